What follows belongs to an exercise in optimizing a design on an open flow for small area, a short achievable clock period and few clock cycles per item; a production flow would make more cautious choices. RTL that was checked went through simulation tests only; none was proved equivalent to the original. The runs stand in the order in which they began. Some may have run side by side, so a run need not build on the results above it, and the first need not be the original design. Some runs may be left out. An edit can pass the tests and still lose a function that they never use. Function not checked in runs 5 to 8, 11 to 14, 16 to 20, 23, 29, 42 and 43: the RTL went through the layout flow alone.

===== flow/config.mk =====
export PLATFORM = sky130hd
export DESIGN_NAME = multDivUnit
export DESIGN_NICKNAME = multDivUnit
export VERILOG_FILES = /design/flow/design.v
export SDC_FILE = /design/flow/constraint.sdc
export NUM_CORES = 4
export LEC_CHECK = 0
export CAP_MARGIN = 20
export CORE_MARGIN = 2
export CORE_UTILIZATION = 40
export SLEW_MARGIN = 20

===== flow/constraint.sdc =====
create_clock -name core_clock -period 6.0 [get_ports {clk}]
set_input_delay 1.2000 -clock core_clock [delete_from_list [all_inputs] [get_ports {clk}]]
set_output_delay 1.2000 -clock core_clock [all_outputs]
set_load 0.01 [all_outputs]

===== flow/design.v =====
`timescale 1ns/1ns
`default_nettype none
package mdPkg;
  localparam int XLen           = 32;
  localparam int CountWidth     = 6;
  localparam int MaxRespCredits = 2;
  localparam int ReqCredits     = 1;
  typedef enum logic [2:0] {
    opMul    = 3'b000,
    opMulh   = 3'b001,
    opMulhsu = 3'b010,
    opMulhu  = 3'b011,
    opDiv    = 3'b100,
    opDivu   = 3'b101,
    opRem    = 3'b110,
    opRemu   = 3'b111
  } mdOp_t;
  typedef struct packed {
    mdOp_t           op;
    logic [XLen-1:0] lOp;
    logic [XLen-1:0] rOp;
  } mdReq_t;
  typedef struct packed {
    mdOp_t           op;
    logic [XLen-1:0] magL;
    logic [XLen-1:0] magR;
    logic            negResult;
    logic            negRem;
    logic            divByZero;
    logic            divOverflow;
  } mdOperands_t;
  typedef struct packed {
    logic [XLen-1:0] result;
    logic            divByZero;
    logic            divOverflow;
  } mdResp_t;
endpackage
`default_nettype wire
`timescale 1ns/1ns
`default_nettype none
import mdPkg::*;
module operandPrep (
  input  mdPkg::mdReq_t      req,
  output mdPkg::mdOperands_t ops
);
  logic            signedL;
  logic            signedR;
  logic            negL;
  logic            negR;
  logic [XLen-1:0] magL;
  logic [XLen-1:0] magR;
  logic            divByZero;
  logic            divOverflow;
  always_comb begin
    case (req.op)
      opMulh, opDiv, opRem: begin
        signedL = 1'b1;
        signedR = 1'b1;
      end
      opMulhsu: begin
        signedL = 1'b1;
        signedR = 1'b0;
      end
      default: begin
        signedL = 1'b0;
        signedR = 1'b0;
      end
    endcase
  end
  assign negL = signedL & req.lOp[XLen-1];
  assign negR = signedR & req.rOp[XLen-1];
  assign magL = negL ? -req.lOp : req.lOp;
  assign magR = negR ? -req.rOp : req.rOp;
  assign divByZero   = req.op[2] && (req.lOp == '0);
  assign divOverflow = req.op[2] && signedR && (req.lOp == '1) &&
                       (req.rOp == {1'b1, {(XLen-1){1'b0}}});
  assign ops.op          = req.op;
  assign ops.magL        = magL;
  assign ops.magR        = magR;
  assign ops.negResult   = negL ^ negR;
  assign ops.negRem      = negR;
  assign ops.divByZero   = divByZero;
  assign ops.divOverflow = divOverflow;
endmodule
`default_nettype wire
`timescale 1ns/1ns
`default_nettype none
import mdPkg::*;
module shiftAddMultiplier (
  input  logic                     clk,
  input  logic                     reset,
  input  logic                     startMul,
  input  logic [mdPkg::XLen-1:0]   multiplicand,
  input  logic [mdPkg::XLen-1:0]   multiplier,
  output logic                     done,
  output logic [2*mdPkg::XLen-1:0] product
);
  logic [CountWidth-1:0] count;
  logic [XLen-1:0]       mcand;
  logic [2*XLen-1:0]     prodReg;
  logic [XLen:0]         partialSum;
  assign partialSum = {1'b0, prodReg[2*XLen-1:XLen]} +
                      (prodReg[0] ? {1'b0, mcand} : {(XLen+1){1'b0}});
  always_ff @(posedge clk) begin
    if (reset) begin
      count <= '0;
      done  <= 1'b0;
    end else begin
      done <= 1'b0;
      if (startMul) begin
        count <= CountWidth'(XLen);
      end else if (count != '0) begin
        count <= count - 1'b1;
        done  <= (count == CountWidth'(1));
      end
    end
  end
  always_ff @(posedge clk) begin
    if (startMul) begin
      mcand   <= multiplicand;
      prodReg <= {{XLen{1'b0}}, multiplier};
    end else if (count != '0) begin
      prodReg <= {partialSum, prodReg[XLen-1:1]};
    end
  end
  assign product = prodReg;
endmodule
`default_nettype wire
`timescale 1ns/1ns
`default_nettype none
import mdPkg::*;
module nonRestoringDivider (
  input  logic                   clk,
  input  logic                   reset,
  input  logic                   startDiv,
  input  logic [mdPkg::XLen-1:0] dividend,
  input  logic [mdPkg::XLen-1:0] divisor,
  output logic                   done,
  output logic [mdPkg::XLen-1:0] quotient,
  output logic [mdPkg::XLen-1:0] remainder
);
  logic [CountWidth-1:0] count;
  logic [XLen-1:0]       divisorReg;
  logic [XLen:0]         partRem;
  logic [XLen-1:0]       quotReg;
  logic [XLen:0]         shifted;
  logic [XLen:0]         nextRem;
  logic                  iterate;
  logic                  correct;
  assign iterate = (count > CountWidth'(1));
  assign correct = (count == CountWidth'(1));
  assign shifted = {partRem[XLen-1:0], quotReg[XLen-1]};
  assign nextRem = partRem[XLen] ? shifted + {1'b0, divisorReg}
                                 : shifted - {1'b0, divisorReg};
  always_ff @(posedge clk) begin
    if (reset) begin
      count <= '0;
      done  <= 1'b0;
    end else begin
      done <= 1'b0;
      if (startDiv) begin
        count <= CountWidth'(XLen + 1);
      end else if (count != '0) begin
        count <= count - 1'b1;
        done  <= correct;
      end
    end
  end
  always_ff @(posedge clk) begin
    if (startDiv) begin
      divisorReg <= divisor;
      partRem    <= '0;
      quotReg    <= dividend;
    end else if (iterate) begin
      partRem <= nextRem;
      quotReg <= {quotReg[XLen-2:0], ~nextRem[XLen]};
    end else if (correct && partRem[XLen]) begin
      partRem <= partRem + {1'b0, divisorReg};
    end
  end
  assign quotient  = quotReg;
  assign remainder = partRem[XLen-1:0];
endmodule
`default_nettype wire
`timescale 1ns/1ns
`default_nettype none
import mdPkg::*;
module resultFormat (
  input  mdPkg::mdOperands_t         ops,
  input  logic [2*mdPkg::XLen-1:0]   product,
  input  logic [mdPkg::XLen-1:0]     quotient,
  input  logic [mdPkg::XLen-1:0]     remainder,
  output mdPkg::mdResp_t             resp
);
  logic [2*XLen-1:0] signedProd;
  logic [XLen-1:0]   signedQuot;
  logic [XLen-1:0]   signedRem;
  logic [XLen-1:0]   dividendVal;
  logic [XLen-1:0]   result;
  assign signedProd = ops.negResult ? -product : product;
  assign signedQuot = ops.negResult ? -quotient : quotient;
  assign signedRem  = ops.negRem ? -remainder : remainder;
  assign dividendVal = ops.negRem ? -ops.magR : ops.magR;
  always_comb begin
    case (ops.op)
      opMul: begin
        result = signedProd[XLen-1:0];
      end
      opMulh, opMulhsu, opMulhu: begin
        result = signedProd[2*XLen-1:XLen];
      end
      opDiv, opDivu: begin
        result = signedQuot;
      end
      default: begin
        result = signedRem;
      end
    endcase
    if (ops.divByZero) begin
      result = ops.op[1] ? dividendVal : {XLen{1'b1}};
    end else if (ops.divOverflow) begin
      result = ops.op[1] ? {XLen{1'b0}} : {1'b1, {(XLen-1){1'b0}}};
    end
  end
  assign resp.result      = result;
  assign resp.divByZero   = ops.divByZero;
  assign resp.divOverflow = ops.divOverflow;
endmodule
`default_nettype wire
`timescale 1ns/1ns
`default_nettype none
import mdPkg::*;
module mdSequencer (
  input  logic           clk,
  input  logic           reset,
  input  mdPkg::mdReq_t  req,
  input  logic           reqValid,
  output logic           reqCredit,
  input  logic           respCredit,
  output logic           respValid,
  output mdPkg::mdResp_t resp,
  output mdPkg::mdReq_t  heldReq,
  output logic           startMul,
  output logic           startDiv,
  input  logic           mulDone,
  input  logic           divDone,
  input  mdPkg::mdResp_t formatted
);
  typedef enum logic [1:0] {
    idle,
    busy,
    holding,
    sending
  } seqState_t;
  seqState_t                           state;
  logic [$clog2(MaxRespCredits+1)-1:0] respCredits;
  logic [$clog2(ReqCredits+1)-1:0]     reqCreditsOut;
  logic                                accept;
  logic                                engineDone;
  logic                                grantReq;
  logic                                spendResp;
  assign accept     = (state == idle) && reqValid;
  assign engineDone = (state == busy) && (mulDone || divDone);
  assign spendResp  = (state == holding) && (respCredits != '0);
  assign grantReq = ((state == idle) || (state == sending)) && (reqCreditsOut < ReqCredits);
  always_ff @(posedge clk) begin
    if (reset) begin
      state     <= idle;
      startMul  <= 1'b0;
      startDiv  <= 1'b0;
      respValid <= 1'b0;
      reqCredit <= 1'b0;
    end else begin
      startMul  <= 1'b0;
      startDiv  <= 1'b0;
      respValid <= 1'b0;
      reqCredit <= grantReq;
      case (state)
        idle: begin
          if (accept) begin
            state    <= busy;
            startDiv <= req.op[2];
            startMul <= !req.op[2];
          end
        end
        busy: begin
          if (engineDone) state <= holding;
        end
        holding: begin
          if (spendResp) begin
            respValid <= 1'b1;
            state     <= sending;
          end
        end
        default: begin
          state <= idle;
        end
      endcase
    end
  end
  always_ff @(posedge clk) begin
    if (reset) begin
      reqCreditsOut <= '0;
      respCredits   <= '0;
    end else begin
      if (grantReq && !accept) begin
        reqCreditsOut <= reqCreditsOut + 1'b1;
      end else if (accept && !grantReq) begin
        reqCreditsOut <= reqCreditsOut - 1'b1;
      end
      if (respCredit && !spendResp && (respCredits < MaxRespCredits)) begin
        respCredits <= respCredits + 1'b1;
      end else if (spendResp && !respCredit) begin
        respCredits <= respCredits - 1'b1;
      end
    end
  end
  always_ff @(posedge clk) begin
    if (accept) heldReq <= req;
    if (engineDone) resp <= formatted;
  end
endmodule
`default_nettype wire
`timescale 1ns/1ns
`default_nettype none
import mdPkg::*;
module multDivUnit (
  input  logic        clk,
  input  logic        reset,
  input  logic [2:0]  reqOp,
  input  logic [31:0] reqLOp,
  input  logic [31:0] reqROp,
  input  logic        reqValid,
  output logic        reqCredit,
  output logic [31:0] respResult,
  output logic        respDivByZero,
  output logic        respDivOverflow,
  output logic        respValid,
  input  logic        respCredit
);
  mdPkg::mdReq_t            req;
  mdPkg::mdResp_t           resp;
  assign req             = {reqOp, reqLOp, reqROp};
  assign respResult      = resp.result;
  assign respDivByZero   = resp.divByZero;
  assign respDivOverflow = resp.divOverflow;
  mdPkg::mdReq_t            heldReq;
  mdPkg::mdOperands_t       ops;
  mdPkg::mdResp_t           formatted;
  logic              startMul;
  logic              startDiv;
  logic              mulDone;
  logic              divDone;
  logic [2*XLen-1:0] product;
  logic [XLen-1:0]   quotient;
  logic [XLen-1:0]   remainder;
  mdSequencer i_sequencer (
    .clk        (clk),
    .reset      (reset),
    .req        (req),
    .reqValid   (reqValid),
    .reqCredit  (reqCredit),
    .respCredit (respCredit),
    .respValid  (respValid),
    .resp       (resp),
    .heldReq    (heldReq),
    .startMul   (startMul),
    .startDiv   (startDiv),
    .mulDone    (mulDone),
    .divDone    (divDone),
    .formatted  (formatted)
  );
  operandPrep i_operandPrep (
    .req (heldReq),
    .ops (ops)
  );
  shiftAddMultiplier i_multiplier (
    .clk          (clk),
    .reset        (reset),
    .startMul     (startMul),
    .multiplicand (ops.magL),
    .multiplier   (ops.magR),
    .done         (mulDone),
    .product      (product)
  );
  nonRestoringDivider i_divider (
    .clk       (clk),
    .reset     (reset),
    .startDiv  (startDiv),
    .dividend  (ops.magR),
    .divisor   (ops.magL),
    .done      (divDone),
    .quotient  (quotient),
    .remainder (remainder)
  );
  resultFormat i_resultFormat (
    .ops       (ops),
    .product   (product),
    .quotient  (quotient),
    .remainder (remainder),
    .resp      (formatted)
  );
endmodule
`default_nettype wire

===== flow/run.sh =====
#!/bin/bash
# synth_recipe.tcl (not shown) runs the flow's synth.tcl, then flattens the netlist and writes it again
# the make line also repeats each setting of config.mk as NAME=value (left out here)
make -C /OpenROAD-flow-scripts/flow DESIGN_CONFIG=/design/flow/config.mk WORK_HOME=/design/flow/orfs CLKGATE_MAP_FILE= SYNTH_SCRIPT=/design/flow/synth_recipe.tcl finish

==> impl_metrics.json, run 1 <==
{
  "endpoint_kind": "register",
  "timing.rr.start": "i_divider.divisorReg[2]",
  "dp_hpwl_um": 58820,
  "cts_sinks": 317,
  "ys_warn_count": 5,
  "multi_input_area_um2": 13320,
  "status": "no timing/DRC/antenna violations",
  "r2r_cells": 19,
  "dp_slack_ns": 0.9825,
  "yosys_register_bits": 317,
  "grt_max_degree": 85,
  "synthArstFlopShare_pct": 0,
  "syn_area_um2": 22660,
  "initial_core_util_pct": 40.35,
  "fin_skew_ns": 0.04293,
  "core_um2": 56170,
  "cp-startpoint": "i_divider.divisorReg[2]",
  "dr.pass1.iters": 5,
  "via_per_inst": 6.021,
  "cts_tree": "done",
  "setup_ws_ns": 0.8707,
  "setup_viol": 0,
  "die_h_um": 242.0,
  "grt_pass1_wl_um": 117800,
  "synth_compound_area_share_pct": 21.40,
  "rows": 87,
  "cts_resized": 0,
  "finalCriticalPeriod_ns": 5.129,
  "timing.rr.end": "i_divider.partRem[32]",
  "gp_congestion": 0.9767,
  "holdBufCountCts": 0,
  "hold_viol": 0,
  "antenna_cells": 0,
  "post_cts.repair.setup_buffers": 0,
  "hold_class": "register to register",
  "drtIter0Drc": 1964,
  "drv_slew": 0,
  "maxCapViolCount": 0,
  "final.setup.tns_ns": 0,
  "critPathRequiredTime_ns": 6.46,
  "hp-start": "i_sequencer.reqCreditsOut",
  "crit_chain": "nor2_1, nand4b_1, nor3_1, nand2b_1, or4_1, nor2_1, a21oi_1, xor2_1, ha_1, nand2_1, o21ai_0, o21a_1, o21ai_0, o31ai_1, a21oi_1, a31oi_1, and3_1, o21ai_0, a221oi_1",
  "synthesis.nets": 2732,
  "slowest_stage": "o31ai_1",
  "cts_root_buffer": "clkbuf_16",
  "startpoint_type": "register",
  "antenna_found_initial": 0,
  "critPathMaxFanout": 5,
  "synth_cells": 2545,
  "insertion_delay_ns": 0.59,
  "endpoint": "i_divider.partRem[32]",
  "detail_route.wl_per_cell_um": 22.97,
  "worst_pin_slew_ns": 0.9956,
  "port_buffers": 106,
  "crit_family": "compound AO/OA/AOI/OAI gates",
  "path_buf_inv": 0,
  "antenna_left": 0,
  "grt_usage_pct": 25.91,
  "htreeDepth": 2,
  "grt_pass1_vias": 19300,
  "grt-ovfl-total": 0,
  "ioPinCount": 107,
  "clk_path_buf_depth": 3,
  "max_freq_ghz": 0.1950,
  "chipWidth_um": 242.0,
  "worstPathArrival_ns": 5.59,
  "layout-drive-gt1-share_pct": 5.543,
  "ff2ff_setup_slack_ns": 0.87,
  "post-route-period-util_pct": 85.49,
  "cp_common_cell": "o21ai_0",
  "cp.depth": 19,
  "max_slew_margin_pct": 33.63,
  "synthMuxAreaShare_pct": 0.8778,
  "yosys.area_share.simple_pct": 18.54,
  "criticalPathCategory": "register to register",
  "rsz0062_at_grt": "no",
  "nFillCells": 5505,
  "drc": 0,
  "avgSynthCellArea_um2": 8.905,
  "vias": 20410,
  "area_growth_pct": 13.33,
  "synthDistinctLibCells": 93,
  "synth-main-ff-cell": "edfxtp_1",
  "totalWireLength_um": 77860,
  "yosysSeqAreaShare_pct": 38.12,
  "synth_fa_ha_area_share_pct": 6.504,
  "synth_comb_area_leader": "compound AO/OA/AOI/OAI gates",
  "seqCellArea_um2": 8646,
  "synth-xor-area-share_pct": 11.31,
  "clk_pin_slew_ns": 0.06,
  "fin_nets": 2790,
  "cts_buffers": 39,
  "hold_path_depth": 1,
  "synth_edf_count": 229,
  "die-area_um2": 58580,
  "crit_path_max_incr_delay_ns": 0.64
}
stage by stage:
stage                     cell area, µm²  util, %  hold slack, ns  instances
after floorplan                    22660        -          0.4437       2545
final                              25680    45.73          0.4900       3390
after detailed placement           24430    43.50          0.4754       3318
after global routing               25680    45.73          0.5153       3390
after CTS                          25680    45.73          0.4994       3390
after global placement             24430    43.50          0.4684       3318
synthesized netlist by cell type (7+ instances only):
| master | n | share of area [%] |
|---|---|---|
| or4_1 | 18 | 0.60 |
| nand2b_1 | 25 | 0.69 |
| nor2b_1 | 21 | 0.58 |
| o211ai_1 | 20 | 0.66 |
| buf_2 | 8 | 0.18 |
| or2_2 | 12 | 0.33 |
| o21a_1 | 20 | 0.66 |
| ha_1 | 113 | 6.2 |
| o22ai_1 | 20 | 0.55 |
| o21bai_1 | 18 | 0.60 |
| mux2_2 | 7 | 0.35 |
| o21ai_0 | 154 | 3.4 |
| or3_1 | 23 | 0.63 |
| a41oi_1 | 17 | 0.66 |
| a211oi_1 | 36 | 1.2 |
| a211o_1 | 8 | 0.31 |
| nor4_1 | 30 | 0.83 |
| inv_1 | 71 | 1.2 |
| nor3_1 | 84 | 1.9 |
| nor2_1 | 277 | 4.6 |
| a31oi_1 | 35 | 0.97 |
| nand4_1 | 21 | 0.58 |
| and2_1 | 48 | 1.3 |
| a21o_1 | 44 | 1.5 |
| mux2i_1 | 12 | 0.53 |
| xnor2_1 | 161 | 6.2 |
| clkbuf_1 | 93 | 1.5 |
| xor2_1 | 126 | 4.9 |
| buf_1 | 7 | 0.12 |
| nand2_1 | 179 | 3.0 |
| and3_1 | 14 | 0.39 |
| o41ai_1 | 15 | 0.58 |
| nor3b_1 | 8 | 0.27 |
| o31ai_1 | 39 | 1.3 |
| edfxtp_1 | 229 | 30 |
| a21oi_1 | 272 | 6.0 |
| nand3_1 | 42 | 0.93 |
| dfxtp_1 | 88 | 7.8 |
| a221oi_1 | 7 | 0.27 |
state kept, by name, summed over array words and instances (netlist names):
name / cells
i_sequencer.startMul: 1
i_multiplier.done: 1
i_divider.count: 6
i_sequencer.respValid: 1
i_multiplier.mcand: 32
i_sequencer.state: 2
i_sequencer.resp: 34
i_divider.partRem: 33
i_sequencer.heldReq: 67
i_sequencer.reqCreditsOut: 1
i_multiplier.count: 6
i_multiplier.prodReg: 64
i_divider.quotReg: 32
i_sequencer.respCredits: 2
i_divider.divisorReg: 32
i_divider.done: 1
i_sequencer.reqCredit: 1
i_sequencer.startDiv: 1
per-layer routing:
layer	routed length, µm	global-route usage [%]	vias to the layer above
li1	-	-	9541
met1	33000	34.15	9875
met2	35170	41.34	808
met3	5182	3.490	186
met4	4502	13.91	0
met5	0	0	-
how the worst min path moves through the flow:
stage / end / slack (ns)
floorplan: i_sequencer.reqCredit / 0.44
CTS: i_sequencer.reqCredit / 0.50
detailed placement: i_sequencer.reqCredit / 0.48
global route: i_sequencer.reqCredit / 0.52
finish: i_sequencer.reqCredit / 0.49
global placement: i_sequencer.reqCredit / 0.47
worst reg2reg max path, stage by stage, from the launching register on:
cell      delay (ns)
edfxtp_1        0.44
nor2_1          0.23
nand4b_1        0.16
nor3_1          0.24
nand2b_1        0.12
or4_1           0.43
nor2_1          0.21
a21oi_1         0.11
xor2_1          0.15
ha_1            0.37
nand2_1         0.07
o21ai_0         0.30
o21a_1          0.17
o21ai_0         0.19
o31ai_1         0.64
a21oi_1         0.26
a31oi_1         0.36
and3_1          0.20
o21ai_0         0.09
a221oi_1        0.28
layout make-up:
class | count | area share [%]
Clock inverter | 22 | 0.8428
Inverter | 71 | 1.038
Multi-Input combinational cell | 2043 | 51.88
Clock buffer | 50 | 4.038
Tap cell | 756 | 3.683
Timing Repair Buffer | 131 | 4.862
Sequential cell | 317 | 33.66
cells in the final DEF, fill, tap and decap left out, types with 15 or more instances in the layout:
master and n:
a211oi_1 36, a21o_1 44, a21oi_1 272, a31oi_1 35
a41oi_1 17, and2_1 48, buf_4 25, clkbuf_16 39
clkdlybuf4s50_1 106, dfxtp_1 86, edfxtp_1 229, ha_1 113
inv_1 70, nand2_1 179, nand2b_1 25, nand3_1 42
nand4_1 21, nor2_1 277, nor2b_1 20, nor3_1 84
nor4_1 30, o211ai_1 20, o21a_1 19, o21ai_0 153
o21bai_1 18, o22ai_1 20, o31ai_1 39, o41ai_1 15
or3_1 23, or4_1 18, xnor2_1 159, xor2_1 126
cell families after synthesis:
logic type | Yosys count
AND/OR/NAND/NOR | 844
AO/OA/AOI/OAI | 774
adder cells (fa/ha/maj) | 116
flip-flops | 317
buffers and inverters | 185
multiplexers | 19
XOR/XNOR | 290
Testbench counts, summed over its fixed seeds: cycles 123,185, ops 3,200.
Power of run 1 is not shown: the default activity estimate is doubtful for this run.
==> inputs of run 2 (changes only) <==
==> flow/design.v (replaced) <==
`timescale 1ns/1ns
`default_nettype none
package mdPkg;
  localparam int XLen = 32;
  localparam logic [2:0] opMul    = 3'b000;
  localparam logic [2:0] opMulh   = 3'b001;
  localparam logic [2:0] opMulhsu = 3'b010;
  localparam logic [2:0] opMulhu  = 3'b011;
  localparam logic [2:0] opDiv    = 3'b100;
  localparam logic [2:0] opDivu   = 3'b101;
  localparam logic [2:0] opRem    = 3'b110;
  localparam logic [2:0] opRemu   = 3'b111;
endpackage
`default_nettype wire
`timescale 1ns/1ns
`default_nettype none
import mdPkg::*;
module multDivUnit (
  input  logic        clk,
  input  logic        reset,
  input  logic [2:0]  reqOp,
  input  logic [31:0] reqLOp,
  input  logic [31:0] reqROp,
  input  logic        reqValid,
  output logic        reqCredit,
  output logic [31:0] respResult,
  output logic        respDivByZero,
  output logic        respDivOverflow,
  output logic        respValid,
  input  logic        respCredit
);
  localparam logic [2:0] sGrant = 3'd0;   
  localparam logic [2:0] sWait  = 3'd1;   
  localparam logic [2:0] sPrep  = 3'd2;   
  localparam logic [2:0] sMul   = 3'd3;   
  localparam logic [2:0] sDiv   = 3'd4;   
  localparam logic [2:0] sCorr  = 3'd5;   
  localparam logic [2:0] sHold  = 3'd6;   
  logic [2:0]  state;
  logic [1:0]  respCnt;
  logic [32:0] A;
  logic [34:0] H;
  logic [31:0] Lo;
  logic        bp;
  logic [4:0]  count;
  logic        corr;
  logic        selLo;
  logic        negOut;
  logic        dbz;
  logic        ovf;
  logic        inDiv;
  logic        inSgnDiv;
  logic        inNegL;
  logic        inNegR;
  logic [31:0] magL;
  logic [31:0] magR;
  logic        inLZero;
  assign inDiv    = reqOp[2];
  assign inSgnDiv = reqOp[2] & ~reqOp[0];
  assign inNegL   = inSgnDiv & reqLOp[31];
  assign inNegR   = inSgnDiv & reqROp[31];
  assign magL     = inNegL ? -reqLOp : reqLOp;
  assign magR     = inNegR ? -reqROp : reqROp;
  assign inLZero  = (reqLOp == 32'd0);
  logic [1:0] respCntNext;
  logic       avail;
  assign respCntNext = respCnt + {1'b0, respCredit} - {1'b0, respValid};
  assign avail       = (respCntNext != 2'd0);
  logic [2:0]  bsel;
  logic        bOne;
  logic        bTwo;
  logic        bNeg;
  logic        yOne;
  logic        yTwo;
  logic        ySub;
  logic [34:0] aExt;
  logic [34:0] yVal;
  logic [34:0] sum;
  assign bsel = {Lo[1], Lo[0], bp};
  assign bOne = bsel[0] ^ bsel[1];
  assign bTwo = (bsel == 3'b011) | (bsel == 3'b100);
  assign bNeg = bsel[2];
  assign yOne = (state == sMul) ? bOne : 1'b1;
  assign yTwo = (state == sMul) & bTwo;
  assign ySub = (state == sMul) ? bNeg : (state == sDiv);
  assign aExt = {{2{A[32]}}, A};
  assign yVal = ({35{yOne}} & aExt) | ({35{yTwo}} & {aExt[33:0], 1'b0});
  assign sum  = H + (yVal ^ {35{ySub}}) + {34'd0, ySub};
  function automatic logic [5:0] clz32(input logic [31:0] v);
    logic [5:0] n;
    n = 6'd32;
    for (int i = 0; i < 32; i++) begin
      if (v[i]) n = 31 - i;
    end
    clz32 = n;
  endfunction
  logic [5:0] lzA;
  logic [5:0] lzH;
  logic [5:0] shAmt;
  logic       skipDiv;
  assign lzA     = clz32(A[31:0]);
  assign lzH     = clz32(H[31:0]);
  assign shAmt   = lzA - lzH;
  assign skipDiv = dbz | (lzA < lzH);
  logic qBit;
  assign qBit = ~sum[34];
  always_ff @(posedge clk) begin
    if (reset) begin
      state     <= sGrant;
      respCnt   <= 2'd0;
      reqCredit <= 1'b0;
      respValid <= 1'b0;
    end else begin
      respCnt   <= respCntNext;
      reqCredit <= 1'b0;
      respValid <= 1'b0;
      case (state)
        sGrant: begin
          reqCredit <= 1'b1;
          state     <= sWait;
        end
        sWait: begin
          if (reqValid) state <= inDiv ? sPrep : sMul;
        end
        sPrep: begin
          if (skipDiv) begin
            if (avail) begin
              respValid <= 1'b1;
              state     <= sGrant;
            end else begin
              state <= sHold;
            end
          end else begin
            state <= sDiv;
          end
        end
        sMul: begin
          if (count == 5'd0) begin
            if (corr) begin
              state <= sCorr;
            end else if (avail) begin
              respValid <= 1'b1;
              state     <= sGrant;
            end else begin
              state <= sHold;
            end
          end
        end
        default: begin   
          if ((state != sDiv) || (count == 5'd0)) begin
            if (avail) begin
              respValid <= 1'b1;
              state     <= sGrant;
            end else begin
              state <= sHold;
            end
          end
        end
      endcase
    end
  end
  always_ff @(posedge clk) begin
    case (state)
      sWait: begin
        if (reqValid) begin
          A       <= {(reqOp == opMulh || reqOp == opMulhsu) & reqLOp[31], magL};
          H       <= {3'd0, magR & {32{inDiv}}};
          Lo      <= reqROp & {32{~inDiv}};
          bp      <= 1'b0;
          count   <= 5'd15;
          corr    <= ~reqOp[2] & reqOp[1] & reqROp[31];
          selLo   <= (reqOp == opMul) | (reqOp[2:1] == 2'b10);
          negOut  <= reqOp[1] ? inNegR : ((inNegL ^ inNegR) & ~inLZero);
          dbz     <= inDiv & inLZero;
          ovf     <= inSgnDiv & (reqLOp == 32'hffff_ffff) & (reqROp == 32'h8000_0000);
        end
      end
      sPrep: begin
        if (dbz) Lo <= 32'hffff_ffff;
        A     <= {1'b0, A[31:0] << shAmt[4:0]};
        count <= shAmt[4:0];
      end
      sMul: begin
        H     <= {{2{sum[34]}}, sum[34:2]};
        Lo    <= {sum[1:0], Lo[31:2]};
        bp    <= Lo[1];
        count <= count - 5'd1;
      end
      sDiv: begin
        if (qBit) H <= sum;
        Lo    <= {Lo[30:0], qBit};
        A     <= {1'b0, A[32:1]};
        count <= count - 5'd1;
      end
      sCorr: begin
        H <= sum;
      end
      default: begin
      end
    endcase
  end
  logic [31:0] resVal;
  assign resVal          = selLo ? Lo : H[31:0];
  assign respResult      = negOut ? -resVal : resVal;
  assign respDivByZero   = dbz;
  assign respDivOverflow = ovf;
endmodule
`default_nettype wire
==> run 2 against run 1 <==
  * Worst hold slack better by 0.12 ns
  * Register-to-register slack got worse by 0.19 ns
  * Clock skew down 0.027 ns
  * Sequential share of layout area decreased by 10 points
  * Non-clock buffer count increased by 10
  * Critical path type is now register to output pin
==> impl_metrics.json, run 2 <==
{
  "status": "no timing/DRC/antenna violations",
  "initial_core_util_pct": 40.64,
  "top_register": "H",
  "synth_cells": 1553,
  "layout-drive-gt1-share_pct": 6.997,
  "ys_warn_count": 1,
  "slowest_stage": "or4_1",
  "layout.cells.non_filler": 2017,
  "largest_register_ff_count": 35,
  "synthesis.nets": 1675,
  "endpoint_kind": "output pin",
  "post-route-period-util_pct": 94.79,
  "final.setup.tns_ns": 0,
  "die-area_um2": 33600,
  "yosys.area.top_type_share_pct": 25.92,
  "worst_pin_slew_ns": 1.069,
  "synth_top_cell_by_area": "edfxtp_1",
  "drc": 0,
  "drtIter0Drc": 1074,
  "rsz0062_at_grt": "no",
  "maxCapViolCount": 0,
  "yosys_register_bits": 118,
  "crit_path_max_incr_delay_ns": 0.58,
  "fin_nets": 1724,
  "rows": 65,
  "synth_most_common_cell": "nand2_1",
  "insertion_delay_ns": 0.44,
  "cts_root_buffer": "clkbuf_16",
  "ioPinCount": 107,
  "gp_congestion": 0.9523,
  "cts_resized": 0,
  "cts_tree": "done",
  "setup_viol": 0,
  "synthDistinctLibCells": 74,
  "placed_area_um2": 14310,
  "chipWidth_um": 183.3,
  "grt_usage_pct": 25.13,
  "holdBufCountCts": 0,
  "post_cts.repair.setup_buffers": 0,
  "dp_hpwl_um": 32120,
  "crit_family": "simple AND/OR/NAND/NOR gates",
  "yosysSeqAreaShare_pct": 27.01,
  "synthArstFlopShare_pct": 0,
  "critPathRequiredTime_ns": 4.80,
  "antenna_found_initial": 0,
  "max_freq_ghz": 0.1758,
  "syn_area_um2": 12860,
  "grt-ovfl-total": 0,
  "core_um2": 31640,
  "dp.cells": 1984,
  "startpoint_type": "register",
  "cp_common_cell": "o21ai_1",
  "area_growth_pct": 15.92,
  "htreeDepth": 4,
  "final_cell_mix": "nand2_1 (137), a21oi_1 (128), nor2_1 (112)",
  "fin_skew_ns": 0.01589,
  "path_buf_inv": 2,
  "port_buffers": 106,
  "grt_max_degree": 74,
  "reg_top3": "H x35, A x33, Lo x32",
  "vias": 12520,
  "worstPathArrival_ns": 4.49,
  "antenna_left": 0,
  "antenna_cells": 0,
  "stdcell_area_um2": 14910,
  "drv_slew": 0,
  "detail_route.wl_per_cell_um": 20.94,
  "avgSynthCellArea_um2": 8.280,
  "grt_pass1_vias": 11810,
  "cts_buffers": 17,
  "cts_sinks": 118,
  "grt_pass1_wl_um": 66030,
  "max_slew_margin_pct": 28.76,
  "totalWireLength_um": 42230,
  "clk_path_buf_depth": 2,
  "layout_commonest_cell": "nand2_1",
  "criticalPathCategory": "register to output pin",
  "finalCriticalPeriod_ns": 5.688,
  "synthTopCellsByCount": "nand2_1 (137), a21oi_1 (128), nor2_1 (113)",
  "hold_viol": 0,
  "dr.pass1.iters": 6,
  "synth-main-ff-cell": "edfxtp_1",
  "hold_class": "register to register",
  "critPathMaxFanout": 73,
  "clk_pin_slew_ns": 0.06,
  "synth_edf_count": 111,
  "crit_chain": "buf_12, o21a_1, ha_1, o21ai_0, or2_2, nor3_1, and2_1, o21ai_1, nand2b_1, or4_1, o21ai_1, xor2_1, clkdlybuf4s50_1",
  "via_per_inst": 6.208,
  "die_h_um": 183.3,
  "synth_area_leaders": "edfxtp_1 (26%), xnor2_1 (6.7%), a21oi_1 (5.0%)"
}
[run 2: cell types whose count changed after synthesis, sizes merged, moves of 42 or more]
cell | before | now
a21oi | 272 | 128
a221o | 1 | 53
dfxtp | 88 | 7
ha | 113 | 49
o21ai | 158 | 109
a22oi | 5 | 61
xor2 | 126 | 63
edfxtp | 229 | 111
nor2 | 277 | 113
nand2 | 179 | 137
xnor2 | 164 | 98
mux2i | 12 | 60
[run 2: kinds of logic after synthesis]
family | synth area share [%]
adder cells (fa/ha/maj) | 5.079
multiplexers | 8.174
XOR/XNOR | 11.15
AO/OA/AOI/OAI | 26.49
buffers and inverters | 5.605
flip-flops | 27.01
AND/OR/NAND/NOR | 16.49
[run 2: per-stage QoR]
stage,hold slack [ns],worst slack [ns],util (%)
floorplan,0.5702,0.2527,-
global placement,0.5825,0.7959,45.18
detailed placement,0.6001,0.7437,45.22
CTS,0.6147,0.2751,47.08
global route,0.6274,0.07102,47.11
finish,0.6144,0.3124,47.11
[run 2: layout make-up]
type | count | area (µm²)
clock buffers | 18 | 429.2
clock inverters | 14 | 158.9
fillers | 3062 | 16730
inverters | 76 | 285.3
multi-input cells | 1248 | 8702
flip-flops and latches | 118 | 3475
well taps | 402 | 503.0
repair buffers | 141 | 1353
[run 2: final timing paths]
path	from	to	slack, ns	cells past startpoint
worst max register to register	Lo[0]	H[23]	0.68	18
worst max-delay path	selLo	respResult[30]	0.31	13
worst min register to register	Lo[8]	Lo[9]	0.61	1
worst min-delay path	Lo[8]	Lo[9]	0.61	1
[run 2: worst reg2reg max path, cell delays in order (launching register included)]
cell       delay (ns)
edfxtp_1         0.43
inv_1            0.07
ha_1             0.28
nand4bb_1        0.35
buf_4            0.34
a22oi_1          0.26
xnor2_1          0.15
ha_1             0.31
a21o_1           0.21
a21oi_1          0.30
o2bb2ai_1        0.17
a211o_1          0.36
a21oi_1          0.25
o211ai_1         0.17
o41ai_1          0.36
buf_4            0.20
xor3_1           0.16
o22a_1           0.14
buf_4            0.41
[run 2: routing by layer]
metal	routed length, µm	share of wire, %	vias to the layer above	global-route usage, %
met2	19680	47	525	41.68
met1	18960	45	6003	33.79
met4	1094	2.6	0	8.000
met3	2504	5.9	60	3.614
met5	0	0	-	0
li1	-	-	5933	-
Testbench counts for the RTL of run 2, summed over its fixed seeds: cycles 46,815, ops 3,200.
Power of run 2 is not shown: default switching activity piles up to over one toggle a cycle in this logic, so the estimate is an artifact.
==> inputs of run 3 (changes only) <==
--- a/flow/config.mk
+++ b/flow/config.mk
@@ -5,7 +5,9 @@
 export SDC_FILE = /design/flow/constraint.sdc
 export NUM_CORES = 4
 export LEC_CHECK = 0
+export ABC_CLOCK_PERIOD_IN_PS = 3000
 export CAP_MARGIN = 20
 export CORE_MARGIN = 2
 export CORE_UTILIZATION = 40
+export SETUP_SLACK_MARGIN = 2.0
 export SLEW_MARGIN = 20
==> run 3 against run 2 <==
  * Critical endpoint is now A[30]
  * Register-to-register slack improved by 0.66 ns
  * Still clean on timing, DRC and antenna
  * Wire length increased by 17%
  * Sequential share of layout area decreased by 4.1 points
==> impl_metrics.json, run 3 <==
{
  "status": "no timing/DRC/antenna violations",
  "rsz0062_at_grt": "yes",
  "dp_hpwl_um": 31960,
  "crit_family": "compound AO/OA/AOI/OAI gates",
  "gp_congestion": 0.9375,
  "htreeDepth": 4,
  "worst_pin_slew_ns": 1.115,
  "grt_usage_pct": 27.63,
  "core_um2": 31640,
  "max_freq_ghz": 0.2144,
  "clk_path_buf_depth": 2,
  "synth_area_leaders": "edfxtp_1 (26%), xnor2_1 (6.7%), a21oi_1 (5.0%)",
  "cts_buffers": 17,
  "synthArstFlopShare_pct": 0,
  "hold_viol": 0,
  "synth_top_cell_by_area": "edfxtp_1",
  "setup_viol": 0,
  "grt_max_degree": 72,
  "grt_pass1_vias": 12940,
  "drtIter0Drc": 1350,
  "top_register": "H",
  "antenna_left": 0,
  "drc": 0,
  "fin_skew_ns": 0.01498,
  "synth_edf_count": 111,
  "die-area_um2": 33600,
  "maxCapViolCount": 0,
  "via_per_inst": 6.345,
  "chipWidth_um": 183.3,
  "endpoint_kind": "register",
  "crit_path_max_incr_delay_ns": 0.50,
  "post-route-period-util_pct": 77.72,
  "grt_pass1_wl_um": 72590,
  "drv_slew": 0,
  "clk_pin_slew_ns": 0.06,
  "synth_cells": 1553,
  "startpoint_type": "register",
  "cts_sinks": 118,
  "reg_top3": "H x35, A x33, Lo x32",
  "cts_tree": "done",
  "layout-drive-gt1-share_pct": 29.92,
  "port_buffers": 106,
  "fin_nets": 1907,
  "area_growth_pct": 41.16,
  "dp_slack_ns": 0.7506,
  "grt-ovfl-total": 0,
  "hold_class": "register to register",
  "synth_most_common_cell": "nand2_1",
  "rows": 65,
  "avgSynthCellArea_um2": 8.280,
  "ioPinCount": 107,
  "final_cell_mix": "buf_4 (146), nand2_1 (124), edfxtp_1 (111)",
  "setup_ws_ns": 1.337,
  "max_slew_margin_pct": 25.43,
  "final.setup.tns_ns": 0,
  "dr.pass1.iters": 6,
  "criticalPathCategory": "register to register",
  "synthDistinctLibCells": 74,
  "path_buf_inv": 4,
  "yosys_register_bits": 118,
  "cts_root_buffer": "clkbuf_16",
  "synthTopCellsByCount": "nand2_1 (137), a21oi_1 (128), nor2_1 (113)",
  "crit_chain": "buf_4, a21oi_1, o21bai_1, a21oi_1, o21bai_1, a21oi_1, nor2_1, o31ai_1, a31oi_1, o41ai_2, ha_2, fa_2, buf_12, buf_16, buf_4, mux4_2, mux2i_2, mux2i_1, a21oi_1, o221ai_1",
  "syn_area_um2": 12860,
  "antenna_cells": 0,
  "worstPathArrival_ns": 4.80,
  "finalCriticalPeriod_ns": 4.663,
  "ys_warn_count": 1,
  "initial_core_util_pct": 40.64,
  "yosys.area.top_type_share_pct": 25.92,
  "antenna_found_initial": 1,
  "detail_route.wl_per_cell_um": 22.43,
  "slowest_stage": "fa_2",
  "critPathRequiredTime_ns": 6.14,
  "critPathMaxFanout": 17,
  "die_h_um": 183.3,
  "insertion_delay_ns": 0.43,
  "cp_common_cell": "a21oi_1",
  "layout_commonest_cell": "buf_4",
  "vias": 13960,
  "yosysSeqAreaShare_pct": 27.01,
  "synthesis.nets": 1675,
  "totalWireLength_um": 49340,
  "synth-main-ff-cell": "edfxtp_1",
  "largest_register_ff_count": 35
}
-- run 3: cell types whose count changed in the layout (fill, tap and decap cells not counted), moves of 18 or more --
cell / delta
buf_4: +114
o21ai_0: -45
buf_6: +41
a21oi_1: -26
a21oi_2: +24
clkdlybuf4s50_1: -24
a22oi_1: -22
a22oi_2: +22
o21ai_1: +20
o21ai_2: +19
buf_2: +18
mux2i_1: -18
-- run 3: layer usage --
metal	share of wire, %	GRT usage [%]	vias to the layer above	wire [µm]
li1	-	-	6333	-
met1	41	35.50	6780	20250
met2	48	47.18	706	23710
met3	6.9	4.011	139	3426
met4	3.9	10.14	2	1936
met5	0.026	0	-	13
-- run 3: stage by stage --
stage / util (%) / hold WS [ns] / area (µm²) / std cells
floorplan: - / 0.5702 / 13150 / 1553
global placement: 45.51 / 0.5828 / 14400 / 1981
detailed placement: 45.51 / 0.5903 / 14400 / 1981
CTS: 53.08 / 0.6019 / 16790 / 2137
global route: 57.37 / 0.6325 / 18150 / 2200
finish: 57.37 / 0.6064 / 18150 / 2200
-- run 3: path summary, 6_finish.rpt --
kind / start / to / slack [ns] / cells after the start
min: Lo[17] / Lo[18] / 0.61 / 1
max reg2reg: A[0] / A[30] / 1.34 / 20
max: A[0] / A[30] / 1.34 / 20
min reg2reg: Lo[17] / Lo[18] / 0.61 / 1
-- run 3: logic make-up (layout without fill, tap and decap cells) --
family | Yosys count | count (layout) | synth area share (%)
AND/OR/NAND/NOR | 445 | 446 | 16.49
AO/OA/AOI/OAI | 506 | 512 | 26.49
buffers and inverters | 187 | 425 | 5.605
XOR/XNOR | 162 | 162 | 11.15
adder cells (fa/ha/maj) | 51 | 51 | 5.079
multiplexers | 84 | 84 | 8.174
flip-flops | 118 | 118 | 27.01
-- run 3: worst register-to-register path: cells and delay by family (launching register included) --
family          cells  cell delay [ns]
buf+inv             4             0.66
compound gates     10             1.71
simple gates        1             0.06
mux                 3             0.73
fa+ha+maj           2             0.76
flops               1             0.47
-- run 3: cell type report --
| type | count | area, µm² |
|---|---|---|
| fillers | 2706 | 13490 |
| multi-input cells | 1255 | 10210 |
| flip-flops and latches | 118 | 3478 |
| repair buffers | 317 | 3067 |
| well taps | 402 | 503.0 |
| clock buffers | 17 | 425.4 |
| inverters | 76 | 287.8 |
| clock inverters | 15 | 176.4 |
-- run 3: timing repair --
action,in CTS,in global routing
pin swaps,96,84
setup buffers,112,58
hold buffers,0,0
setup endpoints to repair,122,122
gates cloned,12,5
gates resized for setup,253,200
Power of run 3 is left out for the same reason.
==> inputs of run 4 (changes only) <==
--- a/flow/config.mk
+++ b/flow/config.mk
@@ -9,5 +9,4 @@
 export CAP_MARGIN = 20
 export CORE_MARGIN = 2
 export CORE_UTILIZATION = 40
-export SETUP_SLACK_MARGIN = 2.0
 export SLEW_MARGIN = 20
==> run 4 against run 3 <==
  * Wire length fell by 14%
  * Core utilization fell by 10 points
  * Count of clock-buffer cells in the layout rose by 1
  * First-iteration DRC count fell by 20%
  * Sequential share of layout area rose by 4.1 points
  * Register-to-register slack got worse by 0.66 ns
  * Design area fell by 18%
  * Synthesized cell count did not move
  * Largest cell class unchanged
==> impl_metrics.json, run 4 <==
{
  "max_freq_ghz": 0.1758,
  "clk_pin_slew_ns": 0.06,
  "die_h_um": 183.3,
  "post-route-period-util_pct": 94.79,
  "synth-main-ff-cell": "edfxtp_1",
  "worst_pin_slew_ns": 1.069,
  "hold_class": "register to register",
  "largest_register_ff_count": 35,
  "clk_path_buf_depth": 2,
  "chipWidth_um": 183.3,
  "holdBufCountCts": 0,
  "max_slew_margin_pct": 28.76,
  "synthesis.nets": 1675,
  "worstPathArrival_ns": 4.49,
  "detail_route.wl_per_cell_um": 20.94,
  "synth_area_leaders": "edfxtp_1 (26%), xnor2_1 (6.7%), a21oi_1 (5.0%)",
  "grt_pass1_vias": 11810,
  "avgSynthCellArea_um2": 8.280,
  "rsz0062_at_grt": "no",
  "utilization_pct": 47.11,
  "setup_viol": 0,
  "core_um2": 31640,
  "gp_congestion": 0.9523,
  "cts_root_buffer": "clkbuf_16",
  "fin_skew_ns": 0.01589,
  "htreeDepth": 4,
  "drc": 0,
  "hold_path_depth": 1,
  "r2r_cells": 18,
  "setup_ws_ns": 0.3124,
  "initial_core_util_pct": 40.64,
  "final_cell_mix": "nand2_1 (137), a21oi_1 (128), nor2_1 (112)",
  "yosys_register_bits": 118,
  "critPathRequiredTime_ns": 4.80,
  "endpoint_kind": "output pin",
  "via_per_inst": 6.208,
  "cts_resized": 0,
  "area_growth_pct": 15.92,
  "syn_area_um2": 12860,
  "layout_commonest_cell": "nand2_1",
  "final.setup.tns_ns": 0,
  "fin_nets": 1724,
  "cts_sinks": 118,
  "maxCapViolCount": 0,
  "post_cts.repair.setup_buffers": 0,
  "ff2ff_setup_slack_ns": 0.68,
  "startpoint_type": "register",
  "ys_warn_count": 1,
  "drv_slew": 0,
  "yosysSeqAreaShare_pct": 27.01,
  "insertion_delay_ns": 0.44,
  "layout-drive-gt1-share_pct": 6.997,
  "synth_cells": 1553,
  "status": "no timing/DRC/antenna violations",
  "yosys.area.top_type_share_pct": 25.92,
  "top_register": "H",
  "synthArstFlopShare_pct": 0,
  "criticalPathCategory": "register to output pin",
  "ioPinCount": 107,
  "dp_hpwl_um": 32120,
  "dp_slack_ns": 0.7437,
  "vias": 12520,
  "rows": 65,
  "synthDistinctLibCells": 74,
  "grt_max_degree": 74,
  "cts_tree": "done",
  "synth_top_cell_by_area": "edfxtp_1",
  "cts_buffers": 17,
  "grt_usage_pct": 25.13,
  "die-area_um2": 33600,
  "antenna_found_initial": 0,
  "synthTopCellsByCount": "nand2_1 (137), a21oi_1 (128), nor2_1 (113)",
  "finalCriticalPeriod_ns": 5.688,
  "synth_edf_count": 111,
  "reg_top3": "H x35, A x33, Lo x32",
  "critPathMaxFanout": 73,
  "hold_viol": 0,
  "drtIter0Drc": 1074,
  "totalWireLength_um": 42230,
  "antenna_cells": 0,
  "dr.pass1.iters": 6,
  "grt-ovfl-total": 0,
  "antenna_left": 0,
  "port_buffers": 106,
  "synth_most_common_cell": "nand2_1",
  "grt_pass1_wl_um": 66030
}
run 4: cell counts after synthesis:
Identical to the previous run, type by type.
run 4: kinds of logic (layout without fill, tap and decap cells):
kind of cell | count (synthesis) | count (layout) | synth area share, %
AO/OA/AOI/OAI | 506 | 506 | 26.49
AND/OR/NAND/NOR | 445 | 445 | 16.49
buffers and inverters | 187 | 249 | 5.605
XOR/XNOR | 162 | 162 | 11.15
flip-flops | 118 | 118 | 27.01
multiplexers | 84 | 84 | 8.174
adder cells (fa/ha/maj) | 51 | 51 | 5.079
run 4: layer usage:
metal  vias to the layer above  global-route usage [%]  share of wire (%)
met4                         0                   8.000                2.6
met1                      6003                   33.79                 45
met5                         -                       0                  0
met2                       525                   41.68                 47
li1                       5933                       -                  -
met3                        60                   3.614                5.9
run 4: worst max-delay path, stage by stage (launching register included):
cell and delay [ns]:
edfxtp_1 0.52, buf_12 0.34, o21a_1 0.23, ha_1 0.18
o21ai_0 0.11, or2_2 0.34, nor3_1 0.30, and2_1 0.20
o21ai_1 0.09, nand2b_1 0.25, or4_1 0.58, o21ai_1 0.17
xor2_1 0.19, clkdlybuf4s50_1 0.56
run 4: layout make-up:
class | count | area, µm²
Clock buffer | 18 | 429.2
Clock inverter | 14 | 158.9
Fill cell | 3062 | 16730
Inverter | 76 | 285.3
Multi-Input combinational cell | 1248 | 8702
Sequential cell | 118 | 3475
Tap cell | 402 | 503.0
Timing Repair Buffer | 141 | 1353
run 4: path summary, 6_finish.rpt:
check,from,to
worst min-delay path,Lo[8],Lo[9]
worst max register to register,Lo[0],H[23]
worst max-delay path,selLo,respResult[30]
worst min register to register,Lo[8],Lo[9]
run 4: stage by stage:
| step | hold slack (ns) | std cells | cell area [µm²] |
|---|---|---|---|
| 4_1_cts | 0.6147 | 2016 | 14890 |
| 5_1_grt | 0.6274 | 2017 | 14910 |
| 3_5_place_dp | 0.6001 | 1984 | 14310 |
| 3_3_place_gp | 0.5825 | 1984 | 14300 |
| 2_1_floorplan | 0.5702 | 1553 | 12860 |
| 6_report | 0.6144 | 2017 | 14910 |
Power of run 4 is left out for the same reason.
==> inputs of run 5 (changes only) <==
==> flow/design.v (replaced) <==
`timescale 1ns/1ns
`default_nettype none
package mdPkg;
  localparam int XLen = 32;
  localparam logic [2:0] opMul    = 3'b000;
  localparam logic [2:0] opMulh   = 3'b001;
  localparam logic [2:0] opMulhsu = 3'b010;
  localparam logic [2:0] opMulhu  = 3'b011;
  localparam logic [2:0] opDiv    = 3'b100;
  localparam logic [2:0] opDivu   = 3'b101;
  localparam logic [2:0] opRem    = 3'b110;
  localparam logic [2:0] opRemu   = 3'b111;
endpackage
`default_nettype wire
`timescale 1ns/1ns
`default_nettype none
import mdPkg::*;
module multDivUnit (
  input  logic        clk,
  input  logic        reset,
  input  logic [2:0]  reqOp,
  input  logic [31:0] reqLOp,
  input  logic [31:0] reqROp,
  input  logic        reqValid,
  output logic        reqCredit,
  output logic [31:0] respResult,
  output logic        respDivByZero,
  output logic        respDivOverflow,
  output logic        respValid,
  input  logic        respCredit
);
  localparam logic [2:0] sGrant = 3'd0;   
  localparam logic [2:0] sWait  = 3'd1;   
  localparam logic [2:0] sPrep  = 3'd2;   
  localparam logic [2:0] sMul   = 3'd3;   
  localparam logic [2:0] sDiv   = 3'd4;   
  localparam logic [2:0] sCorr  = 3'd5;   
  localparam logic [2:0] sHold  = 3'd6;   
  logic [2:0]  state;
  logic [1:0]  respCnt;
  logic [33:0] A;
  logic [34:0] H;
  logic [31:0] Lo;
  logic [4:0]  count;
  logic [5:0]  lzR;
  logic        isRem;
  logic        negR;
  logic        divAdd;
  logic        corr;
  logic        selLo;
  logic        dbz;
  logic        ovf;
  logic        yOne;
  logic        yTwo;
  logic        yInv;
  logic        yCin;
  function automatic logic [5:0] clz32(input logic [31:0] v);
    logic [5:0] n;
    n = 6'd32;
    for (int i = 0; i < 32; i++) begin
      if (v[i]) n = 31 - i;
    end
    clz32 = n;
  endfunction
  function automatic logic [2:0] booth(input logic b1, input logic b0, input logic bm);
    booth = {b0 ^ bm, (b1 & ~b0 & ~bm) | (~b1 & b0 & bm), b1};
  endfunction
  logic        inDiv;
  logic        inSgnDiv;
  logic        inNegL;
  logic        inNegR;
  logic        inLZero;
  logic [5:0]  inLzL;
  logic [5:0]  inLzR;
  logic [2:0]  inBooth;
  assign inDiv    = reqOp[2];
  assign inSgnDiv = reqOp[2] & ~reqOp[0];
  assign inNegL   = inSgnDiv & reqLOp[31];
  assign inNegR   = inSgnDiv & reqROp[31];
  assign inLZero  = (reqLOp == 32'd0);
  assign inLzL    = clz32(reqLOp ^ {32{inNegL}});
  assign inLzR    = clz32(reqROp ^ {32{inNegR}});
  assign inBooth  = booth(reqROp[1], reqROp[0], 1'b0);
  logic [2:0]  nextBooth;
  assign nextBooth = booth(Lo[3], Lo[2], Lo[1]);
  logic [1:0] respCntNext;
  logic       avail;
  assign respCntNext = respCnt + {1'b0, respCredit} - {1'b0, respValid};
  assign avail       = (respCntNext != 2'd0);
  logic [34:0] aExt;
  logic [34:0] yVal;
  logic [34:0] sum;
  assign aExt = {A[33], A};
  assign yVal = ({35{yOne}} & aExt) | ({35{yTwo}} & {aExt[33:0], 1'b0});
  assign sum  = H + (yVal ^ {35{yInv}}) + {34'd0, yCin};
  logic [6:0] shAmt;
  logic       skipDiv;
  logic       qBit;
  logic       fixNeed;
  assign shAmt   = {2'b0, count} - {1'b0, lzR} + {6'd0, negR};
  assign skipDiv = dbz | shAmt[6];
  assign qBit    = ~(sum[34] ^ negR);
  assign fixNeed = isRem ? negR : (divAdd & ~dbz);
  logic lastStep;
  assign lastStep = (count == 5'd0);
  always_ff @(posedge clk) begin
    if (reset) begin
      state     <= sGrant;
      respCnt   <= 2'd0;
      reqCredit <= 1'b0;
      respValid <= 1'b0;
    end else begin
      respCnt   <= respCntNext;
      reqCredit <= 1'b0;
      respValid <= 1'b0;
      case (state)
        sGrant: begin
          reqCredit <= 1'b1;
          state     <= sWait;
        end
        sWait: begin
          if (reqValid) state <= inDiv ? sPrep : sMul;
        end
        sPrep: begin
          if (!skipDiv) begin
            state <= sDiv;
          end else if (avail) begin
            respValid <= 1'b1;
            state     <= sGrant;
          end else begin
            state <= sHold;
          end
        end
        sMul: begin
          if (lastStep) begin
            if (corr) begin
              state <= sCorr;
            end else if (avail) begin
              respValid <= 1'b1;
              state     <= sGrant;
            end else begin
              state <= sHold;
            end
          end
        end
        sDiv: begin
          if (lastStep) begin
            if (fixNeed) begin
              state <= sCorr;
            end else if (avail) begin
              respValid <= 1'b1;
              state     <= sGrant;
            end else begin
              state <= sHold;
            end
          end
        end
        default: begin   
          if (avail) begin
            respValid <= 1'b1;
            state     <= sGrant;
          end else begin
            state <= sHold;
          end
        end
      endcase
    end
  end
  always_ff @(posedge clk) begin
    case (state)
      sWait: begin
        if (reqValid) begin
          A      <= {{2{reqLOp[31] & (inNegL | reqOp == opMulh | reqOp == opMulhsu)}}, reqLOp};
          H      <= {{3{inNegR}}, reqROp} & {35{inDiv}};
          Lo     <= reqROp;
          count  <= inDiv ? ((inLzL == 6'd32) ? 5'd31 : inLzL[4:0]) : 5'd15;
          lzR    <= inLzR;
          isRem  <= reqOp[1];
          negR   <= inNegR;
          divAdd <= inNegL ^ inNegR;
          corr   <= ~reqOp[2] & reqOp[1] & reqROp[31];
          selLo  <= (reqOp == opMul) | (reqOp[2:1] == 2'b10);
          dbz    <= inDiv & inLZero;
          ovf    <= inSgnDiv & (reqLOp == 32'hffff_ffff) & (reqROp == 32'h8000_0000);
          {yOne, yTwo, yInv} <= inDiv ? 3'b001 : inBooth;
          yCin   <= ~inDiv & inBooth[0];
        end
      end
      sPrep: begin
        Lo    <= {32{dbz}};
        A     <= A << shAmt[4:0];
        count <= shAmt[4:0];
        if (negR && !skipDiv) H <= sum;
        {yOne, yTwo, yInv, yCin} <= {1'b1, 1'b0, ~divAdd, ~divAdd};
      end
      sMul: begin
        H     <= {{2{sum[34]}}, sum[34:2]};
        Lo    <= {sum[1:0], Lo[31:2]};
        count <= count - 5'd1;
        if (lastStep) begin
          {yOne, yTwo, yInv, yCin} <= 4'b1000;
        end else begin
          {yOne, yTwo, yInv} <= nextBooth;
          yCin               <= Lo[3];
        end
      end
      sDiv: begin
        Lo    <= {Lo[30:0], qBit};
        count <= count - 5'd1;
        if (lastStep) begin
          A <= {2'b0, Lo[30:0], qBit};
          if (fixNeed && !isRem) begin
            H     <= '0;
            selLo <= 1'b0;
          end else if (qBit) begin
            H <= sum;
          end
          {yOne, yTwo, yInv, yCin} <= {~isRem, 1'b0, ~isRem, 1'b1};
        end else begin
          A <= {A[33], A[33:1]};
          if (qBit) H <= sum;
        end
      end
      sCorr: begin
        H <= sum;
      end
      default: begin
      end
    endcase
  end
  assign respResult      = selLo ? Lo : H[31:0];
  assign respDivByZero   = dbz;
  assign respDivOverflow = ovf;
endmodule
`default_nettype wire
--- a/flow/config.mk
+++ b/flow/config.mk
@@ -5,7 +5,6 @@
 export SDC_FILE = /design/flow/constraint.sdc
 export NUM_CORES = 4
 export LEC_CHECK = 0
-export ABC_CLOCK_PERIOD_IN_PS = 3000
 export CAP_MARGIN = 20
 export CORE_MARGIN = 2
 export CORE_UTILIZATION = 40
==> run 5 against run 4 <==
  * Die area increased by 3.4%
  * Core utilization down 0.076 points
  * Critical endpoint is now H[8]
  * Global-route usage grew 3.8 points
  * Register-to-register slack better by 0.03 ns
  * Largest cell class unchanged
==> impl_metrics.json, run 5 <==
{
  "drv_slew": 0,
  "setup_viol": 0,
  "synth_area_leaders": "edfxtp_1 (28%), a21oi_1 (6.1%), nand2_1 (5.8%)",
  "dp_hpwl_um": 38800,
  "htreeDepth": 4,
  "critPathMaxFanout": 24,
  "post-route-period-util_pct": 88.15,
  "die-area_um2": 34740,
  "grt-ovfl-total": 0,
  "r2r_cells": 17,
  "layout-drive-gt1-share_pct": 7.290,
  "placed_area_um2": 14780,
  "ys_warn_count": 1,
  "detail_route.wl_per_cell_um": 24.20,
  "max_slew_margin_pct": 29.31,
  "fin_skew_ns": 0.01258,
  "stdcell_area_um2": 15340,
  "area_growth_pct": 15.33,
  "syn_area_um2": 13300,
  "chipWidth_um": 186.4,
  "clk_pin_slew_ns": 0.06,
  "ff2ff_setup_slack_ns": 0.71,
  "utilization_pct": 47.04,
  "hold_path_end": "H[0]",
  "grt_pass1_wl_um": 77500,
  "cts_buffers": 17,
  "synthesis.nets": 1778,
  "synth_cells": 1657,
  "largest_register_ff_count": 35,
  "hold_viol": 0,
  "port_buffers": 106,
  "cts_tree": "done",
  "hold_path_depth": 2,
  "holdBufCountCts": 0,
  "synthTopCellsByCount": "nand2_1 (205), a21oi_1 (161), edfxtp_1 (123)",
  "synth-main-ff-cell": "edfxtp_1",
  "critPathRequiredTime_ns": 6.16,
  "synth_top_cell_by_area": "edfxtp_1",
  "yosys.area.top_type_share_pct": 27.76,
  "antenna_left": 0,
  "final_cell_mix": "nand2_1 (205), a21oi_1 (160), edfxtp_1 (123)",
  "initial_core_util_pct": 40.79,
  "max_freq_ghz": 0.1891,
  "rsz0062_at_grt": "no",
  "synth_edf_count": 123,
  "endpoint_kind": "register",
  "grt_usage_pct": 28.94,
  "grt_max_degree": 56,
  "whs_ns": 0.6158,
  "yosysSeqAreaShare_pct": 28.82,
  "ioPinCount": 107,
  "die_h_um": 186.4,
  "fin_nets": 1809,
  "worstPathArrival_ns": 5.44,
  "startpoint_type": "register",
  "insertion_delay_ns": 0.45,
  "cts_sinks": 130,
  "synth_most_common_cell": "nand2_1",
  "reg_top3": "H x35, A x34, Lo x32",
  "timing.rr.end": "H[8]",
  "vias": 13760,
  "worst_pin_slew_ns": 1.059,
  "gp_congestion": 0.9355,
  "rows": 66,
  "grt_pass1_vias": 12630,
  "core_um2": 32620,
  "yosys_register_bits": 130,
  "synthDistinctLibCells": 81,
  "hold_class": "register to register",
  "criticalPathCategory": "register to register",
  "hp-start": "H[0]",
  "clk_path_buf_depth": 2,
  "nFillCells": 3216,
  "final.setup.tns_ns": 0,
  "post_cts.repair.setup_buffers": 0,
  "drtIter0Drc": 1870,
  "finalCriticalPeriod_ns": 5.289,
  "synthArstFlopShare_pct": 0,
  "top_register": "H",
  "antenna_found_initial": 2,
  "avgSynthCellArea_um2": 8.029,
  "totalWireLength_um": 51890,
  "status": "no timing/DRC/antenna violations",
  "timing.rr.start": "yTwo",
  "cts_root_buffer": "clkbuf_16",
  "layout_commonest_cell": "nand2_1",
  "cts_resized": 0,
  "via_per_inst": 6.418,
  "dr.pass1.iters": 9,
  "drc": 0,
  "maxCapViolCount": 0
}
[run 5: final cells by class]
| class | instances | area (µm²) | share of cell area (%) |
|---|---|---|---|
| clock buffer | 20 | 436.7 | 2.846 |
| sequential | 130 | 3834 | 24.99 |
| inverter | 53 | 200.2 | 1.305 |
| antenna | 1 | 2.502 | 0.01631 |
| multi-input combinational | 1346 | 8865 | 57.78 |
| tap | 442 | 553.0 | 3.604 |
| clock inverter | 12 | 116.4 | 0.7584 |
| timing repair buffer | 140 | 1336 | 8.709 |
[run 5: logic make-up after synthesis]
| family | Yosys count | synth area share, % |
|---|---|---|
| AOI/OAI and AO/OA | 572 | 28.36 |
| xor gates and xnor gates | 76 | 5.107 |
| adders and majority gates | 51 | 4.947 |
| buffers and inverters | 181 | 5.220 |
| DFF | 130 | 28.82 |
| muxes | 107 | 8.953 |
| and+or+nand+nor | 540 | 18.60 |
[run 5: per-stage QoR]
stage	worst slack (ns)	instances
6_report	0.7113	2144
3_3_place_gp	0.9781	2110
4_1_cts	0.8403	2143
5_1_grt	0.4113	2143
2_1_floorplan	1.231	1657
3_5_place_dp	0.8855	2111
[run 5: how the worst max path moves through the flow]
stage / from / end / slack [ns] / cells past startpoint
4_1_cts: yTwo / H[8] / 0.84 / 17
5_1_grt: yTwo / H[8] / 0.41 / 17
3_5_place_dp: yTwo / H[27] / 0.89 / 16
3_3_place_gp: yTwo / H[27] / 0.98 / 16
6_report: yTwo / H[8] / 0.71 / 17
2_1_floorplan: yOne / H[27] / 1.23 / 20
[run 5: per-layer routing]
metal | part of all wire, % | vias up | track usage [%] | routed length (µm)
met4 | 4.0 | 4 | 12.86 | 2083
met2 | 44 | 783 | 44.36 | 23040
met3 | 9.0 | 112 | 6.000 | 4651
met5 | 0.046 | - | 0 | 24
li1 | - | 6333 | - | -
met1 | 43 | 6528 | 39.31 | 22090
[run 5: worst max-delay path, cell delays in order (launching register included)]
cell and delay [ns]:
edfxtp_1 0.77, buf_4 0.32, a22oi_1 0.11, xnor2_1 0.15
ha_1 0.33, a21o_1 0.20, a21oi_2 0.19, o21ai_2 0.10
a2111oi_4 0.39, o32ai_1 0.20, and3_1 0.21, o21ai_2 0.21
a211oi_1 0.15, a221oi_2 0.40, xnor3_2 0.55, buf_12 0.27
mux2i_1 0.24, o221ai_1 0.15
Power of run 5 is left out for the same reason.
==> inputs of run 6 (changes only) <==
--- a/flow/design.v
+++ b/flow/design.v
@@ -92,7 +92,12 @@
   logic [34:0] sum;
   assign aExt = {A[33], A};
   assign yVal = ({35{yOne}} & aExt) | ({35{yTwo}} & {aExt[33:0], 1'b0});
-  assign sum  = H + (yVal ^ {35{yInv}}) + {34'd0, yCin};
+  prefixAdd #(.N(35)) i_add (
+    .a   (H),
+    .b   (yVal ^ {35{yInv}}),
+    .cin (yCin),
+    .s   (sum)
+  );
   logic [6:0] shAmt;
   logic       skipDiv;
   logic       qBit;
@@ -232,4 +237,30 @@
   assign respDivByZero   = dbz;
   assign respDivOverflow = ovf;
 endmodule
+module prefixAdd #(
+  parameter int N = 35
+) (
+  input  logic [N-1:0] a,
+  input  logic [N-1:0] b,
+  input  logic         cin,
+  output logic [N-1:0] s
+);
+  localparam int L = $clog2(N + 1);
+  logic [N:0] g [0:L];
+  logic [N:0] p [0:L];
+  assign g[0] = {a & b, cin};
+  assign p[0] = {a ^ b, 1'b0};
+  for (genvar l = 1; l <= L; l++) begin : g_level
+    for (genvar i = 0; i <= N; i++) begin : g_bit
+      if (i >= (1 << (l - 1))) begin : g_merge
+        assign g[l][i] = g[l-1][i] | (p[l-1][i] & g[l-1][i - (1 << (l - 1))]);
+        assign p[l][i] = p[l-1][i] & p[l-1][i - (1 << (l - 1))];
+      end else begin : g_pass
+        assign g[l][i] = g[l-1][i];
+        assign p[l][i] = p[l-1][i];
+      end
+    end
+  end
+  assign s = p[0][N:1] ^ g[L][N-1:0];
+endmodule
 `default_nettype wire
==> run 6 against run 5 <==
  * Core utilization fell by 0.40 points
  * Non-clock buffer count rose by 9
  * Maximum frequency rose by 1.3%
  * Die area rose by 1.4%
  * Synthesized cell count rose by 1.0%
  * Cell count rose by 1.2%
  * Sequential share of layout area fell by 0.35 points
  * Count of clock-buffer cells in the layout fell by 1
  * Via count rose by 0.93%
  * Worst hold slack got worse by 0.0015 ns
  * Area after synthesis rose by 1.4%
  * Sequential cell count did not move
==> impl_metrics.json, run 6 <==
{
  "clk_pin_slew_ns": 0.06,
  "timing.rr.start": "yTwo",
  "clk_path_buf_depth": 2,
  "maxUsedRoutingLayer": "met5",
  "die-area_um2": 35210,
  "fin_nets": 1829,
  "yosys.area.top_type_share_pct": 27.38,
  "synth_most_common_cell": "nand2_1",
  "cts_resized": 0,
  "cts_tree": "done",
  "synthMuxAreaShare_pct": 10.45,
  "synth_edf_count": 123,
  "cts_root_buffer": "clkbuf_16",
  "synthTopCellsByCount": "nand2_1 (213), a21oi_1 (175), edfxtp_1 (123)",
  "crit_path_max_incr_delay_ns": 0.82,
  "endpoint_kind": "register",
  "endpoint": "H[10]",
  "cts_buffers": 17,
  "max_slew_margin_pct": 31.36,
  "reg_top3": "H x35, A x34, Lo x32",
  "die_h_um": 187.6,
  "antenna_left": 0,
  "holdBufCountCts": 0,
  "wl_met3_um": 4071,
  "synth-main-ff-cell": "edfxtp_1",
  "drtIter0Drc": 1897,
  "critPathMaxFanout": 21,
  "wl_met1_um": 23280,
  "fin_skew_ns": 0.008307,
  "final_cell_mix": "nand2_1 (213), a21oi_1 (174), edfxtp_1 (123)",
  "insertion_delay_ns": 0.45,
  "synth_cells": 1674,
  "dp.cells": 2137,
  "ioPinCount": 107,
  "yosys_register_bits": 130,
  "synth_fa_ha_area_share_pct": 4.823,
  "grt_usage_pct": 29.92,
  "synthArstFlopShare_pct": 0,
  "synth_comb_area_leader": "compound AO/OA/AOI/OAI gates",
  "drv_slew": 0,
  "core_um2": 33360,
  "finalCriticalPeriod_ns": 5.222,
  "synth-xor-area-share_pct": 5.583,
  "hp-start": "Lo[31]",
  "startpoint_type": "register",
  "cts_sinks": 130,
  "yosys.area_share.simple_pct": 19.56,
  "dr_wl_met2_um": 24200,
  "synthDistinctLibCells": 74,
  "grt_pass1_wl_um": 81430,
  "maxCapViolCount": 0,
  "dp_hpwl_um": 39510,
  "worstPathArrival_ns": 5.41,
  "critPathRequiredTime_ns": 6.18,
  "drc": 0,
  "vias": 13890,
  "top_register": "H",
  "layout-drive-gt1-share_pct": 8.193,
  "layout_commonest_cell": "nand2_1",
  "r2r_cells": 15,
  "port_buffers": 106,
  "grt_max_degree": 45,
  "gp_congestion": 0.9562,
  "rows": 67,
  "chipWidth_um": 187.6,
  "hold_path_depth": 2,
  "crit_chain": "buf_4, a22oi_1, xnor2_1, ha_1, a21o_1, a21oi_1, o21ai_1, a21o_1, a41oi_1, o211ai_2, a311o_1, xnor2_4, buf_4, mux2i_1, o21ai_1",
  "antenna_cells": 0,
  "hold_class": "register to register",
  "ff2ff_setup_slack_ns": 0.78,
  "hold_viol": 0,
  "worst_pin_slew_ns": 1.029,
  "via_per_inst": 6.403,
  "post-route-period-util_pct": 87.03,
  "antenna_found_initial": 1,
  "synth_compound_area_share_pct": 26.03,
  "slowest_stage": "edfxtp_1",
  "dr.pass1.iters": 6,
  "initial_core_util_pct": 40.43,
  "setup_viol": 0,
  "cp-startpoint": "yTwo",
  "totalWireLength_um": 53770,
  "synth_area_leaders": "edfxtp_1 (27%), a21oi_1 (6.5%), nand2_1 (5.9%)",
  "ys_warn_count": 4,
  "max_freq_ghz": 0.1915,
  "status": "no timing/DRC/antenna violations",
  "synth_top_cell_by_area": "edfxtp_1",
  "layout.cells.non_filler": 2169,
  "area_growth_pct": 15.36,
  "htreeDepth": 4,
  "synthesis.nets": 1795,
  "grt-ovfl-total": 0,
  "rsz0062_at_grt": "no",
  "final.setup.tns_ns": 0,
  "detail_route.wl_per_cell_um": 24.79,
  "criticalPathCategory": "register to register",
  "avgSynthCellArea_um2": 8.059,
  "largest_register_ff_count": 35,
  "syn_area_um2": 13490,
  "whs_ns": 0.6143,
  "timing.rr.end": "H[10]",
  "yosysSeqAreaShare_pct": 28.42,
  "grt_pass1_vias": 13060,
  "post_cts.repair.setup_buffers": 0
}
run 6: cell count changes in the layout (fill, tap and decap cells not counted), moves of 14 or more:
| cell | change |
|---|---|
| a21oi_1 | +14 |
| nand3_1 | +33 |
| a22oi_1 | -17 |
| a32oi_1 | -14 |
| o21ai_0 | +19 |
| a211oi_1 | -21 |
| o21ai_1 | -35 |
run 6: worst max-delay path, delay by kind of cell (launching register included):
family          cells  cell delay, ns
flops               1            0.82
mux                 1            0.25
buf+inv             2            0.77
fa+ha+maj           1            0.35
compound gates      9            2.09
xor+xnor            2            0.65
run 6: layer usage:
layer / up-vias / global-route usage, %
met5: - / 0
met4: 2 / 12.54
li1: 6404 / -
met2: 676 / 46.57
met1: 6700 / 41.28
met3: 106 / 4.698
run 6: layout make-up:
type                            instances  area, µm²
Clock buffer                           19      432.9
Sequential cell                       130       3834
Timing Repair Buffer                  149       1409
Multi-Input combinational cell       1368       9050
Fill cell                            3393      17800
Inverter                               42      157.7
Tap cell                              448      560.5
Clock inverter                         13      118.9
run 6: per-stage QoR:
step	cell area [µm²]	setup slack, ns	util [%]
3_5_place_dp	15010	0.9148	44.99
5_1_grt	15560	0.4978	46.64
2_1_floorplan	13490	1.644	-
3_3_place_gp	14990	1.010	44.92
6_report	15560	0.7781	46.64
4_1_cts	15560	0.9074	46.64
run 6: how the worst min path moves through the flow:
stage                     slack [ns]  endpoint
after floorplan                 0.53    Lo[29]
after detailed placement        0.63    Lo[29]
after global routing            0.64    Lo[29]
after global placement          0.60    Lo[29]
after CTS                       0.64    Lo[29]
final                           0.61    Lo[29]
run 6: cell families (layout without fill, tap and decap cells):
family | Yosys count | in the layout
DFF | 130 | 130
muxes | 120 | 120
xor gates and xnor gates | 83 | 83
AOI/OAI and AO/OA | 541 | 541
adders and majority gates | 51 | 51
buffers and inverters | 176 | 223
and+or+nand+nor | 573 | 573
Power of run 6 is left out for the same reason.
==> inputs of run 7 (changes only) <==
--- a/flow/design.v
+++ b/flow/design.v
@@ -69,6 +69,7 @@
   logic        inSgnDiv;
   logic        inNegL;
   logic        inNegR;
+  logic        inSgnR;
   logic        inLZero;
   logic [5:0]  inLzL;
   logic [5:0]  inLzR;
@@ -77,9 +78,10 @@
   assign inSgnDiv = reqOp[2] & ~reqOp[0];
   assign inNegL   = inSgnDiv & reqLOp[31];
   assign inNegR   = inSgnDiv & reqROp[31];
+  assign inSgnR   = inDiv ? inSgnDiv : ~reqOp[1];
   assign inLZero  = (reqLOp == 32'd0);
   assign inLzL    = clz32(reqLOp ^ {32{inNegL}});
-  assign inLzR    = clz32(reqROp ^ {32{inNegR}});
+  assign inLzR    = clz32(reqROp ^ {32{inSgnR & reqROp[31]}});
   assign inBooth  = booth(reqROp[1], reqROp[0], 1'b0);
   logic [2:0]  nextBooth;
   assign nextBooth = booth(Lo[3], Lo[2], Lo[1]);
@@ -106,8 +108,10 @@
   assign skipDiv = dbz | shAmt[6];
   assign qBit    = ~(sum[34] ^ negR);
   assign fixNeed = isRem ? negR : (divAdd & ~dbz);
+  logic skip4;
   logic lastStep;
-  assign lastStep = (count == 5'd0);
+  assign skip4    = (state == sMul) && (count >= 5'd3) && (lzR > {count, 1'b0} + 6'd2);
+  assign lastStep = skip4 ? (count == 5'd3) : (count == 5'd0);
   always_ff @(posedge clk) begin
     if (reset) begin
       state     <= sGrant;
@@ -199,11 +203,19 @@
         {yOne, yTwo, yInv, yCin} <= {1'b1, 1'b0, ~divAdd, ~divAdd};
       end
       sMul: begin
-        H     <= {{2{sum[34]}}, sum[34:2]};
-        Lo    <= {sum[1:0], Lo[31:2]};
-        count <= count - 5'd1;
+        if (skip4) begin
+          H     <= {{8{H[34]}}, H[34:8]};
+          Lo    <= {H[7:0], Lo[31:8]};
+          count <= count - 5'd4;
+        end else begin
+          H     <= {{2{sum[34]}}, sum[34:2]};
+          Lo    <= {sum[1:0], Lo[31:2]};
+          count <= count - 5'd1;
+        end
         if (lastStep) begin
           {yOne, yTwo, yInv, yCin} <= 4'b1000;
+        end else if (skip4) begin
+          {yOne, yTwo, yInv, yCin} <= 4'b0000;
         end else begin
           {yOne, yTwo, yInv} <= nextBooth;
           yCin               <= Lo[3];
--- a/flow/config.mk
+++ b/flow/config.mk
@@ -8,4 +8,5 @@
 export CAP_MARGIN = 20
 export CORE_MARGIN = 2
 export CORE_UTILIZATION = 40
+export SETUP_SLACK_MARGIN = 2
 export SLEW_MARGIN = 20
==> run 7 against run 6 <==
  * Synthesized cell count is 4.5% higher
  * Via count is 9.4% higher
  * Non-clock buffer count is 60 higher
  * Clock skew is 0.0022 ns higher
  * First-iteration DRC count is 23% higher
  * Register-to-register slack better by 1.1 ns
  * Die area is 5.0% higher
==> impl_metrics.json, run 7 <==
{
  "hold_viol": 0,
  "synth_edf_count": 123,
  "final.setup.tns_ns": 0,
  "initial_core_util_pct": 40.86,
  "avgSynthCellArea_um2": 8.105,
  "synthesis.nets": 1879,
  "clk_path_buf_depth": 2,
  "critPathRequiredTime_ns": 6.18,
  "grt_pass1_vias": 13720,
  "grt_pass1_wl_um": 87040,
  "layout-drive-gt1-share_pct": 14.96,
  "critPathMaxFanout": 10,
  "htreeDepth": 4,
  "synth_comb_area_leader": "compound AO/OA/AOI/OAI gates",
  "final_cell_mix": "nand2_1 (227), edfxtp_1 (123), nor2_1 (111)",
  "criticalPathCategory": "register to register",
  "grt-ovfl-total": 0,
  "finalCriticalPeriod_ns": 4.169,
  "yosys.area.top_type_share_pct": 26.04,
  "grt_max_degree": 91,
  "hold_class": "register to register",
  "status": "no timing/DRC/antenna violations",
  "max_slew_margin_pct": 31.41,
  "detail_route.wl_per_cell_um": 26.19,
  "antenna_left": 0,
  "endpoint_kind": "register",
  "startpoint_type": "register",
  "die-area_um2": 36980,
  "synth_top_cell_by_area": "edfxtp_1",
  "max_freq_ghz": 0.2399,
  "core_um2": 34710,
  "synthArstFlopShare_pct": 0,
  "area_growth_pct": 21.57,
  "worstPathArrival_ns": 4.35,
  "fin_skew_ns": 0.01056,
  "hp-start": "respCnt[1]",
  "yosys_register_bits": 130,
  "syn_area_um2": 14180,
  "whs_ns": 0.6662,
  "grt_usage_pct": 31.55,
  "via_per_inst": 6.602,
  "vias": 15190,
  "totalWireLength_um": 60260,
  "setup_viol": 0,
  "r2r_cells": 18,
  "drv_slew": 0,
  "holdBufCountCts": 0,
  "synthTopCellsByCount": "nand2_1 (230), edfxtp_1 (123), nor2_1 (118)",
  "synthDistinctLibCells": 88,
  "drtIter0Drc": 2332,
  "cts_tree": "done",
  "synthMuxAreaShare_pct": 9.915,
  "chipWidth_um": 192.3,
  "dr.pass1.iters": 10,
  "ys_warn_count": 4,
  "synth-main-ff-cell": "edfxtp_1",
  "top_register": "H",
  "insertion_delay_ns": 0.44,
  "hold_path_end": "respCnt[1]",
  "yosysSeqAreaShare_pct": 27.03,
  "hold_path_depth": 3,
  "ioPinCount": 107,
  "rows": 68,
  "layout_commonest_cell": "nand2_1",
  "cts_root_buffer": "clkbuf_16",
  "synth_most_common_cell": "nand2_1",
  "rsz0062_at_grt": "yes",
  "cts_sinks": 130,
  "maxCapViolCount": 0,
  "cts_buffers": 17,
  "timing.rr.end": "H[33]",
  "drc": 0,
  "synth_compound_area_share_pct": 27.66,
  "antenna_found_initial": 2,
  "die_h_um": 192.3,
  "worst_pin_slew_ns": 1.029,
  "synth_area_leaders": "edfxtp_1 (26%), nand2_1 (6.1%), mux2i_1 (5.4%)",
  "synth-xor-area-share_pct": 5.540,
  "reg_top3": "H x35, A x34, Lo x32",
  "fin_nets": 1962,
  "cp-startpoint": "yOne",
  "ff2ff_setup_slack_ns": 1.83,
  "timing.rr.start": "yOne",
  "dp_hpwl_um": 42600,
  "largest_register_ff_count": 35,
  "gp_congestion": 0.9749,
  "clk_pin_slew_ns": 0.06,
  "synth_fa_ha_area_share_pct": 5.222,
  "post-route-period-util_pct": 69.48,
  "port_buffers": 106,
  "synth_cells": 1750,
  "yosys.area_share.simple_pct": 19.17
}
==> run 7: changes by cell type in the layout (fill, tap and decap cells not counted), sizes merged, moves of 26 or more <==
cell,before,now
a21oi,175,112
a221oi,11,40
buf,43,100
nand3,87,60
o211ai,13,50
o21ai,98,124
==> run 7: how the worst max path moves through the flow <==
stage | cells past startpoint | endpoint | slack, ns
3_5_place_dp | 12 | count[0] | 1.28
5_1_grt | 18 | H[33] | 1.73
4_1_cts | 16 | H[29] | 1.96
6_report | 18 | H[33] | 1.83
2_1_floorplan | 13 | H[29] | 2.10
3_3_place_gp | 12 | count[0] | 1.28
==> run 7: routing by layer <==
| layer | part of all wire, % | wire length (µm) | GRT usage, % | up-vias |
|---|---|---|---|---|
| li1 | - | - | - | 6836 |
| met1 | 39 | 23790 | 41.97 | 7202 |
| met2 | 45 | 27400 | 50.18 | 973 |
| met3 | 11 | 6479 | 6.347 | 176 |
| met4 | 4.3 | 2568 | 12.51 | 4 |
| met5 | 0.046 | 28 | 0 | - |
==> run 7: critical path, cell delays in order, from the launching register on <==
cell	delay, ns
edfxtp_1	0.48
buf_6	0.18
clkbuf_16	0.16
a22oi_2	0.17
xnor2_1	0.10
ha_1	0.34
a21oi_2	0.10
o21a_1	0.21
o31a_4	0.32
or3_4	0.41
a31oi_4	0.22
a211oi_4	0.11
buf_6	0.15
xor2_4	0.19
buf_12	0.21
buf_16	0.15
nand2_1	0.06
o21ai_1	0.06
a211o_1	0.29
==> run 7: final cells by class <==
class / instances / area [µm²]
Fill cell: 3298 / 17470
Multi-Input combinational cell: 1422 / 10040
Sequential cell: 130 / 3834
Timing Repair Buffer: 209 / 2046
Tap cell: 455 / 569.3
Clock buffer: 18 / 429.2
Inverter: 53 / 198.9
Clock inverter: 13 / 120.1
Antenna cell: 1 / 2.502
==> run 7: kinds of logic (layout without fill, tap and decap cells) <==
family,Yosys count,in the layout
other,0,1
XOR/XNOR,88,88
multiplexers,124,124
AND/OR/NAND/NOR,587,587
adder cells (fa/ha/maj),58,58
buffers and inverters,198,293
AO/OA/AOI/OAI,565,565
flip-flops,130,130
==> run 7: stage by stage <==
stage / instances / util [%] / setup WS (ns) / cell area [µm²]
4_1_cts: 2262 / 47.68 / 1.963 / 16550
2_1_floorplan: 1750 / - / 2.097 / 14190
3_5_place_dp: 2202 / 44.82 / 1.278 / 15560
3_3_place_gp: 2202 / 44.82 / 1.276 / 15560
6_report: 2301 / 49.67 / 1.831 / 17240
5_1_grt: 2300 / 49.66 / 1.728 / 17240
==> run 7: timing repair <==
item	4_1_cts	5_1_grt
setup buffers	27	36
gates resized for setup	35	80
endpoints found under the setup margin	46	62
cloned	2	2
pin swaps	19	39
Power of run 7 is left out for the same reason.
==> inputs of run 8 (changes only) <==
--- a/flow/config.mk
+++ b/flow/config.mk
@@ -8,5 +8,5 @@
 export CAP_MARGIN = 20
 export CORE_MARGIN = 2
 export CORE_UTILIZATION = 40
-export SETUP_SLACK_MARGIN = 2
+export SETUP_SLACK_MARGIN = 3
 export SLEW_MARGIN = 20
==> run 8 against run 7 <==
  * Still clean
  * Cell count is 5.6% higher
  * Worst setup slack better by 0.17 ns
  * First-iteration DRC count is 12% higher
  * Register-to-register slack better by 0.17 ns
  * Sequential share of layout area is 2.8 points lower
  * Via count is 7.1% higher
  * Count of clock-buffer cells in the layout is 1 higher
  * Die area stayed put
  * Non-clock buffer count is 125 higher
  * Core utilization is 7.2 points higher
  * Area after synthesis stayed put
  * Critical endpoint is now H[29]
==> impl_metrics.json, run 8 <==
{
  "status": "no timing/DRC/antenna violations",
  "hold_viol": 0,
  "totalWireLength_um": 65850,
  "max_slew_margin_pct": 27.20,
  "detail_route.wl_per_cell_um": 27.10,
  "critPathMaxFanout": 6,
  "yosys_register_bits": 130,
  "final_cell_mix": "nand2_1 (220), buf_4 (142), edfxtp_1 (123)",
  "synth_top_cell_by_area": "edfxtp_1",
  "cts_buffers": 17,
  "avgSynthCellArea_um2": 8.105,
  "grt-ovfl-total": 0,
  "via_per_inst": 6.693,
  "htreeDepth": 4,
  "rows": 68,
  "die-area_um2": 36980,
  "maxCapViolCount": 0,
  "ioPinCount": 107,
  "cts_root_buffer": "clkbuf_16",
  "synth_cells": 1750,
  "nFillCells": 3118,
  "cts_tree": "done",
  "area_growth_pct": 39.26,
  "layout_commonest_cell": "nand2_1",
  "synthesis.nets": 1879,
  "setup_viol": 0,
  "antenna_found_initial": 2,
  "drc": 0,
  "grt_max_degree": 45,
  "port_buffers": 106,
  "chipWidth_um": 192.3,
  "synth_area_leaders": "edfxtp_1 (26%), nand2_1 (6.1%), mux2i_1 (5.4%)",
  "syn_area_um2": 14180,
  "layout-drive-gt1-share_pct": 30.68,
  "ff2ff_setup_slack_ns": 2.00,
  "rsz0062_at_grt": "yes",
  "synth_edf_count": 123,
  "hold_class": "register to register",
  "criticalPathCategory": "register to register",
  "core_um2": 34710,
  "synthArstFlopShare_pct": 0,
  "synth_most_common_cell": "nand2_1",
  "fin_skew_ns": 0.01458,
  "max_freq_ghz": 0.2498,
  "final.setup.tns_ns": 0,
  "dp_hpwl_um": 42630,
  "drtIter0Drc": 2614,
  "clk_path_buf_depth": 2,
  "endpoint": "H[29]",
  "top_register": "H",
  "stdcell_area_um2": 19750,
  "placed_area_um2": 15760,
  "finalCriticalPeriod_ns": 4.003,
  "critPathRequiredTime_ns": 6.20,
  "antenna_left": 0,
  "endpoint_kind": "register",
  "cts_sinks": 130,
  "drv_slew": 0,
  "timing.rr.end": "H[29]",
  "vias": 16270,
  "timing.rr.start": "yOne",
  "post-route-period-util_pct": 66.71,
  "insertion_delay_ns": 0.45,
  "cp-startpoint": "yOne",
  "holdBufCountCts": 0,
  "startpoint_type": "register",
  "dr.pass1.iters": 9,
  "largest_register_ff_count": 35,
  "synthDistinctLibCells": 88,
  "synthTopCellsByCount": "nand2_1 (230), edfxtp_1 (123), nor2_1 (118)",
  "synth-main-ff-cell": "edfxtp_1",
  "antenna_cells": 0,
  "initial_core_util_pct": 40.86,
  "ys_warn_count": 4,
  "grt_pass1_wl_um": 95090,
  "grt_pass1_vias": 14990,
  "worstPathArrival_ns": 4.20,
  "fin_nets": 2091,
  "yosys.area.top_type_share_pct": 26.04,
  "clk_pin_slew_ns": 0.06,
  "gp_congestion": 0.9577,
  "reg_top3": "H x35, A x34, Lo x32",
  "die_h_um": 192.3,
  "yosysSeqAreaShare_pct": 27.03,
  "r2r_cells": 17,
  "grt_usage_pct": 34.78,
  "worst_pin_slew_ns": 1.092
}
## run 8: cell counts after synthesis
Identical to the previous run, type by type.
## run 8: metrics by stage
| stage | hold slack [ns] | worst slack (ns) | util [%] | instances |
|---|---|---|---|---|
| 3_3_place_gp | 0.6408 | 1.433 | 45.37 | 2205 |
| 3_5_place_dp | 0.6503 | 1.378 | 45.39 | 2205 |
| 2_1_floorplan | 0.5685 | 2.334 | - | 1750 |
| 6_report | 0.6741 | 1.997 | 56.90 | 2430 |
| 4_1_cts | 0.6633 | 2.120 | 54.61 | 2389 |
| 5_1_grt | 0.6978 | 1.899 | 56.90 | 2430 |
## run 8: how the worst min path moves through the flow
stage | from | slack (ns) | endpoint | depth (start not counted)
floorplan | Lo[31] | 0.57 | Lo[23] | 2
global placement | respCnt[1] | 0.64 | respCnt[1] | 3
detailed placement | H[27] | 0.65 | H[19] | 2
CTS | H[27] | 0.66 | H[19] | 2
global route | H[34] | 0.70 | H[34] | 2
finish | H[34] | 0.67 | H[34] | 2
## run 8: cell families after synthesis
kind of cell,share of synthesized area (%)
buf+inv,5.460
compound gates,27.66
simple gates,19.17
mux,9.915
fa+ha+maj,5.222
flops,27.03
xor+xnor,5.540
## run 8: layout make-up
cell class	count	area (µm²)	area share [%]
Multi-Input combinational cell	1426	11110	56.27
Sequential cell	130	3835	19.42
Timing Repair Buffer	334	3457	17.50
Tap cell	455	569.3	2.882
Clock buffer	19	432.9	2.192
Inverter	53	206.4	1.045
Clock inverter	13	136.4	0.6905
## run 8: per-layer routing
| metal | track usage, % | wire [µm] | vias up |
|---|---|---|---|
| li1 | - | - | 7109 |
| met1 | 45.41 | 25210 | 7812 |
| met2 | 54.43 | 29640 | 1115 |
| met3 | 9.183 | 7864 | 225 |
| met4 | 14.47 | 3103 | 4 |
| met5 | 0 | 30 | - |
## run 8: critical path, stage by stage (launching register included)
cell,delay [ns]
edfxtp_1,0.40
buf_6,0.17
buf_6,0.14
a22oi_2,0.16
xnor2_1,0.17
ha_1,0.30
a21o_1,0.17
a21o_1,0.16
a21oi_2,0.15
o21ai_2,0.10
a211oi_4,0.33
a31oi_4,0.16
a211oi_4,0.31
buf_6,0.16
xnor2_4,0.14
buf_12,0.16
mux2_4,0.30
a221o_1,0.29
## run 8: timing repair
action,CTS,global route
gates cloned,18,4
gates resized for setup,424,170
pin swaps,141,101
setup buffers,134,37
setup endpoints to repair,194,172
Power of run 8 is left out for the same reason.
==> inputs of run 9 (changes only) <==
--- a/flow/design.v
+++ b/flow/design.v
@@ -36,6 +36,7 @@
   localparam logic [2:0] sDiv   = 3'd4;   
   localparam logic [2:0] sCorr  = 3'd5;   
   localparam logic [2:0] sHold  = 3'd6;   
+  localparam logic [2:0] sRfix  = 3'd7;   
   logic [2:0]  state;
   logic [1:0]  respCnt;
   logic [33:0] A;
@@ -104,9 +105,13 @@
   logic       skipDiv;
   logic       qBit;
   logic       fixNeed;
+  logic       subNext;
+  logic       divNegL;
+  assign divNegL = divAdd ^ negR;
   assign shAmt   = {2'b0, count} - {1'b0, lzR} + {6'd0, negR};
   assign skipDiv = dbz | shAmt[6];
   assign qBit    = ~(sum[34] ^ negR);
+  assign subNext = ~sum[34] ^ divNegL;
   assign fixNeed = isRem ? negR : (divAdd & ~dbz);
   logic skip4;
   logic lastStep;
@@ -154,7 +159,9 @@
         end
         sDiv: begin
           if (lastStep) begin
-            if (fixNeed) begin
+            if (isRem && !qBit) begin
+              state <= sRfix;
+            end else if (fixNeed) begin
               state <= sCorr;
             end else if (avail) begin
               respValid <= 1'b1;
@@ -162,6 +169,16 @@
             end else begin
               state <= sHold;
             end
+          end
+        end
+        sRfix: begin
+          if (negR) begin
+            state <= sCorr;
+          end else if (avail) begin
+            respValid <= 1'b1;
+            state     <= sGrant;
+          end else begin
+            state <= sHold;
           end
         end
         default: begin   
@@ -225,18 +242,28 @@
         Lo    <= {Lo[30:0], qBit};
         count <= count - 5'd1;
         if (lastStep) begin
-          A <= {2'b0, Lo[30:0], qBit};
-          if (fixNeed && !isRem) begin
-            H     <= '0;
-            selLo <= 1'b0;
-          end else if (qBit) begin
+          if (!isRem) begin
+            A <= {2'b0, Lo[30:0], qBit};
+            H <= '0;
+            if (fixNeed) selLo <= 1'b0;
+            {yOne, yTwo, yInv, yCin} <= 4'b1011;
+          end else begin
             H <= sum;
-          end
-          {yOne, yTwo, yInv, yCin} <= {~isRem, 1'b0, ~isRem, 1'b1};
+            if (qBit) begin
+              {yOne, yTwo, yInv, yCin} <= 4'b0001;
+            end else begin
+              {yOne, yTwo, yInv, yCin} <= {1'b1, 1'b0, subNext, subNext};
+            end
+          end
         end else begin
           A <= {A[33], A[33:1]};
-          if (qBit) H <= sum;
-        end
+          H <= sum;
+          {yOne, yTwo, yInv, yCin} <= {1'b1, 1'b0, subNext, subNext};
+        end
+      end
+      sRfix: begin
+        H <= sum;
+        {yOne, yTwo, yInv, yCin} <= 4'b0001;
       end
       sCorr: begin
         H <= sum;
--- a/flow/config.mk
+++ b/flow/config.mk
@@ -7,6 +7,6 @@
 export LEC_CHECK = 0
 export CAP_MARGIN = 20
 export CORE_MARGIN = 2
-export CORE_UTILIZATION = 40
-export SETUP_SLACK_MARGIN = 3
+export CORE_UTILIZATION = 55
+export SETUP_SLACK_MARGIN = 2
 export SLEW_MARGIN = 20
==> run 9 against run 8 <==
  * Non-clock buffer count shrank 164
  * First-iteration DRC count increased by 5.5%
  * Global-route usage increased by 6.9 points
  * Worst hold slack got worse by 0.0034 ns
  * Cell count fell by 13%
  * Via count is 7.7% lower
  * Register-to-register slack got worse by 0.08 ns
  * Critical path depth shrank 2
  * Design area shrank 18%
  * Sequential cell count unchanged
  * Synthesized cell count fell by 2.2%
  * Wire length decreased by 14%
  * Critical path type unchanged
  * Largest cell class unchanged
==> impl_metrics.json, run 9 <==
{
  "vias": 15010,
  "drv_slew": 0,
  "top_register": "H",
  "setup_viol": 0,
  "core_um2": 24390,
  "cts_root_buffer": "clkbuf_16",
  "dr.pass1.iters": 10,
  "endpoint_kind": "register",
  "timing.rr.start": "yOne",
  "hold_class": "register to register",
  "finalCriticalPeriod_ns": 4.082,
  "fin_nets": 1894,
  "detail_route.wl_per_cell_um": 27.04,
  "synthesis.nets": 1840,
  "max_freq_ghz": 0.2450,
  "synthDistinctLibCells": 78,
  "reg_top3": "H x35, A x34, Lo x32",
  "final.setup.tns_ns": 0,
  "ys_warn_count": 4,
  "synthTopCellsByCount": "nand2_1 (216), nor2_1 (147), a21oi_1 (134)",
  "synth_cells": 1711,
  "synth_area_leaders": "edfxtp_1 (27%), nand2_1 (5.9%), ha_1 (5.1%)",
  "largest_register_ff_count": 35,
  "initial_core_util_pct": 56.14,
  "antenna_left": 0,
  "maxCapViolCount": 0,
  "criticalPathCategory": "register to register",
  "yosys.area.top_type_share_pct": 26.98,
  "grt_usage_pct": 41.68,
  "grt_pass1_vias": 13490,
  "post-route-period-util_pct": 68.03,
  "hp-start": "respCnt[1]",
  "synth_top_cell_by_area": "edfxtp_1",
  "dp_slack_ns": 1.125,
  "htreeDepth": 4,
  "rsz0062_at_grt": "yes",
  "ioPinCount": 107,
  "insertion_delay_ns": 0.44,
  "layout-drive-gt1-share_pct": 12.99,
  "rows": 57,
  "cts_tree": "done",
  "chipWidth_um": 161.8,
  "ff2ff_setup_slack_ns": 1.92,
  "crit_path_max_incr_delay_ns": 0.58,
  "status": "no timing/DRC/antenna violations",
  "critPathMaxFanout": 11,
  "die-area_um2": 26170,
  "yosysSeqAreaShare_pct": 28.00,
  "fin_skew_ns": 0.01475,
  "gp_congestion": 0.9873,
  "port_buffers": 106,
  "via_per_inst": 7.141,
  "final_cell_mix": "nand2_1 (214), nor2_1 (142), a21oi_1 (128)",
  "setup_ws_ns": 1.918,
  "startpoint_type": "register",
  "critPathRequiredTime_ns": 6.16,
  "synth_edf_count": 123,
  "cts_sinks": 130,
  "crit_chain": "buf_4, buf_12, a22oi_2, xnor2_1, ha_1, a21o_1, a21o_1, a21oi_1, o21ai_0, a221o_2, a311o_4, buf_4, xor2_1, a222oi_1, nand2_1",
  "hold_path_depth": 3,
  "cts_buffers": 17,
  "hold_path_end": "respCnt[1]",
  "avgSynthCellArea_um2": 8.002,
  "r2r_cells": 15,
  "clk_path_buf_depth": 2,
  "drtIter0Drc": 2758,
  "worst_pin_slew_ns": 0.9644,
  "die_h_um": 161.8,
  "yosys_register_bits": 130,
  "antenna_found_initial": 0,
  "synthArstFlopShare_pct": 0,
  "dp_hpwl_um": 40230,
  "layout_commonest_cell": "nand2_1",
  "synth_most_common_cell": "nand2_1",
  "grt-ovfl-total": 0,
  "clk_pin_slew_ns": 0.07,
  "totalWireLength_um": 56840,
  "timing.rr.end": "H[17]",
  "slowest_stage": "a222oi_1",
  "drc": 0,
  "hold_viol": 0,
  "synth-main-ff-cell": "edfxtp_1",
  "max_slew_margin_pct": 35.39,
  "grt_pass1_wl_um": 82830,
  "area_growth_pct": 18.67,
  "worstPathArrival_ns": 4.24,
  "antenna_cells": 0,
  "syn_area_um2": 13690,
  "grt_max_degree": 73,
  "holdBufCountCts": 0
}
## run 9: final cells by class
class                           instances  area (µm²)
Clock buffer                           17       425.4
Timing Repair Buffer                  170        1680
Inverter                               44       165.2
Sequential cell                       130        3834
Tap cell                              324       405.4
Multi-Input combinational cell       1402        9555
Fill cell                            2106        8143
Clock inverter                         15       182.7
## run 9: cells by family after synthesis
kind of cell | share of synthesized area, %
DFF | 28.00
xor gates and xnor gates | 5.885
and+or+nand+nor | 19.55
AOI/OAI and AO/OA | 26.75
buffers and inverters | 5.044
muxes | 9.367
adders and majority gates | 5.410
## run 9: worst max-delay path by stage
| stage | start | to | slack (ns) | cells after the start |
|---|---|---|---|---|
| finish | yOne | H[17] | 1.92 | 15 |
| global route | yOne | H[32] | 1.74 | 15 |
| CTS | yTwo | yCin | 1.99 | 15 |
| detailed placement | yTwo | yInv | 1.13 | 15 |
| global placement | reqOp[2] | lzR[1] | 1.26 | 12 |
| floorplan | yOne | H[31] | 2.05 | 16 |
## run 9: per-stage QoR
step	hold slack, ns	utilization (%)	instance area (µm²)	cells
2_1_floorplan	0.5667	-	13700	1711
3_3_place_gp	0.6275	61.23	14940	2037
3_5_place_dp	0.6380	61.41	14980	2040
4_1_cts	0.6551	65.13	15890	2090
5_1_grt	0.6940	66.62	16250	2102
6_report	0.6707	66.62	16250	2102
## run 9: what timing repair did
action                     in CTS  in global routing
pin swaps                      11                 21
hold endpoints to repair        0                  0
gates resized for setup        37                 48
cloned                          0                  3
setup endpoints to repair      51                 69
setup buffers                  18                  9
## run 9: critical path, delay by kind of cell, from the launching register on
family | cells | cell delay, ns
AO/OA/AOI/OAI | 8 | 2.13
buffers and inverters | 3 | 0.49
flip-flops | 1 | 0.43
XOR/XNOR | 2 | 0.33
adder cells (fa/ha/maj) | 1 | 0.29
AND/OR/NAND/NOR | 1 | 0.14
## run 9: metal layers
layer | track usage, % | part of all wire, % | vias up
li1 | - | - | 6572
met1 | 57.93 | 38 | 7026
met2 | 63.69 | 43 | 1201
met3 | 8.887 | 14 | 212
met4 | 16.17 | 4.9 | 0
met5 | 0 | 0 | -
Testbench counts for the RTL of run 9, summed over its fixed seeds: cycles 43,250, ops 3,200.
Power of run 9 is left out for the same reason.
==> inputs of run 10 (changes only) <==
--- a/flow/config.mk
+++ b/flow/config.mk
@@ -7,6 +7,6 @@
 export LEC_CHECK = 0
 export CAP_MARGIN = 20
 export CORE_MARGIN = 2
-export CORE_UTILIZATION = 55
-export SETUP_SLACK_MARGIN = 2
+export CORE_UTILIZATION = 40
+export SETUP_SLACK_MARGIN = 1.5
 export SLEW_MARGIN = 20
==> run 10 against run 9 <==
  * Synthesized cell count did not move
  * Core utilization fell by 19 points
  * Die area rose by 36%
  * Sequential share of layout area rose by 0.48 points
  * Register-to-register slack got worse by 0.24 ns
  * Critical path depth rose by 1
  * Global-route usage fell by 9.5 points
  * Maximum frequency fell by 5.5%
  * Worst hold slack improved by 0.013 ns
  * Via count fell by 3.3%
==> impl_metrics.json, run 10 <==
{
  "port_buffers": 106,
  "antenna_left": 0,
  "rsz0062_at_grt": "no",
  "startpoint_type": "register",
  "ioPinCount": 107,
  "dr.pass1.iters": 8,
  "synth-main-ff-cell": "edfxtp_1",
  "drc": 0,
  "holdBufCountCts": 0,
  "insertion_delay_ns": 0.44,
  "grt-ovfl-total": 0,
  "synthMuxAreaShare_pct": 9.367,
  "crit_chain": "inv_1, ha_1, inv_1, ha_1, nor2b_1, o21a_1, o21a_1, o21ai_1, a21o_1, mux2i_1, or3b_2, nor2_4, o21ai_4, buf_4, a222oi_1, o21ai_0",
  "syn_area_um2": 13690,
  "cts_buffers": 17,
  "detail_route.wl_per_cell_um": 26.52,
  "area_growth_pct": 16.30,
  "nFillCells": 3324,
  "yosys_register_bits": 130,
  "use_met3_pct": 4.690,
  "largest_register_ff_count": 35,
  "synth_cells": 1711,
  "gp_congestion": 1.015,
  "crit_path_max_incr_delay_ns": 0.51,
  "post-route-period-util_pct": 72.02,
  "grt_util_met1_pct": 44.99,
  "max_freq_ghz": 0.2314,
  "fin_skew_ns": 0.01528,
  "busiest_layer": "met2",
  "synthTopCellsByCount": "nand2_1 (216), nor2_1 (147), a21oi_1 (134)",
  "synth_top_cell_by_area": "edfxtp_1",
  "clk_pin_slew_ns": 0.07,
  "synth_fa_ha_area_share_pct": 5.410,
  "grt_usage_pct": 32.18,
  "synth_most_common_cell": "nand2_1",
  "totalWireLength_um": 58810,
  "rows": 67,
  "grt_pass1_vias": 13210,
  "synth_comb_area_leader": "compound AO/OA/AOI/OAI gates",
  "ys_warn_count": 4,
  "worstPathArrival_ns": 4.49,
  "via_per_inst": 6.545,
  "setup_viol": 0,
  "synthesis.nets": 1840,
  "layout_commonest_cell": "nand2_1",
  "grt_max_degree": 73,
  "yosys.area.top_type_share_pct": 26.98,
  "fin_nets": 1885,
  "drv_slew": 0,
  "avgSynthCellArea_um2": 8.002,
  "synth_area_leaders": "edfxtp_1 (27%), nand2_1 (5.9%), ha_1 (5.1%)",
  "htreeDepth": 4,
  "synth-xor-area-share_pct": 5.885,
  "vias": 14510,
  "yosys.area_share.simple_pct": 19.55,
  "top_register": "H",
  "clk_path_buf_depth": 2,
  "synthArstFlopShare_pct": 0,
  "antenna_found_initial": 1,
  "hold_class": "register to register",
  "dp_hpwl_um": 43610,
  "critPathRequiredTime_ns": 6.17,
  "final_cell_mix": "nand2_1 (215), nor2_1 (143), a21oi_1 (132)",
  "cts_sinks": 130,
  "synth_edf_count": 123,
  "grtUsageMet2_pct": 50.15,
  "criticalPathCategory": "register to register",
  "status": "no timing/DRC/antenna violations",
  "die-area_um2": 35720,
  "drtIter0Drc": 2285,
  "chipWidth_um": 189.0,
  "cts_tree": "done",
  "final.setup.tns_ns": 0,
  "layout-drive-gt1-share_pct": 10.01,
  "yosysSeqAreaShare_pct": 28.00,
  "maxCapViolCount": 0,
  "synth_compound_area_share_pct": 26.75,
  "max_slew_margin_pct": 32.04,
  "worst_pin_slew_ns": 1.010,
  "synthDistinctLibCells": 78,
  "grt_pass1_wl_um": 86470,
  "reg_top3": "H x35, A x34, Lo x32",
  "die_h_um": 189.0,
  "slowest_stage": "or3b_2",
  "critPathMaxFanout": 14,
  "initial_core_util_pct": 40.73,
  "antenna_cells": 0,
  "endpoint_kind": "register",
  "cts_root_buffer": "clkbuf_16",
  "hold_viol": 0,
  "finalCriticalPeriod_ns": 4.321,
  "core_um2": 33620
}
run 10: cell counts after synthesis:
No cell type changed its count.
run 10: layer usage:
metal | vias up | wire length, µm
li1 | 6549 | -
met1 | 6930 | 24550
met2 | 901 | 25960
met3 | 128 | 5845
met4 | 2 | 2443
met5 | - | 13
run 10: path summary, 6_finish.rpt:
kind / start / to / slack, ns / cells after the start
setup / recovery: count[0] / H[19] / 1.68 / 16
hold / removal: H[16] / H[8] / 0.68 / 2
hold reg to reg: H[16] / H[8] / 0.68 / 2
setup reg to reg: count[0] / H[19] / 1.68 / 16
run 10: logic make-up after synthesis:
logic type / count (synthesis)
mux: 112
compound gates: 551
flops: 130
buf+inv: 179
simple gates: 589
fa+ha+maj: 58
xor+xnor: 92
run 10: layout make-up:
class | count | area, µm² | area share (%)
Clock buffer | 17 | 425.4 | 2.671
Timing Repair Buffer | 161 | 1514 | 9.507
Clock inverter | 15 | 142.6 | 0.8957
Multi-Input combinational cell | 1402 | 9283 | 58.29
Sequential cell | 130 | 3834 | 24.07
Tap cell | 448 | 560.5 | 3.520
Inverter | 44 | 165.2 | 1.037
run 10: metrics by stage:
step	cells	area, µm²	util [%]	setup WS (ns)	hold WS [ns]
after floorplan	1711	13690	-	1.783	0.5667
after CTS	2202	15730	46.79	1.483	0.6725
after detailed placement	2168	15140	45.05	1.188	0.6599
after global routing	2217	15920	47.37	1.504	0.7120
final	2217	15920	47.37	1.679	0.6836
after global placement	2168	15140	45.05	1.236	0.6545
run 10: repair_timing:
action,in CTS,in global routing
cloned,0,1
gates resized for setup,2,15
setup buffers,2,13
pin swaps,0,1
setup endpoints to repair,22,32
run 10: worst max-delay path, delay by kind of cell, from the launching register on:
kind	cells	cell delay, ns
simple gates	3	0.89
compound gates	7	1.51
fa+ha+maj	2	0.56
buf+inv	3	0.50
flops	1	0.47
mux	1	0.10
Power of run 10 is left out for the same reason.
==> inputs of run 11 (changes only) <==
--- a/flow/design.v
+++ b/flow/design.v
@@ -51,9 +51,12 @@
   logic        selLo;
   logic        dbz;
   logic        ovf;
-  logic        yOne;
-  logic        yTwo;
-  logic        yInv;
+  logic        yOne0;
+  logic        yTwo0;
+  logic        yInv0;
+  logic        yOne1;
+  logic        yTwo1;
+  logic        yInv1;
   logic        yCin;
   function automatic logic [5:0] clz32(input logic [31:0] v);
     logic [5:0] n;
@@ -70,34 +73,44 @@
   logic        inSgnDiv;
   logic        inNegL;
   logic        inNegR;
-  logic        inSgnR;
   logic        inLZero;
   logic [5:0]  inLzL;
   logic [5:0]  inLzR;
-  logic [2:0]  inBooth;
+  logic [2:0]  inBooth0;
+  logic [2:0]  inBooth1;
   assign inDiv    = reqOp[2];
   assign inSgnDiv = reqOp[2] & ~reqOp[0];
   assign inNegL   = inSgnDiv & reqLOp[31];
   assign inNegR   = inSgnDiv & reqROp[31];
-  assign inSgnR   = inDiv ? inSgnDiv : ~reqOp[1];
   assign inLZero  = (reqLOp == 32'd0);
   assign inLzL    = clz32(reqLOp ^ {32{inNegL}});
-  assign inLzR    = clz32(reqROp ^ {32{inSgnR & reqROp[31]}});
-  assign inBooth  = booth(reqROp[1], reqROp[0], 1'b0);
-  logic [2:0]  nextBooth;
-  assign nextBooth = booth(Lo[3], Lo[2], Lo[1]);
+  assign inLzR    = clz32(reqROp ^ {32{inNegR}});
+  assign inBooth0 = booth(reqROp[1], reqROp[0], 1'b0);
+  assign inBooth1 = booth(reqROp[3], reqROp[2], reqROp[1]);
+  logic [2:0]  nextBooth0;
+  logic [2:0]  nextBooth1;
+  assign nextBooth0 = booth(Lo[5], Lo[4], Lo[3]);
+  assign nextBooth1 = booth(Lo[7], Lo[6], Lo[5]);
   logic [1:0] respCntNext;
   logic       avail;
   assign respCntNext = respCnt + {1'b0, respCredit} - {1'b0, respValid};
   assign avail       = (respCntNext != 2'd0);
-  logic [34:0] aExt;
-  logic [34:0] yVal;
-  logic [34:0] sum;
-  assign aExt = {A[33], A};
-  assign yVal = ({35{yOne}} & aExt) | ({35{yTwo}} & {aExt[33:0], 1'b0});
-  prefixAdd #(.N(35)) i_add (
-    .a   (H),
-    .b   (yVal ^ {35{yInv}}),
+  logic [36:0] aExt;
+  logic [36:0] xVal;
+  logic [36:0] yVal0;
+  logic [36:0] yVal1;
+  logic [36:0] csaS;
+  logic [36:0] csaC;
+  logic [36:0] sum;
+  assign aExt  = {{3{A[33]}}, A};
+  assign xVal  = {{2{H[34]}}, H};
+  assign yVal0 = (({37{yOne0}} & aExt) | ({37{yTwo0}} & {aExt[35:0], 1'b0})) ^ {37{yInv0}};
+  assign yVal1 = (({37{yOne1}} & {aExt[34:0], 2'b0}) | ({37{yTwo1}} & {aExt[33:0], 3'b0})) ^ {37{yInv1}};
+  assign csaS  = xVal ^ yVal0 ^ yVal1;
+  assign csaC  = (xVal & yVal0) | (xVal & yVal1) | (yVal0 & yVal1);
+  prefixAdd #(.N(37)) i_add (
+    .a   (csaS),
+    .b   ({csaC[35:0], yInv1}),
     .cin (yCin),
     .s   (sum)
   );
@@ -110,13 +123,11 @@
   assign divNegL = divAdd ^ negR;
   assign shAmt   = {2'b0, count} - {1'b0, lzR} + {6'd0, negR};
   assign skipDiv = dbz | shAmt[6];
-  assign qBit    = ~(sum[34] ^ negR);
-  assign subNext = ~sum[34] ^ divNegL;
+  assign qBit    = ~(sum[36] ^ negR);
+  assign subNext = ~sum[36] ^ divNegL;
   assign fixNeed = isRem ? negR : (divAdd & ~dbz);
-  logic skip4;
   logic lastStep;
-  assign skip4    = (state == sMul) && (count >= 5'd3) && (lzR > {count, 1'b0} + 6'd2);
-  assign lastStep = skip4 ? (count == 5'd3) : (count == 5'd0);
+  assign lastStep = (count == 5'd0);
   always_ff @(posedge clk) begin
     if (reset) begin
       state     <= sGrant;
@@ -199,7 +210,7 @@
           A      <= {{2{reqLOp[31] & (inNegL | reqOp == opMulh | reqOp == opMulhsu)}}, reqLOp};
           H      <= {{3{inNegR}}, reqROp} & {35{inDiv}};
           Lo     <= reqROp;
-          count  <= inDiv ? ((inLzL == 6'd32) ? 5'd31 : inLzL[4:0]) : 5'd15;
+          count  <= inDiv ? ((inLzL == 6'd32) ? 5'd31 : inLzL[4:0]) : 5'd7;
           lzR    <= inLzR;
           isRem  <= reqOp[1];
           negR   <= inNegR;
@@ -208,34 +219,34 @@
           selLo  <= (reqOp == opMul) | (reqOp[2:1] == 2'b10);
           dbz    <= inDiv & inLZero;
           ovf    <= inSgnDiv & (reqLOp == 32'hffff_ffff) & (reqROp == 32'h8000_0000);
-          {yOne, yTwo, yInv} <= inDiv ? 3'b001 : inBooth;
-          yCin   <= ~inDiv & inBooth[0];
+          if (inDiv) begin
+            {yOne0, yTwo0, yInv0, yCin}  <= 4'b0010;
+            {yOne1, yTwo1, yInv1}        <= 3'b000;
+          end else begin
+            {yOne0, yTwo0, yInv0} <= inBooth0;
+            yCin                  <= inBooth0[0];
+            {yOne1, yTwo1, yInv1} <= inBooth1;
+          end
         end
       end
       sPrep: begin
         Lo    <= {32{dbz}};
         A     <= A << shAmt[4:0];
         count <= shAmt[4:0];
-        if (negR && !skipDiv) H <= sum;
-        {yOne, yTwo, yInv, yCin} <= {1'b1, 1'b0, ~divAdd, ~divAdd};
+        if (negR && !skipDiv) H <= sum[34:0];
+        {yOne0, yTwo0, yInv0, yCin} <= {1'b1, 1'b0, ~divAdd, ~divAdd};
       end
       sMul: begin
-        if (skip4) begin
-          H     <= {{8{H[34]}}, H[34:8]};
-          Lo    <= {H[7:0], Lo[31:8]};
-          count <= count - 5'd4;
-        end else begin
-          H     <= {{2{sum[34]}}, sum[34:2]};
-          Lo    <= {sum[1:0], Lo[31:2]};
-          count <= count - 5'd1;
-        end
+        H     <= {{2{sum[36]}}, sum[36:4]};
+        Lo    <= {sum[3:0], Lo[31:4]};
+        count <= count - 5'd1;
         if (lastStep) begin
-          {yOne, yTwo, yInv, yCin} <= 4'b1000;
-        end else if (skip4) begin
-          {yOne, yTwo, yInv, yCin} <= 4'b0000;
+          {yOne0, yTwo0, yInv0, yCin} <= 4'b1000;
+          {yOne1, yTwo1, yInv1}       <= 3'b000;
         end else begin
-          {yOne, yTwo, yInv} <= nextBooth;
-          yCin               <= Lo[3];
+          {yOne0, yTwo0, yInv0} <= nextBooth0;
+          yCin                  <= nextBooth0[0];
+          {yOne1, yTwo1, yInv1} <= nextBooth1;
         end
       end
       sDiv: begin
@@ -246,27 +257,27 @@
             A <= {2'b0, Lo[30:0], qBit};
             H <= '0;
             if (fixNeed) selLo <= 1'b0;
-            {yOne, yTwo, yInv, yCin} <= 4'b1011;
+            {yOne0, yTwo0, yInv0, yCin} <= 4'b1011;
           end else begin
-            H <= sum;
+            H <= sum[34:0];
             if (qBit) begin
-              {yOne, yTwo, yInv, yCin} <= 4'b0001;
+              {yOne0, yTwo0, yInv0, yCin} <= 4'b0001;
             end else begin
-              {yOne, yTwo, yInv, yCin} <= {1'b1, 1'b0, subNext, subNext};
+              {yOne0, yTwo0, yInv0, yCin} <= {1'b1, 1'b0, subNext, subNext};
             end
           end
         end else begin
           A <= {A[33], A[33:1]};
-          H <= sum;
-          {yOne, yTwo, yInv, yCin} <= {1'b1, 1'b0, subNext, subNext};
+          H <= sum[34:0];
+          {yOne0, yTwo0, yInv0, yCin} <= {1'b1, 1'b0, subNext, subNext};
         end
       end
       sRfix: begin
-        H <= sum;
-        {yOne, yTwo, yInv, yCin} <= 4'b0001;
+        H <= sum[34:0];
+        {yOne0, yTwo0, yInv0, yCin} <= 4'b0001;
       end
       sCorr: begin
-        H <= sum;
+        H <= sum[34:0];
       end
       default: begin
       end
--- a/flow/config.mk
+++ b/flow/config.mk
@@ -8,5 +8,5 @@
 export CAP_MARGIN = 20
 export CORE_MARGIN = 2
 export CORE_UTILIZATION = 40
-export SETUP_SLACK_MARGIN = 1.5
+export SETUP_SLACK_MARGIN = 2
 export SLEW_MARGIN = 20
==> run 11 against run 10 <==
  * Still clean on timing, DRC and antenna
  * Wire length is 7.1% higher
  * Design area is 17% higher
  * Non-clock buffer count is 69 higher
  * Via count is 8.9% higher
  * Synthesized cell count is 8.9% higher
  * Critical path depth stayed put
  * Cell count is 10% higher
  * Sequential share of layout area is 3.0 points lower
  * Worst hold slack worse by 0.060 ns
  * Highest routed layer is now met4
==> impl_metrics.json, run 11 <==
{
  "status": "no timing/DRC/antenna violations",
  "criticalPathCategory": "register to register",
  "synthArstFlopShare_pct": 0,
  "rsz0062_at_grt": "yes",
  "cts_tree": "done",
  "clk_pin_slew_ns": 0.07,
  "worst_pin_slew_ns": 0.9599,
  "cts_buffers": 17,
  "slowest_stage": "fa_1",
  "timing.rr.start": "yTwo0",
  "grt_usage_pct": 31.72,
  "synth_cells": 1863,
  "area_growth_pct": 24.12,
  "antenna_found_initial": 0,
  "synthesis.nets": 2023,
  "grtUsageMet2_pct": 48.70,
  "synth_most_common_cell": "nand2_1",
  "yosysSeqAreaShare_pct": 26.13,
  "synth_top_cell_by_area": "edfxtp_1",
  "grt-ovfl-total": 0,
  "largest_register_ff_count": 35,
  "synth_edf_count": 126,
  "rows": 70,
  "detail_route.wl_per_cell_um": 25.75,
  "die_h_um": 197.7,
  "port_buffers": 106,
  "nFillCells": 3486,
  "dp_hpwl_um": 44430,
  "grt_max_degree": 63,
  "drv_slew": 0,
  "critPathRequiredTime_ns": 6.22,
  "use_met3_pct": 6.285,
  "grt_pass1_vias": 14870,
  "drc": 0,
  "drtIter0Drc": 2201,
  "ys_warn_count": 4,
  "totalWireLength_um": 62980,
  "initial_core_util_pct": 40.82,
  "setup_ws_ns": 1.545,
  "final_cell_mix": "nand2_1 (258), nor2_1 (161), a21oi_1 (148)",
  "max_freq_ghz": 0.2245,
  "final.setup.tns_ns": 0,
  "finalCriticalPeriod_ns": 4.455,
  "via_per_inst": 6.461,
  "synthTopCellsByCount": "nand2_1 (261), nor2_1 (168), a21oi_1 (161)",
  "maxCapViolCount": 0,
  "crit_path_max_incr_delay_ns": 0.59,
  "layout-drive-gt1-share_pct": 17.70,
  "die-area_um2": 39100,
  "hold_class": "register to register",
  "core_um2": 36790,
  "startpoint_type": "register",
  "hold_viol": 0,
  "synthDistinctLibCells": 86,
  "hp-start": "Lo[31]",
  "fin_skew_ns": 0.01607,
  "reg_top3": "H x35, A x34, Lo x32",
  "yosys.area.top_type_share_pct": 25.20,
  "r2r_cells": 16,
  "max_slew_margin_pct": 35.69,
  "antenna_left": 0,
  "timing.rr.end": "yCin",
  "vias": 15800,
  "dp_slack_ns": 0.9411,
  "yosys_register_bits": 133,
  "gp_congestion": 0.9451,
  "cp.depth": 16,
  "chipWidth_um": 197.7,
  "layout_commonest_cell": "nand2_1",
  "synth_area_leaders": "edfxtp_1 (25%), nand2_1 (6.5%), xnor2_1 (5.9%)",
  "crit_family": "compound AO/OA/AOI/OAI gates",
  "ioPinCount": 107,
  "setup_viol": 0,
  "fin_nets": 2124,
  "crit_chain": "buf_4, buf_4, a22oi_2, xnor2_2, fa_1, ha_4, and3_1, a31o_2, o21ai_4, a21boi_4, o21ai_4, a21oi_4, a31oi_4, xnor3_2, or3_1, a31o_1",
  "dr.pass1.iters": 6,
  "hold_path_depth": 2,
  "cts_sinks": 133,
  "cts_root_buffer": "clkbuf_16",
  "worstPathArrival_ns": 4.67,
  "synth-main-ff-cell": "edfxtp_1",
  "busiest_layer": "met2",
  "grt_util_met1_pct": 42.62,
  "placed_area_um2": 16410,
  "ff2ff_setup_slack_ns": 1.54,
  "path_buf_inv": 2,
  "syn_area_um2": 15010,
  "insertion_delay_ns": 0.46,
  "endpoint_kind": "register",
  "top_register": "H",
  "hold_path_end": "Lo[27]",
  "avgSynthCellArea_um2": 8.059,
  "grt_pass1_wl_um": 92430,
  "htreeDepth": 4,
  "critPathMaxFanout": 7,
  "clk_path_buf_depth": 2,
  "post-route-period-util_pct": 74.25,
  "stdcell_area_um2": 18640
}
-- run 11: kinds of logic after synthesis --
logic type,count (synthesis),share of synthesized area (%)
AOI/OAI and AO/OA,607,26.31
xor gates and xnor gates,124,7.333
buffers and inverters,200,5.275
muxes,92,7.342
and+or+nand+nor,618,18.34
adders and majority gates,89,9.267
DFF,133,26.13
-- run 11: worst min-delay path, cell delays in order, from the launching register on --
cell	delay (ns)
edfxtp_1	0.36
o21ai_0	0.09
nand2_1	0.07
-- run 11: routing by layer --
layer / part of all wire, % / vias to the layer above
met4: 4.9 / 0
met3: 10 / 169
met1: 40 / 7623
li1: - / 7067
met5: 0 / -
met2: 45 / 944
-- run 11: worst max-delay path by stage --
stage | startpoint | endpoint | slack [ns]
6_report | yTwo0 | yCin | 1.54
5_1_grt | yOne1 | yCin | 1.39
4_1_cts | yOne1 | yCin | 1.60
3_5_place_dp | reqOp[0] | lzR[1] | 0.94
3_3_place_gp | reqOp[0] | lzR[1] | 0.98
2_1_floorplan | yOne1 | yCin | 1.92
-- run 11: area by class of cell --
type	count	area [µm²]	share of cell area, %
clock inverters	7	51.30	0.2753
clock buffers	25	561.8	3.014
inverters	50	195.2	1.047
flip-flops and latches	133	3925	21.06
repair inverters	1	5.005	0.02685
diodes	1	2.502	0.01343
repair buffers	230	2146	11.51
well taps	468	585.6	3.142
multi-input cells	1531	11160	59.91
-- run 11: metrics by stage --
stage | utilization, % | hold WS [ns] | cells
CTS | 48.65 | 0.6095 | 2405
floorplan | - | 0.5275 | 1863
global placement | 44.62 | 0.5728 | 2321
detailed placement | 44.62 | 0.5952 | 2321
finish | 50.66 | 0.6231 | 2446
global route | 50.66 | 0.6399 | 2445
-- run 11: repair_timing --
item | 4_1_cts | 5_1_grt
gates cloned | 2 | 3
endpoints found under the setup margin | 41 | 72
endpoints found under the hold margin | 0 | 0
pin swaps | 43 | 66
gates resized for setup | 84 | 74
hold buffers | 0 | 0
setup buffers | 50 | 37
Power of run 11 is left out for the same reason.
==> inputs of run 12 (changes only) <==
--- a/flow/config.mk
+++ b/flow/config.mk
@@ -8,5 +8,5 @@
 export CAP_MARGIN = 20
 export CORE_MARGIN = 2
 export CORE_UTILIZATION = 40
-export SETUP_SLACK_MARGIN = 2
+export SETUP_SLACK_MARGIN = 2.5
 export SLEW_MARGIN = 20
==> run 12 against run 11 <==
  * Area after synthesis stayed put
  * Critical path type unchanged
  * Wire length is 0.48% lower
  * Non-clock buffer count is 1 lower
  * Core utilization is 0.85 points higher
  * Global-route usage is 0.29 points lower
  * Still clean on timing, DRC and antenna
  * Register-to-register slack hardly changed
  * Largest cell class unchanged
  * Via count is 0.16% higher
  * Maximum frequency is 0.27% lower
  * Cell count hardly changed
==> impl_metrics.json, run 12 <==
{
  "fin_skew_ns": 0.01394,
  "synthDistinctLibCells": 86,
  "via_per_inst": 6.474,
  "dp_hpwl_um": 44200,
  "synth_area_leaders": "edfxtp_1 (25%), nand2_1 (6.5%), xnor2_1 (5.9%)",
  "final_cell_mix": "nand2_1 (258), nor2_1 (158), a21oi_1 (143)",
  "synthMuxAreaShare_pct": 7.342,
  "syn_area_um2": 15010,
  "area_growth_pct": 26.21,
  "rsz0062_at_grt": "yes",
  "layout-drive-gt1-share_pct": 19.32,
  "status": "no timing/DRC/antenna violations",
  "hold_class": "register to register",
  "critPathRequiredTime_ns": 6.19,
  "synth_compound_area_share_pct": 26.31,
  "layout.cells.non_filler": 2445,
  "stdcell_area_um2": 18950,
  "finalCriticalPeriod_ns": 4.467,
  "endpoint_kind": "register",
  "yosys_register_bits": 133,
  "drtIter0Drc": 2075,
  "dp.cells": 2320,
  "layout_commonest_cell": "nand2_1",
  "synth_most_common_cell": "nand2_1",
  "nFillCells": 3445,
  "synthArstFlopShare_pct": 0,
  "largest_register_ff_count": 35,
  "synthesis.nets": 2023,
  "synth_fa_ha_area_share_pct": 9.267,
  "gp_congestion": 0.9247,
  "max_slew_margin_pct": 23.96,
  "insertion_delay_ns": 0.46,
  "htreeDepth": 4,
  "yosys.area.top_type_share_pct": 25.20,
  "top_register": "H",
  "drv_slew": 0,
  "rows": 70,
  "dr.pass1.iters": 8,
  "drc": 0,
  "core_um2": 36790,
  "yosysSeqAreaShare_pct": 26.13,
  "yosys.area_share.simple_pct": 18.34,
  "holdBufCountCts": 0,
  "criticalPathCategory": "register to register",
  "cts_buffers": 17,
  "grt_max_degree": 63,
  "totalWireLength_um": 62670,
  "die-area_um2": 39100,
  "post-route-period-util_pct": 74.45,
  "maxCapViolCount": 0,
  "startpoint_type": "register",
  "grt_pass1_vias": 14950,
  "synth_comb_area_leader": "compound AO/OA/AOI/OAI gates",
  "hold_viol": 0,
  "cts_tree": "done",
  "final.setup.tns_ns": 0,
  "synth_edf_count": 126,
  "utilization_pct": 51.51,
  "clk_path_buf_depth": 2,
  "grt_pass1_wl_um": 92430,
  "max_freq_ghz": 0.2239,
  "detail_route.wl_per_cell_um": 25.63,
  "clk_pin_slew_ns": 0.07,
  "grtUsageMet2_pct": 49.19,
  "port_buffers": 106,
  "die_h_um": 197.7,
  "grt-ovfl-total": 0,
  "synth-main-ff-cell": "edfxtp_1",
  "chipWidth_um": 197.7,
  "busiest_layer": "met2",
  "critPathMaxFanout": 6,
  "grt_usage_pct": 31.43,
  "antenna_found_initial": 1,
  "vias": 15830,
  "ioPinCount": 107,
  "cts_root_buffer": "clkbuf_16",
  "worst_pin_slew_ns": 1.141,
  "synth-xor-area-share_pct": 7.333,
  "synth_cells": 1863,
  "placed_area_um2": 16560,
  "synth_top_cell_by_area": "edfxtp_1",
  "cts_sinks": 133,
  "avgSynthCellArea_um2": 8.059,
  "antenna_cells": 0,
  "ys_warn_count": 4,
  "use_met3_pct": 5.842,
  "synthTopCellsByCount": "nand2_1 (261), nor2_1 (168), a21oi_1 (161)",
  "setup_viol": 0,
  "grt_util_met1_pct": 42.62,
  "fin_nets": 2124,
  "initial_core_util_pct": 40.82,
  "worstPathArrival_ns": 4.66,
  "antenna_left": 0,
  "reg_top3": "H x35, A x34, Lo x32"
}
run 12: per-layer routing:
| metal | share of wire (%) | vias to the layer above |
|---|---|---|
| met5 | 0.013 | - |
| met4 | 4.5 | 2 |
| met3 | 9.8 | 159 |
| met2 | 45 | 946 |
| li1 | - | 7096 |
| met1 | 40 | 7625 |
run 12: logic make-up (layout without fill, tap and decap cells):
| family | count (synthesis) | after routing |
|---|---|---|
| and+or+nand+nor | 618 | 620 |
| AOI/OAI and AO/OA | 607 | 607 |
| buffers and inverters | 200 | 312 |
| DFF | 133 | 133 |
| xor gates and xnor gates | 124 | 124 |
| muxes | 92 | 92 |
| adders and majority gates | 89 | 89 |
run 12: final timing paths:
kind,start,end,slack (ns),depth (start not counted)
worst max-delay path,yOne0,H[34],1.53,20
worst min-delay path,Lo[1],Lo[2],0.61,2
worst max register to register,yOne0,H[34],1.53,20
worst min register to register,Lo[1],Lo[2],0.61,2
run 12: timing repair:
action / CTS / global route
endpoints found under the setup margin: 113 / 103
pin swaps: 30 / 51
gates resized for setup: 105 / 104
gates cloned: 3 / 2
endpoints found under the hold margin: 0 / 0
setup buffers: 58 / 29
run 12: stage by stage:
| step | worst slack, ns | hold WS (ns) |
|---|---|---|
| after CTS | 1.603 | 0.6051 |
| after global placement | 1.129 | 0.5799 |
| after floorplan | 1.920 | 0.5275 |
| after detailed placement | 1.077 | 0.6003 |
| final | 1.533 | 0.6132 |
| after global routing | 1.429 | 0.6686 |
run 12: worst max-delay path: stages, from the launching register on:
cell and delay, ns:
edfxtp_1 0.43, buf_12 0.17, buf_4 0.15, a22oi_1 0.19, xnor2_1 0.21, fa_1 0.50, ha_4 0.33, and2_1 0.13
o2111a_1 0.22, o21ai_4 0.10, a21boi_4 0.27, o21ai_4 0.12, a21oi_4 0.21, a31oi_4 0.16, buf_4 0.18, buf_6 0.10
buf_6 0.10, buf_6 0.12, xnor2_4 0.20, o22a_4 0.21, o21ai_0 0.08
run 12: layout make-up:
class / instances / area [µm²] / area share (%)
Clock inverter: 15 / 152.6 / 0.8055
Timing Repair inverter: 1 / 5.005 / 0.02641
Sequential cell: 133 / 3925 / 20.71
Multi-Input combinational cell: 1532 / 11420 / 60.27
Inverter: 50 / 192.7 / 1.017
Timing Repair Buffer: 229 / 2242 / 11.83
Clock buffer: 17 / 425.4 / 2.245
Tap cell: 468 / 585.6 / 3.090
Power of run 12 is left out for the same reason.
==> inputs of run 13 (changes only) <==
--- a/flow/config.mk
+++ b/flow/config.mk
@@ -8,5 +8,5 @@
 export CAP_MARGIN = 20
 export CORE_MARGIN = 2
 export CORE_UTILIZATION = 40
-export SETUP_SLACK_MARGIN = 2.5
+export SETUP_SLACK_MARGIN = 1.5
 export SLEW_MARGIN = 20
==> run 13 against run 12 <==
  * Critical path depth shrank 5
  * Core utilization fell by 4.4 points
  * Clock skew is 0.0039 ns lower
  * Cell count down 2.8%
  * Count of clock-buffer cells in the layout is 8 higher
  * Worst hold slack better by 0.033 ns
  * Maximum frequency is 0.92% lower
  * Area after synthesis unchanged
  * Design area down 8.6%
  * Synthesized cell count did not move
  * First-iteration DRC count is 11% lower
  * Wire length fell by 3.3%
  * Highest routed layer is now met4
==> impl_metrics.json, run 13 <==
{
  "status": "no timing/DRC/antenna violations",
  "area_growth_pct": 15.33,
  "maxCapViolCount": 0,
  "reg_top3": "H x35, A x34, Lo x32",
  "vias": 15310,
  "seqCellArea_um2": 3924,
  "dp.cells": 2320,
  "drv_slew": 0,
  "drc": 0,
  "clk_path_buf_depth": 2,
  "cts_tree": "done",
  "ys_warn_count": 4,
  "fin_nets": 2055,
  "critPathMaxFanout": 15,
  "gp_congestion": 0.9272,
  "core_um2": 36790,
  "yosys.area.top_type_share_pct": 25.20,
  "critPathRequiredTime_ns": 6.21,
  "final_cell_mix": "nand2_1 (260), nor2_1 (168), a21oi_1 (156)",
  "max_freq_ghz": 0.2218,
  "fin_skew_ns": 0.009995,
  "yosys_register_bits": 133,
  "synthArstFlopShare_pct": 0,
  "antenna_found_initial": 0,
  "synth_top_cell_by_area": "edfxtp_1",
  "utilization_pct": 47.07,
  "yosysSeqAreaShare_pct": 26.13,
  "worstPathArrival_ns": 4.72,
  "port_buffers": 106,
  "chipWidth_um": 197.7,
  "dp_hpwl_um": 44360,
  "insertion_delay_ns": 0.45,
  "grt_usage_pct": 30.99,
  "ioPinCount": 107,
  "antenna_left": 0,
  "rsz0062_at_grt": "yes",
  "endpoint_kind": "register",
  "synth_cells": 1863,
  "largest_register_ff_count": 35,
  "criticalPathCategory": "register to register",
  "htreeDepth": 4,
  "post-route-period-util_pct": 75.15,
  "avgSynthCellArea_um2": 8.059,
  "synthesis.nets": 2023,
  "finalCriticalPeriod_ns": 4.509,
  "rows": 70,
  "antenna_cells": 0,
  "synth_most_common_cell": "nand2_1",
  "setup_viol": 0,
  "grt_pass1_vias": 14480,
  "synth_edf_count": 126,
  "drtIter0Drc": 1838,
  "detail_route.wl_per_cell_um": 25.50,
  "die_h_um": 197.7,
  "max_slew_margin_pct": 20.80,
  "initial_core_util_pct": 40.82,
  "final.setup.tns_ns": 0,
  "grt-ovfl-total": 0,
  "hold_viol": 0,
  "die-area_um2": 39100,
  "worst_pin_slew_ns": 1.185,
  "hold_class": "register to register",
  "top_register": "H",
  "cts_sinks": 133,
  "synth_area_leaders": "edfxtp_1 (25%), nand2_1 (6.5%), xnor2_1 (5.9%)",
  "totalWireLength_um": 60590,
  "grt_max_degree": 63,
  "cts_buffers": 17,
  "dr.pass1.iters": 6,
  "ff2ff_setup_slack_ns": 1.49,
  "multi_input_area_um2": 10490,
  "nFillCells": 3611,
  "synthDistinctLibCells": 86,
  "syn_area_um2": 15010,
  "grt_pass1_wl_um": 90560,
  "layout.cells.non_filler": 2376,
  "startpoint_type": "register",
  "synthTopCellsByCount": "nand2_1 (261), nor2_1 (168), a21oi_1 (161)",
  "holdBufCountCts": 0,
  "clk_pin_slew_ns": 0.07,
  "cts_root_buffer": "clkbuf_16",
  "via_per_inst": 6.443,
  "synth-main-ff-cell": "edfxtp_1",
  "layout_commonest_cell": "nand2_1",
  "layout-drive-gt1-share_pct": 9.853
}
-- run 13: cell counts after synthesis --
No cell type changed its count.
-- run 13: path summary, 6_finish.rpt --
| path | start | end | cells after the start |
|---|---|---|---|
| min reg2reg | corr | respValid | 3 |
| min | corr | respValid | 3 |
| max | yOne0 | yCin | 15 |
| max reg2reg | yOne0 | yCin | 15 |
-- run 13: cells by family after synthesis --
logic type | synth area share, %
simple gates | 18.34
fa+ha+maj | 9.267
buf+inv | 5.275
xor+xnor | 7.333
mux | 7.342
compound gates | 26.31
flops | 26.13
-- run 13: repair_timing --
action,4_1_cts,5_1_grt
pin swaps,1,6
resized for setup,6,25
gates cloned,1,1
setup buffers,16,6
endpoints found under the hold margin,0,0
setup endpoints to repair,21,22
-- run 13: stage by stage --
stage               worst slack (ns)  area [µm²]  hold WS, ns
floorplan                      1.503       15010       0.5275
global placement              0.9002       16370       0.6211
detailed placement            0.8673       16370       0.6168
CTS                            1.459       17130       0.6354
global route                   1.422       17320       0.6794
finish                         1.491       17320       0.6467
-- run 13: cell type report --
| class | count | area share (%) |
|---|---|---|
| Timing Repair Buffer | 162 | 8.938 |
| Clock buffer | 25 | 3.121 |
| Sequential cell | 133 | 22.66 |
| Timing Repair inverter | 1 | 0.02890 |
| Tap cell | 468 | 3.382 |
| Clock inverter | 7 | 0.2168 |
| Inverter | 50 | 1.105 |
| Multi-Input combinational cell | 1530 | 60.55 |
-- run 13: metal layers --
metal,track usage (%),routed length (µm),part of all wire [%],up-vias
li1,-,-,-,6929
met1,43.19,25590,42,7418
met2,48.45,27320,45,839
met3,4.054,5222,8.6,123
met4,12.89,2457,4.1,0
met5,0,0,0,-
-- run 13: worst max-delay path: stages, from the launching register on --
cell,delay [ns]
edfxtp_1,0.48
buf_12,0.20
a22oi_2,0.17
xnor2_1,0.12
fa_1,0.58
ha_4,0.22
a21o_1,0.18
a21o_1,0.21
a2111oi_4,0.42
o31ai_2,0.15
nor3_4,0.20
a21oi_4,0.12
a31oi_4,0.29
xnor3_2,0.35
or3_1,0.36
a31o_1,0.20
Power of run 13 is left out for the same reason.
==> inputs of run 14 (changes only) <==
--- a/flow/design.v
+++ b/flow/design.v
@@ -58,6 +58,10 @@
   logic        yTwo1;
   logic        yInv1;
   logic        yCin;
+  logic        divMode;
+  logic        divSub;
+  logic        inv0;
+  logic        cin0;
   function automatic logic [5:0] clz32(input logic [31:0] v);
     logic [5:0] n;
     n = 6'd32;
@@ -104,32 +108,34 @@
   logic [36:0] sum;
   assign aExt  = {{3{A[33]}}, A};
   assign xVal  = {{2{H[34]}}, H};
-  assign yVal0 = (({37{yOne0}} & aExt) | ({37{yTwo0}} & {aExt[35:0], 1'b0})) ^ {37{yInv0}};
+  assign divSub = divMode & H[34];
+  assign inv0   = yInv0 ^ divSub;
+  assign cin0   = yCin ^ divSub;
+  assign yVal0  = (({37{yOne0}} & aExt) | ({37{yTwo0}} & {aExt[35:0], 1'b0})) ^ {37{inv0}};
   assign yVal1 = (({37{yOne1}} & {aExt[34:0], 2'b0}) | ({37{yTwo1}} & {aExt[33:0], 3'b0})) ^ {37{yInv1}};
   assign csaS  = xVal ^ yVal0 ^ yVal1;
   assign csaC  = (xVal & yVal0) | (xVal & yVal1) | (yVal0 & yVal1);
   prefixAdd #(.N(37)) i_add (
     .a   (csaS),
     .b   ({csaC[35:0], yInv1}),
-    .cin (yCin),
+    .cin (cin0),
     .s   (sum)
   );
   logic [6:0] shAmt;
   logic       skipDiv;
   logic       qBit;
   logic       fixNeed;
-  logic       subNext;
   logic       divNegL;
   assign divNegL = divAdd ^ negR;
   assign shAmt   = {2'b0, count} - {1'b0, lzR} + {6'd0, negR};
   assign skipDiv = dbz | shAmt[6];
   assign qBit    = ~(sum[36] ^ negR);
-  assign subNext = ~sum[36] ^ divNegL;
   assign fixNeed = isRem ? negR : (divAdd & ~dbz);
   logic lastStep;
   assign lastStep = (count == 5'd0);
   always_ff @(posedge clk) begin
     if (reset) begin
+      divMode   <= 1'b0;
       state     <= sGrant;
       respCnt   <= 2'd0;
       reqCredit <= 1'b0;
@@ -148,7 +154,8 @@
         end
         sPrep: begin
           if (!skipDiv) begin
-            state <= sDiv;
+            state   <= sDiv;
+            divMode <= 1'b1;
           end else if (avail) begin
             respValid <= 1'b1;
             state     <= sGrant;
@@ -170,6 +177,7 @@
         end
         sDiv: begin
           if (lastStep) begin
+            divMode <= isRem && !qBit;
             if (isRem && !qBit) begin
               state <= sRfix;
             end else if (fixNeed) begin
@@ -183,6 +191,7 @@
           end
         end
         sRfix: begin
+          divMode <= 1'b0;
           if (negR) begin
             state <= sCorr;
           end else if (avail) begin
@@ -234,7 +243,7 @@
         A     <= A << shAmt[4:0];
         count <= shAmt[4:0];
         if (negR && !skipDiv) H <= sum[34:0];
-        {yOne0, yTwo0, yInv0, yCin} <= {1'b1, 1'b0, ~divAdd, ~divAdd};
+        {yOne0, yTwo0, yInv0, yCin} <= {1'b1, 1'b0, ~divNegL, ~divNegL};
       end
       sMul: begin
         H     <= {{2{sum[36]}}, sum[36:4]};
@@ -260,16 +269,11 @@
             {yOne0, yTwo0, yInv0, yCin} <= 4'b1011;
           end else begin
             H <= sum[34:0];
-            if (qBit) begin
-              {yOne0, yTwo0, yInv0, yCin} <= 4'b0001;
-            end else begin
-              {yOne0, yTwo0, yInv0, yCin} <= {1'b1, 1'b0, subNext, subNext};
-            end
+            if (qBit) {yOne0, yTwo0, yInv0, yCin} <= 4'b0001;
           end
         end else begin
           A <= {A[33], A[33:1]};
           H <= sum[34:0];
-          {yOne0, yTwo0, yInv0, yCin} <= {1'b1, 1'b0, subNext, subNext};
         end
       end
       sRfix: begin
--- a/flow/config.mk
+++ b/flow/config.mk
@@ -8,5 +8,5 @@
 export CAP_MARGIN = 20
 export CORE_MARGIN = 2
 export CORE_UTILIZATION = 40
-export SETUP_SLACK_MARGIN = 1.5
+export SETUP_SLACK_MARGIN = 2
 export SLEW_MARGIN = 20
==> run 14 against run 13 <==
  * Clock skew barely moved
  * Non-clock buffer count rose by 48
  * Die area shrank 0.15%
  * Design area is 8.0% higher
==> impl_metrics.json, run 14 <==
{
  "max_slew_margin_pct": 32.01,
  "grt_util_met1_pct": 42.46,
  "use_met3_pct": 8.912,
  "reg_top3": "H x35, A x34, Lo x32",
  "synth_cells": 1867,
  "fin_nets": 2103,
  "grt-ovfl-total": 0,
  "antenna_found_initial": 1,
  "grt_pass1_wl_um": 91670,
  "endpoint_kind": "register",
  "via_per_inst": 6.489,
  "fin_skew_ns": 0.009644,
  "hold_path_end": "respCnt[1]",
  "synthTopCellsByCount": "nand2_1 (283), o21ai_0 (159), nor2_1 (152)",
  "final.setup.tns_ns": 0,
  "gp_congestion": 0.9562,
  "worst_pin_slew_ns": 1.015,
  "hold_viol": 0,
  "die-area_um2": 39040,
  "post-route-period-util_pct": 72.41,
  "detail_route.wl_per_cell_um": 25.89,
  "synthesis.nets": 2027,
  "ioPinCount": 107,
  "cts_tree": "done",
  "synth_top_cell_by_area": "edfxtp_1",
  "core_um2": 36790,
  "timing.rr.start": "yInv0",
  "rsz0062_at_grt": "yes",
  "whs_ns": 0.6391,
  "busiest_layer": "met2",
  "ys_warn_count": 4,
  "port_buffers": 106,
  "ff2ff_setup_slack_ns": 1.66,
  "status": "no timing/DRC/antenna violations",
  "layout-drive-gt1-share_pct": 16.77,
  "dr.pass1.iters": 6,
  "grt_usage_pct": 31.52,
  "grt_max_degree": 60,
  "grtUsageMet2_pct": 45.83,
  "hp-start": "respCnt[1]",
  "die_h_um": 197.6,
  "yosysSeqAreaShare_pct": 26.31,
  "timing.rr.end": "H[29]",
  "cts_buffers": 17,
  "synthDistinctLibCells": 83,
  "maxCapViolCount": 0,
  "hold_class": "register to register",
  "area_growth_pct": 24.76,
  "worstPathArrival_ns": 4.52,
  "synthArstFlopShare_pct": 0,
  "holdBufCountCts": 0,
  "grt_pass1_vias": 14620,
  "initial_core_util_pct": 40.75,
  "synth_edf_count": 126,
  "hold_path_depth": 3,
  "totalWireLength_um": 62770,
  "cts_root_buffer": "clkbuf_16",
  "top_register": "H",
  "drtIter0Drc": 2237,
  "drv_slew": 0,
  "avgSynthCellArea_um2": 8.029,
  "largest_register_ff_count": 35,
  "synth_most_common_cell": "nand2_1",
  "synth-main-ff-cell": "edfxtp_1",
  "htreeDepth": 4,
  "rows": 70,
  "clk_pin_slew_ns": 0.07,
  "critPathRequiredTime_ns": 6.17,
  "syn_area_um2": 14990,
  "antenna_left": 0,
  "clk_path_buf_depth": 2,
  "nFillCells": 3456,
  "final_cell_mix": "nand2_1 (278), nor2_1 (145), o21ai_0 (142)",
  "finalCriticalPeriod_ns": 4.345,
  "drc": 0,
  "vias": 15730,
  "startpoint_type": "register",
  "criticalPathCategory": "register to register",
  "antenna_cells": 0,
  "cts_sinks": 134,
  "yosys.area.top_type_share_pct": 25.24,
  "setup_viol": 0,
  "r2r_cells": 17,
  "synth_area_leaders": "edfxtp_1 (25%), nand2_1 (7.1%), o21ai_0 (5.3%)",
  "chipWidth_um": 197.6,
  "critPathMaxFanout": 6,
  "layout_commonest_cell": "nand2_1",
  "insertion_delay_ns": 0.45,
  "yosys_register_bits": 134,
  "max_freq_ghz": 0.2302,
  "dp_hpwl_um": 44610
}
-- run 14: changes by cell type after synthesis, sizes merged, moves of 6 or more --
cell,delta
xor2,+40
xnor2,-33
buf,-8
nand3,+6
nand2,+23
nor2,-17
a31oi,-7
o221ai,+7
o21ai,+21
clkbuf,+13
a21oi,-26
-- run 14: per-layer routing --
layer | up-vias | share of wire, %
met4 | 2 | 5.7
met5 | - | 0.13
met1 | 7539 | 39
met2 | 1019 | 43
met3 | 156 | 12
li1 | 7014 | -
-- run 14: what timing repair did --
action                                  4_1_cts  5_1_grt
gates cloned                                  2        2
setup buffers                                42       24
endpoints found under the setup margin       97       86
resized for setup                            94       73
pin swaps                                    38       36
-- run 14: how the worst max path moves through the flow --
stage	start	endpoint	cells after the start
4_1_cts	H[34]	yInv0	18
6_report	yInv0	H[29]	17
3_3_place_gp	reqOp[2]	lzR[1]	14
5_1_grt	yInv0	yInv0	17
2_1_floorplan	H[34]	yCin	18
3_5_place_dp	reqOp[2]	lzR[1]	14
-- run 14: worst max-delay path: stages, from the launching register on --
cell and delay [ns]:
edfxtp_1 0.48, xor2_4 0.24, buf_6 0.14, buf_12 0.14, buf_4 0.14, xor2_2 0.18, fa_1 0.65, ha_4 0.25
a21o_1 0.16, a21o_1 0.16, a21oi_2 0.15, o21ai_1 0.10, nand2_2 0.11, o311ai_4 0.12, a311o_1 0.41, a31oi_1 0.22
xor2_1 0.28, o221ai_1 0.14
-- run 14: logic make-up (layout without fill, tap and decap cells) --
family	count (synthesis)	in the layout	share of synthesized area (%)
adders and majority gates	89	89	9.281
DFF	134	134	26.31
buffers and inverters	201	289	5.125
and+or+nand+nor	626	627	18.50
xor gates and xnor gates	131	131	7.796
AOI/OAI and AO/OA	597	597	26.00
muxes	89	89	6.994
-- run 14: per-stage QoR --
stage | worst slack (ns) | utilization (%) | instance area [µm²] | instances
global placement | 1.213 | 44.84 | 16500 | 2322
global route | 1.554 | 50.84 | 18700 | 2424
CTS | 1.661 | 49.28 | 18130 | 2398
floorplan | 1.716 | - | 15120 | 1867
detailed placement | 1.157 | 44.84 | 16500 | 2322
finish | 1.655 | 50.84 | 18700 | 2424
-- run 14: area by class of cell --
| type | instances | area [µm²] | area share [%] |
|---|---|---|---|
| Clock buffer | 18 | 429.2 | 2.295 |
| Clock inverter | 14 | 292.8 | 1.566 |
| Inverter | 46 | 198.9 | 1.064 |
| Multi-Input combinational cell | 1533 | 11220 | 60.02 |
| Sequential cell | 134 | 3945 | 21.09 |
| Tap cell | 468 | 585.6 | 3.131 |
| Timing Repair Buffer | 210 | 2014 | 10.77 |
| Timing Repair inverter | 1 | 11.26 | 0.06021 |
Power of run 14 is left out for the same reason.
==> inputs of run 15 (changes only) <==
==> flow/design.v: back to that of run 9 <==
==> run 15 against run 14 <==
  * Core utilization decreased by 2.5 points
  * Die area decreased by 8.5%
  * Area after synthesis decreased by 8.7%
  * Sequential share of layout area increased by 2.5 points
  * Non-clock buffer count decreased by 41
  * Sequential cell count decreased by 4
==> impl_metrics.json, run 15 <==
{
  "htreeDepth": 4,
  "synth-main-ff-cell": "edfxtp_1",
  "timing.rr.start": "yTwo",
  "dr.pass1.iters": 8,
  "yosysSeqAreaShare_pct": 28.00,
  "hold_path_end": "respValid",
  "final_cell_mix": "nand2_1 (213), nor2_1 (142), a21oi_1 (130)",
  "chipWidth_um": 189.0,
  "clk_path_buf_depth": 2,
  "synthTopCellsByCount": "nand2_1 (216), nor2_1 (147), a21oi_1 (134)",
  "grt_pass1_vias": 13560,
  "setup_viol": 0,
  "synthesis.nets": 1840,
  "grtUsageMet2_pct": 51.20,
  "grt_pass1_wl_um": 87860,
  "synth_edf_count": 123,
  "ff2ff_setup_slack_ns": 1.95,
  "worst_pin_slew_ns": 1.194,
  "critPathMaxFanout": 3,
  "area_growth_pct": 18.79,
  "post-route-period-util_pct": 67.50,
  "synth_most_common_cell": "nand2_1",
  "dp_slack_ns": 1.249,
  "fin_skew_ns": 0.01499,
  "core_um2": 33620,
  "insertion_delay_ns": 0.45,
  "worstPathArrival_ns": 4.24,
  "cts_sinks": 130,
  "synthArstFlopShare_pct": 0,
  "avgSynthCellArea_um2": 8.002,
  "endpoint_kind": "register",
  "busiest_layer": "met2",
  "die-area_um2": 35720,
  "totalWireLength_um": 59980,
  "critPathRequiredTime_ns": 6.19,
  "ioPinCount": 107,
  "syn_area_um2": 13690,
  "timing.rr.end": "H[21]",
  "initial_core_util_pct": 40.73,
  "ys_warn_count": 4,
  "synth_area_leaders": "edfxtp_1 (27%), nand2_1 (5.9%), ha_1 (5.1%)",
  "criticalPathCategory": "register to register",
  "antenna_cells": 0,
  "detail_route.wl_per_cell_um": 26.93,
  "grt-ovfl-total": 0,
  "synth_top_cell_by_area": "edfxtp_1",
  "hold_viol": 0,
  "cts_buffers": 17,
  "holdBufCountCts": 0,
  "cts_root_buffer": "clkbuf_16",
  "r2r_cells": 16,
  "use_met3_pct": 4.949,
  "synth_cells": 1711,
  "drc": 0,
  "max_freq_ghz": 0.2469,
  "yosys.area.top_type_share_pct": 26.98,
  "hold_path_depth": 3,
  "maxCapViolCount": 0,
  "largest_register_ff_count": 35,
  "via_per_inst": 6.604,
  "grt_util_met1_pct": 44.96,
  "layout-drive-gt1-share_pct": 12.42,
  "yosys_register_bits": 130,
  "clk_pin_slew_ns": 0.07,
  "dp_hpwl_um": 43690,
  "setup_ws_ns": 1.950,
  "fin_nets": 1895,
  "drv_slew": 0,
  "hp-start": "corr",
  "cts_tree": "done",
  "nFillCells": 3232,
  "grt_max_degree": 73,
  "rsz0062_at_grt": "yes",
  "die_h_um": 189.0,
  "final.setup.tns_ns": 0,
  "status": "no timing/DRC/antenna violations",
  "top_register": "H",
  "antenna_found_initial": 0,
  "rows": 67,
  "layout_commonest_cell": "nand2_1",
  "port_buffers": 106,
  "max_slew_margin_pct": 19.59,
  "reg_top3": "H x35, A x34, Lo x32",
  "drtIter0Drc": 2134,
  "vias": 14710,
  "synthDistinctLibCells": 78,
  "gp_congestion": 0.9885,
  "grt_usage_pct": 32.69,
  "hold_class": "register to register",
  "antenna_left": 0,
  "finalCriticalPeriod_ns": 4.050,
  "startpoint_type": "register"
}
run 15: changes by cell type after synthesis, moves of 15 or more:
cell	before	now
a222oi_1	0	23
a22oi_1	74	50
a31oi_1	11	39
clkbuf_1	137	108
fa_1	37	2
mux2i_1	44	64
nand2_1	283	216
nand3_1	37	66
o21ai_0	159	119
o221ai_1	36	21
xor2_1	61	25
run 15: layout make-up:
class	instances	area, µm²	share of cell area, %
inverters	44	165.2	1.015
flip-flops and latches	130	3835	23.58
repair buffers	169	1593	9.793
clock inverters	15	133.9	0.8231
well taps	448	560.5	3.446
multi-input cells	1404	9552	58.73
clock buffers	17	425.4	2.616
run 15: metal layers:
metal  part of all wire [%]  wire [µm]  vias to the layer above
li1                       -          -                     6566
met1                     42      25090                     7108
met2                     45      26880                      910
met3                    9.0       5384                      122
met4                    4.4       2619                        0
met5                      0          0                        -
run 15: critical path: stages (launching register included):
cell	delay, ns
edfxtp_1	0.47
buf_6	0.17
a22oi_2	0.16
xnor2_1	0.10
ha_1	0.31
and2b_1	0.19
o2111ai_2	0.23
a21boi_2	0.11
a32o_2	0.31
a221o_2	0.39
a311o_4	0.36
buf_4	0.16
inv_1	0.04
o21ai_0	0.08
xor2_1	0.18
a222oi_1	0.42
o21ai_1	0.13
run 15: metrics by stage:
| stage | hold WS (ns) | utilization, % | cells | instance area [µm²] |
|---|---|---|---|---|
| floorplan | 0.5667 | - | 1711 | 13700 |
| global placement | 0.6382 | 44.98 | 2165 | 15120 |
| detailed placement | 0.6480 | 45.00 | 2165 | 15130 |
| CTS | 0.6521 | 47.51 | 2215 | 15970 |
| global route | 0.7013 | 48.38 | 2227 | 16260 |
| finish | 0.6657 | 48.38 | 2227 | 16260 |
run 15: worst max path at each step:
stage / start / end / slack (ns) / cells past startpoint
4_1_cts: yOne / yCin / 1.94 / 16
6_report: yTwo / H[21] / 1.95 / 16
5_1_grt: yTwo / H[21] / 1.79 / 16
2_1_floorplan: yOne / H[31] / 2.05 / 16
3_5_place_dp: yOne / yCin / 1.25 / 13
3_3_place_gp: reqOp[2] / count[0] / 1.32 / 14
run 15: what timing repair did:
item,in CTS,in global routing
pin swaps,20,17
cloned,0,3
resized for setup,36,40
setup buffers,18,9
endpoints found under the setup margin,84,87
run 15: logic make-up after synthesis:
| logic type | count (synthesis) | share of synthesized area (%) |
|---|---|---|
| multiplexers | 112 | 9.367 |
| AO/OA/AOI/OAI | 551 | 26.75 |
| adder cells (fa/ha/maj) | 58 | 5.410 |
| AND/OR/NAND/NOR | 589 | 19.55 |
| flip-flops | 130 | 28.00 |
| buffers and inverters | 179 | 5.044 |
| XOR/XNOR | 92 | 5.885 |
Testbench counts for the RTL of run 15, summed over its fixed seeds: cycles 43,250, ops 3,200.
Power of run 15 is left out for the same reason.
==> inputs of run 16 (changes only) <==
==> flow/design.v: back to that of run 11 <==
--- a/flow/config.mk
+++ b/flow/config.mk
@@ -8,5 +8,6 @@
 export CAP_MARGIN = 20
 export CORE_MARGIN = 2
 export CORE_UTILIZATION = 40
-export SETUP_SLACK_MARGIN = 2
+export SETUP_SLACK_MARGIN = 1.5
 export SLEW_MARGIN = 20
+export TNS_END_PERCENT = 10
==> run 16 against run 15 <==
  * Area after synthesis up 9.7%
  * Design area up 5.6%
  * Via count up 3.8%
  * Still clean
  * Critical path depth down 1
  * Largest cell class unchanged
  * Count of clock-buffer cells in the layout up 8
==> impl_metrics.json, run 16 <==
{
  "timing.rr.start": "yOne0",
  "cts_root_buffer": "clkbuf_16",
  "critPathRequiredTime_ns": 6.21,
  "layout_commonest_cell": "nand2_1",
  "top_register": "H",
  "syn_area_um2": 15010,
  "placed_area_um2": 16370,
  "via_per_inst": 6.441,
  "r2r_cells": 15,
  "cts_buffers": 17,
  "utilization_pct": 46.67,
  "rows": 70,
  "grt_pass1_vias": 14480,
  "worstPathArrival_ns": 4.74,
  "rsz0062_at_grt": "yes",
  "antenna_left": 0,
  "synthDistinctLibCells": 86,
  "stdcell_area_um2": 17170,
  "core_um2": 36790,
  "crit_chain": "buf_8, a22oi_1, xnor2_1, fa_1, ha_4, a21o_1, a21o_1, a2111oi_4, o31ai_2, nor3_4, a21oi_2, a31oi_4, xnor3_2, or3_1, a31o_1",
  "dr.pass1.iters": 6,
  "synthesis.nets": 2023,
  "avgSynthCellArea_um2": 8.059,
  "cp-startpoint": "yOne0",
  "largest_register_ff_count": 35,
  "grt_max_degree": 63,
  "synth_top_cell_by_area": "edfxtp_1",
  "grt_pass1_wl_um": 90560,
  "hold_class": "register to register",
  "totalWireLength_um": 60440,
  "crit_family": "compound AO/OA/AOI/OAI gates",
  "path_buf_inv": 1,
  "ys_warn_count": 4,
  "chipWidth_um": 197.7,
  "reg_top3": "H x35, A x34, Lo x32",
  "detail_route.wl_per_cell_um": 25.50,
  "status": "no timing/DRC/antenna violations",
  "cts_tree": "done",
  "clk_path_buf_depth": 2,
  "slowest_stage": "fa_1",
  "final_cell_mix": "nand2_1 (260), nor2_1 (168), a21oi_1 (158)",
  "fin_nets": 2049,
  "final.setup.tns_ns": 0,
  "drc": 0,
  "area_growth_pct": 14.34,
  "insertion_delay_ns": 0.45,
  "htreeDepth": 4,
  "endpoint_kind": "register",
  "antenna_found_initial": 0,
  "setup_viol": 0,
  "post-route-period-util_pct": 75.50,
  "crit_path_max_incr_delay_ns": 0.48,
  "grt_usage_pct": 30.99,
  "ff2ff_setup_slack_ns": 1.47,
  "worst_pin_slew_ns": 1.229,
  "gp_congestion": 0.9272,
  "vias": 15260,
  "criticalPathCategory": "register to register",
  "antenna_cells": 0,
  "synth_area_leaders": "edfxtp_1 (25%), nand2_1 (6.5%), xnor2_1 (5.9%)",
  "startpoint_type": "register",
  "cp_common_cell": "a21o_1",
  "cts_sinks": 133,
  "layout-drive-gt1-share_pct": 8.938,
  "cp.depth": 15,
  "synth_cells": 1863,
  "synth_edf_count": 126,
  "drv_slew": 0,
  "yosysSeqAreaShare_pct": 26.13,
  "endpoint": "yCin",
  "finalCriticalPeriod_ns": 4.530,
  "maxCapViolCount": 0,
  "initial_core_util_pct": 40.82,
  "grt-ovfl-total": 0,
  "timing.rr.end": "yCin",
  "hold_viol": 0,
  "fin_skew_ns": 0.01063,
  "synthTopCellsByCount": "nand2_1 (261), nor2_1 (168), a21oi_1 (161)",
  "drtIter0Drc": 1825,
  "dp_hpwl_um": 44360,
  "critPathMaxFanout": 30,
  "synthArstFlopShare_pct": 0,
  "die-area_um2": 39100,
  "max_freq_ghz": 0.2207,
  "synth-main-ff-cell": "edfxtp_1",
  "synth_most_common_cell": "nand2_1",
  "ioPinCount": 107,
  "max_slew_margin_pct": 17.84,
  "port_buffers": 106,
  "die_h_um": 197.7,
  "clk_pin_slew_ns": 0.07,
  "yosys.area.top_type_share_pct": 25.20,
  "yosys_register_bits": 133
}
run 16: changes by cell type after synthesis, moves of 18 or more:
cell      previous run  this run
nand2_1            216       261
fa_1                 2        37
nand3_1             66        31
xnor2_1             67       101
a21oi_1            134       161
a222oi_1            23         0
a22oi_1             50        73
a31oi_1             39        17
nor2_1             147       168
o21ai_0            119       139
mux2i_1             64        46
run 16: worst register-to-register path, stage by stage (launching register included):
cell	delay, ns
edfxtp_1	0.46
buf_8	0.21
a22oi_1	0.24
xnor2_1	0.18
fa_1	0.48
ha_4	0.26
a21o_1	0.18
a21o_1	0.21
a2111oi_4	0.41
o31ai_2	0.14
nor3_4	0.20
a21oi_2	0.13
a31oi_4	0.29
xnor3_2	0.34
or3_1	0.36
a31o_1	0.20
run 16: through the flow:
step | worst slack [ns] | instances | hold WS, ns
5_1_grt | 1.373 | 2370 | 0.6794
2_1_floorplan | 1.503 | 1863 | 0.5275
6_report | 1.470 | 2370 | 0.6382
3_5_place_dp | 0.8673 | 2320 | 0.6168
4_1_cts | 1.430 | 2369 | 0.6354
3_3_place_gp | 0.9002 | 2320 | 0.6211
run 16: worst min path at each step:
stage	from	slack (ns)	cells past startpoint	end
2_1_floorplan	Lo[2]	0.53	2	Lo[3]
3_3_place_gp	corr	0.62	3	respValid
3_5_place_dp	corr	0.62	3	respValid
4_1_cts	corr	0.64	3	respValid
5_1_grt	corr	0.68	3	respValid
6_report	corr	0.64	3	respValid
run 16: logic make-up after synthesis:
logic type,synth area share [%]
buffers and inverters,5.275
adder cells (fa/ha/maj),9.267
AND/OR/NAND/NOR,18.34
flip-flops,26.13
XOR/XNOR,7.333
multiplexers,7.342
AO/OA/AOI/OAI,26.31
run 16: what timing repair did:
item / CTS / global route
setup buffers: 16 / 1
setup endpoints to repair: 21 / 25
resized for setup: 5 / 10
cloned: 1 / 0
pin swaps: 1 / 1
hold buffers: 0 / 0
run 16: cell type report:
cell class	count	area (µm²)
fill	3628	19620
tap	468	585.6
inverter	50	191.4
timing repair buffer	156	1476
timing repair inverter	1	5.005
multi-input combinational	1530	10410
clock inverter	7	37.54
sequential	133	3924
clock buffer	25	540.5
run 16: layer usage:
metal | track usage [%] | share of wire [%]
met4 | 12.89 | 4.0
met1 | 43.19 | 42
met3 | 4.054 | 8.4
met2 | 48.45 | 45
met5 | 0 | 0
Power of run 16 is left out for the same reason.
==> inputs of run 17 (changes only) <==
--- a/flow/design.v
+++ b/flow/design.v
@@ -58,6 +58,10 @@
   logic        yTwo1;
   logic        yInv1;
   logic        yCin;
+  logic        divMode;
+  logic        divSub;
+  logic        inv0;
+  logic        cin0;
   function automatic logic [5:0] clz32(input logic [31:0] v);
     logic [5:0] n;
     n = 6'd32;
@@ -104,113 +108,162 @@
   logic [36:0] sum;
   assign aExt  = {{3{A[33]}}, A};
   assign xVal  = {{2{H[34]}}, H};
-  assign yVal0 = (({37{yOne0}} & aExt) | ({37{yTwo0}} & {aExt[35:0], 1'b0})) ^ {37{yInv0}};
+  assign divSub = divMode & H[34];
+  assign inv0   = yInv0 ^ divSub;
+  assign cin0   = yCin ^ divSub;
+  assign yVal0  = (({37{yOne0}} & aExt) | ({37{yTwo0}} & {aExt[35:0], 1'b0})) ^ {37{inv0}};
   assign yVal1 = (({37{yOne1}} & {aExt[34:0], 2'b0}) | ({37{yTwo1}} & {aExt[33:0], 3'b0})) ^ {37{yInv1}};
   assign csaS  = xVal ^ yVal0 ^ yVal1;
   assign csaC  = (xVal & yVal0) | (xVal & yVal1) | (yVal0 & yVal1);
   prefixAdd #(.N(37)) i_add (
     .a   (csaS),
     .b   ({csaC[35:0], yInv1}),
-    .cin (yCin),
+    .cin (cin0),
     .s   (sum)
   );
   logic [6:0] shAmt;
-  logic       skipDiv;
   logic       qBit;
   logic       fixNeed;
-  logic       subNext;
   logic       divNegL;
+  logic [4:0] inLzLc;
+  logic       inSkip;
   assign divNegL = divAdd ^ negR;
   assign shAmt   = {2'b0, count} - {1'b0, lzR} + {6'd0, negR};
-  assign skipDiv = dbz | shAmt[6];
   assign qBit    = ~(sum[36] ^ negR);
-  assign subNext = ~sum[36] ^ divNegL;
-  assign fixNeed = isRem ? negR : (divAdd & ~dbz);
-  logic lastStep;
+  assign fixNeed = isRem ? negR : divAdd;
+  assign inLzLc  = (inLzL == 6'd32) ? 5'd31 : inLzL[4:0];
+  assign inSkip  = inLZero | (({1'b0, inLzLc} + {5'd0, inNegR}) < inLzR);
+  logic       lastStep;
+  logic [2:0] nextState;
+  logic       respNow;
+  logic       corrMul;
+  logic       corrDiv;
   assign lastStep = (count == 5'd0);
+  always_comb begin
+    nextState = state;
+    respNow   = 1'b0;
+    corrMul   = 1'b0;
+    corrDiv   = 1'b0;
+    case (state)
+      sGrant: begin
+        nextState = sWait;
+      end
+      sWait: begin
+        if (reqValid) begin
+          if (!inDiv) nextState = sMul;
+          else if (!inSkip) nextState = sPrep;
+          else respNow = 1'b1;
+        end
+      end
+      sPrep: begin
+        nextState = sDiv;
+      end
+      sMul: begin
+        if (lastStep) begin
+          if (corr) begin
+            nextState = sCorr;
+            corrMul   = 1'b1;
+          end else begin
+            respNow = 1'b1;
+          end
+        end
+      end
+      sDiv: begin
+        if (lastStep) begin
+          if (isRem && !qBit) begin
+            nextState = sRfix;
+          end else if (fixNeed) begin
+            nextState = sCorr;
+            corrDiv   = ~isRem;
+          end else begin
+            respNow = 1'b1;
+          end
+        end
+      end
+      sRfix: begin
+        if (negR) nextState = sCorr;
+        else respNow = 1'b1;
+      end
+      default: begin   
+        respNow = 1'b1;
+      end
+    endcase
+    if (respNow) nextState = avail ? sGrant : sHold;
+  end
   always_ff @(posedge clk) begin
     if (reset) begin
+      divMode   <= 1'b0;
       state     <= sGrant;
       respCnt   <= 2'd0;
       reqCredit <= 1'b0;
       respValid <= 1'b0;
     end else begin
+      divMode   <= (nextState == sDiv) || (nextState == sRfix);
+      state     <= nextState;
       respCnt   <= respCntNext;
-      reqCredit <= 1'b0;
-      respValid <= 1'b0;
-      case (state)
-        sGrant: begin
-          reqCredit <= 1'b1;
-          state     <= sWait;
-        end
-        sWait: begin
-          if (reqValid) state <= inDiv ? sPrep : sMul;
-        end
-        sPrep: begin
-          if (!skipDiv) begin
-            state <= sDiv;
-          end else if (avail) begin
-            respValid <= 1'b1;
-            state     <= sGrant;
-          end else begin
-            state <= sHold;
-          end
-        end
-        sMul: begin
-          if (lastStep) begin
-            if (corr) begin
-              state <= sCorr;
-            end else if (avail) begin
-              respValid <= 1'b1;
-              state     <= sGrant;
-            end else begin
-              state <= sHold;
-            end
-          end
-        end
-        sDiv: begin
-          if (lastStep) begin
-            if (isRem && !qBit) begin
-              state <= sRfix;
-            end else if (fixNeed) begin
-              state <= sCorr;
-            end else if (avail) begin
-              respValid <= 1'b1;
-              state     <= sGrant;
-            end else begin
-              state <= sHold;
-            end
-          end
-        end
-        sRfix: begin
-          if (negR) begin
-            state <= sCorr;
-          end else if (avail) begin
-            respValid <= 1'b1;
-            state     <= sGrant;
-          end else begin
-            state <= sHold;
-          end
+      reqCredit <= (state == sGrant);
+      respValid <= respNow && avail;
+    end
+  end
+  always_ff @(posedge clk) begin
+    {yOne0, yTwo0, yInv0, yCin} <= 4'b0000;
+    {yOne1, yTwo1, yInv1}       <= 3'b000;
+    case (nextState)
+      sMul: begin
+        if (state == sWait) begin
+          {yOne0, yTwo0, yInv0} <= inBooth0;
+          yCin                  <= inBooth0[0];
+          {yOne1, yTwo1, yInv1} <= inBooth1;
+        end else begin
+          {yOne0, yTwo0, yInv0} <= nextBooth0;
+          yCin                  <= nextBooth0[0];
+          {yOne1, yTwo1, yInv1} <= nextBooth1;
         end
-        default: begin   
-          if (avail) begin
-            respValid <= 1'b1;
-            state     <= sGrant;
-          end else begin
-            state <= sHold;
-          end
+      end
+      sPrep: begin
+        yInv0 <= inNegR;
+      end
+      sDiv, sRfix: begin
+        {yOne0, yInv0, yCin} <= {1'b1, ~divNegL, ~divNegL};
+      end
+      sCorr: begin
+        if (corrMul) begin
+          yOne0 <= 1'b1;                        
+        end else if (corrDiv) begin
+          {yOne0, yInv0, yCin} <= 3'b111;       
+        end else begin
+          yCin <= 1'b1;                         
         end
-      endcase
-    end
+      end
+      default: begin
+      end
+    endcase
+  end
+  always_ff @(posedge clk) begin
+    case (state)
+      sWait: begin
+        if (reqValid) H <= {{3{inNegR}}, reqROp} & {35{inDiv}};
+        else H <= sum[34:0];
+      end
+      sMul: begin
+        H <= {{2{sum[36]}}, sum[36:4]};
+      end
+      sDiv: begin
+        if (lastStep && !isRem) H <= '0;
+        else H <= sum[34:0];
+      end
+      default: begin
+        H <= sum[34:0];
+      end
+    endcase
   end
   always_ff @(posedge clk) begin
     case (state)
       sWait: begin
         if (reqValid) begin
           A      <= {{2{reqLOp[31] & (inNegL | reqOp == opMulh | reqOp == opMulhsu)}}, reqLOp};
-          H      <= {{3{inNegR}}, reqROp} & {35{inDiv}};
-          Lo     <= reqROp;
-          count  <= inDiv ? ((inLzL == 6'd32) ? 5'd31 : inLzL[4:0]) : 5'd7;
+          Lo     <= inDiv ? {32{inLZero}} : reqROp;
+          count  <= inDiv ? inLzLc : 5'd7;
           lzR    <= inLzR;
           isRem  <= reqOp[1];
           negR   <= inNegR;
@@ -219,35 +272,15 @@
           selLo  <= (reqOp == opMul) | (reqOp[2:1] == 2'b10);
           dbz    <= inDiv & inLZero;
           ovf    <= inSgnDiv & (reqLOp == 32'hffff_ffff) & (reqROp == 32'h8000_0000);
-          if (inDiv) begin
-            {yOne0, yTwo0, yInv0, yCin}  <= 4'b0010;
-            {yOne1, yTwo1, yInv1}        <= 3'b000;
-          end else begin
-            {yOne0, yTwo0, yInv0} <= inBooth0;
-            yCin                  <= inBooth0[0];
-            {yOne1, yTwo1, yInv1} <= inBooth1;
-          end
         end
       end
       sPrep: begin
-        Lo    <= {32{dbz}};
         A     <= A << shAmt[4:0];
         count <= shAmt[4:0];
-        if (negR && !skipDiv) H <= sum[34:0];
-        {yOne0, yTwo0, yInv0, yCin} <= {1'b1, 1'b0, ~divAdd, ~divAdd};
       end
       sMul: begin
-        H     <= {{2{sum[36]}}, sum[36:4]};
         Lo    <= {sum[3:0], Lo[31:4]};
         count <= count - 5'd1;
-        if (lastStep) begin
-          {yOne0, yTwo0, yInv0, yCin} <= 4'b1000;
-          {yOne1, yTwo1, yInv1}       <= 3'b000;
-        end else begin
-          {yOne0, yTwo0, yInv0} <= nextBooth0;
-          yCin                  <= nextBooth0[0];
-          {yOne1, yTwo1, yInv1} <= nextBooth1;
-        end
       end
       sDiv: begin
         Lo    <= {Lo[30:0], qBit};
@@ -255,30 +288,12 @@
         if (lastStep) begin
           if (!isRem) begin
             A <= {2'b0, Lo[30:0], qBit};
-            H <= '0;
             if (fixNeed) selLo <= 1'b0;
-            {yOne0, yTwo0, yInv0, yCin} <= 4'b1011;
-          end else begin
-            H <= sum[34:0];
-            if (qBit) begin
-              {yOne0, yTwo0, yInv0, yCin} <= 4'b0001;
-            end else begin
-              {yOne0, yTwo0, yInv0, yCin} <= {1'b1, 1'b0, subNext, subNext};
-            end
           end
         end else begin
           A <= {A[33], A[33:1]};
-          H <= sum[34:0];
-          {yOne0, yTwo0, yInv0, yCin} <= {1'b1, 1'b0, subNext, subNext};
         end
       end
-      sRfix: begin
-        H <= sum[34:0];
-        {yOne0, yTwo0, yInv0, yCin} <= 4'b0001;
-      end
-      sCorr: begin
-        H <= sum[34:0];
-      end
       default: begin
       end
     endcase
--- a/flow/config.mk
+++ b/flow/config.mk
@@ -10,4 +10,3 @@
 export CORE_UTILIZATION = 40
 export SETUP_SLACK_MARGIN = 1.5
 export SLEW_MARGIN = 20
-export TNS_END_PERCENT = 10
==> run 17 against run 16 <==
  * Global-route usage fell by 0.20 points
  * Area after synthesis decreased by 1.6%
  * Core utilization is 4.5 points higher
  * Worst hold slack worse by 0.0083 ns
  * Synthesized cell count shrank 0.91%
  * Critical path depth up 5
  * Design area grew 8.9%
  * First-iteration DRC count is 4.8% lower
  * Cell count increased by 5.0%
  * Maximum frequency down 17%
  * Sequential share of layout area fell by 4.1 points
  * Via count increased by 3.5%
==> impl_metrics.json, run 17 <==
{
  "status": "no timing/DRC/antenna violations",
  "maxUsedRoutingLayer": "met4",
  "rows": 70,
  "layout-drive-gt1-share_pct": 20.40,
  "hold_path_depth": 1,
  "antenna_found_initial": 0,
  "detail_route.wl_per_cell_um": 24.43,
  "synth_compound_area_share_pct": 27.87,
  "synthDistinctLibCells": 85,
  "yosys.area.top_type_share_pct": 16.87,
  "setup_viol": 0,
  "cts_sinks": 133,
  "synth_area_leaders": "edfxtp_1 (17%), dfxtp_1 (6.8%), nand2_1 (6.3%)",
  "path_buf_inv": 4,
  "totalWireLength_um": 60770,
  "grt_pass1_vias": 14810,
  "chipWidth_um": 196.2,
  "htreeDepth": 4,
  "criticalPathCategory": "input pin to register",
  "drv_slew": 0,
  "nFillCells": 3499,
  "yosys.area_share.simple_pct": 18.53,
  "placed_area_um2": 17050,
  "cp.depth": 20,
  "post-route-period-util_pct": 91.16,
  "crit_chain": "clkdlybuf4s50_1, and3_4, o32ai_2, a221o_1, a221o_1, a221o_1, a221o_1, a221o_1, a31oi_2, mux2i_1, ha_2, nand4_1, nor3_2, buf_4, a31oi_4, a221oi_4, buf_4, buf_6, o211ai_4, a211oi_2",
  "yosys_register_bits": 133,
  "dr.pass1.iters": 6,
  "grt-ovfl-total": 0,
  "drtIter0Drc": 1737,
  "core_um2": 36520,
  "cts_buffers": 17,
  "synth_top_cell_by_area": "edfxtp_1",
  "gp_congestion": 0.9665,
  "drc": 0,
  "endpoint_kind": "register",
  "wl_met3_um": 5416,
  "reg_top3": "H x35, A x34, Lo x32",
  "stdcell_area_um2": 18700,
  "synthTopCellsByCount": "nand2_1 (248), a21oi_1 (178), nor2_1 (128)",
  "dr_wl_met2_um": 28230,
  "crit_path_max_incr_delay_ns": 0.54,
  "fin_skew_ns": 0.01607,
  "cts_tree": "done",
  "worst_pin_slew_ns": 1.099,
  "port_buffers": 106,
  "die_h_um": 196.2,
  "maxCapViolCount": 0,
  "critPathRequiredTime_ns": 6.36,
  "holdBufCountCts": 0,
  "antenna_cells": 0,
  "ys_warn_count": 4,
  "grt_usage_pct": 30.79,
  "antenna_left": 0,
  "whs_ns": 0.6299,
  "final_cell_mix": "nand2_1 (245), a21oi_1 (168), buf_4 (162)",
  "layout_commonest_cell": "nand2_1",
  "largest_register_ff_count": 35,
  "clk_pin_slew_ns": 0.07,
  "rsz0062_at_grt": "yes",
  "clk_path_buf_depth": 2,
  "wl_met1_um": 24910,
  "die-area_um2": 38500,
  "synthesis.nets": 2010,
  "top_register": "H",
  "finalCriticalPeriod_ns": 5.469,
  "vias": 15790,
  "avgSynthCellArea_um2": 8.005,
  "crit_family": "compound AO/OA/AOI/OAI gates",
  "syn_area_um2": 14780,
  "synthArstFlopShare_pct": 0,
  "grt_max_degree": 53,
  "area_growth_pct": 26.54,
  "max_slew_margin_pct": 26.58,
  "hold_class": "register to register",
  "cp_common_cell": "a221o_1",
  "synth_cells": 1846,
  "fin_nets": 2171,
  "cts_root_buffer": "clkbuf_16",
  "synth_most_common_cell": "nand2_1",
  "dp_hpwl_um": 45550,
  "synth_fa_ha_area_share_pct": 9.754,
  "synth-xor-area-share_pct": 7.561,
  "max_freq_ghz": 0.1828,
  "worstPathArrival_ns": 5.83,
  "synth-main-ff-cell": "edfxtp_1",
  "insertion_delay_ns": 0.45,
  "grt_pass1_wl_um": 90190,
  "synth_comb_area_leader": "compound AO/OA/AOI/OAI gates",
  "hold_viol": 0,
  "synth_edf_count": 83,
  "via_per_inst": 6.347,
  "slowest_stage": "clkdlybuf4s50_1",
  "critPathMaxFanout": 5,
  "yosysSeqAreaShare_pct": 23.64,
  "initial_core_util_pct": 40.46,
  "r2r_cells": 19,
  "ioPinCount": 107,
  "startpoint_type": "input pin",
  "synthMuxAreaShare_pct": 7.247
}
==> run 17: cell families after synthesis <==
kind of cell | Yosys count
buf+inv | 211
flops | 133
simple gates | 592
xor+xnor | 126
fa+ha+maj | 93
mux | 86
compound gates | 605
==> run 17: area by class of cell <==
class	instances	area [µm²]	area share, %
clock buffer	17	425.4	2.275
clock inverter	15	165.2	0.8832
inverter	61	234.0	1.251
multi-input combinational	1502	11220	59.98
sequential	133	3512	18.78
tap	468	585.6	3.131
timing repair buffer	292	2562	13.70
==> run 17: worst paths after layout <==
| kind | start | to | slack [ns] |
|---|---|---|---|
| max | reqROp[6] | yOne1 | 0.53 |
| max reg2reg | H[34] | A[0] | 1.25 |
| min reg2reg | Lo[0] | Lo[1] | 0.63 |
| min | Lo[0] | Lo[1] | 0.63 |
==> run 17: metrics by stage <==
stage          util [%]  setup TNS [ns]  worst slack (ns)  std cells
2_1_floorplan         -               0            0.4975       1846
3_3_place_gp      46.68          -2.039           -0.2659       2409
3_5_place_dp      46.68          -3.234           -0.3794       2409
4_1_cts           49.50               0            0.5680       2464
5_1_grt           51.20               0            0.3250       2488
6_report          51.20               0            0.5307       2488
==> run 17: routing by layer <==
layer	global-route usage, %	vias up
met4	11.39	0
met3	5.862	132
li1	-	7135
met1	40.89	7692
met2	49.84	832
met5	0	-
==> run 17: repair_timing <==
item | 4_1_cts | 5_1_grt
endpoints found under the setup margin | 32 | 42
setup buffers | 23 | 24
pin swaps | 42 | 52
gates resized for setup | 108 | 100
Power of run 17 is not shown: the default activity estimate is doubtful for this run.
==> inputs of run 18 (changes only) <==
--- a/flow/config.mk
+++ b/flow/config.mk
@@ -8,5 +8,5 @@
 export CAP_MARGIN = 20
 export CORE_MARGIN = 2
 export CORE_UTILIZATION = 40
-export SETUP_SLACK_MARGIN = 1.5
+export SETUP_SLACK_MARGIN = 2
 export SLEW_MARGIN = 20
==> run 18 against run 17 <==
  * Area after synthesis unchanged
  * Count of clock-buffer cells in the layout did not move
  * Wire length is 3.1% higher
  * Clock skew decreased by 0.0011 ns
==> impl_metrics.json, run 18 <==
{
  "grt_pass1_wl_um": 92400,
  "r2r_cells": 19,
  "initial_core_util_pct": 40.46,
  "insertion_delay_ns": 0.44,
  "cts_root_buffer": "clkbuf_16",
  "crit_path_max_incr_delay_ns": 0.39,
  "antenna_cells": 0,
  "dp.cells": 2400,
  "worstPathArrival_ns": 5.65,
  "hold_class": "register to register",
  "cts_buffers": 17,
  "final.setup.tns_ns": 0,
  "path_buf_inv": 3,
  "synth_cells": 1846,
  "area_growth_pct": 31.67,
  "rows": 70,
  "largest_register_ff_count": 35,
  "slowest_stage": "and3b_1",
  "synth_area_leaders": "edfxtp_1 (17%), dfxtp_1 (6.8%), nand2_1 (6.3%)",
  "synthDistinctLibCells": 85,
  "cp-startpoint": "reqOp[0]",
  "antenna_found_initial": 0,
  "yosys_register_bits": 133,
  "totalWireLength_um": 62660,
  "hp-start": "Lo[31]",
  "core_um2": 36520,
  "detail_route.wl_per_cell_um": 24.81,
  "cts_tree": "done",
  "fin_nets": 2208,
  "grt-ovfl-total": 0,
  "grt_pass1_vias": 15220,
  "top_register": "H",
  "synth_top_cell_by_area": "edfxtp_1",
  "yosysSeqAreaShare_pct": 23.64,
  "grt_max_degree": 53,
  "dr.pass1.iters": 6,
  "clk_path_buf_depth": 2,
  "timing.rr.start": "H[34]",
  "rsz0062_at_grt": "yes",
  "avgSynthCellArea_um2": 8.005,
  "post-route-period-util_pct": 89.13,
  "drv_slew": 0,
  "layout-drive-gt1-share_pct": 24.45,
  "worst_pin_slew_ns": 1.113,
  "synth_edf_count": 83,
  "via_per_inst": 6.332,
  "startpoint_type": "input pin",
  "cts_sinks": 133,
  "setup_viol": 0,
  "layout.cells.non_filler": 2525,
  "htreeDepth": 4,
  "max_slew_margin_pct": 25.61,
  "final_cell_mix": "nand2_1 (244), buf_4 (186), a21oi_1 (163)",
  "crit_family": "compound AO/OA/AOI/OAI gates",
  "yosys.area.top_type_share_pct": 16.87,
  "die-area_um2": 38500,
  "chipWidth_um": 196.2,
  "max_freq_ghz": 0.1870,
  "ioPinCount": 107,
  "grt_usage_pct": 31.63,
  "finalCriticalPeriod_ns": 5.348,
  "status": "no timing/DRC/antenna violations",
  "whs_ns": 0.6099,
  "synthesis.nets": 2010,
  "hold_viol": 0,
  "layout_commonest_cell": "nand2_1",
  "critPathRequiredTime_ns": 6.31,
  "maxCapViolCount": 0,
  "synthTopCellsByCount": "nand2_1 (248), a21oi_1 (178), nor2_1 (128)",
  "port_buffers": 106,
  "antenna_left": 0,
  "gp_congestion": 0.9670,
  "fin_skew_ns": 0.01498,
  "die_h_um": 196.2,
  "syn_area_um2": 14780,
  "dp_hpwl_um": 45800,
  "endpoint_kind": "register",
  "synthArstFlopShare_pct": 0,
  "ys_warn_count": 4,
  "drc": 0,
  "criticalPathCategory": "input pin to register",
  "drtIter0Drc": 1860,
  "cp.depth": 26,
  "clk_pin_slew_ns": 0.07,
  "synth-main-ff-cell": "edfxtp_1",
  "hold_path_depth": 1,
  "synth_most_common_cell": "nand2_1",
  "critPathMaxFanout": 5,
  "reg_top3": "H x35, A x34, Lo x32",
  "vias": 15990
}
run 18: worst paths after layout:
check             endpoint  slack (ns)
setup / recovery      yCin        0.65
hold / removal      Lo[27]        0.61
setup reg to reg      A[0]        1.33
hold reg to reg     Lo[27]        0.61
run 18: cell families after synthesis:
logic type                 after synthesis  share of synthesized area, %
AOI/OAI and AO/OA                      605                         27.87
and+or+nand+nor                        592                         18.53
buffers and inverters                  211                         5.402
DFF                                    133                         23.64
xor gates and xnor gates               126                         7.561
adders and majority gates               93                         9.754
muxes                                   86                         7.248
run 18: per-stage QoR:
step	area, µm²	setup slack, ns	util [%]
floorplan	15050	0.4975	-
global placement	17080	-0.2494	46.76
detailed placement	17080	-0.3712	46.76
CTS	18930	0.7287	51.83
global route	19460	0.4657	53.28
finish	19460	0.6522	53.28
run 18: cell type report:
type | instances | area (µm²)
fill | 3383 | 17060
tap | 468 | 585.6
clock buffer | 17 | 425.4
clock inverter | 15 | 181.4
sequential | 133 | 3516
timing repair buffer | 328 | 2878
multi-input combinational | 1503 | 11640
inverter | 61 | 231.5
run 18: routing by layer:
metal / share of wire (%) / up-vias / GRT usage [%]
li1: - / 7206 / -
met1: 41 / 7711 / 42.04
met2: 46 / 896 / 50.72
met3: 9.1 / 175 / 5.329
met4: 4.3 / 0 / 13.69
met5: 0 / - / 0
run 18: repair_timing:
action	CTS	global route
hold buffers	0	0
endpoints found under the setup margin	63	43
gates cloned	1	1
resized for setup	216	84
pin swaps	86	49
setup buffers	71	20
Power of run 18 is not shown: the default activity estimate is doubtful for this run.
==> inputs of run 19 (changes only) <==
--- a/flow/design.v
+++ b/flow/design.v
@@ -63,12 +63,24 @@
   logic        inv0;
   logic        cin0;
   function automatic logic [5:0] clz32(input logic [31:0] v);
-    logic [5:0] n;
-    n = 6'd32;
-    for (int i = 0; i < 32; i++) begin
-      if (v[i]) n = 31 - i;
-    end
-    clz32 = n;
+    logic [15:0] v16;
+    logic [7:0]  v8;
+    logic [3:0]  v4;
+    logic [1:0]  v2;
+    logic        z16;
+    logic        z8;
+    logic        z4;
+    logic        z2;
+    z16 = (v[31:16] == 16'd0);
+    v16 = z16 ? v[15:0] : v[31:16];
+    z8  = (v16[15:8] == 8'd0);
+    v8  = z8 ? v16[7:0] : v16[15:8];
+    z4  = (v8[7:4] == 4'd0);
+    v4  = z4 ? v8[3:0] : v8[7:4];
+    z2  = (v4[3:2] == 2'd0);
+    v2  = z2 ? v4[1:0] : v4[3:2];
+    if (v == 32'd0) clz32 = 6'd32;
+    else clz32 = {1'b0, z16, z8, z4, z2, ~v2[1]};
   endfunction
   function automatic logic [2:0] booth(input logic b1, input logic b0, input logic bm);
     booth = {b0 ^ bm, (b1 & ~b0 & ~bm) | (~b1 & b0 & bm), b1};
@@ -86,7 +98,7 @@
   assign inSgnDiv = reqOp[2] & ~reqOp[0];
   assign inNegL   = inSgnDiv & reqLOp[31];
   assign inNegR   = inSgnDiv & reqROp[31];
-  assign inLZero  = (reqLOp == 32'd0);
+  assign inLZero  = inLzL[5] & ~inNegL;
   assign inLzL    = clz32(reqLOp ^ {32{inNegL}});
   assign inLzR    = clz32(reqROp ^ {32{inNegR}});
   assign inBooth0 = booth(reqROp[1], reqROp[0], 1'b0);
@@ -122,17 +134,17 @@
     .s   (sum)
   );
   logic [6:0] shAmt;
+  logic       skipDiv;
   logic       qBit;
   logic       fixNeed;
   logic       divNegL;
   logic [4:0] inLzLc;
-  logic       inSkip;
   assign divNegL = divAdd ^ negR;
-  assign shAmt   = {2'b0, count} - {1'b0, lzR} + {6'd0, negR};
   assign qBit    = ~(sum[36] ^ negR);
   assign fixNeed = isRem ? negR : divAdd;
   assign inLzLc  = (inLzL == 6'd32) ? 5'd31 : inLzL[4:0];
-  assign inSkip  = inLZero | (({1'b0, inLzLc} + {5'd0, inNegR}) < inLzR);
+  assign shAmt   = {2'b0, count} + {6'd0, negR} - {1'b0, lzR};
+  assign skipDiv = dbz | shAmt[6];
   logic       lastStep;
   logic [2:0] nextState;
   logic       respNow;
@@ -150,13 +162,12 @@
       end
       sWait: begin
         if (reqValid) begin
-          if (!inDiv) nextState = sMul;
-          else if (!inSkip) nextState = sPrep;
-          else respNow = 1'b1;
+          nextState = inDiv ? sPrep : sMul;
         end
       end
       sPrep: begin
-        nextState = sDiv;
+        if (!skipDiv) nextState = sDiv;
+        else respNow = 1'b1;
       end
       sMul: begin
         if (lastStep) begin
@@ -198,7 +209,7 @@
       reqCredit <= 1'b0;
       respValid <= 1'b0;
     end else begin
-      divMode   <= (nextState == sDiv) || (nextState == sRfix);
+      divMode   <= ((state == sPrep) && !skipDiv) || ((state == sDiv) && (!lastStep || (isRem && !qBit)));
       state     <= nextState;
       respCnt   <= respCntNext;
       reqCredit <= (state == sGrant);
@@ -208,33 +219,44 @@
   always_ff @(posedge clk) begin
     {yOne0, yTwo0, yInv0, yCin} <= 4'b0000;
     {yOne1, yTwo1, yInv1}       <= 3'b000;
-    case (nextState)
+    case (state)
+      sWait: begin
+        if (reqValid) begin
+          if (inDiv) begin
+            yInv0 <= inNegR;
+          end else begin
+            {yOne0, yTwo0, yInv0} <= inBooth0;
+            yCin                  <= inBooth0[0];
+            {yOne1, yTwo1, yInv1} <= inBooth1;
+          end
+        end
+      end
+      sPrep: begin
+        if (!skipDiv) {yOne0, yInv0, yCin} <= {1'b1, ~divNegL, ~divNegL};
+      end
       sMul: begin
-        if (state == sWait) begin
-          {yOne0, yTwo0, yInv0} <= inBooth0;
-          yCin                  <= inBooth0[0];
-          {yOne1, yTwo1, yInv1} <= inBooth1;
-        end else begin
+        if (!lastStep) begin
           {yOne0, yTwo0, yInv0} <= nextBooth0;
           yCin                  <= nextBooth0[0];
           {yOne1, yTwo1, yInv1} <= nextBooth1;
+        end else if (corr) begin
+          yOne0 <= 1'b1;                           
         end
       end
-      sPrep: begin
-        yInv0 <= inNegR;
-      end
-      sDiv, sRfix: begin
-        {yOne0, yInv0, yCin} <= {1'b1, ~divNegL, ~divNegL};
-      end
-      sCorr: begin
-        if (corrMul) begin
-          yOne0 <= 1'b1;                        
-        end else if (corrDiv) begin
-          {yOne0, yInv0, yCin} <= 3'b111;       
+      sDiv: begin
+        if (!lastStep) begin
+          {yOne0, yInv0, yCin} <= {1'b1, ~divNegL, ~divNegL};
+        end else if (!isRem) begin
+          if (fixNeed) {yOne0, yInv0, yCin} <= 3'b111;    
+        end else if (!qBit) begin
+          {yOne0, yInv0, yCin} <= {1'b1, ~divNegL, ~divNegL};
         end else begin
-          yCin <= 1'b1;                         
+          yCin <= negR;                                   
         end
       end
+      sRfix: begin
+        yCin <= negR;                                     
+      end
       default: begin
       end
     endcase
@@ -262,7 +284,7 @@
       sWait: begin
         if (reqValid) begin
           A      <= {{2{reqLOp[31] & (inNegL | reqOp == opMulh | reqOp == opMulhsu)}}, reqLOp};
-          Lo     <= inDiv ? {32{inLZero}} : reqROp;
+          Lo     <= reqROp;
           count  <= inDiv ? inLzLc : 5'd7;
           lzR    <= inLzR;
           isRem  <= reqOp[1];
@@ -271,12 +293,14 @@
           corr   <= ~reqOp[2] & reqOp[1] & reqROp[31];
           selLo  <= (reqOp == opMul) | (reqOp[2:1] == 2'b10);
           dbz    <= inDiv & inLZero;
-          ovf    <= inSgnDiv & (reqLOp == 32'hffff_ffff) & (reqROp == 32'h8000_0000);
+          ovf    <= inLzL[5] & inNegL & (reqROp == 32'h8000_0000);
         end
       end
       sPrep: begin
         A     <= A << shAmt[4:0];
         count <= shAmt[4:0];
+        if (skipDiv) selLo <= 1'b1;
+        if (!(skipDiv && isRem)) Lo <= {32{dbz}};
       end
       sMul: begin
         Lo    <= {sum[3:0], Lo[31:4]};
==> run 19 against run 18 <==
  * Sequential cell count grew 1
  * Wire length shrank 0.81%
  * Via count fell by 1.7%
  * Clock skew down 0.0027 ns
  * Cell count shrank 2.4%
  * Core utilization down 3.0 points
  * First-iteration DRC count up 15%
  * Still clean
==> impl_metrics.json, run 19 <==
{
  "antenna_found_initial": 1,
  "r2r_cells": 16,
  "setup_viol": 0,
  "hold_class": "register to register",
  "syn_area_um2": 14720,
  "drc": 0,
  "startpoint_type": "register",
  "endpoint_kind": "register",
  "reg_top3": "H x35, A x34, Lo x32",
  "avgSynthCellArea_um2": 7.832,
  "dp_slack_ns": 0.9923,
  "rsz0062_at_grt": "yes",
  "die_h_um": 195.8,
  "synthTopCellsByCount": "nand2_1 (263), nor2_1 (163), a21oi_1 (150)",
  "fin_skew_ns": 0.01226,
  "worstPathArrival_ns": 4.68,
  "hold_path_depth": 2,
  "worst_pin_slew_ns": 1.056,
  "synthDistinctLibCells": 99,
  "cts_sinks": 134,
  "yosysSeqAreaShare_pct": 23.94,
  "status": "no timing/DRC/antenna violations",
  "slowest_stage": "fa_1",
  "drv_slew": 0,
  "nFillCells": 3573,
  "port_buffers": 106,
  "synthArstFlopShare_pct": 0,
  "ys_warn_count": 4,
  "grt-ovfl-total": 0,
  "finalCriticalPeriod_ns": 4.318,
  "largest_register_ff_count": 35,
  "max_slew_margin_pct": 29.45,
  "synth-main-ff-cell": "edfxtp_1",
  "crit_chain": "a22oi_1, xnor2_2, fa_1, inv_1, ha_4, a21oi_4, nor2_1, or3_4, or3_4, o211a_4, a31oi_4, xnor2_4, buf_12, o221ai_4, a221o_1, a31oi_1",
  "rows": 70,
  "grt_usage_pct": 31.34,
  "whs_ns": 0.6280,
  "synth_most_common_cell": "nand2_1",
  "maxCapViolCount": 0,
  "totalWireLength_um": 62150,
  "max_freq_ghz": 0.2316,
  "dp_hpwl_um": 44380,
  "fin_nets": 2141,
  "dr.pass1.iters": 8,
  "post-route-period-util_pct": 71.97,
  "yosys_register_bits": 134,
  "vias": 15720,
  "cp_common_cell": "or3_4",
  "layout-drive-gt1-share_pct": 17.20,
  "initial_core_util_pct": 40.39,
  "grt_pass1_wl_um": 90560,
  "setup_ws_ns": 1.682,
  "core_um2": 36430,
  "htreeDepth": 4,
  "holdBufCountCts": 0,
  "clk_pin_slew_ns": 0.07,
  "final_cell_mix": "nand2_1 (261), nor2_1 (160), a21oi_1 (138)",
  "insertion_delay_ns": 0.45,
  "cts_buffers": 17,
  "drtIter0Drc": 2147,
  "criticalPathCategory": "register to register",
  "clk_path_buf_depth": 2,
  "critPathRequiredTime_ns": 6.37,
  "final.setup.tns_ns": 0,
  "gp_congestion": 0.9367,
  "top_register": "H",
  "synth_area_leaders": "edfxtp_1 (17%), dfxtp_1 (6.8%), nand2_1 (6.7%)",
  "critPathMaxFanout": 6,
  "yosys.area.top_type_share_pct": 17.14,
  "synth_cells": 1879,
  "area_growth_pct": 24.57,
  "ioPinCount": 107,
  "crit_path_max_incr_delay_ns": 0.53,
  "cts_tree": "done",
  "cts_root_buffer": "clkbuf_16",
  "antenna_left": 0,
  "die-area_um2": 38340,
  "layout_commonest_cell": "nand2_1",
  "synth_edf_count": 84,
  "synthesis.nets": 2039,
  "synth_top_cell_by_area": "edfxtp_1",
  "grt_pass1_vias": 14650,
  "detail_route.wl_per_cell_um": 25.21,
  "via_per_inst": 6.378,
  "grt_max_degree": 43,
  "hold_viol": 0,
  "chipWidth_um": 195.8
}
[run 19: worst paths after layout]
path              startpoint  endpoint  slack, ns
setup / recovery       A[11]  state[2]       1.68
hold / removal        Lo[31]    Lo[27]       0.63
setup reg to reg       A[11]  state[2]       1.68
hold reg to reg       Lo[31]    Lo[27]       0.63
[run 19: area by class of cell]
class                           instances  area, µm²  share of cell area (%)
Antenna cell                            3      7.507                 0.04095
Clock buffer                           20      489.2                   2.669
Clock inverter                         12      87.58                  0.4778
Inverter                              122      457.9                   2.498
Multi-Input combinational cell       1478      11000                   60.00
Sequential cell                       134       3548                   19.36
Tap cell                              468      585.6                   3.194
Timing Repair Buffer                  228       2157                   11.77
[run 19: worst max-delay path, delay by kind of cell, from the launching register on]
kind	cells	cell delay, ns
AO/OA/AOI/OAI	7	1.63
adder cells (fa/ha/maj)	2	0.78
AND/OR/NAND/NOR	3	0.76
flip-flops	1	0.52
XOR/XNOR	2	0.31
buffers and inverters	2	0.24
[run 19: per-layer routing]
layer / global-route usage [%] / part of all wire [%] / vias to the layer above
met5: 0 / 0 / -
met3: 6.120 / 11 / 177
met2: 47.40 / 44 / 1019
met1: 42.91 / 40 / 7535
met4: 15.18 / 5.0 / 0
li1: - / - / 6992
[run 19: logic make-up (layout without fill, tap and decap cells)]
| family | count (synthesis) | in the layout | synth area share (%) |
|---|---|---|---|
| xor gates and xnor gates | 134 | 134 | 8.153 |
| muxes | 70 | 70 | 5.858 |
| buffers and inverters | 269 | 382 | 7.609 |
| DFF | 134 | 134 | 23.94 |
| and+or+nand+nor | 586 | 586 | 17.67 |
| AOI/OAI and AO/OA | 597 | 599 | 27.32 |
| other | 0 | 3 | 0 |
| adders and majority gates | 89 | 89 | 9.454 |
[run 19: timing repair]
item / 4_1_cts / 5_1_grt
cloned: 1 / 2
setup endpoints to repair: 63 / 46
gates resized for setup: 126 / 86
pin swaps: 30 / 34
setup buffers: 56 / 25
[run 19: metrics by stage]
stage	util [%]	cells	area (µm²)
2_1_floorplan	-	1879	14820
3_3_place_gp	44.26	2344	16130
3_5_place_dp	44.26	2344	16130
4_1_cts	48.64	2433	17720
5_1_grt	50.30	2462	18330
6_report	50.32	2465	18330
Power of run 19 is not shown: default switching activity piles up to over one toggle a cycle in this logic, so the estimate is an artifact.
==> inputs of run 20 (changes only) <==
--- a/flow/config.mk
+++ b/flow/config.mk
@@ -8,5 +8,5 @@
 export CAP_MARGIN = 20
 export CORE_MARGIN = 2
 export CORE_UTILIZATION = 40
-export SETUP_SLACK_MARGIN = 2
+export SETUP_SLACK_MARGIN = 1.5
 export SLEW_MARGIN = 20
==> run 20 against run 19 <==
  * Still clean
  * Global-route usage fell by 0.60 points
  * Worst hold slack improved by 0.019 ns
  * Clock skew decreased by 0.0012 ns
==> impl_metrics.json, run 20 <==
{
  "yosys_register_bits": 134,
  "synth_cells": 1879,
  "grt_pass1_vias": 14170,
  "worst_pin_slew_ns": 1.150,
  "synth_edf_count": 84,
  "endpoint": "A[0]",
  "setup_viol": 0,
  "largest_register_ff_count": 35,
  "ioPinCount": 107,
  "synthArstFlopShare_pct": 0,
  "hold_path_depth": 2,
  "cts_sinks": 134,
  "critPathMaxFanout": 6,
  "finalCriticalPeriod_ns": 4.424,
  "ff2ff_setup_slack_ns": 1.58,
  "nFillCells": 3616,
  "fin_skew_ns": 0.01109,
  "synthTopCellsByCount": "nand2_1 (263), nor2_1 (163), a21oi_1 (150)",
  "max_freq_ghz": 0.2260,
  "crit_family": "compound AO/OA/AOI/OAI gates",
  "grt_pass1_wl_um": 88690,
  "syn_area_um2": 14720,
  "worstPathArrival_ns": 4.62,
  "synth_area_leaders": "edfxtp_1 (17%), dfxtp_1 (6.8%), nand2_1 (6.7%)",
  "synth-main-ff-cell": "edfxtp_1",
  "initial_core_util_pct": 40.39,
  "grt_usage_pct": 30.75,
  "final.setup.tns_ns": 0,
  "drtIter0Drc": 2129,
  "crit_path_max_incr_delay_ns": 0.50,
  "fin_nets": 2084,
  "synth_most_common_cell": "nand2_1",
  "dr.pass1.iters": 6,
  "port_buffers": 106,
  "area_growth_pct": 18.55,
  "endpoint_kind": "register",
  "hold_viol": 0,
  "rsz0062_at_grt": "yes",
  "slowest_stage": "fa_1",
  "layout-drive-gt1-share_pct": 11.72,
  "yosys.area.top_type_share_pct": 17.14,
  "cp-startpoint": "H[34]",
  "dp_hpwl_um": 44520,
  "chipWidth_um": 195.8,
  "core_um2": 36430,
  "synthesis.nets": 2039,
  "cts_tree": "done",
  "avgSynthCellArea_um2": 7.832,
  "drc": 0,
  "synth_top_cell_by_area": "edfxtp_1",
  "detail_route.wl_per_cell_um": 25.23,
  "clk_pin_slew_ns": 0.07,
  "criticalPathCategory": "register to register",
  "grt-ovfl-total": 0,
  "die-area_um2": 38340,
  "layout_commonest_cell": "nand2_1",
  "timing.rr.start": "H[34]",
  "grt_max_degree": 43,
  "r2r_cells": 18,
  "hold_class": "register to register",
  "gp_congestion": 0.9621,
  "totalWireLength_um": 60670,
  "reg_top3": "H x35, A x34, Lo x32",
  "startpoint_type": "register",
  "cp.depth": 18,
  "clk_path_buf_depth": 2,
  "antenna_cells": 0,
  "status": "no timing/DRC/antenna violations",
  "maxCapViolCount": 0,
  "die_h_um": 195.8,
  "final_cell_mix": "nand2_1 (260), nor2_1 (162), a21oi_1 (142)",
  "rows": 70,
  "drv_slew": 0,
  "post-route-period-util_pct": 73.74,
  "ys_warn_count": 4,
  "via_per_inst": 6.363,
  "crit_chain": "nand2_4, xor2_4, buf_12, buf_12, xnor2_2, fa_1, inv_1, ha_4, a21oi_2, nor2_1, or3_4, or3_4, o211a_4, a31oi_4, xnor2_4, xnor2_2, a21oi_2, a221o_1",
  "synthDistinctLibCells": 99,
  "cts_root_buffer": "clkbuf_16",
  "cts_buffers": 17,
  "critPathRequiredTime_ns": 6.20,
  "htreeDepth": 4,
  "max_slew_margin_pct": 23.30,
  "yosysSeqAreaShare_pct": 23.94,
  "antenna_found_initial": 2,
  "antenna_left": 0,
  "path_buf_inv": 3,
  "timing.rr.end": "A[0]",
  "insertion_delay_ns": 0.44,
  "top_register": "H",
  "vias": 15300
}
==> run 20: layout make-up <==
| type | count | area (µm²) | area share, % |
|---|---|---|---|
| multi-input cells | 1476 | 10570 | 60.57 |
| inverters | 122 | 465.4 | 2.668 |
| repair buffers | 173 | 1648 | 9.445 |
| clock inverters | 14 | 195.2 | 1.119 |
| flip-flops and latches | 134 | 3546 | 20.32 |
| well taps | 468 | 585.6 | 3.356 |
| clock buffers | 18 | 439.2 | 2.517 |
==> run 20: layer usage <==
layer  vias up  GRT usage [%]  wire [µm]
met3       156          6.343       6097
li1       6885              -          -
met2       918          46.69      26670
met1      7342          41.99      25010
met5         -              0         10
met4         2          14.20       2876
==> run 20: timing repair <==
action                     CTS  global route
setup endpoints to repair   30            29
resized for setup           13            80
pin swaps                    2            25
gates cloned                 0             0
hold buffers                 0             0
setup buffers                4            20
==> run 20: how the worst min path moves through the flow <==
stage | startpoint | endpoint | slack, ns
finish | Lo[31] | Lo[27] | 0.65
global route | Lo[31] | Lo[27] | 0.69
CTS | Lo[31] | Lo[27] | 0.64
detailed placement | Lo[31] | Lo[27] | 0.62
global placement | Lo[31] | Lo[27] | 0.62
floorplan | state[2] | reqCredit | 0.53
==> run 20: logic make-up (layout without fill, tap and decap cells) <==
logic type / Yosys count / count (layout) / synth area share, %
buffers and inverters: 269 / 327 / 7.609
XOR/XNOR: 134 / 134 / 8.153
multiplexers: 70 / 70 / 5.858
flip-flops: 134 / 134 / 23.94
AO/OA/AOI/OAI: 597 / 597 / 27.32
adder cells (fa/ha/maj): 89 / 89 / 9.454
AND/OR/NAND/NOR: 586 / 586 / 17.67
==> run 20: tightest hold or removal path: stages, from the launching register on <==
cell	delay [ns]
edfxtp_1	0.35
a221oi_1	0.08
nor2_1	0.10
==> run 20: metrics by stage <==
stage	instances	area (µm²)	setup slack, ns	hold WS (ns)	utilization (%)
floorplan	1879	14740	1.467	0.5292	-
global placement	2348	16110	1.087	0.6206	44.22
detailed placement	2348	16110	0.9676	0.6231	44.22
CTS	2384	16820	1.510	0.6392	46.16
global route	2405	17450	1.435	0.6929	47.88
finish	2405	17450	1.576	0.6469	47.88
Power of run 20 is left out for the same reason.
==> inputs of run 21 (changes only) <==
--- a/flow/design.v
+++ b/flow/design.v
@@ -62,6 +62,7 @@
   logic        divSub;
   logic        inv0;
   logic        cin0;
+  logic        qFix;
   function automatic logic [5:0] clz32(input logic [31:0] v);
     logic [15:0] v16;
     logic [7:0]  v8;
@@ -122,7 +123,7 @@
   assign xVal  = {{2{H[34]}}, H};
   assign divSub = divMode & H[34];
   assign inv0   = yInv0 ^ divSub;
-  assign cin0   = yCin ^ divSub;
+  assign cin0   = yCin ^ divSub ^ (qFix & Lo[0]);
   assign yVal0  = (({37{yOne0}} & aExt) | ({37{yTwo0}} & {aExt[35:0], 1'b0})) ^ {37{inv0}};
   assign yVal1 = (({37{yOne1}} & {aExt[34:0], 2'b0}) | ({37{yTwo1}} & {aExt[33:0], 3'b0})) ^ {37{yInv1}};
   assign csaS  = xVal ^ yVal0 ^ yVal1;
@@ -204,6 +205,7 @@
   always_ff @(posedge clk) begin
     if (reset) begin
       divMode   <= 1'b0;
+      qFix      <= 1'b0;
       state     <= sGrant;
       respCnt   <= 2'd0;
       reqCredit <= 1'b0;
@@ -211,6 +213,7 @@
     end else begin
       divMode   <= ((state == sPrep) && !skipDiv) || ((state == sDiv) && (!lastStep || (isRem && !qBit)));
       state     <= nextState;
+      qFix      <= (state == sDiv) && lastStep && !isRem && fixNeed;
       respCnt   <= respCntNext;
       reqCredit <= (state == sGrant);
       respValid <= respNow && avail;
@@ -311,7 +314,7 @@
         count <= count - 5'd1;
         if (lastStep) begin
           if (!isRem) begin
-            A <= {2'b0, Lo[30:0], qBit};
+            A <= {2'b0, Lo[30:0], 1'b0};
             if (fixNeed) selLo <= 1'b0;
           end
         end else begin
==> run 21 against run 20 <==
  * Die area up 0.76%
  * Global-route usage down 0.12 points
  * Design area down 1.9%
  * Via count up 2.1%
  * Still clean on timing, DRC and antenna
  * Core utilization down 1.0 points
  * Critical endpoint is now lzR[0]
==> impl_metrics.json, run 21 <==
{
  "worstPathArrival_ns": 4.64,
  "yosysSeqAreaShare_pct": 23.89,
  "antenna_cells": 0,
  "dp.cells": 2367,
  "status": "no timing/DRC/antenna violations",
  "port_buffers": 106,
  "clk_pin_slew_ns": 0.08,
  "fin_nets": 2088,
  "timing.rr.start": "H[34]",
  "timing.rr.end": "H[32]",
  "path_buf_inv": 1,
  "yosys.area.top_type_share_pct": 17.01,
  "seqCellArea_um2": 3552,
  "hold_path_depth": 3,
  "finalCriticalPeriod_ns": 4.438,
  "setup_viol": 0,
  "die-area_um2": 38630,
  "cts_root_buffer": "clkbuf_16",
  "post-route-period-util_pct": 73.97,
  "synth_cells": 1912,
  "detail_route.wl_per_cell_um": 24.99,
  "grt_max_degree": 63,
  "area_growth_pct": 15.39,
  "rows": 70,
  "dp_hpwl_um": 45070,
  "ys_warn_count": 4,
  "avgSynthCellArea_um2": 7.757,
  "startpoint_type": "input pin",
  "hold_path_end": "respCnt[1]",
  "drv_slew": 0,
  "initial_core_util_pct": 40.61,
  "r2r_cells": 17,
  "final.setup.tns_ns": 0,
  "synth-main-ff-cell": "edfxtp_1",
  "layout-drive-gt1-share_pct": 8.140,
  "slowest_stage": "clkdlybuf4s50_1",
  "utilization_pct": 46.86,
  "grt_pass1_wl_um": 90480,
  "placed_area_um2": 16240,
  "crit_path_max_incr_delay_ns": 0.73,
  "hold_viol": 0,
  "die_h_um": 196.6,
  "fin_skew_ns": 0.01650,
  "dr.pass1.iters": 8,
  "max_freq_ghz": 0.2253,
  "worst_pin_slew_ns": 1.152,
  "cts_sinks": 135,
  "synthArstFlopShare_pct": 0,
  "top_register": "H",
  "crit_family": "compound AO/OA/AOI/OAI gates",
  "drc": 0,
  "layout.cells.non_filler": 2409,
  "final_cell_mix": "nand2_1 (237), a21oi_1 (156), inv_1 (135)",
  "synth_area_leaders": "edfxtp_1 (17%), dfxtp_1 (6.9%), xnor2_1 (6.7%)",
  "criticalPathCategory": "input pin to register",
  "synthesis.nets": 2072,
  "ff2ff_setup_slack_ns": 1.63,
  "synthTopCellsByCount": "nand2_1 (239), a21oi_1 (161), inv_1 (135)",
  "totalWireLength_um": 60200,
  "ioPinCount": 107,
  "critPathMaxFanout": 6,
  "synthDistinctLibCells": 93,
  "chipWidth_um": 196.6,
  "hold_class": "register to register",
  "crit_chain": "clkdlybuf4s50_1, or4_1, nor3_1, a311oi_1, o22ai_1, a21oi_1, o21ai_1, a41oi_1, o211ai_2, o21ba_1",
  "holdBufCountCts": 0,
  "cts_buffers": 17,
  "vias": 15630,
  "gp_congestion": 0.9895,
  "synth_most_common_cell": "nand2_1",
  "antenna_left": 0,
  "cts_tree": "done",
  "insertion_delay_ns": 0.44,
  "max_slew_margin_pct": 22.67,
  "core_um2": 36520,
  "multi_input_area_um2": 10420,
  "grt-ovfl-total": 0,
  "synth_top_cell_by_area": "edfxtp_1",
  "grt_pass1_vias": 14690,
  "rsz0062_at_grt": "yes",
  "synth_edf_count": 84,
  "stdcell_area_um2": 17110,
  "drtIter0Drc": 1981,
  "critPathRequiredTime_ns": 6.21,
  "layout_commonest_cell": "nand2_1",
  "hp-start": "respCnt[1]",
  "maxCapViolCount": 0,
  "nFillCells": 3617,
  "largest_register_ff_count": 35,
  "clk_path_buf_depth": 2,
  "syn_area_um2": 14830,
  "antenna_found_initial": 1,
  "yosys_register_bits": 135,
  "htreeDepth": 4,
  "via_per_inst": 6.488,
  "endpoint_kind": "register",
  "grt_usage_pct": 30.63,
  "reg_top3": "H x35, A x34, Lo x32"
}
-- run 21: cell count changes after synthesis, moves of 14 or more --
cell and delta:
nand2_1 -24, o221ai_1 +15, inv_1 +14, a221oi_1 -25, a31oi_1 +31, nor2_1 -29
clkbuf_1 +17, a22oi_1 +19
-- run 21: area by class of cell --
type,instances,share of cell area (%)
well taps,468,3.422
flip-flops and latches,135,20.76
clock inverters,13,0.6069
clock buffers,19,2.778
repair buffers,150,8.496
multi-input cells,1486,60.91
inverters,138,3.027
-- run 21: how the worst max path moves through the flow --
stage,slack (ns),cells past startpoint,endpoint,from
4_1_cts,1.50,17,Lo[0],H[34]
5_1_grt,1.43,16,H[28],H[34]
3_3_place_gp,0.83,17,Lo[0],H[34]
2_1_floorplan,1.58,17,H[28],H[34]
6_report,1.56,10,lzR[0],reqROp[26]
3_5_place_dp,0.72,17,Lo[0],H[34]
-- run 21: worst reg2reg max path, stage by stage (launching register included) --
cell	delay, ns
dfxtp_4	0.38
nand2_2	0.14
xor2_4	0.24
buf_12	0.19
xnor2_1	0.11
fa_1	0.49
inv_1	0.05
ha_2	0.40
nand3_1	0.18
nor4_2	0.36
a32oi_2	0.24
a31oi_4	0.30
a31oi_1	0.13
buf_4	0.20
xor2_4	0.19
a21boi_0	0.25
buf_4	0.21
a21bo_2	0.23
-- run 21: cells by family (layout without fill, tap and decap cells) --
family          count (synthesis)  count (layout)  share of synthesized area [%]
simple gates                  539             539                          16.49
flops                         135             135                          23.89
xor+xnor                      139             139                          8.403
compound gates                656             656                          29.37
buf+inv                       291             320                          7.534
mux                            63              63                          4.935
fa+ha+maj                      89              89                          9.382
-- run 21: stage by stage --
stage,hold WS (ns),worst slack (ns)
final,0.6939,1.562
after global routing,0.7656,1.432
after CTS,0.6927,1.503
after detailed placement,0.6736,0.7174
after global placement,0.6485,0.8259
after floorplan,0.5655,1.582
-- run 21: what timing repair did --
item / CTS / global route
gates cloned: 0 / 0
setup endpoints to repair: 32 / 28
setup buffers: 2 / 8
pin swaps: 2 / 7
gates resized for setup: 12 / 36
-- run 21: routing by layer --
layer / vias to the layer above / GRT usage, % / share of wire [%]
li1: 7009 / - / -
met5: - / 0 / 0.022
met3: 160 / 5.681 / 9.6
met2: 974 / 48.40 / 46
met1: 7485 / 41.15 / 41
met4: 2 / 12.85 / 3.9
Testbench counts for the RTL of run 21, summed over its fixed seeds: cycles 34,639, ops 3,200.
Power of run 21 is not shown: the default activity estimate is doubtful for this run.
==> inputs of run 22 (changes only) <==
--- a/flow/config.mk
+++ b/flow/config.mk
@@ -8,5 +8,5 @@
 export CAP_MARGIN = 20
 export CORE_MARGIN = 2
 export CORE_UTILIZATION = 40
-export SETUP_SLACK_MARGIN = 1.5
+export SETUP_SLACK_MARGIN = 1.0
 export SLEW_MARGIN = 20
==> run 22 against run 21 <==
  * Critical path type is now register to register
  * Core utilization fell by 0.50 points
  * Via count fell by 0.16%
  * Non-clock buffer count fell by 6
  * Critical path depth rose by 7
  * Sequential share of layout area rose by 0.18 points
  * Highest routed layer is now met4
  * Maximum frequency fell by 8.9%
  * Count of clock-buffer cells in the layout fell by 1
  * Critical endpoint is now Lo[0]
  * Cell count fell by 0.25%
  * Design area fell by 1.1%
  * Area after synthesis did not move
==> impl_metrics.json, run 22 <==
{
  "die_h_um": 196.6,
  "dp_hpwl_um": 45390,
  "grt_max_degree": 63,
  "final.setup.tns_ns": 0,
  "nFillCells": 3575,
  "synth-main-ff-cell": "edfxtp_1",
  "largest_register_ff_count": 35,
  "area_growth_pct": 14.16,
  "cts_buffers": 17,
  "yosys.area.top_type_share_pct": 17.01,
  "ff2ff_setup_slack_ns": 1.13,
  "worst_pin_slew_ns": 1.067,
  "gp_congestion": 0.9959,
  "synth_area_leaders": "edfxtp_1 (17%), dfxtp_1 (6.9%), xnor2_1 (6.7%)",
  "avgSynthCellArea_um2": 7.757,
  "rsz0062_at_grt": "yes",
  "fin_skew_ns": 0.009108,
  "die-area_um2": 38630,
  "clk_path_buf_depth": 2,
  "max_slew_margin_pct": 28.67,
  "top_register": "H",
  "clk_pin_slew_ns": 0.06,
  "worstPathArrival_ns": 5.07,
  "totalWireLength_um": 60310,
  "layout-drive-gt1-share_pct": 6.718,
  "yosys_register_bits": 135,
  "synth_most_common_cell": "nand2_1",
  "cts_tree": "done",
  "reg_top3": "H x35, A x34, Lo x32",
  "synthesis.nets": 2072,
  "drtIter0Drc": 2233,
  "antenna_found_initial": 0,
  "cts_sinks": 135,
  "status": "no timing/DRC/antenna violations",
  "dr.pass1.iters": 9,
  "endpoint_kind": "register",
  "chipWidth_um": 196.6,
  "ys_warn_count": 4,
  "drc": 0,
  "fin_nets": 2082,
  "synthTopCellsByCount": "nand2_1 (239), a21oi_1 (161), inv_1 (135)",
  "via_per_inst": 6.494,
  "setup_viol": 0,
  "max_freq_ghz": 0.2054,
  "vias": 15610,
  "synth_cells": 1912,
  "antenna_cells": 0,
  "grt_pass1_wl_um": 89970,
  "layout_commonest_cell": "nand2_1",
  "grt_usage_pct": 30.74,
  "synth_edf_count": 84,
  "grt-ovfl-total": 0,
  "startpoint_type": "register",
  "drv_slew": 0,
  "criticalPathCategory": "register to register",
  "ioPinCount": 107,
  "synthArstFlopShare_pct": 0,
  "core_um2": 36520,
  "synthDistinctLibCells": 93,
  "initial_core_util_pct": 40.61,
  "critPathMaxFanout": 12,
  "hold_class": "register to register",
  "critPathRequiredTime_ns": 6.20,
  "holdBufCountCts": 0,
  "maxCapViolCount": 0,
  "finalCriticalPeriod_ns": 4.869,
  "port_buffers": 106,
  "rows": 70,
  "insertion_delay_ns": 0.45,
  "final_cell_mix": "nand2_1 (238), a21oi_1 (161), inv_1 (135)",
  "antenna_left": 0,
  "synth_top_cell_by_area": "edfxtp_1",
  "htreeDepth": 4,
  "yosysSeqAreaShare_pct": 23.89,
  "syn_area_um2": 14830,
  "hold_viol": 0,
  "cts_root_buffer": "clkbuf_16",
  "detail_route.wl_per_cell_um": 25.10,
  "post-route-period-util_pct": 81.16,
  "grt_pass1_vias": 14650
}
run 22: cell count changes in the layout (fill, tap and decap cells not counted), sizes merged, moves of 2 or more:
cell    change
buf         -6
clkinv      +2
bufinv      +3
inv         -5
run 22: area by class of cell:
type | count | area [µm²] | share of cell area, %
clock inverter | 14 | 175.2 | 1.035
multi-input combinational | 1486 | 10310 | 60.88
tap | 468 | 585.6 | 3.459
timing repair buffer | 144 | 1370 | 8.092
clock buffer | 18 | 429.2 | 2.535
sequential | 135 | 3545 | 20.94
inverter | 138 | 518.0 | 3.060
run 22: critical path: stages (launching register included):
cell       delay, ns
dfxtp_1         0.48
nand2_1         0.23
xor2_4          0.28
buf_12          0.19
xnor2_1         0.10
fa_1            0.49
inv_1           0.05
ha_1            0.39
a21oi_1         0.27
o21ai_0         0.13
a21oi_1         0.44
a31oi_4         0.22
a31oi_2         0.33
buf_4           0.19
xor2_2          0.31
xnor2_1         0.22
o2111ai_1       0.14
o21a_1          0.16
run 22: path summary, 6_finish.rpt:
kind / from / to / depth (start not counted)
max: H[34] / Lo[0] / 17
min: respCnt[1] / respCnt[1] / 3
max reg2reg: H[34] / Lo[0] / 17
min reg2reg: respCnt[1] / respCnt[1] / 3
run 22: routing by layer:
layer	vias to the layer above	track usage, %	routed length (µm)
li1	6984	-	-
met1	7462	41.76	24720
met2	981	48.37	26830
met3	178	4.363	5948
met4	0	14.31	2816
met5	-	0	0
run 22: cells by family (layout without fill, tap and decap cells):
kind of cell	Yosys count	count (layout)	share of synthesized area [%]
compound gates	656	656	29.37
simple gates	539	539	16.49
buf+inv	291	314	7.534
xor+xnor	139	139	8.403
flops	135	135	23.89
fa+ha+maj	89	89	9.382
mux	63	63	4.935
run 22: repair_timing:
action                                  CTS  global route
endpoints found under the setup margin   18            16
pin swaps                                 1             0
setup buffers                             1             0
gates resized for setup                   1             8
hold endpoints to repair                  0             0
run 22: metrics by stage:
stage | instance area [µm²] | worst slack, ns | instances | utilization [%] | hold slack, ns
floorplan | 14830 | 1.245 | 1912 | - | 0.5655
global placement | 16230 | 0.6859 | 2369 | 44.44 | 0.6491
detailed placement | 16230 | 0.6286 | 2369 | 44.44 | 0.6664
CTS | 16860 | 1.007 | 2402 | 46.17 | 0.6816
global route | 16930 | 0.8963 | 2403 | 46.35 | 0.7674
finish | 16930 | 1.131 | 2403 | 46.35 | 0.6800
Power of run 22 is not shown: the default activity estimate is doubtful for this run.
==> inputs of run 23 (changes only) <==
--- a/flow/design.v
+++ b/flow/design.v
@@ -62,7 +62,6 @@
   logic        divSub;
   logic        inv0;
   logic        cin0;
-  logic        qFix;
   function automatic logic [5:0] clz32(input logic [31:0] v);
     logic [15:0] v16;
     logic [7:0]  v8;
@@ -123,7 +122,7 @@
   assign xVal  = {{2{H[34]}}, H};
   assign divSub = divMode & H[34];
   assign inv0   = yInv0 ^ divSub;
-  assign cin0   = yCin ^ divSub ^ (qFix & Lo[0]);
+  assign cin0   = yCin ^ divSub;
   assign yVal0  = (({37{yOne0}} & aExt) | ({37{yTwo0}} & {aExt[35:0], 1'b0})) ^ {37{inv0}};
   assign yVal1 = (({37{yOne1}} & {aExt[34:0], 2'b0}) | ({37{yTwo1}} & {aExt[33:0], 3'b0})) ^ {37{yInv1}};
   assign csaS  = xVal ^ yVal0 ^ yVal1;
@@ -205,7 +204,6 @@
   always_ff @(posedge clk) begin
     if (reset) begin
       divMode   <= 1'b0;
-      qFix      <= 1'b0;
       state     <= sGrant;
       respCnt   <= 2'd0;
       reqCredit <= 1'b0;
@@ -213,7 +211,6 @@
     end else begin
       divMode   <= ((state == sPrep) && !skipDiv) || ((state == sDiv) && (!lastStep || (isRem && !qBit)));
       state     <= nextState;
-      qFix      <= (state == sDiv) && lastStep && !isRem && fixNeed;
       respCnt   <= respCntNext;
       reqCredit <= (state == sGrant);
       respValid <= respNow && avail;
@@ -314,7 +311,7 @@
         count <= count - 5'd1;
         if (lastStep) begin
           if (!isRem) begin
-            A <= {2'b0, Lo[30:0], 1'b0};
+            A <= {2'b0, Lo[30:0], qBit};
             if (fixNeed) selLo <= 1'b0;
           end
         end else begin
==> flow/flow/run.sh (new file) <==
#!/bin/bash
set -o pipefail
export BUFFER_PORTS_ARGS="-buffer_cell sky130_fd_sc_hd__buf_1"
bash standard.sh > standard.log 2>&1
==> flow/standard.sh (new file) <==
#!/bin/bash
# synth_recipe.tcl (not shown) runs the flow's synth.tcl, then flattens the netlist and writes it again
# the make line also repeats each setting of config.mk as NAME=value (left out here)
make -C /OpenROAD-flow-scripts/flow DESIGN_CONFIG=/design/flow/config.mk WORK_HOME=/design/flow/orfs CLKGATE_MAP_FILE= SYNTH_SCRIPT=/design/flow/synth_recipe.tcl "${@:-finish}"
--- a/flow/config.mk
+++ b/flow/config.mk
@@ -8,5 +8,5 @@
 export CAP_MARGIN = 20
 export CORE_MARGIN = 2
 export CORE_UTILIZATION = 40
-export SETUP_SLACK_MARGIN = 1.0
+export SETUP_SLACK_MARGIN = 1.5
 export SLEW_MARGIN = 20
removed: flow/run.sh
==> run 23 against run 22 <==
  * Non-clock buffer count is 26 higher
  * Worst setup slack better by 0.50 ns
  * Still clean on timing, DRC and antenna
  * Critical endpoint is now A[0]
  * Count of clock-buffer cells in the layout is 1 lower
  * Core utilization is 1.1 points lower
==> impl_metrics.json, run 23 <==
{
  "worstPathArrival_ns": 4.58,
  "yosys_register_bits": 134,
  "hold_viol": 0,
  "layout_commonest_cell": "nand2_1",
  "die_h_um": 195.8,
  "avgSynthCellArea_um2": 7.832,
  "crit_chain": "a22oi_2, xnor2_2, fa_1, inv_1, ha_2, a21oi_4, o21ai_2, or3_4, or3_4, o211a_4, a31oi_4, xnor2_4, xnor2_2, a21oi_1, a221o_1",
  "area_growth_pct": 12.02,
  "synthesis.nets": 2039,
  "ioPinCount": 107,
  "rsz0062_at_grt": "no",
  "cts_root_buffer": "clkbuf_16",
  "hold_class": "register to register",
  "grt-ovfl-total": 0,
  "synthTopCellsByCount": "nand2_1 (263), nor2_1 (163), a21oi_1 (150)",
  "dp_hpwl_um": 44070,
  "path_buf_inv": 1,
  "post-route-period-util_pct": 72.85,
  "yosysSeqAreaShare_pct": 23.94,
  "worst_pin_slew_ns": 1.093,
  "crit_path_max_incr_delay_ns": 0.58,
  "grt_usage_pct": 30.26,
  "synth_most_common_cell": "nand2_1",
  "cp-startpoint": "A[16]",
  "final.setup.tns_ns": 0,
  "detail_route.wl_per_cell_um": 24.63,
  "core_um2": 36430,
  "finalCriticalPeriod_ns": 4.371,
  "synth_compound_area_share_pct": 27.32,
  "status": "no timing/DRC/antenna violations",
  "die-area_um2": 38340,
  "synth_fa_ha_area_share_pct": 9.454,
  "insertion_delay_ns": 0.45,
  "via_per_inst": 6.332,
  "drv_slew": 0,
  "layout-drive-gt1-share_pct": 10.50,
  "ff2ff_setup_slack_ns": 1.63,
  "critPathRequiredTime_ns": 6.21,
  "yosys.area_share.simple_pct": 17.67,
  "port_buffers": 106,
  "antenna_cells": 0,
  "grt_pass1_vias": 13980,
  "fin_nets": 2081,
  "cts_tree": "done",
  "synth-xor-area-share_pct": 8.153,
  "maxCapViolCount": 0,
  "critPathMaxFanout": 7,
  "dr.pass1.iters": 7,
  "ys_warn_count": 4,
  "utilization_pct": 45.25,
  "grt_max_degree": 63,
  "synth_cells": 1879,
  "top_register": "H",
  "rows": 70,
  "timing.rr.end": "A[0]",
  "slowest_stage": "edfxtp_1",
  "final_cell_mix": "nand2_1 (262), nor2_1 (162), a21oi_1 (145)",
  "fin_skew_ns": 0.01452,
  "cts_sinks": 134,
  "gp_congestion": 0.9720,
  "synth_comb_area_leader": "compound AO/OA/AOI/OAI gates",
  "antenna_found_initial": 1,
  "synth_area_leaders": "edfxtp_1 (17%), dfxtp_1 (6.8%), nand2_1 (6.7%)",
  "syn_area_um2": 14720,
  "cp.depth": 15,
  "htreeDepth": 4,
  "timing.rr.start": "A[16]",
  "clk_pin_slew_ns": 0.07,
  "hp-start": "Lo[31]",
  "clk_path_buf_depth": 2,
  "cts_buffers": 17,
  "reg_top3": "H x35, A x34, Lo x32",
  "holdBufCountCts": 0,
  "synthArstFlopShare_pct": 0,
  "synthDistinctLibCells": 99,
  "drc": 0,
  "crit_family": "compound AO/OA/AOI/OAI gates",
  "drtIter0Drc": 1959,
  "r2r_cells": 15,
  "chipWidth_um": 195.8,
  "max_freq_ghz": 0.2288,
  "criticalPathCategory": "register to register",
  "startpoint_type": "register",
  "endpoint": "A[0]",
  "antenna_left": 0,
  "synth-main-ff-cell": "edfxtp_1",
  "nFillCells": 3709,
  "whs_ns": 0.6566,
  "placed_area_um2": 15400,
  "largest_register_ff_count": 35,
  "totalWireLength_um": 59160,
  "synthMuxAreaShare_pct": 5.858,
  "setup_viol": 0,
  "vias": 15210,
  "grt_pass1_wl_um": 87510,
  "synth_top_cell_by_area": "edfxtp_1",
  "stdcell_area_um2": 16490,
  "yosys.area.top_type_share_pct": 17.14,
  "max_slew_margin_pct": 26.96,
  "initial_core_util_pct": 40.39,
  "endpoint_kind": "register",
  "synth_edf_count": 84
}
-- run 23: timing repair --
action                                  in CTS  in global routing
setup buffers                                3                 23
pin swaps                                    3                 16
gates resized for setup                     18                 44
gates cloned                                 0                  0
endpoints found under the setup margin      26                 26
-- run 23: tightest hold or removal path: stages (launching register included) --
cell and delay (ns):
edfxtp_1 0.34, a221oi_1 0.08, nor2_1 0.12
-- run 23: how the worst min path moves through the flow --
| stage | to | slack [ns] | cells after the start |
|---|---|---|---|
| after global placement | Lo[27] | 0.61 | 2 |
| after floorplan | reqCredit | 0.53 | 2 |
| after detailed placement | Lo[27] | 0.64 | 2 |
| final | Lo[27] | 0.66 | 2 |
| after global routing | Lo[27] | 0.67 | 2 |
| after CTS | Lo[27] | 0.65 | 2 |
-- run 23: cell type report --
cell class | count | area [µm²] | share of cell area [%]
clock buffer | 17 | 425.4 | 2.580
sequential | 134 | 3545 | 21.50
clock inverter | 15 | 167.7 | 1.017
multi-input combinational | 1476 | 10360 | 62.85
tap | 468 | 585.6 | 3.552
timing repair buffer | 170 | 943.4 | 5.723
inverter | 122 | 457.9 | 2.778
-- run 23: cell families (layout without fill, tap and decap cells) --
| logic type | count (synthesis) | in the layout |
|---|---|---|
| adder cells (fa/ha/maj) | 89 | 89 |
| AND/OR/NAND/NOR | 586 | 586 |
| buffers and inverters | 269 | 324 |
| XOR/XNOR | 134 | 134 |
| flip-flops | 134 | 134 |
| AO/OA/AOI/OAI | 597 | 597 |
| multiplexers | 70 | 70 |
-- run 23: stage by stage --
step	instances	setup WS, ns
after floorplan	1879	1.467
after global placement	2342	1.195
after detailed placement	2342	1.098
after CTS	2377	1.504
after global routing	2402	1.478
final	2402	1.629
-- run 23: routing by layer --
layer / global-route usage, % / wire length [µm]
met5: 0 / 0
met4: 13.13 / 2438
met3: 7.427 / 6145
met2: 45.88 / 26060
met1: 40.93 / 24510
Power of run 23 is left out: the tool's default activity adds up to more than one toggle a clock period on the data nets, which glitch-free logic cannot reach.
==> inputs of run 24 (changes only) <==
--- a/flow/design.v
+++ b/flow/design.v
@@ -62,6 +62,7 @@
   logic        divSub;
   logic        inv0;
   logic        cin0;
+  logic        qFix;
   function automatic logic [5:0] clz32(input logic [31:0] v);
     logic [15:0] v16;
     logic [7:0]  v8;
@@ -122,7 +123,7 @@
   assign xVal  = {{2{H[34]}}, H};
   assign divSub = divMode & H[34];
   assign inv0   = yInv0 ^ divSub;
-  assign cin0   = yCin ^ divSub;
+  assign cin0   = yCin ^ divSub ^ (qFix & Lo[0]);
   assign yVal0  = (({37{yOne0}} & aExt) | ({37{yTwo0}} & {aExt[35:0], 1'b0})) ^ {37{inv0}};
   assign yVal1 = (({37{yOne1}} & {aExt[34:0], 2'b0}) | ({37{yTwo1}} & {aExt[33:0], 3'b0})) ^ {37{yInv1}};
   assign csaS  = xVal ^ yVal0 ^ yVal1;
@@ -204,6 +205,7 @@
   always_ff @(posedge clk) begin
     if (reset) begin
       divMode   <= 1'b0;
+      qFix      <= 1'b0;
       state     <= sGrant;
       respCnt   <= 2'd0;
       reqCredit <= 1'b0;
@@ -211,6 +213,7 @@
     end else begin
       divMode   <= ((state == sPrep) && !skipDiv) || ((state == sDiv) && (!lastStep || (isRem && !qBit)));
       state     <= nextState;
+      qFix      <= (state == sDiv) && lastStep && !isRem && fixNeed;
       respCnt   <= respCntNext;
       reqCredit <= (state == sGrant);
       respValid <= respNow && avail;
@@ -311,7 +314,7 @@
         count <= count - 5'd1;
         if (lastStep) begin
           if (!isRem) begin
-            A <= {2'b0, Lo[30:0], qBit};
+            A <= {2'b0, Lo[30:0], 1'b0};
             if (fixNeed) selLo <= 1'b0;
           end
         end else begin
==> run 24 against run 23 <==
  * Via count increased by 3.2%
  * Non-clock buffer count decreased by 28
  * Design area decreased by 0.55%
  * Global-route usage increased by 0.52 points
  * Worst setup slack got worse by 0.019 ns
  * Wire length increased by 2.3%
  * Sequential share of layout area increased by 0.16 points
  * Synthesized cell count increased by 1.8%
  * Maximum frequency decreased by 0.44%
  * Area after synthesis increased by 0.77%
  * Count of clock-buffer cells in the layout increased by 2
  * Critical endpoint is now H[28]
  * Largest cell class unchanged
==> impl_metrics.json, run 24 <==
{
  "status": "no timing/DRC/antenna violations",
  "cts_buffers": 17,
  "ys_warn_count": 4,
  "post-route-period-util_pct": 73.17,
  "insertion_delay_ns": 0.44,
  "gp_congestion": 0.9745,
  "vias": 15690,
  "yosys.area.top_type_share_pct": 17.01,
  "nFillCells": 3682,
  "ioPinCount": 107,
  "largest_register_ff_count": 35,
  "reg_top3": "H x35, A x34, Lo x32",
  "final_cell_mix": "nand2_1 (237), a21oi_1 (154), inv_1 (135)",
  "avgSynthCellArea_um2": 7.757,
  "synth_area_leaders": "edfxtp_1 (17%), dfxtp_1 (6.9%), xnor2_1 (6.7%)",
  "synth_edf_count": 84,
  "antenna_found_initial": 0,
  "initial_core_util_pct": 40.61,
  "yosysSeqAreaShare_pct": 23.89,
  "layout_commonest_cell": "nand2_1",
  "maxCapViolCount": 0,
  "seqCellArea_um2": 3551,
  "grt_pass1_wl_um": 90540,
  "endpoint_kind": "register",
  "fin_nets": 2080,
  "drtIter0Drc": 2281,
  "max_freq_ghz": 0.2278,
  "htreeDepth": 4,
  "clk_pin_slew_ns": 0.07,
  "clk_path_buf_depth": 2,
  "antenna_left": 0,
  "r2r_cells": 15,
  "fin_skew_ns": 0.01051,
  "startpoint_type": "register",
  "finalCriticalPeriod_ns": 4.390,
  "layout-drive-gt1-share_pct": 7.915,
  "synth_cells": 1912,
  "die_h_um": 196.6,
  "area_growth_pct": 10.55,
  "worstPathArrival_ns": 4.72,
  "grt_usage_pct": 30.77,
  "worst_pin_slew_ns": 1.076,
  "synthArstFlopShare_pct": 0,
  "synth-main-ff-cell": "edfxtp_1",
  "core_um2": 36520,
  "antenna_cells": 0,
  "setup_viol": 0,
  "cts_root_buffer": "clkbuf_16",
  "drv_slew": 0,
  "dr.pass1.iters": 7,
  "port_buffers": 106,
  "chipWidth_um": 196.6,
  "grt-ovfl-total": 0,
  "synthTopCellsByCount": "nand2_1 (239), a21oi_1 (161), inv_1 (135)",
  "drc": 0,
  "multi_input_area_um2": 10440,
  "max_slew_margin_pct": 28.13,
  "holdBufCountCts": 0,
  "synthesis.nets": 2072,
  "yosys_register_bits": 135,
  "grt_max_degree": 63,
  "die-area_um2": 38630,
  "hold_path_depth": 3,
  "hold_class": "register to register",
  "hold_viol": 0,
  "via_per_inst": 6.536,
  "grt_pass1_vias": 14860,
  "critPathRequiredTime_ns": 6.33,
  "synth_most_common_cell": "nand2_1",
  "critPathMaxFanout": 9,
  "cts_tree": "done",
  "synthDistinctLibCells": 93,
  "detail_route.wl_per_cell_um": 25.20,
  "rows": 70,
  "rsz0062_at_grt": "yes",
  "synth_top_cell_by_area": "edfxtp_1",
  "syn_area_um2": 14830,
  "dp_hpwl_um": 45010,
  "cts_sinks": 135,
  "criticalPathCategory": "register to register",
  "final.setup.tns_ns": 0,
  "totalWireLength_um": 60500,
  "top_register": "H"
}
run 24: changes by cell type in the layout (fill, tap and decap cells not counted), moves of 9 or more:
cell      previous run  this run
nor2_1             162       132
a22oi_1             73       101
a31oi_1             11        38
a221oi_1            29         4
nand2_1            262       237
buf_4               55        32
o221ai_1            15        31
inv_1              121       135
o21ai_0            127       116
xnor2_1             99       110
nand4_1             14        24
a21oi_1            145       154
a22oi_2              9         0
run 24: per-stage QoR:
| stage | std cells | area (µm²) | setup WS [ns] | util (%) | hold WS [ns] |
|---|---|---|---|---|---|
| 3_3_place_gp | 2365 | 15540 | 0.7977 | 42.55 | 0.6482 |
| 4_1_cts | 2399 | 16240 | 1.458 | 44.46 | 0.6686 |
| 6_report | 2401 | 16390 | 1.610 | 44.89 | 0.6786 |
| 3_5_place_dp | 2365 | 15540 | 0.6078 | 42.55 | 0.6531 |
| 2_1_floorplan | 1912 | 14840 | 1.582 | - | 0.5655 |
| 5_1_grt | 2401 | 16390 | 1.445 | 44.89 | 0.7130 |
run 24: worst max-delay path, cell delays in order (launching register included):
cell and delay [ns]:
dfxtp_4 0.40, nand2_2 0.12, xor2_4 0.24, buf_8 0.19
xor2_1 0.21, fa_1 0.46, ha_1 0.39, nand3_1 0.13
nor4_2 0.32, a32oi_2 0.23, a31oi_4 0.35, a21oi_2 0.18
o311ai_2 0.33, o211ai_1 0.15, xnor2_1 0.21, a221o_1 0.36
run 24: routing by layer:
layer / vias up / GRT usage (%) / routed length, µm
met5: - / 0 / 0
met4: 0 / 15.15 / 3113
met3: 184 / 4.894 / 5436
met2: 948 / 47.90 / 26960
met1: 7560 / 41.58 / 24990
li1: 7002 / - / -
run 24: cells by family after synthesis:
| kind of cell | after synthesis | share of synthesized area, % |
|---|---|---|
| AOI/OAI and AO/OA | 656 | 29.37 |
| and+or+nand+nor | 539 | 16.49 |
| buffers and inverters | 291 | 7.534 |
| xor gates and xnor gates | 139 | 8.403 |
| DFF | 135 | 23.89 |
| adders and majority gates | 89 | 9.382 |
| muxes | 63 | 4.935 |
run 24: final timing paths:
path / startpoint / end / slack (ns)
worst min-delay path: respCnt[1] / respCnt[1] / 0.68
worst max register to register: H[34] / H[28] / 1.61
worst min register to register: respCnt[1] / respCnt[1] / 0.68
worst max-delay path: H[34] / H[28] / 1.61
run 24: layout make-up:
| type | count | area share [%] |
|---|---|---|
| timing repair buffer | 142 | 4.259 |
| tap | 468 | 3.572 |
| inverter | 138 | 3.160 |
| clock buffer | 19 | 2.641 |
| clock inverter | 13 | 1.038 |
| multi-input combinational | 1486 | 63.67 |
| sequential | 135 | 21.66 |
run 24: timing repair:
| item | CTS | global route |
|---|---|---|
| setup buffers | 2 | 2 |
| resized for setup | 18 | 32 |
| endpoints found under the setup margin | 32 | 29 |
| pin swaps | 3 | 5 |
Testbench counts for the RTL of run 24, summed over its fixed seeds: cycles 34,639, ops 3,200.
Power of run 24 is left out for the same reason.
==> inputs of run 25 (changes only) <==
--- a/flow/config.mk
+++ b/flow/config.mk
@@ -8,5 +8,7 @@
 export CAP_MARGIN = 20
 export CORE_MARGIN = 2
 export CORE_UTILIZATION = 40
+export CTS_CLUSTER_DIAMETER = 150
+export CTS_CLUSTER_SIZE = 40
 export SETUP_SLACK_MARGIN = 1.5
 export SLEW_MARGIN = 20
==> run 25 against run 24 <==
  * Still clean on timing, DRC and antenna
  * Worst setup slack unchanged
  * Sequential cell count is the same
  * Global-route usage unchanged
  * Largest cell class unchanged
==> impl_metrics.json, run 25 <==
{
  "timing.rr.start": "H[34]",
  "max_slew_margin_pct": 28.13,
  "hold_class": "register to register",
  "crit_chain": "nand2_2, xor2_4, buf_8, xor2_1, fa_1, ha_1, nand3_1, nor4_2, a32oi_2, a31oi_4, a21oi_2, o311ai_2, o211ai_1, xnor2_1, a221o_1",
  "max_freq_ghz": 0.2278,
  "yosysSeqAreaShare_pct": 23.89,
  "port_buffers": 106,
  "synth_cells": 1912,
  "gp_congestion": 0.9745,
  "setup_viol": 0,
  "drtIter0Drc": 2281,
  "cts_buffers": 17,
  "totalWireLength_um": 60500,
  "final.setup.tns_ns": 0,
  "rsz0062_at_grt": "yes",
  "insertion_delay_ns": 0.44,
  "yosys.area.top_type_share_pct": 17.01,
  "avgSynthCellArea_um2": 7.757,
  "rows": 70,
  "detail_route.wl_per_cell_um": 25.20,
  "antenna_found_initial": 0,
  "cts_root_buffer": "clkbuf_16",
  "dp_hpwl_um": 45010,
  "synthArstFlopShare_pct": 0,
  "largest_register_ff_count": 35,
  "synth_most_common_cell": "nand2_1",
  "path_buf_inv": 1,
  "status": "no timing/DRC/antenna violations",
  "r2r_cells": 15,
  "crit_family": "compound AO/OA/AOI/OAI gates",
  "critPathMaxFanout": 9,
  "cp-startpoint": "H[34]",
  "worst_pin_slew_ns": 1.076,
  "synth_compound_area_share_pct": 29.37,
  "synth_comb_area_leader": "compound AO/OA/AOI/OAI gates",
  "endpoint_kind": "register",
  "dr.pass1.iters": 7,
  "fin_skew_ns": 0.01051,
  "critPathRequiredTime_ns": 6.33,
  "via_per_inst": 6.536,
  "reg_top3": "H x35, A x34, Lo x32",
  "startpoint_type": "register",
  "crit_path_max_incr_delay_ns": 0.46,
  "clk_pin_slew_ns": 0.07,
  "whs_ns": 0.6786,
  "synth-main-ff-cell": "edfxtp_1",
  "grt_max_degree": 63,
  "area_growth_pct": 10.55,
  "synthDistinctLibCells": 93,
  "hold_viol": 0,
  "grt-ovfl-total": 0,
  "layout_commonest_cell": "nand2_1",
  "clk_path_buf_depth": 2,
  "chipWidth_um": 196.6,
  "synth-xor-area-share_pct": 8.403,
  "synth_area_leaders": "edfxtp_1 (17%), dfxtp_1 (6.9%), xnor2_1 (6.7%)",
  "top_register": "H",
  "cts_tree": "done",
  "antenna_left": 0,
  "cp.depth": 15,
  "finalCriticalPeriod_ns": 4.390,
  "grt_pass1_wl_um": 90540,
  "cts_sinks": 135,
  "die_h_um": 196.6,
  "synthMuxAreaShare_pct": 4.935,
  "maxCapViolCount": 0,
  "yosys.area_share.simple_pct": 16.49,
  "initial_core_util_pct": 40.61,
  "ys_warn_count": 4,
  "layout-drive-gt1-share_pct": 7.915,
  "htreeDepth": 4,
  "post-route-period-util_pct": 73.17,
  "endpoint": "H[28]",
  "grt_usage_pct": 30.77,
  "slowest_stage": "fa_1",
  "fin_nets": 2080,
  "synthesis.nets": 2072,
  "yosys_register_bits": 135,
  "core_um2": 36520,
  "antenna_cells": 0,
  "drv_slew": 0,
  "synthTopCellsByCount": "nand2_1 (239), a21oi_1 (161), inv_1 (135)",
  "grt_pass1_vias": 14860,
  "criticalPathCategory": "register to register",
  "drc": 0,
  "syn_area_um2": 14830,
  "synth_fa_ha_area_share_pct": 9.382,
  "vias": 15690,
  "synth_top_cell_by_area": "edfxtp_1",
  "ff2ff_setup_slack_ns": 1.61,
  "die-area_um2": 38630,
  "ioPinCount": 107,
  "worstPathArrival_ns": 4.72,
  "final_cell_mix": "nand2_1 (237), a21oi_1 (154), inv_1 (135)",
  "synth_edf_count": 84,
  "timing.rr.end": "H[28]"
}
run 25: logic make-up (layout without fill, tap and decap cells):
| logic type | after synthesis | in the layout |
|---|---|---|
| compound gates | 656 | 656 |
| mux | 63 | 63 |
| fa+ha+maj | 89 | 89 |
| buf+inv | 291 | 312 |
| flops | 135 | 135 |
| simple gates | 539 | 539 |
| xor+xnor | 139 | 139 |
run 25: repair_timing:
action | 4_1_cts | 5_1_grt
pin swaps | 3 | 5
hold buffers | 0 | 0
gates resized for setup | 18 | 32
setup buffers | 2 | 2
endpoints found under the setup margin | 32 | 29
run 25: how the worst min path moves through the flow:
| stage | start | to | slack, ns | cells past startpoint |
|---|---|---|---|---|
| 6_report | respCnt[1] | respCnt[1] | 0.68 | 3 |
| 5_1_grt | respCnt[1] | respCnt[1] | 0.71 | 3 |
| 4_1_cts | respCnt[1] | respCnt[1] | 0.67 | 3 |
| 3_5_place_dp | respCnt[1] | respCnt[1] | 0.65 | 3 |
| 3_3_place_gp | respCnt[1] | respCnt[1] | 0.65 | 3 |
| 2_1_floorplan | Lo[7] | yInv1 | 0.57 | 1 |
run 25: worst register-to-register path: stages (launching register included):
cell,delay [ns]
dfxtp_4,0.40
nand2_2,0.12
xor2_4,0.24
buf_8,0.19
xor2_1,0.21
fa_1,0.46
ha_1,0.39
nand3_1,0.13
nor4_2,0.32
a32oi_2,0.23
a31oi_4,0.36
a21oi_2,0.18
o311ai_2,0.33
o211ai_1,0.16
xnor2_1,0.21
a221o_1,0.37
run 25: final cells by class:
cell class | count | area (µm²)
flip-flops and latches | 135 | 3551
fillers | 3682 | 20130
clock inverters | 13 | 170.2
clock buffers | 19 | 432.9
inverters | 138 | 518.0
multi-input cells | 1486 | 10440
well taps | 468 | 585.6
repair buffers | 142 | 698.2
run 25: metal layers:
layer,global-route usage [%],part of all wire [%],wire (µm)
met3,4.894,9.0,5436
met2,47.90,45,26960
met1,41.58,41,24990
met4,15.15,5.1,3113
met5,0,0,0
run 25: stage by stage:
step                      std cells  setup slack (ns)  util [%]  instance area, µm²
after CTS                      2399             1.458     44.46               16240
final                          2401             1.610     44.89               16390
after global routing           2401             1.445     44.89               16390
after floorplan                1912             1.582         -               14840
after global placement         2365            0.7977     42.55               15540
after detailed placement       2365            0.6078     42.55               15540
Power of run 25 is left out for the same reason.
==> inputs of run 26 (changes only) <==
==> flow/flow/run.sh (replaced) <==
#!/bin/bash
set -o pipefail
export BUFFER_PORTS_ARGS="-buffer_cell sky130_fd_sc_hd__buf_1"
bash standard.sh ADDER_MAP_FILE= finish > standard.log 2>&1
--- a/flow/config.mk
+++ b/flow/config.mk
@@ -8,7 +8,5 @@
 export CAP_MARGIN = 20
 export CORE_MARGIN = 2
 export CORE_UTILIZATION = 40
-export CTS_CLUSTER_DIAMETER = 150
-export CTS_CLUSTER_SIZE = 40
 export SETUP_SLACK_MARGIN = 1.5
 export SLEW_MARGIN = 20
==> run 26 against run 25 <==
  * Critical endpoint is now Lo[0]
  * Cell count rose by 19%
  * First-iteration DRC count down 1.1%
  * Worst hold slack worse by 0.076 ns
  * Non-clock buffer count rose by 139
  * Still clean
==> impl_metrics.json, run 26 <==
{
  "maxCapViolCount": 0,
  "avgSynthCellArea_um2": 7.870,
  "yosysSeqAreaShare_pct": 20.84,
  "area_growth_pct": 18.82,
  "largest_register_ff_count": 35,
  "seqCellArea_um2": 3573,
  "final_cell_mix": "nand2_1 (225), nor2_1 (202), mux2i_1 (169)",
  "fin_skew_ns": 0.01171,
  "synthMuxAreaShare_pct": 12.56,
  "synthDistinctLibCells": 90,
  "worst_pin_slew_ns": 0.9724,
  "core_um2": 41950,
  "synth_fa_ha_area_share_pct": 2.369,
  "insertion_delay_ns": 0.45,
  "antenna_cells": 0,
  "dp_hpwl_um": 50760,
  "multi_input_area_um2": 13350,
  "reg_top3": "H x35, A x34, Lo x32",
  "status": "no timing/DRC/antenna violations",
  "drv_slew": 0,
  "max_slew_margin_pct": 34.93,
  "yosys_register_bits": 135,
  "via_per_inst": 6.419,
  "crit_family": "compound AO/OA/AOI/OAI gates",
  "grt-ovfl-total": 0,
  "die-area_um2": 44180,
  "synthArstFlopShare_pct": 0,
  "grt_pass1_vias": 16970,
  "hold_viol": 0,
  "grt_usage_pct": 30.55,
  "fin_nets": 2369,
  "synthesis.nets": 2232,
  "synthTopCellsByCount": "nand2_1 (229), nor2_1 (206), xnor2_1 (201)",
  "startpoint_type": "register",
  "placed_area_um2": 17710,
  "slowest_stage": "edfxtp_1",
  "chipWidth_um": 210.2,
  "grt_pass1_wl_um": 103700,
  "vias": 18290,
  "clk_path_buf_depth": 2,
  "critPathRequiredTime_ns": 6.17,
  "grt_max_degree": 62,
  "synth_comb_area_leader": "compound AO/OA/AOI/OAI gates",
  "nFillCells": 4086,
  "gp_congestion": 0.9666,
  "layout_commonest_cell": "nand2_1",
  "synth_compound_area_share_pct": 25.71,
  "ys_warn_count": 4,
  "die_h_um": 210.2,
  "synth_area_leaders": "edfxtp_1 (15%), xnor2_1 (10%), mux2i_1 (10%)",
  "port_buffers": 106,
  "clk_pin_slew_ns": 0.06,
  "synth_most_common_cell": "nand2_1",
  "antenna_left": 0,
  "cts_tree": "done",
  "syn_area_um2": 17010,
  "rsz0062_at_grt": "yes",
  "synth-xor-area-share_pct": 15.94,
  "yosys.area_share.simple_pct": 17.30,
  "finalCriticalPeriod_ns": 4.413,
  "rows": 75,
  "synth_edf_count": 84,
  "ioPinCount": 107,
  "antenna_found_initial": 1,
  "cts_root_buffer": "clkbuf_16",
  "totalWireLength_um": 70230,
  "worstPathArrival_ns": 4.59,
  "setup_viol": 0,
  "path_buf_inv": 2,
  "final.setup.tns_ns": 0,
  "holdBufCountCts": 0,
  "cts_sinks": 135,
  "cp_common_cell": "buf_4",
  "htreeDepth": 4,
  "initial_core_util_pct": 40.54,
  "synth-main-ff-cell": "edfxtp_1",
  "synth_cells": 2161,
  "synth_top_cell_by_area": "edfxtp_1",
  "post-route-period-util_pct": 73.55,
  "yosys.area.top_type_share_pct": 14.83,
  "stdcell_area_um2": 20210,
  "crit_path_max_incr_delay_ns": 0.51,
  "criticalPathCategory": "register to register",
  "crit_chain": "buf_4, a22oi_2, xnor3_1, maj3_2, or2_4, and2_1, a311o_1, a31o_2, nand3_1, nand2_2, a211oi_2, buf_4, o31ai_4, xnor2_4, xnor2_1, a222oi_1, a21oi_1",
  "endpoint_kind": "register",
  "critPathMaxFanout": 6,
  "max_freq_ghz": 0.2266,
  "drc": 0,
  "drtIter0Drc": 2257,
  "top_register": "H",
  "dr.pass1.iters": 6,
  "hold_class": "register to register",
  "cts_buffers": 17,
  "layout-drive-gt1-share_pct": 17.83,
  "detail_route.wl_per_cell_um": 24.64
}
run 26: path summary, 6_finish.rpt:
kind,slack [ns],to,startpoint,cells after the start
worst max-delay path,1.59,Lo[0],A[1],17
worst min-delay path,0.60,respCnt[1],respCnt[1],2
worst max register to register,1.59,Lo[0],A[1],17
worst min register to register,0.60,respCnt[1],respCnt[1],2
run 26: area by class of cell:
class,count,share of cell area [%]
tap,539,3.337
clock buffer,20,2.211
clock inverter,12,0.5139
timing repair buffer,281,9.313
sequential,135,17.68
multi-input combinational,1819,66.09
inverter,44,0.8545
run 26: cells by family after synthesis:
group | after synthesis
AND/OR/NAND/NOR | 653
AO/OA/AOI/OAI | 646
XOR/XNOR | 271
buffers and inverters | 210
multiplexers | 206
flip-flops | 135
adder cells (fa/ha/maj) | 40
run 26: repair_timing:
item / in CTS / in global routing
gates resized for setup: 77 / 93
gates cloned: 3 / 1
pin swaps: 14 / 46
setup endpoints to repair: 31 / 21
setup buffers: 44 / 91
run 26: metrics by stage:
stage               setup slack (ns)  util (%)  cells  hold WS (ns)
global placement              0.6989     42.23   2679        0.5708
CTS                            1.455     45.20   2758        0.6013
finish                         1.587     48.17   2850        0.6024
global route                   1.358     48.17   2850        0.6439
floorplan                      1.473         -   2161        0.5355
detailed placement            0.5755     42.23   2679        0.5911
run 26: tightest hold or removal path: stages (launching register included):
cell,delay (ns)
dfxtp_1,0.34
xor2_1,0.15
nor2_1,0.06
run 26: routing by layer:
layer  vias to the layer above  GRT usage, %  routed length, µm
met5                         -             0                  0
li1                       8287             -                  -
met3                       178         3.799               6100
met1                      8822         41.02              28910
met2                      1006         49.38              31830
met4                         0         13.38               3394
Power of run 26 is not shown: the default activity estimate is doubtful for this run.
==> inputs of run 27 (changes only) <==
--- a/flow/design.v
+++ b/flow/design.v
@@ -58,9 +58,6 @@
   logic        yTwo1;
   logic        yInv1;
   logic        yCin;
-  logic        divMode;
-  logic        divSub;
-  logic        inv0;
   logic        cin0;
   logic        qFix;
   function automatic logic [5:0] clz32(input logic [31:0] v);
@@ -121,10 +118,8 @@
   logic [36:0] sum;
   assign aExt  = {{3{A[33]}}, A};
   assign xVal  = {{2{H[34]}}, H};
-  assign divSub = divMode & H[34];
-  assign inv0   = yInv0 ^ divSub;
-  assign cin0   = yCin ^ divSub ^ (qFix & Lo[0]);
-  assign yVal0  = (({37{yOne0}} & aExt) | ({37{yTwo0}} & {aExt[35:0], 1'b0})) ^ {37{inv0}};
+  assign cin0   = yCin ^ (qFix & Lo[0]);
+  assign yVal0  = (({37{yOne0}} & aExt) | ({37{yTwo0}} & {aExt[35:0], 1'b0})) ^ {37{yInv0}};
   assign yVal1 = (({37{yOne1}} & {aExt[34:0], 2'b0}) | ({37{yTwo1}} & {aExt[33:0], 3'b0})) ^ {37{yInv1}};
   assign csaS  = xVal ^ yVal0 ^ yVal1;
   assign csaC  = (xVal & yVal0) | (xVal & yVal1) | (yVal0 & yVal1);
@@ -137,11 +132,13 @@
   logic [6:0] shAmt;
   logic       skipDiv;
   logic       qBit;
+  logic       subNext;
   logic       fixNeed;
   logic       divNegL;
   logic [4:0] inLzLc;
   assign divNegL = divAdd ^ negR;
   assign qBit    = ~(sum[36] ^ negR);
+  assign subNext = ~sum[36] ^ divNegL;
   assign fixNeed = isRem ? negR : divAdd;
   assign inLzLc  = (inLzL == 6'd32) ? 5'd31 : inLzL[4:0];
   assign shAmt   = {2'b0, count} + {6'd0, negR} - {1'b0, lzR};
@@ -204,14 +201,12 @@
   end
   always_ff @(posedge clk) begin
     if (reset) begin
-      divMode   <= 1'b0;
       qFix      <= 1'b0;
       state     <= sGrant;
       respCnt   <= 2'd0;
       reqCredit <= 1'b0;
       respValid <= 1'b0;
     end else begin
-      divMode   <= ((state == sPrep) && !skipDiv) || ((state == sDiv) && (!lastStep || (isRem && !qBit)));
       state     <= nextState;
       qFix      <= (state == sDiv) && lastStep && !isRem && fixNeed;
       respCnt   <= respCntNext;
@@ -235,7 +230,7 @@
         end
       end
       sPrep: begin
-        if (!skipDiv) {yOne0, yInv0, yCin} <= {1'b1, ~divNegL, ~divNegL};
+        if (!skipDiv) {yOne0, yInv0, yCin} <= {1'b1, ~divAdd, ~divAdd};
       end
       sMul: begin
         if (!lastStep) begin
@@ -248,11 +243,11 @@
       end
       sDiv: begin
         if (!lastStep) begin
-          {yOne0, yInv0, yCin} <= {1'b1, ~divNegL, ~divNegL};
+          {yOne0, yInv0, yCin} <= {1'b1, subNext, subNext};
         end else if (!isRem) begin
           if (fixNeed) {yOne0, yInv0, yCin} <= 3'b111;    
         end else if (!qBit) begin
-          {yOne0, yInv0, yCin} <= {1'b1, ~divNegL, ~divNegL};
+          {yOne0, yInv0, yCin} <= {1'b1, divAdd, divAdd};
         end else begin
           yCin <= negR;                                   
         end
==> flow/flow/run.sh (replaced) <==
#!/bin/bash
set -o pipefail
export BUFFER_PORTS_ARGS="-buffer_cell sky130_fd_sc_hd__buf_1"
bash standard.sh > standard.log 2>&1
--- a/flow/config.mk
+++ b/flow/config.mk
@@ -8,5 +8,5 @@
 export CAP_MARGIN = 20
 export CORE_MARGIN = 2
 export CORE_UTILIZATION = 40
-export SETUP_SLACK_MARGIN = 1.5
+export SETUP_SLACK_MARGIN = 1.8
 export SLEW_MARGIN = 20
==> run 27 against run 26 <==
  * Still clean on timing, DRC and antenna
  * Design area decreased by 16%
  * Area after synthesis is 13% lower
  * Critical path depth decreased by 3
  * Die area decreased by 13%
  * Worst setup slack improved by 0.21 ns
  * Cell count fell by 14%
==> impl_metrics.json, run 27 <==
{
  "cts_tree": "done",
  "core_um2": 36430,
  "grt_usage_pct": 31.58,
  "post-route-period-util_pct": 70.05,
  "cts_sinks": 134,
  "yosys_register_bits": 134,
  "crit_chain": "a22oi_2, xnor2_4, fa_1, inv_2, ha_4, nand4_1, inv_1, and3_1, a311o_2, a41oi_4, mux2i_2, or3_4, and2_4, o41ai_2",
  "critPathMaxFanout": 5,
  "drc": 0,
  "insertion_delay_ns": 0.45,
  "status": "no timing/DRC/antenna violations",
  "largest_register_ff_count": 35,
  "port_buffers": 106,
  "htreeDepth": 4,
  "synth_top_cell_by_area": "edfxtp_1",
  "grt_max_degree": 58,
  "synthMuxAreaShare_pct": 4.588,
  "clk_path_buf_depth": 2,
  "final.setup.tns_ns": 0,
  "syn_area_um2": 14750,
  "max_slew_margin_pct": 38.01,
  "crit_path_max_incr_delay_ns": 0.58,
  "worstPathArrival_ns": 4.55,
  "die-area_um2": 38440,
  "avgSynthCellArea_um2": 7.692,
  "cts_root_buffer": "clkbuf_16",
  "grt_pass1_wl_um": 91190,
  "top_register": "H",
  "dp_hpwl_um": 45410,
  "yosys.area.top_type_share_pct": 17.10,
  "hold_class": "register to register",
  "synth_edf_count": 84,
  "synth_cells": 1918,
  "totalWireLength_um": 62780,
  "hold_viol": 0,
  "startpoint_type": "register",
  "endpoint_kind": "register",
  "detail_route.wl_per_cell_um": 25.57,
  "finalCriticalPeriod_ns": 4.203,
  "clk_pin_slew_ns": 0.07,
  "yosys.area_share.simple_pct": 19.49,
  "rsz0062_at_grt": "yes",
  "cts_buffers": 17,
  "path_buf_inv": 2,
  "antenna_cells": 0,
  "fin_nets": 2134,
  "via_per_inst": 6.505,
  "setup_viol": 0,
  "grt_pass1_vias": 14510,
  "layout-drive-gt1-share_pct": 11.37,
  "synthDistinctLibCells": 88,
  "criticalPathCategory": "register to register",
  "grt-ovfl-total": 0,
  "synthesis.nets": 2078,
  "synth_area_leaders": "edfxtp_1 (17%), dfxtp_1 (6.8%), nand2_1 (6.5%)",
  "worst_pin_slew_ns": 0.9298,
  "gp_congestion": 0.9688,
  "critPathRequiredTime_ns": 6.35,
  "layout_commonest_cell": "nand2_1",
  "synth-xor-area-share_pct": 7.743,
  "ys_warn_count": 4,
  "ioPinCount": 107,
  "vias": 15970,
  "antenna_left": 0,
  "holdBufCountCts": 0,
  "initial_core_util_pct": 40.49,
  "antenna_found_initial": 2,
  "drtIter0Drc": 2198,
  "maxCapViolCount": 0,
  "dr.pass1.iters": 8,
  "synthArstFlopShare_pct": 0,
  "die_h_um": 196.1,
  "synth_comb_area_leader": "compound AO/OA/AOI/OAI gates",
  "synthTopCellsByCount": "nand2_1 (255), a21oi_1 (172), inv_1 (133)",
  "chipWidth_um": 196.1,
  "slowest_stage": "fa_1",
  "crit_family": "compound AO/OA/AOI/OAI gates",
  "synth-main-ff-cell": "edfxtp_1",
  "area_growth_pct": 14.42,
  "final_cell_mix": "nand2_1 (253), a21oi_1 (167), inv_1 (131)",
  "synth_most_common_cell": "nand2_1",
  "yosysSeqAreaShare_pct": 23.88,
  "fin_skew_ns": 0.01485,
  "reg_top3": "H x35, A x34, Lo x32",
  "drv_slew": 0,
  "max_freq_ghz": 0.2379,
  "rows": 70,
  "synth_fa_ha_area_share_pct": 9.430,
  "synth_compound_area_share_pct": 27.50
}
-- run 27: changes by cell type in the layout (fill, tap and decap cells not counted), sizes merged, moves of 51 or more --
cell / previous run / this run
a31oi: 63 / 12
buf: 278 / 186
ha: 0 / 52
inv: 42 / 135
mux2i: 174 / 35
nor2: 208 / 100
xnor2: 211 / 77
-- run 27: cells by family (layout without fill, tap and decap cells) --
| kind of cell | count (synthesis) | in the layout |
|---|---|---|
| simple gates | 614 | 614 |
| xor+xnor | 128 | 128 |
| compound gates | 613 | 613 |
| flops | 134 | 134 |
| buf+inv | 285 | 354 |
| fa+ha+maj | 89 | 89 |
| mux | 55 | 55 |
-- run 27: worst register-to-register path: stages, from the launching register on --
cell and delay, ns:
edfxtp_1 0.52, a22oi_2 0.37, xnor2_4 0.12, fa_1 0.58, inv_2 0.06, ha_4 0.25
nand4_1 0.12, inv_1 0.08, and3_1 0.18, a311o_2 0.45, a41oi_4 0.41, mux2i_2 0.14
or3_4 0.36, and2_4 0.19, o41ai_2 0.28
-- run 27: final timing paths --
| check | startpoint | endpoint | slack [ns] | cells past startpoint |
|---|---|---|---|---|
| setup / recovery | A[3] | state[2] | 1.80 | 14 |
| hold reg to reg | respCnt[1] | respCnt[1] | 0.64 | 3 |
| hold / removal | respCnt[1] | respCnt[1] | 0.64 | 3 |
| setup reg to reg | A[3] | state[2] | 1.80 | 14 |
-- run 27: final cells by class --
class	instances	area (µm²)
timing repair buffer	187	1064
multi-input combinational	1499	10550
clock buffer	19	464.2
tap	468	585.6
inverter	134	511.7
timing repair inverter	1	5.005
sequential	134	3538
clock inverter	13	167.7
fill	3664	19550
-- run 27: stage by stage --
step | instance area (µm²) | std cells | util, % | hold slack [ns] | setup slack (ns)
3_3_place_gp | 15450 | 2373 | 42.40 | 0.6128 | 1.056
4_1_cts | 16230 | 2410 | 44.56 | 0.6481 | 1.804
3_5_place_dp | 15450 | 2373 | 42.41 | 0.6291 | 1.137
5_1_grt | 16880 | 2455 | 46.33 | 0.6920 | 1.678
2_1_floorplan | 14750 | 1918 | - | 0.5341 | 1.844
6_report | 16880 | 2455 | 46.33 | 0.6398 | 1.797
-- run 27: what timing repair did --
item	in CTS	in global routing
pin swaps	5	21
resized for setup	28	56
endpoints found under the setup margin	38	32
setup buffers	5	44
cloned	0	1
-- run 27: metal layers --
layer,GRT usage (%),up-vias,routed length (µm)
met5,0,-,0
met4,17.09,0,3281
met3,5.381,192,6616
met2,47.54,1041,27640
met1,43.18,7654,25250
li1,-,7084,-
Testbench counts for the RTL of run 27, summed over its fixed seeds: cycles 34,639, ops 3,200.
Power of run 27 is not shown: the default activity estimate is doubtful for this run.
==> inputs of run 28 (changes only) <==
--- a/flow/config.mk
+++ b/flow/config.mk
@@ -8,5 +8,5 @@
 export CAP_MARGIN = 20
 export CORE_MARGIN = 2
 export CORE_UTILIZATION = 40
-export SETUP_SLACK_MARGIN = 1.8
+export SETUP_SLACK_MARGIN = 1.5
 export SLEW_MARGIN = 20
==> run 28 against run 27 <==
  * Highest routed layer unchanged
  * Clock skew shrank 0.0013 ns
  * Die area is the same
  * First-iteration DRC count shrank 12%
==> impl_metrics.json, run 28 <==
{
  "status": "no timing/DRC/antenna violations",
  "synth_most_common_cell": "nand2_1",
  "rows": 70,
  "hold_class": "register to register",
  "insertion_delay_ns": 0.46,
  "startpoint_type": "input pin",
  "synth-main-ff-cell": "edfxtp_1",
  "totalWireLength_um": 61970,
  "synth_cells": 1918,
  "core_um2": 36430,
  "final.setup.tns_ns": 0,
  "worstPathArrival_ns": 4.51,
  "finalCriticalPeriod_ns": 4.308,
  "dr.pass1.iters": 7,
  "setup_viol": 0,
  "detail_route.wl_per_cell_um": 25.73,
  "critPathMaxFanout": 22,
  "area_growth_pct": 9.947,
  "timing.rr.end": "state[2]",
  "yosysSeqAreaShare_pct": 23.88,
  "synthDistinctLibCells": 88,
  "fin_nets": 2087,
  "synth_edf_count": 84,
  "via_per_inst": 6.520,
  "hp-start": "respCnt[1]",
  "criticalPathCategory": "input pin to register",
  "drc": 0,
  "port_buffers": 106,
  "chipWidth_um": 196.1,
  "rsz0062_at_grt": "no",
  "cts_root_buffer": "clkbuf_16",
  "reg_top3": "H x35, A x34, Lo x32",
  "fin_skew_ns": 0.01353,
  "synthesis.nets": 2078,
  "layout_commonest_cell": "nand2_1",
  "grt_max_degree": 58,
  "synth_top_cell_by_area": "edfxtp_1",
  "grt_usage_pct": 31.46,
  "ff2ff_setup_slack_ns": 1.69,
  "top_register": "H",
  "htreeDepth": 4,
  "antenna_left": 0,
  "timing.rr.start": "yOne1",
  "vias": 15700,
  "hold_viol": 0,
  "endpoint_kind": "register",
  "yosys_register_bits": 134,
  "synth_area_leaders": "edfxtp_1 (17%), dfxtp_1 (6.8%), nand2_1 (6.5%)",
  "ioPinCount": 107,
  "maxCapViolCount": 0,
  "die-area_um2": 38440,
  "synthArstFlopShare_pct": 0,
  "ys_warn_count": 4,
  "hold_path_depth": 3,
  "gp_congestion": 0.9688,
  "post-route-period-util_pct": 71.80,
  "cts_sinks": 134,
  "yosys.area.top_type_share_pct": 17.10,
  "grt-ovfl-total": 0,
  "max_freq_ghz": 0.2321,
  "cts_buffers": 17,
  "cts_tree": "done",
  "clk_pin_slew_ns": 0.06,
  "hold_path_end": "respCnt[1]",
  "syn_area_um2": 14750,
  "holdBufCountCts": 0,
  "critPathRequiredTime_ns": 6.20,
  "grt_pass1_vias": 14450,
  "largest_register_ff_count": 35,
  "die_h_um": 196.1,
  "drv_slew": 0,
  "drtIter0Drc": 1944,
  "avgSynthCellArea_um2": 7.692,
  "nFillCells": 3725,
  "worst_pin_slew_ns": 0.9208,
  "layout-drive-gt1-share_pct": 7.010,
  "max_slew_margin_pct": 38.61,
  "dp_hpwl_um": 45410,
  "clk_path_buf_depth": 2,
  "r2r_cells": 15,
  "antenna_cells": 0,
  "initial_core_util_pct": 40.49,
  "synthTopCellsByCount": "nand2_1 (255), a21oi_1 (172), inv_1 (133)",
  "final_cell_mix": "nand2_1 (254), a21oi_1 (169), inv_1 (133)",
  "grt_pass1_wl_um": 90810,
  "antenna_found_initial": 2
}
run 28: cell counts after synthesis:
Identical to the previous run, type by type.
run 28: metal layers:
layer	GRT usage, %	part of all wire [%]
met5	0	0
met4	16.72	5.4
met3	4.985	9.7
met2	47.45	44
met1	43.30	41
run 28: logic make-up after synthesis:
kind of cell	count (synthesis)	share of synthesized area [%]
AND/OR/NAND/NOR	614	19.49
AO/OA/AOI/OAI	613	27.50
buffers and inverters	285	7.369
flip-flops	134	23.88
XOR/XNOR	128	7.743
adder cells (fa/ha/maj)	89	9.430
multiplexers	55	4.588
run 28: worst max-delay path, cell delays in order:
cell	delay, ns
clkdlybuf4s15_1	0.64
nand3b_4	0.29
inv_1	0.16
mux2i_1	0.35
a211o_2	0.40
o21ai_0	0.18
a221oi_1	0.65
o2111ai_1	0.26
o221ai_1	0.14
a21oi_1	0.08
nor2b_1	0.14
run 28: cell type report:
type / count / area (µm²) / area share, %
repair buffers: 141 / 689.4 / 4.250
clock inverters: 13 / 167.7 / 1.034
multi-input cells: 1499 / 10270 / 63.32
clock buffers: 19 / 464.2 / 2.862
well taps: 468 / 585.6 / 3.610
inverters: 134 / 505.5 / 3.116
flip-flops and latches: 134 / 3538 / 21.81
run 28: what timing repair did:
action	4_1_cts	5_1_grt
setup endpoints to repair	21	28
pin swaps	2	2
setup buffers	1	2
resized for setup	13	15
run 28: worst max path at each step:
stage	start	to	slack [ns]	cells after the start
after floorplan	yInv0	state[0]	1.84	15
after global placement	yOne1	H[27]	1.06	14
after detailed placement	yOne1	H[27]	1.14	14
after CTS	yTwo0	state[2]	1.52	14
after global routing	yTwo1	state[2]	1.51	14
final	reqROp[31]	lzR[1]	1.69	11
run 28: through the flow:
stage               std cells  util [%]  hold WS [ns]  area, µm²  setup slack (ns)
global placement         2373     42.40        0.6128      15450             1.056
detailed placement       2373     42.41        0.6291      15450             1.137
finish                   2408     44.52        0.6413      16220             1.692
floorplan                1918         -        0.5341      14750             1.844
CTS                      2406     44.32        0.6481      16150             1.522
global route             2408     44.52        0.6922      16220             1.513
Power of run 28 is not shown: the default activity estimate is doubtful for this run.
==> inputs of run 29 (changes only) <==
--- a/flow/design.v
+++ b/flow/design.v
@@ -54,9 +54,6 @@
   logic        yOne0;
   logic        yTwo0;
   logic        yInv0;
-  logic        yOne1;
-  logic        yTwo1;
-  logic        yInv1;
   logic        yCin;
   logic        cin0;
   logic        qFix;
@@ -91,7 +88,6 @@
   logic [5:0]  inLzL;
   logic [5:0]  inLzR;
   logic [2:0]  inBooth0;
-  logic [2:0]  inBooth1;
   assign inDiv    = reqOp[2];
   assign inSgnDiv = reqOp[2] & ~reqOp[0];
   assign inNegL   = inSgnDiv & reqLOp[31];
@@ -100,32 +96,21 @@
   assign inLzL    = clz32(reqLOp ^ {32{inNegL}});
   assign inLzR    = clz32(reqROp ^ {32{inNegR}});
   assign inBooth0 = booth(reqROp[1], reqROp[0], 1'b0);
-  assign inBooth1 = booth(reqROp[3], reqROp[2], reqROp[1]);
   logic [2:0]  nextBooth0;
-  logic [2:0]  nextBooth1;
-  assign nextBooth0 = booth(Lo[5], Lo[4], Lo[3]);
-  assign nextBooth1 = booth(Lo[7], Lo[6], Lo[5]);
+  assign nextBooth0 = booth(Lo[3], Lo[2], Lo[1]);
   logic [1:0] respCntNext;
   logic       avail;
   assign respCntNext = respCnt + {1'b0, respCredit} - {1'b0, respValid};
   assign avail       = (respCntNext != 2'd0);
-  logic [36:0] aExt;
-  logic [36:0] xVal;
-  logic [36:0] yVal0;
-  logic [36:0] yVal1;
-  logic [36:0] csaS;
-  logic [36:0] csaC;
-  logic [36:0] sum;
-  assign aExt  = {{3{A[33]}}, A};
-  assign xVal  = {{2{H[34]}}, H};
+  logic [34:0] aExt;
+  logic [34:0] yVal0;
+  logic [34:0] sum;
+  assign aExt   = {A[33], A};
   assign cin0   = yCin ^ (qFix & Lo[0]);
-  assign yVal0  = (({37{yOne0}} & aExt) | ({37{yTwo0}} & {aExt[35:0], 1'b0})) ^ {37{yInv0}};
-  assign yVal1 = (({37{yOne1}} & {aExt[34:0], 2'b0}) | ({37{yTwo1}} & {aExt[33:0], 3'b0})) ^ {37{yInv1}};
-  assign csaS  = xVal ^ yVal0 ^ yVal1;
-  assign csaC  = (xVal & yVal0) | (xVal & yVal1) | (yVal0 & yVal1);
-  prefixAdd #(.N(37)) i_add (
-    .a   (csaS),
-    .b   ({csaC[35:0], yInv1}),
+  assign yVal0  = (({35{yOne0}} & aExt) | ({35{yTwo0}} & {aExt[33:0], 1'b0})) ^ {35{yInv0}};
+  prefixAdd #(.N(35)) i_add (
+    .a   (H),
+    .b   (yVal0),
     .cin (cin0),
     .s   (sum)
   );
@@ -137,8 +122,8 @@
   logic       divNegL;
   logic [4:0] inLzLc;
   assign divNegL = divAdd ^ negR;
-  assign qBit    = ~(sum[36] ^ negR);
-  assign subNext = ~sum[36] ^ divNegL;
+  assign qBit    = ~(sum[34] ^ negR);
+  assign subNext = ~sum[34] ^ divNegL;
   assign fixNeed = isRem ? negR : divAdd;
   assign inLzLc  = (inLzL == 6'd32) ? 5'd31 : inLzL[4:0];
   assign shAmt   = {2'b0, count} + {6'd0, negR} - {1'b0, lzR};
@@ -216,7 +201,6 @@
   end
   always_ff @(posedge clk) begin
     {yOne0, yTwo0, yInv0, yCin} <= 4'b0000;
-    {yOne1, yTwo1, yInv1}       <= 3'b000;
     case (state)
       sWait: begin
         if (reqValid) begin
@@ -225,7 +209,6 @@
           end else begin
             {yOne0, yTwo0, yInv0} <= inBooth0;
             yCin                  <= inBooth0[0];
-            {yOne1, yTwo1, yInv1} <= inBooth1;
           end
         end
       end
@@ -236,7 +219,6 @@
         if (!lastStep) begin
           {yOne0, yTwo0, yInv0} <= nextBooth0;
           yCin                  <= nextBooth0[0];
-          {yOne1, yTwo1, yInv1} <= nextBooth1;
         end else if (corr) begin
           yOne0 <= 1'b1;                           
         end
@@ -263,17 +245,17 @@
     case (state)
       sWait: begin
         if (reqValid) H <= {{3{inNegR}}, reqROp} & {35{inDiv}};
-        else H <= sum[34:0];
+        else H <= sum;
       end
       sMul: begin
-        H <= {{2{sum[36]}}, sum[36:4]};
+        H <= {{2{sum[34]}}, sum[34:2]};
       end
       sDiv: begin
         if (lastStep && !isRem) H <= '0;
-        else H <= sum[34:0];
+        else H <= sum;
       end
       default: begin
-        H <= sum[34:0];
+        H <= sum;
       end
     endcase
   end
@@ -283,7 +265,7 @@
         if (reqValid) begin
           A      <= {{2{reqLOp[31] & (inNegL | reqOp == opMulh | reqOp == opMulhsu)}}, reqLOp};
           Lo     <= reqROp;
-          count  <= inDiv ? inLzLc : 5'd7;
+          count  <= inDiv ? inLzLc : 5'd15;
           lzR    <= inLzR;
           isRem  <= reqOp[1];
           negR   <= inNegR;
@@ -301,7 +283,7 @@
         if (!(skipDiv && isRem)) Lo <= {32{dbz}};
       end
       sMul: begin
-        Lo    <= {sum[3:0], Lo[31:4]};
+        Lo    <= {sum[1:0], Lo[31:2]};
         count <= count - 5'd1;
       end
       sDiv: begin
--- a/flow/config.mk
+++ b/flow/config.mk
@@ -8,5 +8,5 @@
 export CAP_MARGIN = 20
 export CORE_MARGIN = 2
 export CORE_UTILIZATION = 40
-export SETUP_SLACK_MARGIN = 1.5
+export SETUP_SLACK_MARGIN = 2.0
 export SLEW_MARGIN = 20
==> run 29 against run 28 <==
  * Cell count decreased by 14%
  * Wire length shrank 15%
  * Critical path depth rose by 1
  * Via count is 13% lower
  * Still clean
  * Highest routed layer unchanged
  * Count of clock-buffer cells in the layout is 2 lower
  * Critical endpoint is now lzR[0]
==> impl_metrics.json, run 29 <==
{
  "status": "no timing/DRC/antenna violations",
  "dp_slack_ns": 1.044,
  "via_per_inst": 6.566,
  "drc": 0,
  "synthTopCellsByCount": "nand2_1 (211), a21oi_1 (173), nor2_1 (110)",
  "detail_route.wl_per_cell_um": 25.28,
  "cts_root_buffer": "clkbuf_16",
  "fin_nets": 1786,
  "max_freq_ghz": 0.2578,
  "ioPinCount": 107,
  "drv_slew": 0,
  "initial_core_util_pct": 40.40,
  "largest_register_ff_count": 35,
  "syn_area_um2": 12650,
  "clk_pin_slew_ns": 0.07,
  "die_h_um": 181.8,
  "crit_family": "simple AND/OR/NAND/NOR gates",
  "antenna_found_initial": 2,
  "grt_max_degree": 56,
  "fin_skew_ns": 0.01721,
  "worstPathArrival_ns": 4.06,
  "ys_warn_count": 4,
  "top_register": "H",
  "antenna_cells": 0,
  "hold_class": "register to register",
  "synthesis.nets": 1728,
  "totalWireLength_um": 52580,
  "layout_commonest_cell": "nand2_1",
  "insertion_delay_ns": 0.44,
  "nFillCells": 3164,
  "critPathMaxFanout": 16,
  "port_buffers": 106,
  "dr.pass1.iters": 5,
  "path_buf_inv": 2,
  "cts_sinks": 131,
  "avgSynthCellArea_um2": 7.871,
  "maxCapViolCount": 0,
  "synth_most_common_cell": "nand2_1",
  "setup_viol": 0,
  "gp_congestion": 0.9674,
  "synth_edf_count": 84,
  "startpoint_type": "input pin",
  "grt-ovfl-total": 0,
  "synth_top_cell_by_area": "edfxtp_1",
  "synth-main-ff-cell": "edfxtp_1",
  "dp_hpwl_um": 38740,
  "yosys.area.top_type_share_pct": 19.94,
  "drtIter0Drc": 1785,
  "crit_path_max_incr_delay_ns": 0.60,
  "reg_top3": "H x35, A x34, Lo x32",
  "grt_usage_pct": 30.92,
  "layout-drive-gt1-share_pct": 10.79,
  "chipWidth_um": 181.8,
  "area_growth_pct": 12.81,
  "vias": 13660,
  "critPathRequiredTime_ns": 6.19,
  "seqCellArea_um2": 3475,
  "grt_pass1_wl_um": 78030,
  "htreeDepth": 4,
  "clk_path_buf_depth": 2,
  "rows": 65,
  "synthArstFlopShare_pct": 0,
  "synth_area_leaders": "edfxtp_1 (20%), dfxtp_1 (7.4%), a21oi_1 (6.8%)",
  "synth_cells": 1607,
  "criticalPathCategory": "input pin to register",
  "synthDistinctLibCells": 78,
  "cts_tree": "done",
  "yosys_register_bits": 131,
  "die-area_um2": 33060,
  "multi_input_area_um2": 8755,
  "core_um2": 31310,
  "endpoint_kind": "register",
  "hold_viol": 0,
  "antenna_left": 0,
  "post-route-period-util_pct": 64.64,
  "final.setup.tns_ns": 0,
  "finalCriticalPeriod_ns": 3.878,
  "slowest_stage": "or4_4",
  "max_slew_margin_pct": 28.69,
  "yosysSeqAreaShare_pct": 27.38,
  "worst_pin_slew_ns": 1.066,
  "setup_ws_ns": 2.122,
  "rsz0062_at_grt": "yes",
  "grt_pass1_vias": 12490,
  "cts_buffers": 17,
  "crit_chain": "buf_1, or4_4, nor4_4, o221ai_4, buf_4, o211a_2, nor2b_1, or3_1, a21oi_2, nand2_1, a311oi_1, nor2_1",
  "final_cell_mix": "nand2_1 (210), a21oi_1 (173), nor2_1 (106)"
}
[run 29: kinds of logic after synthesis]
group,Yosys count,synth area share (%)
compound gates,528,27.31
fa+ha+maj,50,5.065
flops,131,27.38
xor+xnor,88,6.202
mux,97,8.596
simple gates,552,20.44
buf+inv,161,5.005
[run 29: final timing paths]
check        endpoint  startpoint  cells after the start  slack [ns]
max reg2reg     A[30]        negR                     13        2.16
max            lzR[0]  reqROp[24]                     12        2.12
min reg2reg    Lo[29]      Lo[31]                      2        0.67
min            Lo[29]      Lo[31]                      2        0.67
[run 29: per-stage QoR]
| stage | instances | hold WS, ns | utilization [%] | cell area (µm²) |
|---|---|---|---|---|
| finish | 2080 | 0.6673 | 45.57 | 14270 |
| global route | 2080 | 0.6635 | 45.57 | 14270 |
| CTS | 2068 | 0.6551 | 45.00 | 14090 |
| detailed placement | 2029 | 0.6399 | 42.79 | 13400 |
| global placement | 2029 | 0.6279 | 42.79 | 13400 |
| floorplan | 1607 | 0.5251 | - | 12650 |
[run 29: cell type report]
class | count | share of cell area, %
clock buffer | 17 | 2.981
clock inverter | 15 | 1.017
inverter | 44 | 1.157
multi-input combinational | 1316 | 61.36
sequential | 131 | 24.35
tap | 402 | 3.525
timing repair buffer | 155 | 5.612
[run 29: metal layers]
metal / global-route usage [%] / part of all wire, % / up-vias
met1: 42.06 / 41 / 6591
met3: 4.954 / 9.2 / 152
met5: 0 / 0 / -
met4: 12.46 / 4.2 / 0
met2: 49.04 / 45 / 767
li1: - / - / 6148
[run 29: worst reg2reg max path, delay by kind of cell (launching register included)]
kind / cells / cell delay [ns]
buffers and inverters: 3 / 0.36
and+or+nand+nor: 1 / 0.08
DFF: 1 / 0.45
adders and majority gates: 3 / 1.14
AOI/OAI and AO/OA: 4 / 0.97
muxes: 2 / 0.58
[run 29: repair_timing]
item                                    in CTS  in global routing
pin swaps                                    5                  4
gates resized for setup                     17                 11
endpoints found under the setup margin      44                 32
setup buffers                                7                 10
cloned                                       0                  1
hold buffers                                 0                  0
Power of run 29 is not shown: the default activity estimate is doubtful for this run.
==> inputs of run 30 (changes only) <==
==> flow/design.v: back to that of run 27 <==
--- a/flow/config.mk
+++ b/flow/config.mk
@@ -7,6 +7,6 @@
 export LEC_CHECK = 0
 export CAP_MARGIN = 20
 export CORE_MARGIN = 2
-export CORE_UTILIZATION = 40
-export SETUP_SLACK_MARGIN = 2.0
+export CORE_UTILIZATION = 50
+export SETUP_SLACK_MARGIN = 1.5
 export SLEW_MARGIN = 20
==> run 30 against run 29 <==
  * Highest routed layer is now met5
  * Critical path depth up 2
  * Count of clock-buffer cells in the layout grew 2
  * Sequential cell count up 3
  * Core utilization up 10 points
  * Maximum frequency down 11%
  * Still clean
  * Global-route usage rose by 8.1 points
  * Worst hold slack worse by 0.072 ns
==> impl_metrics.json, run 30 <==
{
  "totalWireLength_um": 61190,
  "top_register": "H",
  "endpoint_kind": "register",
  "syn_area_um2": 14750,
  "criticalPathCategory": "register to register",
  "cts_tree": "done",
  "vias": 15820,
  "avgSynthCellArea_um2": 7.692,
  "grt_pass1_wl_um": 91510,
  "synth_cells": 1918,
  "htreeDepth": 4,
  "via_per_inst": 6.797,
  "ioPinCount": 107,
  "antenna_left": 0,
  "grt_usage_pct": 39.05,
  "post-route-period-util_pct": 72.47,
  "grt-ovfl-total": 0,
  "antenna_found_initial": 1,
  "hold_viol": 0,
  "final_cell_mix": "nand2_1 (254), a21oi_1 (171), inv_1 (132)",
  "chipWidth_um": 175.8,
  "synthArstFlopShare_pct": 0,
  "detail_route.wl_per_cell_um": 26.28,
  "synthTopCellsByCount": "nand2_1 (255), a21oi_1 (172), inv_1 (133)",
  "clk_pin_slew_ns": 0.07,
  "initial_core_util_pct": 51.13,
  "insertion_delay_ns": 0.44,
  "status": "no timing/DRC/antenna violations",
  "synth-main-ff-cell": "edfxtp_1",
  "drv_slew": 0,
  "synth_top_cell_by_area": "edfxtp_1",
  "drtIter0Drc": 2168,
  "synth_edf_count": 84,
  "finalCriticalPeriod_ns": 4.348,
  "startpoint_type": "register",
  "dr.pass1.iters": 8,
  "clk_path_buf_depth": 2,
  "grt_pass1_vias": 14680,
  "drc": 0,
  "grt_max_degree": 64,
  "synth_most_common_cell": "nand2_1",
  "core_um2": 28860,
  "hold_class": "register to register",
  "synthesis.nets": 2078,
  "layout-drive-gt1-share_pct": 6.944,
  "largest_register_ff_count": 35,
  "die-area_um2": 30900,
  "dp_hpwl_um": 45760,
  "fin_nets": 2091,
  "yosys_register_bits": 134,
  "ys_warn_count": 4,
  "critPathRequiredTime_ns": 6.33,
  "critPathMaxFanout": 21,
  "rsz0062_at_grt": "no",
  "port_buffers": 106,
  "layout_commonest_cell": "nand2_1",
  "fin_skew_ns": 0.01509,
  "synth_area_leaders": "edfxtp_1 (17%), dfxtp_1 (6.8%), nand2_1 (6.5%)",
  "final.setup.tns_ns": 0,
  "rows": 62,
  "synthDistinctLibCells": 88,
  "setup_viol": 0,
  "cts_sinks": 134,
  "area_growth_pct": 9.091,
  "cts_buffers": 17,
  "cts_root_buffer": "clkbuf_16",
  "worst_pin_slew_ns": 1.212,
  "dp.cells": 2294,
  "maxCapViolCount": 0,
  "yosysSeqAreaShare_pct": 23.88,
  "yosys.area.top_type_share_pct": 17.10,
  "reg_top3": "H x35, A x34, Lo x32",
  "gp_congestion": 1.029,
  "worstPathArrival_ns": 4.68,
  "whs_ns": 0.5949,
  "antenna_cells": 0,
  "max_freq_ghz": 0.2300,
  "layout.cells.non_filler": 2328,
  "die_h_um": 175.8,
  "max_slew_margin_pct": 19.17
}
## run 30: changes by cell type after synthesis, moves of 13 or more
cell	delta
xor2_1	+36
mux2_2	-32
nand2_1	+44
clkbuf_1	+29
nand3_1	+13
o21ai_0	+34
a22oi_1	+27
fa_1	+35
inv_1	+90
mux2i_1	-14
## run 30: per-stage QoR
stage	utilization [%]	cell area [µm²]	setup WS (ns)
after global routing	55.78	16100	1.487
after global placement	53.30	15380	1.285
after CTS	55.44	16000	1.501
final	55.78	16100	1.652
after floorplan	-	14750	1.844
after detailed placement	53.30	15380	1.218
## run 30: repair_timing
item                       4_1_cts  5_1_grt
cloned                           0        1
setup endpoints to repair       21       26
pin swaps                        0        3
setup buffers                    0        1
hold buffers                     0        0
resized for setup                6       16
## run 30: cell type report
| class | count | area, µm² |
|---|---|---|
| well taps | 384 | 480.5 |
| repair inverters | 1 | 5.005 |
| inverters | 134 | 506.7 |
| clock inverters | 13 | 168.9 |
| repair buffers | 144 | 690.7 |
| clock buffers | 19 | 432.9 |
| multi-input cells | 1499 | 10270 |
| fillers | 2864 | 12760 |
| flip-flops and latches | 134 | 3538 |
## run 30: logic make-up (layout without fill, tap and decap cells)
logic type | count (synthesis) | after routing | share of synthesized area [%]
multiplexers | 55 | 55 | 4.588
AND/OR/NAND/NOR | 614 | 614 | 19.49
buffers and inverters | 285 | 311 | 7.369
adder cells (fa/ha/maj) | 89 | 89 | 9.430
flip-flops | 134 | 134 | 23.88
XOR/XNOR | 128 | 128 | 7.743
AO/OA/AOI/OAI | 613 | 613 | 27.50
## run 30: critical path, stage by stage (launching register included)
cell	delay, ns
dfxtp_4	0.46
clkinv_1	0.11
buf_4	0.26
xnor2_1	0.19
fa_1	0.52
inv_1	0.05
ha_1	0.42
nand2_1	0.14
or3_1	0.49
nor3_2	0.33
a41oi_4	0.24
mux2i_1	0.20
or3_4	0.40
and2_4	0.18
a2111oi_2	0.25
## run 30: final timing paths
kind / start / to / slack, ns / cells after the start
worst min register to register: Lo[31] / Lo[27] / 0.59 / 2
worst min-delay path: Lo[31] / Lo[27] / 0.59 / 2
worst max register to register: yInv1 / state[0] / 1.65 / 14
worst max-delay path: yInv1 / state[0] / 1.65 / 14
## run 30: routing by layer
metal	routed length [µm]	GRT usage (%)	up-vias	part of all wire, %
met5	11	0	-	0.018
met4	2444	15.84	2	4.0
met3	6923	7.078	154	11
met2	26850	59.76	1099	44
met1	24960	54.42	7553	41
li1	-	-	7016	-
Testbench counts for the RTL of run 30, summed over its fixed seeds: cycles 34,639, ops 3,200.
Power of run 30 is not shown: default switching activity piles up to over one toggle a cycle in this logic, so the estimate is an artifact.
==> inputs of run 31 (changes only) <==
--- a/flow/config.mk
+++ b/flow/config.mk
@@ -7,6 +7,7 @@
 export LEC_CHECK = 0
 export CAP_MARGIN = 20
 export CORE_MARGIN = 2
-export CORE_UTILIZATION = 50
+export CORE_UTILIZATION = 40
+export CTS_BUF_LIST = sky130_fd_sc_hd__clkbuf_8
 export SETUP_SLACK_MARGIN = 1.5
 export SLEW_MARGIN = 20
==> run 31 against run 30 <==
  * Non-clock buffer count stayed put
  * Highest routed layer is now met4
  * Worst setup slack worse by 0.030 ns
  * Count of clock-buffer cells in the layout is 1 lower
  * Wire length is 0.60% higher
  * Worst hold slack better by 0.052 ns
==> impl_metrics.json, run 31 <==
{
  "synthTopCellsByCount": "nand2_1 (255), a21oi_1 (172), inv_1 (133)",
  "die-area_um2": 38440,
  "endpoint_kind": "register",
  "synth_area_leaders": "edfxtp_1 (17%), dfxtp_1 (6.8%), nand2_1 (6.5%)",
  "timing.rr.end": "state[2]",
  "avgSynthCellArea_um2": 7.692,
  "cp-startpoint": "A[1]",
  "crit_family": "compound AO/OA/AOI/OAI gates",
  "finalCriticalPeriod_ns": 4.379,
  "die_h_um": 196.1,
  "ff2ff_setup_slack_ns": 1.62,
  "fin_nets": 2090,
  "path_buf_inv": 2,
  "dp_hpwl_um": 45410,
  "detail_route.wl_per_cell_um": 25.53,
  "grt-ovfl-total": 0,
  "cp.depth": 14,
  "hold_viol": 0,
  "largest_register_ff_count": 35,
  "vias": 15690,
  "synthDistinctLibCells": 88,
  "yosys_register_bits": 134,
  "layout_commonest_cell": "nand2_1",
  "antenna_found_initial": 1,
  "insertion_delay_ns": 0.50,
  "gp_congestion": 0.9688,
  "final_cell_mix": "nand2_1 (254), a21oi_1 (169), inv_1 (133)",
  "synth-main-ff-cell": "edfxtp_1",
  "synthesis.nets": 2078,
  "cts_tree": "done",
  "reg_top3": "H x35, A x34, Lo x32",
  "post-route-period-util_pct": 72.98,
  "criticalPathCategory": "register to register",
  "clk_path_buf_depth": 2,
  "critPathMaxFanout": 7,
  "holdBufCountCts": 0,
  "rows": 70,
  "synth_most_common_cell": "nand2_1",
  "area_growth_pct": 8.879,
  "synth_edf_count": 84,
  "cp_common_cell": "inv_1",
  "seqCellArea_um2": 3538,
  "ys_warn_count": 4,
  "maxCapViolCount": 0,
  "final.setup.tns_ns": 0,
  "antenna_left": 0,
  "timing.rr.start": "A[1]",
  "worstPathArrival_ns": 4.77,
  "critPathRequiredTime_ns": 6.39,
  "cts_sinks": 134,
  "grt_max_degree": 58,
  "antenna_cells": 0,
  "crit_chain": "a22oi_1, xnor2_2, fa_1, inv_1, ha_1, nand4_1, inv_1, and3_1, a311o_2, a41oi_4, mux2i_1, or3_4, and2_4, o41ai_2",
  "via_per_inst": 6.506,
  "grt_usage_pct": 31.28,
  "yosys.area.top_type_share_pct": 17.10,
  "dr.pass1.iters": 9,
  "endpoint": "state[2]",
  "hold_class": "register to register",
  "chipWidth_um": 196.1,
  "htreeDepth": 4,
  "grt_pass1_wl_um": 90470,
  "nFillCells": 3740,
  "crit_path_max_incr_delay_ns": 0.56,
  "ioPinCount": 107,
  "setup_viol": 0,
  "drc": 0,
  "drv_slew": 0,
  "multi_input_area_um2": 10280,
  "cts_root_buffer": "clkbuf_8",
  "drtIter0Drc": 2040,
  "worst_pin_slew_ns": 0.9182,
  "slowest_stage": "edfxtp_1",
  "synthArstFlopShare_pct": 0,
  "synth_cells": 1918,
  "layout-drive-gt1-share_pct": 7.205,
  "startpoint_type": "register",
  "port_buffers": 106,
  "status": "no timing/DRC/antenna violations",
  "max_freq_ghz": 0.2284,
  "totalWireLength_um": 61550,
  "core_um2": 36430,
  "clk_pin_slew_ns": 0.09,
  "cts_buffers": 17,
  "syn_area_um2": 14750,
  "grt_pass1_vias": 14350,
  "max_slew_margin_pct": 38.79,
  "top_register": "H",
  "rsz0062_at_grt": "yes",
  "yosysSeqAreaShare_pct": 23.88,
  "initial_core_util_pct": 40.49,
  "r2r_cells": 14,
  "fin_skew_ns": 0.01996,
  "synth_top_cell_by_area": "edfxtp_1"
}
run 31: layout make-up:
type | instances | share of cell area (%)
Tap cell | 468 | 3.645
Sequential cell | 134 | 22.03
Inverter | 134 | 3.147
Clock inverter | 14 | 1.231
Timing Repair Buffer | 144 | 4.424
Clock buffer | 18 | 1.542
Multi-Input combinational cell | 1499 | 63.98
run 31: timing repair:
item                       CTS  global route
gates resized for setup     13            16
pin swaps                    2             1
setup buffers                1             5
setup endpoints to repair   21            28
run 31: worst min-delay path by stage:
stage                          start         end  slack (ns)  cells past startpoint
after floorplan               Lo[31]      Lo[27]        0.53                      2
after global placement    respCnt[1]  respCnt[1]        0.61                      3
after detailed placement  respCnt[1]  respCnt[1]        0.63                      3
after CTS                 respCnt[1]  respCnt[1]        0.65                      3
after global routing      respCnt[1]  respCnt[1]        0.70                      3
final                     respCnt[1]  respCnt[1]        0.65                      3
run 31: through the flow:
step | cell area [µm²] | setup slack, ns | utilization, % | cells | hold slack, ns
finish | 16060 | 1.621 | 44.09 | 2411 | 0.6470
floorplan | 14750 | 1.844 | - | 1918 | 0.5341
global placement | 15450 | 1.056 | 42.40 | 2373 | 0.6128
global route | 16060 | 1.412 | 44.09 | 2411 | 0.6957
detailed placement | 15450 | 1.137 | 42.41 | 2373 | 0.6291
CTS | 15960 | 1.518 | 43.81 | 2406 | 0.6534
run 31: cells by family after synthesis:
kind of cell             Yosys count  synth area share, %
multiplexers                      55                4.588
flip-flops                       134                23.88
buffers and inverters            285                7.369
adder cells (fa/ha/maj)           89                9.430
AND/OR/NAND/NOR                  614                19.49
XOR/XNOR                         128                7.743
AO/OA/AOI/OAI                    613                27.50
run 31: per-layer routing:
metal / wire length [µm] / global-route usage [%] / vias to the layer above
met5: 0 / 0 / -
met4: 3224 / 15.32 / 0
met3: 6392 / 5.140 / 198
met2: 26840 / 47.44 / 1009
met1: 25090 / 43.23 / 7478
li1: - / - / 7002
run 31: worst min-delay path, cell delays in order, from the launching register on:
cell and delay [ns]:
dfxtp_1 0.33, xor2_1 0.07, xnor2_1 0.13, nor2_1 0.08
Power of run 31 is not shown: the default activity estimate is doubtful for this run.
==> inputs of run 32 (changes only) <==
--- a/flow/config.mk
+++ b/flow/config.mk
@@ -5,9 +5,9 @@
 export SDC_FILE = /design/flow/constraint.sdc
 export NUM_CORES = 4
 export LEC_CHECK = 0
+export ABC_AREA = 1
 export CAP_MARGIN = 20
 export CORE_MARGIN = 2
 export CORE_UTILIZATION = 40
-export CTS_BUF_LIST = sky130_fd_sc_hd__clkbuf_8
 export SETUP_SLACK_MARGIN = 1.5
 export SLEW_MARGIN = 20
==> run 32 against run 31 <==
  * Wire length increased by 4.6%
  * Critical path type unchanged
  * Still clean on timing, DRC and antenna
  * Highest routed layer unchanged
  * Area after synthesis increased by 1.0%
  * Register-to-register slack improved by 0.07 ns
  * First-iteration DRC count increased by 1.6%
  * Maximum frequency increased by 1.6%
  * Sequential cell count unchanged
  * Design area increased by 2.5%
  * Die area increased by 0.98%
  * Global-route usage increased by 1.7 points
  * Non-clock buffer count unchanged
==> impl_metrics.json, run 32 <==
{
  "status": "no timing/DRC/antenna violations",
  "grt_usage_pct": 32.96,
  "dp.cells": 2715,
  "layout.cells.non_filler": 2758,
  "synth_edf_count": 84,
  "setup_viol": 0,
  "gp_congestion": 1.000,
  "drc": 0,
  "yosys.area.top_type_share_pct": 16.93,
  "grt_pass1_wl_um": 95080,
  "endpoint": "Lo[0]",
  "detail_route.wl_per_cell_um": 23.35,
  "criticalPathCategory": "register to register",
  "endpoint_kind": "register",
  "drtIter0Drc": 2072,
  "synth-main-ff-cell": "edfxtp_1",
  "r2r_cells": 17,
  "die-area_um2": 38810,
  "worstPathArrival_ns": 4.51,
  "post-route-period-util_pct": 71.81,
  "synth_top_cell_by_area": "edfxtp_1",
  "stdcell_area_um2": 16460,
  "finalCriticalPeriod_ns": 4.309,
  "startpoint_type": "register",
  "timing.rr.end": "Lo[0]",
  "antenna_found_initial": 0,
  "totalWireLength_um": 64390,
  "synth_area_leaders": "edfxtp_1 (17%), nand2_1 (14%), inv_1 (7.6%)",
  "htreeDepth": 4,
  "rsz0062_at_grt": "yes",
  "clk_path_buf_depth": 2,
  "hold_class": "register to register",
  "timing.rr.start": "yOne0",
  "grt_max_degree": 66,
  "avgSynthCellArea_um2": 6.734,
  "final_cell_mix": "nand2_1 (572), inv_1 (296), o21ai_0 (165)",
  "cts_tree": "done",
  "chipWidth_um": 197.0,
  "synthTopCellsByCount": "nand2_1 (572), inv_1 (300), o21ai_0 (168)",
  "area_growth_pct": 10.45,
  "syn_area_um2": 14900,
  "antenna_cells": 0,
  "ioPinCount": 107,
  "cp-startpoint": "yOne0",
  "cts_sinks": 134,
  "hold_path_depth": 2,
  "yosys_register_bits": 134,
  "port_buffers": 106,
  "vias": 16110,
  "synthDistinctLibCells": 61,
  "setup_ws_ns": 1.691,
  "antenna_left": 0,
  "critPathMaxFanout": 13,
  "nFillCells": 3896,
  "yosysSeqAreaShare_pct": 23.64,
  "synthesis.nets": 2373,
  "dp_hpwl_um": 50740,
  "die_h_um": 197.0,
  "initial_core_util_pct": 40.70,
  "hold_viol": 0,
  "via_per_inst": 5.839,
  "max_freq_ghz": 0.2321,
  "dp_slack_ns": 1.275,
  "maxCapViolCount": 0,
  "final.setup.tns_ns": 0,
  "hp-start": "state[0]",
  "seqCellArea_um2": 3531,
  "holdBufCountCts": 0,
  "dr.pass1.iters": 6,
  "insertion_delay_ns": 0.46,
  "layout_commonest_cell": "nand2_1",
  "grt-ovfl-total": 0,
  "cts_buffers": 17,
  "max_slew_margin_pct": 37.16,
  "layout-drive-gt1-share_pct": 6.026,
  "fin_skew_ns": 0.01353,
  "worst_pin_slew_ns": 0.9341,
  "reg_top3": "H x35, A x34, Lo x32",
  "ys_warn_count": 4,
  "multi_input_area_um2": 9853,
  "largest_register_ff_count": 35,
  "synth_cells": 2213,
  "cts_root_buffer": "clkbuf_16",
  "clk_pin_slew_ns": 0.07,
  "critPathRequiredTime_ns": 6.20,
  "grt_pass1_vias": 14980,
  "synthArstFlopShare_pct": 0,
  "rows": 70,
  "drv_slew": 0,
  "core_um2": 36610,
  "top_register": "H",
  "placed_area_um2": 15720,
  "ff2ff_setup_slack_ns": 1.69,
  "fin_nets": 2437,
  "synth_most_common_cell": "nand2_1"
}
run 32: cell count changes after synthesis, moves of 26 or more:
cell,previous run,this run
a211oi_1,30,4
xor2_1,50,123
o22ai_1,8,70
xnor2_1,76,22
a21oi_1,172,87
o21ai_0,128,168
nand2_1,255,572
o221ai_1,40,11
inv_1,133,300
nor2_1,99,148
a22oi_1,69,24
clkbuf_1,132,78
nand3_1,87,113
run 32: cell type report:
type / instances / area share [%]
multi-input cells: 1663 / 59.86
repair inverters: 3 / 0.1368
well taps: 468 / 3.558
clock buffers: 18 / 2.607
flip-flops and latches: 134 / 21.45
clock inverters: 14 / 0.8590
inverters: 314 / 7.282
repair buffers: 144 / 4.242
run 32: worst max-delay path, cell delays in order (launching register included):
cell and delay, ns:
dfxtp_2 0.45, clkinvlp_4 0.21, buf_4 0.24, o22ai_1 0.21
xor2_1 0.22, fa_1 0.45, ha_1 0.40, nand2_1 0.12
nor2_1 0.12, nor2_1 0.04, o21ai_1 0.23, nand4_1 0.36
nand3_1 0.19, nand2_1 0.07, nand3_1 0.19, nand2_1 0.13
a221oi_1 0.34, nand2_1 0.10
run 32: kinds of logic (layout without fill, tap and decap cells):
kind of cell             after synthesis  after routing  share of synthesized area [%]
AND/OR/NAND/NOR                      938            938                          26.88
AO/OA/AOI/OAI                        463            463                          18.85
multiplexers                          27             27                          1.822
flip-flops                           134            134                          23.64
XOR/XNOR                             146            146                          8.631
buffers and inverters                416            493                          10.83
adder cells (fa/ha/maj)               89             89                          9.337
run 32: stage by stage:
step                      hold slack [ns]  utilization, %
after detailed placement           0.5405           42.95
final                              0.5529           44.96
after global placement             0.5450           42.95
after floorplan                    0.4443               -
after global routing               0.6058           44.96
after CTS                          0.5491           44.56
run 32: layer usage:
metal / global-route usage [%] / share of wire, % / vias up
li1: - / - / 7509
met1: 46.80 / 43 / 7551
met2: 50.46 / 43 / 950
met3: 6.386 / 11 / 95
met4: 10.25 / 3.0 / 0
met5: 0 / 0 / -
run 32: how the worst min path moves through the flow:
stage,slack [ns],endpoint
floorplan,0.44,reqCredit
global placement,0.54,state[0]
detailed placement,0.54,state[0]
CTS,0.55,state[0]
global route,0.61,state[0]
finish,0.55,state[0]
run 32: timing repair:
action	in CTS	in global routing
pin swaps	0	1
resized for setup	7	26
setup endpoints to repair	14	30
setup buffers	0	8
gates cloned	1	2
Power of run 32 is not shown: the default activity estimate is doubtful for this run.
==> inputs of run 33 (changes only) <==
--- a/flow/config.mk
+++ b/flow/config.mk
@@ -5,9 +5,9 @@
 export SDC_FILE = /design/flow/constraint.sdc
 export NUM_CORES = 4
 export LEC_CHECK = 0
-export ABC_AREA = 1
 export CAP_MARGIN = 20
 export CORE_MARGIN = 2
 export CORE_UTILIZATION = 40
-export SETUP_SLACK_MARGIN = 1.5
+export CTS_BUF_LIST = sky130_fd_sc_hd__clkbuf_8
+export SETUP_SLACK_MARGIN = 1.7
 export SLEW_MARGIN = 20
==> run 33 against run 32 <==
  * Count of clock-buffer cells in the layout did not move
  * Area after synthesis fell by 0.99%
  * Sequential cell count did not move
  * Highest routed layer unchanged
  * Cell count fell by 11%
  * Register-to-register slack improved by 0.06 ns
==> impl_metrics.json, run 33 <==
{
  "status": "no timing/DRC/antenna violations",
  "grt-ovfl-total": 0,
  "timing.rr.end": "state[2]",
  "top_register": "H",
  "critPathMaxFanout": 7,
  "area_growth_pct": 11.76,
  "worstPathArrival_ns": 4.64,
  "vias": 15920,
  "port_buffers": 106,
  "max_freq_ghz": 0.2353,
  "setup_viol": 0,
  "synth_cells": 1918,
  "layout_commonest_cell": "nand2_1",
  "clk_pin_slew_ns": 0.09,
  "holdBufCountCts": 0,
  "layout.cells.non_filler": 2447,
  "nFillCells": 3719,
  "worst_pin_slew_ns": 0.9136,
  "rows": 70,
  "hold_path_end": "respCnt[1]",
  "avgSynthCellArea_um2": 7.692,
  "antenna_cells": 0,
  "chipWidth_um": 196.1,
  "synth_edf_count": 84,
  "dp_slack_ns": 1.137,
  "synth_top_cell_by_area": "edfxtp_1",
  "crit_path_max_incr_delay_ns": 0.57,
  "final.setup.tns_ns": 0,
  "max_slew_margin_pct": 39.09,
  "r2r_cells": 14,
  "yosys.area.top_type_share_pct": 17.10,
  "cp-startpoint": "A[18]",
  "criticalPathCategory": "register to register",
  "insertion_delay_ns": 0.50,
  "timing.rr.start": "A[18]",
  "gp_congestion": 0.9688,
  "core_um2": 36430,
  "cts_buffers": 17,
  "critPathRequiredTime_ns": 6.39,
  "fin_nets": 2126,
  "crit_family": "simple AND/OR/NAND/NOR gates",
  "grt_max_degree": 58,
  "startpoint_type": "register",
  "synthArstFlopShare_pct": 0,
  "yosys_register_bits": 134,
  "synthesis.nets": 2078,
  "grt_pass1_wl_um": 90570,
  "die_h_um": 196.1,
  "synth_most_common_cell": "nand2_1",
  "dp_hpwl_um": 45410,
  "synth_area_leaders": "edfxtp_1 (17%), dfxtp_1 (6.8%), nand2_1 (6.5%)",
  "yosysSeqAreaShare_pct": 23.88,
  "totalWireLength_um": 62540,
  "dr.pass1.iters": 6,
  "largest_register_ff_count": 35,
  "final_cell_mix": "nand2_1 (254), a21oi_1 (168), inv_1 (132)",
  "ioPinCount": 107,
  "cts_tree": "done",
  "path_buf_inv": 1,
  "cts_sinks": 134,
  "maxCapViolCount": 0,
  "rsz0062_at_grt": "no",
  "synthDistinctLibCells": 88,
  "post-route-period-util_pct": 70.84,
  "htreeDepth": 4,
  "grt_pass1_vias": 14360,
  "finalCriticalPeriod_ns": 4.251,
  "syn_area_um2": 14750,
  "detail_route.wl_per_cell_um": 25.56,
  "endpoint_kind": "register",
  "grt_usage_pct": 31.31,
  "synthTopCellsByCount": "nand2_1 (255), a21oi_1 (172), inv_1 (133)",
  "hp-start": "respCnt[1]",
  "dp.cells": 2373,
  "cts_root_buffer": "clkbuf_8",
  "utilization_pct": 45.26,
  "drtIter0Drc": 2091,
  "die-area_um2": 38440,
  "clk_path_buf_depth": 2,
  "slowest_stage": "edfxtp_1",
  "ys_warn_count": 4,
  "antenna_found_initial": 1,
  "ff2ff_setup_slack_ns": 1.75,
  "initial_core_util_pct": 40.49,
  "drv_slew": 0,
  "hold_viol": 0,
  "hold_path_depth": 3,
  "synth-main-ff-cell": "edfxtp_1",
  "crit_chain": "a22oi_1, xor2_1, fa_1, inv_1, ha_1, and3_2, nor2b_2, nand3_1, a311oi_2, a41oi_4, mux2i_2, or3_4, and2_4, o41ai_2",
  "setup_ws_ns": 1.749,
  "drc": 0,
  "antenna_left": 0,
  "via_per_inst": 6.506,
  "reg_top3": "H x35, A x34, Lo x32",
  "hold_class": "register to register",
  "fin_skew_ns": 0.02506,
  "layout-drive-gt1-share_pct": 10.36
}
run 33: per-stage QoR:
| step | area [µm²] | hold WS [ns] |
|---|---|---|
| floorplan | 14750 | 0.5341 |
| global placement | 15450 | 0.6128 |
| detailed placement | 15450 | 0.6291 |
| CTS | 16000 | 0.6534 |
| global route | 16490 | 0.6957 |
| finish | 16490 | 0.6459 |
run 33: routing by layer:
| metal | up-vias | routed length, µm | track usage (%) | part of all wire [%] |
|---|---|---|---|---|
| li1 | 7088 | - | - | - |
| met1 | 7626 | 25470 | 43.31 | 41 |
| met2 | 1012 | 27430 | 47.62 | 44 |
| met3 | 193 | 6490 | 4.951 | 10 |
| met4 | 0 | 3150 | 15.21 | 5.0 |
| met5 | - | 0 | 0 | 0 |
run 33: what timing repair did:
action                                  4_1_cts  5_1_grt
endpoints found under the setup margin       31       24
cloned                                        0        1
resized for setup                            23       39
setup buffers                                 1       40
pin swaps                                     2        6
run 33: worst max-delay path by stage:
| stage | endpoint | cells after the start | slack, ns |
|---|---|---|---|
| final | state[2] | 14 | 1.75 |
| after CTS | state[2] | 13 | 1.72 |
| after detailed placement | H[27] | 14 | 1.14 |
| after global routing | state[2] | 14 | 1.62 |
| after global placement | H[27] | 14 | 1.06 |
| after floorplan | state[0] | 15 | 1.84 |
run 33: area by class of cell:
cell class                 instances  area (µm²)  share of cell area [%]
timing repair buffer             179       987.2                   5.987
tap                              468       585.6                   3.551
timing repair inverter             1       5.005                 0.03035
inverter                         134       511.7                   3.103
clock buffer                      18       247.7                   1.502
multi-input combinational       1499       10420                   63.17
clock inverter                    14       197.7                   1.199
sequential                       134        3538                   21.46
run 33: logic make-up after synthesis:
| group | count (synthesis) | share of synthesized area (%) |
|---|---|---|
| buf+inv | 285 | 7.369 |
| flops | 134 | 23.88 |
| compound gates | 613 | 27.50 |
| xor+xnor | 128 | 7.743 |
| mux | 55 | 4.588 |
| fa+ha+maj | 89 | 9.430 |
| simple gates | 614 | 19.49 |
run 33: tightest hold or removal path: stages (launching register included):
cell and delay (ns):
dfxtp_1 0.33, xor2_1 0.07, xnor2_1 0.13, nor2_1 0.08
Power of run 33 is not shown: the default activity estimate is doubtful for this run.
==> inputs of run 34 (changes only) <==
--- a/flow/config.mk
+++ b/flow/config.mk
@@ -9,5 +9,6 @@
 export CORE_MARGIN = 2
 export CORE_UTILIZATION = 40
 export CTS_BUF_LIST = sky130_fd_sc_hd__clkbuf_8
-export SETUP_SLACK_MARGIN = 1.7
+export PLACE_DENSITY = 0.75
+export SETUP_SLACK_MARGIN = 1.5
 export SLEW_MARGIN = 20
==> run 34 against run 33 <==
  * Cell count down 1.6%
  * Register-to-register slack worse by 0.11 ns
  * Core utilization decreased by 1.4 points
  * Area after synthesis did not move
  * Via count is 0.39% lower
  * Worst hold slack improved by 0.0034 ns
  * Maximum frequency decreased by 2.5%
  * Sequential share of layout area grew 0.67 points
  * Global-route usage down 1.6 points
  * Critical endpoint is now H[33]
==> impl_metrics.json, run 34 <==
{
  "holdBufCountCts": 0,
  "ff2ff_setup_slack_ns": 1.64,
  "synth-main-ff-cell": "edfxtp_1",
  "worst_pin_slew_ns": 1.069,
  "core_um2": 36430,
  "dp_slack_ns": 1.245,
  "gp_congestion": 0.9910,
  "cts_buffers": 17,
  "initial_core_util_pct": 40.49,
  "fin_skew_ns": 0.01909,
  "synthArstFlopShare_pct": 0,
  "slowest_stage": "fa_1",
  "rsz0062_at_grt": "no",
  "hp-start": "respCnt[1]",
  "cp.depth": 16,
  "synthTopCellsByCount": "nand2_1 (255), a21oi_1 (172), inv_1 (133)",
  "htreeDepth": 4,
  "crit_path_max_incr_delay_ns": 0.51,
  "crit_chain": "buf_8, clkinvlp_4, buf_8, xnor2_1, fa_1, inv_1, ha_1, nand2_1, or3_1, nor3_2, a41oi_4, buf_4, nand3_1, a21oi_1, nor2_1, o21ai_0",
  "chipWidth_um": 196.1,
  "multi_input_area_um2": 10240,
  "cp_common_cell": "buf_8",
  "synth_area_leaders": "edfxtp_1 (17%), dfxtp_1 (6.8%), nand2_1 (6.5%)",
  "antenna_left": 0,
  "grt-ovfl-total": 0,
  "totalWireLength_um": 58150,
  "syn_area_um2": 14750,
  "max_freq_ghz": 0.2293,
  "max_slew_margin_pct": 28.76,
  "top_register": "H",
  "path_buf_inv": 5,
  "layout_commonest_cell": "nand2_1",
  "endpoint_kind": "register",
  "yosys.area.top_type_share_pct": 17.10,
  "antenna_found_initial": 1,
  "setup_ws_ns": 1.639,
  "worstPathArrival_ns": 4.70,
  "dr.pass1.iters": 10,
  "hold_viol": 0,
  "die_h_um": 196.1,
  "drv_slew": 0,
  "rows": 70,
  "detail_route.wl_per_cell_um": 24.14,
  "yosys_register_bits": 134,
  "grt_pass1_vias": 14930,
  "grt_pass1_wl_um": 87550,
  "grt_usage_pct": 29.74,
  "timing.rr.end": "H[33]",
  "dp_hpwl_um": 43590,
  "setup_viol": 0,
  "ioPinCount": 107,
  "finalCriticalPeriod_ns": 4.361,
  "yosysSeqAreaShare_pct": 23.88,
  "criticalPathCategory": "register to register",
  "clk_path_buf_depth": 2,
  "insertion_delay_ns": 0.48,
  "hold_class": "register to register",
  "post-route-period-util_pct": 72.68,
  "synth_most_common_cell": "nand2_1",
  "critPathMaxFanout": 29,
  "synth_cells": 1918,
  "synthesis.nets": 2078,
  "reg_top3": "H x35, A x34, Lo x32",
  "nFillCells": 3729,
  "cts_tree": "done",
  "largest_register_ff_count": 35,
  "layout-drive-gt1-share_pct": 6.701,
  "timing.rr.start": "yInv1",
  "crit_family": "simple AND/OR/NAND/NOR gates",
  "fin_nets": 2088,
  "ys_warn_count": 4,
  "seqCellArea_um2": 3535,
  "grt_max_degree": 64,
  "final.setup.tns_ns": 0,
  "clk_pin_slew_ns": 0.10,
  "maxCapViolCount": 0,
  "critPathRequiredTime_ns": 6.34,
  "synth_edf_count": 84,
  "r2r_cells": 16,
  "area_growth_pct": 8.269,
  "drc": 0,
  "startpoint_type": "register",
  "cts_sinks": 134,
  "final_cell_mix": "nand2_1 (254), a21oi_1 (171), inv_1 (133)",
  "synthDistinctLibCells": 88,
  "status": "no timing/DRC/antenna violations",
  "hold_path_end": "respCnt[1]",
  "drtIter0Drc": 2165,
  "vias": 15860,
  "synth_top_cell_by_area": "edfxtp_1",
  "cts_root_buffer": "clkbuf_8",
  "die-area_um2": 38440,
  "via_per_inst": 6.582,
  "avgSynthCellArea_um2": 7.692,
  "port_buffers": 106,
  "hold_path_depth": 3
}
run 34: metal layers:
layer	GRT usage (%)	wire length, µm
met5	0	0
met4	17.23	3847
met3	7.736	6927
met2	46.22	25470
met1	37.37	21900
run 34: worst max-delay path by stage:
| stage | start | endpoint | slack (ns) |
|---|---|---|---|
| final | yInv1 | H[33] | 1.64 |
| after global routing | yInv1 | state[0] | 1.49 |
| after CTS | yInv1 | H[26] | 1.48 |
| after detailed placement | yOne1 | state[2] | 1.24 |
| after global placement | yOne1 | state[0] | 1.33 |
| after floorplan | yInv0 | state[0] | 1.84 |
run 34: timing repair:
item / in CTS / in global routing
gates resized for setup: 7 / 14
setup buffers: 0 / 3
pin swaps: 0 / 2
endpoints found under the setup margin: 23 / 27
run 34: logic make-up after synthesis:
logic type,share of synthesized area (%)
multiplexers,4.588
AND/OR/NAND/NOR,19.49
flip-flops,23.88
adder cells (fa/ha/maj),9.430
buffers and inverters,7.369
AO/OA/AOI/OAI,27.50
XOR/XNOR,7.743
run 34: final cells by class:
class                           instances  share of cell area, %
Multi-Input combinational cell       1499                  64.12
Clock inverter                         12                 0.9634
Sequential cell                       134                  22.13
Antenna cell                            1                0.01567
Timing Repair Buffer                  142                  4.300
Inverter                              134                  3.172
Tap cell                              468                  3.666
Clock buffer                           19                  1.637
run 34: worst register-to-register path: stages, from the launching register on:
cell	delay, ns
dfxtp_1	0.35
buf_8	0.19
clkinvlp_4	0.13
buf_8	0.20
xnor2_1	0.20
fa_1	0.51
inv_1	0.04
ha_1	0.42
nand2_1	0.14
or3_1	0.46
nor3_2	0.29
a41oi_4	0.23
buf_4	0.20
nand3_1	0.16
a21oi_1	0.09
nor2_1	0.40
o21ai_0	0.20
run 34: stage by stage:
stage               cell area (µm²)  util, %  hold slack (ns)  cells
floorplan                     14750        -           0.5341   1918
global placement              15450    42.41           0.6195   2374
detailed placement            15450    42.41           0.6308   2374
CTS                           15900    43.63           0.6508   2405
global route                  15970    43.84           0.6803   2409
finish                        15970    43.84           0.6493   2409
Power of run 34 is not shown: the default activity estimate is doubtful for this run.
==> inputs of run 35 (changes only) <==
==> flow/flow/run.sh (replaced) <==
#!/bin/bash
# Layout flow: the standard flow (standard.sh) with two changes.
#  1. After the standard synthesis, the combinational logic is mapped again
#     by ABC for delay (flow/abc_fast.script). The flip-flops are left as
#     the standard synthesis made them (same cells, same names), and the
#     netlist is finished like the standard one (tie cells, buffered
#     pass-through wires).
#  2. The port buffers placed before global placement are the smallest
#     buffer cell instead of the tool's default pick. Every port still gets
#     one.
# Each tool's output goes to a log file of its own in this folder.
set -euo pipefail
export BUFFER_PORTS_ARGS="-buffer_cell sky130_fd_sc_hd__buf_1"
RES=orfs/results/sky130hd/multDivUnit/base
LOGS=orfs/logs/sky130hd/multDivUnit/base
LIB=$FLOW_HOME/platforms/sky130hd/lib/sky130_fd_sc_hd__tt_025C_1v80.lib
YOSYS=$FLOW_HOME/../tools/install/yosys/bin/yosys
[[ -x $YOSYS ]] || YOSYS=yosys
DELAY_PS=3000

# 1. standard synthesis
bash standard.sh synth > synth.log 2>&1
cp $RES/1_2_yosys.v remap_in.v

# only the flip-flop cells that flow/stubs.v describes may appear
SEQ=$(grep -oE "^\s*sky130_fd_sc_hd__\w+" remap_in.v | sort -u | grep -E "__(e?s?df|dl|sdl)" | tr -d ' ' | tr '\n' ' ')
for c in $SEQ; do
  grep -q "module $c " flow/stubs.v || { echo "unexpected sequential cell $c" >&2; exit 1; }
done
# the platform's don't-use cells, as the standard synthesis passed them to ABC
DONT_USE=$(grep -m1 -oE "^abc -script .*" $LOGS/1_2_yosys.log | grep -oE -- "-dont_use [^ ]+" | tr '\n' ' ')
sed "s/{D}/$DELAY_PS/g" flow/abc_fast.script > abc_fast.script
cat > remap.ys <<EOT
read_liberty -ignore_miss_func $LIB
delete $SEQ
read_verilog flow/stubs.v
read_verilog remap_in.v
hierarchy -top multDivUnit
flatten
opt_clean -purge
abc -liberty $LIB $DONT_USE -D $DELAY_PS -script abc_fast.script
read_liberty -lib -ignore_redef $LIB
setundef -zero
splitnets
opt_clean -purge
hilomap -singleton -hicell sky130_fd_sc_hd__conb_1 HI -locell sky130_fd_sc_hd__conb_1 LO
insbuf -buf sky130_fd_sc_hd__buf_4 A X
check -assert -mapped
stat -liberty $LIB
write_verilog -noattr -nohex -nodec remapped.v
EOT
$YOSYS -s remap.ys > remap.log 2>&1
diff <(grep -oE "sky130_fd_sc_hd__(e?s?df|dl)\w* \S+" remap_in.v | sort) \
     <(grep -oE "sky130_fd_sc_hd__(e?s?df|dl)\w* \S+" remapped.v | sort) > ff_diff.txt
cp remapped.v $RES/1_2_yosys.v
rm -f $RES/1_synth.odb $RES/1_synth.sdc

# 2. the rest of the standard flow on the remapped netlist
bash standard.sh finish > layout.log 2>&1
==> flow/flow/abc_fast.script (new file) <==
strash
dch
map -D {D}
buffer -p
upsize -D {D}
dnsize -D {D}
==> flow/flow/stubs.v (new file) <==
// Port lists of the flip-flop cells the standard synthesis uses, so that the
// remapping keeps them as they are.
(* blackbox *) module sky130_fd_sc_hd__dfxtp_1 (input CLK, input D, output Q); endmodule
(* blackbox *) module sky130_fd_sc_hd__edfxtp_1 (input CLK, input D, input DE, output Q); endmodule
--- a/flow/config.mk
+++ b/flow/config.mk
@@ -9,6 +9,5 @@
 export CORE_MARGIN = 2
 export CORE_UTILIZATION = 40
 export CTS_BUF_LIST = sky130_fd_sc_hd__clkbuf_8
-export PLACE_DENSITY = 0.75
-export SETUP_SLACK_MARGIN = 1.5
+export SETUP_SLACK_MARGIN = 2.0
 export SLEW_MARGIN = 20
==> run 35 against run 34 <==
  * Non-clock buffer count is 76 higher
  * Synthesized cell count grew 20%
  * Register-to-register slack improved by 0.39 ns
  * Cell count increased by 20%
  * Design area grew 7.0%
  * Wire length increased by 11%
  * Die area decreased by 2.4%
  * Sequential cell count stayed put
  * Global-route usage increased by 3.3 points
  * Count of clock-buffer cells in the layout shrank 1
  * Largest cell class unchanged
==> impl_metrics.json, run 35 <==
{
  "status": "no timing/DRC/antenna violations",
  "totalWireLength_um": 64610,
  "layout_commonest_cell": "nand2_1",
  "chipWidth_um": 193.7,
  "max_freq_ghz": 0.2516,
  "maxCapViolCount": 0,
  "layout-drive-gt1-share_pct": 14.54,
  "vias": 17300,
  "startpoint_type": "register",
  "criticalPathCategory": "register to register",
  "critPathRequiredTime_ns": 6.42,
  "drv_slew": 0,
  "endpoint_kind": "register",
  "hold_class": "register to register",
  "critPathMaxFanout": 19,
  "dr.pass1.iters": 6,
  "post-route-period-util_pct": 66.25,
  "insertion_delay_ns": 0.49,
  "drc": 0,
  "rows": 69,
  "worst_pin_slew_ns": 0.8179,
  "die_h_um": 193.7,
  "cts_tree": "done",
  "via_per_inst": 5.974,
  "dr_wl_met2_um": 27500,
  "ioPinCount": 107,
  "final_cell_mix": "nand2_1 (434), inv_1 (330), nor2_1 (249)",
  "gp_congestion": 1.032,
  "clk_pin_slew_ns": 0.10,
  "cts_root_buffer": "clkbuf_8",
  "initial_core_util_pct": 40.56,
  "clk_path_buf_depth": 2,
  "fin_skew_ns": 0.02265,
  "worstPathArrival_ns": 4.39,
  "synthesis.nets": 2371,
  "wl_met3_um": 7061,
  "drtIter0Drc": 2114,
  "grt-ovfl-total": 0,
  "finalCriticalPeriod_ns": 3.975,
  "detail_route.wl_per_cell_um": 22.31,
  "setup_ws_ns": 2.025,
  "grt_pass1_vias": 15810,
  "fin_nets": 2493,
  "setup_viol": 0,
  "grt_usage_pct": 33.00,
  "cts_buffers": 17,
  "avgSynthCellArea_um2": 6.257,
  "die-area_um2": 37510,
  "cts_sinks": 134,
  "core_um2": 35480,
  "dp.cells": 2784,
  "antenna_left": 0,
  "max_slew_margin_pct": 45.41,
  "maxUsedRoutingLayer": "met5",
  "port_buffers": 106,
  "area_growth_pct": 18.72,
  "ys_warn_count": 4,
  "hold_viol": 0,
  "dp_slack_ns": 0.8725,
  "dp_hpwl_um": 48610,
  "rsz0062_at_grt": "yes",
  "antenna_found_initial": 1,
  "final.setup.tns_ns": 0,
  "layout.cells.non_filler": 2896,
  "synth_cells": 2300,
  "htreeDepth": 4,
  "grt_max_degree": 66,
  "top_register": "H",
  "largest_register_ff_count": 35,
  "antenna_cells": 0,
  "nFillCells": 3781,
  "grt_pass1_wl_um": 95000,
  "wl_met1_um": 26260,
  "syn_area_um2": 14390,
  "reg_top3": "H x35, A x34, Lo x32"
}
run 35: worst max-delay path, cell delays in order, from the launching register on:
cell        delay (ns)
dfxtp_2           0.36
clkinvlp_4        0.10
buf_6             0.18
o22ai_1           0.22
xor2_1            0.12
o21ai_0           0.57
xor2_1            0.30
nand2_2           0.10
inv_2             0.08
nand3_1           0.11
nand2_4           0.16
a31o_4            0.20
nand3_4           0.10
nor2_4            0.26
nor2_4            0.06
nor2_4            0.18
nor2_4            0.06
nor3_2            0.19
o21bai_1          0.15
or2_4             0.26
o221ai_2          0.12
run 35: final timing paths:
kind	startpoint	endpoint	slack (ns)	depth (start not counted)
worst max register to register	yTwo0	state[2]	2.03	20
worst min register to register	state[2]	reqCredit	0.61	1
worst max-delay path	yTwo0	state[2]	2.03	20
worst min-delay path	state[2]	reqCredit	0.61	1
run 35: per-stage QoR:
stage | hold WS (ns) | utilization (%) | instance area [µm²]
final | 0.6148 | 48.15 | 17090
after global routing | 0.6858 | 48.15 | 17090
after CTS | 0.6226 | 44.71 | 15860
after detailed placement | 0.6029 | 42.49 | 15080
after global placement | 0.6065 | 42.49 | 15080
after floorplan | 0.5052 | - | 14400
run 35: what timing repair did:
action                     4_1_cts  5_1_grt
hold buffers                     0        0
setup buffers                   23       51
setup endpoints to repair       40       46
cloned                           1        3
gates resized for setup         78      187
pin swaps                       17       68
run 35: metal layers:
| metal | global-route usage (%) | vias to the layer above |
|---|---|---|
| met5 | 0 | - |
| met4 | 17.36 | 2 |
| met3 | 7.619 | 223 |
| met2 | 49.59 | 1093 |
| met1 | 44.05 | 8013 |
| li1 | - | 7971 |
run 35: final cells by class:
class	instances	area, µm²	share of cell area, %
clock buffer	18	247.7	1.450
clock inverter	14	112.6	0.6591
inverter	368	1459	8.539
multi-input combinational	1680	9749	57.06
sequential	134	3543	20.74
tap	461	576.8	3.376
timing repair buffer	218	1376	8.056
timing repair inverter	3	20.02	0.1172
Power of run 35 is not shown: the default activity estimate is doubtful for this run.
==> inputs of run 36 (changes only) <==
--- a/flow/config.mk
+++ b/flow/config.mk
@@ -9,5 +9,5 @@
 export CORE_MARGIN = 2
 export CORE_UTILIZATION = 40
 export CTS_BUF_LIST = sky130_fd_sc_hd__clkbuf_8
-export SETUP_SLACK_MARGIN = 2.0
+export SETUP_SLACK_MARGIN = 1.5
 export SLEW_MARGIN = 20
==> run 36 against run 35 <==
  * Register-to-register slack worse by 0.26 ns
  * Wire length down 3.7%
  * Cell count down 2.2%
  * Design area down 7.8%
  * First-iteration DRC count up 17%
  * Worst setup slack worse by 0.26 ns
  * Sequential cell count unchanged
  * Critical path depth up 3
  * Global-route usage down 0.99 points
  * Count of clock-buffer cells in the layout down 1
  * Via count down 2.4%
  * Largest cell class unchanged
==> impl_metrics.json, run 36 <==
{
  "grt-ovfl-total": 0,
  "crit_path_max_incr_delay_ns": 0.39,
  "die-area_um2": 37510,
  "top_register": "H",
  "core_um2": 35480,
  "setup_viol": 0,
  "timing.rr.end": "Lo[0]",
  "detail_route.wl_per_cell_um": 21.96,
  "r2r_cells": 23,
  "crit_chain": "inv_1, o22ai_1, xor2_1, or2_2, nand2_1, xor2_1, or2_2, nand2_1, nor2_1, nand2_1, nand2_1, a221oi_2, nand2_2, a31o_2, nand3_2, nor2_4, buf_4, nor3_2, nor2_2, xor2_2, nor2_1, a21oi_1, o211ai_1",
  "hold_path_end": "reqCredit",
  "cts_sinks": 134,
  "endpoint_kind": "register",
  "grt_max_degree": 66,
  "final.setup.tns_ns": 0,
  "critPathMaxFanout": 6,
  "die_h_um": 193.7,
  "layout_commonest_cell": "nand2_1",
  "vias": 16890,
  "worst_pin_slew_ns": 1.023,
  "gp_congestion": 1.026,
  "critPathRequiredTime_ns": 6.24,
  "grt_pass1_vias": 15330,
  "via_per_inst": 5.963,
  "chipWidth_um": 193.7,
  "hold_viol": 0,
  "maxCapViolCount": 0,
  "antenna_left": 0,
  "dr.pass1.iters": 7,
  "worstPathArrival_ns": 4.48,
  "initial_core_util_pct": 40.56,
  "synthesis.nets": 2371,
  "htreeDepth": 4,
  "max_freq_ghz": 0.2360,
  "fin_nets": 2428,
  "clk_path_buf_depth": 2,
  "post-route-period-util_pct": 70.63,
  "finalCriticalPeriod_ns": 4.238,
  "drv_slew": 0,
  "antenna_found_initial": 0,
  "crit_family": "simple AND/OR/NAND/NOR gates",
  "grt_pass1_wl_um": 92540,
  "utilization_pct": 44.38,
  "status": "no timing/DRC/antenna violations",
  "rsz0062_at_grt": "no",
  "layout-drive-gt1-share_pct": 5.992,
  "avgSynthCellArea_um2": 6.257,
  "drtIter0Drc": 2471,
  "cts_root_buffer": "clkbuf_8",
  "totalWireLength_um": 62190,
  "cts_tree": "done",
  "cts_buffers": 17,
  "synth_cells": 2300,
  "cp_common_cell": "nand2_1",
  "syn_area_um2": 14390,
  "area_growth_pct": 9.433,
  "holdBufCountCts": 0,
  "final_cell_mix": "nand2_1 (450), inv_1 (358), nor2_1 (273)",
  "hp-start": "state[2]",
  "clk_pin_slew_ns": 0.10,
  "fin_skew_ns": 0.01953,
  "hold_path_depth": 1,
  "max_slew_margin_pct": 31.57,
  "startpoint_type": "register",
  "hold_class": "register to register",
  "insertion_delay_ns": 0.51,
  "grt_usage_pct": 32.01,
  "path_buf_inv": 2,
  "ys_warn_count": 4,
  "slowest_stage": "edfxtp_1",
  "drc": 0,
  "criticalPathCategory": "register to register",
  "port_buffers": 106,
  "dp_hpwl_um": 47990,
  "ioPinCount": 107,
  "largest_register_ff_count": 35,
  "timing.rr.start": "A[2]",
  "rows": 69,
  "ff2ff_setup_slack_ns": 1.76,
  "reg_top3": "H x35, A x34, Lo x32"
}
-- run 36: cell count changes in the layout (fill, tap and decap cells not counted), moves of 11 or more --
cell	delta
o22ai_2	-13
xor2_1	+21
nand2_2	-13
nor2_4	-13
o22ai_1	+20
buf_4	-52
nor2_1	+24
xor2_2	-21
inv_2	-22
inv_1	+28
nand2_1	+16
nor2_2	-11
-- run 36: worst max-delay path by stage --
stage | start | end | slack (ns) | cells past startpoint
3_3_place_gp | yOne0 | Lo[0] | 1.16 | 23
2_1_floorplan | negR | Lo[0] | 1.99 | 16
3_5_place_dp | yInv1 | Lo[0] | 1.06 | 24
6_report | A[2] | Lo[0] | 1.76 | 23
4_1_cts | yOne1 | Lo[0] | 1.48 | 24
5_1_grt | A[17] | state[1] | 1.50 | 25
-- run 36: stage by stage --
stage	setup WS [ns]	hold slack, ns	std cells	instance area (µm²)
detailed placement	1.060	0.6021	2784	15080
global route	1.499	0.6420	2831	15750
finish	1.762	0.6324	2832	15750
global placement	1.157	0.5994	2784	15080
floorplan	1.994	0.5052	2300	14390
CTS	1.483	0.6308	2822	15540
-- run 36: timing repair --
action / in CTS / in global routing
endpoints found under the setup margin: 17 / 23
gates cloned: 2 / 1
pin swaps: 0 / 4
gates resized for setup: 13 / 40
setup buffers: 4 / 8
-- run 36: routing by layer --
metal / part of all wire [%] / wire length, µm / GRT usage [%]
met1: 41 / 25220 / 43.66
met2: 43 / 26890 / 48.86
met3: 11 / 6973 / 5.931
met4: 5.0 / 3104 / 15.10
met5: 0 / 0 / 0
-- run 36: cell type report --
cell class | instances | area, µm²
flip-flops and latches | 134 | 3538
multi-input cells | 1680 | 9034
diodes | 1 | 2.502
clock buffers | 17 | 234.0
fillers | 3810 | 19730
inverters | 368 | 1400
well taps | 461 | 576.8
repair buffers | 154 | 795.8
clock inverters | 15 | 152.6
repair inverters | 2 | 15.01
Power of run 36 is not shown: the default activity estimate is doubtful for this run.
==> inputs of run 37 (changes only) <==
--- a/flow/flow/run.sh
+++ b/flow/flow/run.sh
@@ -16,14 +16,14 @@
 LIB=$FLOW_HOME/platforms/sky130hd/lib/sky130_fd_sc_hd__tt_025C_1v80.lib
 YOSYS=$FLOW_HOME/../tools/install/yosys/bin/yosys
 [[ -x $YOSYS ]] || YOSYS=yosys
-DELAY_PS=3000
+DELAY_PS=3500
 
 # 1. standard synthesis
 bash standard.sh synth > synth.log 2>&1
 cp $RES/1_2_yosys.v remap_in.v
 
 # only the flip-flop cells that flow/stubs.v describes may appear
-SEQ=$(grep -oE "^\s*sky130_fd_sc_hd__\w+" remap_in.v | sort -u | grep -E "__(e?s?df|dl|sdl)" | tr -d ' ' | tr '\n' ' ')
+SEQ=$(grep -oE "^\s*sky130_fd_sc_hd__\w+" remap_in.v | sort -u | grep -E "__(e?dfx|df[rsb]|sdf|dl[xr]|dlclkp)" | tr -d ' ' | tr '\n' ' ')
 for c in $SEQ; do
   grep -q "module $c " flow/stubs.v || { echo "unexpected sequential cell $c" >&2; exit 1; }
 done
@@ -50,8 +50,8 @@
 write_verilog -noattr -nohex -nodec remapped.v
 EOT
 $YOSYS -s remap.ys > remap.log 2>&1
-diff <(grep -oE "sky130_fd_sc_hd__(e?s?df|dl)\w* \S+" remap_in.v | sort) \
-     <(grep -oE "sky130_fd_sc_hd__(e?s?df|dl)\w* \S+" remapped.v | sort) > ff_diff.txt
+diff <(grep -oE "sky130_fd_sc_hd__(e?dfx|df[rsb]|sdf|dl[xr]|dlclkp)\w* \S+" remap_in.v | sort) \
+     <(grep -oE "sky130_fd_sc_hd__(e?dfx|df[rsb]|sdf|dl[xr]|dlclkp)\w* \S+" remapped.v | sort) > ff_diff.txt
 cp remapped.v $RES/1_2_yosys.v
 rm -f $RES/1_synth.odb $RES/1_synth.sdc
 
==> run 37 against run 36 <==
  * Die area down 0.30%
  * Maximum frequency down 3.4%
  * Still clean on timing, DRC and antenna
  * Design area up 2.6%
  * Sequential share of layout area down 0.61 points
  * Worst setup slack worse by 0.15 ns
  * Worst hold slack better by 0.0032 ns
  * Cell count up 0.49%
  * Area after synthesis down 0.30%
  * Critical endpoint is now state[2]
  * Non-clock buffer count up 7
  * Register-to-register slack worse by 0.15 ns
  * Clock skew about the same
==> impl_metrics.json, run 37 <==
{
  "rows": 69,
  "hp-start": "state[2]",
  "chipWidth_um": 193.4,
  "die_h_um": 193.4,
  "core_um2": 35480,
  "synthesis.nets": 2381,
  "ys_warn_count": 4,
  "layout_commonest_cell": "nand2_1",
  "via_per_inst": 5.997,
  "status": "no timing/DRC/antenna violations",
  "die-area_um2": 37400,
  "cts_root_buffer": "clkbuf_8",
  "max_slew_margin_pct": 20.39,
  "crit_path_max_incr_delay_ns": 0.38,
  "cts_buffers": 17,
  "antenna_cells": 0,
  "grt_usage_pct": 32.35,
  "reg_top3": "H x35, A x34, Lo x32",
  "rsz0062_at_grt": "yes",
  "placed_area_um2": 15080,
  "totalWireLength_um": 63100,
  "synth_cells": 2310,
  "path_buf_inv": 5,
  "ioPinCount": 107,
  "largest_register_ff_count": 35,
  "area_growth_pct": 12.60,
  "antenna_found_initial": 0,
  "stdcell_area_um2": 16160,
  "busiest_layer": "met2",
  "gp_congestion": 1.011,
  "worst_pin_slew_ns": 1.190,
  "drtIter0Drc": 2222,
  "insertion_delay_ns": 0.50,
  "fin_nets": 2443,
  "finalCriticalPeriod_ns": 4.387,
  "port_buffers": 106,
  "worstPathArrival_ns": 4.80,
  "post-route-period-util_pct": 73.12,
  "initial_core_util_pct": 40.44,
  "grt_max_degree": 64,
  "clk_path_buf_depth": 2,
  "final_cell_mix": "nand2_1 (426), inv_1 (374), nor2_1 (284)",
  "slowest_stage": "or3_4",
  "clk_pin_slew_ns": 0.09,
  "cts_tree": "done",
  "dp_slack_ns": 1.021,
  "timing.rr.start": "yTwo1",
  "syn_area_um2": 14350,
  "top_register": "H",
  "dp_hpwl_um": 48230,
  "grtUsageMet2_pct": 51.22,
  "nFillCells": 3808,
  "fin_skew_ns": 0.01906,
  "vias": 17070,
  "hold_viol": 0,
  "grt_util_met1_pct": 43.11,
  "maxCapViolCount": 0,
  "criticalPathCategory": "register to register",
  "max_freq_ghz": 0.2279,
  "use_met3_pct": 5.422,
  "startpoint_type": "register",
  "layout-drive-gt1-share_pct": 8.218,
  "detail_route.wl_per_cell_um": 22.17,
  "dr.pass1.iters": 8,
  "grt-ovfl-total": 0,
  "final.setup.tns_ns": 0,
  "holdBufCountCts": 0,
  "antenna_left": 0,
  "htreeDepth": 4,
  "critPathRequiredTime_ns": 6.41,
  "grt_pass1_wl_um": 93540,
  "cts_sinks": 134,
  "cp-startpoint": "yTwo1",
  "hold_class": "register to register",
  "crit_family": "simple AND/OR/NAND/NOR gates",
  "drc": 0,
  "drv_slew": 0,
  "endpoint_kind": "register",
  "critPathMaxFanout": 4,
  "setup_ws_ns": 1.613,
  "avgSynthCellArea_um2": 6.211,
  "grt_pass1_vias": 15750,
  "setup_viol": 0
}
run 37: layout make-up:
type                            instances  area [µm²]  share of cell area [%]
Timing Repair Buffer                  161       880.8                   5.452
Sequential cell                       134        3531                   21.86
Clock inverter                         13       180.2                   1.115
Clock buffer                           19       261.5                   1.619
Inverter                              393        1488                   9.209
Tap cell                              461       576.8                   3.570
Multi-Input combinational cell       1665        9238                   57.18
run 37: metrics by stage:
step | hold WS, ns | cells | utilization [%]
after floorplan | 0.5052 | 2310 | -
after global placement | 0.5846 | 2793 | 42.42
after detailed placement | 0.6071 | 2794 | 42.50
after CTS | 0.6325 | 2830 | 44.06
after global routing | 0.6724 | 2846 | 45.53
final | 0.6357 | 2846 | 45.53
run 37: metal layers:
layer | vias up | routed length [µm]
met4 | 0 | 3269
met3 | 202 | 6962
met2 | 1085 | 27890
met1 | 7939 | 24980
met5 | - | 0
li1 | 7841 | -
run 37: timing repair:
action,CTS,global route
setup endpoints to repair,17,19
setup buffers,4,16
pin swaps,1,29
resized for setup,17,100
run 37: worst paths after layout:
path	to	slack, ns	cells past startpoint
max reg2reg	state[2]	1.61	29
max	state[2]	1.61	29
min reg2reg	reqCredit	0.64	1
min	reqCredit	0.64	1
Power of run 37 is not shown: the default activity estimate is doubtful for this run.
==> inputs of run 38 (changes only) <==
--- a/flow/flow/run.sh
+++ b/flow/flow/run.sh
@@ -16,7 +16,7 @@
 LIB=$FLOW_HOME/platforms/sky130hd/lib/sky130_fd_sc_hd__tt_025C_1v80.lib
 YOSYS=$FLOW_HOME/../tools/install/yosys/bin/yosys
 [[ -x $YOSYS ]] || YOSYS=yosys
-DELAY_PS=3500
+DELAY_PS=2500
 
 # 1. standard synthesis
 bash standard.sh synth > synth.log 2>&1
==> run 38 against run 37 <==
  * Maximum frequency increased by 3.2%
  * Register-to-register slack improved by 0.13 ns
  * Via count increased by 0.19%
  * Critical path depth fell by 12
  * Largest cell class unchanged
  * Design area decreased by 1.7%
  * Global-route usage is 0.24 points higher
  * Wire length increased by 1.3%
  * Sequential cell count unchanged
  * Area after synthesis rose by 3.3%
  * Count of clock-buffer cells in the layout shrank 1
  * Core utilization fell by 2.0 points
==> impl_metrics.json, run 38 <==
{
  "status": "no timing/DRC/antenna violations",
  "cts_sinks": 134,
  "seqCellArea_um2": 3528,
  "placed_area_um2": 15400,
  "maxUsedRoutingLayer": "met4",
  "port_buffers": 106,
  "layout_commonest_cell": "nand2_1",
  "final.setup.tns_ns": 0,
  "detail_route.wl_per_cell_um": 22.82,
  "avgSynthCellArea_um2": 6.506,
  "die_h_um": 196.5,
  "grt-ovfl-total": 0,
  "wl_met3_um": 7138,
  "setup_viol": 0,
  "grt_max_degree": 64,
  "stdcell_area_um2": 15880,
  "top_register": "H",
  "finalCriticalPeriod_ns": 4.253,
  "synthesis.nets": 2349,
  "insertion_delay_ns": 0.50,
  "drv_slew": 0,
  "dp_hpwl_um": 49670,
  "final_cell_mix": "nand2_1 (484), inv_1 (269), nor2_1 (241)",
  "syn_area_um2": 14820,
  "hp-start": "state[0]",
  "timing.rr.start": "A[23]",
  "fin_skew_ns": 0.02866,
  "die-area_um2": 38610,
  "critPathMaxFanout": 5,
  "cts_root_buffer": "clkbuf_8",
  "htreeDepth": 4,
  "grt_usage_pct": 32.59,
  "post-route-period-util_pct": 70.88,
  "maxCapViolCount": 0,
  "cp-startpoint": "A[23]",
  "clk_pin_slew_ns": 0.10,
  "layout.cells.non_filler": 2799,
  "largest_register_ff_count": 35,
  "critPathRequiredTime_ns": 6.21,
  "core_um2": 36520,
  "max_freq_ghz": 0.2351,
  "reg_top3": "H x35, A x34, Lo x32",
  "via_per_inst": 6.109,
  "cts_buffers": 17,
  "startpoint_type": "register",
  "rows": 70,
  "layout-drive-gt1-share_pct": 6.178,
  "ioPinCount": 107,
  "criticalPathCategory": "register to register",
  "antenna_found_initial": 0,
  "grt_pass1_vias": 15750,
  "endpoint_kind": "register",
  "rsz0062_at_grt": "yes",
  "worstPathArrival_ns": 4.47,
  "hold_viol": 0,
  "hold_class": "register to register",
  "area_growth_pct": 7.141,
  "dr.pass1.iters": 13,
  "initial_core_util_pct": 40.58,
  "max_slew_margin_pct": 36.67,
  "cts_tree": "done",
  "wl_met1_um": 26110,
  "drc": 0,
  "antenna_left": 0,
  "synth_cells": 2278,
  "chipWidth_um": 196.5,
  "dp.cells": 2764,
  "grt_pass1_wl_um": 94920,
  "totalWireLength_um": 63890,
  "dr_wl_met2_um": 27220,
  "antenna_cells": 0,
  "gp_congestion": 1.055,
  "multi_input_area_um2": 9567,
  "ys_warn_count": 4,
  "utilization_pct": 43.48,
  "clk_path_buf_depth": 2,
  "fin_nets": 2389,
  "holdBufCountCts": 0,
  "nFillCells": 3917,
  "worst_pin_slew_ns": 0.9489,
  "vias": 17100,
  "drtIter0Drc": 2364
}
run 38: worst max-delay path, stage by stage, from the launching register on:
cell	delay, ns
edfxtp_1	0.53
inv_1	0.14
o22ai_1	0.20
xor2_1	0.31
or2_1	0.17
nand2_1	0.06
xnor2_1	0.17
or2_1	0.22
nand2_2	0.10
nor2_2	0.22
nand4_1	0.23
a311o_1	0.45
nand3_1	0.24
a31oi_4	0.23
nor3_2	0.26
nor3_1	0.14
a21oi_1	0.19
o211ai_1	0.11
run 38: area by class of cell:
type	instances	area share, %
Multi-Input combinational cell	1742	60.24
Clock buffer	18	1.560
Clock inverter	14	1.024
Timing Repair Buffer	135	4.081
Tap cell	468	3.687
Sequential cell	134	22.22
Inverter	288	7.186
run 38: final timing paths:
check        depth (start not counted)       end  slack (ns)
max                                 17     Lo[0]        1.75
min                                  2  state[0]        0.60
max reg2reg                         17     Lo[0]        1.75
min reg2reg                          2  state[0]        0.60
run 38: per-layer routing:
layer,track usage (%),vias up
met1,43.43,7916
met3,7.461,189
met5,0,-
met2,49.55,1126
li1,-,7868
met4,16.13,0
run 38: through the flow:
stage | worst slack (ns) | hold slack, ns
after global placement | 1.378 | 0.5827
after detailed placement | 1.231 | 0.5776
after floorplan | 1.964 | 0.5244
after CTS | 1.648 | 0.5913
final | 1.747 | 0.6022
after global routing | 1.481 | 0.6502
run 38: what timing repair did:
item | 4_1_cts | 5_1_grt
endpoints found under the setup margin | 0 | 23
gates resized for setup | 0 | 5
setup buffers | 0 | 2
Power of run 38 is not shown: the default activity estimate is doubtful for this run.
==> inputs of run 39 (changes only) <==
--- a/flow/flow/run.sh
+++ b/flow/flow/run.sh
@@ -16,7 +16,7 @@
 LIB=$FLOW_HOME/platforms/sky130hd/lib/sky130_fd_sc_hd__tt_025C_1v80.lib
 YOSYS=$FLOW_HOME/../tools/install/yosys/bin/yosys
 [[ -x $YOSYS ]] || YOSYS=yosys
-DELAY_PS=2500
+DELAY_PS=3000
 
 # 1. standard synthesis
 bash standard.sh synth > synth.log 2>&1
@@ -38,7 +38,7 @@
 hierarchy -top multDivUnit
 flatten
 opt_clean -purge
-abc -liberty $LIB $DONT_USE -D $DELAY_PS -script abc_fast.script
+abc -liberty $LIB $DONT_USE -D $DELAY_PS
 read_liberty -lib -ignore_redef $LIB
 setundef -zero
 splitnets
==> run 39 against run 38 <==
  * Wire length is 7.1% lower
  * Count of clock-buffer cells in the layout is the same
  * Critical path depth grew 1
  * Design area barely moved
  * Core utilization grew 4.0 points
  * First-iteration DRC count is 14% lower
  * Area after synthesis decreased by 8.5%
  * Maximum frequency down 10%
  * Via count is 13% lower
  * Critical path type unchanged
==> impl_metrics.json, run 39 <==
{
  "dp.cells": 2226,
  "antenna_cells": 0,
  "max_freq_ghz": 0.2116,
  "vias": 14930,
  "criticalPathCategory": "register to register",
  "final.setup.tns_ns": 0,
  "grt_pass1_wl_um": 88070,
  "rows": 67,
  "largest_register_ff_count": 35,
  "cts_sinks": 134,
  "rsz0062_at_grt": "yes",
  "avgSynthCellArea_um2": 8.112,
  "antenna_left": 0,
  "grt_max_degree": 55,
  "chipWidth_um": 188.1,
  "htreeDepth": 4,
  "layout_commonest_cell": "nand2_1",
  "endpoint_kind": "register",
  "whs_ns": 0.6452,
  "cts_root_buffer": "clkbuf_8",
  "holdBufCountCts": 0,
  "hold_class": "register to register",
  "layout-drive-gt1-share_pct": 10.40,
  "port_buffers": 106,
  "critPathRequiredTime_ns": 6.40,
  "worstPathArrival_ns": 5.12,
  "antenna_found_initial": 1,
  "worst_pin_slew_ns": 0.9994,
  "synth_cells": 1671,
  "cts_tree": "done",
  "syn_area_um2": 13560,
  "drc": 0,
  "detail_route.wl_per_cell_um": 25.78,
  "ioPinCount": 107,
  "grt_usage_pct": 32.88,
  "die_h_um": 188.1,
  "totalWireLength_um": 59360,
  "top_register": "H",
  "startpoint_type": "register",
  "via_per_inst": 6.484,
  "ys_warn_count": 4,
  "core_um2": 33450,
  "grt-ovfl-total": 0,
  "drtIter0Drc": 2044,
  "die-area_um2": 35380,
  "grt_pass1_vias": 14050,
  "status": "no timing/DRC/antenna violations",
  "clk_pin_slew_ns": 0.10,
  "max_slew_margin_pct": 33.19,
  "fin_skew_ns": 0.01612,
  "final_cell_mix": "nand2_1 (262), nor2_1 (142), xnor2_1 (115)",
  "drv_slew": 0,
  "fin_nets": 1913,
  "area_growth_pct": 17.12,
  "hold_viol": 0,
  "reg_top3": "H x35, A x34, Lo x32",
  "maxCapViolCount": 0,
  "cts_buffers": 17,
  "finalCriticalPeriod_ns": 4.726,
  "layout.cells.non_filler": 2303,
  "dp_hpwl_um": 43370,
  "insertion_delay_ns": 0.51,
  "synthesis.nets": 1742,
  "post-route-period-util_pct": 78.76,
  "initial_core_util_pct": 40.53,
  "dr.pass1.iters": 10,
  "gp_congestion": 0.9835,
  "critPathMaxFanout": 4,
  "clk_path_buf_depth": 2,
  "setup_viol": 0
}
[run 39: cell count changes in the layout (fill, tap and decap cells not counted), moves of 28 or more]
cell	delta
xor2_1	-63
nand3_1	-30
mux2_1	+34
mux2i_1	+73
o21ai_0	-98
xnor2_1	+83
a22oi_1	+47
nor2_1	-99
nand2_1	-222
or2_1	-28
inv_1	-269
o22ai_1	-57
buf_4	+39
o221ai_1	-32
[run 39: critical path: stages (launching register included)]
cell and delay, ns:
edfxtp_1 0.44, buf_6 0.15, a22oi_2 0.22, xnor2_2 0.18, xor3_2 0.45, xor2_4 0.23, nor4bb_4 0.38, a211oi_4 0.08
o221ai_4 0.23, a21oi_4 0.12, a2111o_1 0.51, a2111oi_4 0.31, buf_4 0.21, o31a_1 0.27, o31ai_4 0.10, nand3_1 0.13
nand2_1 0.08, or2_4 0.26, a2111oi_4 0.28
[run 39: worst paths after layout]
path                from  endpoint  slack, ns  cells after the start
setup / recovery    A[4]  state[0]       1.27                     18
hold / removal    Lo[31]    Lo[27]       0.65                      2
setup reg to reg    A[4]  state[0]       1.27                     18
hold reg to reg   Lo[31]    Lo[27]       0.65                      2
[run 39: metrics by stage]
| stage | util, % | setup WS [ns] | cell area [µm²] |
|---|---|---|---|
| 6_report | 47.47 | 1.274 | 15880 |
| 4_1_cts | 46.53 | 1.411 | 15560 |
| 5_1_grt | 47.47 | 1.073 | 15880 |
| 2_1_floorplan | - | 1.509 | 13630 |
| 3_5_place_dp | 43.83 | 0.7734 | 14660 |
| 3_3_place_gp | 43.83 | 0.8322 | 14660 |
[run 39: final cells by class]
type | count | area [µm²]
clock inverters | 14 | 127.6
repair buffers | 184 | 1066
clock buffers | 18 | 247.7
flip-flops and latches | 134 | 3543
multi-input cells | 1478 | 10230
fillers | 3358 | 17570
well taps | 448 | 560.5
inverters | 27 | 101.3
[run 39: routing by layer]
layer	vias up	GRT usage, %	share of wire, %
li1	6684	-	-
met1	7163	42.84	40
met2	913	50.44	44
met3	170	7.430	10
met4	2	17.96	5.8
met5	-	0	0.013
[run 39: timing repair]
item | in CTS | in global routing
gates cloned | 0 | 0
setup endpoints to repair | 23 | 26
pin swaps | 26 | 26
setup buffers | 33 | 12
resized for setup | 44 | 48
Power of run 39 is not shown: the default activity estimate is doubtful for this run.
==> inputs of run 40 (changes only) <==
--- a/flow/flow/run.sh
+++ b/flow/flow/run.sh
@@ -38,7 +38,7 @@
 hierarchy -top multDivUnit
 flatten
 opt_clean -purge
-abc -liberty $LIB $DONT_USE -D $DELAY_PS
+abc -liberty $LIB $DONT_USE -D $DELAY_PS -script abc_fast.script
 read_liberty -lib -ignore_redef $LIB
 setundef -zero
 splitnets
--- a/flow/config.mk
+++ b/flow/config.mk
@@ -9,5 +9,5 @@
 export CORE_MARGIN = 2
 export CORE_UTILIZATION = 40
 export CTS_BUF_LIST = sky130_fd_sc_hd__clkbuf_8
-export SETUP_SLACK_MARGIN = 1.5
+export SETUP_SLACK_MARGIN = 1.25
 export SLEW_MARGIN = 20
==> run 40 against run 39 <==
  * Still clean on timing, DRC and antenna
  * Register-to-register slack better by 0.31 ns
  * Design area is 1.7% lower
  * Non-clock buffer count is 38 lower
  * Critical path depth rose by 2
  * Sequential share of layout area is 0.33 points higher
  * Clock skew shrank 0.0013 ns
  * Worst hold slack got worse by 0.014 ns
  * Synthesized cell count rose by 38%
  * Count of clock-buffer cells in the layout decreased by 1
  * Maximum frequency up 6.9%
==> impl_metrics.json, run 40 <==
{
  "chipWidth_um": 193.7,
  "grt_pass1_wl_um": 92350,
  "final.setup.tns_ns": 0,
  "worstPathArrival_ns": 4.65,
  "post-route-period-util_pct": 73.68,
  "rsz0062_at_grt": "yes",
  "holdBufCountCts": 0,
  "max_freq_ghz": 0.2262,
  "criticalPathCategory": "register to register",
  "largest_register_ff_count": 35,
  "top_register": "H",
  "finalCriticalPeriod_ns": 4.421,
  "reg_top3": "H x35, A x34, Lo x32",
  "avgSynthCellArea_um2": 6.257,
  "die-area_um2": 37510,
  "initial_core_util_pct": 40.56,
  "core_um2": 35480,
  "fin_nets": 2420,
  "r2r_cells": 20,
  "clk_pin_slew_ns": 0.10,
  "critPathRequiredTime_ns": 6.23,
  "fin_skew_ns": 0.01481,
  "cts_sinks": 134,
  "grt_max_degree": 66,
  "ys_warn_count": 4,
  "insertion_delay_ns": 0.50,
  "gp_congestion": 1.026,
  "worst_pin_slew_ns": 0.9764,
  "via_per_inst": 5.963,
  "nFillCells": 3834,
  "synth_cells": 2300,
  "cts_root_buffer": "clkbuf_8",
  "setup_viol": 0,
  "drc": 0,
  "clk_path_buf_depth": 2,
  "synthesis.nets": 2371,
  "syn_area_um2": 14390,
  "vias": 16840,
  "final_cell_mix": "nand2_1 (450), inv_1 (359), nor2_1 (276)",
  "grt_usage_pct": 31.96,
  "startpoint_type": "register",
  "dr.pass1.iters": 6,
  "drv_slew": 0,
  "antenna_found_initial": 1,
  "detail_route.wl_per_cell_um": 21.97,
  "cp_common_cell": "xor2_1",
  "grt-ovfl-total": 0,
  "cts_tree": "done",
  "dp_hpwl_um": 47990,
  "hold_viol": 0,
  "antenna_left": 0,
  "stdcell_area_um2": 15600,
  "crit_chain": "inv_6, buf_4, o22ai_1, xor2_1, or2_2, nand2_1, xor2_1, xor2_1, nor2_1, a221oi_1, nand2_2, a31o_2, nand3_1, nor2_4, nor3_1, nor2_2, xor2_2, nor2_1, a21oi_1, o211ai_1",
  "drtIter0Drc": 2388,
  "hold_path_depth": 2,
  "slowest_stage": "dfxtp_1",
  "crit_path_max_incr_delay_ns": 0.36,
  "htreeDepth": 4,
  "maxCapViolCount": 0,
  "cts_buffers": 17,
  "status": "no timing/DRC/antenna violations",
  "hold_class": "register to register",
  "layout-drive-gt1-share_pct": 5.123,
  "placed_area_um2": 15080,
  "endpoint_kind": "register",
  "totalWireLength_um": 62050,
  "layout_commonest_cell": "nand2_1",
  "die_h_um": 193.7,
  "max_slew_margin_pct": 34.67,
  "ioPinCount": 107,
  "grt_pass1_vias": 15330,
  "area_growth_pct": 8.407,
  "port_buffers": 106,
  "rows": 69,
  "critPathMaxFanout": 19
}
-- run 40: worst max-delay path, delay by kind of cell (launching register included) --
| kind | cells | cell delay (ns) |
|---|---|---|
| buffers and inverters | 2 | 0.43 |
| flip-flops | 1 | 0.36 |
| AND/OR/NAND/NOR | 9 | 1.45 |
| XOR/XNOR | 4 | 0.95 |
| AO/OA/AOI/OAI | 5 | 0.98 |
-- run 40: what timing repair did --
item                       4_1_cts  5_1_grt
gates resized for setup          4       27
setup endpoints to repair        6       22
cloned                           1        1
pin swaps                        0        1
setup buffers                    2        3
-- run 40: routing by layer --
metal / wire [µm] / global-route usage, %
met5: 13 / 0
met4: 3017 / 15.07
met3: 7154 / 6.140
met2: 26960 / 48.77
met1: 24900 / 43.48
-- run 40: cell type report --
cell class                 instances  area [µm²]  area share [%]
antenna                            1       2.502         0.01604
multi-input combinational       1680        8989           57.61
inverter                         368        1396           8.950
clock inverter                    15       152.6          0.9784
sequential                       134        3533           22.65
tap                              461       576.8           3.697
timing repair buffer             146       704.4           4.515
clock buffer                      17       234.0           1.500
timing repair inverter             2       12.51         0.08020
-- run 40: through the flow --
| step | utilization [%] | hold slack [ns] | setup slack (ns) | std cells |
|---|---|---|---|---|
| 2_1_floorplan | - | 0.5052 | 1.994 | 2300 |
| 3_3_place_gp | 42.49 | 0.5994 | 1.157 | 2784 |
| 3_5_place_dp | 42.49 | 0.6021 | 1.060 | 2784 |
| 4_1_cts | 43.66 | 0.6308 | 1.298 | 2819 |
| 5_1_grt | 43.96 | 0.6421 | 1.237 | 2823 |
| 6_report | 43.97 | 0.6316 | 1.579 | 2824 |
-- run 40: final timing paths --
check        startpoint     to  slack (ns)
max               yTwo1  Lo[0]        1.58
min               A[14]  A[13]        0.63
max reg2reg       yTwo1  Lo[0]        1.58
min reg2reg       A[14]  A[13]        0.63
Power of run 40 is not shown: the default activity estimate is doubtful for this run.
==> inputs of run 41 (changes only) <==
==> flow/flow/abc_fast.script (replaced) <==
strash
balance
rewrite
refactor
balance
rewrite -z
refactor -z
rewrite -z
balance
dch
map -D {D}
buffer -p
upsize -D {D}
dnsize -D {D}
--- a/flow/config.mk
+++ b/flow/config.mk
@@ -9,5 +9,5 @@
 export CORE_MARGIN = 2
 export CORE_UTILIZATION = 40
 export CTS_BUF_LIST = sky130_fd_sc_hd__clkbuf_8
-export SETUP_SLACK_MARGIN = 1.25
+export SETUP_SLACK_MARGIN = 1.5
 export SLEW_MARGIN = 20
==> run 41 against run 40 <==
  * Still clean
  * Count of clock-buffer cells in the layout unchanged
  * Critical path depth decreased by 1
  * Design area decreased by 0.30%
  * Clock skew decreased by 0.00053 ns
  * Core utilization increased by 0.84 points
  * Synthesized cell count decreased by 3.3%
  * Worst hold slack got worse by 0.0058 ns
  * Die area decreased by 1.3%
  * Sequential cell count unchanged
  * Via count decreased by 2.1%
  * Non-clock buffer count increased by 6
  * Critical path type unchanged
  * Largest cell class unchanged
  * Highest routed layer is now met4
==> impl_metrics.json, run 41 <==
{
  "multi_input_area_um2": 9090,
  "initial_core_util_pct": 40.90,
  "cts_buffers": 17,
  "core_um2": 34710,
  "post-route-period-util_pct": 71.47,
  "cts_root_buffer": "clkbuf_8",
  "critPathRequiredTime_ns": 6.24,
  "chipWidth_um": 192.4,
  "nFillCells": 3788,
  "cts_tree": "done",
  "syn_area_um2": 14200,
  "area_growth_pct": 9.572,
  "worst_pin_slew_ns": 1.224,
  "slowest_stage": "or4_1",
  "crit_chain": "inv_2, buf_4, o22ai_1, xor2_1, xor2_1, inv_1, nand2_1, inv_1, nor2_1, nand2_1, or4_1, o211ai_1, a21oi_2, a21o_1, nand2_2, xor2_2, nor2_1, a221oi_2, o21ai_0",
  "ff2ff_setup_slack_ns": 1.71,
  "finalCriticalPeriod_ns": 4.288,
  "crit_path_max_incr_delay_ns": 0.63,
  "via_per_inst": 6.002,
  "cp.depth": 19,
  "top_register": "H",
  "port_buffers": 106,
  "rows": 68,
  "setup_viol": 0,
  "grt_pass1_wl_um": 91210,
  "ioPinCount": 107,
  "hold_path_depth": 2,
  "avgSynthCellArea_um2": 6.386,
  "final.setup.tns_ns": 0,
  "hold_viol": 0,
  "dr.pass1.iters": 6,
  "seqCellArea_um2": 3528,
  "grt-ovfl-total": 0,
  "clk_path_buf_depth": 2,
  "clk_pin_slew_ns": 0.09,
  "detail_route.wl_per_cell_um": 22.38,
  "layout_commonest_cell": "nand2_1",
  "grt_max_degree": 67,
  "synth_cells": 2223,
  "dp_hpwl_um": 47190,
  "max_freq_ghz": 0.2332,
  "gp_congestion": 1.007,
  "status": "no timing/DRC/antenna violations",
  "max_slew_margin_pct": 17.56,
  "cts_sinks": 134,
  "antenna_left": 0,
  "synthesis.nets": 2294,
  "drtIter0Drc": 2082,
  "maxCapViolCount": 0,
  "drv_slew": 0,
  "path_buf_inv": 4,
  "hold_path_end": "A[14]",
  "stdcell_area_um2": 15550,
  "layout-drive-gt1-share_pct": 6.454,
  "final_cell_mix": "nand2_1 (455), inv_1 (292), nor2_1 (248)",
  "dp.cells": 2695,
  "insertion_delay_ns": 0.49,
  "crit_family": "simple AND/OR/NAND/NOR gates",
  "die-area_um2": 37010,
  "placed_area_um2": 14820,
  "antenna_found_initial": 0,
  "critPathMaxFanout": 22,
  "endpoint_kind": "register",
  "timing.rr.end": "Lo[0]",
  "timing.rr.start": "yTwo0",
  "reg_top3": "H x35, A x34, Lo x32",
  "antenna_cells": 0,
  "hp-start": "A[15]",
  "whs_ns": 0.6258,
  "worstPathArrival_ns": 4.53,
  "layout.cells.non_filler": 2748,
  "hold_class": "register to register",
  "ys_warn_count": 4,
  "largest_register_ff_count": 35,
  "vias": 16490,
  "r2r_cells": 19,
  "criticalPathCategory": "register to register",
  "totalWireLength_um": 61510,
  "fin_nets": 2351,
  "grt_usage_pct": 32.83,
  "grt_pass1_vias": 14940,
  "htreeDepth": 4,
  "drc": 0,
  "die_h_um": 192.4,
  "fin_skew_ns": 0.01428,
  "startpoint_type": "register",
  "rsz0062_at_grt": "yes"
}
[run 41: cell types whose count changed in the layout (fill, tap and decap cells not counted), sizes merged, moves of 11 or more]
cell,delta
o211ai,+37
nor2,-32
xnor2,+16
o21ai,+12
a22oi,+23
or2,+11
a21oi,-32
xor2,-22
inv,-59
a221oi,-13
nand3,+18
nor3,-25
[run 41: repair_timing]
action                                 4_1_cts  5_1_grt
endpoints found under the hold margin        0        0
setup endpoints to repair                   17       29
setup buffers                                4       16
resized for setup                           12       34
pin swaps                                    2        8
hold buffers                                 0        0
cloned                                       0        1
[run 41: worst register-to-register path, cell delays in order, from the launching register on]
cell and delay [ns]:
dfxtp_1 0.34, inv_2 0.23, buf_4 0.33, o22ai_1 0.14, xor2_1 0.26, xor2_1 0.23, inv_1 0.09, nand2_1 0.06
inv_1 0.06, nor2_1 0.16, nand2_1 0.13, or4_1 0.63, o211ai_1 0.29, a21oi_2 0.11, a21o_1 0.22, nand2_2 0.13
xor2_2 0.19, nor2_1 0.09, a221oi_2 0.21, o21ai_0 0.11
[run 41: layout make-up]
class | instances | area share [%]
Tap cell | 455 | 3.660
Timing Repair Buffer | 152 | 5.124
Clock buffer | 17 | 1.504
Clock inverter | 15 | 0.9974
Sequential cell | 134 | 22.68
Multi-Input combinational cell | 1673 | 58.44
Inverter | 302 | 7.593
[run 41: how the worst max path moves through the flow]
stage,startpoint,endpoint
2_1_floorplan,reqValid,Lo[0]
6_report,yTwo0,Lo[0]
3_5_place_dp,reqLOp[31],count[2]
5_1_grt,A[9],Lo[0]
4_1_cts,yOne1,Lo[0]
3_3_place_gp,reqLOp[31],count[2]
[run 41: through the flow]
stage	util, %	setup slack [ns]
2_1_floorplan	-	1.934
3_3_place_gp	42.60	1.207
3_5_place_dp	42.68	1.043
4_1_cts	44.04	1.544
5_1_grt	44.81	1.433
6_report	44.81	1.712
[run 41: layer usage]
metal,up-vias,track usage [%],share of wire [%]
met5,-,0,0
met2,956,49.52,42
li1,7703,-,-
met3,146,6.747,11
met1,7688,45.71,42
met4,0,12.92,4.4
Power of run 41 is not shown: the default activity estimate is doubtful for this run.
==> inputs of run 42 (changes only) <==
--- a/flow/design.v
+++ b/flow/design.v
@@ -43,7 +43,6 @@
   logic [34:0] H;
   logic [31:0] Lo;
   logic [4:0]  count;
-  logic [5:0]  lzR;
   logic        isRem;
   logic        negR;
   logic        divAdd;
@@ -129,8 +128,8 @@
     .cin (cin0),
     .s   (sum)
   );
-  logic [6:0] shAmt;
-  logic       skipDiv;
+  logic [6:0] inShAmt;
+  logic       inSkip;
   logic       qBit;
   logic       subNext;
   logic       fixNeed;
@@ -141,8 +140,8 @@
   assign subNext = ~sum[36] ^ divNegL;
   assign fixNeed = isRem ? negR : divAdd;
   assign inLzLc  = (inLzL == 6'd32) ? 5'd31 : inLzL[4:0];
-  assign shAmt   = {2'b0, count} + {6'd0, negR} - {1'b0, lzR};
-  assign skipDiv = dbz | shAmt[6];
+  assign inShAmt = {2'b0, inLzLc} + {6'd0, inNegR} - {1'b0, inLzR};
+  assign inSkip  = inLZero | inShAmt[6];
   logic       lastStep;
   logic [2:0] nextState;
   logic       respNow;
@@ -160,12 +159,13 @@
       end
       sWait: begin
         if (reqValid) begin
-          nextState = inDiv ? sPrep : sMul;
+          if (!inDiv) nextState = sMul;
+          else if (!inSkip) nextState = sPrep;
+          else respNow = 1'b1;
         end
       end
       sPrep: begin
-        if (!skipDiv) nextState = sDiv;
-        else respNow = 1'b1;
+        nextState = sDiv;
       end
       sMul: begin
         if (lastStep) begin
@@ -230,7 +230,7 @@
         end
       end
       sPrep: begin
-        if (!skipDiv) {yOne0, yInv0, yCin} <= {1'b1, ~divAdd, ~divAdd};
+        {yOne0, yInv0, yCin} <= {1'b1, ~divAdd, ~divAdd};
       end
       sMul: begin
         if (!lastStep) begin
@@ -282,23 +282,19 @@
       sWait: begin
         if (reqValid) begin
           A      <= {{2{reqLOp[31] & (inNegL | reqOp == opMulh | reqOp == opMulhsu)}}, reqLOp};
-          Lo     <= reqROp;
-          count  <= inDiv ? inLzLc : 5'd7;
-          lzR    <= inLzR;
+          Lo     <= (!inDiv || (inSkip && reqOp[1])) ? reqROp : {32{inLZero}};
+          count  <= inDiv ? inShAmt[4:0] : 5'd7;
           isRem  <= reqOp[1];
           negR   <= inNegR;
           divAdd <= inNegL ^ inNegR;
           corr   <= ~reqOp[2] & reqOp[1] & reqROp[31];
-          selLo  <= (reqOp == opMul) | (reqOp[2:1] == 2'b10);
+          selLo  <= (reqOp == opMul) | (reqOp[2:1] == 2'b10) | (inDiv & inSkip);
           dbz    <= inDiv & inLZero;
           ovf    <= inLzL[5] & inNegL & (reqROp == 32'h8000_0000);
         end
       end
       sPrep: begin
-        A     <= A << shAmt[4:0];
-        count <= shAmt[4:0];
-        if (skipDiv) selLo <= 1'b1;
-        if (!(skipDiv && isRem)) Lo <= {32{dbz}};
+        A     <= A << count;
       end
       sMul: begin
         Lo    <= {sum[3:0], Lo[31:4]};
==> flow/flow/abc_fast.script (replaced) <==
strash
dch
map -D {D}
buffer -p
upsize -D {D}
dnsize -D {D}
==> run 42 against run 41 <==
  * Count of clock-buffer cells in the layout is 1 higher
  * Worst hold slack got worse by 0.080 ns
  * Clock skew increased by 0.014 ns
  * Wire length increased by 6.9%
  * Non-clock buffer count up 93
  * Critical path type is now input pin to register
  * Largest cell class unchanged
==> impl_metrics.json, run 42 <==
{
  "maxCapViolCount": 0,
  "grt_usage_pct": 34.79,
  "synth_cells": 2160,
  "setup_ws_ns": 1.194,
  "r2r_cells": 10,
  "seqCellArea_um2": 3349,
  "syn_area_um2": 14100,
  "slowest_stage": "or2_4",
  "crit_path_max_incr_delay_ns": 0.29,
  "gp_congestion": 0.9914,
  "port_buffers": 106,
  "ys_warn_count": 4,
  "ioPinCount": 107,
  "rows": 68,
  "die-area_um2": 36780,
  "layout-drive-gt1-share_pct": 16.45,
  "hold_path_depth": 2,
  "via_per_inst": 6.073,
  "critPathRequiredTime_ns": 6.17,
  "drtIter0Drc": 2016,
  "max_freq_ghz": 0.2081,
  "insertion_delay_ns": 0.49,
  "crit_chain": "buf_12, nor4_4, nand4_1, nand2_1, nand2_2, nor2_4, nand3_2, nand4_4, nand2_4, a211oi_2, o22ai_2, or2_4, or2_4, xnor2_2, or2_1, nand2_2, nand2_2, o21a_1, o21ai_2, nand2_2, a21oi_4, buf_12, buf_8, o311ai_1",
  "finalCriticalPeriod_ns": 4.806,
  "critPathMaxFanout": 6,
  "final.setup.tns_ns": 0,
  "drc": 0,
  "utilization_pct": 49.52,
  "detail_route.wl_per_cell_um": 23.51,
  "hold_class": "register to register",
  "fin_skew_ns": 0.02825,
  "grt_max_degree": 68,
  "cts_sinks": 128,
  "drv_slew": 0,
  "clk_pin_slew_ns": 0.10,
  "hold_viol": 0,
  "synthesis.nets": 2231,
  "grt_pass1_vias": 15700,
  "top_register": "H",
  "fin_nets": 2399,
  "cts_root_buffer": "clkbuf_8",
  "layout_commonest_cell": "nand2_1",
  "startpoint_type": "input pin",
  "core_um2": 34630,
  "die_h_um": 191.8,
  "htreeDepth": 4,
  "antenna_found_initial": 1,
  "endpoint_kind": "register",
  "largest_register_ff_count": 35,
  "area_growth_pct": 21.57,
  "antenna_left": 0,
  "vias": 16990,
  "max_slew_margin_pct": 8.668,
  "worst_pin_slew_ns": 1.367,
  "initial_core_util_pct": 40.73,
  "grt-ovfl-total": 0,
  "rsz0062_at_grt": "yes",
  "cts_tree": "done",
  "whs_ns": 0.5462,
  "post-route-period-util_pct": 80.09,
  "dr.pass1.iters": 6,
  "criticalPathCategory": "input pin to register",
  "setup_viol": 0,
  "avgSynthCellArea_um2": 6.530,
  "cp_common_cell": "nand2_2",
  "grt_pass1_wl_um": 95380,
  "nFillCells": 3571,
  "dp_hpwl_um": 49850,
  "final_cell_mix": "nand2_1 (422), inv_1 (268), nor2_1 (215)",
  "dp_slack_ns": 0.1928,
  "totalWireLength_um": 65780,
  "reg_top3": "H x35, A x34, Lo x32",
  "status": "no timing/DRC/antenna violations",
  "multi_input_area_um2": 9858,
  "chipWidth_um": 191.8,
  "clk_path_buf_depth": 2,
  "worstPathArrival_ns": 4.97,
  "cts_buffers": 17
}
-- run 42: metal layers --
metal | up-vias | GRT usage, % | routed length (µm)
met5 | - | 0 | 0
met4 | 0 | 16.83 | 3336
met3 | 156 | 6.194 | 7027
met2 | 1016 | 52.24 | 28260
met1 | 8031 | 48.02 | 27150
li1 | 7788 | - | -
-- run 42: critical path: cells and delay by family --
family	cells	cell delay [ns]
AND/OR/NAND/NOR	14	2.18
buffers and inverters	3	0.45
AO/OA/AOI/OAI	6	0.95
XOR/XNOR	1	0.14
-- run 42: path summary, 6_finish.rpt --
path / endpoint / from / slack, ns
worst max register to register: Lo[16] / state[1] / 1.27
worst max-delay path: Lo[16] / reqROp[20] / 1.19
worst min register to register: respCnt[1] / respCnt[1] / 0.55
worst min-delay path: respCnt[1] / respCnt[1] / 0.55
-- run 42: area by class of cell --
cell class / count / share of cell area, %
clock buffer: 18 / 1.445
timing repair buffer: 245 / 10.03
timing repair inverter: 1 / 0.06567
clock inverter: 14 / 1.240
antenna: 2 / 0.02919
multi-input combinational: 1641 / 57.49
tap: 455 / 3.320
sequential: 128 / 19.53
inverter: 294 / 6.844
-- run 42: metrics by stage --
step | cells | instance area [µm²]
after floorplan | 2160 | 14120
after global placement | 2661 | 14830
after detailed placement | 2661 | 14830
after CTS | 2773 | 16300
after global routing | 2796 | 17140
final | 2798 | 17150
-- run 42: repair_timing --
item                       CTS  global route
cloned                       3             1
hold buffers                 0             0
hold endpoints to repair     0             0
setup endpoints to repair   55            60
pin swaps                   22            26
setup buffers               77            22
gates resized for setup    120           145
Power of run 42 is not shown: the default activity estimate is doubtful for this run.
==> inputs of run 43 (changes only) <==
--- a/flow/design.v
+++ b/flow/design.v
@@ -48,6 +48,7 @@
   logic        divAdd;
   logic        corr;
   logic        selLo;
+  logic        forceQ;
   logic        dbz;
   logic        ovf;
   logic        yOne0;
@@ -95,7 +96,7 @@
   assign inSgnDiv = reqOp[2] & ~reqOp[0];
   assign inNegL   = inSgnDiv & reqLOp[31];
   assign inNegR   = inSgnDiv & reqROp[31];
-  assign inLZero  = inLzL[5] & ~inNegL;
+  assign inLZero  = inLzL[5] & ~reqLOp[31];
   assign inLzL    = clz32(reqLOp ^ {32{inNegL}});
   assign inLzR    = clz32(reqROp ^ {32{inNegR}});
   assign inBooth0 = booth(reqROp[1], reqROp[0], 1'b0);
@@ -282,7 +283,8 @@
       sWait: begin
         if (reqValid) begin
           A      <= {{2{reqLOp[31] & (inNegL | reqOp == opMulh | reqOp == opMulhsu)}}, reqLOp};
-          Lo     <= (!inDiv || (inSkip && reqOp[1])) ? reqROp : {32{inLZero}};
+          Lo     <= reqROp;
+          forceQ <= inDiv & inSkip & ~reqOp[1];
           count  <= inDiv ? inShAmt[4:0] : 5'd7;
           isRem  <= reqOp[1];
           negR   <= inNegR;
@@ -295,6 +297,7 @@
       end
       sPrep: begin
         A     <= A << count;
+        Lo    <= '0;
       end
       sMul: begin
         Lo    <= {sum[3:0], Lo[31:4]};
@@ -316,7 +319,7 @@
       end
     endcase
   end
-  assign respResult      = selLo ? Lo : H[31:0];
+  assign respResult      = forceQ ? {32{dbz}} : (selLo ? Lo : H[31:0]);
   assign respDivByZero   = dbz;
   assign respDivOverflow = ovf;
 endmodule
==> run 43 against run 42 <==
  * Sequential cell count increased by 1
  * Worst setup slack gained 0.18 ns
  * Register-to-register slack gained 0.36 ns
  * Worst hold slack got worse by 0.012 ns
  * Critical path type unchanged
  * Area after synthesis grew 2.1%
  * Design area decreased by 3.1%
  * Synthesized cell count grew 5.4%
  * Core utilization shrank 2.7 points
  * Wire length up 3.2%
  * Largest cell class unchanged
  * Sequential share of layout area rose by 0.85 points
  * Count of clock-buffer cells in the layout down 1
  * Critical path depth rose by 3
==> impl_metrics.json, run 43 <==
{
  "slowest_stage": "nor4_4",
  "drv_slew": 0,
  "nFillCells": 3815,
  "crit_path_max_incr_delay_ns": 0.35,
  "critPathRequiredTime_ns": 6.23,
  "clk_path_buf_depth": 2,
  "layout-drive-gt1-share_pct": 12.72,
  "hold_viol": 0,
  "grt_max_degree": 69,
  "layout_commonest_cell": "nand2_1",
  "core_um2": 35480,
  "drc": 0,
  "ioPinCount": 107,
  "antenna_left": 0,
  "multi_input_area_um2": 9920,
  "rows": 69,
  "post-route-period-util_pct": 77.05,
  "rsz0062_at_grt": "yes",
  "gp_congestion": 1.040,
  "grt-ovfl-total": 0,
  "seqCellArea_um2": 3386,
  "cts_sinks": 129,
  "antenna_found_initial": 1,
  "vias": 17340,
  "largest_register_ff_count": 35,
  "finalCriticalPeriod_ns": 4.623,
  "reg_top3": "H x35, A x34, Lo x32",
  "insertion_delay_ns": 0.49,
  "holdBufCountCts": 0,
  "cts_tree": "done",
  "cts_root_buffer": "clkbuf_8",
  "maxCapViolCount": 0,
  "fin_nets": 2464,
  "worstPathArrival_ns": 4.86,
  "grt_pass1_vias": 15880,
  "detail_route.wl_per_cell_um": 23.68,
  "area_growth_pct": 15.35,
  "via_per_inst": 6.045,
  "top_register": "H",
  "final.setup.tns_ns": 0,
  "die_h_um": 193.7,
  "die-area_um2": 37530,
  "layout.cells.non_filler": 2868,
  "max_slew_margin_pct": 38.13,
  "syn_area_um2": 14400,
  "grt_pass1_wl_um": 99710,
  "dp_hpwl_um": 52700,
  "drtIter0Drc": 2242,
  "initial_core_util_pct": 40.58,
  "synthesis.nets": 2348,
  "avgSynthCellArea_um2": 6.324,
  "grt_usage_pct": 34.77,
  "worst_pin_slew_ns": 0.9271,
  "setup_viol": 0,
  "startpoint_type": "input pin",
  "port_buffers": 106,
  "fin_skew_ns": 0.01387,
  "hold_class": "register to register",
  "chipWidth_um": 193.7,
  "stdcell_area_um2": 16610,
  "cts_buffers": 17,
  "status": "no timing/DRC/antenna violations",
  "dr.pass1.iters": 6,
  "placed_area_um2": 15170,
  "endpoint_kind": "register",
  "criticalPathCategory": "input pin to register",
  "htreeDepth": 4,
  "final_cell_mix": "nand2_1 (466), inv_1 (262), nor2_1 (228)",
  "cp_common_cell": "nand2_1",
  "ys_warn_count": 4,
  "critPathMaxFanout": 5,
  "dp.cells": 2788,
  "clk_pin_slew_ns": 0.10,
  "max_freq_ghz": 0.2163,
  "dp_slack_ns": 0.5711,
  "synth_cells": 2277,
  "totalWireLength_um": 67910,
  "setup_ws_ns": 1.377
}
## run 43: cell types whose count changed in the layout (fill, tap and decap cells not counted), sizes merged, moves of 8 or more
cell	change
a31oi	+18
buf	-43
nor2	+18
o21ai	+42
or2	+14
o311ai	-20
a21oi	+72
nand3	-23
nand2	+43
inv	+8
a22oi	-21
o221ai	-10
## run 43: repair_timing
| item | 4_1_cts | 5_1_grt |
|---|---|---|
| pin swaps | 20 | 41 |
| endpoints found under the hold margin | 0 | 0 |
| setup endpoints to repair | 23 | 26 |
| resized for setup | 70 | 106 |
| setup buffers | 24 | 20 |
| gates cloned | 0 | 1 |
## run 43: per-stage QoR
| step | hold WS, ns | util [%] |
|---|---|---|
| 3_3_place_gp | 0.5175 | 42.76 |
| 5_1_grt | 0.5721 | 46.81 |
| 2_1_floorplan | 0.4814 | - |
| 4_1_cts | 0.5388 | 44.98 |
| 3_5_place_dp | 0.5145 | 42.76 |
| 6_report | 0.5344 | 46.81 |
## run 43: path summary, 6_finish.rpt
| path | from | end | slack (ns) | depth (start not counted) |
|---|---|---|---|---|
| setup / recovery | reqROp[24] | selLo | 1.38 | 27 |
| hold / removal | respCnt[1] | respCnt[1] | 0.53 | 2 |
| setup reg to reg | yTwo1 | state[2] | 1.63 | 27 |
| hold reg to reg | respCnt[1] | respCnt[1] | 0.53 | 2 |
## run 43: per-layer routing
layer,wire length (µm),share of wire (%),global-route usage (%)
met1,28640,42,48.98
met3,6731,9.9,4.209
met4,3364,5.0,16.71
met5,0,0,0
met2,29170,43,52.67
## run 43: area by class of cell
class | count | share of cell area, %
antenna | 1 | 0.01507
clock buffer | 17 | 1.409
clock inverter | 15 | 0.8136
inverter | 291 | 6.848
multi-input combinational | 1756 | 59.73
sequential | 129 | 20.39
tap | 461 | 3.473
timing repair buffer | 197 | 7.262
timing repair inverter | 1 | 0.06780
## run 43: worst max-delay path, delay by kind of cell
family / cells / cell delay, ns
buffers and inverters: 6 / 0.75
AO/OA/AOI/OAI: 8 / 1.01
AND/OR/NAND/NOR: 12 / 1.65
multiplexers: 1 / 0.23
Power of run 43 is not shown: the default activity estimate is doubtful for this run.

-- static timing again, ports no longer ideal --
The flow's constraints put no driver on any port. The routed layouts listed below were extracted and timed again, unchanged, in two steps.
Step 1: set_driving_cell puts a clkbuf_16 on clk and a buf_2 on each other input, an assumption about the parent block.
Step 2 times the ports against the registers' clock, not the clock port: input delays grow and output delays shrink by t, the midpoint of the rising clock arrivals with the driver on.
a / b / c = no drivers / after step 1 / after step 2; a / b = the first two.
run | shift t [ns] | setup slack, ns | pins driven straight from the clock port
run 1 | 0.635 | 0.871 / 0.871 / 0.871 | 1
run 2 | 0.480 | 0.312 / 0.268 / 0.684 | 1
run 3 | 0.476 | 1.337 / 1.294 / 1.264 | 1
run 4 | 0.480 | 0.312 / 0.268 / 0.684 | 1
run 5 | 0.491 | 0.711 / 0.711 / 0.711 | 1
run 6 | 0.495 | 0.778 / 0.778 / 0.778 | 1
run 7 | 0.485 | 1.831 / 1.831 / 1.650 | 1
run 8 | 0.499 | 1.997 / 1.997 / 1.997 | 1
run 9 | 0.486 | 1.918 / 1.918 / 1.675 | 1
run 10 | 0.482 | 1.679 / 1.679 / 1.316 | 1
run 11 | 0.505 | 1.545 / 1.545 / 1.545 | 1
run 12 | 0.498 | 1.533 / 1.533 / 1.533 | 1
run 13 | 0.495 | 1.491 / 1.491 / 1.243 | 1
run 14 | 0.496 | 1.655 / 1.655 / 1.655 | 1
run 15 | 0.495 | 1.950 / 1.950 / 1.703 | 1
run 16 | 0.497 | 1.470 / 1.470 / 1.249 | 1
run 17 | 0.496 | 0.531 / 0.564 / 0.068 | 1
run 18 | 0.486 | 0.652 / 0.664 / 0.177 | 1
run 19 | 0.494 | 1.682 / 1.682 / 1.577 | 1
run 20 | 0.494 | 1.576 / 1.576 / 1.208 | 1
run 21 | 0.490 | 1.562 / 1.595 / 1.105 | 1
run 22 | 0.498 | 1.131 / 1.131 / 0.894 | 1
run 23 | 0.500 | 1.629 / 1.629 / 1.391 | 1
run 24 | 0.488 | 1.610 / 1.610 / 1.337 | 1
run 25 | 0.488 | 1.610 / 1.610 / 1.337 | 1
run 26 | 0.498 | 1.587 / 1.587 / 1.271 | 1
run 27 | 0.502 | 1.797 / 1.797 / 1.462 | 1
run 28 | 0.504 | 1.692 / 1.695 / 1.220 | 1
run 29 | 0.484 | 2.122 / 2.151 / 1.667 | 1
run 30 | 0.488 | 1.652 / 1.652 / 1.248 | 1
run 31 | 0.538 | 1.621 / 1.621 / 1.205 | 1
run 32 | 0.506 | 1.691 / 1.691 / 1.419 | 1
run 33 | 0.542 | 1.749 / 1.749 / 1.466 | 1
run 34 | 0.523 | 1.639 / 1.639 / 1.477 | 1
run 35 | 0.534 | 2.025 / 2.025 / 1.755 | 1
run 36 | 0.546 | 1.762 / 1.762 / 1.315 | 1
run 37 | 0.542 | 1.613 / 1.613 / 1.306 | 1
run 38 | 0.532 | 1.747 / 1.747 / 1.272 | 1
run 39 | 0.547 | 1.274 / 1.274 / 1.274 | 1
run 40 | 0.540 | 1.579 / 1.579 / 1.297 | 1
run 41 | 0.532 | 1.712 / 1.712 / 1.325 | 1
run 42 | 0.526 | 1.194 / 1.192 / 0.666 | 1
run 43 | 0.532 | 1.377 / 1.357 / 0.825 | 1
After both steps every run listed still meets setup and hold. For run 43, which loses most, drivers alone change the setup slack by -0.020 ns; drivers and shift together by -0.552 ns.
